This design comes from an exercise in tuning for small area, a short achievable clock period and few clock cycles per item on the open sky130 flow, not from production work. At most, simulation tests tie the RTL to the original design; equivalence was not proved. Runs are listed by start time; runs that overlapped did not see each other's results, and the first one shown may already differ from the original design. Not every run is shown, and edits may drop behaviour that the tests do not exercise. Function not checked in runs 2 to 11, 14 and 16 to 23: the RTL went through the layout flow alone. No activity file was given, so power comes from the tool's default toggle rates.

==> design/flow/design.v <==
package hlfr_pkg;
   localparam int BUF_DEPTH_DEF = 256;
   localparam int OPCODE_W = 2;
   localparam int BYTE_W   = 8;
   localparam int INDEX_W  = 8;
   localparam int COUNT_W  = 9;
   localparam int EVENT_W  = 3;
   localparam logic [OPCODE_W-1:0] OP_BYTE    = 2'd0;
   localparam logic [OPCODE_W-1:0] OP_RELEASE = 2'd1;
   localparam logic [OPCODE_W-1:0] OP_READ    = 2'd2;
   localparam logic [EVENT_W-1:0] EV_STORED    = 3'd0;
   localparam logic [EVENT_W-1:0] EV_DROP_DONE = 3'd1;
   localparam logic [EVENT_W-1:0] EV_BAD_FIRST = 3'd2;
   localparam logic [EVENT_W-1:0] EV_BAD_SECND = 3'd3;
   localparam logic [EVENT_W-1:0] EV_OVERFLOW  = 3'd4;
   localparam logic [EVENT_W-1:0] EV_TOO_LONG  = 3'd5;
   localparam logic [EVENT_W-1:0] EV_COMPLETE  = 3'd6;
   localparam logic [EVENT_W-1:0] EV_OTHER_OP  = 3'd7;
   localparam logic [BYTE_W-1:0]  SYNC_FIRST   = 8'h5A;
   localparam logic [BYTE_W-1:0]  SYNC_SECOND  = 8'hA5;
   localparam logic [COUNT_W-1:0] HEADER_BYTES = 9'd3;
   typedef struct packed {
      logic                 frame_done;
      logic [COUNT_W-1:0]   byte_count;
      logic [EVENT_W-1:0]   event_code;
   } hlfr_status_type;
endpackage
import hlfr_pkg::*;
module hlfr_ctrl
#(
   parameter int BUF_DEPTH = BUF_DEPTH_DEF
) (
   input  logic                  clock,
   input  logic                  reset,
   input  logic                  accept,
   input  logic [OPCODE_W-1:0]   opcode,
   input  logic [BYTE_W-1:0]     rx_byte,
   output logic                  wr_en,
   output logic [COUNT_W-1:0]    wr_pos,
   output hlfr_pkg::hlfr_status_type status
);
   logic [COUNT_W-1:0] count_ff, count_in;
   logic [COUNT_W-1:0] exp_ff, exp_in;
   logic               done_ff, done_in;
   logic [EVENT_W-1:0] event_code;
   logic [COUNT_W-1:0] count_inc;
   logic [COUNT_W-1:0] total;
   logic [COUNT_W-1:0] exp_chk;
   logic               store;
   always_comb begin
      count_in   = count_ff;
      exp_in     = exp_ff;
      done_in    = done_ff;
      event_code = EV_OTHER_OP;
      store      = 1'b0;
      count_inc  = count_ff + 9'd1;
      total      = {1'b0, rx_byte} + HEADER_BYTES;
      exp_chk    = exp_ff;
      case (opcode)
         OP_BYTE: begin
            if (done_ff) begin
               event_code = EV_DROP_DONE;
            end else if (count_ff == 9'd0 && rx_byte != SYNC_FIRST) begin
               exp_in     = '0;
               event_code = EV_BAD_FIRST;
            end else if (count_ff == 9'd1 && rx_byte != SYNC_SECOND) begin
               count_in   = '0;
               exp_in     = '0;
               event_code = EV_BAD_SECND;
            end else if (32'(count_ff) >= BUF_DEPTH) begin
               count_in   = '0;
               exp_in     = '0;
               event_code = EV_OVERFLOW;
            end else begin
               store      = 1'b1;
               count_in   = count_inc;
               event_code = EV_STORED;
               if (count_inc == HEADER_BYTES) begin
                  exp_chk = total;
                  exp_in  = total;
               end
               if (count_inc == HEADER_BYTES && 32'(total) > BUF_DEPTH) begin
                  count_in   = '0;
                  exp_in     = '0;
                  event_code = EV_TOO_LONG;
               end else if (exp_chk != 9'd0 && count_inc >= exp_chk) begin
                  done_in    = 1'b1;
                  exp_in     = '0;
                  event_code = EV_COMPLETE;
               end
            end
         end
         OP_RELEASE: begin
            count_in = '0;
            exp_in   = '0;
            done_in  = 1'b0;
         end
         default: begin
         end
      endcase
   end
   always_ff @(posedge clock) begin
      if (reset) begin
         count_ff <= '0;
         exp_ff   <= '0;
         done_ff  <= 1'b0;
      end else if (accept) begin
         count_ff <= count_in;
         exp_ff   <= exp_in;
         done_ff  <= done_in;
      end
   end
   assign wr_en             = accept && store;
   assign wr_pos            = count_ff;
   assign status.frame_done = done_in;
   assign status.byte_count = count_in;
   assign status.event_code = event_code;
endmodule
import hlfr_pkg::*;
module hlfr_store
#(
   parameter int BUF_DEPTH = BUF_DEPTH_DEF,
   localparam int AW = $clog2(BUF_DEPTH)
) (
   input  logic              clock,
   input  logic              wr_en,
   input  logic [AW-1:0]     wr_addr,
   input  logic [BYTE_W-1:0] wr_data,
   input  logic              rd_en,
   input  logic [AW-1:0]     rd_addr,
   output logic [BYTE_W-1:0] rd_data
);
   logic [BYTE_W-1:0] mem [BUF_DEPTH];
   logic [BYTE_W-1:0] rd_data_ff;
   always_ff @(posedge clock) begin
      if (wr_en) begin
         mem[wr_addr] <= wr_data;
      end
   end
   always_ff @(posedge clock) begin
      if (rd_en) begin
         rd_data_ff <= mem[rd_addr];
      end
   end
   assign rd_data = rd_data_ff;
endmodule
import hlfr_pkg::*;
module header_length_frame_receiver_core
#(
   parameter int BUF_DEPTH = BUF_DEPTH_DEF
) (
   input  logic                clock,
   input  logic                reset,
   input  logic                req_valid,
   output logic                req_ready,
   input  logic [OPCODE_W-1:0] req_opcode,
   input  logic [BYTE_W-1:0]   req_rx_byte,
   input  logic [INDEX_W-1:0]  req_read_index,
   output logic                rsp_valid,
   input  logic                rsp_ready,
   output logic                rsp_frame_done,
   output logic [COUNT_W-1:0]  rsp_byte_count,
   output logic [BYTE_W-1:0]   rsp_read_data,
   output logic [EVENT_W-1:0]  rsp_event_code
);
   localparam int AW = $clog2(BUF_DEPTH);
   logic               accept;
   logic               advance;
   logic               wr_en;
   logic [COUNT_W-1:0] wr_pos;
   logic [31:0]        wr_wide;
   logic [31:0]        rd_wide;
   logic               rd_hit;
   logic [BYTE_W-1:0]  mem_data;
   hlfr_pkg::hlfr_status_type status;
   logic               s1_valid_ff, s1_valid_in;
   hlfr_pkg::hlfr_status_type s1_stat_ff;
   logic               s1_rd_ff;
   logic               rsp_valid_ff, rsp_valid_in;
   hlfr_pkg::hlfr_status_type rsp_stat_ff;
   logic [BYTE_W-1:0]  rsp_data_ff;
   assign advance      = s1_valid_ff && (!rsp_valid_ff || rsp_ready);
   assign req_ready    = !s1_valid_ff || advance;
   assign accept       = req_valid && req_ready;
   assign wr_wide = 32'(wr_pos);
   assign rd_wide = 32'(req_read_index);
   assign rd_hit  = accept && req_opcode == OP_READ && 32'(req_read_index) < BUF_DEPTH;
   hlfr_ctrl #(.BUF_DEPTH(BUF_DEPTH)) u_ctrl (
      .clock  (clock),
      .reset  (reset),
      .accept (accept),
      .opcode (req_opcode),
      .rx_byte(req_rx_byte),
      .wr_en  (wr_en),
      .wr_pos (wr_pos),
      .status (status)
   );
   hlfr_store #(.BUF_DEPTH(BUF_DEPTH)) u_store (
      .clock  (clock),
      .wr_en  (wr_en),
      .wr_addr(wr_wide[AW-1:0]),
      .wr_data(req_rx_byte),
      .rd_en  (rd_hit),
      .rd_addr(rd_wide[AW-1:0]),
      .rd_data(mem_data)
   );
   assign s1_valid_in  = accept || (s1_valid_ff && !advance);
   assign rsp_valid_in = advance || (rsp_valid_ff && !rsp_ready);
   always_ff @(posedge clock) begin
      if (reset) begin
         s1_valid_ff  <= 1'b0;
         rsp_valid_ff <= 1'b0;
      end else begin
         s1_valid_ff  <= s1_valid_in;
         rsp_valid_ff <= rsp_valid_in;
      end
   end
   always_ff @(posedge clock) begin
      if (accept) begin
         s1_stat_ff <= status;
         s1_rd_ff   <= rd_hit;
      end
      if (advance) begin
         rsp_stat_ff <= s1_stat_ff;
         rsp_data_ff <= s1_rd_ff ? mem_data : '0;
      end
   end
   assign rsp_valid      = rsp_valid_ff;
   assign rsp_frame_done = rsp_stat_ff.frame_done;
   assign rsp_byte_count = rsp_stat_ff.byte_count;
   assign rsp_read_data  = rsp_data_ff;
   assign rsp_event_code = rsp_stat_ff.event_code;
endmodule
==> design/flow/run.sh <==
#!/bin/bash
# synth_recipe.tcl (not shown) runs the flow's synth.tcl, then flattens the netlist and writes it again
# the make line also repeats each setting of config.mk as NAME=value (left out here)
make -C /OpenROAD-flow-scripts/flow DESIGN_CONFIG=/design/flow/config.mk WORK_HOME=/design/flow/orfs CLKGATE_MAP_FILE= SYNTH_SCRIPT=/design/flow/synth_recipe.tcl finish
==> design/flow/config.mk <==
export PLATFORM = sky130hd
export DESIGN_NAME = header_length_frame_receiver_core
export DESIGN_NICKNAME = header_length_frame_receiver_core
export VERILOG_FILES = /design/flow/design.v
export SDC_FILE = /design/flow/constraint.sdc
export NUM_CORES = 4
export LEC_CHECK = 0
export CAP_MARGIN = 20
export CORE_MARGIN = 2
export CORE_UTILIZATION = 40
export SLEW_MARGIN = 20
==> design/flow/constraint.sdc <==
create_clock -name core_clock -period 5.0 [get_ports {clock}]
set_input_delay 1.0000 -clock core_clock [delete_from_list [all_inputs] [get_ports {clock}]]
set_output_delay 1.0000 -clock core_clock [all_outputs]
set_load 0.01 [all_outputs]
==> qor.log, run 1 <==
INFO  routing        drtIter0Drc=4244
INFO  worst_setup_path critical_path.max_fanout=11
INFO  synth          dominantRegCellSynth=edfxtp_1
INFO  sta            worst_slew_pin_slew=1160ps
INFO  min_path       min_path_type=flip-flop to flip-flop
INFO  pwr            power.combinational.fraction=4.6%
INFO  sta            skew=43.7ps
INFO  worst_setup_path crit_path_cell_trace=inv_1 -> ha_1 -> or3b_4 -> a2111oi_4 -> and3_1 -> o21ai_0 -> ha_1 -> nor2b_1 -> o21ai_0 -> o21ai_0 -> or2_2 -> a31oi_4 -> nor3_1 -> or3_1
INFO  synth          synth_area_per_cell=22.6squm
INFO  routing        dr.pass1.iters=5
INFO  die            floorplan.initialDensity=40.2%
INFO  pwr            p_int=29000uW
INFO  worst_setup_path r2r_cells=14
INFO  clocking       post-cts-setup-buffers=0
INFO  clocking       clock_latency_at_the_later_pin_of_the_worst_skew_pair=840ps
INFO  worst_setup_path worst_r2r_dst=s1_stat_ff[2]
INFO  clocking       post_cts_resize_count=0
INFO  placement      placed_area=0.0882sqmm
INFO  die            i_o_pin_count=45
INFO  placement      post-dp-hpwl=127000um
INFO  worst_setup_path ff2ff_setup_slack=570ps
INFO  pwr            netSwitchingFraction=21.0%
INFO  clocking       root_buffer_master=clkbuf_16
INFO  synth          yosys.cell_count.top_type=edfxtp_1
INFO  run_status     run_status=no timing/DRC/antenna violations
INFO  pwr            pwr-share-clk=42.3%
INFO  finish         postLayoutCellArea=0.0950sqmm
INFO  worst_setup_path critical_path.startpoint_type=flip-flop
INFO  die            die_w=457um
INFO  pwr            totalPowerFinal=36700uW
INFO  sta            unrepaired_setup_endpoints_after_global_routing=no
INFO  routing        total_number_of_vias=39100
INFO  sta            timing.final.max_slew_violations=0
INFO  global_route   grt_util_all_layers=19.3%
INFO  synth          ys_async_sr_fraction=0%
INFO  clocking       cts_hold_repair.buffers=0
INFO  synth          synth_edf_count=2091
INFO  pwr            power.switching=7730uW
INFO  placement      io_buffers=44
INFO  global_route   grt-ovfl-total=0
INFO  min_path       hp-start=s1_stat_ff[6]
INFO  routing        routed_len_inst=29.3um
INFO  sta            finalSetupViolations=0
INFO  synth          syn_area=0.0822sqmm
INFO  synth          synthDistinctLibCells=69
INFO  worst_setup_path timing.critical_path.required=5580ps
INFO  clocking       cts_tree=done
INFO  synth          netlist.area_leader.share=76.4%
INFO  finish         final_layout_size_suffix_gt1_share=31.7%
INFO  sta            post-route-period-util=88.7%
INFO  finish         area.growth.synth_to_final=15.6%
INFO  global_route   initial_antenna_violation_count=2
INFO  global_route   grt_max_degree=219
INFO  synth          net_count_of_the_mapped_netlist=3670
INFO  placement      gp_congestion=0.835
INFO  sta            fmax=226MHz
INFO  synth          synth_commonest_cells=2091 x edfxtp_1, 640 x mux4_2, 289 x nor2_1
INFO  worst_setup_path slowest_delay=510ps
INFO  sta            holdWs=416ps
INFO  routing        ant_nets=0
INFO  pwr            pwr-share-seq=53.0%
INFO  die            die_area=0.209sqmm
INFO  worst_setup_path critical_path.reg2reg.startpoint=u_ctrl.count_ff[0]
INFO  clocking       clk_path_buf_depth=3
INFO  routing        vias_per_cell=5.67
INFO  global_route   grt_first_pass_wirelength=293000um
INFO  clocking       cts_buffers=209
INFO  synth          synth-seq-area-share=76.9%
INFO  synth          yosysTopAreaCell=edfxtp_1
INFO  worst_setup_path cp_slowest_cell=and3_1
INFO  synth          number_of_instances_in_the_synthesized_netlist=3634
INFO  job            number_of_max_cap_violations=0
INFO  global_route   vias_in_the_first_global_route=39900
INFO  min_path       min_delay_worst_endpoint=rsp_stat_ff[6]
INFO  sta            timing_hold_violations_final=0
INFO  routing        drc_errors=0
INFO  worst_setup_path worst_ep_arrival_time=5020ps
INFO  clocking       cts_htree_levels=4
INFO  worst_setup_path timing.setup.critical_path_class=flip-flop to flip-flop
INFO  die            fp-row-count=166
INFO  finish         finalNetCount=4068
INFO  die            die_h=457um
INFO  worst_setup_path timing.critical_path.mode_cell=o21ai_0
INFO  synth          postSynthRegisterBits=2112
INFO  finish         fin_util=46.5%
INFO  sta            final_layout_setup_total_negative_slack=0ps
INFO  synth          synth_top_cells_by_area=edfxtp_1 76%, mux4_2 18%, nor2_1 1.3%, clkbuf_1 0.60%, dfxtp_1 0.51%
INFO  min_path       min_path_cells=0
INFO  worst_setup_path worstSetupEndpointType=flip-flop
INFO  pwr            power_leakage=0.0296uW
INFO  clocking       numClockSinks=2112
INFO  die            core=0.204sqmm
INFO  routing        drt-total-wl=202000um
INFO  synth          synth.yosys.warnings=3
INFO  sta            final.min_clock_period=4430ps
INFO  pwr            worst_ir_drop_vdd=0.000316V
INFO  pwr            power.density_cell_area=387mW/mm^2
INFO  clocking       worst_setup_hold_path_clk_slew=60ps
INFO  sta            max-slew-margin-rel=22.8%
## routing by layer
metal  global-route usage, %  share of wire [%]  vias to the layer above
met5                       0             0.0064                        -
met4                    4.43                1.9                        2
met3                    3.64                6.7                      235
met2                    31.8                 50                     1377
met1                    26.9                 42                    21300
li1                        -                  -                    16200
## kinds of logic after synthesis
kind of cell	synth area share [%]
buffers and inverters	1.17
AOI/OAI and AO/OA	1.47
xor gates and xnor gates	0.128
adders and majority gates	0.213
and+or+nand+nor	2.53
muxes	17.6
DFF	76.9
## power groups by stage
stage               clock network (uW)  registers (uW)  logic [uW]
floorplan                            0           19900         879
global placement                     0           19900        1710
detailed placement                   0           19900        1720
CTS                              15800           19500        1730
global route                     16500           19500        1800
finish                           15600           19500        1700
## registers in the layout, summed over array words and instances, names as in the netlist
| signal | cells |
|---|---|
| s1_valid_ff | 1 |
| rsp_data_ff | 8 |
| u_store.mem | 2048 |
| s1_stat_ff | 13 |
| u_store.rd_data_ff | 8 |
| u_ctrl.done_ff | 1 |
| u_ctrl.exp_ff | 9 |
| u_ctrl.count_ff | 9 |
| s1_rd_ff | 1 |
| rsp_stat_ff | 13 |
| rsp_valid_ff | 1 |
## final cells by class
cell class / instances / area [sq um]
Multi-Input combinational cell: 1294 / 18000
Clock buffer: 265 / 5510
Inverter: 17 / 63.8
Tap cell: 2688 / 3360
Timing Repair Buffer: 398 / 3520
Antenna cell: 1 / 2.50
Fill cell: 16900 / 109000
Sequential cell: 2112 / 63200
Clock inverter: 123 / 1270
## layout by cell type (no fill, tap or decap), types with 11 or more instances in the layout
master           netlist  layout
clkdlybuf4s50_1        0      32
nand3_1               18      18
buf_4                  0     325
nand2_1               73      68
a21oi_1               13      13
edfxtp_1            2091    2091
bufinv_16              0      20
buf_8                  0      11
a221oi_1              17      17
nor2_1               289     288
clkinv_2               0      37
mux4_2               640     640
o21ai_0               17      17
inv_1                 17      17
clkbuf_16              0     211
ha_1                  14      14
a22oi_1               43      43
clkbuf_1             131      51
a22o_1                20      20
clkinv_1               0      44
buf_12                 0      28
dfxtp_1               21      21
## critical path, delay by kind of cell (launching register included)
family	cells	cell delay, ps
AO/OA/AOI/OAI	5	1120
buffers and inverters	1	160
adder cells (fa/ha/maj)	2	650
AND/OR/NAND/NOR	6	1840
flip-flops	1	430
## worst max-delay path by stage
stage | startpoint | endpoint | slack, ps | cells after the start
CTS | u_ctrl.count_ff[0] | s1_stat_ff[2] | 560 | 14
finish | u_ctrl.count_ff[0] | s1_stat_ff[2] | 570 | 14
global route | u_ctrl.count_ff[0] | s1_stat_ff[2] | 250 | 14
global placement | req_read_index[0] | u_store.rd_data_ff[7] | 40 | 9
detailed placement | req_read_index[0] | u_store.rd_data_ff[7] | 50 | 9
floorplan | u_ctrl.count_ff[0] | s1_stat_ff[2] | 1130 | 16
## per-stage QoR
| step | cells | worst slack, ps |
|---|---|---|
| after detailed placement | 6507 | 49.0 |
| after global placement | 6507 | 40.7 |
| after floorplan | 3634 | 1130 |
| after global routing | 6897 | 253 |
| final | 6898 | 566 |
| after CTS | 6895 | 558 |
Testbench counts, summed over its fixed seeds: cycles 24,016, items 24,000.
==> inputs of run 2 (changes only) <==
==> design/flow/design.v (replaced) <==
package hlfr_pkg;
   localparam int BUF_DEPTH_DEF = 256;
   localparam int OPCODE_W = 2;
   localparam int BYTE_W   = 8;
   localparam int INDEX_W  = 8;
   localparam int COUNT_W  = 9;
   localparam int EVENT_W  = 3;
   localparam logic [OPCODE_W-1:0] OP_BYTE    = 2'd0;
   localparam logic [OPCODE_W-1:0] OP_RELEASE = 2'd1;
   localparam logic [OPCODE_W-1:0] OP_READ    = 2'd2;
   localparam logic [EVENT_W-1:0] EV_STORED    = 3'd0;
   localparam logic [EVENT_W-1:0] EV_DROP_DONE = 3'd1;
   localparam logic [EVENT_W-1:0] EV_BAD_FIRST = 3'd2;
   localparam logic [EVENT_W-1:0] EV_BAD_SECND = 3'd3;
   localparam logic [EVENT_W-1:0] EV_OVERFLOW  = 3'd4;
   localparam logic [EVENT_W-1:0] EV_TOO_LONG  = 3'd5;
   localparam logic [EVENT_W-1:0] EV_COMPLETE  = 3'd6;
   localparam logic [EVENT_W-1:0] EV_OTHER_OP  = 3'd7;
   localparam logic [BYTE_W-1:0]  SYNC_FIRST   = 8'h5A;
   localparam logic [BYTE_W-1:0]  SYNC_SECOND  = 8'hA5;
   localparam logic [COUNT_W-1:0] HEADER_BYTES = 9'd3;
   typedef struct packed {
      logic                 frame_done;
      logic [COUNT_W-1:0]   byte_count;
      logic [EVENT_W-1:0]   event_code;
   } hlfr_status_type;
endpackage
import hlfr_pkg::*;
module hlfr_ctrl (
   input  logic                  clock,
   input  logic                  reset,
   input  logic                  accept,
   input  logic [OPCODE_W-1:0]   opcode,
   input  logic [BYTE_W-1:0]     rx_byte,
   output logic                  wr_en,
   output logic [7:0]            wr_pos,
   output hlfr_pkg::hlfr_status_type status
);
   logic [COUNT_W-1:0] count_ff, count_in;
   logic               done_ff, done_in;
   logic               hdr0_ff, hdr0_in;
   logic               hdr1_ff, hdr1_in;
   logic               hdr2_ff, hdr2_in;
   logic               last_ff, last_in;
   logic [7:0]         rem_ff, rem_in;
   logic [EVENT_W-1:0] event_code;
   logic               is_byte;
   assign is_byte = opcode == OP_BYTE;
   always_comb begin
      count_in   = count_ff;
      done_in    = done_ff;
      hdr0_in    = hdr0_ff;
      hdr1_in    = hdr1_ff;
      hdr2_in    = hdr2_ff;
      last_in    = last_ff;
      rem_in     = rem_ff;
      event_code = EV_OTHER_OP;
      case (opcode)
         OP_BYTE: begin
            if (done_ff) begin
               event_code = EV_DROP_DONE;
            end else if (hdr0_ff) begin
               if (rx_byte == SYNC_FIRST) begin
                  count_in   = 9'd1;
                  hdr0_in    = 1'b0;
                  hdr1_in    = 1'b1;
                  event_code = EV_STORED;
               end else begin
                  event_code = EV_BAD_FIRST;
               end
            end else if (hdr1_ff) begin
               hdr1_in = 1'b0;
               if (rx_byte == SYNC_SECOND) begin
                  count_in   = 9'd2;
                  hdr2_in    = 1'b1;
                  event_code = EV_STORED;
               end else begin
                  count_in   = 9'd0;
                  hdr0_in    = 1'b1;
                  event_code = EV_BAD_SECND;
               end
            end else if (hdr2_ff) begin
               hdr2_in = 1'b0;
               if (rx_byte > 8'd253) begin
                  count_in   = 9'd0;
                  hdr0_in    = 1'b1;
                  event_code = EV_TOO_LONG;
               end else if (rx_byte == 8'd0) begin
                  count_in   = 9'd3;
                  done_in    = 1'b1;
                  event_code = EV_COMPLETE;
               end else begin
                  count_in   = 9'd3;
                  rem_in     = rx_byte - 8'd1;
                  last_in    = rx_byte == 8'd1;
                  event_code = EV_STORED;
               end
            end else begin
               count_in = count_ff + 9'd1;
               if (last_ff) begin
                  done_in    = 1'b1;
                  event_code = EV_COMPLETE;
               end else begin
                  rem_in     = rem_ff - 8'd1;
                  last_in    = rem_ff == 8'd1;
                  event_code = EV_STORED;
               end
            end
         end
         OP_RELEASE: begin
            count_in = '0;
            done_in  = 1'b0;
            hdr0_in  = 1'b1;
            hdr1_in  = 1'b0;
            hdr2_in  = 1'b0;
         end
         default: begin
         end
      endcase
   end
   always_ff @(posedge clock) begin
      if (reset) begin
         count_ff <= '0;
         done_ff  <= 1'b0;
         hdr0_ff  <= 1'b1;
         hdr1_ff  <= 1'b0;
         hdr2_ff  <= 1'b0;
      end else if (accept) begin
         count_ff <= count_in;
         done_ff  <= done_in;
         hdr0_ff  <= hdr0_in;
         hdr1_ff  <= hdr1_in;
         hdr2_ff  <= hdr2_in;
      end
   end
   always_ff @(posedge clock) begin
      if (accept) begin
         rem_ff  <= rem_in;
         last_ff <= last_in;
      end
   end
   assign wr_en             = accept && is_byte && !done_ff;
   assign wr_pos            = count_ff[7:0];
   assign status.frame_done = done_in;
   assign status.byte_count = count_in;
   assign status.event_code = event_code;
endmodule
import hlfr_pkg::*;
module hlfr_store (
   input  logic              clock,
   input  logic              wr_en,
   input  logic [7:0]        wr_addr,
   input  logic [BYTE_W-1:0] wr_data,
   input  logic [7:0]        rd_addr,
   output logic [BYTE_W-1:0] rd_data
);
   logic [BYTE_W-1:0] mem [256];
   assign mem[0] = SYNC_FIRST;
   assign mem[1] = SYNC_SECOND;
   for (genvar i = 2; i < 256; i++) begin : g_row
      always_ff @(posedge clock) begin
         if (wr_en && wr_addr == 8'(i)) begin
            mem[i] <= wr_data;
         end
      end
   end
   assign rd_data = mem[rd_addr];
endmodule
import hlfr_pkg::*;
module header_length_frame_receiver_core
#(
   parameter int BUF_DEPTH = BUF_DEPTH_DEF
) (
   input  logic                clock,
   input  logic                reset,
   input  logic                req_valid,
   output logic                req_ready,
   input  logic [OPCODE_W-1:0] req_opcode,
   input  logic [BYTE_W-1:0]   req_rx_byte,
   input  logic [INDEX_W-1:0]  req_read_index,
   output logic                rsp_valid,
   input  logic                rsp_ready,
   output logic                rsp_frame_done,
   output logic [COUNT_W-1:0]  rsp_byte_count,
   output logic [BYTE_W-1:0]   rsp_read_data,
   output logic [EVENT_W-1:0]  rsp_event_code
);
   logic               accept;
   logic               advance;
   logic               wr_en;
   logic [7:0]         wr_pos;
   logic [BYTE_W-1:0]  mem_data;
   hlfr_pkg::hlfr_status_type status;
   logic               s1_valid_ff;
   hlfr_pkg::hlfr_status_type s1_stat_ff;
   logic               s1_rd_ff;
   logic [INDEX_W-1:0] s1_idx_ff;
   logic               rsp_valid_ff;
   hlfr_pkg::hlfr_status_type rsp_stat_ff;
   logic [BYTE_W-1:0]  rsp_data_ff;
   assign advance   = s1_valid_ff && (!rsp_valid_ff || rsp_ready);
   assign req_ready = !s1_valid_ff || advance;
   assign accept    = req_valid && req_ready;
   hlfr_ctrl u_ctrl (
      .clock  (clock),
      .reset  (reset),
      .accept (accept),
      .opcode (req_opcode),
      .rx_byte(req_rx_byte),
      .wr_en  (wr_en),
      .wr_pos (wr_pos),
      .status (status)
   );
   hlfr_store u_store (
      .clock  (clock),
      .wr_en  (wr_en),
      .wr_addr(wr_pos),
      .wr_data(req_rx_byte),
      .rd_addr(s1_idx_ff),
      .rd_data(mem_data)
   );
   always_ff @(posedge clock) begin
      if (reset) begin
         s1_valid_ff  <= 1'b0;
         rsp_valid_ff <= 1'b0;
      end else begin
         if (req_ready) s1_valid_ff <= req_valid;
         if (advance) rsp_valid_ff <= 1'b1;
         else if (rsp_ready) rsp_valid_ff <= 1'b0;
      end
   end
   always_ff @(posedge clock) begin
      if (accept) begin
         s1_stat_ff <= status;
         s1_rd_ff   <= req_opcode == OP_READ;
         s1_idx_ff  <= req_read_index;
      end
      if (advance) begin
         rsp_stat_ff <= s1_stat_ff;
         rsp_data_ff <= s1_rd_ff ? mem_data : '0;
      end
   end
   assign rsp_valid      = rsp_valid_ff;
   assign rsp_frame_done = rsp_stat_ff.frame_done;
   assign rsp_byte_count = rsp_stat_ff.byte_count;
   assign rsp_read_data  = rsp_data_ff;
   assign rsp_event_code = rsp_stat_ff.event_code;
endmodule
==> run 2 against run 1 <==
- the layout now fails its checks (negative setup slack)
- combinational power is essentially flat
- synthesized area shrank 2.3%
- sequential power is essentially flat
- final cell count grew 24%
- flip-flop and latch count shrank 13
- sequential share of layout area shrank 1.7 points
- core utilization grew 2.1 points
- non-clock buffer count grew 445
- clock power grew 5%
- clock-buffer cell count grew 10
- highest routed layer unchanged
==> qor.log, run 2 <==
INFO  routing        dr.pass1.iters=7
INFO  run_status       check-failures=negative setup slack
INFO  clocking       numClockSinks=2099
INFO  finish         area.growth.synth_to_final=20.9%
INFO  worst_setup_path crit_path_cell_trace=buf_8 -> and4_4 -> buf_4 -> nand3_1 -> nand4_1 -> nor4_1 -> buf_4 -> nand4_1 -> nor4_2 -> a31oi_1
INFO  worst_setup_path worstSetupEndpointType=flip-flop
INFO  run_status     run_status=failed layout checks
INFO  sta            worst_slew_pin_slew=1300ps
INFO  die            fp-row-count=164
INFO  sta            timing_hold_violations_final=0
INFO  worst_setup_path critical_path.startpoint_type=flip-flop
INFO  sta            timing.final.max_slew_violations=0
INFO  synth          ys_async_sr_fraction=0%
INFO  clocking       cts_tree=done
INFO  synth          synth_top_cells_by_area=edfxtp_1 78%, a22oi_1 4.0%, nand3_1 2.5%, nor2_1 1.9%, a32oi_1 1.7%
INFO  synth          postSynthRegisterBits=2099
INFO  routing        vias_per_cell=7.84
INFO  worst_setup_path slowest_delay=770ps
INFO  finish         highest_count_cells_in_the_layout_ignoring_fill_and_taps=2084 x edfxtp_1, 706 x buf_4, 431 x a22oi_1
INFO  clocking       cts_htree_levels=4
INFO  sta            skew=38.4ps
INFO  finish         final_layout_size_suffix_gt1_share=20.5%
INFO  routing        drtIter0Drc=17300
INFO  placement      io_buffers=44
INFO  routing        total_number_of_vias=67100
INFO  worst_setup_path cp_slowest_cell=nor4_2
INFO  clocking       clock_latency_at_the_later_pin_of_the_worst_skew_pair=970ps
INFO  clocking       cts_buffers=221
INFO  synth          number_of_instances_in_the_synthesized_netlist=4954
INFO  die            core=0.200sqmm
INFO  finish         mostFrequentLayoutCell=edfxtp_1
INFO  synth          yosys.cell_count.top_type=edfxtp_1
INFO  worst_setup_path worst_ep_arrival_time=5880ps
INFO  die            die_area=0.204sqmm
INFO  synth          mux_share_of_post_synthesis_cell_area=0.0514%
INFO  worst_setup_path cp.depth=10
INFO  synth          net_count_of_the_mapped_netlist=4986
INFO  sta            fin_ws=-234ps
INFO  synth          synth_commonest_cells=2084 x edfxtp_1, 432 x a22oi_1, 409 x nor2_1
INFO  sta            max-slew-margin-rel=13.2%
INFO  synth          synth_simple_gate_area_share=8.52%
INFO  synth          synth-seq-area-share=78.3%
INFO  synth          syn_area=0.0803sqmm
INFO  pwr            power.density_cell_area=386mW/mm^2
INFO  routing        drt-total-wl=559000um
INFO  synth          synth-compound-area-share=10.6%
INFO  clocking       cts_hold_repair.buffers=0
INFO  finish         largest_registers=u_store.mem (2032), rsp_stat_ff (13), s1_stat_ff (13)
INFO  min_path       min_path_type=flip-flop to flip-flop
INFO  worst_setup_path path_buf_inv=3
INFO  sta            unrepaired_setup_endpoints_after_global_routing=no
INFO  pwr            worst_ir_drop_vdd=0.000404V
INFO  finish         postLayoutCellArea=0.0970sqmm
INFO  sta            final.min_clock_period=5230ps
INFO  finish         finalNetCount=5681
INFO  global_route   grt_util_all_layers=53.9%
INFO  global_route   grt-ovfl-total=0
INFO  clocking       clk_path_buf_depth=3
INFO  placement      gp_congestion=1.13
INFO  synth          adder_and_majority_cell_fraction_of_the_synthesized_area=0.156%
INFO  synth          synth_edf_count=2084
INFO  finish         register_ranked_first_by_flip_flop_count=u_store.mem
INFO  sta            fmax=191MHz
INFO  synth          synth_area_per_cell=16.2squm
INFO  routing        ant_nets=0
INFO  clocking       root_buffer_master=clkbuf_16
INFO  worst_setup_path timing.critical_path.required=5650ps
INFO  die            die_w=452um
INFO  placement      placed_area=0.0898sqmm
INFO  global_route   grt_max_degree=167
INFO  clocking       worst_setup_hold_path_clk_slew=60ps
INFO  routing        routed_len_inst=65.4um
INFO  worst_setup_path r2r_cells=10
INFO  global_route   vias_in_the_first_global_route=57200
INFO  synth          netlist.area_leader.share=78.0%
INFO  job            number_of_max_cap_violations=0
INFO  die            die_h=452um
INFO  worst_setup_path critical-path-top-delay-family=simple AND/OR/NAND/NOR gates
INFO  min_path       min_path_cells=0
INFO  worst_setup_path timing.setup.critical_path_class=flip-flop to flip-flop
INFO  placement      post-dp-hpwl=383000um
INFO  synth          synth.yosys.warnings=4
INFO  synth          dominantRegCellSynth=edfxtp_1
INFO  finish         largest_reg_flops=2032
INFO  synth          synthDistinctLibCells=76
INFO  finish         n_fill_cell=17100
INFO  synth          yosysTopAreaCell=edfxtp_1
INFO  synth          combinational_family_with_the_most_area_after_synthesis=compound AO/OA/AOI/OAI gates
INFO  sta            finalSetupViolations=3
INFO  global_route   initial_antenna_violation_count=87
INFO  worst_setup_path critical_path.max_fanout=15
INFO  routing        drc_errors=0
INFO  sta            final_layout_setup_total_negative_slack=-348ps
INFO  sta            post-route-period-util=105%
INFO  synth          yosys.area_share.xor_xnor=0.120%
INFO  die            i_o_pin_count=45
INFO  global_route   grt_first_pass_wirelength=685000um
INFO  die            floorplan.initialDensity=40.2%
INFO  pwr            power_leakage=0.0306uW
run 2: changes by cell type in the layout (fill, tap and decap cells not counted), sizes merged, moves of 56 or more:
| cell | delta |
|---|---|
| mux4 | -640 |
| buf | +441 |
| a22oi | +389 |
| nand3 | +376 |
| a32oi | +153 |
| o22ai | +142 |
| nand4 | +125 |
| nor2 | +123 |
| a21oi | +82 |
| diode | +69 |
| nor4 | +68 |
| a222oi | +56 |
run 2: final timing paths:
check                     start             end  slack [ps]
setup / recovery   s1_idx_ff[7]  rsp_data_ff[0]        -230
setup reg to reg   s1_idx_ff[7]  rsp_data_ff[0]        -230
hold / removal    s1_stat_ff[0]  rsp_stat_ff[0]         420
hold reg to reg   s1_stat_ff[0]  rsp_stat_ff[0]         420
run 2: area by class of cell:
type,count,area [sq um],share of cell area [%]
inverters,10,37.5,0.0387
diodes,70,175,0.181
well taps,2656,3320,3.42
clock buffers,275,5750,5.93
flip-flops and latches,2099,62900,64.8
repair buffers,843,7610,7.85
clock inverters,130,1150,1.18
multi-input cells,2474,16100,16.6
run 2: kinds of logic (layout without fill, tap and decap cells):
kind of cell,Yosys count,in the layout
flops,2099,2099
simple gates,1324,1324
compound gates,1125,1125
buf+inv,381,1258
xor+xnor,11,11
fa+ha+maj,10,10
mux,4,4
other cells,0,70
run 2: layer usage:
| metal | vias up | routed length, um | global-route usage (%) |
|---|---|---|---|
| li1 | 22000 | - | - |
| met1 | 34100 | 184000 | 63.1 |
| met2 | 8658 | 215000 | 69.4 |
| met3 | 2300 | 102000 | 32.3 |
| met4 | 46 | 58700 | 44.8 |
| met5 | - | 745 | 1.61 |
run 2: where the power goes:
part | leakage [uW] | total, uW | internal [uW] | switching, uW
clock | 0.00333 | 16400 | 8870 | 7510
combinational | 0.00837 | 1710 | 340 | 1370
sequential | 0.0189 | 19400 | 19400 | 34.8
run 2: per-stage QoR:
stage	utilization (%)	instances	power [uW]	hold slack [ps]	worst slack (ps)
2_1_floorplan	-	4954	20200	400	1830
5_1_grt	48.5	8490	37900	420	111
6_report	48.6	8557	37500	423	-234
4_1_cts	48.5	8482	37100	418	31.9
3_5_place_dp	45.0	8075	21300	407	-302
3_3_place_gp	45.0	8071	21300	407	-253
run 2: repair_timing:
item,in CTS,in global routing
setup buffers,2,1
resized for setup,1,2
setup endpoints to repair,2,2
==> inputs of run 3 (changes only) <==
--- a/design/flow/design.v
+++ b/design/flow/design.v
@@ -148,3 +148,7 @@
 import hlfr_pkg::*;
-module hlfr_store (
+module hlfr_store #(
+   parameter int GRP = 16,
+   localparam int NG = 256 / GRP,
+   localparam int GW = $clog2(GRP)
+) (
    input  logic              clock,
@@ -153,4 +157,4 @@
    input  logic [BYTE_W-1:0] wr_data,
-   input  logic [7:0]        rd_addr,
-   output logic [BYTE_W-1:0] rd_data
+   input  logic [GW-1:0]     rd_lo,
+   output logic [NG-1:0][BYTE_W-1:0] grp_data
 );
@@ -166,3 +170,5 @@
    end
-   assign rd_data = mem[rd_addr];
+   for (genvar g = 0; g < NG; g++) begin : g_grp
+      assign grp_data[g] = mem[g * GRP + int'(rd_lo)];
+   end
 endmodule
@@ -187,8 +193,11 @@
 );
+   localparam int GRP = 16;
+   localparam int NG  = 256 / GRP;
+   localparam int GW  = $clog2(GRP);
+   localparam int RW  = 1 + COUNT_W + BYTE_W + EVENT_W;
    logic               accept;
-   logic               advance;
    logic               wr_en;
    logic [7:0]         wr_pos;
-   logic [BYTE_W-1:0]  mem_data;
    hlfr_pkg::hlfr_status_type status;
+   logic [NG-1:0][BYTE_W-1:0] grp_data;
    logic               s1_valid_ff;
@@ -196,9 +205,15 @@
    logic               s1_rd_ff;
-   logic [INDEX_W-1:0] s1_idx_ff;
-   logic               rsp_valid_ff;
-   hlfr_pkg::hlfr_status_type rsp_stat_ff;
-   logic [BYTE_W-1:0]  rsp_data_ff;
-   assign advance   = s1_valid_ff && (!rsp_valid_ff || rsp_ready);
-   assign req_ready = !s1_valid_ff || advance;
-   assign accept    = req_valid && req_ready;
+   logic [7-GW:0]      s1_hi_ff;
+   logic [NG-1:0][BYTE_W-1:0] s1_grp_ff;
+   logic [BYTE_W-1:0]  s1_data;
+   logic [RW-1:0]      s1_res;
+   logic [2:0][RW-1:0] q_ff;
+   logic [2:0]         qv_ff;
+   logic               ready_ff;
+   logic               take;
+   logic [2:0]         sh_v;
+   logic [2:0][RW-1:0] sh_q;
+   logic [2:0]         inflight;
+   assign accept    = req_valid && ready_ff;
+   assign req_ready = ready_ff;
    hlfr_ctrl u_ctrl (
@@ -213,36 +228,50 @@
    );
-   hlfr_store u_store (
-      .clock  (clock),
-      .wr_en  (wr_en),
-      .wr_addr(wr_pos),
-      .wr_data(req_rx_byte),
-      .rd_addr(s1_idx_ff),
-      .rd_data(mem_data)
+   hlfr_store #(.GRP(GRP)) u_store (
+      .clock   (clock),
+      .wr_en   (wr_en),
+      .wr_addr (wr_pos),
+      .wr_data (req_rx_byte),
+      .rd_lo   (req_read_index[GW-1:0]),
+      .grp_data(grp_data)
    );
    always_ff @(posedge clock) begin
+      s1_stat_ff <= status;
+      s1_rd_ff   <= req_opcode == OP_READ;
+      s1_hi_ff   <= req_read_index[7:GW];
+      s1_grp_ff  <= grp_data;
+   end
+   assign s1_data = s1_rd_ff ? s1_grp_ff[s1_hi_ff] : '0;
+   assign s1_res  = {s1_stat_ff.frame_done, s1_stat_ff.byte_count, s1_data,
+                     s1_stat_ff.event_code};
+   assign take = qv_ff[0] && rsp_ready;
+   always_comb begin
+      if (take) begin
+         sh_v = {1'b0, qv_ff[2:1]};
+         sh_q = {q_ff[2], q_ff[2], q_ff[1]};
+      end else begin
+         sh_v = qv_ff;
+         sh_q = q_ff;
+      end
+   end
+   assign inflight = 3'(32'(accept) + 32'(s1_valid_ff) + 32'(qv_ff[0]) + 32'(qv_ff[1]) +
+                        32'(qv_ff[2]) - 32'(take));
+   always_ff @(posedge clock) begin
       if (reset) begin
-         s1_valid_ff  <= 1'b0;
-         rsp_valid_ff <= 1'b0;
+         s1_valid_ff <= 1'b0;
+         qv_ff       <= '0;
+         ready_ff    <= 1'b1;
       end else begin
-         if (req_ready) s1_valid_ff <= req_valid;
-         if (advance) rsp_valid_ff <= 1'b1;
-         else if (rsp_ready) rsp_valid_ff <= 1'b0;
-      end
-   end
-   always_ff @(posedge clock) begin
-      if (accept) begin
-         s1_stat_ff <= status;
-         s1_rd_ff   <= req_opcode == OP_READ;
-         s1_idx_ff  <= req_read_index;
-      end
-      if (advance) begin
-         rsp_stat_ff <= s1_stat_ff;
-         rsp_data_ff <= s1_rd_ff ? mem_data : '0;
-      end
-   end
-   assign rsp_valid      = rsp_valid_ff;
-   assign rsp_frame_done = rsp_stat_ff.frame_done;
-   assign rsp_byte_count = rsp_stat_ff.byte_count;
-   assign rsp_read_data  = rsp_data_ff;
-   assign rsp_event_code = rsp_stat_ff.event_code;
+         s1_valid_ff <= accept;
+         qv_ff       <= sh_v | (s1_valid_ff ? ~sh_v & {sh_v[1:0], 1'b1} : 3'b000);
+         ready_ff    <= inflight < 3'd3;
+      end
+   end
+   for (genvar i = 0; i < 3; i++) begin : g_q
+      always_ff @(posedge clock) begin
+         if (sh_v[i]) q_ff[i] <= sh_q[i];
+         else q_ff[i] <= s1_res;
+      end
+   end
+   assign rsp_valid = qv_ff[0];
+   assign {rsp_frame_done, rsp_byte_count, rsp_read_data, rsp_event_code} = q_ff[0];
 endmodule
==> run 3 against run 2 <==
- the run now finishes clean
- clock power increased by 6%
- clock skew increased by 16 ps
- routed wire length fell by 35%
- final cell count is 0.58% lower
- critical path type is now input port to flip-flop
- critical endpoint is now u_store.mem[65][5]
- highest routed layer unchanged
==> qor.log, run 3 <==
INFO  job            number_of_max_cap_violations=0
INFO  sta            worst_slew_pin_slew=1320ps
INFO  placement      placed_area=0.0923sqmm
INFO  sta            timing_hold_violations_final=0
INFO  die            die_area=0.219sqmm
INFO  synth          number_of_instances_in_the_synthesized_netlist=5130
INFO  worst_setup_path worstSetupEndpointType=flip-flop
INFO  finish         finalNetCount=5486
INFO  sta            timing.final.max_slew_violations=0
INFO  synth          yosys.area_share.xor_xnor=0.132%
INFO  finish         area.growth.synth_to_final=16.0%
INFO  worst_setup_path r2r_cells=5
INFO  clocking       cts_tree=done
INFO  finish         fin_util=46.6%
INFO  pwr            worst_ir_drop_vdd=0.000326V
INFO  placement      pre_cts_slack=173ps
INFO  pwr            power_leakage=0.0324uW
INFO  routing        drtIter0Drc=12000
INFO  routing        dr.pass1.iters=7
INFO  die            core=0.214sqmm
INFO  clocking       numClockSinks=2268
INFO  synth          dominantRegCellSynth=edfxtp_1
INFO  synth          combinational_family_with_the_most_area_after_synthesis=compound AO/OA/AOI/OAI gates
INFO  synth          yosys.cell_count.top_type=edfxtp_1
INFO  synth          syn_area=0.0861sqmm
INFO  sta            max-slew-margin-rel=11.7%
INFO  placement      post-dp-hpwl=228000um
INFO  finish         register_ranked_first_by_flip_flop_count=u_store.mem
INFO  pwr            pwr-share-clk=42.3%
INFO  sta            holdWs=462ps
INFO  die            i_o_pin_count=45
INFO  synth          netlist.area_leader.share=73.4%
INFO  pwr            power.density_cell_area=411mW/mm^2
INFO  finish         largest_reg_flops=2032
INFO  global_route   initial_antenna_violation_count=49
INFO  synth          adder_and_majority_cell_fraction_of_the_synthesized_area=0.230%
INFO  routing        routed_len_inst=42.9um
INFO  synth          synth_edf_count=2104
INFO  clocking       clk_path_buf_depth=3
INFO  clocking       cts_htree_levels=4
INFO  pwr            power.switching=9550uW
INFO  global_route   vias_in_the_first_global_route=53600
INFO  placement      io_buffers=44
INFO  synth          postSynthRegisterBits=2268
INFO  worst_setup_path critical_path.max_fanout=16
INFO  sta            unrepaired_setup_endpoints_after_global_routing=no
INFO  worst_setup_path worst_ep_arrival_time=4740ps
INFO  clocking       post-cts-setup-buffers=0
INFO  synth          synth.yosys.warnings=4
INFO  synth          synth_commonest_cells=2104 x edfxtp_1, 429 x nor2_1, 389 x a22oi_1
INFO  routing        drc_errors=0
INFO  clocking       root_buffer_master=clkbuf_16
INFO  routing        drt-total-wl=365000um
INFO  min_path       min_path_type=flip-flop to flip-flop
INFO  synth          synthDistinctLibCells=80
INFO  die            die_h=468um
INFO  clocking       cts_buffers=220
INFO  synth          synth_top_cells_by_area=edfxtp_1 73%, dfxtp_1 3.8%, a22oi_1 3.4%, mux2i_1 2.7%, nor2_1 1.9%
INFO  sta            final_layout_setup_total_negative_slack=0ps
INFO  die            fp-row-count=170
INFO  finish         largest_registers=u_store.mem (2032), s1_grp_ff (128), q_ff (63)
INFO  worst_setup_path timing.setup.critical_path_class=input port to flip-flop
INFO  min_path       min_path_cells=2
INFO  sta            post-route-period-util=85.0%
INFO  routing        total_number_of_vias=58200
INFO  synth          yosysTopAreaCell=edfxtp_1
INFO  finish         final_layout_size_suffix_gt1_share=17.4%
INFO  synth          ys_async_sr_fraction=0%
INFO  global_route   grtUsageMet3=14.8%
INFO  sta            fmax=235MHz
INFO  synth          synth_simple_gate_area_share=4.29%
INFO  pwr            power.combinational.fraction=6.6%
INFO  sta            finalSetupViolations=0
INFO  global_route   grt_first_pass_wirelength=481000um
INFO  finish         postLayoutCellArea=0.0999sqmm
INFO  global_route   grt_util_all_layers=32.7%
INFO  pwr            netSwitchingFraction=23.2%
INFO  sta            skew=54.0ps
INFO  run_status     run_status=no timing/DRC/antenna violations
INFO  finish         mostFrequentLayoutCell=edfxtp_1
INFO  sta            fin_ws=748ps
INFO  synth          synth-seq-area-share=77.2%
INFO  global_route   grt.met1_usage=40.8%
INFO  global_route   grt-ovfl-total=0
INFO  global_route   grt_use_met2=45.1%
INFO  pwr            pwr-share-seq=51.1%
INFO  placement      gp_congestion=1.04
INFO  sta            final.min_clock_period=4250ps
INFO  pwr            p_int=31500uW
INFO  synth          synth-compound-area-share=10.4%
INFO  global_route   grt_max_degree=138
INFO  die            die_w=468um
INFO  die            floorplan.initialDensity=40.2%
INFO  clocking       clock_latency_at_the_later_pin_of_the_worst_skew_pair=880ps
INFO  worst_setup_path critical_path.startpoint_type=input port
INFO  global_route   most_used_layer_global_route=met2
INFO  clocking       worst_setup_hold_path_clk_slew=60ps
INFO  routing        ant_nets=0
INFO  clocking       cts_hold_repair.buffers=0
INFO  routing        vias_per_cell=6.85
INFO  synth          synth_area_per_cell=16.8squm
INFO  finish         highest_count_cells_in_the_layout_ignoring_fill_and_taps=2104 x edfxtp_1, 399 x nor2_1, 389 x a22oi_1
INFO  synth          net_count_of_the_mapped_netlist=5166
INFO  worst_setup_path timing.critical_path.required=5490ps
INFO  synth          mux_share_of_post_synthesis_cell_area=5.70%
INFO  clocking       post_cts_resize_count=0
[run 3: power by group through the flow]
stage	Sequential [uW]	Clock (uW)	Combinational (uW)
floorplan	21300	0	988
global placement	21400	0	2510
detailed placement	21400	0	2510
CTS	21000	17400	2510
global route	21000	18100	2620
finish	21000	17400	2700
[run 3: worst paths after layout]
kind	from	slack [ps]	to
worst max-delay path	req_opcode[1]	750	u_store.mem[65][5]
worst min-delay path	u_store.mem[20][7]	460	s1_grp_ff[15]
worst max register to register	ready_ff	1320	u_store.mem[65][5]
worst min register to register	u_store.mem[20][7]	460	s1_grp_ff[15]
[run 3: cell type report]
| class | instances | area [sq um] |
|---|---|---|
| Sequential cell | 2268 | 66500 |
| Multi-Input combinational cell | 2482 | 18200 |
| Fill cell | 18300 | 115000 |
| Timing Repair Buffer | 456 | 4000 |
| Clock inverter | 117 | 1410 |
| Clock buffer | 296 | 6080 |
| Antenna cell | 28 | 70.1 |
| Tap cell | 2838 | 3550 |
| Inverter | 22 | 85.1 |
[run 3: critical path, cell delays in order]
cell and delay, ps:
clkdlybuf4s50_1 570, nor2_4 270, nand3_1 330, nor4b_1 720
buf_4 410, nand2_1 590, nor2_1 820
[run 3: per-layer routing]
layer  routed length, um  part of all wire [%]  vias up
met5                 813                  0.22        -
met3               63000                    17     1535
met2              149000                    41     6360
li1                    -                     -    21400
met1              122000                    34    28900
met4               30000                   8.2       61
[run 3: cells by family (layout without fill, tap and decap cells)]
group | Yosys count | after routing
other cells | 0 | 28
xor+xnor | 13 | 13
buf+inv | 380 | 891
mux | 383 | 383
flops | 2268 | 2268
simple gates | 838 | 838
compound gates | 1234 | 1234
fa+ha+maj | 14 | 14
[run 3: metrics by stage]
step	total power, uW	instances
finish	41100	8507
global route	41700	8484
CTS	40900	8478
detailed placement	23900	8065
global placement	23900	8063
floorplan	22300	5130
==> inputs of run 4 (changes only) <==
--- a/design/flow/design.v
+++ b/design/flow/design.v
@@ -149,3 +149,3 @@
 module hlfr_store #(
-   parameter int GRP = 16,
+   parameter int GRP = 16,    
    localparam int NG = 256 / GRP,
@@ -170,4 +170,18 @@
    end
+   function automatic logic [BYTE_W-1:0] sel4(input logic [4*BYTE_W-1:0] d,
+                                              input logic [1:0] s);
+      case (s)
+         2'd0: sel4 = d[BYTE_W-1:0];
+         2'd1: sel4 = d[2*BYTE_W-1:BYTE_W];
+         2'd2: sel4 = d[3*BYTE_W-1:2*BYTE_W];
+         default: sel4 = d[4*BYTE_W-1:3*BYTE_W];
+      endcase
+   endfunction
    for (genvar g = 0; g < NG; g++) begin : g_grp
-      assign grp_data[g] = mem[g * GRP + int'(rd_lo)];
+      logic [4*BYTE_W-1:0] l1;
+      for (genvar j = 0; j < GRP / 4; j++) begin : g_l1
+         assign l1[j*BYTE_W +: BYTE_W] = sel4({mem[g * GRP + 4 * j + 3], mem[g * GRP + 4 * j + 2],
+                              mem[g * GRP + 4 * j + 1], mem[g * GRP + 4 * j]}, rd_lo[1:0]);
+      end
+      assign grp_data[g] = sel4(l1, rd_lo[3:2]);
    end
--- a/design/flow/config.mk
+++ b/design/flow/config.mk
@@ -7,2 +7,3 @@
 export LEC_CHECK = 0
+export ABC_CLOCK_PERIOD_IN_PS = 2500
 export CAP_MARGIN = 20
@@ -10,2 +11,3 @@
 export CORE_UTILIZATION = 40
+export SETUP_SLACK_MARGIN = 2.3
 export SLEW_MARGIN = 20
==> run 4 against run 3 <==
- flip-flop and latch count is the same
- global-route usage shrank 12 points
- via count down 24%
- synthesized cell count fell by 12%
- critical path depth unchanged
- hold slack got worse by 2.5 ps
- worst setup slack improved by 1500 ps
- routed wire length decreased by 37%
- sequential share of layout area is essentially flat
- final cell count fell by 9.9%
- critical path type is now flip-flop to flip-flop
- critical endpoint is now q_ff[26]
- largest cell class unchanged
==> qor.log, run 4 <==
INFO  sta            final.min_clock_period=2720ps
INFO  global_route   grt_first_pass_wirelength=328000um
INFO  finish         instances_no_fill=7663
INFO  synth          yosysTopAreaCell=edfxtp_1
INFO  synth          ys_async_sr_fraction=0%
INFO  routing        drc_errors=0
INFO  sta            unrepaired_setup_endpoints_after_global_routing=yes
INFO  sta            final_layout_setup_total_negative_slack=0ps
INFO  worst_setup_path ff2ff_setup_slack=2280ps
INFO  pwr            power_leakage=0.0314uW
INFO  finish         mostFrequentLayoutCell=edfxtp_1
INFO  synth          synth_commonest_cells=2104 x edfxtp_1, 432 x mux4_2, 390 x nor2_1
INFO  pwr            worst_ir_drop_vdd=0.000373V
INFO  worst_setup_path critical-path-top-delay-family=multiplexers
INFO  clocking       cts_htree_levels=4
INFO  placement      pre_cts_slack=595ps
INFO  die            core=0.217sqmm
INFO  worst_setup_path critical_path.reg2reg.startpoint=s1_hi_ff[3]
INFO  sta            post-route-period-util=54.4%
INFO  synth          synth_area_per_cell=19.2squm
INFO  finish         highest_count_cells_in_the_layout_ignoring_fill_and_taps=2104 x edfxtp_1, 432 x mux4_2, 217 x clkbuf_16
INFO  finish         final_layout_size_suffix_gt1_share=27.2%
INFO  sta            max-slew-margin-rel=29.9%
INFO  routing        ant_nets=0
INFO  clocking       worst_setup_hold_path_clk_slew=60ps
INFO  clocking       clk_path_buf_depth=3
INFO  global_route   initial_antenna_violation_count=6
INFO  routing        dr.pass1.iters=6
INFO  worst_setup_path r2r_cells=7
INFO  sta            holdWs=459ps
INFO  synth          syn_area=0.0869sqmm
INFO  sta            fin_ws=2280ps
INFO  worst_setup_path cp_slowest_cell=mux2i_1
INFO  worst_setup_path slowest_delay=690ps
INFO  pwr            p_int=31500uW
INFO  sta            timing_hold_violations_final=0
INFO  routing        drtIter0Drc=5500
INFO  worst_setup_path worstSetupEndpointType=flip-flop
INFO  die            fp-row-count=171
INFO  synth          yosys.cell_count.top_type=edfxtp_1
INFO  finish         largest_reg_flops=2032
INFO  finish         register_ranked_first_by_flip_flop_count=u_store.mem
INFO  clocking       cts_buffers=217
INFO  worst_setup_path path_buf_inv=2
INFO  synth          synth-seq-area-share=76.4%
INFO  clocking       clock_latency_at_the_later_pin_of_the_worst_skew_pair=860ps
INFO  finish         fin_util=46.1%
INFO  die            i_o_pin_count=45
INFO  min_path       min_path_cells=0
INFO  worst_setup_path critical_path.startpoint_type=flip-flop
INFO  synth          dominantRegCellSynth=edfxtp_1
INFO  sta            fmax=368MHz
INFO  die            die_area=0.221sqmm
INFO  routing        routed_len_inst=29.9um
INFO  routing        vias_per_cell=5.77
INFO  sta            skew=39.3ps
INFO  die            die_w=470um
INFO  global_route   grt_max_degree=151
INFO  die            floorplan.initialDensity=40.2%
INFO  min_path       min_delay_worst_endpoint=q_ff[43]
INFO  synth          netlist.area_leader.share=72.7%
INFO  sta            finalSetupViolations=0
INFO  worst_setup_path crit_path_cell_trace=buf_12 -> buf_4 -> mux2i_1 -> a22oi_1 -> nand3_1 -> o21ai_2 -> mux2_2
INFO  worst_setup_path worst_ep_arrival_time=3310ps
INFO  placement      io_buffers=44
INFO  min_path       min_path_type=flip-flop to flip-flop
INFO  min_path       hp-start=s1_stat_ff[1]
INFO  global_route   grt_util_all_layers=20.5%
INFO  pwr            power.switching=8480uW
INFO  placement      post-dp-hpwl=136000um
INFO  pwr            netSwitchingFraction=21.2%
INFO  global_route   vias_in_the_first_global_route=44100
INFO  worst_setup_path worst_r2r_dst=q_ff[26]
INFO  finish         area.growth.synth_to_final=14.9%
INFO  clocking       cts_tree=done
INFO  placement      gp_congestion=0.839
INFO  sta            timing.final.max_slew_violations=0
INFO  clocking       cts_hold_repair.buffers=0
INFO  die            die_h=470um
INFO  synth          number_of_instances_in_the_synthesized_netlist=4517
INFO  synth          synth.yosys.warnings=4
INFO  synth          synth_edf_count=2104
INFO  routing        total_number_of_vias=44200
INFO  synth          postSynthRegisterBits=2268
INFO  sta            worst_slew_pin_slew=1050ps
INFO  synth          synthDistinctLibCells=67
INFO  finish         finalNetCount=4657
INFO  worst_setup_path timing.critical_path.required=5590ps
INFO  clocking       numClockSinks=2268
INFO  finish         n_fill_cell=18000
INFO  pwr            power.combinational.fraction=4.8%
INFO  finish         largest_registers=u_store.mem (2032), s1_grp_ff (128), q_ff (63)
INFO  worst_setup_path critical_path.max_fanout=10
INFO  pwr            pwr-share-clk=42.7%
INFO  pwr            power.density_cell_area=400mW/mm^2
INFO  routing        drt-total-wl=229000um
INFO  job            number_of_max_cap_violations=0
INFO  pwr            pwr-share-seq=52.4%
INFO  worst_setup_path timing.setup.critical_path_class=flip-flop to flip-flop
INFO  clocking       root_buffer_master=clkbuf_16
INFO  global_route   grt-ovfl-total=0
INFO  synth          net_count_of_the_mapped_netlist=4553
INFO  synth          synth_top_cells_by_area=edfxtp_1 73%, mux4_2 11%, dfxtp_1 3.8%, mux2i_1 2.1%, nor2_1 1.7%
INFO  run_status     run_status=no timing/DRC/antenna violations
INFO  placement      placed_cells=7244
==> run 4: changes by cell type after synthesis, moves of 27 or more <==
cell	delta
mux4_2	+378
a22oi_1	-284
a221oi_1	-138
o22ai_1	-133
a22o_1	-89
o21ai_0	+71
clkbuf_1	-68
mux2i_1	-52
nor2_1	-39
nand3_1	-34
a21oi_1	-32
o211ai_1	-30
o22a_1	-27
==> run 4: power groups by stage <==
stage / clock [uW] / combinational [uW] / sequential [uW]
2_1_floorplan: 0 / 1030 / 21300
3_3_place_gp: 0 / 1910 / 21300
3_5_place_dp: 0 / 1930 / 21300
4_1_cts: 17300 / 1940 / 20900
5_1_grt: 18000 / 2030 / 20900
6_report: 17100 / 1930 / 20900
==> run 4: worst max path at each step <==
stage                                  start                   to  cells past startpoint
after global placement             req_valid  u_store.mem[192][5]                      7
after detailed placement       req_opcode[1]  u_store.mem[192][7]                      7
after global routing      u_ctrl.count_ff[7]  u_store.mem[152][3]                      4
after CTS                      req_opcode[1]  u_store.mem[205][7]                      7
after floorplan                    rsp_ready             ready_ff                      9
final                            s1_hi_ff[3]             q_ff[26]                      7
==> run 4: through the flow <==
stage / total power, uW / instance area, sq um
final: 39900 / 99900
after detailed placement: 23300 / 91900
after global placement: 23300 / 91900
after global routing: 41000 / 99900
after CTS: 40200 / 99700
after floorplan: 22300 / 88100
==> run 4: timing repair <==
item | in CTS | in global routing
pin swaps | 3 | 4
resized for setup | 134 | 44
setup endpoints to repair | 2081 | 1135
setup buffers | 10 | 2
hold endpoints to repair | 0 | 0
==> run 4: kinds of logic after synthesis <==
group,after synthesis,synth area share [%]
DFF,2268,76.4
muxes,690,14.3
and+or+nand+nor,685,3.20
AOI/OAI and AO/OA,531,3.97
buffers and inverters,316,1.76
adders and majority gates,14,0.227
xor gates and xnor gates,13,0.131
==> run 4: routing by layer <==
layer / GRT usage [%] / wire, um / vias up / part of all wire (%)
met5: 0 / 0 / - / 0
met4: 6.05 / 6440 / 0 / 2.8
met3: 3.89 / 19100 / 321 / 8.3
met2: 32.5 / 109000 / 2091 / 48
met1: 28.8 / 94500 / 23400 / 41
li1: - / - / 18400 / -
==> run 4: layout make-up <==
cell class | instances | area (sq um) | share of cell area, %
timing repair buffer | 175 | 1780 | 1.79
multi-input combinational | 1933 | 20600 | 20.6
clock inverter | 132 | 1690 | 1.69
inverter | 26 | 106 | 0.106
tap | 2854 | 3570 | 3.57
sequential | 2268 | 66500 | 66.5
antenna | 3 | 7.51 | 0.00751
clock buffer | 272 | 5690 | 5.69
==> run 4: worst register-to-register path, cell delays in order, from the launching register on <==
cell and delay [ps]:
dfxtp_4 380, buf_12 170, buf_4 230, mux2i_1 690, a22oi_1 300, nand3_1 200, o21ai_2 170, mux2_2 320
==> inputs of run 5 (changes only) <==
--- a/design/flow/config.mk
+++ b/design/flow/config.mk
@@ -7,3 +7,2 @@
 export LEC_CHECK = 0
-export ABC_CLOCK_PERIOD_IN_PS = 2500
 export CAP_MARGIN = 20
==> run 5 against run 4 <==
- still clean on timing, DRC and antenna
- core utilization unchanged
- via count unchanged
- register-to-register slack about the same
- routed wire length unchanged
- first-iteration DRC count unchanged
- cell area unchanged
- critical path depth unchanged
- flip-flop and latch count unchanged
- die area unchanged
- total power unchanged
- critical path type unchanged
==> qor.log, run 5 <==
INFO  worst_setup_path cp_slowest_cell=mux2i_1
INFO  clocking       clock_latency_at_the_later_pin_of_the_worst_skew_pair=860ps
INFO  min_path       min_path_type=flip-flop to flip-flop
INFO  clocking       cts_htree_levels=4
INFO  routing        vias_per_cell=5.77
INFO  global_route   initial_antenna_violation_count=6
INFO  synth          ys_async_sr_fraction=0%
INFO  sta            unrepaired_setup_endpoints_after_global_routing=yes
INFO  synth          synth_edf_count=2104
INFO  placement      pre_cts_slack=595ps
INFO  synth          net_count_of_the_mapped_netlist=4553
INFO  worst_setup_path worstSetupEndpointType=flip-flop
INFO  placement      gp_congestion=0.839
INFO  sta            final.min_clock_period=2720ps
INFO  worst_setup_path slowest_delay=690ps
INFO  pwr            totalPowerFinal=39900uW
INFO  synth          dominantRegCellSynth=edfxtp_1
INFO  finish         register_ranked_first_by_flip_flop_count=u_store.mem
INFO  synth          netlist.area_leader.share=72.7%
INFO  finish         largest_registers=u_store.mem (2032), s1_grp_ff (128), q_ff (63)
INFO  global_route   grt_util_all_layers=20.5%
INFO  clocking       numClockSinks=2268
INFO  job            number_of_max_cap_violations=0
INFO  finish         area.growth.synth_to_final=14.9%
INFO  synth          synth_top_cells_by_area=edfxtp_1 73%, mux4_2 11%, dfxtp_1 3.8%, mux2i_1 2.1%, nor2_1 1.7%
INFO  finish         mostFrequentLayoutCell=edfxtp_1
INFO  routing        drt-total-wl=229000um
INFO  die            floorplan.initialDensity=40.2%
INFO  global_route   grt-ovfl-total=0
INFO  die            die_w=470um
INFO  clocking       root_buffer_master=clkbuf_16
INFO  routing        ant_nets=0
INFO  worst_setup_path worst_ep_arrival_time=3310ps
INFO  sta            skew=39.3ps
INFO  finish         final_layout_size_suffix_gt1_share=27.2%
INFO  sta            timing_hold_violations_final=0
INFO  routing        drc_errors=0
INFO  sta            max-slew-margin-rel=29.9%
INFO  pwr            power_leakage=0.0314uW
INFO  sta            timing.final.max_slew_violations=0
INFO  worst_setup_path timing.setup.critical_path_class=flip-flop to flip-flop
INFO  finish         ff_latch_area=0.0665sqmm
INFO  routing        dr.pass1.iters=6
INFO  sta            finalSetupViolations=0
INFO  sta            fin_ws=2280ps
INFO  clocking       cts_buffers=217
INFO  die            core=0.217sqmm
INFO  synth          yosys.cell_count.top_type=edfxtp_1
INFO  synth          synthDistinctLibCells=67
INFO  clocking       worst_setup_hold_path_clk_slew=60ps
INFO  routing        routed_len_inst=29.9um
INFO  worst_setup_path crit_path_cell_trace=buf_12 -> buf_4 -> mux2i_1 -> a22oi_1 -> nand3_1 -> o21ai_2 -> mux2_2
INFO  synth          yosysTopAreaCell=edfxtp_1
INFO  worst_setup_path timing.critical_path.required=5590ps
INFO  die            die_h=470um
INFO  clocking       cts_tree=done
INFO  run_status     run_status=no timing/DRC/antenna violations
INFO  sta            worst_slew_pin_slew=1050ps
INFO  global_route   grt_max_degree=151
INFO  pwr            worst_ir_drop_vdd=0.000373V
INFO  finish         multi_input_comb_area=0.0206sqmm
INFO  finish         highest_count_cells_in_the_layout_ignoring_fill_and_taps=2104 x edfxtp_1, 432 x mux4_2, 217 x clkbuf_16
INFO  sta            fmax=368MHz
INFO  synth          synth-seq-area-share=76.4%
INFO  sta            post-route-period-util=54.4%
INFO  synth          synth_area_per_cell=19.2squm
INFO  pwr            power.density_cell_area=400mW/mm^2
INFO  synth          synth_commonest_cells=2104 x edfxtp_1, 432 x mux4_2, 390 x nor2_1
INFO  synth          postSynthRegisterBits=2268
INFO  placement      io_buffers=44
INFO  sta            final_layout_setup_total_negative_slack=0ps
INFO  die            fp-row-count=171
INFO  die            i_o_pin_count=45
INFO  routing        total_number_of_vias=44200
INFO  finish         n_fill_cell=18000
INFO  clocking       clk_path_buf_depth=3
INFO  synth          number_of_instances_in_the_synthesized_netlist=4517
INFO  synth          syn_area=0.0869sqmm
INFO  finish         largest_reg_flops=2032
INFO  finish         fin_util=46.1%
INFO  synth          synth.yosys.warnings=4
INFO  global_route   grt_first_pass_wirelength=328000um
INFO  worst_setup_path critical_path.startpoint_type=flip-flop
INFO  die            die_area=0.221sqmm
INFO  routing        drtIter0Drc=5500
INFO  finish         finalNetCount=4657
INFO  global_route   vias_in_the_first_global_route=44100
INFO  placement      post-dp-hpwl=136000um
INFO  worst_setup_path critical_path.max_fanout=10
-- run 5: cell counts in the layout (fill, tap and decap cells not counted) --
No cell type changed its count.
-- run 5: layer usage --
metal	vias up	GRT usage (%)	routed length (um)
li1	18400	-	-
met1	23400	28.8	94500
met2	2091	32.5	109000
met3	321	3.89	19100
met4	0	6.05	6440
met5	-	0	0
-- run 5: worst max-delay path: cells and delay by family (launching register included) --
family | cells | cell delay [ps]
buf+inv | 2 | 370
simple gates | 1 | 200
compound gates | 2 | 460
mux | 2 | 1000
flops | 1 | 380
-- run 5: cell families after synthesis --
group	after synthesis	share of synthesized area (%)
adder cells (fa/ha/maj)	14	0.227
multiplexers	690	14.3
AND/OR/NAND/NOR	685	3.20
buffers and inverters	316	1.76
flip-flops	2268	76.4
XOR/XNOR	13	0.131
AO/OA/AOI/OAI	531	3.97
-- run 5: cell type report --
cell class | count | area share, %
tap | 2854 | 3.57
clock inverter | 132 | 1.69
multi-input combinational | 1933 | 20.6
antenna | 3 | 0.00751
timing repair buffer | 175 | 1.79
clock buffer | 272 | 5.69
sequential | 2268 | 66.5
inverter | 26 | 0.106
-- run 5: final timing paths --
check                startpoint        to  slack [ps]  depth (start not counted)
setup / recovery    s1_hi_ff[3]  q_ff[26]        2280                          7
setup reg to reg    s1_hi_ff[3]  q_ff[26]        2280                          7
hold reg to reg   s1_stat_ff[1]  q_ff[43]         460                          0
hold / removal    s1_stat_ff[1]  q_ff[43]         460                          0
-- run 5: through the flow --
step / cells / hold slack (ps) / cell area [sq um]
after floorplan: 4517 / 419 / 88100
after global placement: 7244 / 434 / 91900
after detailed placement: 7244 / 444 / 91900
after CTS: 7658 / 460 / 99700
after global routing: 7661 / 473 / 99900
final: 7663 / 459 / 99900
-- run 5: repair_timing --
| item | CTS | global route |
|---|---|---|
| gates resized for setup | 134 | 44 |
| hold buffers | 0 | 0 |
| pin swaps | 3 | 4 |
| setup buffers | 10 | 2 |
| setup endpoints to repair | 2081 | 1135 |
-- run 5: power breakdown --
part	total (uW)	switching, uW	internal [uW]
logic	1930	1270	663
registers	20900	80.4	20900
clock network	17100	7130	9940
total	39900	8480	31500
==> inputs of run 6 (changes only) <==
--- a/design/flow/config.mk
+++ b/design/flow/config.mk
@@ -10,3 +10,3 @@
 export CORE_UTILIZATION = 40
-export SETUP_SLACK_MARGIN = 2.3
+export SETUP_SLACK_MARGIN = 2.55
 export SLEW_MARGIN = 20
==> run 6 against run 5 <==
- total power is 0.49% higher
- routed wire length is 6.0% higher
- core utilization is 0.81 points higher
- cell area is 1.8% higher
- largest power group unchanged
==> qor.log, run 6 <==
INFO  run_status     run_status=no timing/DRC/antenna violations
INFO  finish         final_layout_size_suffix_gt1_share=29.5%
INFO  sta            fmax=390MHz
INFO  sta            worst_slew_pin_slew=1130ps
INFO  synth          net_count_of_the_mapped_netlist=4553
INFO  global_route   grt_util_all_layers=21.6%
INFO  clocking       clk_path_buf_depth=3
INFO  clocking       worst_setup_hold_path_clk_slew=60ps
INFO  synth          netlist.area_leader.share=72.7%
INFO  synth          yosysTopAreaCell=edfxtp_1
INFO  synth          yosys.cell_count.top_type=edfxtp_1
INFO  worst_setup_path worst_r2r_dst=q_ff[7]
INFO  die            fp-row-count=171
INFO  sta            final.min_clock_period=2570ps
INFO  global_route   most_used_layer_global_route=met2
INFO  placement      io_buffers=44
INFO  routing        ant_nets=0
INFO  synth          synth-seq-area-share=76.4%
INFO  pwr            power.density_cell_area=395mW/mm^2
INFO  worst_setup_path worst_ep_arrival_time=3160ps
INFO  clocking       numClockSinks=2268
INFO  routing        vias_per_cell=5.83
INFO  die            core=0.217sqmm
INFO  finish         highest_count_cells_in_the_layout_ignoring_fill_and_taps=2104 x edfxtp_1, 432 x mux4_2, 254 x nor2_4
INFO  finish         register_ranked_first_by_flip_flop_count=u_store.mem
INFO  finish         mostFrequentLayoutCell=edfxtp_1
INFO  die            die_area=0.221sqmm
INFO  worst_setup_path critical_path.max_fanout=18
INFO  finish         postLayoutCellArea=0.102sqmm
INFO  min_path       min_path_type=flip-flop to flip-flop
INFO  worst_setup_path crit_path_cell_trace=buf_12 -> mux2i_2 -> a22oi_1 -> nand3_1 -> o21ai_1 -> mux2_2
INFO  placement      placed_area=0.0929sqmm
INFO  clocking       cts_htree_levels=4
INFO  clocking       cts_hold_repair.buffers=0
INFO  die            die_w=470um
INFO  pwr            power_leakage=0.0318uW
INFO  sta            max-slew-margin-rel=24.6%
INFO  sta            unrepaired_setup_endpoints_after_global_routing=yes
INFO  die            i_o_pin_count=45
INFO  die            floorplan.initialDensity=40.2%
INFO  finish         largest_registers=u_store.mem (2032), s1_grp_ff (128), q_ff (63)
INFO  worst_setup_path cp_slowest_cell=mux2i_2
INFO  synth          synth_top_cells_by_area=edfxtp_1 73%, mux4_2 11%, dfxtp_1 3.8%, mux2i_1 2.1%, nor2_1 1.7%
INFO  sta            final_layout_setup_total_negative_slack=0ps
INFO  sta            finalSetupViolations=0
INFO  clocking       cts_tree=done
INFO  synth          synthDistinctLibCells=67
INFO  sta            timing.final.max_slew_violations=0
INFO  synth          syn_area=0.0869sqmm
INFO  synth          ys_async_sr_fraction=0%
INFO  global_route   grt_first_pass_wirelength=340000um
INFO  worst_setup_path critical_path.reg2reg.startpoint=s1_hi_ff[3]
INFO  finish         area.growth.synth_to_final=17.0%
INFO  global_route   grt_use_met2=34.0%
INFO  clocking       cts_buffers=220
INFO  routing        total_number_of_vias=45000
INFO  worst_setup_path critical_path.startpoint_type=flip-flop
INFO  die            die_h=470um
INFO  worst_setup_path timing.setup.critical_path_class=flip-flop to flip-flop
INFO  synth          dominantRegCellSynth=edfxtp_1
INFO  clocking       root_buffer_master=clkbuf_16
INFO  global_route   vias_in_the_first_global_route=44100
INFO  min_path       min_path_cells=0
INFO  synth          postSynthRegisterBits=2268
INFO  worst_setup_path r2r_cells=6
INFO  synth          synth_commonest_cells=2104 x edfxtp_1, 432 x mux4_2, 390 x nor2_1
INFO  synth          synth_edf_count=2104
INFO  sta            post-route-period-util=51.3%
INFO  job            number_of_max_cap_violations=0
INFO  finish         largest_reg_flops=2032
INFO  routing        dr.pass1.iters=6
INFO  min_path       min_delay_worst_endpoint=q_ff[61]
INFO  global_route   grt-ovfl-total=0
INFO  routing        drtIter0Drc=5908
INFO  global_route   initial_antenna_violation_count=7
INFO  worst_setup_path critical-path-top-delay-family=multiplexers
INFO  sta            timing_hold_violations_final=0
INFO  placement      post-dp-hpwl=143000um
INFO  synth          synth_area_per_cell=19.2squm
INFO  placement      gp_congestion=0.853
INFO  global_route   grt.met1_usage=30.8%
INFO  synth          number_of_instances_in_the_synthesized_netlist=4517
INFO  pwr            worst_ir_drop_vdd=0.000360V
INFO  worst_setup_path timing.critical_path.required=5600ps
INFO  worst_setup_path worstSetupEndpointType=flip-flop
INFO  clocking       clock_latency_at_the_later_pin_of_the_worst_skew_pair=870ps
INFO  routing        routed_len_inst=31.5um
INFO  routing        drc_errors=0
INFO  global_route   grt_max_degree=158
INFO  min_path       hp-start=s1_stat_ff[11]
INFO  worst_setup_path path_buf_inv=1
INFO  routing        drt-total-wl=243000um
INFO  worst_setup_path slowest_delay=540ps
INFO  global_route   grtUsageMet3=4.22%
INFO  finish         finalNetCount=4692
INFO  worst_setup_path ff2ff_setup_slack=2430ps
INFO  synth          synth.yosys.warnings=4
INFO  sta            skew=42.1ps
-- run 6: routing by layer --
layer	share of wire (%)	wire (um)
met2	47	115000
met4	2.7	6470
met5	0.016	39
met3	8.2	19900
met1	42	101000
-- run 6: per-stage QoR --
| stage | setup slack (ps) | instances | hold slack, ps | utilization [%] | power [uW] |
|---|---|---|---|---|---|
| finish | 2430 | 7709 | 461 | 47.0 | 40100 |
| floorplan | 2110 | 4517 | 419 | - | 22400 |
| global placement | 819 | 7238 | 439 | 42.9 | 23300 |
| CTS | 2530 | 7688 | 447 | 46.8 | 40400 |
| detailed placement | 789 | 7238 | 439 | 42.9 | 23300 |
| global route | 2520 | 7708 | 471 | 47.0 | 41200 |
-- run 6: cells by family after synthesis --
| family | after synthesis | synth area share [%] |
|---|---|---|
| XOR/XNOR | 13 | 0.131 |
| flip-flops | 2268 | 76.4 |
| multiplexers | 690 | 14.3 |
| AND/OR/NAND/NOR | 685 | 3.20 |
| adder cells (fa/ha/maj) | 14 | 0.227 |
| AO/OA/AOI/OAI | 531 | 3.97 |
| buffers and inverters | 316 | 1.76 |
-- run 6: layout make-up --
cell class	instances	area, sq um
Antenna cell	2	5.00
Clock buffer	301	6110
Clock inverter	118	1460
Fill cell	17700	115000
Inverter	26	113
Multi-Input combinational cell	1934	21500
Sequential cell	2268	66500
Tap cell	2854	3570
Timing Repair Buffer	206	2440
-- run 6: worst max path at each step --
stage / from / slack (ps) / to / cells past startpoint
2_1_floorplan: rsp_ready / 2110 / ready_ff / 9
3_3_place_gp: req_opcode[0] / 820 / u_store.mem[6][6] / 7
3_5_place_dp: req_opcode[0] / 790 / u_store.mem[118][5] / 7
4_1_cts: req_valid / 2530 / u_store.mem[116][5] / 8
5_1_grt: u_ctrl.done_ff / 2520 / u_store.mem[66][5] / 7
6_report: s1_hi_ff[3] / 2430 / q_ff[7] / 6
-- run 6: worst reg2reg max path, cell delays in order, from the launching register on --
cell and delay [ps]:
dfxtp_4 350, buf_12 200, mux2i_2 640, a22oi_1 250, nand3_1 260, o21ai_1 260
mux2_2 350
-- run 6: power by group --
group	internal [uW]	total, uW	leakage [uW]	switching (uW)
Sequential	20900	20900	0.0204	95.6
Clock	9900	17200	0.00367	7270
Combinational	699	2010	0.00767	1310
-- run 6: what timing repair did --
action                                  in CTS  in global routing
pin swaps                                   17                 11
endpoints found under the hold margin        0                  0
gates cloned                                 3                  3
gates resized for setup                    207                 32
setup buffers                               28                 15
endpoints found under the setup margin    2116               1368
==> inputs of run 7 (changes only) <==
--- a/design/flow/design.v
+++ b/design/flow/design.v
@@ -149,3 +149,3 @@
 module hlfr_store #(
-   parameter int GRP = 16,    
+   parameter int GRP = 16,
    localparam int NG = 256 / GRP,
@@ -157,5 +157,7 @@
    input  logic [BYTE_W-1:0] wr_data,
-   input  logic [GW-1:0]     rd_lo,
-   output logic [NG-1:0][BYTE_W-1:0] grp_data
+   input  logic [GRP-1:0]    rd_lo_oh,
+   input  logic [NG-1:0]     rd_hi_oh,
+   output logic [BYTE_W-1:0] rd_data
 );
+   logic [NG-1:0][BYTE_W-1:0] grp_data;
    logic [BYTE_W-1:0] mem [256];
@@ -170,18 +172,15 @@
    end
-   function automatic logic [BYTE_W-1:0] sel4(input logic [4*BYTE_W-1:0] d,
-                                              input logic [1:0] s);
-      case (s)
-         2'd0: sel4 = d[BYTE_W-1:0];
-         2'd1: sel4 = d[2*BYTE_W-1:BYTE_W];
-         2'd2: sel4 = d[3*BYTE_W-1:2*BYTE_W];
-         default: sel4 = d[4*BYTE_W-1:3*BYTE_W];
-      endcase
-   endfunction
    for (genvar g = 0; g < NG; g++) begin : g_grp
-      logic [4*BYTE_W-1:0] l1;
-      for (genvar j = 0; j < GRP / 4; j++) begin : g_l1
-         assign l1[j*BYTE_W +: BYTE_W] = sel4({mem[g * GRP + 4 * j + 3], mem[g * GRP + 4 * j + 2],
-                              mem[g * GRP + 4 * j + 1], mem[g * GRP + 4 * j]}, rd_lo[1:0]);
-      end
-      assign grp_data[g] = sel4(l1, rd_lo[3:2]);
+      always_comb begin
+         grp_data[g] = '0;
+         for (int j = 0; j < GRP; j++) begin
+            grp_data[g] = grp_data[g] | (mem[g * GRP + j] & {BYTE_W{rd_lo_oh[j]}});
+         end
+      end
+   end
+   always_comb begin
+      rd_data = '0;
+      for (int g = 0; g < NG; g++) begin
+         rd_data = rd_data | (grp_data[g] & {BYTE_W{rd_hi_oh[g]}});
+      end
    end
@@ -210,3 +209,2 @@
    localparam int GW  = $clog2(GRP);
-   localparam int RW  = 1 + COUNT_W + BYTE_W + EVENT_W;
    logic               accept;
@@ -214,20 +212,9 @@
    logic [7:0]         wr_pos;
+   logic [BYTE_W-1:0]  mem_data;
    hlfr_pkg::hlfr_status_type status;
-   logic [NG-1:0][BYTE_W-1:0] grp_data;
-   logic               s1_valid_ff;
-   hlfr_pkg::hlfr_status_type s1_stat_ff;
-   logic               s1_rd_ff;
-   logic [7-GW:0]      s1_hi_ff;
-   logic [NG-1:0][BYTE_W-1:0] s1_grp_ff;
-   logic [BYTE_W-1:0]  s1_data;
-   logic [RW-1:0]      s1_res;
-   logic [2:0][RW-1:0] q_ff;
-   logic [2:0]         qv_ff;
-   logic               ready_ff;
-   logic               take;
-   logic [2:0]         sh_v;
-   logic [2:0][RW-1:0] sh_q;
-   logic [2:0]         inflight;
-   assign accept    = req_valid && ready_ff;
-   assign req_ready = ready_ff;
+   logic               rsp_valid_ff;
+   hlfr_pkg::hlfr_status_type rsp_stat_ff;
+   logic [BYTE_W-1:0]  rsp_data_ff;
+   assign req_ready = !rsp_valid_ff || rsp_ready;
+   assign accept    = req_valid && req_ready;
    hlfr_ctrl u_ctrl (
@@ -247,45 +234,24 @@
       .wr_data (req_rx_byte),
-      .rd_lo   (req_read_index[GW-1:0]),
-      .grp_data(grp_data)
+      .rd_lo_oh(GRP'(1) << req_read_index[GW-1:0]),
+      .rd_hi_oh(NG'(1) << req_read_index[7:GW]),
+      .rd_data (mem_data)
    );
    always_ff @(posedge clock) begin
-      s1_stat_ff <= status;
-      s1_rd_ff   <= req_opcode == OP_READ;
-      s1_hi_ff   <= req_read_index[7:GW];
-      s1_grp_ff  <= grp_data;
-   end
-   assign s1_data = s1_rd_ff ? s1_grp_ff[s1_hi_ff] : '0;
-   assign s1_res  = {s1_stat_ff.frame_done, s1_stat_ff.byte_count, s1_data,
-                     s1_stat_ff.event_code};
-   assign take = qv_ff[0] && rsp_ready;
-   always_comb begin
-      if (take) begin
-         sh_v = {1'b0, qv_ff[2:1]};
-         sh_q = {q_ff[2], q_ff[2], q_ff[1]};
+      if (reset) begin
+         rsp_valid_ff <= 1'b0;
       end else begin
-         sh_v = qv_ff;
-         sh_q = q_ff;
-      end
-   end
-   assign inflight = 3'(32'(accept) + 32'(s1_valid_ff) + 32'(qv_ff[0]) + 32'(qv_ff[1]) +
-                        32'(qv_ff[2]) - 32'(take));
-   always_ff @(posedge clock) begin
-      if (reset) begin
-         s1_valid_ff <= 1'b0;
-         qv_ff       <= '0;
-         ready_ff    <= 1'b1;
-      end else begin
-         s1_valid_ff <= accept;
-         qv_ff       <= sh_v | (s1_valid_ff ? ~sh_v & {sh_v[1:0], 1'b1} : 3'b000);
-         ready_ff    <= inflight < 3'd3;
-      end
-   end
-   for (genvar i = 0; i < 3; i++) begin : g_q
-      always_ff @(posedge clock) begin
-         if (sh_v[i]) q_ff[i] <= sh_q[i];
-         else q_ff[i] <= s1_res;
-      end
-   end
-   assign rsp_valid = qv_ff[0];
-   assign {rsp_frame_done, rsp_byte_count, rsp_read_data, rsp_event_code} = q_ff[0];
+         rsp_valid_ff <= accept || (rsp_valid_ff && !rsp_ready);
+      end
+   end
+   always_ff @(posedge clock) begin
+      if (accept) begin
+         rsp_stat_ff <= status;
+         rsp_data_ff <= req_opcode == OP_READ ? mem_data : '0;
+      end
+   end
+   assign rsp_valid      = rsp_valid_ff;
+   assign rsp_frame_done = rsp_stat_ff.frame_done;
+   assign rsp_byte_count = rsp_stat_ff.byte_count;
+   assign rsp_read_data  = rsp_data_ff;
+   assign rsp_event_code = rsp_stat_ff.event_code;
 endmodule
--- a/design/flow/config.mk
+++ b/design/flow/config.mk
@@ -10,3 +10,6 @@
 export CORE_UTILIZATION = 40
-export SETUP_SLACK_MARGIN = 2.55
+export CTS_CLUSTER_DIAMETER = 80
+export CTS_CLUSTER_SIZE = 30
+export SETUP_SLACK_MARGIN = 2.5
 export SLEW_MARGIN = 20
+export SYNTH_HIERARCHICAL = 1
==> run 7 against run 6 <==
- still clean
- sequential power is 9% lower
- total power is 23% lower
- worst setup slack worse by 790 ps
- critical path depth up 8
- die area fell by 11%
- clock-buffer cell count decreased by 195
- clock power fell by 39%
- routed wire length fell by 2.3%
- maximum frequency shrank 24%
- sequential share of layout area grew 3.0 points
==> qor.log, run 7 <==
INFO  placement      post-dp-hpwl=128000um
INFO  synth          yosys.area_share.xor_xnor=0.125%
INFO  die            die_h=443um
INFO  worst_setup_path timing.setup.critical_path_class=input port to flip-flop
INFO  finish         finalNetCount=4721
INFO  clocking       numClockSinks=2076
INFO  worst_setup_path r2r_cells=7
INFO  die            die_area=0.196sqmm
INFO  synth          synth-compound-area-share=11.8%
INFO  synth          ys_async_sr_fraction=0%
INFO  finish         final_layout_size_suffix_gt1_share=22.3%
INFO  pwr            power.combinational.fraction=4.4%
INFO  die            floorplan.initialDensity=40.1%
INFO  sta            fmax=298MHz
INFO  finish         mostFrequentLayoutCell=edfxtp_1
INFO  worst_setup_path path_buf_inv=6
INFO  clocking       root_buffer_master=clkbuf_16
INFO  routing        highest_layer=met5
INFO  synth          synth_simple_gate_area_share=5.25%
INFO  worst_setup_path slowest_delay=580ps
INFO  clocking       cts_tree=done
INFO  routing        route.met3.wl=18800um
INFO  synth          netlist.area_leader.share=80.4%
INFO  synth          combinational_family_with_the_most_area_after_synthesis=compound AO/OA/AOI/OAI gates
INFO  worst_setup_path worstSetupEndpointType=flip-flop
INFO  finish         largest_registers=u_store.mem (2032), rsp_stat_ff (13), u_ctrl.count_ff (9)
INFO  sta            final.min_clock_period=3350ps
INFO  pwr            power.density_cell_area=341mW/mm^2
INFO  sta            finalSetupViolations=0
INFO  sta            post-route-period-util=67.1%
INFO  placement      gp_congestion=0.851
INFO  die            i_o_pin_count=45
INFO  routing        drc_errors=0
INFO  finish         instances_no_fill=7303
INFO  worst_setup_path worst_r2r_dst=rsp_data_ff[4]
INFO  pwr            totalPowerFinal=31000uW
INFO  synth          syn_area=0.0770sqmm
INFO  sta            max-slew-margin-rel=20.6%
INFO  min_path       hp-start=req_valid
INFO  min_path       min_path_type=input port to flip-flop
INFO  worst_setup_path worst_setup_path_endpoint=rsp_data_ff[3]
INFO  worst_setup_path critical_path.reg2reg.startpoint=u_store.mem[83][4]
INFO  sta            unrepaired_setup_endpoints_after_global_routing=yes
INFO  worst_setup_path critical_path.max_fanout=6
INFO  synth          mux_share_of_post_synthesis_cell_area=0.0406%
INFO  synth          number_of_instances_in_the_synthesized_netlist=4493
INFO  finish         area.growth.synth_to_final=18.1%
INFO  clocking       clk_path_buf_depth=3
INFO  pwr            worst_ir_drop_vdd=0.000280V
INFO  synth          postSynthRegisterBits=2076
INFO  pwr            power.switching=7180uW
INFO  sta            skew=44.2ps
INFO  routing        total_number_of_vias=44900
INFO  pwr            netSwitchingFraction=23.2%
INFO  synth          adder_and_majority_cell_fraction_of_the_synthesized_area=0.114%
INFO  clocking       clock_latency_at_the_later_pin_of_the_worst_skew_pair=780ps
INFO  routing        detail_route.wirelength.met1=94900um
INFO  synth          synth_edf_count=2062
INFO  placement      placed_cells=6930
INFO  synth          yosysTopAreaCell=edfxtp_1
INFO  sta            final_layout_setup_total_negative_slack=0ps
INFO  synth          yosys.cell_count.top_type=edfxtp_1
INFO  synth          synth_top_cells_by_area=edfxtp_1 80%, a22oi_1 9.6%, nor2_1 1.5%, nand2_1 1.4%, nand4_1 1.3%
INFO  synth          net_count_of_the_mapped_netlist=4522
INFO  routing        vias_per_cell=6.14
INFO  worst_setup_path timing.critical_path.required=5540ps
INFO  routing        ant_nets=0
INFO  global_route   grt_first_pass_wirelength=330000um
INFO  pwr            power_leakage=0.0276uW
INFO  routing        routed_len_inst=32.5um
INFO  die            fp-row-count=161
INFO  sta            timing.final.max_slew_violations=0
INFO  global_route   vias_in_the_first_global_route=43200
INFO  clocking       cts_htree_levels=3
INFO  global_route   grt_util_all_layers=23.5%
INFO  clocking       worst_setup_hold_path_clk_slew=100ps
INFO  routing        dr.pass1.iters=7
INFO  pwr            pwr-share-seq=61.7%
INFO  global_route   initial_antenna_violation_count=15
INFO  global_route   grt_max_degree=130
INFO  synth          synth_commonest_cells=2062 x edfxtp_1, 980 x a22oi_1, 298 x nor2_1
INFO  worst_setup_path critical_path.startpoint_type=input port
INFO  worst_setup_path cp_slowest_cell=or4_1
INFO  sta            timing_hold_violations_final=0
INFO  pwr            pwr-share-clk=33.8%
INFO  worst_setup_path ff2ff_setup_slack=2200ps
INFO  routing        route.met2.wl=114000um
INFO  finish         largest_reg_flops=2032
INFO  worst_setup_path critical-path-top-delay-family=simple AND/OR/NAND/NOR gates
INFO  worst_setup_path cp.depth=14
INFO  routing        drt-total-wl=237000um
INFO  worst_setup_path crit_path_cell_trace=buf_6 -> buf_8 -> nand2_8 -> nor2_4 -> buf_12 -> buf_12 -> buf_12 -> buf_6 -> a22oi_2 -> nand4_1 -> o31ai_1 -> nand4_1 -> or4_1 -> and2_1
INFO  synth          synth.yosys.warnings=10
INFO  synth          synthDistinctLibCells=59
INFO  placement      io_buffers=44
INFO  synth          dominantRegCellSynth=edfxtp_1
INFO  worst_setup_path startpoint=req_read_index[2]
INFO  pwr            p_int=23800uW
INFO  finish         register_ranked_first_by_flip_flop_count=u_store.mem
INFO  sta            worst_slew_pin_slew=1190ps
INFO  synth          synth_area_per_cell=17.1squm
INFO  worst_setup_path worst_ep_arrival_time=3900ps
INFO  sta            holdWs=499ps
INFO  clocking       cts_buffers=104
INFO  worst_setup_path timing.critical_path.mode_cell=buf_12
INFO  die            core=0.192sqmm
INFO  die            die_w=443um
INFO  global_route   grt-ovfl-total=0
INFO  job            number_of_max_cap_violations=0
INFO  synth          synth-seq-area-share=80.8%
INFO  finish         highest_count_cells_in_the_layout_ignoring_fill_and_taps=2062 x edfxtp_1, 908 x a22oi_1, 265 x nand2_1
INFO  run_status     run_status=no timing/DRC/antenna violations
INFO  routing        drtIter0Drc=6161
==> run 7: cell count changes after synthesis, sizes merged, moves of 75 or more <==
| cell | before | now |
|---|---|---|
| o31ai | 7 | 122 |
| mux4 | 432 | 0 |
| o21ai | 190 | 29 |
| nor2 | 390 | 298 |
| mux2 | 76 | 1 |
| nand4 | 3 | 161 |
| a22oi | 105 | 1000 |
| nand2 | 210 | 297 |
| mux2i | 182 | 2 |
| dfxtp | 164 | 14 |
==> run 7: logic make-up after synthesis <==
group                    count (synthesis)
AO/OA/AOI/OAI                         1211
buffers and inverters                  303
flip-flops                            2076
multiplexers                             3
XOR/XNOR                                11
adder cells (fa/ha/maj)                  7
AND/OR/NAND/NOR                        882
==> run 7: worst min path at each step <==
stage	to	slack [ps]	cells past startpoint
after global routing	rsp_valid_ff	500	3
after global placement	rsp_valid_ff	500	2
after floorplan	u_ctrl.count_ff[7]	490	2
after detailed placement	rsp_valid_ff	510	2
after CTS	u_ctrl.count_ff[8]	560	1
final	rsp_valid_ff	500	3
==> run 7: modules after synthesis, one instance, submodules excluded, excerpt <==
module	copies in the design	flops+latches	cell area [sq um]
header_length_frame_receiver_core	1	22	980
hlfr_ctrl	1	22	1810
==> run 7: area by class of cell <==
| type | instances | area [sq um] |
|---|---|---|
| timing repair buffer | 378 | 4910 |
| multi-input combinational | 2119 | 16900 |
| sequential | 2076 | 62200 |
| inverter | 13 | 85.1 |
| antenna | 9 | 22.5 |
| clock inverter | 76 | 1050 |
| fill | 15900 | 101000 |
| tap | 2526 | 3160 |
| clock buffer | 106 | 2630 |
==> run 7: timing repair <==
item	CTS	global route
setup buffers	113	30
hold buffers	0	0
pin swaps	108	65
endpoints found under the setup margin	1980	982
gates resized for setup	318	75
cloned	37	2
==> run 7: stage by stage <==
stage,worst slack (ps),util (%),area [sq um]
finish,1650,47.4,90900
floorplan,2060,-,79900
CTS,1750,47.0,90100
global placement,-196,43.4,83200
global route,1670,47.4,90900
detailed placement,-280,43.4,83200
==> run 7: metal layers <==
| metal | vias up | GRT usage, % |
|---|---|---|
| li1 | 18800 | - |
| met1 | 23400 | 32.5 |
| met2 | 2256 | 38.3 |
| met3 | 355 | 3.24 |
| met4 | 4 | 8.27 |
| met5 | - | 0 |
==> run 7: power by group through the flow <==
stage | Sequential, uW | Combinational [uW] | Clock (uW)
after global placement | 19500 | 1120 | 0
final | 19100 | 1370 | 10500
after global routing | 19100 | 1430 | 11100
after floorplan | 19500 | 438 | 0
after CTS | 19100 | 1330 | 10500
after detailed placement | 19500 | 1140 | 0
==> run 7: worst reg2reg max path: stages, from the launching register on <==
cell and delay, ps:
edfxtp_1 390, a22oi_2 220, nand4_1 200, o31ai_2 320, buf_4 180, nand4_1 510, or4_1 610, and2_1 140
==> inputs of run 8 (changes only) <==
--- a/design/flow/config.mk
+++ b/design/flow/config.mk
@@ -10,4 +10,4 @@
 export CORE_UTILIZATION = 40
-export CTS_CLUSTER_DIAMETER = 80
-export CTS_CLUSTER_SIZE = 30
+export CTS_CLUSTER_DIAMETER = 60
+export CTS_CLUSTER_SIZE = 24
 export SETUP_SLACK_MARGIN = 2.5
==> run 8 against run 7 <==
- non-clock buffer count shrank 13
- critical path depth fell by 1
- die area is the same
- flip-flop and latch count unchanged
- worst setup slack improved by 37 ps
- final cell count rose by 0.68%
==> qor.log, run 8 <==
INFO  run_status     run_status=no timing/DRC/antenna violations
INFO  worst_setup_path critical_path.startpoint_type=input port
INFO  worst_setup_path slowest_delay=560ps
INFO  finish         register_ranked_first_by_flip_flop_count=u_store.mem
INFO  worst_setup_path crit_path_cell_trace=buf_6 -> buf_8 -> nand2_8 -> nor2_4 -> buf_12 -> buf_16 -> buf_4 -> a22oi_1 -> nand4_1 -> o31ai_2 -> nand4_1 -> or4_1 -> and2_1
INFO  die            floorplan.initialDensity=40.1%
INFO  placement      placed_area=0.0832sqmm
INFO  placement      io_buffers=44
INFO  job            number_of_max_cap_violations=0
INFO  finish         postLayoutCellArea=0.0914sqmm
INFO  sta            skew=35.3ps
INFO  worst_setup_path timing.setup.critical_path_class=input port to flip-flop
INFO  worst_setup_path worstSetupEndpointType=flip-flop
INFO  pwr            worst_ir_drop_vdd=0.000372V
INFO  global_route   grt_use_met2=37.8%
INFO  sta            finalSetupViolations=0
INFO  global_route   grt-ovfl-total=0
INFO  die            core=0.192sqmm
INFO  finish         finalNetCount=4740
INFO  routing        drtIter0Drc=5922
INFO  placement      gp_congestion=0.851
INFO  die            die_area=0.196sqmm
INFO  clocking       worst_setup_hold_path_clk_slew=80ps
INFO  synth          synth.yosys.warnings=10
INFO  worst_setup_path timing.critical_path.mode_cell=nand4_1
INFO  global_route   grt_max_degree=130
INFO  clocking       cts_htree_levels=4
INFO  finish         highest_count_cells_in_the_layout_ignoring_fill_and_taps=2062 x edfxtp_1, 920 x a22oi_1, 266 x nand2_1
INFO  finish         instances_no_fill=7353
INFO  sta            post-route-period-util=66.4%
INFO  finish         area.growth.synth_to_final=18.8%
INFO  pwr            power.density_cell_area=357mW/mm^2
INFO  sta            worst_slew_pin_slew=1160ps
INFO  min_path       min_path_type=input port to flip-flop
INFO  die            i_o_pin_count=45
INFO  pwr            power_leakage=0.0279uW
INFO  sta            max-slew-margin-rel=22.2%
INFO  placement      placed_cells=6930
INFO  global_route   most_used_layer_global_route=met2
INFO  die            die_w=443um
INFO  synth          net_count_of_the_mapped_netlist=4522
INFO  routing        drt-total-wl=234000um
INFO  synth          synth-seq-area-share=80.8%
INFO  clocking       cts_buffers=136
INFO  synth          number_of_instances_in_the_synthesized_netlist=4493
INFO  die            die_h=443um
INFO  worst_setup_path worst_ep_arrival_time=3870ps
INFO  routing        routed_len_inst=31.8um
INFO  finish         largest_registers=u_store.mem (2032), rsp_stat_ff (13), u_ctrl.count_ff (9)
INFO  finish         n_fill_cell=15900
INFO  synth          synthDistinctLibCells=59
INFO  synth          yosysTopAreaCell=edfxtp_1
INFO  synth          yosys.cell_count.top_type=edfxtp_1
INFO  synth          netlist.area_leader.share=80.4%
INFO  sta            timing_hold_violations_final=0
INFO  clocking       root_buffer_master=clkbuf_16
INFO  synth          synth_commonest_cells=2062 x edfxtp_1, 980 x a22oi_1, 298 x nor2_1
INFO  sta            timing.final.max_slew_violations=0
INFO  die            fp-row-count=161
INFO  clocking       clock_latency_at_the_later_pin_of_the_worst_skew_pair=790ps
INFO  synth          ys_async_sr_fraction=0%
INFO  synth          synth_area_per_cell=17.1squm
INFO  synth          postSynthRegisterBits=2076
INFO  global_route   grt.met1_usage=32.0%
INFO  routing        ant_nets=0
INFO  global_route   initial_antenna_violation_count=10
INFO  synth          synth_edf_count=2062
INFO  sta            final.min_clock_period=3320ps
INFO  synth          synth_top_cells_by_area=edfxtp_1 80%, a22oi_1 9.6%, nor2_1 1.5%, nand2_1 1.4%, nand4_1 1.3%
INFO  synth          dominantRegCellSynth=edfxtp_1
INFO  routing        drc_errors=0
INFO  worst_setup_path cp_slowest_cell=or4_1
INFO  worst_setup_path timing.critical_path.required=5550ps
INFO  sta            fmax=301MHz
INFO  synth          syn_area=0.0770sqmm
INFO  worst_setup_path critical_path.max_fanout=7
INFO  finish         mostFrequentLayoutCell=edfxtp_1
INFO  routing        vias_per_cell=6.09
INFO  placement      post-dp-hpwl=128000um
INFO  worst_setup_path critical-path-top-delay-family=simple AND/OR/NAND/NOR gates
INFO  clocking       numClockSinks=2076
INFO  sta            unrepaired_setup_endpoints_after_global_routing=yes
INFO  clocking       clk_path_buf_depth=3
INFO  global_route   grt_util_all_layers=23.3%
INFO  clocking       cts_tree=done
INFO  routing        total_number_of_vias=44800
INFO  global_route   vias_in_the_first_global_route=43500
INFO  global_route   grt_first_pass_wirelength=328000um
INFO  finish         final_layout_size_suffix_gt1_share=22.5%
INFO  routing        dr.pass1.iters=6
INFO  finish         fin_util=47.7%
INFO  global_route   grtUsageMet3=3.49%
INFO  worst_setup_path path_buf_inv=5
INFO  finish         largest_reg_flops=2032
==> run 8: path summary, 6_finish.rpt <==
check	startpoint	slack (ps)	to	cells after the start
max	req_read_index[2]	1680	rsp_data_ff[3]	13
min	req_valid	490	rsp_valid_ff	3
max reg2reg	u_store.mem[83][4]	2230	rsp_data_ff[4]	7
min reg2reg	rsp_valid_ff	520	rsp_valid_ff	2
==> run 8: power breakdown <==
part | switching [uW] | internal (uW)
clock network | 6380 | 5830
logic | 970 | 360
registers | 13.0 | 19100
==> run 8: worst register-to-register path: stages, from the launching register on <==
cell and delay (ps):
edfxtp_1 380, a22oi_2 220, nand4_1 190, o31ai_2 300, buf_4 180, nand4_1 480, or4_1 650, and2_1 140
==> run 8: cells by family after synthesis <==
family / after synthesis / share of synthesized area (%)
AO/OA/AOI/OAI: 1211 / 11.8
XOR/XNOR: 11 / 0.125
adder cells (fa/ha/maj): 7 / 0.114
buffers and inverters: 303 / 1.82
flip-flops: 2076 / 80.8
multiplexers: 3 / 0.0406
AND/OR/NAND/NOR: 882 / 5.25
==> run 8: area by class of cell <==
| cell class | count | area [sq um] | area share [%] |
|---|---|---|---|
| sequential | 2076 | 62200 | 68.1 |
| multi-input combinational | 2119 | 16700 | 18.3 |
| timing repair buffer | 365 | 4490 | 4.91 |
| clock buffer | 150 | 3580 | 3.92 |
| tap | 2526 | 3160 | 3.46 |
| clock inverter | 100 | 1120 | 1.23 |
| inverter | 13 | 85.1 | 0.0931 |
| antenna | 4 | 10.0 | 0.0110 |
==> run 8: layer usage <==
layer	up-vias	part of all wire, %
li1	18900	-
met1	23400	40
met2	2141	48
met3	374	7.7
met4	4	3.9
met5	-	0.012
==> run 8: Yosys stat by module, one instance, submodules excluded, a selection <==
module | times used | flops+latches | area, sq um
hlfr_ctrl | 1 | 22 | 1810
header_length_frame_receiver_core | 1 | 22 | 980
==> run 8: stage by stage <==
stage	TNS (ps)	power (uW)	hold slack (ps)	setup WS, ps
global route	0	33400	482	1630
CTS	0	32700	528	1780
detailed placement	-638	20700	510	-280
global placement	-315	20600	499	-196
floorplan	0	20000	485	2060
finish	0	32600	488	1680
==> run 8: repair_timing <==
item                        CTS  global route
cloned                       27             2
gates resized for setup     281            69
setup buffers               128            12
hold buffers                  0             0
setup endpoints to repair  1984          1105
pin swaps                   109            47
==> inputs of run 9 (changes only) <==
--- a/design/flow/design.v
+++ b/design/flow/design.v
@@ -149,3 +149,3 @@
 module hlfr_store #(
-   parameter int GRP = 16,
+   parameter int GRP = 64,
    localparam int NG = 256 / GRP,
@@ -158,6 +158,4 @@
    input  logic [GRP-1:0]    rd_lo_oh,
-   input  logic [NG-1:0]     rd_hi_oh,
-   output logic [BYTE_W-1:0] rd_data
+   output logic [NG-1:0][BYTE_W-1:0] grp_data
 );
-   logic [NG-1:0][BYTE_W-1:0] grp_data;
    logic [BYTE_W-1:0] mem [256];
@@ -178,8 +176,2 @@
          end
-      end
-   end
-   always_comb begin
-      rd_data = '0;
-      for (int g = 0; g < NG; g++) begin
-         rd_data = rd_data | (grp_data[g] & {BYTE_W{rd_hi_oh[g]}});
       end
@@ -206,5 +198,6 @@
 );
-   localparam int GRP = 16;
+   localparam int GRP = 128;
    localparam int NG  = 256 / GRP;
    localparam int GW  = $clog2(GRP);
+   logic               advance;
    logic               accept;
@@ -212,4 +205,10 @@
    logic [7:0]         wr_pos;
-   logic [BYTE_W-1:0]  mem_data;
    hlfr_pkg::hlfr_status_type status;
+   logic [NG-1:0][BYTE_W-1:0] grp_data;
+   logic               s1_valid_ff;
+   hlfr_pkg::hlfr_status_type s1_stat_ff;
+   logic               s1_rd_ff;
+   logic [NG-1:0]      s1_hi_oh_ff;
+   logic [NG-1:0][BYTE_W-1:0] s1_grp_ff;
+   logic [BYTE_W-1:0]  s1_data;
    logic               rsp_valid_ff;
@@ -217,4 +216,5 @@
    logic [BYTE_W-1:0]  rsp_data_ff;
-   assign req_ready = !rsp_valid_ff || rsp_ready;
-   assign accept    = req_valid && req_ready;
+   assign advance   = !rsp_valid_ff || rsp_ready;
+   assign req_ready = advance;
+   assign accept    = req_valid && advance;
    hlfr_ctrl u_ctrl (
@@ -235,16 +235,27 @@
       .rd_lo_oh(GRP'(1) << req_read_index[GW-1:0]),
-      .rd_hi_oh(NG'(1) << req_read_index[7:GW]),
-      .rd_data (mem_data)
+      .grp_data(grp_data)
    );
+   always_comb begin
+      s1_data = '0;
+      for (int g = 0; g < NG; g++) begin
+         s1_data = s1_data | (s1_grp_ff[g] & {BYTE_W{s1_hi_oh_ff[g]}});
+      end
+   end
    always_ff @(posedge clock) begin
       if (reset) begin
+         s1_valid_ff  <= 1'b0;
          rsp_valid_ff <= 1'b0;
-      end else begin
-         rsp_valid_ff <= accept || (rsp_valid_ff && !rsp_ready);
-      end
-   end
-   always_ff @(posedge clock) begin
-      if (accept) begin
-         rsp_stat_ff <= status;
-         rsp_data_ff <= req_opcode == OP_READ ? mem_data : '0;
+      end else if (advance) begin
+         s1_valid_ff  <= req_valid;
+         rsp_valid_ff <= s1_valid_ff;
+      end
+   end
+   always_ff @(posedge clock) begin
+      if (advance) begin
+         s1_stat_ff  <= status;
+         s1_rd_ff    <= req_opcode == OP_READ;
+         s1_hi_oh_ff <= NG'(1) << req_read_index[7:GW];
+         s1_grp_ff   <= grp_data;
+         rsp_stat_ff <= s1_stat_ff;
+         rsp_data_ff <= s1_rd_ff ? s1_data : '0;
       end
==> run 9 against run 8 <==
- still clean on timing, DRC and antenna
- clock power hardly changed
- flip-flop and latch count grew 33
- clock skew up 26 ps
- critical path depth is 1 lower
- total power up 0.67%
- cell area up 3.3%
- combinational power decreased by about 20%
- critical path type unchanged
==> qor.log, run 9 <==
INFO  finish         register_ranked_first_by_flip_flop_count=u_store.mem
INFO  worst_setup_path critical_path.startpoint_type=input port
INFO  finish         largest_registers=u_store.mem (2032), s1_grp_ff (16)
INFO  finish         n_fill_cell=15900
INFO  finish         postLayoutCellArea=0.0945sqmm
INFO  sta            fmax=342MHz
INFO  clocking       clock_latency_at_the_later_pin_of_the_worst_skew_pair=850ps
INFO  finish         mostFrequentLayoutCell=edfxtp_1
INFO  synth          ys_async_sr_fraction=0%
INFO  worst_setup_path critical_path.reg2reg.startpoint=u_ctrl.count_ff[4]
INFO  global_route   grt_util_all_layers=24.0%
INFO  job            number_of_max_cap_violations=0
INFO  synth          yosys.cell_count.top_type=edfxtp_1
INFO  die            die_w=447um
INFO  synth          synth-seq-area-share=80.4%
INFO  min_path       min_path_type=flip-flop to flip-flop
INFO  pwr            power_leakage=0.0289uW
INFO  synth          net_count_of_the_mapped_netlist=4438
INFO  sta            holdWs=411ps
INFO  placement      post-dp-hpwl=159000um
INFO  finish         highest_count_cells_in_the_layout_ignoring_fill_and_taps=2094 x edfxtp_1, 362 x a22oi_1, 361 x buf_4
INFO  synth          synth_edf_count=2094
INFO  run_status     run_status=no timing/DRC/antenna violations
INFO  die            i_o_pin_count=45
INFO  sta            unrepaired_setup_endpoints_after_global_routing=yes
INFO  worst_setup_path ff2ff_setup_slack=2610ps
INFO  worst_setup_path worst_ep_arrival_time=3490ps
INFO  die            core=0.195sqmm
INFO  worst_setup_path worst_r2r_dst=u_store.mem[200][0]
INFO  clocking       numClockSinks=2109
INFO  pwr            power.density_cell_area=348mW/mm^2
INFO  synth          number_of_instances_in_the_synthesized_netlist=4409
INFO  worst_setup_path worst_setup_path_endpoint=s1_grp_ff[6]
INFO  worst_setup_path critical_path.max_fanout=7
INFO  clocking       root_buffer_master=clkbuf_16
INFO  worst_setup_path crit_path_cell_trace=buf_12 -> buf_12 -> nand4_1 -> buf_6 -> nor2_4 -> buf_6 -> a22o_1 -> a221oi_2 -> nand4_1 -> nor4_4 -> buf_4 -> nand3_2
INFO  routing        drc_errors=0
INFO  clocking       cts_htree_levels=4
INFO  global_route   grt-ovfl-total=0
INFO  finish         largest_reg_flops=2032
INFO  finish         area.growth.synth_to_final=20.2%
INFO  routing        routed_len_inst=32.7um
INFO  worst_setup_path timing.setup.critical_path_class=input port to flip-flop
INFO  pwr            totalPowerFinal=32900uW
INFO  sta            post-route-period-util=58.5%
INFO  clocking       worst_setup_hold_path_clk_slew=90ps
INFO  routing        ant_nets=0
INFO  clocking       cts_buffers=134
INFO  sta            finalSetupViolations=0
INFO  global_route   initial_antenna_violation_count=5
INFO  synth          synth_commonest_cells=2094 x edfxtp_1, 378 x nor2_1, 368 x a22oi_1
INFO  synth          synth.yosys.warnings=10
INFO  sta            timing_hold_violations_final=0
INFO  worst_setup_path slowest_delay=550ps
INFO  global_route   grt_first_pass_wirelength=339000um
INFO  worst_setup_path worstSetupEndpointType=flip-flop
INFO  die            die_h=447um
INFO  routing        drt-total-wl=244000um
INFO  synth          postSynthRegisterBits=2109
INFO  sta            timing.final.max_slew_violations=0
INFO  worst_setup_path r2r_cells=4
INFO  sta            max-slew-margin-rel=30.2%
INFO  finish         multi_input_comb_area=0.0179sqmm
INFO  die            floorplan.initialDensity=40.3%
INFO  routing        dr.pass1.iters=7
INFO  placement      gp_congestion=0.925
INFO  synth          syn_area=0.0786sqmm
INFO  synth          dominantRegCellSynth=edfxtp_1
INFO  synth          yosysTopAreaCell=edfxtp_1
INFO  die            fp-row-count=162
INFO  finish         finalNetCount=4773
INFO  synth          synth_top_cells_by_area=edfxtp_1 80%, a22o_1 3.6%, a22oi_1 3.5%, a221oi_1 3.4%, nor2_1 1.8%
INFO  clocking       clk_path_buf_depth=3
INFO  placement      pre_cts_slack=-159ps
INFO  finish         final_layout_size_suffix_gt1_share=28.9%
INFO  routing        drtIter0Drc=6548
INFO  global_route   vias_in_the_first_global_route=44200
INFO  sta            worst_slew_pin_slew=1050ps
INFO  worst_setup_path cp_slowest_cell=nor4_4
INFO  synth          synth_area_per_cell=17.8squm
INFO  global_route   grt_max_degree=179
INFO  sta            skew=61.3ps
INFO  synth          netlist.area_leader.share=80.0%
INFO  clocking       cts_tree=done
INFO  worst_setup_path timing.critical_path.required=5570ps
INFO  routing        total_number_of_vias=45900
INFO  placement      placed_area=0.0847sqmm
INFO  finish         ff_latch_area=0.0632sqmm
INFO  sta            fin_ws=2080ps
INFO  synth          synthDistinctLibCells=67
INFO  die            die_area=0.200sqmm
INFO  worst_setup_path startpoint=req_read_index[4]
INFO  sta            final.min_clock_period=2920ps
INFO  pwr            worst_ir_drop_vdd=0.000397V
INFO  placement      io_buffers=44
INFO  routing        vias_per_cell=6.14
[run 9: cell count changes after synthesis, sizes merged, moves of 49 or more]
cell    delta
nand2    -242
a22o     +320
nand3     +49
o31ai    -120
nor2      +80
a221oi   +320
nor4      +52
a22oi    -632
[run 9: how the worst min path moves through the flow]
stage / start / to / slack (ps) / cells after the start
global placement: s1_stat_ff[9] / rsp_stat_ff[9] / 410 / 0
global route: s1_stat_ff[9] / rsp_stat_ff[9] / 430 / 0
floorplan: s1_stat_ff[0] / rsp_stat_ff[0] / 400 / 0
CTS: s1_stat_ff[9] / rsp_stat_ff[9] / 410 / 0
finish: s1_stat_ff[9] / rsp_stat_ff[9] / 410 / 0
detailed placement: s1_stat_ff[8] / rsp_stat_ff[8] / 410 / 0
[run 9: routing by layer]
layer	track usage, %	share of wire (%)	vias to the layer above
li1	-	-	19100
met1	32.9	39	23900
met2	37.3	46	2414
met3	4.66	9.9	494
met4	10.3	4.7	6
met5	0	0.012	-
[run 9: report_power, final]
group / switching (uW) / total (uW) / internal (uW)
sequential: 55.7 / 19500 / 19500
combinational: 737 / 1060 / 318
clock: 6420 / 12300 / 5880
[run 9: worst max-delay path, delay by kind of cell]
| kind | cells | cell delay (ps) |
|---|---|---|
| simple gates | 5 | 1160 |
| buf+inv | 5 | 830 |
| compound gates | 2 | 460 |
[run 9: Yosys stat by module (local to each module, per instance), a selection]
module | copies in the design | cells inside
header_length_frame_receiver_core | 1 | 276
hlfr_ctrl | 1 | 233
[run 9: area by class of cell]
class	instances	area share, %
flip-flops and latches	2109	66.9
multi-input cells	1947	18.9
repair buffers	537	5.65
clock buffers	140	3.60
well taps	2624	3.48
clock inverters	99	1.37
inverters	15	0.0808
diodes	2	0.00530
[run 9: kinds of logic after synthesis]
group / after synthesis / synth area share (%)
flops: 2109 / 80.4
compound gates: 1092 / 11.5
simple gates: 833 / 5.37
buf+inv: 354 / 2.50
xor+xnor: 11 / 0.123
fa+ha+maj: 7 / 0.111
mux: 3 / 0.0398
[run 9: stage by stage]
stage          util (%)  TNS, ps  std cells
6_report           48.4        0       7473
5_1_grt            48.4        0       7472
4_1_cts            47.8        0       7424
3_5_place_dp       43.4     -197       7026
3_3_place_gp       43.4     -901       7025
2_1_floorplan         -        0       4409
[run 9: what timing repair did]
action                     in CTS  in global routing
setup endpoints to repair    1881                687
setup buffers                 147                 46
pin swaps                     116                 76
resized for setup             599                116
cloned                         12                  1
hold buffers                    0                  0
==> inputs of run 10 (changes only) <==
--- a/design/flow/design.v
+++ b/design/flow/design.v
@@ -198,3 +198,3 @@
 );
-   localparam int GRP = 128;
+   localparam int GRP = 64;
    localparam int NG  = 256 / GRP;
==> run 10 against run 9 <==
- still clean on timing, DRC and antenna
- clock skew down 16 ps
- via count up 0.27%
- final cell count down 3.3%
- cell area up 0.97%
- first-iteration DRC count up 4.6%
- hold slack better by 14 ps
- critical path type unchanged
- largest power group unchanged
- highest routed layer unchanged
==> qor.log, run 10 <==
INFO  run_status     run_status=no timing/DRC/antenna violations
INFO  sta            fmax=326MHz
INFO  sta            finalSetupViolations=0
INFO  placement      gp_congestion=0.953
INFO  finish         largest_reg_flops=2032
INFO  clocking       numClockSinks=2127
INFO  min_path       min_delay_worst_endpoint=rsp_stat_ff[2]
INFO  sta            skew=44.9ps
INFO  clocking       clk_path_buf_depth=3
INFO  finish         largest_registers=u_store.mem (2032), s1_grp_ff (32)
INFO  sta            unrepaired_setup_endpoints_after_global_routing=yes
INFO  finish         mostFrequentLayoutCell=edfxtp_1
INFO  finish         register_ranked_first_by_flip_flop_count=u_store.mem
INFO  global_route   grt_max_degree=181
INFO  routing        vias_per_cell=6.37
INFO  finish         fin_util=49.1%
INFO  routing        ant_nets=0
INFO  synth          syn_area=0.0781sqmm
INFO  routing        total_number_of_vias=46000
INFO  worst_setup_path worst_r2r_dst=u_store.mem[213][5]
INFO  global_route   initial_antenna_violation_count=14
INFO  die            die_h=446um
INFO  finish         instances_no_fill=7229
INFO  sta            final.min_clock_period=3070ps
INFO  clocking       cts_htree_levels=4
INFO  synth          postSynthRegisterBits=2127
INFO  global_route   grt-ovfl-total=0
INFO  worst_setup_path critical_path.startpoint_type=input port
INFO  pwr            p_int=25800uW
INFO  global_route   vias_in_the_first_global_route=43900
INFO  synth          synth_top_cells_by_area=edfxtp_1 81%, a22o_1 5.4%, a221oi_1 5.4%, nor2_1 1.7%, nand4_1 1.0%
INFO  placement      post-dp-hpwl=152000um
INFO  worst_setup_path worstSetupEndpointType=flip-flop
INFO  routing        dr.pass1.iters=8
INFO  placement      placed_cells=6728
INFO  synth          ys_async_sr_fraction=0%
INFO  sta            final_layout_setup_total_negative_slack=0ps
INFO  die            die_area=0.199sqmm
INFO  global_route   grt_first_pass_wirelength=351000um
INFO  routing        drtIter0Drc=6846
INFO  worst_setup_path timing.critical_path.required=5540ps
INFO  routing        routed_len_inst=35.6um
INFO  synth          synth_area_per_cell=18.6squm
INFO  pwr            pwr-share-seq=59.6%
INFO  worst_setup_path critical_path.reg2reg.startpoint=u_ctrl.count_ff[0]
INFO  pwr            pwr-share-clk=36.7%
INFO  synth          yosys.cell_count.top_type=edfxtp_1
INFO  clocking       cts_buffers=132
INFO  die            die_w=446um
INFO  synth          synthDistinctLibCells=61
INFO  clocking       worst_setup_hold_path_clk_slew=90ps
INFO  pwr            power_leakage=0.0291uW
INFO  die            fp-row-count=162
INFO  synth          number_of_instances_in_the_synthesized_netlist=4202
INFO  sta            timing.final.max_slew_violations=0
INFO  finish         area.growth.synth_to_final=22.2%
INFO  min_path       hp-start=s1_stat_ff[2]
INFO  pwr            power.switching=7240uW
INFO  sta            worst_slew_pin_slew=1280ps
INFO  pwr            totalPowerFinal=33100uW
INFO  min_path       min_path_type=flip-flop to flip-flop
INFO  finish         final_layout_size_suffix_gt1_share=29.7%
INFO  synth          synth.yosys.warnings=10
INFO  clocking       clock_latency_at_the_later_pin_of_the_worst_skew_pair=810ps
INFO  die            floorplan.initialDensity=40.2%
INFO  pwr            power.density_cell_area=347mW/mm^2
INFO  synth          netlist.area_leader.share=81.2%
INFO  pwr            power.combinational.fraction=3.6%
INFO  worst_setup_path ff2ff_setup_slack=2540ps
INFO  synth          synth_commonest_cells=2112 x edfxtp_1, 485 x a22o_1, 481 x a221oi_1
INFO  synth          yosysTopAreaCell=edfxtp_1
INFO  clocking       root_buffer_master=clkbuf_16
INFO  worst_setup_path r2r_cells=5
INFO  pwr            worst_ir_drop_vdd=0.000267V
INFO  global_route   grt_util_all_layers=25.3%
INFO  routing        drt-total-wl=257000um
INFO  sta            timing_hold_violations_final=0
INFO  die            core=0.194sqmm
INFO  worst_setup_path critical_path.max_fanout=11
INFO  worst_setup_path timing.setup.critical_path_class=input port to flip-flop
INFO  synth          synth_edf_count=2112
INFO  min_path       min_path_cells=0
INFO  clocking       cts_hold_repair.buffers=0
INFO  placement      io_buffers=44
INFO  clocking       cts_tree=done
INFO  synth          synth-seq-area-share=81.6%
INFO  sta            holdWs=424ps
INFO  synth          dominantRegCellSynth=edfxtp_1
INFO  routing        drc_errors=0
INFO  die            i_o_pin_count=45
INFO  worst_setup_path worst_ep_arrival_time=3610ps
INFO  synth          net_count_of_the_mapped_netlist=4231
INFO  pwr            netSwitchingFraction=21.9%
INFO  finish         finalNetCount=4605
INFO  sta            post-route-period-util=61.4%
INFO  sta            max-slew-margin-rel=14.6%
INFO  finish         highest_count_cells_in_the_layout_ignoring_fill_and_taps=2112 x edfxtp_1, 481 x a22o_1, 310 x nor2_4
INFO  job            number_of_max_cap_violations=0
-- run 10: cell types whose count changed in the layout (fill, tap and decap cells not counted), sizes merged, moves of 8 or more --
cell and change:
nor3 -19, edfxtp +18, nor2 -13, a221oi +160
a22o +160, nand3 -52, nand4 -16, a22oi -312
a21boi +8, and4 +8, or4 +30, clkinv -9
nor4 -54, buf -71
-- run 10: power groups by stage --
stage	Clock, uW	Sequential (uW)	Combinational [uW]
after floorplan	0	20100	309
after global placement	0	20100	985
after detailed placement	0	20100	1000
after CTS	12200	19700	1140
after global routing	12800	19700	1240
final	12100	19700	1210
-- run 10: cells by family (layout without fill, tap and decap cells) --
family | after synthesis | after routing | share of synthesized area, %
and+or+nand+nor | 680 | 702 | 4.23
DFF | 2127 | 2127 | 81.6
xor gates and xnor gates | 11 | 11 | 0.123
buffers and inverters | 266 | 721 | 1.73
adders and majority gates | 7 | 7 | 0.112
muxes | 4 | 4 | 0.0529
other | 0 | 8 | 0
AOI/OAI and AO/OA | 1107 | 1107 | 12.1
-- run 10: cell type report --
type / count / area (sq um)
multi-input combinational: 1831 / 18400
antenna: 8 / 20.0
tap: 2542 / 3180
sequential: 2127 / 63700
clock inverter: 92 / 1090
fill: 15500 / 99000
timing repair buffer: 471 / 5440
clock buffer: 145 / 3460
inverter: 13 / 81.3
-- run 10: Yosys stat by module, one instance, submodules excluded, a selection --
| module | cells inside | flops+latches | copies in the design | cell area [sq um] |
|---|---|---|---|---|
| header_length_frame_receiver_core | 211 | 73 | 1 | 2900 |
| hlfr_ctrl | 233 | 22 | 1 | 1810 |
-- run 10: worst max-delay path by stage --
stage	startpoint	slack [ps]	depth (start not counted)	endpoint
final	req_read_index[3]	1930	8	s1_grp_ff[24]
after global routing	req_read_index[1]	1950	11	s1_grp_ff[28]
after CTS	req_read_index[2]	2050	9	s1_grp_ff[11]
after detailed placement	req_read_index[2]	30	9	s1_grp_ff[10]
after global placement	req_read_index[2]	6	9	s1_grp_ff[10]
after floorplan	rsp_ready	1680	7	u_store.mem[16][0]
-- run 10: routing by layer --
layer | track usage [%] | vias up | part of all wire, %
met2 | 38.3 | 2704 | 45
met5 | 0 | - | 0.025
met1 | 34.4 | 24200 | 39
li1 | - | 18700 | -
met4 | 11.1 | 10 | 5.2
met3 | 6.67 | 505 | 11
-- run 10: critical path, stage by stage --
cell and delay (ps):
buf_6 130, nand2_4 250, buf_4 280, nor2_4 110, buf_4 270, a221oi_2 370
nand4_1 490, or4_4 670
-- run 10: timing repair --
| item | CTS | global route |
|---|---|---|
| setup endpoints to repair | 1925 | 1203 |
| gates cloned | 29 | 2 |
| pin swaps | 183 | 74 |
| setup buffers | 183 | 41 |
| hold endpoints to repair | 0 | 0 |
| resized for setup | 474 | 116 |
-- run 10: stage by stage --
| step | setup slack [ps] | instance area [sq um] |
|---|---|---|
| detailed placement | 25.5 | 85200 |
| CTS | 2050 | 94300 |
| finish | 1930 | 95400 |
| floorplan | 1680 | 81600 |
| global route | 1950 | 95400 |
| global placement | 6.24 | 85100 |
==> inputs of run 11 (changes only) <==
--- a/design/flow/design.v
+++ b/design/flow/design.v
@@ -198,3 +198,3 @@
 );
-   localparam int GRP = 64;
+   localparam int GRP = 32;
    localparam int NG  = 256 / GRP;
==> run 11 against run 10 <==
- via count down 1.1%
- final cell count rose by 2.3%
- clock-buffer cell count is 4 lower
- non-clock buffer count decreased by 79
- cell area fell by 2.2%
- worst setup slack better by 510 ps
- hold slack improved by 1.4 ps
- flip-flop and latch count up 36
- maximum frequency is 20% higher
- synthesized cell count rose by 4.5%
- die area increased by 1.4%
- global-route usage shrank 2.4 points
- critical endpoint is now s1_grp_ff[53]
==> qor.log, run 11 <==
INFO  synth          dominantRegCellSynth=edfxtp_1
INFO  worst_setup_path worst_ep_arrival_time=3100ps
INFO  synth          synth_top_cells_by_area=edfxtp_1 81%, a22oi_1 9.3%, nand4_1 2.0%, nor2_1 1.5%, buf_2 0.86%
INFO  synth          ys_async_sr_fraction=0%
INFO  pwr            power.density_cell_area=361mW/mm^2
INFO  clocking       cts_tree=done
INFO  pwr            p_int=26300uW
INFO  clocking       clock_latency_at_the_later_pin_of_the_worst_skew_pair=810ps
INFO  die            die_area=0.201sqmm
INFO  job            number_of_max_cap_violations=0
INFO  finish         register_ranked_first_by_flip_flop_count=u_store.mem
INFO  synth          synthDistinctLibCells=59
INFO  finish         largest_reg_flops=2032
INFO  die            core=0.197sqmm
INFO  worst_setup_path slowest_delay=610ps
INFO  die            i_o_pin_count=45
INFO  pwr            power_leakage=0.0279uW
INFO  routing        drc_errors=0
INFO  finish         largest_registers=u_store.mem (2032), s1_grp_ff (64)
INFO  global_route   grt_util_all_layers=22.9%
INFO  worst_setup_path critical_path.reg2reg.startpoint=u_ctrl.count_ff[7]
INFO  worst_setup_path critical_path.startpoint_type=input port
INFO  synth          number_of_instances_in_the_synthesized_netlist=4389
INFO  routing        ant_nets=0
INFO  finish         n_fill_cell=16200
INFO  synth          postSynthRegisterBits=2163
INFO  sta            timing_hold_violations_final=0
INFO  die            fp-row-count=163
INFO  synth          synth-seq-area-share=81.9%
INFO  synth          syn_area=0.0792sqmm
INFO  worst_setup_path cp_slowest_cell=or4_4
INFO  synth          synth_edf_count=2148
INFO  clocking       cts_hold_repair.buffers=0
INFO  finish         mostFrequentLayoutCell=edfxtp_1
INFO  synth          synth_commonest_cells=2148 x edfxtp_1, 984 x a22oi_1, 313 x nor2_1
INFO  global_route   grt_max_degree=156
INFO  worst_setup_path worstSetupEndpointType=flip-flop
INFO  worst_setup_path critical-path-top-delay-family=simple AND/OR/NAND/NOR gates
INFO  min_path       min_delay_worst_endpoint=rsp_stat_ff[5]
INFO  sta            final.min_clock_period=2560ps
INFO  clocking       worst_setup_hold_path_clk_slew=90ps
INFO  finish         fin_util=47.4%
INFO  worst_setup_path worst_r2r_dst=u_store.mem[188][1]
INFO  global_route   vias_in_the_first_global_route=43000
INFO  finish         area.growth.synth_to_final=17.9%
INFO  finish         highest_count_cells_in_the_layout_ignoring_fill_and_taps=2148 x edfxtp_1, 945 x a22oi_1, 249 x nand4_1
INFO  clocking       clk_path_buf_depth=3
INFO  min_path       min_path_type=flip-flop to flip-flop
INFO  worst_setup_path timing.setup.critical_path_class=input port to flip-flop
INFO  worst_setup_path timing.critical_path.required=5540ps
INFO  die            die_w=449um
INFO  worst_setup_path critical_path.max_fanout=40
INFO  synth          netlist.area_leader.share=81.5%
INFO  pwr            pwr-share-clk=36.6%
INFO  clocking       numClockSinks=2163
INFO  placement      gp_congestion=0.865
INFO  worst_setup_path crit_path_cell_trace=buf_6 -> or3b_4 -> buf_4 -> nor2_4 -> buf_12 -> a22oi_2 -> nand4_1 -> or4_4
INFO  synth          yosysTopAreaCell=edfxtp_1
INFO  placement      io_buffers=44
INFO  routing        dr.pass1.iters=7
INFO  clocking       root_buffer_master=clkbuf_16
INFO  worst_setup_path r2r_cells=3
INFO  synth          yosys.cell_count.top_type=edfxtp_1
INFO  die            die_h=449um
INFO  pwr            power.combinational.fraction=3.4%
INFO  die            floorplan.initialDensity=40.2%
INFO  pwr            power.switching=7390uW
INFO  min_path       min_path_cells=0
INFO  sta            skew=44.9ps
INFO  sta            max-slew-margin-rel=31.1%
INFO  global_route   initial_antenna_violation_count=17
INFO  pwr            netSwitchingFraction=22.0%
INFO  placement      placed_area=0.0844sqmm
INFO  sta            finalSetupViolations=0
INFO  clocking       cts_htree_levels=4
INFO  pwr            worst_ir_drop_vdd=0.000261V
INFO  synth          synth.yosys.warnings=10
INFO  sta            fmax=391MHz
INFO  run_status     run_status=no timing/DRC/antenna violations
INFO  finish         finalNetCount=4677
INFO  min_path       hp-start=s1_stat_ff[5]
INFO  global_route   grt-ovfl-total=0
INFO  finish         final_layout_size_suffix_gt1_share=21.0%
INFO  pwr            pwr-share-seq=60.0%
INFO  routing        drt-total-wl=241000um
INFO  sta            unrepaired_setup_endpoints_after_global_routing=yes
INFO  sta            final_layout_setup_total_negative_slack=0ps
INFO  worst_setup_path path_buf_inv=3
INFO  sta            timing.final.max_slew_violations=0
INFO  placement      post-dp-hpwl=138000um
INFO  sta            post-route-period-util=51.1%
INFO  synth          synth_area_per_cell=18.0squm
INFO  global_route   grt_first_pass_wirelength=330000um
INFO  routing        vias_per_cell=6.16
INFO  routing        routed_len_inst=32.6um
INFO  pwr            totalPowerFinal=33600uW
INFO  routing        total_number_of_vias=45500
INFO  clocking       cts_buffers=135
INFO  finish         postLayoutCellArea=0.0933sqmm
INFO  sta            worst_slew_pin_slew=1030ps
INFO  routing        drtIter0Drc=6397
INFO  synth          net_count_of_the_mapped_netlist=4418
INFO  worst_setup_path ff2ff_setup_slack=2530ps
-- run 11: cell count changes in the layout (fill, tap and decap cells not counted), moves of 36 or more --
cell      previous run  this run
buf_6               72        30
a221oi_2           239         9
a221oi_1           203        15
a22oi_1             56       945
a22oi_2              0        39
a22o_1             481        29
nand4_1            130       249
edfxtp_1          2112      2148
a221oi_4            39         1
nor2_4             310       224
buf_4              240       178
-- run 11: timing repair --
item	4_1_cts	5_1_grt
gates cloned	24	8
setup endpoints to repair	2128	1456
pin swaps	121	46
gates resized for setup	301	95
setup buffers	144	36
-- run 11: cell type report --
cell class / count / area (sq um) / area share [%]
multi-input combinational: 1942 / 15400 / 16.5
clock inverter: 99 / 1200 / 1.29
sequential: 2163 / 64800 / 69.5
tap: 2640 / 3300 / 3.54
antenna: 4 / 10.0 / 0.0107
inverter: 14 / 60.1 / 0.0644
timing repair buffer: 392 / 5100 / 5.47
clock buffer: 141 / 3460 / 3.71
-- run 11: per-stage QoR --
step | setup slack, ps | hold slack, ps | cells
after CTS | 2360 | 423 | 7346
after global placement | 726 | 402 | 6937
final | 2440 | 426 | 7395
after global routing | 2440 | 431 | 7392
after floorplan | 1510 | 400 | 4389
after detailed placement | 678 | 406 | 6938
-- run 11: logic make-up after synthesis --
logic type               share of synthesized area [%]
buffers and inverters                             2.02
adder cells (fa/ha/maj)                          0.111
AND/OR/NAND/NOR                                   5.10
XOR/XNOR                                         0.122
multiplexers                                    0.0522
AO/OA/AOI/OAI                                     10.7
flip-flops                                        81.9
-- run 11: worst max-delay path by stage --
| stage | startpoint | cells after the start | endpoint |
|---|---|---|---|
| after floorplan | rsp_ready | 8 | u_store.mem[193][0] |
| final | req_read_index[0] | 8 | s1_grp_ff[53] |
| after detailed placement | req_read_index[0] | 7 | s1_grp_ff[36] |
| after CTS | rsp_ready | 4 | req_ready |
| after global placement | req_read_index[0] | 7 | s1_grp_ff[32] |
| after global routing | req_rx_byte[1] | 7 | s1_stat_ff[6] |
-- run 11: routing by layer --
layer,GRT usage [%],up-vias,wire length [um]
met2,35.2,2660,111000
met3,5.19,384,26500
met5,0,-,11
met1,32.2,23700,95100
li1,-,18800,-
met4,7.57,2,8750
-- run 11: Yosys stat by module (local to each module, per instance), excerpt --
module | flip-flops and latches | copies in the design | cells | area (sq um)
header_length_frame_receiver_core | 109 | 1 | 222 | 3920
hlfr_ctrl | 22 | 1 | 233 | 1810
-- run 11: power groups by stage --
| stage | clock [uW] | combinational, uW | sequential [uW] |
|---|---|---|---|
| 2_1_floorplan | 0 | 353 | 20500 |
| 3_3_place_gp | 0 | 989 | 20600 |
| 3_5_place_dp | 0 | 1010 | 20600 |
| 4_1_cts | 12400 | 1110 | 20200 |
| 5_1_grt | 13000 | 1200 | 20200 |
| 6_report | 12300 | 1160 | 20200 |
==> inputs of run 12 (changes only) <==
--- a/design/flow/design.v
+++ b/design/flow/design.v
@@ -198,3 +198,3 @@
 );
-   localparam int GRP = 32;
+   localparam int GRP = 16;
    localparam int NG  = 256 / GRP;
==> run 12 against run 11 <==
- clock skew up 1.4 ps
- cell area about the same
- combinational power up 16%
- largest cell class unchanged
- flip-flop and latch count up 72
- critical endpoint is now s1_grp_ff[125]
- via count down 3.2%
- sequential share of layout area up 2.3 points
- register-to-register slack better by 50 ps
- final cell count down 2.7%
- worst setup slack better by 54 ps
==> qor.log, run 12 <==
INFO  run_status     run_status=no timing/DRC/antenna violations
INFO  die            core=0.202sqmm
INFO  sta            max-slew-margin-rel=31.4%
INFO  global_route   initial_antenna_violation_count=7
INFO  synth          synthDistinctLibCells=62
INFO  global_route   grt_first_pass_wirelength=314000um
INFO  synth          net_count_of_the_mapped_netlist=4357
INFO  sta            skew=46.3ps
INFO  die            fp-row-count=165
INFO  routing        drt-total-wl=223000um
INFO  global_route   grt_max_degree=165
INFO  min_path       min_path_type=flip-flop to flip-flop
INFO  clocking       cts_buffers=135
INFO  synth          postSynthRegisterBits=2235
INFO  finish         largest_registers=u_store.mem (2032), s1_grp_ff (128), s1_hi_oh_ff (16)
INFO  die            i_o_pin_count=45
INFO  worst_setup_path slowest_delay=420ps
INFO  routing        dr.pass1.iters=5
INFO  die            die_h=455um
INFO  worst_setup_path timing.critical_path.required=5490ps
INFO  synth          yosysTopAreaCell=edfxtp_1
INFO  finish         ff_latch_area=0.0670sqmm
INFO  placement      io_buffers=44
INFO  synth          synth_top_cells_by_area=edfxtp_1 82%, a22o_1 5.4%, a221oi_1 5.3%, nor2_1 1.4%, nand4_1 1.0%
INFO  die            die_w=455um
INFO  sta            worst_slew_pin_slew=1030ps
INFO  placement      gp_congestion=0.848
INFO  worst_setup_path cp_slowest_cell=a221oi_1
INFO  worst_setup_path timing.setup.critical_path_class=input port to flip-flop
INFO  clocking       clk_path_buf_depth=3
INFO  job            number_of_max_cap_violations=0
INFO  synth          synth.yosys.warnings=10
INFO  finish         multi_input_comb_area=0.0153sqmm
INFO  clocking       cts_htree_levels=4
INFO  sta            finalSetupViolations=0
INFO  synth          synth_commonest_cells=2220 x edfxtp_1, 501 x a22o_1, 493 x a221oi_1
INFO  finish         final_layout_size_suffix_gt1_share=17.4%
INFO  routing        drtIter0Drc=6050
INFO  routing        routed_len_inst=31.0um
INFO  sta            final.min_clock_period=2500ps
INFO  global_route   grt-ovfl-total=0
INFO  global_route   grt_util_all_layers=21.1%
INFO  synth          ys_async_sr_fraction=0%
INFO  finish         fin_util=46.1%
INFO  synth          synth_area_per_cell=18.8squm
INFO  finish         register_ranked_first_by_flip_flop_count=u_store.mem
INFO  synth          number_of_instances_in_the_synthesized_netlist=4328
INFO  pwr            power_leakage=0.0280uW
INFO  clocking       worst_setup_hold_path_clk_slew=90ps
INFO  synth          netlist.area_leader.share=81.9%
INFO  finish         area.growth.synth_to_final=14.6%
INFO  clocking       cts_tree=done
INFO  clocking       clock_latency_at_the_later_pin_of_the_worst_skew_pair=850ps
INFO  routing        vias_per_cell=6.13
INFO  routing        drc_errors=0
INFO  sta            timing_hold_violations_final=0
INFO  synth          syn_area=0.0814sqmm
INFO  placement      post-dp-hpwl=132000um
INFO  worst_setup_path critical_path.startpoint_type=input port
INFO  sta            timing.final.max_slew_violations=0
INFO  worst_setup_path crit_path_cell_trace=clkdlybuf4s15_2 -> nand2b_4 -> nor2_4 -> buf_4 -> a22o_1 -> a221oi_1 -> nand4_1
INFO  routing        total_number_of_vias=44100
INFO  sta            unrepaired_setup_endpoints_after_global_routing=yes
INFO  finish         highest_count_cells_in_the_layout_ignoring_fill_and_taps=2220 x edfxtp_1, 501 x a22o_1, 470 x a221oi_1
INFO  clocking       root_buffer_master=clkbuf_16
INFO  synth          dominantRegCellSynth=edfxtp_1
INFO  routing        ant_nets=0
INFO  synth          yosys.cell_count.top_type=edfxtp_1
INFO  finish         mostFrequentLayoutCell=edfxtp_1
INFO  synth          synth_edf_count=2220
INFO  finish         n_fill_cell=16800
INFO  worst_setup_path worstSetupEndpointType=flip-flop
INFO  worst_setup_path worst_ep_arrival_time=2990ps
INFO  finish         largest_reg_flops=2032
INFO  sta            fmax=400MHz
INFO  synth          synth-seq-area-share=82.2%
INFO  pwr            worst_ir_drop_vdd=0.000433V
INFO  sta            post-route-period-util=50.0%
INFO  die            die_area=0.207sqmm
INFO  clocking       numClockSinks=2235
INFO  pwr            power.density_cell_area=367mW/mm^2
INFO  worst_setup_path critical_path.max_fanout=24
INFO  global_route   vias_in_the_first_global_route=42600
INFO  die            floorplan.initialDensity=40.2%
INFO  finish         finalNetCount=4462
INFO  sta            final_layout_setup_total_negative_slack=0ps
==> run 12: changes by cell type after synthesis, sizes merged, moves of 72 or more <==
cell / change
clkbuf: +94
a22o: +472
a22oi: -912
a221oi: +472
edfxtp: +72
buf: -86
nand4: -119
==> run 12: worst paths after layout <==
| path | startpoint | to | slack, ps | cells past startpoint |
|---|---|---|---|---|
| worst max-delay path | req_read_index[1] | s1_grp_ff[125] | 2500 | 7 |
| worst min-delay path | s1_stat_ff[2] | rsp_stat_ff[2] | 420 | 0 |
| worst max register to register | u_ctrl.count_ff[0] | u_store.mem[136][2] | 2580 | 4 |
| worst min register to register | s1_stat_ff[2] | rsp_stat_ff[2] | 420 | 0 |
==> run 12: worst max-delay path, delay by kind of cell <==
| kind | cells | cell delay [ps] |
|---|---|---|
| AND/OR/NAND/NOR | 3 | 700 |
| buffers and inverters | 2 | 580 |
| AO/OA/AOI/OAI | 2 | 690 |
==> run 12: metrics by stage <==
stage	power (uW)	area [sq um]	setup WS, ps	cells	hold slack (ps)
after floorplan	21800	82000	918	4328	400
after global placement	22600	86000	296	6888	407
after detailed placement	22700	86000	280	6889	405
after CTS	34400	92900	2370	7177	424
after global routing	35100	93300	2490	7194	427
final	34200	93300	2500	7195	423
==> run 12: final cells by class <==
cell class                      count  share of cell area [%]
Multi-Input combinational cell   1788                    16.4
Timing Repair Buffer              261                    3.55
Inverter                           12                  0.0536
Clock buffer                      144                    3.66
Antenna cell                        2                 0.00536
Sequential cell                  2235                    71.8
Tap cell                         2672                    3.58
Clock inverter                     81                    1.01
==> run 12: per-layer routing <==
layer	routed length, um	GRT usage, %	vias to the layer above	part of all wire [%]
li1	-	-	18600	-
met4	6910	6.49	0	3.1
met3	18400	3.02	284	8.3
met5	0	0	-	0
met2	105000	33.5	2075	47
met1	92100	30.2	23200	41
==> run 12: kinds of logic after synthesis <==
logic type,Yosys count,share of synthesized area (%)
AOI/OAI and AO/OA,1155,12.1
adders and majority gates,7,0.108
buffers and inverters,306,1.72
xor gates and xnor gates,11,0.118
DFF,2235,82.2
muxes,4,0.0507
and+or+nand+nor,610,3.62
==> run 12: per-module statistics from Yosys (local to each module, per instance), a selection <==
module                             times used  cells
header_length_frame_receiver_core           1    337
hlfr_ctrl                                   1    233
==> run 12: power breakdown <==
group	switching [uW]	internal, uW	total [uW]
combinational	955	390	1340
clock	6450	5470	11900
sequential	171	20800	21000
==> run 12: repair_timing <==
item                                    in CTS  in global routing
resized for setup                          477                 46
pin swaps                                   47                  9
cloned                                       6                  4
hold buffers                                 0                  0
setup buffers                               57                 10
endpoints found under the setup margin    2247               1414
Testbench counts for the RTL of run 12, summed over its fixed seeds: cycles 24,016, items 24,000.
==> inputs of run 13 (changes only) <==
--- a/design/flow/config.mk
+++ b/design/flow/config.mk
@@ -12,3 +12,3 @@
 export CTS_CLUSTER_SIZE = 24
-export SETUP_SLACK_MARGIN = 2.5
+export SETUP_SLACK_MARGIN = 2.8
 export SLEW_MARGIN = 20
==> run 13 against run 12 <==
- still clean
- sequential share of layout area decreased by 2.3 points
- maximum frequency grew 0.70%
- combinational power grew 7%
- critical path depth decreased by 3
- total power rose by 0.36%
- first-iteration DRC count increased by 8.1%
- core utilization up 1.5 points
- final cell count up 1.8%
- clock power about the same
- critical path type is now input port to primary output
==> qor.log, run 13 <==
INFO  run_status     run_status=no timing/DRC/antenna violations
INFO  synth          synth_commonest_cells=2220 x edfxtp_1, 501 x a22o_1, 493 x a221oi_1
INFO  synth          yosys.area_share.xor_xnor=0.118%
INFO  die            i_o_pin_count=45
INFO  clocking       numClockSinks=2235
INFO  synth          postSynthRegisterBits=2235
INFO  finish         largest_reg_flops=2032
INFO  finish         largest_registers=u_store.mem (2032), s1_grp_ff (128), s1_hi_oh_ff (16)
INFO  clocking       clk_path_buf_depth=3
INFO  global_route   initial_antenna_violation_count=8
INFO  routing        ant_nets=0
INFO  routing        drtIter0Drc=6541
INFO  sta            unrepaired_setup_endpoints_after_global_routing=yes
INFO  synth          yosysTopAreaCell=edfxtp_1
INFO  sta            final_layout_setup_total_negative_slack=0ps
INFO  routing        route.met3.wl=21400um
INFO  global_route   vias_in_the_first_global_route=42900
INFO  routing        drc_errors=0
INFO  synth          ys_async_sr_fraction=0%
INFO  placement      post-dp-hpwl=132000um
INFO  placement      io_buffers=44
INFO  synth          mux_share_of_post_synthesis_cell_area=0.0507%
INFO  clocking       root_buffer_master=clkbuf_16
INFO  synth          synth.yosys.warnings=10
INFO  placement      gp_congestion=0.848
INFO  synth          dominantRegCellSynth=edfxtp_1
INFO  job            number_of_max_cap_violations=0
INFO  routing        route.met2.wl=111000um
INFO  synth          netlist.area_leader.share=81.9%
INFO  finish         register_ranked_first_by_flip_flop_count=u_store.mem
INFO  min_path       min_path_type=flip-flop to flip-flop
INFO  finish         mostFrequentLayoutCell=edfxtp_1
INFO  die            die_w=455um
INFO  synth          synth_top_cells_by_area=edfxtp_1 82%, a22o_1 5.4%, a221oi_1 5.3%, nor2_1 1.4%, nand4_1 1.0%
INFO  clocking       cts_buffers=135
INFO  sta            timing.final.max_slew_violations=0
INFO  die            fp-row-count=165
INFO  clocking       worst_setup_hold_path_clk_slew=80ps
INFO  synth          synth-seq-area-share=82.2%
INFO  routing        total_number_of_vias=45500
INFO  worst_setup_path worstSetupEndpointType=primary output
INFO  routing        routed_len_inst=32.2um
INFO  pwr            worst_ir_drop_vdd=0.000426V
INFO  pwr            power.density_cell_area=356mW/mm^2
INFO  sta            worst_slew_pin_slew=1420ps
INFO  synth          yosys.cell_count.top_type=edfxtp_1
INFO  synth          synth_edf_count=2220
INFO  sta            post-route-period-util=49.7%
INFO  finish         multi_input_comb_area=0.0161sqmm
INFO  synth          combinational_family_with_the_most_area_after_synthesis=compound AO/OA/AOI/OAI gates
INFO  synth          synth-compound-area-share=12.1%
INFO  synth          net_count_of_the_mapped_netlist=4357
INFO  synth          synth_area_per_cell=18.8squm
INFO  synth          adder_and_majority_cell_fraction_of_the_synthesized_area=0.108%
INFO  finish         n_fill_cell=16500
INFO  global_route   grt-ovfl-total=0
INFO  worst_setup_path critical_path.max_fanout=2
INFO  sta            timing_hold_violations_final=0
INFO  worst_setup_path worst_ep_arrival_time=1480ps
INFO  die            die_area=0.207sqmm
INFO  routing        detail_route.wirelength.met1=95400um
INFO  finish         finalNetCount=4588
INFO  routing        highest_layer=met4
INFO  clocking       cts_hold_repair.buffers=0
INFO  global_route   grt_max_degree=165
INFO  sta            skew=51.5ps
INFO  die            core=0.202sqmm
INFO  finish         final_layout_size_suffix_gt1_share=21.9%
INFO  clocking       cts_htree_levels=4
INFO  finish         area.growth.synth_to_final=18.4%
INFO  routing        vias_per_cell=6.21
INFO  clocking       clock_latency_at_the_later_pin_of_the_worst_skew_pair=850ps
INFO  sta            finalSetupViolations=0
INFO  finish         highest_count_cells_in_the_layout_ignoring_fill_and_taps=2220 x edfxtp_1, 501 x a22o_1, 422 x a221oi_1
INFO  synth          number_of_instances_in_the_synthesized_netlist=4328
INFO  sta            max-slew-margin-rel=5.33%
INFO  routing        dr.pass1.iters=8
INFO  synth          syn_area=0.0814sqmm
INFO  sta            final.min_clock_period=2480ps
INFO  routing        drt-total-wl=236000um
INFO  finish         ff_latch_area=0.0670sqmm
INFO  sta            fmax=403MHz
INFO  pwr            power_leakage=0.0293uW
INFO  worst_setup_path critical_path.startpoint_type=input port
INFO  synth          synthDistinctLibCells=62
INFO  worst_setup_path timing.setup.critical_path_class=input port to primary output
INFO  placement      placed_area=0.0860sqmm
INFO  global_route   grt_first_pass_wirelength=320000um
INFO  die            die_h=455um
INFO  clocking       cts_tree=done
INFO  global_route   grt_util_all_layers=21.6%
INFO  synth          synth_simple_gate_area_share=3.62%
INFO  die            floorplan.initialDensity=40.2%
INFO  finish         postLayoutCellArea=0.0964sqmm
INFO  worst_setup_path timing.critical_path.required=4000ps
run 13: final timing paths:
check	cells past startpoint	to	slack [ps]	start
max	4	req_ready	2520	rsp_ready
min reg2reg	0	rsp_stat_ff[10]	420	s1_stat_ff[10]
max reg2reg	4	u_store.mem[137][2]	2600	u_ctrl.count_ff[0]
min	0	rsp_stat_ff[10]	420	s1_stat_ff[10]
run 13: cell families after synthesis:
kind of cell               Yosys count
muxes                                4
adders and majority gates            7
AOI/OAI and AO/OA                 1155
DFF                               2235
buffers and inverters              306
xor gates and xnor gates            11
and+or+nand+nor                    610
run 13: stage by stage:
step	instances	worst slack, ps	hold WS (ps)	total power, uW	util (%)
finish	7321	2520	422	34300	47.7
global placement	6888	296	407	22600	42.5
floorplan	4328	918	400	21800	-
global route	7320	2490	428	35200	47.7
detailed placement	6889	280	405	22700	42.5
CTS	7217	2490	424	34400	46.5
run 13: area by class of cell:
| cell class | count | share of cell area, % |
|---|---|---|
| Sequential cell | 2235 | 69.5 |
| Multi-Input combinational cell | 1788 | 16.7 |
| Timing Repair Buffer | 387 | 5.72 |
| Clock buffer | 144 | 3.54 |
| Tap cell | 2672 | 3.47 |
| Clock inverter | 81 | 0.977 |
| Inverter | 12 | 0.0675 |
| Antenna cell | 2 | 0.00519 |
run 13: worst max-delay path, stage by stage:
cell	delay, ps
buf_2	100
nand2b_4	150
buf_16	130
buf_6	110
run 13: repair_timing:
item / in CTS / in global routing
gates cloned: 14 / 15
endpoints found under the setup margin: 2264 / 1759
setup buffers: 89 / 85
pin swaps: 82 / 155
resized for setup: 645 / 211
run 13: modules after synthesis (local to each module, per instance), a selection:
module	cell area, sq um	copies in the design	flops+latches	cells
header_length_frame_receiver_core	6440	1	181	337
hlfr_ctrl	1810	1	22	233
run 13: report_power, final:
part / switching (uW) / total [uW] / leakage, uW / internal, uW
combinational: 1000 / 1430 / 0.00676 / 430
sequential: 174 / 21000 / 0.0204 / 20800
clock: 6490 / 12000 / 0.00210 / 5480
run 13: per-layer routing:
metal  up-vias  global-route usage, %
met5         -                      0
met4         0                   6.79
met3       324                   3.37
met2      2358                   34.4
met1     24000                   30.7
li1      18800                      -
==> inputs of run 14 (changes only) <==
--- a/design/flow/design.v
+++ b/design/flow/design.v
@@ -149,3 +149,3 @@
 module hlfr_store #(
-   parameter int GRP = 64,
+   parameter int GRP = 16,
    localparam int NG = 256 / GRP,
@@ -201,3 +201,3 @@
    localparam int GW  = $clog2(GRP);
-   logic               advance;
+   localparam int RW  = 1 + COUNT_W + BYTE_W + EVENT_W;
    logic               accept;
@@ -210,11 +210,15 @@
    logic               s1_rd_ff;
-   logic [NG-1:0]      s1_hi_oh_ff;
+   logic [7-GW:0]      s1_hi_ff;
    logic [NG-1:0][BYTE_W-1:0] s1_grp_ff;
    logic [BYTE_W-1:0]  s1_data;
-   logic               rsp_valid_ff;
-   hlfr_pkg::hlfr_status_type rsp_stat_ff;
-   logic [BYTE_W-1:0]  rsp_data_ff;
-   assign advance   = !rsp_valid_ff || rsp_ready;
-   assign req_ready = advance;
-   assign accept    = req_valid && advance;
+   logic [RW-1:0]      s1_res;
+   logic [2:0][RW-1:0] q_ff;
+   logic [2:0]         qv_ff;
+   logic               ready_ff;
+   logic               take;
+   logic [2:0]         sh_v;
+   logic [2:0][RW-1:0] sh_q;
+   logic [2:0]         inflight;
+   assign accept    = req_valid && ready_ff;
+   assign req_ready = ready_ff;
    hlfr_ctrl u_ctrl (
@@ -237,32 +241,42 @@
    );
+   always_ff @(posedge clock) begin
+      s1_stat_ff <= status;
+      s1_rd_ff   <= req_opcode == OP_READ;
+      s1_hi_ff   <= req_read_index[7:GW];
+      s1_grp_ff  <= grp_data;
+   end
+   assign s1_data = s1_rd_ff ? s1_grp_ff[s1_hi_ff] : '0;
+   assign s1_res  = {s1_stat_ff.frame_done, s1_stat_ff.byte_count, s1_data,
+                     s1_stat_ff.event_code};
+   assign take = qv_ff[0] && rsp_ready;
    always_comb begin
-      s1_data = '0;
-      for (int g = 0; g < NG; g++) begin
-         s1_data = s1_data | (s1_grp_ff[g] & {BYTE_W{s1_hi_oh_ff[g]}});
-      end
-   end
+      if (take) begin
+         sh_v = {1'b0, qv_ff[2:1]};
+         sh_q = {q_ff[2], q_ff[2], q_ff[1]};
+      end else begin
+         sh_v = qv_ff;
+         sh_q = q_ff;
+      end
+   end
+   assign inflight = 3'(32'(accept) + 32'(s1_valid_ff) + 32'(qv_ff[0]) + 32'(qv_ff[1]) +
+                        32'(qv_ff[2]) - 32'(take));
    always_ff @(posedge clock) begin
       if (reset) begin
-         s1_valid_ff  <= 1'b0;
-         rsp_valid_ff <= 1'b0;
-      end else if (advance) begin
-         s1_valid_ff  <= req_valid;
-         rsp_valid_ff <= s1_valid_ff;
-      end
-   end
-   always_ff @(posedge clock) begin
-      if (advance) begin
-         s1_stat_ff  <= status;
-         s1_rd_ff    <= req_opcode == OP_READ;
-         s1_hi_oh_ff <= NG'(1) << req_read_index[7:GW];
-         s1_grp_ff   <= grp_data;
-         rsp_stat_ff <= s1_stat_ff;
-         rsp_data_ff <= s1_rd_ff ? s1_data : '0;
-      end
-   end
-   assign rsp_valid      = rsp_valid_ff;
-   assign rsp_frame_done = rsp_stat_ff.frame_done;
-   assign rsp_byte_count = rsp_stat_ff.byte_count;
-   assign rsp_read_data  = rsp_data_ff;
-   assign rsp_event_code = rsp_stat_ff.event_code;
+         s1_valid_ff <= 1'b0;
+         qv_ff       <= '0;
+         ready_ff    <= 1'b1;
+      end else begin
+         s1_valid_ff <= accept;
+         qv_ff       <= sh_v | (s1_valid_ff ? ~sh_v & {sh_v[1:0], 1'b1} : 3'b000);
+         ready_ff    <= inflight < 3'd3;
+      end
+   end
+   for (genvar i = 0; i < 3; i++) begin : g_q
+      always_ff @(posedge clock) begin
+         if (sh_v[i]) q_ff[i] <= sh_q[i];
+         else q_ff[i] <= s1_res;
+      end
+   end
+   assign rsp_valid = qv_ff[0];
+   assign {rsp_frame_done, rsp_byte_count, rsp_read_data, rsp_event_code} = q_ff[0];
 endmodule
==> run 14 against run 13 <==
- critical path depth decreased by 3
- total power increased by 1.9%
- synthesized area increased by 0.72%
- sequential power about the same
- largest power group unchanged
==> qor.log, run 14 <==
INFO  run_status     run_status=no timing/DRC/antenna violations
INFO  synth          synth_top_cells_by_area=edfxtp_1 77%, a22o_1 5.2%, a221oi_1 5.1%, dfxtp_1 4.0%, nor2_1 1.3%
INFO  min_path       min_path_type=flip-flop to flip-flop
INFO  worst_setup_path timing.setup.critical_path_class=flip-flop to primary output
INFO  routing        drc_errors=0
INFO  routing        route.met3.wl=16600um
INFO  worst_setup_path path_buf_inv=1
INFO  placement      post-dp-hpwl=125000um
INFO  finish         largest_reg_flops=2032
INFO  synth          syn_area=0.0820sqmm
INFO  finish         instances_no_fill=7394
INFO  die            i_o_pin_count=45
INFO  synth          synth_commonest_cells=2104 x edfxtp_1, 485 x a22o_1, 481 x a221oi_1
INFO  min_path       hp-start=s1_stat_ff[4]
INFO  synth          synth_area_per_cell=18.2squm
INFO  clocking       cts_hold_repair.buffers=0
INFO  finish         highest_count_cells_in_the_layout_ignoring_fill_and_taps=2104 x edfxtp_1, 485 x a22o_1, 407 x a221oi_1
INFO  synth          yosysTopAreaCell=edfxtp_1
INFO  finish         finalNetCount=4625
INFO  placement      io_buffers=44
INFO  synth          netlist.area_leader.share=77.0%
INFO  global_route   initial_antenna_violation_count=2
INFO  sta            finalSetupViolations=0
INFO  worst_setup_path worstSetupEndpointType=primary output
INFO  sta            fmax=424MHz
INFO  worst_setup_path slowest_delay=380ps
INFO  synth          postSynthRegisterBits=2268
INFO  clocking       cts_tree=done
INFO  sta            final.min_clock_period=2360ps
INFO  die            fp-row-count=166
INFO  sta            worst_slew_pin_slew=1050ps
INFO  routing        detail_route.wirelength.met1=92400um
INFO  worst_setup_path critical-path-top-delay-family=flip-flops
INFO  die            die_w=457um
INFO  worst_setup_path timing.critical_path.required=4000ps
INFO  routing        drt-total-wl=222000um
INFO  pwr            worst_ir_drop_vdd=0.000282V
INFO  routing        vias_per_cell=5.98
INFO  sta            skew=41.3ps
INFO  worst_setup_path crit_path_cell_trace=buf_2
INFO  synth          synth_edf_count=2104
INFO  placement      gp_congestion=0.824
INFO  synth          synth.yosys.warnings=10
INFO  die            floorplan.initialDensity=40.2%
INFO  clocking       worst_setup_hold_path_clk_slew=80ps
INFO  worst_setup_path worst_ep_arrival_time=1360ps
INFO  finish         area.growth.synth_to_final=15.8%
INFO  routing        ant_nets=0
INFO  synth          ys_async_sr_fraction=0%
INFO  clocking       clock_latency_at_the_later_pin_of_the_worst_skew_pair=850ps
INFO  clocking       root_buffer_master=clkbuf_16
INFO  global_route   grt_max_degree=149
INFO  worst_setup_path critical_path.startpoint_type=flip-flop
INFO  sta            timing.final.max_slew_violations=0
INFO  die            die_area=0.209sqmm
INFO  clocking       cts_buffers=140
INFO  sta            final_layout_setup_total_negative_slack=0ps
INFO  clocking       cts_htree_levels=4
INFO  worst_setup_path critical_path.reg2reg.startpoint=qv_ff[0]
INFO  routing        routed_len_inst=30.0um
INFO  pwr            power_leakage=0.0290uW
INFO  job            number_of_max_cap_violations=0
INFO  global_route   grt-ovfl-total=0
INFO  routing        total_number_of_vias=44200
INFO  placement      placed_cells=7020
INFO  synth          dominantRegCellSynth=edfxtp_1
INFO  sta            timing_hold_violations_final=0
INFO  global_route   vias_in_the_first_global_route=42600
INFO  die            die_h=457um
INFO  routing        route.met2.wl=106000um
INFO  clocking       clk_path_buf_depth=3
INFO  synth          number_of_instances_in_the_synthesized_netlist=4504
INFO  global_route   grt_util_all_layers=20.4%
INFO  die            core=0.204sqmm
INFO  routing        highest_layer=met4
INFO  synth          synth-seq-area-share=81.0%
INFO  synth          net_count_of_the_mapped_netlist=4537
INFO  pwr            power.density_cell_area=369mW/mm^2
INFO  finish         final_layout_size_suffix_gt1_share=20.5%
INFO  synth          yosys.cell_count.top_type=edfxtp_1
INFO  finish         mostFrequentLayoutCell=edfxtp_1
INFO  sta            unrepaired_setup_endpoints_after_global_routing=yes
INFO  routing        drtIter0Drc=4992
INFO  routing        dr.pass1.iters=6
INFO  sta            post-route-period-util=47.1%
INFO  finish         largest_registers=u_store.mem (2032), s1_grp_ff (128), q_ff (63)
INFO  finish         register_ranked_first_by_flip_flop_count=u_store.mem
INFO  worst_setup_path cp_slowest_cell=edfxtp_1
INFO  sta            max-slew-margin-rel=30.1%
INFO  synth          synthDistinctLibCells=67
INFO  worst_setup_path critical_path.max_fanout=1
INFO  global_route   grt_first_pass_wirelength=310000um
INFO  worst_setup_path startpoint=q_ff[18]
INFO  clocking       numClockSinks=2268
[run 14: cell count changes in the layout (fill, tap and decap cells not counted), moves of 17 or more]
cell      delta
dfxtp_1    +148
buf_16      -17
buf_4       -19
a22oi_1     -32
buf_12      -48
edfxtp_1   -116
mux2i_1     +31
nand2_1     +97
buf_6       -22
[run 14: metrics by stage]
step	hold slack, ps	total power (uW)	instance area, sq um	setup slack [ps]	utilization [%]
2_1_floorplan	430	21900	84000	2120	-
4_1_cts	465	35100	94200	2580	46.1
3_5_place_dp	443	22800	87400	816	42.8
3_3_place_gp	449	22800	87400	855	42.8
6_report	463	35000	94900	2640	46.5
5_1_grt	492	36000	94900	2570	46.5
[run 14: per-module statistics from Yosys, one instance, submodules excluded, excerpt]
module / flops+latches / copies in the design / cells / cell area (sq um)
header_length_frame_receiver_core: 214 / 1 / 513 / 7030
hlfr_ctrl: 22 / 1 / 233 / 1810
[run 14: final timing paths]
path / slack, ps / cells past startpoint / to
max: 2640 / 1 / rsp_byte_count[7]
min: 460 / 0 / q_ff[54]
max reg2reg: 2680 / 10 / ready_ff
min reg2reg: 460 / 0 / q_ff[54]
[run 14: final cells by class]
| class | count | area (sq um) |
|---|---|---|
| Fill cell | 16700 | 109000 |
| Sequential cell | 2268 | 66500 |
| Antenna cell | 1 | 2.50 |
| Tap cell | 2688 | 3360 |
| Clock inverter | 86 | 990 |
| Timing Repair Buffer | 263 | 3260 |
| Clock buffer | 169 | 3770 |
| Multi-Input combinational cell | 1899 | 16900 |
| Inverter | 20 | 120 |
[run 14: report_power, final]
part / total [uW] / internal [uW] / switching [uW]
Sequential: 20900 / 20800 / 95.3
Combinational: 1540 / 482 / 1050
Clock: 12500 / 5830 / 6700
[run 14: cell families (layout without fill, tap and decap cells)]
group,Yosys count,after routing,share of synthesized area [%]
flops,2268,2268,81.0
compound gates,1128,1128,11.7
simple gates,686,687,3.93
buf+inv,338,538,1.95
mux,61,61,1.05
xor+xnor,12,12,0.128
fa+ha+maj,11,11,0.195
other cells,0,1,0
[run 14: routing by layer]
layer	global-route usage (%)	vias to the layer above
met4	5.95	0
met2	33.1	1926
met3	3.24	312
li1	-	19000
met1	28.4	23000
met5	0	-
[run 14: repair_timing]
action | CTS | global route
resized for setup | 340 | 105
setup buffers | 94 | 16
pin swaps | 52 | 33
setup endpoints to repair | 2278 | 988
cloned | 4 | 4
[run 14: worst register-to-register path, delay by kind of cell, from the launching register on]
kind,cells,cell delay [ps]
simple gates,2,100
fa+ha+maj,4,1430
compound gates,1,140
flops,1,350
buf+inv,3,190
==> inputs of run 15 (changes only) <==
==> design/flow/design.v: back to that of run 12 <==
--- a/design/flow/config.mk
+++ b/design/flow/config.mk
@@ -12,2 +12,3 @@
 export CTS_CLUSTER_SIZE = 24
+export PLACE_DENSITY = 0.72
 export SETUP_SLACK_MARGIN = 2.8
==> run 15 against run 14 <==
- still clean
- combinational power is 9% lower
- clock power is 18% lower
- clock skew is 23 ps higher
- die area is 0.71% lower
- maximum frequency is 6.4% lower
- global-route usage hardly changed
- non-clock buffer count is 37 higher
- core utilization is 0.079 points higher
- flip-flop and latch count is 33 lower
- critical endpoint is now rsp_read_data[3]
- largest power group unchanged
==> qor.log, run 15 <==
INFO  clocking       clock_latency_at_the_later_pin_of_the_worst_skew_pair=820ps
INFO  finish         mostFrequentLayoutCell=edfxtp_1
INFO  worst_setup_path cp_slowest_cell=edfxtp_1
INFO  finish         final_layout_size_suffix_gt1_share=19.5%
INFO  routing        drtIter0Drc=6890
INFO  die            fp-row-count=165
INFO  clocking       cts_hold_repair.buffers=0
INFO  clocking       cts_htree_levels=3
INFO  worst_setup_path timing.critical_path.required=4000ps
INFO  worst_setup_path cp.depth=1
INFO  clocking       worst_setup_hold_path_clk_slew=90ps
INFO  die            i_o_pin_count=45
INFO  finish         finalNetCount=4481
INFO  synth          net_count_of_the_mapped_netlist=4357
INFO  sta            worst_slew_pin_slew=1430ps
INFO  die            die_h=455um
INFO  run_status     run_status=no timing/DRC/antenna violations
INFO  worst_setup_path slowest_delay=510ps
INFO  routing        detail_route.wirelength.met1=80300um
INFO  sta            timing_hold_violations_final=0
INFO  worst_setup_path critical-path-top-delay-family=flip-flops
INFO  placement      post-dp-hpwl=124000um
INFO  worst_setup_path critical_path.max_fanout=1
INFO  synth          synth-seq-area-share=82.2%
INFO  sta            unrepaired_setup_endpoints_after_global_routing=yes
INFO  pwr            worst_ir_drop_vdd=0.000345V
INFO  synth          synth.yosys.warnings=10
INFO  synth          number_of_instances_in_the_synthesized_netlist=4328
INFO  global_route   grt-ovfl-total=0
INFO  synth          yosysTopAreaCell=edfxtp_1
INFO  worst_setup_path critical_path.startpoint_type=flip-flop
INFO  global_route   grt_first_pass_wirelength=308000um
INFO  worst_setup_path worstSetupEndpointType=primary output
INFO  sta            final.min_clock_period=2520ps
INFO  synth          synth_edf_count=2220
INFO  synth          yosys.cell_count.top_type=edfxtp_1
INFO  placement      gp_congestion=0.918
INFO  pwr            totalPowerFinal=32700uW
INFO  sta            post-route-period-util=50.3%
INFO  clocking       numClockSinks=2235
INFO  routing        highest_layer=met5
INFO  synth          syn_area=0.0814sqmm
INFO  finish         register_ranked_first_by_flip_flop_count=u_store.mem
INFO  worst_setup_path timing.setup.critical_path_class=flip-flop to primary output
INFO  synth          synth_area_per_cell=18.8squm
INFO  sta            skew=64.4ps
INFO  min_path       min_path_cells=0
INFO  sta            timing.final.max_slew_violations=0
INFO  global_route   grt_max_degree=183
INFO  sta            finalSetupViolations=0
INFO  worst_setup_path crit_path_cell_trace=buf_2
INFO  global_route   grt_util_all_layers=20.4%
INFO  die            die_w=455um
INFO  routing        routed_len_inst=30.9um
INFO  placement      io_buffers=44
INFO  routing        vias_per_cell=6.30
INFO  synth          dominantRegCellSynth=edfxtp_1
INFO  die            floorplan.initialDensity=40.2%
INFO  clocking       cts_tree=done
INFO  worst_setup_path ff2ff_setup_slack=2730ps
INFO  finish         largest_registers=u_store.mem (2032), s1_grp_ff (128), s1_hi_oh_ff (16)
INFO  routing        total_number_of_vias=45300
INFO  routing        dr.pass1.iters=8
INFO  sta            fmax=397MHz
INFO  clocking       cts_buffers=115
INFO  sta            max-slew-margin-rel=4.97%
INFO  synth          synth_commonest_cells=2220 x edfxtp_1, 501 x a22o_1, 493 x a221oi_1
INFO  synth          synth_top_cells_by_area=edfxtp_1 82%, a22o_1 5.4%, a221oi_1 5.3%, nor2_1 1.4%, nand4_1 1.0%
INFO  sta            final_layout_setup_total_negative_slack=0ps
INFO  die            core=0.202sqmm
INFO  job            number_of_max_cap_violations=0
INFO  finish         highest_count_cells_in_the_layout_ignoring_fill_and_taps=2220 x edfxtp_1, 501 x a22o_1, 415 x a221oi_1
INFO  min_path       min_path_type=flip-flop to flip-flop
INFO  routing        route.met3.wl=25700um
INFO  global_route   vias_in_the_first_global_route=43200
INFO  finish         area.growth.synth_to_final=15.7%
INFO  clocking       clk_path_buf_depth=3
INFO  finish         n_fill_cell=16200
INFO  synth          synthDistinctLibCells=62
INFO  synth          ys_async_sr_fraction=0%
INFO  synth          postSynthRegisterBits=2235
INFO  worst_setup_path worst_ep_arrival_time=1520ps
INFO  routing        drt-total-wl=222000um
INFO  worst_setup_path path_buf_inv=1
INFO  routing        ant_nets=0
INFO  pwr            power.density_cell_area=347mW/mm^2
INFO  pwr            power_leakage=0.0282uW
INFO  worst_setup_path r2r_cells=6
INFO  global_route   initial_antenna_violation_count=9
INFO  synth          netlist.area_leader.share=81.9%
INFO  finish         largest_reg_flops=2032
INFO  clocking       root_buffer_master=clkbuf_16
INFO  routing        route.met2.wl=104000um
INFO  die            die_area=0.207sqmm
INFO  routing        drc_errors=0
==> run 15: cell types whose count changed after synthesis, moves of 11 or more <==
cell and delta:
edfxtp_1 +116, mux2i_1 -33, a22o_1 +16, a21oi_1 -11
a221oi_1 +12, o21ai_1 -15, a22oi_1 +31, nand3_1 +16
dfxtp_1 -149, nand2_1 -100, buf_4 -19
==> run 15: timing repair <==
item | 4_1_cts | 5_1_grt
setup buffers | 82 | 39
cloned | 12 | 9
resized for setup | 732 | 98
pin swaps | 103 | 50
endpoints found under the setup margin | 2348 | 1961
==> run 15: final cells by class <==
| class | count | area (sq um) | area share [%] |
|---|---|---|---|
| multi-input cells | 1788 | 16200 | 17.2 |
| inverters | 12 | 65.1 | 0.0690 |
| clock buffers | 131 | 2950 | 3.13 |
| clock inverters | 43 | 544 | 0.578 |
| well taps | 2672 | 3340 | 3.55 |
| flip-flops and latches | 2235 | 67000 | 71.1 |
| repair buffers | 300 | 4130 | 4.38 |
| diodes | 3 | 7.51 | 0.00797 |
==> run 15: cell families (layout without fill, tap and decap cells) <==
family                   Yosys count  in the layout  share of synthesized area, %
other                              0              3                             0
AND/OR/NAND/NOR                  610            611                          3.62
flip-flops                      2235           2235                          82.2
AO/OA/AOI/OAI                   1155           1155                          12.1
adder cells (fa/ha/maj)            7              7                         0.108
multiplexers                       4              4                        0.0507
XOR/XNOR                          11             11                         0.118
buffers and inverters            306            486                          1.72
==> run 15: through the flow <==
step	util (%)	setup slack (ps)	instances	hold WS [ps]	cell area (sq um)
2_1_floorplan	-	918	4328	400	82000
3_3_place_gp	42.3	641	6864	402	85700
3_5_place_dp	42.4	632	6864	405	85700
4_1_cts	46.0	2430	7132	424	93200
5_1_grt	46.6	2460	7183	427	94200
6_report	46.6	2480	7184	424	94200
==> run 15: path summary, 6_finish.rpt <==
path	from	to
max	rsp_data_ff[3]	rsp_read_data[3]
max reg2reg	u_ctrl.count_ff[3]	u_store.mem[88][2]
min	s1_stat_ff[6]	rsp_stat_ff[6]
min reg2reg	s1_stat_ff[6]	rsp_stat_ff[6]
==> run 15: report_power, final <==
part	internal [uW]	switching, uW	total, uW
clock network	4460	5890	10300
logic	428	968	1400
registers	20800	180	21000
total	25700	7040	32700
==> run 15: modules after synthesis (local to each module, per instance), excerpt <==
module	cells	times used
hlfr_ctrl	233	1
header_length_frame_receiver_core	337	1
==> run 15: metal layers <==
| layer | vias to the layer above | track usage, % |
|---|---|---|
| li1 | 18600 | - |
| met1 | 23200 | 26.9 |
| met2 | 3006 | 32.7 |
| met3 | 493 | 3.89 |
| met4 | 2 | 9.23 |
| met5 | - | 0 |
Testbench counts for the RTL of run 15, summed over its fixed seeds: cycles 24,016, items 24,000.
==> inputs of run 16 (changes only) <==
==> design/flow/design.v: back to that of run 14 <==
--- a/design/flow/config.mk
+++ b/design/flow/config.mk
@@ -9,3 +9,3 @@
 export CORE_MARGIN = 2
-export CORE_UTILIZATION = 40
+export CORE_UTILIZATION = 55
 export CTS_CLUSTER_DIAMETER = 60
==> run 16 against run 15 <==
- largest cell class unchanged
- largest power group unchanged
- critical path depth is the same
- via count increased by 1.3%
- still clean on timing, DRC and antenna
- hold slack better by 53 ps
==> qor.log, run 16 <==
INFO  run_status     run_status=no timing/DRC/antenna violations
INFO  sta            final_layout_setup_total_negative_slack=0ps
INFO  die            fp-row-count=141
INFO  worst_setup_path crit_path_cell_trace=buf_2
INFO  worst_setup_path path_buf_inv=1
INFO  worst_setup_path cp_slowest_cell=edfxtp_1
INFO  synth          synth_edf_count=2104
INFO  routing        drt-total-wl=217000um
INFO  synth          synth.yosys.warnings=10
INFO  synth          synthDistinctLibCells=67
INFO  routing        dr.pass1.iters=8
INFO  worst_setup_path worst_setup_path_endpoint=rsp_read_data[0]
INFO  synth          net_count_of_the_mapped_netlist=4537
INFO  placement      pre_cts_slack=754ps
INFO  worst_setup_path ff2ff_setup_slack=2640ps
INFO  synth          number_of_instances_in_the_synthesized_netlist=4504
INFO  finish         highest_count_cells_in_the_layout_ignoring_fill_and_taps=2104 x edfxtp_1, 484 x a22o_1, 432 x a221oi_1
INFO  synth          yosysTopAreaCell=edfxtp_1
INFO  sta            timing.final.max_slew_violations=0
INFO  sta            timing_hold_violations_final=0
INFO  clocking       cts_tree=done
INFO  pwr            power.combinational.fraction=4.4%
INFO  synth          postSynthRegisterBits=2268
INFO  sta            post-route-period-util=47.6%
INFO  routing        vias_per_cell=6.87
INFO  routing        ant_nets=0
INFO  clocking       cts_htree_levels=4
INFO  worst_setup_path slowest_delay=420ps
INFO  clocking       root_buffer_master=clkbuf_16
INFO  routing        total_number_of_vias=45900
INFO  worst_setup_path startpoint=q_ff[3]
INFO  global_route   grt_util_all_layers=28.1%
INFO  finish         register_ranked_first_by_flip_flop_count=u_store.mem
INFO  synth          ys_async_sr_fraction=0%
INFO  clocking       numClockSinks=2268
INFO  worst_setup_path cp.depth=1
INFO  die            die_w=390um
INFO  die            die_h=390um
INFO  synth          syn_area=0.0820sqmm
INFO  finish         insertedDiodeCount=0
INFO  sta            finalSetupViolations=0
INFO  worst_setup_path worstSetupEndpointType=primary output
INFO  placement      placed_cells=6254
INFO  clocking       cts_buffers=132
INFO  die            core=0.148sqmm
INFO  sta            skew=31.6ps
INFO  pwr            power.density_cell_area=363mW/mm^2
INFO  sta            unrepaired_setup_endpoints_after_global_routing=yes
INFO  worst_setup_path worst_ep_arrival_time=1380ps
INFO  global_route   grt-ovfl-total=0
INFO  clocking       cts_hold_repair.buffers=0
INFO  pwr            pwr-share-clk=34.7%
INFO  job            number_of_max_cap_violations=0
INFO  worst_setup_path critical_path.max_fanout=1
INFO  finish         mostFrequentLayoutCell=edfxtp_1
INFO  die            die_area=0.152sqmm
INFO  synth          synth_area_per_cell=18.2squm
INFO  global_route   vias_in_the_first_global_route=43500
INFO  worst_setup_path critical_path.startpoint_type=flip-flop
INFO  worst_setup_path critical-path-top-delay-family=flip-flops
INFO  sta            final.min_clock_period=2380ps
INFO  worst_setup_path timing.setup.critical_path_class=flip-flop to primary output
INFO  synth          yosys.cell_count.top_type=edfxtp_1
INFO  pwr            worst_ir_drop_vdd=0.000343V
INFO  worst_setup_path worst_r2r_dst=q_ff[46]
INFO  finish         instances_no_fill=6672
INFO  min_path       min_path_type=flip-flop to flip-flop
INFO  clocking       clock_latency_at_the_later_pin_of_the_worst_skew_pair=810ps
INFO  synth          dominantRegCellSynth=edfxtp_1
INFO  pwr            power.switching=7490uW
INFO  pwr            power_leakage=0.0292uW
INFO  worst_setup_path critical_path.reg2reg.startpoint=s1_hi_ff[1]
INFO  sta            fin_ws=2620ps
INFO  sta            max-slew-margin-rel=28.4%
INFO  placement      post-dp-hpwl=115000um
INFO  placement      io_buffers=44
INFO  clocking       worst_setup_hold_path_clk_slew=90ps
INFO  pwr            p_int=26900uW
INFO  routing        drtIter0Drc=6695
INFO  finish         final_layout_size_suffix_gt1_share=20.6%
INFO  global_route   grt_max_degree=176
INFO  routing        routed_len_inst=32.6um
INFO  synth          synth_commonest_cells=2104 x edfxtp_1, 485 x a22o_1, 481 x a221oi_1
INFO  synth          synth_top_cells_by_area=edfxtp_1 77%, a22o_1 5.2%, a221oi_1 5.1%, dfxtp_1 4.0%, nor2_1 1.3%
INFO  routing        drc_errors=0
INFO  placement      gp_congestion=0.883
INFO  finish         largest_reg_flops=2032
INFO  die            floorplan.initialDensity=55.5%
INFO  finish         finalNetCount=4668
INFO  sta            fmax=420MHz
INFO  sta            worst_slew_pin_slew=1070ps
INFO  clocking       clk_path_buf_depth=3
INFO  worst_setup_path r2r_cells=7
INFO  global_route   initial_antenna_violation_count=3
INFO  pwr            netSwitchingFraction=21.8%
INFO  worst_setup_path timing.critical_path.required=4000ps
INFO  pwr            pwr-share-seq=60.9%
INFO  synth          netlist.area_leader.share=77.0%
INFO  finish         area.growth.synth_to_final=15.6%
INFO  die            i_o_pin_count=45
INFO  global_route   grt_first_pass_wirelength=307000um
INFO  synth          synth-seq-area-share=81.0%
INFO  finish         largest_registers=u_store.mem (2032), s1_grp_ff (128), q_ff (63)
run 16: cell types whose count changed after synthesis, sizes merged, moves of 24 or more:
cell	previous run	this run
nand2	52	152
edfxtp	2220	2104
a22oi	72	48
mux2i	3	36
dfxtp	15	164
buf	118	142
run 16: logic make-up after synthesis:
kind of cell,count (synthesis),synth area share (%)
buffers and inverters,338,1.95
AOI/OAI and AO/OA,1128,11.7
and+or+nand+nor,686,3.93
adders and majority gates,11,0.195
xor gates and xnor gates,12,0.128
DFF,2268,81.0
muxes,61,1.05
run 16: worst min-delay path by stage:
| stage | from | endpoint | slack [ps] | cells after the start |
|---|---|---|---|---|
| floorplan | s1_stat_ff[0] | q_ff[42] | 430 | 0 |
| global placement | u_store.mem[92][6] | s1_grp_ff[46] | 450 | 2 |
| detailed placement | s1_stat_ff[7] | q_ff[57] | 450 | 0 |
| CTS | s1_stat_ff[7] | q_ff[57] | 470 | 0 |
| global route | s1_stat_ff[11] | q_ff[61] | 490 | 0 |
| finish | s1_stat_ff[7] | q_ff[57] | 480 | 0 |
run 16: layout make-up:
type	instances	area (sq um)
sequential	2268	66500
fill	9590	53000
multi-input combinational	1902	17100
timing repair buffer	311	4350
clock buffer	165	3570
tap	1930	2410
clock inverter	76	838
inverter	20	118
run 16: power by group through the flow:
stage          clock network (uW)  logic, uW  registers, uW
2_1_floorplan                   0        618          21300
3_3_place_gp                    0       1310          21400
4_1_cts                     12000       1460          21000
6_report                    12000       1510          21000
3_5_place_dp                    0       1330          21400
5_1_grt                     12700       1570          21000
run 16: repair_timing:
item	4_1_cts	5_1_grt
hold endpoints to repair	0	0
gates cloned	18	3
resized for setup	405	72
pin swaps	134	24
endpoints found under the setup margin	2361	2195
setup buffers	138	18
run 16: Yosys stat by module (local to each module, per instance), excerpt:
module                             times used  flops+latches
hlfr_ctrl                                   1             22
header_length_frame_receiver_core           1            214
run 16: through the flow:
step / total power (uW) / cell area [sq um] / hold WS, ps / utilization [%]
final: 34400 / 94800 / 477 / 64.1
after floorplan: 21900 / 84000 / 430 / -
after global placement: 22700 / 86400 / 452 / 58.4
after detailed placement: 22700 / 86400 / 452 / 58.4
after CTS: 34400 / 94200 / 474 / 63.8
after global routing: 35200 / 94800 / 495 / 64.1
run 16: layer usage:
metal | GRT usage [%] | vias to the layer above | wire length [um]
li1 | - | 19000 | -
met1 | 39.9 | 23600 | 82700
met2 | 44.2 | 2875 | 103000
met3 | 5.40 | 411 | 24200
met4 | 9.49 | 2 | 7640
met5 | 0 | - | 13
==> inputs of run 17 (changes only) <==
--- a/design/flow/config.mk
+++ b/design/flow/config.mk
@@ -9,3 +9,3 @@
 export CORE_MARGIN = 2
-export CORE_UTILIZATION = 55
+export CORE_UTILIZATION = 40
 export CTS_CLUSTER_DIAMETER = 60
==> run 17 against run 16 <==
- largest cell class unchanged
- final cell count grew 11%
- combinational power is essentially flat
- via count grew 0.34%
==> qor.log, run 17 <==
INFO  die            i_o_pin_count=45
INFO  worst_setup_path worst_ep_arrival_time=2930ps
INFO  finish         highest_count_cells_in_the_layout_ignoring_fill_and_taps=2104 x edfxtp_1, 485 x a22o_1, 439 x a221oi_1
INFO  pwr            pwr-share-seq=60.2%
INFO  run_status     run_status=no timing/DRC/antenna violations
INFO  global_route   grt_first_pass_wirelength=308000um
INFO  synth          ys_async_sr_fraction=0%
INFO  sta            fmax=433MHz
INFO  routing        drt-total-wl=219000um
INFO  sta            post-route-period-util=46.2%
INFO  global_route   initial_antenna_violation_count=3
INFO  job            number_of_max_cap_violations=0
INFO  global_route   vias_in_the_first_global_route=43800
INFO  worst_setup_path worst_r2r_dst=q_ff[29]
INFO  sta            final_layout_setup_total_negative_slack=0ps
INFO  sta            finalSetupViolations=0
INFO  routing        routed_len_inst=29.5um
INFO  synth          synthDistinctLibCells=67
INFO  synth          synth_top_cells_by_area=edfxtp_1 77%, a22o_1 5.2%, a221oi_1 5.1%, dfxtp_1 4.0%, nor2_1 1.3%
INFO  min_path       min_delay_worst_endpoint=s1_grp_ff[65]
INFO  synth          synth.yosys.warnings=10
INFO  worst_setup_path ff2ff_setup_slack=2710ps
INFO  die            floorplan.initialDensity=40.2%
INFO  worst_setup_path worstSetupEndpointType=flip-flop
INFO  routing        drc_errors=0
INFO  die            die_area=0.209sqmm
INFO  finish         largest_reg_flops=2032
INFO  pwr            p_int=27100uW
INFO  clocking       cts_hold_repair.buffers=0
INFO  finish         fin_util=46.6%
INFO  sta            skew=36.5ps
INFO  finish         mostFrequentLayoutCell=edfxtp_1
INFO  clocking       cts_tree=done
INFO  synth          net_count_of_the_mapped_netlist=4537
INFO  global_route   grt-ovfl-total=0
INFO  finish         final_layout_size_suffix_gt1_share=20.2%
INFO  placement      io_buffers=44
INFO  sta            final.min_clock_period=2310ps
INFO  clocking       cts_buffers=135
INFO  pwr            worst_ir_drop_vdd=0.000397V
INFO  sta            timing.final.max_slew_violations=0
INFO  finish         largest_registers=u_store.mem (2032), s1_grp_ff (128), q_ff (63)
INFO  die            fp-row-count=166
INFO  routing        total_number_of_vias=46000
INFO  clocking       clk_path_buf_depth=3
INFO  clocking       worst_setup_hold_path_clk_slew=90ps
INFO  synth          postSynthRegisterBits=2268
INFO  placement      placed_area=0.0874sqmm
INFO  sta            max-slew-margin-rel=30.5%
INFO  routing        dr.pass1.iters=6
INFO  sta            worst_slew_pin_slew=1040ps
INFO  clocking       clock_latency_at_the_later_pin_of_the_worst_skew_pair=810ps
INFO  pwr            power.density_cell_area=365mW/mm^2
INFO  pwr            netSwitchingFraction=22.0%
INFO  global_route   grt_util_all_layers=20.1%
INFO  finish         finalNetCount=4652
INFO  finish         postLayoutCellArea=0.0952sqmm
INFO  synth          yosysTopAreaCell=edfxtp_1
INFO  worst_setup_path cp_slowest_cell=a221oi_1
INFO  clocking       cts_htree_levels=4
INFO  synth          synth_area_per_cell=18.2squm
INFO  min_path       hp-start=u_store.mem[140][1]
INFO  synth          dominantRegCellSynth=edfxtp_1
INFO  sta            timing_hold_violations_final=0
INFO  clocking       numClockSinks=2268
INFO  clocking       root_buffer_master=clkbuf_16
INFO  pwr            power.switching=7640uW
INFO  finish         register_ranked_first_by_flip_flop_count=u_store.mem
INFO  die            die_w=457um
INFO  synth          number_of_instances_in_the_synthesized_netlist=4504
INFO  global_route   grt_max_degree=180
INFO  worst_setup_path critical_path.reg2reg.startpoint=s1_hi_ff[1]
INFO  placement      gp_congestion=0.882
INFO  pwr            power_leakage=0.0291uW
INFO  die            die_h=457um
INFO  finish         insertedDiodeCount=0
INFO  synth          netlist.area_leader.share=77.0%
INFO  routing        drtIter0Drc=6936
INFO  sta            unrepaired_setup_endpoints_after_global_routing=yes
INFO  min_path       min_path_type=flip-flop to flip-flop
INFO  die            core=0.204sqmm
INFO  worst_setup_path critical_path.max_fanout=128
INFO  synth          synth_commonest_cells=2104 x edfxtp_1, 485 x a22o_1, 481 x a221oi_1
INFO  synth          synth-seq-area-share=81.0%
INFO  synth          yosys.cell_count.top_type=edfxtp_1
INFO  worst_setup_path crit_path_cell_trace=buf_2 -> nand2b_4 -> nor3_2 -> buf_12 -> a221oi_1 -> nand4_1
INFO  worst_setup_path slowest_delay=560ps
INFO  routing        ant_nets=0
INFO  worst_setup_path timing.setup.critical_path_class=input port to flip-flop
INFO  finish         area.growth.synth_to_final=16.0%
INFO  worst_setup_path critical_path.startpoint_type=input port
INFO  synth          syn_area=0.0820sqmm
INFO  min_path       min_path_cells=2
INFO  routing        vias_per_cell=6.20
INFO  placement      post-dp-hpwl=122000um
INFO  worst_setup_path timing.critical_path.required=5620ps
INFO  pwr            power.combinational.fraction=4.4%
INFO  synth          synth_edf_count=2104
INFO  worst_setup_path r2r_cells=8
INFO  pwr            pwr-share-clk=35.3%
## run 17: cell counts after synthesis
Identical to the previous run, type by type.
## run 17: cells by family (layout without fill, tap and decap cells)
| group | count (synthesis) | in the layout | share of synthesized area, % |
|---|---|---|---|
| adders and majority gates | 11 | 11 | 0.195 |
| DFF | 2268 | 2268 | 81.0 |
| buffers and inverters | 338 | 562 | 1.95 |
| and+or+nand+nor | 686 | 688 | 3.93 |
| xor gates and xnor gates | 12 | 12 | 0.128 |
| AOI/OAI and AO/OA | 1128 | 1128 | 11.7 |
| muxes | 61 | 61 | 1.05 |
## run 17: repair_timing
item                                    in CTS  in global routing
resized for setup                          393                 77
setup buffers                               88                 42
gates cloned                                10                  4
pin swaps                                   71                 49
endpoints found under the setup margin    2233               1583
endpoints found under the hold margin        0                  0
## run 17: critical path: cells and delay by family
kind,cells,cell delay [ps]
compound gates,1,560
buf+inv,2,530
simple gates,3,620
## run 17: through the flow
step                setup slack, ps  std cells  hold slack (ps)  power [uW]
floorplan                      2120       4504              430       21900
global placement                881       7025              450       22700
detailed placement              810       7026              453       22700
CTS                            2630       7372              460       34800
global route                   2630       7418              474       35500
finish                         2690       7418              462       34800
## run 17: cell type report
type,count,area [sq um]
Inverter,20,118
Timing Repair Buffer,294,3650
Clock buffer,178,3740
Tap cell,2688,3360
Sequential cell,2268,66500
Clock inverter,70,858
Multi-Input combinational cell,1900,16900
Fill cell,16400,109000
## run 17: per-module statistics from Yosys, one instance, submodules excluded, excerpt
module                             cells inside  copies in the design
header_length_frame_receiver_core           513                     1
hlfr_ctrl                                   233                     1
## run 17: how the worst max path moves through the flow
stage               slack, ps               from             endpoint  cells past startpoint
floorplan                2120          rsp_ready             ready_ff                      9
global placement          880      req_opcode[1]  u_store.mem[207][7]                      8
detailed placement        810      req_opcode[1]  u_store.mem[143][7]                      8
CTS                      2630            q_ff[2]    rsp_event_code[2]                      1
global route             2630           q_ff[17]    rsp_byte_count[6]                      1
finish                   2690  req_read_index[3]        s1_grp_ff[48]                      6
## run 17: metal layers
layer / vias up / GRT usage [%] / part of all wire, %
li1: 19000 / - / -
met1: 23600 / 27.2 / 37
met2: 2941 / 32.3 / 47
met3: 428 / 3.45 / 11
met4: 2 / 7.77 / 4.4
met5: - / 0 / 0.0037
## run 17: power groups by stage
stage / Combinational [uW] / Clock [uW] / Sequential [uW]
global route: 1590 / 13000 / 21000
CTS: 1480 / 12400 / 20900
global placement: 1330 / 0 / 21400
finish: 1540 / 12300 / 20900
floorplan: 618 / 0 / 21300
detailed placement: 1360 / 0 / 21400
==> inputs of run 18 (changes only) <==
--- a/design/flow/config.mk
+++ b/design/flow/config.mk
@@ -13,3 +13,3 @@
 export PLACE_DENSITY = 0.72
-export SETUP_SLACK_MARGIN = 2.8
+export SETUP_SLACK_MARGIN = 2.62
 export SLEW_MARGIN = 20
==> run 18 against run 17 <==
- synthesized cell count did not move
- sequential power barely moved
- non-clock buffer count fell by 56
- combinational power fell by 7%
- critical path depth rose by 1
- largest cell class unchanged
- highest routed layer is now met4
==> qor.log, run 18 <==
INFO  placement      placed_cells=7025
INFO  routing        dr.pass1.iters=5
INFO  routing        drtIter0Drc=6657
INFO  sta            timing_hold_violations_final=0
INFO  sta            final.min_clock_period=2410ps
INFO  finish         area.growth.synth_to_final=14.0%
INFO  routing        ant_nets=0
INFO  finish         register_ranked_first_by_flip_flop_count=u_store.mem
INFO  die            die_area=0.209sqmm
INFO  clocking       clk_path_buf_depth=3
INFO  finish         instances_no_fill=7343
INFO  worst_setup_path worst_ep_arrival_time=3020ps
INFO  die            core=0.204sqmm
INFO  die            i_o_pin_count=45
INFO  finish         mostFrequentLayoutCell=edfxtp_1
INFO  synth          postSynthRegisterBits=2268
INFO  global_route   initial_antenna_violation_count=1
INFO  pwr            power.density_cell_area=365mW/mm^2
INFO  synth          synth.yosys.warnings=10
INFO  worst_setup_path timing.setup.critical_path_class=input port to flip-flop
INFO  sta            finalSetupViolations=0
INFO  finish         insertedDiodeCount=0
INFO  synth          synth_top_cells_by_area=edfxtp_1 77%, a22o_1 5.2%, a221oi_1 5.1%, dfxtp_1 4.0%, nor2_1 1.3%
INFO  synth          syn_area=0.0820sqmm
INFO  clocking       clock_latency_at_the_later_pin_of_the_worst_skew_pair=800ps
INFO  synth          netlist.area_leader.share=77.0%
INFO  synth          number_of_instances_in_the_synthesized_netlist=4504
INFO  finish         final_layout_size_suffix_gt1_share=18.0%
INFO  run_status     run_status=no timing/DRC/antenna violations
INFO  die            floorplan.initialDensity=40.2%
INFO  sta            max-slew-margin-rel=35.1%
INFO  synth          yosys.cell_count.top_type=edfxtp_1
INFO  die            fp-row-count=166
INFO  routing        total_number_of_vias=44900
INFO  sta            final_layout_setup_total_negative_slack=0ps
INFO  finish         postLayoutCellArea=0.0935sqmm
INFO  clocking       cts_hold_repair.buffers=0
INFO  sta            holdWs=468ps
INFO  placement      gp_congestion=0.895
INFO  global_route   grt_util_all_layers=19.4%
INFO  routing        drt-total-wl=209000um
INFO  routing        vias_per_cell=6.12
INFO  pwr            power_leakage=0.0283uW
INFO  synth          yosysTopAreaCell=edfxtp_1
INFO  placement      post-dp-hpwl=123000um
INFO  synth          net_count_of_the_mapped_netlist=4537
INFO  min_path       min_path_type=flip-flop to flip-flop
INFO  sta            post-route-period-util=48.2%
INFO  synth          ys_async_sr_fraction=0%
INFO  worst_setup_path worstSetupEndpointType=flip-flop
INFO  sta            timing.final.max_slew_violations=0
INFO  die            die_h=457um
INFO  sta            fmax=415MHz
INFO  clocking       cts_tree=done
INFO  synth          synth_commonest_cells=2104 x edfxtp_1, 485 x a22o_1, 481 x a221oi_1
INFO  placement      io_buffers=44
INFO  global_route   vias_in_the_first_global_route=43000
INFO  finish         highest_count_cells_in_the_layout_ignoring_fill_and_taps=2104 x edfxtp_1, 485 x a22o_1, 452 x a221oi_1
INFO  finish         largest_registers=u_store.mem (2032), s1_grp_ff (128), q_ff (63)
INFO  die            die_w=457um
INFO  synth          synth_edf_count=2104
INFO  sta            skew=42.7ps
INFO  finish         largest_reg_flops=2032
INFO  clocking       cts_buffers=130
INFO  clocking       numClockSinks=2268
INFO  placement      placed_area=0.0874sqmm
INFO  routing        routed_len_inst=28.4um
INFO  clocking       cts_htree_levels=4
INFO  finish         n_fill_cell=16700
INFO  clocking       root_buffer_master=clkbuf_16
INFO  finish         finalNetCount=4592
INFO  worst_setup_path critical_path.max_fanout=100
INFO  synth          synth_area_per_cell=18.2squm
INFO  global_route   grt_first_pass_wirelength=299000um
INFO  synth          synth-seq-area-share=81.0%
INFO  synth          synthDistinctLibCells=67
INFO  global_route   grt-ovfl-total=0
INFO  routing        drc_errors=0
INFO  worst_setup_path critical_path.startpoint_type=input port
INFO  synth          dominantRegCellSynth=edfxtp_1
INFO  sta            worst_slew_pin_slew=973ps
INFO  sta            unrepaired_setup_endpoints_after_global_routing=yes
INFO  worst_setup_path timing.critical_path.required=5620ps
INFO  global_route   grt_max_degree=167
INFO  pwr            worst_ir_drop_vdd=0.000224V
INFO  job            number_of_max_cap_violations=0
INFO  clocking       worst_setup_hold_path_clk_slew=80ps
## run 18: cell counts after synthesis
Identical to the previous run, type by type.
## run 18: through the flow
stage	utilization [%]	total power, uW	worst slack [ps]
5_1_grt	45.8	34900	2570
6_report	45.8	34100	2590
3_5_place_dp	42.8	22700	571
2_1_floorplan	-	21900	2120
4_1_cts	45.7	34100	2610
3_3_place_gp	42.8	22700	633
## run 18: critical path, cell delays in order
cell and delay [ps]:
clkdlybuf4s15_2 320, nand2b_4 220, nor3_2 70, buf_12 200, a22o_1 370, a221oi_1 360, nand4_1 210
## run 18: area by class of cell
class / count / area [sq um] / share of cell area (%)
clock inverters: 58 / 698 / 0.747
flip-flops and latches: 2268 / 66500 / 71.1
repair buffers: 238 / 2720 / 2.91
clock buffers: 170 / 3560 / 3.81
multi-input cells: 1901 / 16500 / 17.7
inverters: 20 / 87.6 / 0.0937
well taps: 2688 / 3360 / 3.60
## run 18: worst paths after layout
path,start,end,slack (ps),depth (start not counted)
worst max register to register,s1_hi_ff[1],q_ff[6],2610,6
worst min-delay path,s1_stat_ff[12],q_ff[62],470,0
worst min register to register,s1_stat_ff[12],q_ff[62],470,0
worst max-delay path,req_read_index[2],s1_grp_ff[12],2590,7
## run 18: cells by family (layout without fill, tap and decap cells)
| logic type | count (synthesis) | after routing | share of synthesized area (%) |
|---|---|---|---|
| flip-flops | 2268 | 2268 | 81.0 |
| AO/OA/AOI/OAI | 1128 | 1128 | 11.7 |
| AND/OR/NAND/NOR | 686 | 689 | 3.93 |
| buffers and inverters | 338 | 486 | 1.95 |
| multiplexers | 61 | 61 | 1.05 |
| XOR/XNOR | 12 | 12 | 0.128 |
| adder cells (fa/ha/maj) | 11 | 11 | 0.195 |
## run 18: report_power, final
part           switching (uW)  internal [uW]
clock                    6190           5510
combinational             984            441
sequential                106          20800
## run 18: modules after synthesis, one instance, submodules excluded, excerpt
| module | cells | area (sq um) | copies in the design | flops+latches |
|---|---|---|---|---|
| header_length_frame_receiver_core | 513 | 7030 | 1 | 214 |
| hlfr_ctrl | 233 | 1810 | 1 | 22 |
## run 18: what timing repair did
| item | in CTS | in global routing |
|---|---|---|
| setup buffers | 78 | 6 |
| cloned | 6 | 0 |
| setup endpoints to repair | 2220 | 612 |
| resized for setup | 288 | 34 |
| pin swaps | 52 | 5 |
## run 18: routing by layer
layer  up-vias  track usage [%]  share of wire (%)
li1      18900                -                  -
met1     23000             27.0                 39
met2      2657             31.0                 47
met3       366             3.28                 10
met4         0             6.69                3.5
met5         -                0                  0
==> inputs of run 19 (changes only) <==
--- a/design/flow/config.mk
+++ b/design/flow/config.mk
@@ -10,2 +10,3 @@
 export CORE_UTILIZATION = 40
+export CTS_BUF_LIST = sky130_fd_sc_hd__clkbuf_8 sky130_fd_sc_hd__clkbuf_16
 export CTS_CLUSTER_DIAMETER = 60
@@ -13,3 +14,3 @@
 export PLACE_DENSITY = 0.72
-export SETUP_SLACK_MARGIN = 2.62
+export SETUP_SLACK_MARGIN = 2.8
 export SLEW_MARGIN = 20
==> run 19 against run 18 <==
- synthesized area unchanged
- sequential share of layout area down 1.3 points
- cell area up 1.8%
- via count up 2.2%
- flip-flop and latch count unchanged
- first-iteration DRC count up 5.0%
- total power up 1.9%
- largest cell class unchanged
==> qor.log, run 19 <==
INFO  synth          synthDistinctLibCells=67
INFO  clocking       worst_setup_hold_path_clk_slew=90ps
INFO  global_route   grt-ovfl-total=0
INFO  finish         largest_registers=u_store.mem (2032), s1_grp_ff (128), q_ff (63)
INFO  finish         area.growth.synth_to_final=16.0%
INFO  clocking       cts_tree=done
INFO  placement      io_buffers=44
INFO  finish         mostFrequentLayoutCell=edfxtp_1
INFO  clocking       root_buffer_master=clkbuf_16
INFO  finish         highest_count_cells_in_the_layout_ignoring_fill_and_taps=2104 x edfxtp_1, 485 x a22o_1, 439 x a221oi_1
INFO  clocking       cts_buffers=135
INFO  finish         postLayoutCellArea=0.0952sqmm
INFO  sta            final.min_clock_period=2310ps
INFO  pwr            pwr-share-seq=60.3%
INFO  pwr            netSwitchingFraction=22.0%
INFO  pwr            worst_ir_drop_vdd=0.000396V
INFO  sta            post-route-period-util=46.2%
INFO  finish         final_layout_size_suffix_gt1_share=20.2%
INFO  finish         n_fill_cell=16400
INFO  synth          yosysTopAreaCell=edfxtp_1
INFO  routing        routed_len_inst=29.5um
INFO  routing        total_number_of_vias=45900
INFO  synth          synth.yosys.warnings=10
INFO  synth          number_of_instances_in_the_synthesized_netlist=4504
INFO  worst_setup_path worst_ep_arrival_time=1310ps
INFO  synth          net_count_of_the_mapped_netlist=4537
INFO  global_route   grt_util_all_layers=20.1%
INFO  sta            fmax=433MHz
INFO  synth          ys_async_sr_fraction=0%
INFO  worst_setup_path slowest_delay=370ps
INFO  clocking       clk_path_buf_depth=3
INFO  worst_setup_path critical-path-top-delay-family=flip-flops
INFO  die            die_w=457um
INFO  synth          synth_commonest_cells=2104 x edfxtp_1, 485 x a22o_1, 481 x a221oi_1
INFO  routing        drc_errors=0
INFO  sta            unrepaired_setup_endpoints_after_global_routing=yes
INFO  worst_setup_path critical_path.startpoint_type=flip-flop
INFO  finish         register_ranked_first_by_flip_flop_count=u_store.mem
INFO  sta            holdWs=461ps
INFO  job            number_of_max_cap_violations=0
INFO  die            core=0.204sqmm
INFO  synth          netlist.area_leader.share=77.0%
INFO  worst_setup_path path_buf_inv=1
INFO  worst_setup_path worstSetupEndpointType=primary output
INFO  sta            skew=40.5ps
INFO  routing        drtIter0Drc=6990
INFO  clocking       cts_htree_levels=4
INFO  sta            finalSetupViolations=0
INFO  min_path       min_path_type=flip-flop to flip-flop
INFO  synth          synth_top_cells_by_area=edfxtp_1 77%, a22o_1 5.2%, a221oi_1 5.1%, dfxtp_1 4.0%, nor2_1 1.3%
INFO  die            fp-row-count=166
INFO  die            die_h=457um
INFO  routing        ant_nets=0
INFO  global_route   grt_first_pass_wirelength=308000um
INFO  pwr            power.combinational.fraction=4.4%
INFO  placement      pre_cts_slack=810ps
INFO  pwr            pwr-share-clk=35.3%
INFO  worst_setup_path timing.critical_path.required=4000ps
INFO  worst_setup_path crit_path_cell_trace=buf_2
INFO  finish         finalNetCount=4652
INFO  worst_setup_path cp_slowest_cell=edfxtp_1
INFO  synth          synth-seq-area-share=81.0%
INFO  routing        vias_per_cell=6.19
INFO  clocking       clock_latency_at_the_later_pin_of_the_worst_skew_pair=820ps
INFO  placement      post-dp-hpwl=122000um
INFO  synth          syn_area=0.0820sqmm
INFO  sta            max-slew-margin-rel=32.0%
INFO  finish         largest_reg_flops=2032
INFO  placement      placed_area=0.0874sqmm
INFO  run_status     run_status=no timing/DRC/antenna violations
INFO  synth          yosys.cell_count.top_type=edfxtp_1
INFO  synth          synth_area_per_cell=18.2squm
INFO  synth          dominantRegCellSynth=edfxtp_1
INFO  synth          postSynthRegisterBits=2268
INFO  sta            timing_hold_violations_final=0
INFO  routing        dr.pass1.iters=8
INFO  sta            timing.final.max_slew_violations=0
INFO  global_route   vias_in_the_first_global_route=43800
INFO  pwr            power_leakage=0.0292uW
INFO  clocking       numClockSinks=2268
INFO  finish         insertedDiodeCount=0
INFO  pwr            power.density_cell_area=365mW/mm^2
INFO  global_route   grt_max_degree=180
INFO  die            floorplan.initialDensity=40.2%
INFO  worst_setup_path timing.setup.critical_path_class=flip-flop to primary output
INFO  global_route   initial_antenna_violation_count=4
INFO  placement      gp_congestion=0.882
INFO  pwr            power.switching=7660uW
INFO  die            i_o_pin_count=45
INFO  synth          synth_edf_count=2104
INFO  worst_setup_path critical_path.max_fanout=1
INFO  routing        drt-total-wl=219000um
INFO  sta            final_layout_setup_total_negative_slack=0ps
INFO  sta            fin_ws=2690ps
INFO  die            die_area=0.209sqmm
INFO  sta            worst_slew_pin_slew=1020ps
INFO  pwr            p_int=27100uW
-- run 19: cell counts after synthesis --
Identical to the previous run, type by type.
-- run 19: path summary, 6_finish.rpt --
kind | start | slack [ps] | depth (start not counted) | to
setup reg to reg | s1_hi_ff[1] | 2720 | 8 | q_ff[29]
setup / recovery | q_ff[1] | 2690 | 1 | rsp_event_code[1]
hold / removal | u_store.mem[140][1] | 460 | 2 | s1_grp_ff[65]
hold reg to reg | u_store.mem[140][1] | 460 | 2 | s1_grp_ff[65]
-- run 19: kinds of logic after synthesis --
logic type,synth area share [%]
compound gates,11.7
xor+xnor,0.128
fa+ha+maj,0.195
buf+inv,1.95
flops,81.0
mux,1.05
simple gates,3.93
-- run 19: metrics by stage --
step | power [uW] | utilization (%) | instances
after floorplan | 21900 | - | 4504
after global placement | 22700 | 42.8 | 7025
after detailed placement | 22700 | 42.8 | 7026
after CTS | 34700 | 46.2 | 7372
after global routing | 35500 | 46.6 | 7418
final | 34700 | 46.6 | 7418
-- run 19: cell type report --
cell class	count	area, sq um	area share, %
sequential	2268	66500	69.9
timing repair buffer	294	3650	3.84
tap	2688	3360	3.53
clock inverter	103	982	1.03
multi-input combinational	1900	16900	17.8
clock buffer	145	3620	3.80
inverter	20	118	0.124
-- run 19: tightest hold or removal path, stage by stage (launching register included) --
cell and delay, ps:
edfxtp_1 330, a221oi_1 70, nand4_1 60
-- run 19: what timing repair did --
item	in CTS	in global routing
setup buffers	88	42
pin swaps	71	49
endpoints found under the setup margin	2233	1581
cloned	10	4
resized for setup	393	77
hold buffers	0	0
-- run 19: power by group through the flow --
stage	clock (uW)	sequential, uW	combinational [uW]
after detailed placement	0	21400	1360
after floorplan	0	21300	618
after CTS	12300	20900	1480
after global routing	12900	21000	1590
after global placement	0	21400	1330
final	12200	20900	1530
-- run 19: metal layers --
| metal | part of all wire, % | up-vias | track usage [%] | routed length (um) |
|---|---|---|---|---|
| met5 | 0.0037 | - | 0 | 8 |
| met4 | 4.4 | 2 | 7.78 | 9540 |
| met3 | 11 | 406 | 3.48 | 23700 |
| met2 | 47 | 2969 | 32.2 | 104000 |
| met1 | 37 | 23500 | 27.2 | 81900 |
| li1 | - | 19000 | - | - |
-- run 19: per-module statistics from Yosys, one instance, submodules excluded, excerpt --
module	copies in the design	cells inside	area [sq um]
header_length_frame_receiver_core	1	513	7030
hlfr_ctrl	1	233	1810
==> inputs of run 20 (changes only) <==
--- a/design/flow/config.mk
+++ b/design/flow/config.mk
@@ -10,3 +10,2 @@
 export CORE_UTILIZATION = 40
-export CTS_BUF_LIST = sky130_fd_sc_hd__clkbuf_8 sky130_fd_sc_hd__clkbuf_16
 export CTS_CLUSTER_DIAMETER = 60
@@ -14,3 +13,3 @@
 export PLACE_DENSITY = 0.72
-export SETUP_SLACK_MARGIN = 2.8
+export SETUP_SLACK_MARGIN = 3.0
 export SLEW_MARGIN = 20
==> run 20 against run 19 <==
- synthesized cell count is the same
- final cell count grew 1.1%
- non-clock buffer count increased by 89
- core utilization is 2.0 points higher
- sequential power hardly changed
- clock power about the same
- register-to-register slack lost 340 ps
- worst setup slack lost 310 ps
- still clean
- critical path type is now flip-flop to flip-flop
- critical path depth grew 7
- largest power group unchanged
- routed wire length is 5.2% higher
- hold slack improved by 4.7 ps
==> qor.log, run 20 <==
INFO  run_status     run_status=no timing/DRC/antenna violations
INFO  finish         finalNetCount=4737
INFO  pwr            power.density_cell_area=355mW/mm^2
INFO  pwr            worst_ir_drop_vdd=0.000387V
INFO  die            fp-row-count=166
INFO  die            core=0.204sqmm
INFO  worst_setup_path path_buf_inv=4
INFO  clocking       cts_tree=done
INFO  sta            max-slew-margin-rel=19.1%
INFO  job            number_of_max_cap_violations=0
INFO  worst_setup_path worst_r2r_dst=q_ff[7]
INFO  min_path       min_path_cells=0
INFO  placement      placed_cells=7027
INFO  synth          adder_and_majority_cell_fraction_of_the_synthesized_area=0.195%
INFO  finish         area.growth.synth_to_final=20.9%
INFO  clocking       cts_buffers=133
INFO  synth          number_of_instances_in_the_synthesized_netlist=4504
INFO  placement      io_buffers=44
INFO  min_path       min_delay_worst_endpoint=q_ff[43]
INFO  die            die_area=0.209sqmm
INFO  clocking       root_buffer_master=clkbuf_16
INFO  routing        routed_len_inst=30.7um
INFO  sta            final_layout_setup_total_negative_slack=0ps
INFO  routing        ant_nets=0
INFO  die            floorplan.initialDensity=40.2%
INFO  worst_setup_path crit_path_cell_trace=buf_12 -> buf_12 -> buf_4 -> mux2i_2 -> a222oi_1 -> a22oi_2 -> buf_6 -> o21ai_2
INFO  synth          synth-compound-area-share=11.7%
INFO  worst_setup_path critical_path.startpoint_type=flip-flop
INFO  synth          synth_area_per_cell=18.2squm
INFO  min_path       hp-start=s1_stat_ff[1]
INFO  sta            unrepaired_setup_endpoints_after_global_routing=yes
INFO  routing        drc_errors=0
INFO  routing        total_number_of_vias=46700
INFO  global_route   grt_first_pass_wirelength=317000um
INFO  synth          synth-seq-area-share=81.0%
INFO  worst_setup_path ff2ff_setup_slack=2380ps
INFO  synth          net_count_of_the_mapped_netlist=4537
INFO  sta            finalSetupViolations=0
INFO  worst_setup_path worst_ep_arrival_time=3280ps
INFO  worst_setup_path critical_path.reg2reg.startpoint=s1_hi_ff[2]
INFO  worst_setup_path timing.setup.critical_path_class=flip-flop to flip-flop
INFO  global_route   initial_antenna_violation_count=4
INFO  synth          synth_top_cells_by_area=edfxtp_1 77%, a22o_1 5.2%, a221oi_1 5.1%, dfxtp_1 4.0%, nor2_1 1.3%
INFO  sta            worst_slew_pin_slew=1210ps
INFO  synth          synth_commonest_cells=2104 x edfxtp_1, 485 x a22o_1, 481 x a221oi_1
INFO  sta            timing.final.max_slew_violations=0
INFO  sta            final.min_clock_period=2620ps
INFO  worst_setup_path timing.critical_path.required=5660ps
INFO  synth          syn_area=0.0820sqmm
INFO  clocking       numClockSinks=2268
INFO  finish         mostFrequentLayoutCell=edfxtp_1
INFO  clocking       clock_latency_at_the_later_pin_of_the_worst_skew_pair=830ps
INFO  routing        drtIter0Drc=7158
INFO  clocking       cts_htree_levels=4
INFO  sta            holdWs=465ps
INFO  finish         final_layout_size_suffix_gt1_share=28.2%
INFO  synth          netlist.area_leader.share=77.0%
INFO  finish         register_ranked_first_by_flip_flop_count=u_store.mem
INFO  worst_setup_path critical-path-top-delay-family=compound AO/OA/AOI/OAI gates
INFO  global_route   grt_util_all_layers=20.7%
INFO  global_route   grt-ovfl-total=0
INFO  synth          yosysTopAreaCell=edfxtp_1
INFO  synth          yosys.area_share.xor_xnor=0.128%
INFO  die            i_o_pin_count=45
INFO  synth          synthDistinctLibCells=67
INFO  synth          synth_edf_count=2104
INFO  sta            fmax=382MHz
INFO  global_route   grt_max_degree=188
INFO  worst_setup_path slowest_delay=970ps
INFO  placement      gp_congestion=0.851
INFO  global_route   vias_in_the_first_global_route=44600
INFO  finish         largest_reg_flops=2032
INFO  sta            post-route-period-util=52.3%
INFO  synth          combinational_family_with_the_most_area_after_synthesis=compound AO/OA/AOI/OAI gates
INFO  finish         largest_registers=u_store.mem (2032), s1_grp_ff (128), q_ff (63)
INFO  placement      post-dp-hpwl=122000um
INFO  clocking       clk_path_buf_depth=3
INFO  routing        vias_per_cell=6.23
INFO  synth          yosys.cell_count.top_type=edfxtp_1
INFO  clocking       worst_setup_hold_path_clk_slew=90ps
INFO  synth          postSynthRegisterBits=2268
INFO  routing        drt-total-wl=230000um
INFO  min_path       min_path_type=flip-flop to flip-flop
INFO  worst_setup_path critical_path.max_fanout=5
INFO  pwr            power_leakage=0.0307uW
INFO  synth          synth_simple_gate_area_share=3.93%
INFO  synth          ys_async_sr_fraction=0%
INFO  die            die_h=457um
INFO  worst_setup_path r2r_cells=8
INFO  worst_setup_path cp_slowest_cell=a222oi_1
INFO  finish         highest_count_cells_in_the_layout_ignoring_fill_and_taps=2104 x edfxtp_1, 484 x a22o_1, 318 x a221oi_2
INFO  worst_setup_path timing.critical_path.mode_cell=buf_12
INFO  routing        dr.pass1.iters=8
INFO  worst_setup_path worstSetupEndpointType=flip-flop
INFO  sta            skew=45.5ps
INFO  finish         fin_util=48.6%
INFO  sta            timing_hold_violations_final=0
INFO  synth          mux_share_of_post_synthesis_cell_area=1.05%
INFO  synth          synth.yosys.warnings=10
INFO  clocking       cts_hold_repair.buffers=0
INFO  finish         instances_no_fill=7502
INFO  synth          dominantRegCellSynth=edfxtp_1
INFO  die            die_w=457um
[run 20: cell type report]
| type | count | area (sq um) |
|---|---|---|
| Antenna cell | 2 | 5.00 |
| Clock buffer | 167 | 3720 |
| Clock inverter | 76 | 955 |
| Fill cell | 15900 | 105000 |
| Inverter | 20 | 115 |
| Multi-Input combinational cell | 1898 | 19100 |
| Sequential cell | 2268 | 66500 |
| Tap cell | 2688 | 3360 |
| Timing Repair Buffer | 383 | 5450 |
[run 20: modules after synthesis (local to each module, per instance), a selection]
module / copies in the design / cell area [sq um] / flops+latches
header_length_frame_receiver_core: 1 / 7030 / 214
hlfr_ctrl: 1 / 1810 / 22
[run 20: kinds of logic (layout without fill, tap and decap cells)]
kind of cell | count (synthesis) | in the layout
buf+inv | 338 | 646
compound gates | 1128 | 1128
simple gates | 686 | 686
flops | 2268 | 2268
mux | 61 | 61
other cells | 0 | 2
fa+ha+maj | 11 | 11
xor+xnor | 12 | 12
[run 20: worst reg2reg max path: stages, from the launching register on]
cell	delay, ps
dfxtp_4	390
buf_12	150
buf_12	130
buf_4	130
mux2i_2	190
a222oi_1	970
a22oi_2	190
buf_6	190
o21ai_2	140
[run 20: worst max path at each step]
stage	slack (ps)	start	endpoint	depth (start not counted)
after floorplan	2120	rsp_ready	ready_ff	9
after global placement	790	req_opcode[1]	u_store.mem[218][0]	8
after detailed placement	670	req_opcode[1]	u_store.mem[218][2]	8
after CTS	2570	q_ff[7]	rsp_read_data[4]	1
after global routing	2470	s1_hi_ff[2]	q_ff[7]	8
final	2380	s1_hi_ff[2]	q_ff[7]	8
[run 20: through the flow]
step / area [sq um] / total power (uW) / worst slack [ps]
2_1_floorplan: 86600 / 22000 / 2120
3_5_place_dp: 89400 / 22800 / 667
4_1_cts: 97700 / 35100 / 2570
6_report: 99200 / 35200 / 2380
5_1_grt: 99200 / 36000 / 2470
3_3_place_gp: 89400 / 22800 / 790
[run 20: what timing repair did]
action,in CTS,in global routing
gates resized for setup,485,138
setup buffers,155,47
pin swaps,118,109
endpoints found under the hold margin,0,0
cloned,14,14
endpoints found under the setup margin,2344,2190
[run 20: power by group]
group / switching, uW / internal [uW]
Sequential: 118 / 20800
Clock: 6370 / 6160
Combinational: 1120 / 590
Total: 7610 / 27600
[run 20: layer usage]
layer  vias to the layer above  track usage [%]  part of all wire, %
li1                      19200                -                    -
met1                     24100             27.9                   38
met2                      2922             33.6                   48
met3                       458             3.79                   10
met4                         0             7.42                  4.2
met5                         -                0                    0
==> inputs of run 21 (changes only) <==
--- a/design/flow/design.v
+++ b/design/flow/design.v
@@ -215,2 +215,3 @@
    logic [2:0][RW-1:0] q_ff;
+   logic [RW-1:0]      out_ff;
    logic [2:0]         qv_ff;
@@ -279,4 +280,8 @@
    end
+   always_ff @(posedge clock) begin
+      if (reset) out_ff <= '0;
+      else out_ff <= sh_v[0] ? sh_q[0] : s1_res;
+   end
    assign rsp_valid = qv_ff[0];
-   assign {rsp_frame_done, rsp_byte_count, rsp_read_data, rsp_event_code} = q_ff[0];
+   assign {rsp_frame_done, rsp_byte_count, rsp_read_data, rsp_event_code} = out_ff;
 endmodule
--- a/design/flow/config.mk
+++ b/design/flow/config.mk
@@ -13,3 +13,3 @@
 export PLACE_DENSITY = 0.72
-export SETUP_SLACK_MARGIN = 3.0
+export SETUP_SLACK_MARGIN = 2.8
 export SLEW_MARGIN = 20
==> run 21 against run 20 <==
- synthesized area rose by 0.49%
- non-clock buffer count fell by 107
- hold slack got worse by 4.1 ps
- cell area fell by 4.1%
- maximum frequency rose by 7.6%
- sequential share of layout area rose by 3.1 points
- via count fell by 2.3%
- critical path depth rose by 3
- core utilization fell by 2.1 points
- sequential power barely moved
- synthesized cell count rose by 0.53%
- worst setup slack improved by 180 ps
- critical path type is now input port to flip-flop
- critical endpoint is now ready_ff
==> qor.log, run 21 <==
INFO  die            core=0.205sqmm
INFO  routing        drtIter0Drc=6587
INFO  die            die_h=458um
INFO  worst_setup_path crit_path_cell_trace=clkdlybuf4s15_2 -> buf_12 -> nand2_8 -> inv_4 -> ha_4 -> fa_1 -> fa_2 -> inv_2 -> fa_2 -> nand2b_1 -> a21o_1
INFO  min_path       min_path_cells=0
INFO  finish         multi_input_comb_area=0.0174sqmm
INFO  placement      gp_congestion=0.842
INFO  pwr            worst_ir_drop_vdd=0.000312V
INFO  worst_setup_path critical_path.startpoint_type=input port
INFO  global_route   grt_first_pass_wirelength=308000um
INFO  routing        routed_len_inst=28.9um
INFO  synth          synth_area_per_cell=18.2squm
INFO  pwr            totalPowerFinal=33900uW
INFO  global_route   initial_antenna_violation_count=9
INFO  sta            worst_slew_pin_slew=1170ps
INFO  sta            unrepaired_setup_endpoints_after_global_routing=yes
INFO  placement      io_buffers=44
INFO  worst_setup_path critical_path.max_fanout=2
INFO  placement      placed_cells=7036
INFO  die            die_area=0.210sqmm
INFO  worst_setup_path worst_ep_arrival_time=3120ps
INFO  sta            finalSetupViolations=0
INFO  sta            timing.final.max_slew_violations=0
INFO  global_route   grt-ovfl-total=0
INFO  synth          postSynthRegisterBits=2289
INFO  synth          ys_async_sr_fraction=0%
INFO  worst_setup_path timing.critical_path.required=5690ps
INFO  clocking       cts_tree=done
INFO  pwr            power.density_cell_area=356mW/mm^2
INFO  worst_setup_path ff2ff_setup_slack=2600ps
INFO  clocking       worst_setup_hold_path_clk_slew=90ps
INFO  synth          synth_edf_count=2083
INFO  placement      post-dp-hpwl=121000um
INFO  worst_setup_path worstSetupEndpointType=flip-flop
INFO  sta            skew=46.5ps
INFO  clocking       cts_buffers=120
INFO  synth          synth_top_cells_by_area=edfxtp_1 76%, a22o_1 5.3%, a221oi_1 5.1%, dfxtp_1 5.0%, nor2_1 1.4%
INFO  finish         largest_reg_flops=2032
INFO  sta            final.min_clock_period=2430ps
INFO  sta            fmax=411MHz
INFO  routing        vias_per_cell=6.15
INFO  min_path       min_path_type=flip-flop to flip-flop
INFO  finish         n_fill_cell=16500
INFO  sta            final_layout_setup_total_negative_slack=0ps
INFO  worst_setup_path critical_path.reg2reg.startpoint=qv_ff[0]
INFO  worst_setup_path cp_slowest_cell=fa_2
INFO  finish         ff_latch_area=0.0667sqmm
INFO  pwr            power_leakage=0.0287uW
INFO  global_route   grt_max_degree=179
INFO  finish         fin_util=46.5%
INFO  synth          net_count_of_the_mapped_netlist=4561
INFO  synth          syn_area=0.0824sqmm
INFO  global_route   vias_in_the_first_global_route=43600
INFO  sta            max-slew-margin-rel=21.9%
INFO  worst_setup_path slowest_delay=520ps
INFO  synth          number_of_instances_in_the_synthesized_netlist=4528
INFO  clocking       clock_latency_at_the_later_pin_of_the_worst_skew_pair=800ps
INFO  finish         largest_registers=u_store.mem (2032), s1_grp_ff (128), q_ff (63)
INFO  finish         register_ranked_first_by_flip_flop_count=u_store.mem
INFO  finish         finalNetCount=4655
INFO  global_route   grt_util_all_layers=19.8%
INFO  worst_setup_path r2r_cells=10
INFO  run_status     run_status=no timing/DRC/antenna violations
INFO  synth          dominantRegCellSynth=edfxtp_1
INFO  clocking       numClockSinks=2289
INFO  routing        drc_errors=0
INFO  synth          yosysTopAreaCell=edfxtp_1
INFO  pwr            pwr-share-seq=62.3%
INFO  synth          synth-seq-area-share=80.9%
INFO  die            floorplan.initialDensity=40.2%
INFO  synth          synth_commonest_cells=2083 x edfxtp_1, 498 x a22o_1, 481 x a221oi_1
INFO  finish         highest_count_cells_in_the_layout_ignoring_fill_and_taps=2083 x edfxtp_1, 498 x a22o_1, 442 x a221oi_1
INFO  finish         mostFrequentLayoutCell=edfxtp_1
INFO  routing        ant_nets=0
INFO  pwr            pwr-share-clk=33.0%
INFO  routing        total_number_of_vias=45600
INFO  pwr            netSwitchingFraction=21.7%
INFO  finish         area.growth.synth_to_final=15.4%
INFO  sta            timing_hold_violations_final=0
INFO  worst_setup_path timing.critical_path.mode_cell=fa_2
INFO  min_path       min_delay_worst_endpoint=q_ff[53]
INFO  clocking       root_buffer_master=clkbuf_16
INFO  pwr            power.switching=7350uW
INFO  routing        drt-total-wl=215000um
INFO  worst_setup_path worst_r2r_dst=ready_ff
INFO  routing        dr.pass1.iters=6
INFO  synth          netlist.area_leader.share=75.9%
INFO  min_path       hp-start=s1_stat_ff[3]
INFO  synth          synth.yosys.warnings=10
INFO  die            i_o_pin_count=45
INFO  pwr            power.combinational.fraction=4.7%
INFO  finish         instances_no_fill=7418
INFO  finish         final_layout_size_suffix_gt1_share=19.7%
INFO  job            number_of_max_cap_violations=0
INFO  sta            post-route-period-util=48.6%
INFO  clocking       clk_path_buf_depth=3
INFO  worst_setup_path timing.setup.critical_path_class=input port to flip-flop
INFO  die            die_w=458um
INFO  die            fp-row-count=166
INFO  synth          yosys.cell_count.top_type=edfxtp_1
INFO  clocking       cts_htree_levels=3
INFO  pwr            p_int=26500uW
INFO  synth          synthDistinctLibCells=72
## run 21: changes by cell type in the layout (fill, tap and decap cells not counted), sizes merged, moves of 8 or more
| cell | previous run | this run |
|---|---|---|
| buf | 354 | 264 |
| edfxtp | 2104 | 2083 |
| dfxtp | 164 | 206 |
| nand3 | 20 | 28 |
| bufinv | 13 | 3 |
| mux2 | 9 | 17 |
| a22o | 485 | 498 |
| a211oi | 4 | 16 |
| o22ai | 0 | 12 |
| nand2 | 152 | 74 |
| a21oi | 30 | 52 |
| nor2 | 289 | 311 |
| a32oi | 0 | 8 |
## run 21: how the worst max path moves through the flow
stage,start,end,slack (ps),cells past startpoint
after floorplan,rsp_ready,ready_ff,1840,11
after global placement,req_opcode[1],u_store.mem[24][5],710,7
after detailed placement,req_opcode[1],u_store.mem[20][2],680,7
after CTS,qv_ff[0],rsp_valid,2560,2
after global routing,qv_ff[0],ready_ff,2550,10
final,rsp_ready,ready_ff,2570,11
## run 21: power by group through the flow
stage / registers [uW] / logic [uW] / clock network [uW]
detailed placement: 21500 / 1410 / 0
global route: 21100 / 1640 / 12000
CTS: 21100 / 1530 / 11300
global placement: 21500 / 1390 / 0
finish: 21100 / 1580 / 11200
floorplan: 21500 / 640 / 0
## run 21: cells by family after synthesis
family	share of synthesized area, %
mux	1.11
compound gates	12.2
simple gates	3.67
xor+xnor	0.128
flops	80.9
fa+ha+maj	0.194
buf+inv	1.82
## run 21: through the flow
step | setup slack [ps] | instance area (sq um) | hold WS [ps]
6_report | 2570 | 95100 | 461
3_5_place_dp | 676 | 88200 | 454
3_3_place_gp | 712 | 88200 | 447
2_1_floorplan | 1840 | 85000 | 432
5_1_grt | 2550 | 95100 | 482
4_1_cts | 2560 | 94600 | 466
## run 21: critical path: cells and delay by family
| family | cells | cell delay, ps |
|---|---|---|
| simple gates | 2 | 110 |
| fa+ha+maj | 4 | 1450 |
| compound gates | 1 | 160 |
| buf+inv | 4 | 400 |
## run 21: layout make-up
type / instances / area share [%]
well taps: 2688 / 3.54
clock buffers: 176 / 3.53
repair buffers: 276 / 3.71
inverters: 21 / 0.130
diodes: 1 / 0.00263
multi-input cells: 1914 / 18.3
clock inverters: 53 / 0.665
flip-flops and latches: 2289 / 70.1
## run 21: what timing repair did
item                                     CTS  global route
endpoints found under the setup margin  2276          1360
gates resized for setup                  294            65
hold buffers                               0             0
setup buffers                            121            23
gates cloned                               6             2
pin swaps                                 57            20
## run 21: routing by layer
metal  GRT usage, %  vias up  part of all wire [%]
li1               -    19100                     -
met1           27.6    23500                    39
met2           31.7     2618                    47
met3           3.46      339                    10
met4           6.31        4                   3.5
met5              0        -                 0.015
## run 21: per-module statistics from Yosys, one instance, submodules excluded, a selection
module,cells inside,flip-flops and latches
header_length_frame_receiver_core,537,235
hlfr_ctrl,233,22
==> inputs of run 22 (changes only) <==
--- a/design/flow/design.v
+++ b/design/flow/design.v
@@ -215,3 +215,2 @@
    logic [2:0][RW-1:0] q_ff;
-   logic [RW-1:0]      out_ff;
    logic [2:0]         qv_ff;
@@ -280,8 +279,4 @@
    end
-   always_ff @(posedge clock) begin
-      if (reset) out_ff <= '0;
-      else out_ff <= sh_v[0] ? sh_q[0] : s1_res;
-   end
    assign rsp_valid = qv_ff[0];
-   assign {rsp_frame_done, rsp_byte_count, rsp_read_data, rsp_event_code} = out_ff;
+   assign {rsp_frame_done, rsp_byte_count, rsp_read_data, rsp_event_code} = q_ff[0];
 endmodule
--- a/design/flow/config.mk
+++ b/design/flow/config.mk
@@ -10,4 +10,5 @@
 export CORE_UTILIZATION = 40
-export CTS_CLUSTER_DIAMETER = 60
-export CTS_CLUSTER_SIZE = 24
+export CTS_BUF_LIST = sky130_fd_sc_hd__clkbuf_8
+export CTS_CLUSTER_DIAMETER = 50
+export CTS_CLUSTER_SIZE = 16
 export PLACE_DENSITY = 0.72
==> run 22 against run 21 <==
- core utilization fell by 0.60 points
- final cell count grew 0.74%
- non-clock buffer count decreased by 8
- combinational power fell by 6%
- synthesized cell count down 0.53%
- routed wire length hardly changed
- cell area fell by 1.6%
- first-iteration DRC count increased by 3.5%
- flip-flop and latch count is 21 lower
==> qor.log, run 22 <==
INFO  run_status     run_status=no timing/DRC/antenna violations
INFO  sta            max-slew-margin-rel=25.6%
INFO  die            fp-row-count=166
INFO  routing        ant_nets=0
INFO  finish         area.growth.synth_to_final=14.2%
INFO  worst_setup_path worst_ep_arrival_time=1500ps
INFO  pwr            p_int=25500uW
INFO  finish         final_layout_size_suffix_gt1_share=19.4%
INFO  worst_setup_path slowest_delay=370ps
INFO  die            core=0.204sqmm
INFO  finish         largest_reg_flops=2032
INFO  placement      post-dp-hpwl=122000um
INFO  global_route   grt-ovfl-total=0
INFO  pwr            netSwitchingFraction=22.1%
INFO  clocking       root_buffer_master=clkbuf_8
INFO  routing        dr.pass1.iters=8
INFO  global_route   initial_antenna_violation_count=3
INFO  synth          synth_area_per_cell=18.2squm
INFO  die            i_o_pin_count=45
INFO  global_route   grt_first_pass_wirelength=306000um
INFO  sta            timing.final.max_slew_violations=0
INFO  die            die_h=457um
INFO  clocking       numClockSinks=2268
INFO  routing        drtIter0Drc=6816
INFO  worst_setup_path worstSetupEndpointType=primary output
INFO  placement      io_buffers=44
INFO  sta            timing_hold_violations_final=0
INFO  global_route   vias_in_the_first_global_route=43900
INFO  die            die_w=457um
INFO  pwr            power.combinational.fraction=4.5%
INFO  worst_setup_path timing.setup.critical_path_class=flip-flop to primary output
INFO  worst_setup_path critical_path.startpoint_type=flip-flop
INFO  synth          ys_async_sr_fraction=0%
INFO  clocking       cts_tree=done
INFO  worst_setup_path path_buf_inv=1
INFO  pwr            worst_ir_drop_vdd=0.000286V
INFO  clocking       cts_buffers=177
INFO  finish         mostFrequentLayoutCell=edfxtp_1
INFO  finish         largest_registers=u_store.mem (2032), s1_grp_ff (128), q_ff (63)
INFO  pwr            pwr-share-clk=31.5%
INFO  synth          netlist.area_leader.share=77.0%
INFO  job            number_of_max_cap_violations=0
INFO  worst_setup_path crit_path_cell_trace=buf_2
INFO  clocking       clk_path_buf_depth=3
INFO  synth          net_count_of_the_mapped_netlist=4537
INFO  worst_setup_path critical_path.max_fanout=1
INFO  pwr            pwr-share-seq=63.9%
INFO  routing        total_number_of_vias=45400
INFO  pwr            power.density_cell_area=350mW/mm^2
INFO  min_path       min_path_type=input port to flip-flop
INFO  synth          dominantRegCellSynth=edfxtp_1
INFO  worst_setup_path critical-path-top-delay-family=flip-flops
INFO  global_route   grt_util_all_layers=19.9%
INFO  synth          postSynthRegisterBits=2268
INFO  finish         n_fill_cell=16600
INFO  synth          synth_edf_count=2104
INFO  routing        vias_per_cell=6.08
INFO  clocking       clock_latency_at_the_later_pin_of_the_worst_skew_pair=1000ps
INFO  global_route   grt_max_degree=180
INFO  pwr            totalPowerFinal=32800uW
INFO  routing        routed_len_inst=28.7um
INFO  pwr            power_leakage=0.0287uW
INFO  finish         highest_count_cells_in_the_layout_ignoring_fill_and_taps=2104 x edfxtp_1, 485 x a22o_1, 465 x a221oi_1
INFO  sta            skew=51.4ps
INFO  worst_setup_path timing.critical_path.required=4000ps
INFO  clocking       cts_htree_levels=4
INFO  placement      gp_congestion=0.882
INFO  routing        drt-total-wl=214000um
INFO  synth          syn_area=0.0820sqmm
INFO  synth          synthDistinctLibCells=67
INFO  sta            worst_slew_pin_slew=1120ps
INFO  synth          yosysTopAreaCell=edfxtp_1
INFO  synth          synth.yosys.warnings=10
INFO  synth          synth-seq-area-share=81.0%
INFO  finish         finalNetCount=4668
INFO  die            floorplan.initialDensity=40.2%
INFO  routing        drc_errors=0
INFO  pwr            power.switching=7240uW
INFO  synth          synth_commonest_cells=2104 x edfxtp_1, 485 x a22o_1, 481 x a221oi_1
INFO  sta            post-route-period-util=49.9%
INFO  sta            finalSetupViolations=0
INFO  worst_setup_path cp_slowest_cell=edfxtp_1
INFO  sta            unrepaired_setup_endpoints_after_global_routing=yes
INFO  clocking       worst_setup_hold_path_clk_slew=100ps
INFO  sta            fmax=401MHz
INFO  synth          yosys.cell_count.top_type=edfxtp_1
INFO  synth          number_of_instances_in_the_synthesized_netlist=4504
INFO  finish         register_ranked_first_by_flip_flop_count=u_store.mem
INFO  sta            final_layout_setup_total_negative_slack=0ps
INFO  sta            final.min_clock_period=2500ps
INFO  die            die_area=0.209sqmm
INFO  synth          synth_top_cells_by_area=edfxtp_1 77%, a22o_1 5.2%, a221oi_1 5.1%, dfxtp_1 4.0%, nor2_1 1.3%
## run 22: cell count changes in the layout (fill, tap and decap cells not counted), moves of 18 or more
cell       before   now
a221oi_1      442   465
clkbuf_1       47     0
inv_1          14    88
nand2_1        47   129
a221oi_2       39    16
dfxtp_1       184   153
clkbuf_8        4   189
edfxtp_1     2083  2104
buf_12         94    76
clkbuf_16     126     0
## run 22: final timing paths
path	slack [ps]	startpoint	depth (start not counted)	end
setup / recovery	2500	q_ff[11]	1	rsp_byte_count[0]
hold / removal	450	req_read_index[6]	1	s1_hi_ff[2]
setup reg to reg	2640	qv_ff[0]	10	ready_ff
hold reg to reg	460	s1_stat_ff[3]	0	q_ff[53]
## run 22: logic make-up (layout without fill, tap and decap cells)
family	Yosys count	count (layout)	share of synthesized area (%)
xor+xnor	12	12	0.128
fa+ha+maj	11	11	0.195
simple gates	686	688	3.93
mux	61	61	1.05
flops	2268	2268	81.0
compound gates	1128	1128	11.7
buf+inv	338	615	1.95
other cells	0	2	0
## run 22: Yosys stat by module (local to each module, per instance), a selection
| module | flops+latches | cell area [sq um] |
|---|---|---|
| header_length_frame_receiver_core | 214 | 7030 |
| hlfr_ctrl | 22 | 1810 |
## run 22: power groups by stage
stage                     Combinational (uW)  Sequential [uW]  Clock [uW]
after floorplan                          618            21300           0
after global placement                  1330            21400           0
after detailed placement                1360            21400           0
after CTS                               1440            20900       10400
after global routing                    1550            21000       11100
final                                   1490            20900       10300
## run 22: timing repair
item / in CTS / in global routing
pin swaps: 59 / 29
hold buffers: 0 / 0
setup buffers: 89 / 20
gates resized for setup: 310 / 69
gates cloned: 9 / 0
endpoints found under the hold margin: 0 / 0
setup endpoints to repair: 2211 / 1357
## run 22: stage by stage
stage	setup WS [ps]	instances	hold slack, ps	instance area, sq um	util [%]
2_1_floorplan	2120	4504	430	84000	-
3_3_place_gp	881	7025	450	87400	42.8
3_5_place_dp	810	7026	453	87400	42.8
4_1_cts	2400	7451	351	93100	45.6
5_1_grt	2410	7472	389	93600	45.9
6_report	2500	7473	447	93600	45.9
## run 22: final cells by class
type                       instances  area [sq um]  area share (%)
timing repair buffer             268          3340            3.57
antenna                            2          5.00         0.00535
tap                             2688          3360            3.59
sequential                      2268         66500            71.0
multi-input combinational       1900         16700            17.8
clock inverter                   138          1040            1.11
inverter                          20           120           0.128
clock buffer                     189          2600            2.78
## run 22: routing by layer
layer / wire (um) / global-route usage (%)
met2: 102000 / 31.8
met1: 81900 / 27.4
met3: 22100 / 3.40
met5: 9 / 0
met4: 8420 / 7.74
==> inputs of run 23 (changes only) <==
--- a/design/flow/design.v
+++ b/design/flow/design.v
@@ -220,3 +220,3 @@
    logic [2:0][RW-1:0] sh_q;
-   logic [2:0]         inflight;
+   logic               n2, n3;
    assign accept    = req_valid && ready_ff;
@@ -260,4 +260,4 @@
    end
-   assign inflight = 3'(32'(accept) + 32'(s1_valid_ff) + 32'(qv_ff[0]) + 32'(qv_ff[1]) +
-                        32'(qv_ff[2]) - 32'(take));
+   assign n3 = s1_valid_ff ? (qv_ff[0] && qv_ff[1]) : qv_ff[2];
+   assign n2 = s1_valid_ff ? (qv_ff[0] && !qv_ff[1]) : (qv_ff[1] && !qv_ff[2]);
    always_ff @(posedge clock) begin
@@ -270,3 +270,3 @@
          qv_ff       <= sh_v | (s1_valid_ff ? ~sh_v & {sh_v[1:0], 1'b1} : 3'b000);
-         ready_ff    <= inflight < 3'd3;
+         ready_ff    <= take || !(n3 || (n2 && accept));
       end
--- a/design/flow/config.mk
+++ b/design/flow/config.mk
@@ -10,5 +10,4 @@
 export CORE_UTILIZATION = 40
-export CTS_BUF_LIST = sky130_fd_sc_hd__clkbuf_8
-export CTS_CLUSTER_DIAMETER = 50
-export CTS_CLUSTER_SIZE = 16
+export CTS_CLUSTER_DIAMETER = 60
+export CTS_CLUSTER_SIZE = 24
 export PLACE_DENSITY = 0.72
==> run 23 against run 22 <==
- die area is 0.10% lower
- hold slack improved by 14 ps
- total power increased by 5.2%
- synthesized area fell by 0.10%
- combinational power barely moved
- first-iteration DRC count up 11%
- global-route usage is 0.15 points higher
- synthesized cell count shrank 0.16%
- highest routed layer unchanged
- register-to-register slack improved by 50 ps
- clock-buffer cell count decreased by 20
- routed wire length up 2.8%
==> qor.log, run 23 <==
INFO  global_route   grt_util_all_layers=20.1%
INFO  global_route   grtUsageMet3=3.63%
INFO  die            fp-row-count=166
INFO  finish         area.growth.synth_to_final=15.9%
INFO  synth          syn_area=0.0819sqmm
INFO  sta            timing_hold_violations_final=0
INFO  synth          netlist.area_leader.share=77.1%
INFO  global_route   initial_antenna_violation_count=4
INFO  sta            fmax=425MHz
INFO  sta            worst_slew_pin_slew=1200ps
INFO  finish         highest_count_cells_in_the_layout_ignoring_fill_and_taps=2104 x edfxtp_1, 485 x a22o_1, 410 x a221oi_1
INFO  die            i_o_pin_count=45
INFO  synth          postSynthRegisterBits=2268
INFO  finish         finalNetCount=4616
INFO  worst_setup_path critical-path-top-delay-family=flip-flops
INFO  sta            max-slew-margin-rel=19.8%
INFO  synth          synth_edf_count=2104
INFO  routing        routed_len_inst=29.9um
INFO  worst_setup_path slowest_delay=390ps
INFO  synth          yosysTopAreaCell=edfxtp_1
INFO  synth          synth-seq-area-share=81.1%
INFO  pwr            pwr-share-clk=34.8%
INFO  sta            final.min_clock_period=2350ps
INFO  synth          synth_top_cells_by_area=edfxtp_1 77%, a22o_1 5.2%, a221oi_1 5.1%, dfxtp_1 4.0%, nor2_1 1.3%
INFO  run_status     run_status=no timing/DRC/antenna violations
INFO  sta            finalSetupViolations=0
INFO  finish         ff_latch_area=0.0665sqmm
INFO  placement      gp_congestion=0.839
INFO  sta            skew=52.5ps
INFO  pwr            power_leakage=0.0289uW
INFO  die            floorplan.initialDensity=40.1%
INFO  global_route   vias_in_the_first_global_route=43600
INFO  global_route   grt.met1_usage=27.9%
INFO  die            die_area=0.208sqmm
INFO  routing        total_number_of_vias=46000
INFO  sta            final_layout_setup_total_negative_slack=0ps
INFO  pwr            power.combinational.fraction=4.4%
INFO  pwr            pwr-share-seq=60.8%
INFO  clocking       root_buffer_master=clkbuf_16
INFO  synth          net_count_of_the_mapped_netlist=4526
INFO  clocking       cts_htree_levels=4
INFO  synth          synth.yosys.warnings=10
INFO  min_path       min_path_type=flip-flop to flip-flop
INFO  synth          synth_area_per_cell=18.2squm
INFO  clocking       clock_latency_at_the_later_pin_of_the_worst_skew_pair=830ps
INFO  die            core=0.204sqmm
INFO  global_route   most_used_layer_global_route=met2
INFO  worst_setup_path timing.setup.critical_path_class=flip-flop to primary output
INFO  clocking       numClockSinks=2268
INFO  clocking       cts_tree=done
INFO  synth          yosys.cell_count.top_type=edfxtp_1
INFO  worst_setup_path critical_path.max_fanout=1
INFO  sta            timing.final.max_slew_violations=0
INFO  job            number_of_max_cap_violations=0
INFO  sta            unrepaired_setup_endpoints_after_global_routing=yes
INFO  global_route   grt_max_degree=192
INFO  die            die_h=457um
INFO  worst_setup_path critical_path.startpoint_type=flip-flop
INFO  global_route   grt_first_pass_wirelength=309000um
INFO  placement      post-dp-hpwl=117000um
INFO  pwr            power.density_cell_area=363mW/mm^2
INFO  worst_setup_path crit_path_cell_trace=buf_2
INFO  finish         largest_registers=u_store.mem (2032), s1_grp_ff (128), q_ff (63)
INFO  die            die_w=457um
INFO  routing        drt-total-wl=221000um
INFO  routing        vias_per_cell=6.23
INFO  worst_setup_path worst_ep_arrival_time=1350ps
INFO  global_route   grt_use_met2=32.0%
INFO  placement      io_buffers=44
INFO  pwr            power.switching=7500uW
INFO  routing        drtIter0Drc=7573
INFO  finish         final_layout_size_suffix_gt1_share=20.2%
INFO  finish         n_fill_cell=16400
INFO  finish         largest_reg_flops=2032
INFO  synth          synth_commonest_cells=2104 x edfxtp_1, 485 x a22o_1, 481 x a221oi_1
INFO  global_route   grt-ovfl-total=0
INFO  pwr            totalPowerFinal=34500uW
INFO  worst_setup_path cp_slowest_cell=edfxtp_1
INFO  sta            post-route-period-util=47.0%
INFO  synth          ys_async_sr_fraction=0%
INFO  routing        drc_errors=0
INFO  worst_setup_path path_buf_inv=1
INFO  worst_setup_path timing.critical_path.required=4000ps
INFO  synth          synthDistinctLibCells=67
INFO  pwr            netSwitchingFraction=21.8%
INFO  finish         mostFrequentLayoutCell=edfxtp_1
INFO  clocking       cts_buffers=132
INFO  clocking       clk_path_buf_depth=3
INFO  pwr            worst_ir_drop_vdd=0.000398V
INFO  routing        dr.pass1.iters=7
INFO  synth          dominantRegCellSynth=edfxtp_1
INFO  placement      pre_cts_slack=569ps
INFO  finish         multi_input_comb_area=0.0169sqmm
INFO  routing        ant_nets=0
INFO  finish         register_ranked_first_by_flip_flop_count=u_store.mem
INFO  pwr            p_int=27000uW
INFO  worst_setup_path worstSetupEndpointType=primary output
INFO  sta            fin_ws=2650ps
INFO  clocking       worst_setup_hold_path_clk_slew=90ps
INFO  synth          number_of_instances_in_the_synthesized_netlist=4497
[run 23: cell count changes after synthesis, sizes merged]
cell	change
mux2i	-1
a21oi	+1
mux2	+1
nor2	+3
a21o	-1
ha	-1
fa	-3
nor2b	+1
inv	-7
o211ai	+1
o21a	+1
nand2b	-1
xnor2	-1
[run 23: path summary, 6_finish.rpt]
path	endpoint	slack, ps	start	depth (start not counted)
worst max-delay path	rsp_byte_count[5]	2650	q_ff[16]	1
worst min-delay path	q_ff[60]	460	s1_stat_ff[10]	0
worst max register to register	q_ff[4]	2690	s1_hi_ff[2]	7
worst min register to register	q_ff[60]	460	s1_stat_ff[10]	0
[run 23: final cells by class]
type / count / area share (%)
Antenna cell: 1 / 0.00264
Multi-Input combinational cell: 1899 / 17.8
Inverter: 13 / 0.0936
Sequential cell: 2268 / 70.1
Tap cell: 2688 / 3.54
Clock buffer: 169 / 3.81
Timing Repair Buffer: 273 / 3.80
Clock inverter: 73 / 0.870
[run 23: cells by family (layout without fill, tap and decap cells)]
logic type | after synthesis | count (layout) | synth area share, %
DFF | 2268 | 2268 | 81.1
muxes | 61 | 61 | 1.05
xor gates and xnor gates | 11 | 11 | 0.118
buffers and inverters | 331 | 528 | 1.92
other | 0 | 1 | 0
AOI/OAI and AO/OA | 1130 | 1130 | 11.7
and+or+nand+nor | 689 | 690 | 3.95
adders and majority gates | 7 | 7 | 0.107
[run 23: per-layer routing]
layer | vias to the layer above | wire length (um)
li1 | 18900 | -
met1 | 23600 | 83600
met2 | 3045 | 104000
met3 | 391 | 25200
met4 | 2 | 7830
met5 | - | 13
[run 23: power groups by stage]
stage,registers (uW),clock network (uW),logic (uW)
3_5_place_dp,21400,0,1320
4_1_cts,20900,12000,1450
6_report,21000,12000,1520
2_1_floorplan,21300,0,602
5_1_grt,21000,12700,1580
3_3_place_gp,21400,0,1290
[run 23: repair_timing]
| item | in CTS | in global routing |
|---|---|---|
| setup buffers | 84 | 24 |
| endpoints found under the setup margin | 2228 | 1595 |
| pin swaps | 88 | 55 |
| hold buffers | 0 | 0 |
| gates resized for setup | 531 | 115 |
| cloned | 13 | 5 |
[run 23: Yosys stat by module, one instance, submodules excluded, a selection]
module,cell area (sq um),cells inside,copies in the design
header_length_frame_receiver_core,6940,506,1
hlfr_ctrl,1810,233,1
[run 23: per-stage QoR]
step | hold slack (ps) | util [%] | cells | instance area, sq um
after floorplan | 430 | - | 4497 | 83400
after CTS | 459 | 46.1 | 7354 | 94100
final | 461 | 46.5 | 7384 | 94900
after detailed placement | 451 | 42.5 | 7015 | 86800
after global routing | 470 | 46.5 | 7383 | 94900
after global placement | 445 | 42.5 | 7015 | 86800
==> inputs of run 24 (changes only) <==
--- a/design/flow/design.v
+++ b/design/flow/design.v
@@ -215,2 +215,3 @@
    logic [2:0][RW-1:0] q_ff;
+   logic [RW-1:0]      out_ff;
    logic [2:0]         qv_ff;
@@ -279,4 +280,8 @@
    end
+   always_ff @(posedge clock) begin
+      if (reset) out_ff <= '0;
+      else out_ff <= sh_v[0] ? sh_q[0] : s1_res;
+   end
    assign rsp_valid = qv_ff[0];
-   assign {rsp_frame_done, rsp_byte_count, rsp_read_data, rsp_event_code} = q_ff[0];
+   assign {rsp_frame_done, rsp_byte_count, rsp_read_data, rsp_event_code} = out_ff;
 endmodule
==> run 24 against run 23 <==
- first-iteration DRC count is 15% lower
- cell area is 0.12% lower
- still clean on timing, DRC and antenna
- sequential share of layout area is 0.32 points higher
- clock power is 3% higher
- die area is 0.50% higher
- worst setup slack better by 96 ps
- routed wire length is 2.1% lower
- global-route usage is 0.17 points lower
- clock skew is 22 ps lower
- total power is 1.5% higher
==> qor.log, run 24 <==
INFO  finish         ff_latch_area=0.0667sqmm
INFO  die            die_area=0.209sqmm
INFO  sta            timing.final.max_slew_violations=0
INFO  pwr            power_leakage=0.0287uW
INFO  run_status     run_status=no timing/DRC/antenna violations
INFO  finish         area.growth.synth_to_final=15.1%
INFO  synth          net_count_of_the_mapped_netlist=4550
INFO  sta            timing_hold_violations_final=0
INFO  worst_setup_path crit_path_cell_trace=buf_2 -> nand2b_4 -> nor3_4 -> buf_4 -> buf_12 -> a22o_1 -> a221oi_1 -> nand4_1
INFO  die            core=0.205sqmm
INFO  sta            worst_slew_pin_slew=1170ps
INFO  global_route   most_used_layer_global_route=met2
INFO  worst_setup_path critical-path-top-delay-family=compound AO/OA/AOI/OAI gates
INFO  routing        drt-total-wl=216000um
INFO  synth          synth_commonest_cells=2083 x edfxtp_1, 498 x a22o_1, 481 x a221oi_1
INFO  sta            final_layout_setup_total_negative_slack=0ps
INFO  worst_setup_path cp_slowest_cell=a221oi_1
INFO  clocking       numClockSinks=2289
INFO  sta            finalSetupViolations=0
INFO  sta            skew=30.0ps
INFO  pwr            p_int=27400uW
INFO  synth          yosys.cell_count.top_type=edfxtp_1
INFO  synth          synth_simple_gate_area_share=3.70%
INFO  global_route   grt_max_degree=197
INFO  synth          combinational_family_with_the_most_area_after_synthesis=compound AO/OA/AOI/OAI gates
INFO  pwr            netSwitchingFraction=21.6%
INFO  sta            final.min_clock_period=2260ps
INFO  sta            fmax=443MHz
INFO  clocking       clk_path_buf_depth=3
INFO  worst_setup_path worst_ep_arrival_time=2940ps
INFO  worst_setup_path cp.depth=8
INFO  die            die_h=458um
INFO  finish         highest_count_cells_in_the_layout_ignoring_fill_and_taps=2083 x edfxtp_1, 498 x a22o_1, 426 x a221oi_1
INFO  sta            post-route-period-util=45.1%
INFO  clocking       worst_setup_hold_path_clk_slew=90ps
INFO  synth          synth_edf_count=2083
INFO  global_route   grt_util_all_layers=19.9%
INFO  clocking       cts_htree_levels=4
INFO  clocking       cts_tree=done
INFO  global_route   grt_use_met2=32.3%
INFO  global_route   initial_antenna_violation_count=6
INFO  finish         insertedDiodeCount=0
INFO  synth          synthDistinctLibCells=69
INFO  synth          dominantRegCellSynth=edfxtp_1
INFO  routing        dr.pass1.iters=6
INFO  routing        routed_len_inst=29.2um
INFO  finish         largest_reg_flops=2032
INFO  routing        total_number_of_vias=45700
INFO  pwr            pwr-share-seq=60.3%
INFO  pwr            power.combinational.fraction=4.2%
INFO  worst_setup_path timing.critical_path.required=5680ps
INFO  pwr            worst_ir_drop_vdd=0.000364V
INFO  finish         largest_registers=u_store.mem (2032), s1_grp_ff (128), q_ff (63)
INFO  worst_setup_path path_buf_inv=3
INFO  finish         register_ranked_first_by_flip_flop_count=u_store.mem
INFO  min_path       min_path_type=flip-flop to flip-flop
INFO  synth          postSynthRegisterBits=2289
INFO  synth          syn_area=0.0823sqmm
INFO  pwr            power.density_cell_area=369mW/mm^2
INFO  global_route   grt_first_pass_wirelength=307000um
INFO  synth          synth.yosys.warnings=10
INFO  worst_setup_path slowest_delay=510ps
INFO  worst_setup_path critical_path.max_fanout=56
INFO  routing        drc_errors=0
INFO  synth          ys_async_sr_fraction=0%
INFO  sta            max-slew-margin-rel=22.0%
INFO  finish         final_layout_size_suffix_gt1_share=19.5%
INFO  synth          synth_top_cells_by_area=edfxtp_1 76%, a22o_1 5.3%, a221oi_1 5.1%, dfxtp_1 5.0%, nor2_1 1.4%
INFO  clocking       root_buffer_master=clkbuf_16
INFO  placement      io_buffers=44
INFO  routing        ant_nets=0
INFO  synth          mux_share_of_post_synthesis_cell_area=1.12%
INFO  routing        drtIter0Drc=6462
INFO  global_route   grt-ovfl-total=0
INFO  worst_setup_path r2r_cells=5
INFO  clocking       clock_latency_at_the_later_pin_of_the_worst_skew_pair=800ps
INFO  synth          adder_and_majority_cell_fraction_of_the_synthesized_area=0.106%
INFO  finish         n_fill_cell=16500
INFO  global_route   grtUsageMet3=3.54%
INFO  synth          synth-compound-area-share=12.2%
INFO  synth          synth_area_per_cell=18.2squm
INFO  die            i_o_pin_count=45
INFO  sta            unrepaired_setup_endpoints_after_global_routing=yes
INFO  routing        vias_per_cell=6.18
INFO  finish         multi_input_comb_area=0.0170sqmm
INFO  placement      gp_congestion=0.853
INFO  pwr            power.switching=7560uW
INFO  synth          number_of_instances_in_the_synthesized_netlist=4521
INFO  finish         mostFrequentLayoutCell=edfxtp_1
INFO  worst_setup_path worstSetupEndpointType=flip-flop
INFO  worst_setup_path critical_path.startpoint_type=input port
INFO  pwr            totalPowerFinal=35000uW
INFO  min_path       min_path_cells=0
INFO  pwr            pwr-share-clk=35.5%
INFO  die            die_w=458um
INFO  finish         finalNetCount=4622
INFO  die            fp-row-count=166
INFO  synth          synth-seq-area-share=81.0%
INFO  job            number_of_max_cap_violations=0
INFO  worst_setup_path timing.setup.critical_path_class=input port to flip-flop
INFO  synth          yosys.area_share.xor_xnor=0.117%
INFO  clocking       cts_hold_repair.buffers=0
INFO  global_route   vias_in_the_first_global_route=43600
INFO  synth          netlist.area_leader.share=76.0%
INFO  placement      post-dp-hpwl=125000um
INFO  global_route   grt.met1_usage=27.0%
INFO  synth          yosysTopAreaCell=edfxtp_1
INFO  clocking       cts_buffers=133
INFO  die            floorplan.initialDensity=40.2%
-- run 24: cell count changes after synthesis, moves of 9 or more --
cell,delta
nand2_1,-78
dfxtp_1,+42
a21oi_1,+23
edfxtp_1,-21
o22ai_1,+17
buf_4,-16
nor2_1,+16
a22o_1,+13
a211oi_1,+9
nand3_1,+9
-- run 24: layer usage --
| metal | share of wire, % | vias to the layer above |
|---|---|---|
| li1 | - | 19100 |
| met1 | 38 | 23500 |
| met5 | 0.0056 | - |
| met3 | 10 | 367 |
| met2 | 48 | 2768 |
| met4 | 3.7 | 2 |
-- run 24: layout make-up --
| cell class | instances | share of cell area, % |
|---|---|---|
| Multi-Input combinational cell | 1912 | 17.9 |
| Clock buffer | 174 | 3.90 |
| Timing Repair Buffer | 243 | 3.10 |
| Clock inverter | 73 | 1.03 |
| Sequential cell | 2289 | 70.4 |
| Inverter | 14 | 0.0990 |
| Tap cell | 2688 | 3.55 |
-- run 24: timing repair --
item	4_1_cts	5_1_grt
pin swaps	59	14
endpoints found under the setup margin	2260	1208
cloned	4	1
resized for setup	494	76
setup buffers	74	7
-- run 24: per-module statistics from Yosys, one instance, submodules excluded, a selection --
module	cells	cell area, sq um	flip-flops and latches
hlfr_ctrl	233	1810	22
header_length_frame_receiver_core	530	7360	235
-- run 24: power by group through the flow --
stage	sequential [uW]	combinational [uW]	clock, uW
after global placement	21500	1330	0
after floorplan	21500	623	0
final	21100	1470	12400
after CTS	21100	1430	12500
after global routing	21100	1530	13200
after detailed placement	21600	1360	0
-- run 24: path summary, 6_finish.rpt --
path                                   startpoint             to  slack (ps)
worst max register to register        s1_hi_ff[2]      out_ff[3]        2750
worst min register to register      s1_stat_ff[7]       q_ff[57]         470
worst max-delay path            req_read_index[0]  s1_grp_ff[74]        2740
worst min-delay path                s1_stat_ff[7]       q_ff[57]         470
-- run 24: metrics by stage --
stage / utilization (%) / cells / cell area (sq um) / hold WS [ps] / setup slack (ps)
6_report: 46.3 / 7393 / 94800 / 470 / 2740
4_1_cts: 46.2 / 7385 / 94400 / 475 / 2700
3_5_place_dp: 42.7 / 7060 / 87300 / 454 / 574
2_1_floorplan: - / 4521 / 83800 / 432 / 2160
3_3_place_gp: 42.7 / 7060 / 87300 / 448 / 655
5_1_grt: 46.3 / 7393 / 94800 / 476 / 2700
-- run 24: worst register-to-register path: stages (launching register included) --
cell      delay (ps)
dfxtp_4          500
buf_12           180
mux2i_1          210
a222oi_1         630
a32oi_1          240
a21oi_2          360
-- run 24: cell families after synthesis --
logic type / Yosys count
compound gates: 1191
mux: 67
buf+inv: 320
fa+ha+maj: 7
flops: 2289
simple gates: 636
xor+xnor: 11
Testbench counts for the RTL of run 24, summed over its fixed seeds: cycles 24,016, items 24,000.
==> inputs of run 25 (changes only) <==
--- a/design/flow/config.mk
+++ b/design/flow/config.mk
@@ -7,3 +7,3 @@
 export LEC_CHECK = 0
-export CAP_MARGIN = 20
+export CAP_MARGIN = 10
 export CORE_MARGIN = 2
@@ -14,3 +14,3 @@
 export SETUP_SLACK_MARGIN = 2.8
-export SLEW_MARGIN = 20
+export SLEW_MARGIN = 10
 export SYNTH_HIERARCHICAL = 1
==> run 25 against run 24 <==
- still clean on timing, DRC and antenna
- routed wire length unchanged
- clock-buffer cell count unchanged
- final cell count unchanged
- hold slack unchanged
- sequential power about the same
- maximum frequency unchanged
==> qor.log, run 25 <==
INFO  sta            final.min_clock_period=2260ps
INFO  pwr            p_int=27400uW
INFO  worst_setup_path worstSetupEndpointType=flip-flop
INFO  synth          number_of_instances_in_the_synthesized_netlist=4521
INFO  synth          synth_edf_count=2083
INFO  global_route   grt-ovfl-total=0
INFO  routing        ant_nets=0
INFO  finish         final_layout_size_suffix_gt1_share=19.5%
INFO  run_status     run_status=no timing/DRC/antenna violations
INFO  pwr            pwr-share-seq=60.3%
INFO  routing        drtIter0Drc=6462
INFO  finish         finalNetCount=4622
INFO  sta            unrepaired_setup_endpoints_after_global_routing=yes
INFO  routing        drc_errors=0
INFO  synth          syn_area=0.0823sqmm
INFO  worst_setup_path worst_ep_arrival_time=2940ps
INFO  finish         multi_input_comb_area=0.0170sqmm
INFO  placement      gp_congestion=0.853
INFO  worst_setup_path timing.setup.critical_path_class=input port to flip-flop
INFO  clocking       clk_path_buf_depth=3
INFO  die            i_o_pin_count=45
INFO  synth          ys_async_sr_fraction=0%
INFO  sta            timing.final.max_slew_violations=0
INFO  routing        routed_len_inst=29.2um
INFO  global_route   grt_first_pass_wirelength=307000um
INFO  die            core=0.205sqmm
INFO  synth          synth_top_cells_by_area=edfxtp_1 76%, a22o_1 5.3%, a221oi_1 5.1%, dfxtp_1 5.0%, nor2_1 1.4%
INFO  sta            final_layout_setup_total_negative_slack=0ps
INFO  sta            fmax=443MHz
INFO  synth          synth.yosys.warnings=10
INFO  synth          synthDistinctLibCells=69
INFO  finish         largest_reg_flops=2032
INFO  clocking       clock_latency_at_the_later_pin_of_the_worst_skew_pair=800ps
INFO  clocking       numClockSinks=2289
INFO  worst_setup_path critical_path.startpoint_type=input port
INFO  routing        drt-total-wl=216000um
INFO  synth          dominantRegCellSynth=edfxtp_1
INFO  die            die_h=458um
INFO  worst_setup_path timing.critical_path.required=5680ps
INFO  finish         area.growth.synth_to_final=15.1%
INFO  die            die_area=0.209sqmm
INFO  clocking       cts_buffers=133
INFO  sta            post-route-period-util=45.1%
INFO  sta            max-slew-margin-rel=22.0%
INFO  routing        dr.pass1.iters=6
INFO  sta            holdWs=470ps
INFO  placement      io_buffers=44
INFO  global_route   grt_util_all_layers=19.9%
INFO  sta            finalSetupViolations=0
INFO  pwr            power.combinational.fraction=4.2%
INFO  synth          synth_area_per_cell=18.2squm
INFO  synth          postSynthRegisterBits=2289
INFO  synth          yosys.cell_count.top_type=edfxtp_1
INFO  routing        vias_per_cell=6.18
INFO  pwr            pwr-share-clk=35.5%
INFO  min_path       min_path_type=flip-flop to flip-flop
INFO  synth          yosysTopAreaCell=edfxtp_1
INFO  sta            timing_hold_violations_final=0
INFO  die            die_w=458um
INFO  die            fp-row-count=166
INFO  placement      post-dp-hpwl=125000um
INFO  pwr            power_leakage=0.0287uW
INFO  synth          synth-seq-area-share=81.0%
INFO  finish         ff_latch_area=0.0667sqmm
INFO  sta            worst_slew_pin_slew=1170ps
INFO  synth          net_count_of_the_mapped_netlist=4550
INFO  global_route   vias_in_the_first_global_route=43600
INFO  pwr            power.switching=7560uW
INFO  clocking       cts_htree_levels=4
INFO  clocking       root_buffer_master=clkbuf_16
INFO  pwr            power.density_cell_area=369mW/mm^2
INFO  finish         n_fill_cell=16500
INFO  die            floorplan.initialDensity=40.2%
INFO  synth          netlist.area_leader.share=76.0%
INFO  clocking       worst_setup_hold_path_clk_slew=90ps
INFO  worst_setup_path critical_path.max_fanout=56
INFO  finish         mostFrequentLayoutCell=edfxtp_1
INFO  pwr            netSwitchingFraction=21.6%
INFO  finish         register_ranked_first_by_flip_flop_count=u_store.mem
INFO  global_route   initial_antenna_violation_count=6
INFO  job            number_of_max_cap_violations=0
INFO  routing        total_number_of_vias=45700
INFO  finish         insertedDiodeCount=0
INFO  sta            skew=30.0ps
INFO  finish         largest_registers=u_store.mem (2032), s1_grp_ff (128), q_ff (63)
INFO  pwr            worst_ir_drop_vdd=0.000364V
INFO  finish         highest_count_cells_in_the_layout_ignoring_fill_and_taps=2083 x edfxtp_1, 498 x a22o_1, 426 x a221oi_1
INFO  clocking       cts_tree=done
INFO  synth          synth_commonest_cells=2083 x edfxtp_1, 498 x a22o_1, 481 x a221oi_1
INFO  global_route   grt_max_degree=197
## run 25: modules after synthesis (local to each module, per instance), excerpt
| module | cell area, sq um | times used | cells |
|---|---|---|---|
| header_length_frame_receiver_core | 7360 | 1 | 530 |
| hlfr_ctrl | 1810 | 1 | 233 |
## run 25: metal layers
metal	vias to the layer above	share of wire, %	global-route usage (%)
met2	2768	48	32.3
li1	19100	-	-
met5	-	0.0056	0
met3	367	10	3.54
met1	23500	38	27.0
met4	2	3.7	7.10
## run 25: kinds of logic after synthesis
kind of cell	share of synthesized area (%)
fa+ha+maj	0.106
simple gates	3.70
buf+inv	1.80
compound gates	12.2
xor+xnor	0.117
flops	81.0
mux	1.12
## run 25: final cells by class
cell class                      count  area share, %
Multi-Input combinational cell   1912           17.9
Tap cell                         2688           3.55
Timing Repair Buffer              243           3.10
Sequential cell                  2289           70.4
Clock inverter                     73           1.03
Inverter                           14         0.0990
Clock buffer                      174           3.90
## run 25: path summary, 6_finish.rpt
kind,end,cells past startpoint,slack (ps),from
max,s1_grp_ff[74],8,2740,req_read_index[0]
min,q_ff[57],0,470,s1_stat_ff[7]
max reg2reg,out_ff[3],5,2750,s1_hi_ff[2]
min reg2reg,q_ff[57],0,470,s1_stat_ff[7]
## run 25: what timing repair did
item                                    4_1_cts  5_1_grt
pin swaps                                    59       14
gates resized for setup                     494       76
cloned                                        4        1
setup buffers                                74        7
hold buffers                                  0        0
endpoints found under the setup margin     2260     1208
## run 25: per-stage QoR
| stage | total power [uW] | setup slack (ps) | instance area [sq um] | instances | utilization, % |
|---|---|---|---|---|---|
| global route | 35800 | 2700 | 94800 | 7393 | 46.3 |
| floorplan | 22100 | 2160 | 83800 | 4521 | - |
| detailed placement | 22900 | 574 | 87300 | 7060 | 42.7 |
| global placement | 22900 | 655 | 87300 | 7060 | 42.7 |
| CTS | 35000 | 2700 | 94400 | 7385 | 46.2 |
| finish | 35000 | 2740 | 94800 | 7393 | 46.3 |
## run 25: power groups by stage
stage               Sequential (uW)  Combinational, uW  Clock, uW
finish                        21100               1470      12400
global route                  21100               1530      13200
CTS                           21100               1430      12500
detailed placement            21600               1360          0
global placement              21500               1330          0
floorplan                     21500                623          0
## run 25: worst max-delay path, stage by stage
cell	delay, ps
buf_2	250
nand2b_4	260
nor3_4	70
buf_4	180
buf_12	170
a22o_1	270
a221oi_1	510
nand4_1	150
==> inputs of run 26 (changes only) <==
--- a/design/flow/config.mk
+++ b/design/flow/config.mk
@@ -7,3 +7,3 @@
 export LEC_CHECK = 0
-export CAP_MARGIN = 10
+export CAP_MARGIN = 20
 export CORE_MARGIN = 2
@@ -13,4 +13,4 @@
 export PLACE_DENSITY = 0.72
-export SETUP_SLACK_MARGIN = 2.8
-export SLEW_MARGIN = 10
+export SETUP_SLACK_MARGIN = 2.9
+export SLEW_MARGIN = 20
 export SYNTH_HIERARCHICAL = 1
==> run 26 against run 25 <==
- sequential share of layout area decreased by 1.7 points
- largest cell class unchanged
- global-route usage increased by 0.50 points
- clock-buffer cell count decreased by 1
- synthesized cell count unchanged
- critical path type is now flip-flop to primary output
==> qor.log, run 26 <==
INFO  job            number_of_max_cap_violations=0
INFO  pwr            p_int=27400uW
INFO  global_route   grt_first_pass_wirelength=314000um
INFO  routing        dr.pass1.iters=6
INFO  die            die_w=458um
INFO  run_status     run_status=no timing/DRC/antenna violations
INFO  synth          ys_async_sr_fraction=0%
INFO  routing        ant_nets=0
INFO  pwr            power.switching=7650uW
INFO  worst_setup_path timing.critical_path.required=4000ps
INFO  clocking       numClockSinks=2289
INFO  synth          synth_top_cells_by_area=edfxtp_1 76%, a22o_1 5.3%, a221oi_1 5.1%, dfxtp_1 5.0%, nor2_1 1.4%
INFO  synth          synthDistinctLibCells=69
INFO  routing        total_number_of_vias=46600
INFO  clocking       cts_tree=done
INFO  clocking       clock_latency_at_the_later_pin_of_the_worst_skew_pair=820ps
INFO  finish         ff_latch_area=0.0667sqmm
INFO  worst_setup_path worstSetupEndpointType=primary output
INFO  sta            worst_slew_pin_slew=1110ps
INFO  pwr            netSwitchingFraction=21.9%
INFO  routing        drt-total-wl=226000um
INFO  routing        drtIter0Drc=7029
INFO  clocking       cts_htree_levels=4
INFO  sta            holdWs=468ps
INFO  global_route   grt-ovfl-total=0
INFO  pwr            power_leakage=0.0298uW
INFO  sta            skew=44.6ps
INFO  worst_setup_path slowest_delay=380ps
INFO  sta            fmax=434MHz
INFO  clocking       clk_path_buf_depth=3
INFO  worst_setup_path timing.setup.critical_path_class=flip-flop to primary output
INFO  synth          synth.yosys.warnings=10
INFO  synth          yosys.cell_count.top_type=edfxtp_1
INFO  sta            finalSetupViolations=0
INFO  synth          adder_and_majority_cell_fraction_of_the_synthesized_area=0.106%
INFO  synth          yosys.area_share.xor_xnor=0.117%
INFO  clocking       worst_setup_hold_path_clk_slew=90ps
INFO  routing        drc_errors=0
INFO  sta            max-slew-margin-rel=26.0%
INFO  finish         final_layout_size_suffix_gt1_share=23.1%
INFO  finish         multi_input_comb_area=0.0178sqmm
INFO  synth          synth-seq-area-share=81.0%
INFO  die            die_h=458um
INFO  sta            timing_hold_violations_final=0
INFO  sta            timing.final.max_slew_violations=0
INFO  worst_setup_path cp_slowest_cell=dfxtp_4
INFO  synth          number_of_instances_in_the_synthesized_netlist=4521
INFO  worst_setup_path worst_ep_arrival_time=1310ps
INFO  worst_setup_path critical_path.startpoint_type=flip-flop
INFO  finish         largest_reg_flops=2032
INFO  die            fp-row-count=166
INFO  finish         highest_count_cells_in_the_layout_ignoring_fill_and_taps=2083 x edfxtp_1, 498 x a22o_1, 353 x a221oi_1
INFO  worst_setup_path critical_path.max_fanout=1
INFO  die            i_o_pin_count=45
INFO  synth          mux_share_of_post_synthesis_cell_area=1.12%
INFO  placement      io_buffers=44
INFO  placement      gp_congestion=0.919
INFO  finish         finalNetCount=4731
INFO  synth          synth_commonest_cells=2083 x edfxtp_1, 498 x a22o_1, 481 x a221oi_1
INFO  finish         n_fill_cell=16100
INFO  global_route   grt_max_degree=177
INFO  clocking       root_buffer_master=clkbuf_16
INFO  clocking       cts_buffers=133
INFO  pwr            power.density_cell_area=360mW/mm^2
INFO  pwr            worst_ir_drop_vdd=0.000410V
INFO  sta            unrepaired_setup_endpoints_after_global_routing=yes
INFO  synth          dominantRegCellSynth=edfxtp_1
INFO  routing        vias_per_cell=6.21
INFO  pwr            pwr-share-clk=35.1%
INFO  worst_setup_path crit_path_cell_trace=buf_6
INFO  synth          synth-compound-area-share=12.2%
INFO  synth          netlist.area_leader.share=76.0%
INFO  worst_setup_path path_buf_inv=1
INFO  worst_setup_path critical-path-top-delay-family=flip-flops
INFO  synth          combinational_family_with_the_most_area_after_synthesis=compound AO/OA/AOI/OAI gates
INFO  min_path       min_path_type=flip-flop to flip-flop
INFO  die            die_area=0.209sqmm
INFO  die            core=0.205sqmm
INFO  sta            post-route-period-util=46.1%
INFO  sta            final.min_clock_period=2310ps
INFO  die            floorplan.initialDensity=40.2%
INFO  global_route   vias_in_the_first_global_route=44700
INFO  finish         mostFrequentLayoutCell=edfxtp_1
INFO  synth          yosysTopAreaCell=edfxtp_1
INFO  global_route   grt_util_all_layers=20.4%
INFO  synth          syn_area=0.0823sqmm
INFO  sta            final_layout_setup_total_negative_slack=0ps
INFO  routing        routed_len_inst=30.1um
INFO  synth          postSynthRegisterBits=2289
INFO  finish         largest_registers=u_store.mem (2032), s1_grp_ff (128), q_ff (63)
INFO  synth          synth_simple_gate_area_share=3.70%
INFO  finish         register_ranked_first_by_flip_flop_count=u_store.mem
INFO  global_route   initial_antenna_violation_count=2
INFO  pwr            pwr-share-seq=60.3%
INFO  pwr            power.combinational.fraction=4.6%
INFO  synth          synth_area_per_cell=18.2squm
INFO  synth          synth_edf_count=2083
INFO  finish         area.growth.synth_to_final=18.0%
INFO  placement      post-dp-hpwl=127000um
INFO  synth          net_count_of_the_mapped_netlist=4550
## run 26: cell counts after synthesis
Identical to the previous run, type by type.
## run 26: per-module statistics from Yosys (local to each module, per instance), excerpt
| module | cells inside | flops+latches | cell area, sq um |
|---|---|---|---|
| header_length_frame_receiver_core | 530 | 235 | 7360 |
| hlfr_ctrl | 233 | 22 | 1810 |
## run 26: path summary, 6_finish.rpt
| path | slack, ps | to | cells past startpoint | startpoint |
|---|---|---|---|---|
| worst max-delay path | 2690 | rsp_read_data[4] | 1 | out_ff[7] |
| worst min-delay path | 470 | s1_grp_ff[111] | 2 | u_store.mem[220][7] |
| worst max register to register | 2720 | u_store.mem[154][3] | 9 | u_ctrl.done_ff |
| worst min register to register | 470 | s1_grp_ff[111] | 2 | u_store.mem[220][7] |
## run 26: routing by layer
metal,wire length (um),GRT usage (%),part of all wire [%]
met5,0,0.184,0
met4,10400,8.29,4.6
met3,24200,3.71,11
met2,108000,33.2,48
met1,83900,27.1,37
## run 26: worst min-delay path: stages (launching register included)
cell      delay (ps)
edfxtp_1         340
a221oi_1          70
nand4_1           60
## run 26: logic make-up after synthesis
group           after synthesis
compound gates             1191
fa+ha+maj                     7
flops                      2289
mux                          67
buf+inv                     320
simple gates                636
xor+xnor                     11
## run 26: power groups by stage
stage / Sequential (uW) / Combinational, uW / Clock (uW)
after floorplan: 21500 / 657 / 0
after global placement: 21600 / 1350 / 0
after detailed placement: 21600 / 1380 / 0
after CTS: 21100 / 1510 / 12300
after global routing: 21100 / 1660 / 13000
final: 21100 / 1600 / 12300
## run 26: through the flow
stage               util (%)  instances  power (uW)  worst slack (ps)  area (sq um)
finish                  47.5       7502       35000              2690         97200
global route            47.5       7501       35800              2660         97200
detailed placement      43.1       7084       22900               613         88200
global placement        43.1       7084       22900               742         88200
CTS                     46.8       7453       35000              2640         95800
floorplan                  -       4521       22100              2160         84600
## run 26: timing repair
| item | 4_1_cts | 5_1_grt |
|---|---|---|
| resized for setup | 521 | 160 |
| hold buffers | 0 | 0 |
| gates cloned | 11 | 11 |
| endpoints found under the setup margin | 2376 | 1506 |
| pin swaps | 86 | 121 |
| setup buffers | 112 | 37 |
## run 26: area by class of cell
cell class | instances | area share [%]
Sequential cell | 2289 | 68.7
Multi-Input combinational cell | 1918 | 18.3
Timing Repair Buffer | 346 | 4.77
Clock buffer | 173 | 3.75
Tap cell | 2688 | 3.46
Clock inverter | 73 | 0.922
Inverter | 14 | 0.0979
Antenna cell | 1 | 0.00258
==> inputs of run 27 (changes only) <==
--- a/design/flow/config.mk
+++ b/design/flow/config.mk
@@ -13,4 +13,5 @@
 export PLACE_DENSITY = 0.72
-export SETUP_SLACK_MARGIN = 2.9
+export SETUP_SLACK_MARGIN = 2.8
 export SLEW_MARGIN = 20
 export SYNTH_HIERARCHICAL = 1
+export TNS_END_PERCENT = 30
==> run 27 against run 26 <==
- hold slack worse by 1.9 ps
- maximum frequency fell by 3.1%
- core utilization down 1.5 points
- clock skew up 5.9 ps
- critical path depth increased by 1
- clock power shrank 9%
- total power decreased by 3.4%
- largest cell class unchanged
==> qor.log, run 27 <==
INFO  global_route   grt-ovfl-total=0
INFO  finish         n_fill_cell=16500
INFO  worst_setup_path worst_ep_arrival_time=1380ps
INFO  finish         area.growth.synth_to_final=14.4%
INFO  placement      io_buffers=44
INFO  synth          synth_commonest_cells=2083 x edfxtp_1, 498 x a22o_1, 481 x a221oi_1
INFO  worst_setup_path path_buf_inv=2
INFO  worst_setup_path timing.critical_path.required=4000ps
INFO  sta            unrepaired_setup_endpoints_after_global_routing=yes
INFO  finish         multi_input_comb_area=0.0168sqmm
INFO  worst_setup_path critical_path.startpoint_type=flip-flop
INFO  sta            timing_hold_violations_final=0
INFO  run_status     run_status=no timing/DRC/antenna violations
INFO  routing        vias_per_cell=6.19
INFO  clocking       cts_buffers=119
INFO  worst_setup_path crit_path_cell_trace=buf_12 -> buf_6
INFO  die            die_h=458um
INFO  clocking       root_buffer_master=clkbuf_16
INFO  synth          synth-seq-area-share=81.0%
INFO  routing        drc_errors=0
INFO  global_route   grt_util_all_layers=19.8%
INFO  synth          yosys.cell_count.top_type=edfxtp_1
INFO  finish         mostFrequentLayoutCell=edfxtp_1
INFO  synth          number_of_instances_in_the_synthesized_netlist=4521
INFO  synth          yosysTopAreaCell=edfxtp_1
INFO  sta            timing.final.max_slew_violations=0
INFO  pwr            power.density_cell_area=359mW/mm^2
INFO  min_path       min_path_type=flip-flop to flip-flop
INFO  finish         register_ranked_first_by_flip_flop_count=u_store.mem
INFO  synth          postSynthRegisterBits=2289
INFO  die            core=0.205sqmm
INFO  finish         largest_registers=u_store.mem (2032), s1_grp_ff (128), q_ff (63)
INFO  pwr            worst_ir_drop_vdd=0.000294V
INFO  clocking       clock_latency_at_the_later_pin_of_the_worst_skew_pair=820ps
INFO  synth          syn_area=0.0823sqmm
INFO  worst_setup_path worstSetupEndpointType=primary output
INFO  synth          ys_async_sr_fraction=0%
INFO  global_route   grt_first_pass_wirelength=306000um
INFO  sta            post-route-period-util=47.6%
INFO  synth          dominantRegCellSynth=edfxtp_1
INFO  die            fp-row-count=166
INFO  sta            max-slew-margin-rel=19.5%
INFO  clocking       worst_setup_hold_path_clk_slew=90ps
INFO  worst_setup_path cp_slowest_cell=dfxtp_2
INFO  finish         postLayoutCellArea=0.0942sqmm
INFO  placement      post-dp-hpwl=125000um
INFO  placement      gp_congestion=0.881
INFO  job            number_of_max_cap_violations=0
INFO  finish         finalNetCount=4632
INFO  global_route   grt_max_degree=176
INFO  synth          synth_top_cells_by_area=edfxtp_1 76%, a22o_1 5.3%, a221oi_1 5.1%, dfxtp_1 5.0%, nor2_1 1.4%
INFO  die            i_o_pin_count=45
INFO  clocking       cts_tree=done
INFO  routing        drt-total-wl=220000um
INFO  routing        dr.pass1.iters=6
INFO  die            die_w=458um
INFO  worst_setup_path critical_path.max_fanout=2
INFO  routing        routed_len_inst=29.7um
INFO  sta            finalSetupViolations=0
INFO  synth          net_count_of_the_mapped_netlist=4550
INFO  routing        drtIter0Drc=7482
INFO  sta            fmax=420MHz
INFO  finish         highest_count_cells_in_the_layout_ignoring_fill_and_taps=2083 x edfxtp_1, 498 x a22o_1, 443 x a221oi_1
INFO  sta            skew=50.5ps
INFO  synth          synth_edf_count=2083
INFO  finish         ff_latch_area=0.0667sqmm
INFO  routing        ant_nets=0
INFO  placement      placed_area=0.0869sqmm
INFO  worst_setup_path critical-path-top-delay-family=flip-flops
INFO  finish         final_layout_size_suffix_gt1_share=18.5%
INFO  global_route   initial_antenna_violation_count=5
INFO  clocking       cts_hold_repair.buffers=0
INFO  sta            worst_slew_pin_slew=1210ps
INFO  die            die_area=0.209sqmm
INFO  pwr            power_leakage=0.0285uW
INFO  clocking       numClockSinks=2289
INFO  synth          netlist.area_leader.share=76.0%
INFO  finish         largest_reg_flops=2032
INFO  sta            final.min_clock_period=2380ps
INFO  synth          synth_area_per_cell=18.2squm
INFO  worst_setup_path slowest_delay=340ps
INFO  global_route   vias_in_the_first_global_route=43600
INFO  synth          synthDistinctLibCells=69
INFO  routing        total_number_of_vias=45800
INFO  worst_setup_path timing.setup.critical_path_class=flip-flop to primary output
INFO  die            floorplan.initialDensity=40.2%
INFO  clocking       clk_path_buf_depth=3
INFO  synth          synth.yosys.warnings=10
INFO  clocking       cts_htree_levels=3
INFO  sta            final_layout_setup_total_negative_slack=0ps
run 27: cell counts after synthesis:
Identical to the previous run, type by type.
run 27: per-layer routing:
layer	routed length, um	global-route usage (%)
met5	34	0
met4	8400	7.25
met3	25500	3.91
met2	104000	31.7
met1	81900	26.9
run 27: worst paths after layout:
kind / from / to / slack, ps / depth (start not counted)
setup reg to reg: u_ctrl.done_ff / u_store.mem[199][1] / 2730 / 9
hold reg to reg: s1_stat_ff[4] / q_ff[54] / 470 / 0
hold / removal: s1_stat_ff[4] / q_ff[54] / 470 / 0
setup / recovery: qv_ff[0] / rsp_valid / 2620 / 2
run 27: stage by stage:
step	worst slack (ps)	total power, uW	utilization, %	hold WS (ps)	std cells
after floorplan	2160	22100	-	432	4521
after global placement	641	22900	42.5	446	7067
after detailed placement	556	22900	42.5	449	7067
after CTS	2570	33800	45.5	472	7359
after global routing	2600	34600	46.0	484	7398
final	2620	33800	46.0	466	7399
run 27: area by class of cell:
| cell class | count | share of cell area, % |
|---|---|---|
| clock buffer | 180 | 3.49 |
| sequential | 2289 | 70.9 |
| multi-input combinational | 1912 | 17.8 |
| antenna | 1 | 0.00266 |
| timing repair buffer | 267 | 3.47 |
| inverter | 14 | 0.0678 |
| tap | 2688 | 3.57 |
| clock inverter | 48 | 0.727 |
run 27: worst register-to-register path, delay by kind of cell (launching register included):
kind / cells / cell delay [ps]
buffers and inverters: 4 / 640
flip-flops: 1 / 360
AND/OR/NAND/NOR: 5 / 940
run 27: kinds of logic (layout without fill, tap and decap cells):
logic type      Yosys count  after routing  share of synthesized area [%]
compound gates         1191           1191                           12.2
xor+xnor                 11             11                          0.117
fa+ha+maj                 7              7                          0.106
buf+inv                 320            509                           1.80
flops                  2289           2289                           81.0
mux                      67             67                           1.12
other cells               0              1                              0
simple gates            636            636                           3.70
run 27: power by group:
part	leakage, uW	internal (uW)	switching [uW]
Combinational	0.00606	470	1010
Sequential	0.0206	21000	141
Clock	0.00190	5100	6130
Total	0.0285	26600	7280
run 27: per-module statistics from Yosys, one instance, submodules excluded, excerpt:
module	flops+latches	copies in the design	cells
header_length_frame_receiver_core	235	1	530
hlfr_ctrl	22	1	233
run 27: what timing repair did:
action                      CTS  global route
setup buffers                56            32
gates cloned                  8             7
hold endpoints to repair      0             0
gates resized for setup     492           198
setup endpoints to repair  2279          1578
pin swaps                    42            23
==> inputs of run 28 (changes only) <==
--- a/design/flow/config.mk
+++ b/design/flow/config.mk
@@ -12,3 +12,3 @@
 export CTS_CLUSTER_SIZE = 24
-export PLACE_DENSITY = 0.72
+export PLACE_DENSITY = 0.8
 export SETUP_SLACK_MARGIN = 2.8
@@ -16,2 +16 @@
 export SYNTH_HIERARCHICAL = 1
-export TNS_END_PERCENT = 30
==> run 28 against run 27 <==
- critical endpoint is now out_ff[9]
- maximum frequency fell by 2.8%
- core utilization rose by 0.41 points
- still clean on timing, DRC and antenna
- total power fell by 0.83%
- critical path type is now flip-flop to flip-flop
- hold slack improved by 4.7 ps
- die area did not move
- combinational power rose by 6%
- global-route usage rose by 0.86 points
- flip-flop and latch count did not move
- cell area rose by 0.89%
- worst setup slack got worse by 69 ps
==> qor.log, run 28 <==
INFO  run_status     run_status=no timing/DRC/antenna violations
INFO  synth          number_of_instances_in_the_synthesized_netlist=4521
INFO  routing        total_number_of_vias=47600
INFO  pwr            power_leakage=0.0289uW
INFO  job            number_of_max_cap_violations=0
INFO  global_route   grt_util_all_layers=20.7%
INFO  synth          synth_top_cells_by_area=edfxtp_1 76%, a22o_1 5.3%, a221oi_1 5.1%, dfxtp_1 5.0%, nor2_1 1.4%
INFO  placement      pre_cts_slack=507ps
INFO  synth          yosys.cell_count.top_type=edfxtp_1
INFO  clocking       numClockSinks=2289
INFO  sta            post-route-period-util=49.0%
INFO  synth          synth-seq-area-share=81.0%
INFO  synth          syn_area=0.0823sqmm
INFO  placement      gp_congestion=0.905
INFO  finish         finalNetCount=4663
INFO  min_path       hp-start=s1_stat_ff[9]
INFO  synth          yosysTopAreaCell=edfxtp_1
INFO  clocking       clk_path_buf_depth=3
INFO  sta            worst_slew_pin_slew=1100ps
INFO  placement      placed_area=0.0874sqmm
INFO  clocking       clock_latency_at_the_later_pin_of_the_worst_skew_pair=800ps
INFO  worst_setup_path r2r_cells=5
INFO  worst_setup_path worstSetupEndpointType=flip-flop
INFO  sta            fin_ws=2550ps
INFO  synth          dominantRegCellSynth=edfxtp_1
INFO  routing        drtIter0Drc=8422
INFO  worst_setup_path critical_path.startpoint_type=flip-flop
INFO  synth          ys_async_sr_fraction=0%
INFO  finish         register_ranked_first_by_flip_flop_count=u_store.mem
INFO  min_path       min_path_cells=0
INFO  synth          synth.yosys.warnings=10
INFO  sta            max-slew-margin-rel=26.6%
INFO  synth          postSynthRegisterBits=2289
INFO  worst_setup_path critical_path.reg2reg.startpoint=s1_hi_ff[2]
INFO  pwr            netSwitchingFraction=21.5%
INFO  synth          mux_share_of_post_synthesis_cell_area=1.12%
INFO  synth          synth_area_per_cell=18.2squm
INFO  sta            fmax=408MHz
INFO  finish         postLayoutCellArea=0.0950sqmm
INFO  die            floorplan.initialDensity=40.2%
INFO  synth          adder_and_majority_cell_fraction_of_the_synthesized_area=0.106%
INFO  routing        dr.pass1.iters=10
INFO  global_route   grt_first_pass_wirelength=319000um
INFO  die            die_area=0.209sqmm
INFO  synth          synth_edf_count=2083
INFO  synth          net_count_of_the_mapped_netlist=4550
INFO  die            core=0.205sqmm
INFO  finish         area.growth.synth_to_final=15.4%
INFO  pwr            worst_ir_drop_vdd=0.000287V
INFO  pwr            pwr-share-clk=32.3%
INFO  worst_setup_path timing.critical_path.required=5650ps
INFO  sta            skew=48.2ps
INFO  finish         highest_count_cells_in_the_layout_ignoring_fill_and_taps=2083 x edfxtp_1, 497 x a22o_1, 405 x a221oi_1
INFO  min_path       min_delay_worst_endpoint=q_ff[59]
INFO  placement      post-dp-hpwl=123000um
INFO  worst_setup_path critical_path.max_fanout=9
INFO  worst_setup_path startpoint=s1_hi_ff[2]
INFO  pwr            totalPowerFinal=33600uW
INFO  routing        drt-total-wl=230000um
INFO  sta            unrepaired_setup_endpoints_after_global_routing=yes
INFO  routing        ant_nets=0
INFO  die            i_o_pin_count=45
INFO  routing        vias_per_cell=6.41
INFO  synth          combinational_family_with_the_most_area_after_synthesis=compound AO/OA/AOI/OAI gates
INFO  worst_setup_path timing.setup.critical_path_class=flip-flop to flip-flop
INFO  global_route   grt_max_degree=168
INFO  pwr            pwr-share-seq=63.0%
INFO  synth          synth-compound-area-share=12.2%
INFO  clocking       cts_tree=done
INFO  die            die_w=458um
INFO  die            fp-row-count=166
INFO  placement      io_buffers=44
INFO  worst_setup_path worst_r2r_dst=out_ff[9]
INFO  routing        drc_errors=0
INFO  synth          synth_simple_gate_area_share=3.70%
INFO  worst_setup_path worst_ep_arrival_time=3100ps
INFO  clocking       root_buffer_master=clkbuf_16
INFO  pwr            p_int=26300uW
INFO  pwr            power.density_cell_area=353mW/mm^2
INFO  global_route   initial_antenna_violation_count=15
INFO  min_path       min_path_type=flip-flop to flip-flop
INFO  pwr            power.switching=7210uW
INFO  synth          synthDistinctLibCells=69
INFO  sta            finalSetupViolations=0
INFO  synth          synth_commonest_cells=2083 x edfxtp_1, 498 x a22o_1, 481 x a221oi_1
INFO  clocking       worst_setup_hold_path_clk_slew=90ps
INFO  sta            final.min_clock_period=2450ps
INFO  sta            final_layout_setup_total_negative_slack=0ps
INFO  die            die_h=458um
INFO  synth          yosys.area_share.xor_xnor=0.117%
INFO  routing        routed_len_inst=31.0um
INFO  finish         multi_input_comb_area=0.0172sqmm
INFO  global_route   vias_in_the_first_global_route=45600
INFO  clocking       cts_buffers=116
INFO  finish         ff_latch_area=0.0667sqmm
INFO  synth          netlist.area_leader.share=76.0%
INFO  pwr            power.combinational.fraction=4.7%
INFO  finish         largest_registers=u_store.mem (2032), s1_grp_ff (128), q_ff (63)
INFO  sta            timing.final.max_slew_violations=0
INFO  finish         final_layout_size_suffix_gt1_share=20.1%
INFO  sta            timing_hold_violations_final=0
INFO  finish         mostFrequentLayoutCell=edfxtp_1
INFO  clocking       cts_htree_levels=3
INFO  worst_setup_path ff2ff_setup_slack=2550ps
INFO  clocking       cts_hold_repair.buffers=0
INFO  global_route   grt-ovfl-total=0
INFO  finish         n_fill_cell=15900
INFO  finish         largest_reg_flops=2032
## run 28: cell counts after synthesis
No cell type changed its count.
## run 28: timing repair
item / in CTS / in global routing
pin swaps: 67 / 37
endpoints found under the setup margin: 2261 / 1871
resized for setup: 510 / 113
gates cloned: 15 / 9
setup buffers: 84 / 39
## run 28: worst max-delay path by stage
stage,to,depth (start not counted)
2_1_floorplan,u_store.mem[24][0],7
3_3_place_gp,u_store.mem[49][5],8
3_5_place_dp,u_store.mem[113][0],8
4_1_cts,rsp_valid,2
5_1_grt,out_ff[9],5
6_report,out_ff[9],5
## run 28: power groups by stage
| stage | combinational [uW] | sequential, uW | clock (uW) |
|---|---|---|---|
| global placement | 1280 | 21600 | 0 |
| finish | 1570 | 21100 | 10800 |
| floorplan | 623 | 21500 | 0 |
| global route | 1610 | 21100 | 11500 |
| detailed placement | 1330 | 21600 | 0 |
| CTS | 1430 | 21100 | 10800 |
## run 28: cells by family after synthesis
logic type,Yosys count
AND/OR/NAND/NOR,636
buffers and inverters,320
flip-flops,2289
multiplexers,67
adder cells (fa/ha/maj),7
AO/OA/AOI/OAI,1191
XOR/XNOR,11
## run 28: routing by layer
metal	part of all wire [%]	track usage [%]	vias up	wire length, um
li1	-	-	19100	-
met3	13	4.63	687	30400
met1	34	26.0	23900	77800
met4	6.0	11.1	12	13800
met5	0.034	0	-	78
met2	47	33.3	3881	108000
## run 28: area by class of cell
cell class              instances  share of cell area (%)
clock buffers                 179                    3.43
inverters                      14                   0.105
repair buffers                300                    4.07
clock inverters                41                   0.519
well taps                    2688                    3.54
flip-flops and latches       2289                    70.2
diodes                          3                 0.00790
multi-input cells            1913                    18.1
## run 28: critical path, cell delays in order, from the launching register on
cell      delay (ps)
dfxtp_4          470
buf_4            270
mux2i_1          220
a222oi_1         680
a32oi_2          270
a21oi_4          390
## run 28: modules after synthesis, one instance, submodules excluded, excerpt
module,flip-flops and latches,copies in the design
hlfr_ctrl,22,1
header_length_frame_receiver_core,235,1
## run 28: through the flow
| stage | util (%) | hold WS [ps] | std cells |
|---|---|---|---|
| 2_1_floorplan | - | 432 | 4521 |
| 5_1_grt | 46.4 | 488 | 7424 |
| 6_report | 46.4 | 471 | 7427 |
| 3_5_place_dp | 42.7 | 453 | 7057 |
| 4_1_cts | 46.0 | 474 | 7376 |
| 3_3_place_gp | 42.7 | 451 | 7057 |
==> inputs of run 29 (changes only) <==
--- a/design/flow/config.mk
+++ b/design/flow/config.mk
@@ -12,3 +12,4 @@
 export CTS_CLUSTER_SIZE = 24
-export PLACE_DENSITY = 0.8
+export GPL_ROUTABILITY_DRIVEN = 0
+export PLACE_DENSITY = 0.72
 export SETUP_SLACK_MARGIN = 2.8
==> run 29 against run 28 <==
- still clean on timing, DRC and antenna
- clock-buffer cell count is 5 lower
- die area stayed put
- via count is 4.1% lower
- routed wire length is 6.3% lower
- synthesized area stayed put
- critical endpoint is now s1_grp_ff[74]
- highest routed layer unchanged
==> qor.log, run 29 <==
INFO  worst_setup_path r2r_cells=5
INFO  routing        total_number_of_vias=45700
INFO  worst_setup_path timing.setup.critical_path_class=input port to flip-flop
INFO  synth          synth_area_per_cell=18.2squm
INFO  routing        routed_len_inst=29.2um
INFO  finish         postLayoutCellArea=0.0948sqmm
INFO  worst_setup_path worstSetupEndpointType=flip-flop
INFO  die            die_h=458um
INFO  global_route   grt_max_degree=197
INFO  finish         largest_reg_flops=2032
INFO  die            core=0.205sqmm
INFO  run_status     run_status=no timing/DRC/antenna violations
INFO  worst_setup_path worst_ep_arrival_time=2940ps
INFO  global_route   grt_util_all_layers=19.9%
INFO  routing        dr.pass1.iters=6
INFO  routing        drc_errors=0
INFO  routing        ant_nets=0
INFO  synth          dominantRegCellSynth=edfxtp_1
INFO  job            number_of_max_cap_violations=0
INFO  pwr            power_leakage=0.0287uW
INFO  clocking       clk_path_buf_depth=3
INFO  sta            post-route-period-util=45.1%
INFO  clocking       numClockSinks=2289
INFO  synth          synth.yosys.warnings=10
INFO  synth          netlist.area_leader.share=76.0%
INFO  clocking       cts_tree=done
INFO  sta            timing.final.max_slew_violations=0
INFO  synth          synth_commonest_cells=2083 x edfxtp_1, 498 x a22o_1, 481 x a221oi_1
INFO  routing        drt-total-wl=216000um
INFO  global_route   grt_first_pass_wirelength=307000um
INFO  finish         insertedDiodeCount=0
INFO  pwr            netSwitchingFraction=21.6%
INFO  sta            final_layout_setup_total_negative_slack=0ps
INFO  pwr            power.combinational.fraction=4.2%
INFO  placement      post-dp-hpwl=125000um
INFO  synth          yosysTopAreaCell=edfxtp_1
INFO  synth          synth_top_cells_by_area=edfxtp_1 76%, a22o_1 5.3%, a221oi_1 5.1%, dfxtp_1 5.0%, nor2_1 1.4%
INFO  synth          synth_edf_count=2083
INFO  finish         area.growth.synth_to_final=15.1%
INFO  min_path       min_path_type=flip-flop to flip-flop
INFO  synth          postSynthRegisterBits=2289
INFO  finish         finalNetCount=4622
INFO  clocking       worst_setup_hold_path_clk_slew=90ps
INFO  routing        drtIter0Drc=6462
INFO  finish         largest_registers=u_store.mem (2032), s1_grp_ff (128), q_ff (63)
INFO  synth          net_count_of_the_mapped_netlist=4550
INFO  synth          ys_async_sr_fraction=0%
INFO  synth          syn_area=0.0823sqmm
INFO  die            die_area=0.209sqmm
INFO  synth          yosys.cell_count.top_type=edfxtp_1
INFO  sta            max-slew-margin-rel=22.0%
INFO  global_route   vias_in_the_first_global_route=43600
INFO  synth          synth-seq-area-share=81.0%
INFO  clocking       cts_buffers=133
INFO  pwr            pwr-share-seq=60.3%
INFO  die            fp-row-count=166
INFO  clocking       cts_hold_repair.buffers=0
INFO  sta            worst_slew_pin_slew=1170ps
INFO  worst_setup_path critical_path.startpoint_type=input port
INFO  sta            finalSetupViolations=0
INFO  pwr            power.density_cell_area=369mW/mm^2
INFO  min_path       min_path_cells=0
INFO  die            die_w=458um
INFO  placement      io_buffers=44
INFO  clocking       root_buffer_master=clkbuf_16
INFO  sta            final.min_clock_period=2260ps
INFO  finish         mostFrequentLayoutCell=edfxtp_1
INFO  finish         fin_util=46.3%
INFO  synth          synthDistinctLibCells=69
INFO  pwr            power.switching=7560uW
INFO  pwr            p_int=27400uW
INFO  worst_setup_path critical_path.max_fanout=56
INFO  sta            fmax=443MHz
INFO  routing        vias_per_cell=6.18
INFO  sta            timing_hold_violations_final=0
INFO  clocking       clock_latency_at_the_later_pin_of_the_worst_skew_pair=800ps
INFO  finish         register_ranked_first_by_flip_flop_count=u_store.mem
INFO  placement      placed_area=0.0873sqmm
INFO  pwr            pwr-share-clk=35.5%
INFO  die            floorplan.initialDensity=40.2%
INFO  pwr            worst_ir_drop_vdd=0.000364V
INFO  global_route   grt-ovfl-total=0
INFO  finish         highest_count_cells_in_the_layout_ignoring_fill_and_taps=2083 x edfxtp_1, 498 x a22o_1, 426 x a221oi_1
INFO  synth          number_of_instances_in_the_synthesized_netlist=4521
INFO  finish         final_layout_size_suffix_gt1_share=19.5%
INFO  sta            unrepaired_setup_endpoints_after_global_routing=yes
INFO  clocking       cts_htree_levels=4
INFO  sta            skew=30.0ps
INFO  worst_setup_path timing.critical_path.required=5680ps
INFO  global_route   initial_antenna_violation_count=6
INFO  die            i_o_pin_count=45
[run 29: cells by family after synthesis]
family          count (synthesis)  synth area share [%]
fa+ha+maj                       7                 0.106
flops                        2289                  81.0
compound gates               1191                  12.2
buf+inv                       320                  1.80
xor+xnor                       11                 0.117
simple gates                  636                  3.70
mux                            67                  1.12
[run 29: layout make-up]
type	instances	area (sq um)
tap	2688	3360
multi-input combinational	1912	17000
fill	16500	110000
inverter	14	93.8
clock inverter	73	980
clock buffer	174	3690
sequential	2289	66700
timing repair buffer	243	2940
[run 29: final timing paths]
path / slack (ps) / from / to
worst max-delay path: 2740 / req_read_index[0] / s1_grp_ff[74]
worst max register to register: 2750 / s1_hi_ff[2] / out_ff[3]
worst min register to register: 470 / s1_stat_ff[7] / q_ff[57]
worst min-delay path: 470 / s1_stat_ff[7] / q_ff[57]
[run 29: modules after synthesis (local to each module, per instance), excerpt]
module | cells | times used | area, sq um | flops+latches
header_length_frame_receiver_core | 530 | 1 | 7360 | 235
hlfr_ctrl | 233 | 1 | 1810 | 22
[run 29: worst max-delay path: stages]
cell and delay (ps):
buf_2 250, nand2b_4 260, nor3_4 70, buf_4 180
buf_12 170, a22o_1 270, a221oi_1 510, nand4_1 150
[run 29: timing repair]
| action | CTS | global route |
|---|---|---|
| pin swaps | 59 | 14 |
| gates cloned | 4 | 1 |
| resized for setup | 494 | 76 |
| setup buffers | 74 | 7 |
| endpoints found under the setup margin | 2260 | 1208 |
[run 29: layer usage]
metal	up-vias	part of all wire (%)	global-route usage, %
li1	19100	-	-
met1	23500	38	27.0
met2	2768	48	32.3
met3	367	10	3.54
met4	2	3.7	7.10
met5	-	0.0056	0
[run 29: per-stage QoR]
stage          power, uW  hold WS [ps]  setup slack (ps)  instances
2_1_floorplan      22100           432              2160       4521
3_3_place_gp       22900           448               655       7060
3_5_place_dp       22900           454               574       7060
4_1_cts            35000           475              2700       7385
5_1_grt            35800           476              2700       7393
6_report           35000           470              2740       7393
[run 29: power groups by stage]
stage | Sequential [uW] | Clock, uW | Combinational [uW]
floorplan | 21500 | 0 | 623
global placement | 21500 | 0 | 1330
detailed placement | 21600 | 0 | 1360
CTS | 21100 | 12500 | 1430
global route | 21100 | 13200 | 1530
finish | 21100 | 12400 | 1470

static timing again, ports no longer ideal:
Ports are ideal in the flow. The routed layouts listed here were re-timed in OpenROAD.
Step 1, drivers: a clkbuf_16 drives clock and a buf_2 each remaining input, both assumed.
Step 2 adds t to the input delays and takes it off the output delays; t is the mean of the earliest and latest rising clock arrival at the registers after step 1. Input paths then give back, and output paths get back, about the clock's delay inside the block.
a / b / c = ideal ports / drivers / drivers and shift; a / b = the first two.
run | t, ns | slack for setup (ns) | worst setup path after step 2 | slew at the worst register clock pin (ns) | worst slew at a driven data input, ns
run 1 | 0.905 | 0.566 / 0.566 / 0.086 | input to register | 0.07 / 0.07 | 0.18
run 2 | 1.044 | -0.234 / -0.234 / -0.234 | register to register | 0.07 / 0.07 | 0.05
run 3 | 0.957 | 0.748 / 0.818 / -0.139 | input to register | 0.07 / 0.07 | 0.18
run 4 | 0.936 | 2.282 / 2.282 / 1.408 | input to register | 0.07 / 0.07 | 0.16
run 5 | 0.936 | 2.282 / 2.282 / 1.408 | input to register | 0.07 / 0.07 | 0.16
run 6 | 0.942 | 2.435 / 2.435 / 1.605 | input to register | 0.07 / 0.07 | 0.11
run 7 | 0.851 | 1.645 / 1.676 / 0.825 | input to register | 0.12 / 0.12 | 0.15
run 8 | 0.855 | 1.682 / 1.684 / 0.830 | input to register | 0.10 / 0.10 | 0.14
run 9 | 0.897 | 2.077 / 2.083 / 1.186 | input to register | 0.10 / 0.10 | 0.16
run 10 | 0.871 | 1.930 / 1.937 / 1.066 | input to register | 0.10 / 0.10 | 0.35
run 11 | 0.873 | 2.444 / 2.419 / 1.615 | input to register | 0.10 / 0.10 | 0.15
run 12 | 0.908 | 2.498 / 2.447 / 1.632 | input to register | 0.10 / 0.10 | 0.06
run 13 | 0.905 | 2.516 / 2.456 / 1.700 | input to register | 0.10 / 0.10 | 0.52
run 14 | 0.916 | 2.644 / 2.553 / 1.821 | input to register | 0.10 / 0.10 | 0.09
run 15 | 0.878 | 2.484 / 2.394 / 1.683 | input to register | 0.10 / 0.10 | 0.35
run 16 | 0.883 | 2.618 / 2.532 / 1.834 | input to register | 0.10 / 0.10 | 0.28
run 17 | 0.877 | 2.690 / 2.605 / 1.841 | input to register | 0.10 / 0.10 | 0.32
run 18 | 0.867 | 2.592 / 2.588 / 1.763 | input to register | 0.10 / 0.10 | 0.13
run 19 | 0.878 | 2.691 / 2.606 / 1.839 | input to register | 0.10 / 0.10 | 0.31
run 20 | 0.891 | 2.384 / 2.384 / 1.725 | input to register | 0.10 / 0.10 | 0.59
run 21 | 0.865 | 2.568 / 2.518 / 1.764 | input to register | 0.10 / 0.10 | 0.28
run 22 | 1.050 | 2.505 / 2.419 / 1.699 | input to register | 0.12 / 0.12 | 0.09
run 23 | 0.871 | 2.649 / 2.574 / 1.830 | input to register | 0.10 / 0.10 | 0.24
run 24 | 0.875 | 2.745 / 2.668 / 1.910 | input to register | 0.10 / 0.10 | 0.14
run 25 | 0.875 | 2.745 / 2.668 / 1.910 | input to register | 0.10 / 0.10 | 0.14
run 26 | 0.886 | 2.693 / 2.611 / 1.799 | input to register | 0.10 / 0.10 | 0.45
run 27 | 0.880 | 2.619 / 2.531 / 1.819 | input to register | 0.10 / 0.10 | 0.30
run 28 | 0.849 | 2.550 / 2.550 / 1.737 | input to register | 0.11 / 0.11 | 0.39
run 29 | 0.875 | 2.745 / 2.668 / 1.910 | input to register | 0.10 / 0.10 | 0.14
With both steps, setup timing fails in run 3, where it was met with ideal ports. For run 26, which loses most, drivers alone change the setup slack by -0.082 ns; drivers and shift together by -0.894 ns.
